What follows belongs to an exercise in optimizing a design on an open flow for small area, a short achievable clock period and few clock cycles; a production flow would make more cautious choices.
Where RTL was checked, it was by simulation tests only, not by an equivalence proof against the original.
Order is by start time. A run may have started before the one above it ended, and the first run may already hold edits.
Some runs may be left out. An edit can pass the tests and still lose a function that they never use.
Function not checked in runs 5 to 8, 13, 14, 30, 35 to 38 and 43: the RTL went through the layout flow alone.
Power is estimated from default activity; no workload was simulated.

File: design/flow/design.v
`timescale 1ns / 1ps
package gts_pkg;
    localparam logic [1:0] MODE_IDLE  = 2'd0;
    localparam logic [1:0] MODE_DASH  = 2'd1;
    localparam logic [1:0] MODE_STR   = 2'd2;
    localparam logic [1:0] MODE_IDENT = 2'd3;
    localparam logic [3:0] KIND_ARROW  = 4'd0;
    localparam logic [3:0] KIND_LPAREN = 4'd1;
    localparam logic [3:0] KIND_RPAREN = 4'd2;
    localparam logic [3:0] KIND_STAR   = 4'd3;
    localparam logic [3:0] KIND_OPT    = 4'd4;
    localparam logic [3:0] KIND_BAR    = 4'd5;
    localparam logic [3:0] KIND_SEMI   = 4'd6;
    localparam logic [3:0] KIND_LIT    = 4'd7;
    localparam logic [3:0] KIND_IDENT  = 4'd8;
    localparam logic [3:0] KIND_EOF    = 4'd9;
    localparam logic [3:0] KIND_ERR    = 4'd10;
    localparam logic [1:0] ERR_NONE       = 2'd0;
    localparam logic [1:0] ERR_UNEXPECTED = 2'd1;
    localparam logic [1:0] ERR_OPEN_STR   = 2'd2;
    localparam logic [7:0] CH_DASH   = 8'h2D;
    localparam logic [7:0] CH_GT     = 8'h3E;
    localparam logic [7:0] CH_LPAREN = 8'h28;
    localparam logic [7:0] CH_RPAREN = 8'h29;
    localparam logic [7:0] CH_STAR   = 8'h2A;
    localparam logic [7:0] CH_QMARK  = 8'h3F;
    localparam logic [7:0] CH_BAR    = 8'h7C;
    localparam logic [7:0] CH_SEMI   = 8'h3B;
    localparam logic [7:0] CH_QUOTE  = 8'h22;
    localparam logic [7:0] CH_LF     = 8'h0A;
    localparam logic [7:0] CH_TAB    = 8'h09;
    localparam logic [7:0] CH_CR     = 8'h0D;
    localparam logic [7:0] CH_SPACE  = 8'h20;
    localparam int unsigned MAX_TOKENS = 3;
    localparam int unsigned QUEUE_DEPTH = 4;
    localparam int unsigned TOK_W = 54;
    localparam int unsigned BUNDLE_W = 2 + MAX_TOKENS * TOK_W;
endpackage
`timescale 1ns / 1ps
module gts_queue (
    input  logic                          aclk,
    input  logic                          aresetn,
    input  logic                          push_valid,
    input  logic [gts_pkg::BUNDLE_W-1:0]  push_bundle,
    output logic                          q_not_full,
    output logic                          q_valid,
    output logic [gts_pkg::BUNDLE_W-1:0]  q_data,
    input  logic                          q_pop
);
    localparam int unsigned PTR_W = $clog2(gts_pkg::QUEUE_DEPTH);
    localparam int unsigned CNT_W = $clog2(gts_pkg::QUEUE_DEPTH + 1);
    logic [gts_pkg::BUNDLE_W-1:0] mem_reg [gts_pkg::QUEUE_DEPTH];
    logic [PTR_W-1:0]   wr_ptr_reg, wr_ptr_next;
    logic [PTR_W-1:0]   rd_ptr_reg, rd_ptr_next;
    logic [CNT_W-1:0]   cnt_reg, cnt_next;
    logic               do_push, do_pop;
    assign q_not_full = (cnt_reg != CNT_W'(gts_pkg::QUEUE_DEPTH));
    assign q_valid    = (cnt_reg != '0);
    assign q_data     = mem_reg[rd_ptr_reg];
    assign do_push    = push_valid && q_not_full;
    assign do_pop     = q_pop && q_valid;
    always_comb begin
        wr_ptr_next = do_push ? wr_ptr_reg + PTR_W'(1) : wr_ptr_reg;
        rd_ptr_next = do_pop ? rd_ptr_reg + PTR_W'(1) : rd_ptr_reg;
        cnt_next    = cnt_reg;
        if (do_push && !do_pop) begin
            cnt_next = cnt_reg + CNT_W'(1);
        end else if (!do_push && do_pop) begin
            cnt_next = cnt_reg - CNT_W'(1);
        end
    end
    always_ff @(posedge aclk) begin
        if (!aresetn) begin
            wr_ptr_reg <= '0;
            rd_ptr_reg <= '0;
            cnt_reg    <= '0;
        end else begin
            wr_ptr_reg <= wr_ptr_next;
            rd_ptr_reg <= rd_ptr_next;
            cnt_reg    <= cnt_next;
        end
    end
    always_ff @(posedge aclk) begin
        if (do_push) begin
            mem_reg[wr_ptr_reg] <= push_bundle;
        end
    end
endmodule
`timescale 1ns / 1ps
module gts_front #(
    parameter int unsigned SOURCE_DEPTH = 65536
) (
    input  logic             aclk,
    input  logic             aresetn,
    input  logic             cfg_we,
    input  logic [15:0]      cfg_wdata,
    input  logic             s_valid,
    output logic             s_ready,
    input  logic [7:0]       s_ch,
    input  logic             s_end_of_source,
    input  logic                          q_not_full,
    output logic                          push_valid,
    output logic [gts_pkg::BUNDLE_W-1:0]  push_bundle
);
    localparam int unsigned POS_MAX_INT =
        (SOURCE_DEPTH - 1 < 65535) ? SOURCE_DEPTH - 1 : 65535;
    localparam logic [15:0] POS_MAX = 16'(POS_MAX_INT);
    localparam int unsigned TW = gts_pkg::TOK_W;
    logic [1:0]     mode_reg, mode_next, mode_mid;
    logic [15:0]    line_reg, line_next, line_mid;
    logic [15:0]    pos_reg, pos_next;
    logic [15:0]    ts_reg, ts_next, ts_mid;
    logic [15:0]    first_line_reg;
    logic           accept;
    logic           do_fresh;
    logic           is_alpha, is_alnum;
    logic [16:0]    ts_p1, lit_len_w, id_len_w;
    logic [15:0]    lit_start, lit_len, id_len;
    logic [4*TW-1:0] cand;
    logic [3:0]      cand_v;
    logic [1:0]      n_tok;
    logic [gts_pkg::MAX_TOKENS*TW-1:0] slot;
    function automatic logic [53:0] mk_tok(
                                               logic [3:0] k, logic [15:0] ln,
                                               logic [15:0] st, logic [15:0] len,
                                               logic [1:0] e);
        mk_tok = {k, ln, st, len, e};
    endfunction
    assign s_ready = q_not_full;
    assign accept  = s_valid & s_ready;
    assign is_alpha = ((s_ch >= 8'h61) && (s_ch <= 8'h7A)) ||
                      ((s_ch >= 8'h41) && (s_ch <= 8'h5A));
    assign is_alnum = is_alpha || ((s_ch >= 8'h30) && (s_ch <= 8'h39));
    assign ts_p1     = {1'b0, ts_reg} + 17'd1;
    assign lit_start = ts_p1[16] ? 16'hFFFF : ts_p1[15:0];
    assign lit_len_w = {1'b0, pos_reg} - ts_p1;
    assign lit_len   = ({1'b0, pos_reg} > ts_p1) ? lit_len_w[15:0] : 16'd0;
    assign id_len_w  = {1'b0, pos_reg} + 17'd1 - {1'b0, ts_mid};
    assign id_len    = id_len_w[16] ? 16'hFFFF : id_len_w[15:0];
    always_comb begin
        mode_mid  = mode_reg;
        ts_mid    = ts_reg;
        line_mid  = line_reg;
        do_fresh  = 1'b0;
        cand_v    = '0;
        for (int i = 0; i < 4; i++) begin
            cand[i*TW +: TW] = mk_tok(gts_pkg::KIND_EOF, line_reg, 16'd0, 16'd0, gts_pkg::ERR_NONE);
        end
        unique case (mode_reg)
            gts_pkg::MODE_DASH: begin
                mode_mid = gts_pkg::MODE_IDLE;
                if (s_ch == gts_pkg::CH_GT) begin
                    cand_v[0] = 1'b1;
                    cand[0*TW +: TW] = mk_tok(gts_pkg::KIND_ARROW, line_reg, 16'd0, 16'd0,
                                       gts_pkg::ERR_NONE);
                end else begin
                    do_fresh = 1'b1;
                end
            end
            gts_pkg::MODE_STR: begin
                if (s_ch == gts_pkg::CH_QUOTE) begin
                    cand_v[0] = 1'b1;
                    cand[0*TW +: TW] = mk_tok(gts_pkg::KIND_LIT, line_reg, lit_start, lit_len,
                                       gts_pkg::ERR_NONE);
                    mode_mid  = gts_pkg::MODE_IDLE;
                end else if (s_ch == gts_pkg::CH_LF) begin
                    line_mid = (line_reg != 16'hFFFF) ? line_reg + 16'd1 : line_reg;
                end
            end
            gts_pkg::MODE_IDENT: begin
                if (!is_alnum) begin
                    cand_v[0] = 1'b1;
                    cand[0*TW +: TW] = mk_tok(gts_pkg::KIND_IDENT, line_reg, ts_reg,
                                       pos_reg - ts_reg, gts_pkg::ERR_NONE);
                    mode_mid  = gts_pkg::MODE_IDLE;
                    do_fresh  = 1'b1;
                end
            end
            gts_pkg::MODE_IDLE: begin
                do_fresh = 1'b1;
            end
            default: begin
                do_fresh = 1'b1;
            end
        endcase
        if (do_fresh) begin
            cand[1*TW +: TW] = mk_tok(gts_pkg::KIND_ERR, line_reg, 16'd0, 16'd0, gts_pkg::ERR_NONE);
            unique case (s_ch)
                gts_pkg::CH_DASH:   mode_mid = gts_pkg::MODE_DASH;
                gts_pkg::CH_LPAREN: begin
                    cand_v[1]    = 1'b1;
                    cand[1*TW+50 +: 4] = gts_pkg::KIND_LPAREN;
                end
                gts_pkg::CH_RPAREN: begin
                    cand_v[1]    = 1'b1;
                    cand[1*TW+50 +: 4] = gts_pkg::KIND_RPAREN;
                end
                gts_pkg::CH_STAR: begin
                    cand_v[1]    = 1'b1;
                    cand[1*TW+50 +: 4] = gts_pkg::KIND_STAR;
                end
                gts_pkg::CH_QMARK: begin
                    cand_v[1]    = 1'b1;
                    cand[1*TW+50 +: 4] = gts_pkg::KIND_OPT;
                end
                gts_pkg::CH_BAR: begin
                    cand_v[1]    = 1'b1;
                    cand[1*TW+50 +: 4] = gts_pkg::KIND_BAR;
                end
                gts_pkg::CH_SEMI: begin
                    cand_v[1]    = 1'b1;
                    cand[1*TW+50 +: 4] = gts_pkg::KIND_SEMI;
                end
                gts_pkg::CH_LF: begin
                    line_mid = (line_reg != 16'hFFFF) ? line_reg + 16'd1 : line_reg;
                end
                gts_pkg::CH_CR, gts_pkg::CH_SPACE, gts_pkg::CH_TAB: begin
                end
                gts_pkg::CH_QUOTE: begin
                    ts_mid   = pos_reg;
                    mode_mid = gts_pkg::MODE_STR;
                end
                default: begin
                    if (is_alpha) begin
                        ts_mid   = pos_reg;
                        mode_mid = gts_pkg::MODE_IDENT;
                    end else begin
                        cand_v[1]   = 1'b1;
                        cand[1*TW +: 2] = gts_pkg::ERR_UNEXPECTED;
                    end
                end
            endcase
        end
        if (s_end_of_source) begin
            if (mode_mid == gts_pkg::MODE_STR) begin
                cand_v[2] = 1'b1;
                cand[2*TW +: TW] = mk_tok(gts_pkg::KIND_ERR, line_mid, 16'd0, 16'd0,
                                   gts_pkg::ERR_OPEN_STR);
            end else if (mode_mid == gts_pkg::MODE_IDENT) begin
                cand_v[2] = 1'b1;
                cand[2*TW +: TW] = mk_tok(gts_pkg::KIND_IDENT, line_mid, ts_mid, id_len,
                                   gts_pkg::ERR_NONE);
            end
            cand_v[3] = 1'b1;
            cand[3*TW +: TW] = mk_tok(gts_pkg::KIND_EOF, line_mid, 16'd0, 16'd0, gts_pkg::ERR_NONE);
        end
    end
    always_comb begin
        n_tok = 2'd0;
        for (int j = 0; j < gts_pkg::MAX_TOKENS; j++) begin
            slot[j*TW +: TW] = cand[3*TW +: TW];
        end
        for (int i = 0; i < 4; i++) begin
            if (cand_v[i] && (n_tok != 2'd3)) begin
                slot[n_tok*TW +: TW] = cand[i*TW +: TW];
                n_tok                = n_tok + 2'd1;
            end
        end
        push_valid  = accept && (n_tok != 2'd0);
        push_bundle = {n_tok, slot};
    end
    always_comb begin
        if (s_end_of_source) begin
            mode_next = gts_pkg::MODE_IDLE;
            line_next = first_line_reg;
            pos_next  = 16'd0;
            ts_next   = 16'd0;
        end else begin
            mode_next = mode_mid;
            line_next = line_mid;
            ts_next   = ts_mid;
            pos_next  = (pos_reg < POS_MAX) ? pos_reg + 16'd1 : pos_reg;
        end
    end
    always_ff @(posedge aclk) begin
        if (!aresetn) begin
            mode_reg       <= gts_pkg::MODE_IDLE;
            line_reg       <= 16'd1;
            pos_reg        <= 16'd0;
            ts_reg         <= 16'd0;
            first_line_reg <= 16'd1;
        end else begin
            if (accept) begin
                mode_reg <= mode_next;
                pos_reg  <= pos_next;
                ts_reg   <= ts_next;
            end
            if (cfg_we && (pos_reg == 16'd0) && (mode_reg == gts_pkg::MODE_IDLE)) begin
                line_reg <= cfg_wdata;
            end else if (accept) begin
                line_reg <= line_next;
            end
            if (cfg_we) begin
                first_line_reg <= cfg_wdata;
            end
        end
    end
endmodule
`timescale 1ns / 1ps
module gts_back (
    input  logic              aclk,
    input  logic              aresetn,
    input  logic              q_valid,
    input  logic [gts_pkg::BUNDLE_W-1:0] q_data,
    output logic              q_pop,
    output logic              m_valid,
    input  logic              m_ready,
    output logic [3:0]        m_kind,
    output logic [15:0]       m_line,
    output logic [15:0]       m_start_res,
    output logic [15:0]       m_length,
    output logic [1:0]        m_error_code,
    output logic              m_last_result
);
    localparam int unsigned TW = gts_pkg::TOK_W;
    logic [gts_pkg::BUNDLE_W-1:0] bundle_reg;
    logic             bval_reg, bval_next;
    logic [1:0]       idx_reg, idx_next;
    logic [TW-1:0]    cur;
    logic [1:0]       b_count;
    logic             is_last;
    logic             out_take;
    assign b_count  = bundle_reg[gts_pkg::BUNDLE_W-1 -: 2];
    assign cur      = bundle_reg[idx_reg*TW +: TW];
    assign is_last  = (idx_reg == b_count - 2'd1);
    assign out_take = bval_reg && m_ready;
    assign m_valid       = bval_reg;
    assign m_kind        = cur[53:50];
    assign m_line        = cur[49:34];
    assign m_start_res   = cur[33:18];
    assign m_length      = cur[17:2];
    assign m_error_code  = cur[1:0];
    assign m_last_result = is_last;
    assign q_pop = q_valid && (!bval_reg || (out_take && is_last));
    always_comb begin
        bval_next = bval_reg;
        idx_next  = idx_reg;
        if (q_pop) begin
            bval_next = 1'b1;
            idx_next  = 2'd0;
        end else if (out_take) begin
            if (is_last) begin
                bval_next = 1'b0;
            end else begin
                idx_next = idx_reg + 2'd1;
            end
        end
    end
    always_ff @(posedge aclk) begin
        if (!aresetn) begin
            bval_reg <= 1'b0;
            idx_reg  <= 2'd0;
        end else begin
            bval_reg <= bval_next;
            idx_reg  <= idx_next;
        end
    end
    always_ff @(posedge aclk) begin
        if (q_pop) begin
            bundle_reg <= q_data;
        end
    end
endmodule
`timescale 1ns / 1ps
module grammar_token_scanner #(
    parameter int unsigned SOURCE_DEPTH = 65536
) (
    input  logic        aclk,
    input  logic        aresetn,
    input  logic        cfg_we,
    input  logic [15:0] cfg_wdata,
    input  logic        s_valid,
    output logic        s_ready,
    input  logic [7:0]  s_ch,
    input  logic        s_end_of_source,
    output logic        m_valid,
    input  logic        m_ready,
    output logic [3:0]  m_kind,
    output logic [15:0] m_line,
    output logic [15:0] m_start_res,
    output logic [15:0] m_length,
    output logic [1:0]  m_error_code,
    output logic        m_last_result
);
    logic                         push_valid;
    logic [gts_pkg::BUNDLE_W-1:0] push_bundle;
    logic [gts_pkg::BUNDLE_W-1:0] q_data;
    logic             q_not_full;
    logic             q_valid;
    logic             q_pop;
    gts_front #(
        .SOURCE_DEPTH (SOURCE_DEPTH)
    ) u_front (
        .aclk            (aclk),
        .aresetn         (aresetn),
        .cfg_we          (cfg_we),
        .cfg_wdata       (cfg_wdata),
        .s_valid         (s_valid),
        .s_ready         (s_ready),
        .s_ch            (s_ch),
        .s_end_of_source (s_end_of_source),
        .q_not_full      (q_not_full),
        .push_valid      (push_valid),
        .push_bundle     (push_bundle)
    );
    gts_queue u_queue (
        .aclk       (aclk),
        .aresetn    (aresetn),
        .push_valid  (push_valid),
        .push_bundle (push_bundle),
        .q_not_full (q_not_full),
        .q_valid    (q_valid),
        .q_data     (q_data),
        .q_pop      (q_pop)
    );
    gts_back u_back (
        .aclk          (aclk),
        .aresetn       (aresetn),
        .q_valid       (q_valid),
        .q_data        (q_data),
        .q_pop         (q_pop),
        .m_valid       (m_valid),
        .m_ready       (m_ready),
        .m_kind        (m_kind),
        .m_line        (m_line),
        .m_start_res   (m_start_res),
        .m_length      (m_length),
        .m_error_code  (m_error_code),
        .m_last_result (m_last_result)
    );
endmodule
File: design/flow/run.sh
#!/bin/bash
# synth_recipe.tcl (not shown) runs the flow's synth.tcl, then flattens the netlist and writes it again
# the make line also repeats each setting of config.mk as NAME=value (left out here)
make -C /OpenROAD-flow-scripts/flow DESIGN_CONFIG=/design/flow/config.mk WORK_HOME=/design/flow/orfs CLKGATE_MAP_FILE= SYNTH_SCRIPT=/design/flow/synth_recipe.tcl finish
File: design/flow/config.mk
export PLATFORM = sky130hd
export DESIGN_NAME = grammar_token_scanner
export DESIGN_NICKNAME = grammar_token_scanner
export VERILOG_FILES = /design/flow/design.v
export SDC_FILE = /design/flow/constraint.sdc
export NUM_CORES = 4
export LEC_CHECK = 0
export CAP_MARGIN = 20
export CORE_MARGIN = 2
export CORE_UTILIZATION = 40
export SLEW_MARGIN = 20
File: design/flow/constraint.sdc
create_clock -name core_clock -period 5.5 [get_ports {aclk}]
set_input_delay 1.1000 -clock core_clock [delete_from_list [all_inputs] [get_ports {aclk}]]
set_output_delay 1.1000 -clock core_clock [all_outputs]
set_load 0.01 [all_outputs]
==> qor.yml, run 1 <==
clock_network:
  clock-sinks: 876
  clock_tree.root_cell: "clkbuf_16"
  ctsHoldBuffers: 0
  clkSlewWorstSetupHoldPaths_ns: 0.06
  cts-buffers-inserted: 87
  cts.path.max_buffers: 3
  clock_latency_ns: 0.67
  cts_tree: "done"
  htree_levels: 3
setup_path:
  slowest_delay_ns: 0.56
  crit_chain: "clkdlybuf4s50_1 > or4_4 > o22a_1 > a21oi_1 > nor3b_4 > ha_1 > a21boi_2 > nand2_1 > a211o_1 > o21ai_1 > ha_1 > nand2b_4 > a21oi_2 > o41ai_4 > o21a_2 > ha_1 > inv_1 > fa_1 > xor2_1 > or3_1 > a21boi_0"
  crit_required_ns: 6.08
  critPathBufInv: 2
  worstSetupPathType: "in -> reg"
  path_common_cell: "ha_1"
  cp.arrival_ns: 5.85
  cp_max_fo: 3
  slowest_stage: "or4_4"
  worst_setup_path_end_kind: "register"
  critical_path.startpoint_type: "input port"
  critPathTopFamily: "compound AO/OA/AOI/OAI gates"
finish:
  mostFrequentLayoutCell: "edfxtp_1"
  stdcell_area_mm2: 0.0455
  largest_reg_flops: 640
  fill_cells: 8104
  drive_above_1_share_pct: 21.5
  synthToLayoutAreaGrowth_pct: 18.5
  final_nets: 2885
  layout_common_cells: "800 x edfxtp_1, 198 x nor2_1, 191 x buf_4"
timing:
  fmax_mhz: 190
  min_period_ns: 5.27
  max-slew-margin-rel_pct: 34.3
  setup_ws_ns: 0.226
  setup_tns_ns: 0
  period_share_pct: 95.9
  final_hold_viol_count: 0
  worstMarginPinSlew_ns: 0.985
  hold_ws_ns: 0.508
  setup_viol: 0
  maxSlewViolCount: 0
  fin_skew_ns: 0.0410
placement:
  place_congestion: 0.905
  placed_area_mm2: 0.0426
  portBuffers: 86
  place_ws_ns: -0.679
  hpwl_um: 64000
drt:
  first_iter_violations: 1898
  ant_nets: 0
  dr.pass1.iters: 5
  dr_total_vias: 22800
  vias_per_cell: 5.56
  wl_per_cell_um: 23.7
  drc: 0
  wl_um: 97100
worst_hold_path:
  min_path_type: "reg -> reg"
die:
  die-area_mm2: 0.0984
  ioPinCount: 87
  die_w_um: 314
  coreArea_mm2: 0.0950
  core.rowCount: 113
  start_util_pct: 40.4
  die_h_um: 314
job:
  cap_violations: 0
logic_synthesis:
  synth_cell_type_count: 90
  syn_avg_cell_area_um2: 15.4
  netlist_instances: 2496
  synthArstFlopShare_pct: 0
  synth_ff_type: "edfxtp_1"
  syn_area_mm2: 0.0384
  synth_edf_count: 800
  syn_nets: 2611
  seq_area_frac_synth_pct: 66.6
  yosys_warnings: 3
  ys_ff_latch: 876
pwr:
  ir_worst_vdd_v: 0.000385
  p_per_area_mw_per_mm2: 424
  clkPwrFrac_pct: 30.3
  p_int_w: 0.0141
  power_frac_comb_pct: 21.5
  p_total_w: 0.0193
  sequentialPowerShare_pct: 48.3
  p_sw_share_pct: 26.8
  switching_power_w: 0.00517
  power.leakage_nw: 14.8
global_routing:
  grt_max_degree: 147
  track_usage_pct: 19.7
  antenna_found_initial: 3
  grt_pass1_vias: 23100
  grt.overflow.total: 0
  grt_pass1_wl_um: 146000
status:
  status: "complete, no violations"
repair_timing:
item                       4_1_cts  5_1_grt
gates resized for setup          0       19
setup endpoints to repair        0      187
hold endpoints to repair         0        0
setup buffers                    0        0
cells in the mapped netlist, types with 7 or more instances:
| library cell | instances | share of area [%] |
|---|---|---|
| o31ai_1 | 7 | 0.14 |
| nor2_1 | 204 | 2.0 |
| mux4_2 | 161 | 9.5 |
| o21ai_0 | 120 | 1.6 |
| a21o_1 | 14 | 0.27 |
| a31oi_1 | 8 | 0.13 |
| a22oi_1 | 22 | 0.43 |
| nor2b_1 | 49 | 0.80 |
| edfxtp_1 | 800 | 63 |
| mux2_2 | 13 | 0.38 |
| nand2b_1 | 11 | 0.18 |
| nand4_1 | 11 | 0.18 |
| nor3_1 | 34 | 0.44 |
| and3_1 | 13 | 0.21 |
| dfxtp_1 | 76 | 4.0 |
| clkbuf_1 | 91 | 0.89 |
| buf_1 | 25 | 0.24 |
| nand2_1 | 148 | 1.4 |
| xor2_1 | 21 | 0.48 |
| o22ai_2 | 20 | 0.65 |
| o21a_1 | 13 | 0.25 |
| xnor2_1 | 83 | 1.9 |
| a211oi_1 | 13 | 0.25 |
| ha_1 | 81 | 2.6 |
| and2_1 | 19 | 0.31 |
| or3_1 | 11 | 0.18 |
| mux2i_1 | 86 | 2.2 |
| inv_1 | 46 | 0.45 |
| a221oi_1 | 7 | 0.16 |
| or2_2 | 7 | 0.11 |
| buf_2 | 12 | 0.16 |
| a21oi_1 | 99 | 1.3 |
| nand3_1 | 54 | 0.70 |
worst reg2reg max path: stages, from the launching register on:
cell and delay [ns]:
dfxtp_1 0.37, ha_1 0.30, inv_1 0.27, a31oi_1 0.10, or2_2 0.37, o21ai_4 0.27, buf_12 0.18, buf_4 0.12
mux2i_1 0.24, ha_1 0.27, ha_1 0.29, o21ai_0 0.11, o21ai_0 0.28, a2bb2oi_2 0.12, a21oi_1 0.20, nand4_1 0.14
a31oi_1 0.18, xnor2_1 0.13, buf_12 0.18, nor2b_1 0.26, o22ai_2 0.17
per-layer routing:
layer | vias to the layer above | global-route usage (%) | wire length (µm)
li1 | 10200 | - | -
met1 | 11800 | 27.8 | 43400
met2 | 675 | 32.1 | 46800
met3 | 128 | 2.70 | 4730
met4 | 4 | 5.71 | 2200
met5 | - | 0 | 34
stage by stage:
stage / instances / utilization, %
after global routing: 4102 / 47.8
after CTS: 4102 / 47.8
final: 4104 / 47.9
after global placement: 3946 / 44.8
after floorplan: 2496 / -
after detailed placement: 3946 / 44.8
power by group through the flow:
stage / logic [W] / clock network (W) / registers [W]
6_report: 0.00414 / 0.00584 / 0.00931
5_1_grt: 0.00446 / 0.00621 / 0.00943
4_1_cts: 0.00423 / 0.00597 / 0.00932
3_5_place_dp: 0.00422 / 0 / 0.00946
3_3_place_gp: 0.00418 / 0 / 0.00940
2_1_floorplan: 0.00250 / 0 / 0.00923
path summary, 6_finish.rpt:
| check | depth (start not counted) | endpoint | startpoint | slack [ns] |
|---|---|---|---|---|
| setup / recovery | 21 | u_queue.cnt_reg[2] | s_ch[1] | 0.23 |
| hold / removal | 2 | u_front.first_line_reg[0] | u_front.first_line_reg[0] | 0.51 |
| setup reg to reg | 20 | u_queue.mem_reg[0][11] | u_front.mode_reg[0] | 0.65 |
| hold reg to reg | 2 | u_front.first_line_reg[0] | u_front.first_line_reg[0] | 0.51 |
layout make-up:
class	count	area [µm²]	share of cell area [%]
flip-flops and latches	876	25600	56.2
multi-input cells	1438	12200	26.9
repair buffers	320	3140	6.90
clock buffers	115	2370	5.22
well taps	1265	1580	3.48
clock inverters	41	410	0.903
inverters	47	176	0.388
diodes	2	5.00	0.0110
cell families after synthesis:
kind of cell,count (synthesis),synth area share (%)
mux,261,12.1
simple gates,591,7.23
compound gates,397,6.93
xor+xnor,104,2.37
fa+ha+maj,85,2.85
flops,876,66.6
buf+inv,182,1.94
Testbench counts, summed over its fixed seeds: cycles 24,042.
==> inputs of run 2 (changes only) <==
==> design/flow/design.v (replaced) <==
`timescale 1ns / 1ps
package gts_pkg;
    localparam logic [1:0] MODE_IDLE  = 2'd0;
    localparam logic [1:0] MODE_DASH  = 2'd1;
    localparam logic [1:0] MODE_STR   = 2'd2;
    localparam logic [1:0] MODE_IDENT = 2'd3;
    localparam logic [3:0] KIND_ARROW  = 4'd0;
    localparam logic [3:0] KIND_LPAREN = 4'd1;
    localparam logic [3:0] KIND_RPAREN = 4'd2;
    localparam logic [3:0] KIND_STAR   = 4'd3;
    localparam logic [3:0] KIND_OPT    = 4'd4;
    localparam logic [3:0] KIND_BAR    = 4'd5;
    localparam logic [3:0] KIND_SEMI   = 4'd6;
    localparam logic [3:0] KIND_LIT    = 4'd7;
    localparam logic [3:0] KIND_IDENT  = 4'd8;
    localparam logic [3:0] KIND_EOF    = 4'd9;
    localparam logic [3:0] KIND_ERR    = 4'd10;
    localparam logic [1:0] ERR_NONE       = 2'd0;
    localparam logic [1:0] ERR_UNEXPECTED = 2'd1;
    localparam logic [1:0] ERR_OPEN_STR   = 2'd2;
    localparam logic [7:0] CH_DASH   = 8'h2D;
    localparam logic [7:0] CH_GT     = 8'h3E;
    localparam logic [7:0] CH_LPAREN = 8'h28;
    localparam logic [7:0] CH_RPAREN = 8'h29;
    localparam logic [7:0] CH_STAR   = 8'h2A;
    localparam logic [7:0] CH_QMARK  = 8'h3F;
    localparam logic [7:0] CH_BAR    = 8'h7C;
    localparam logic [7:0] CH_SEMI   = 8'h3B;
    localparam logic [7:0] CH_QUOTE  = 8'h22;
    localparam logic [7:0] CH_LF     = 8'h0A;
    localparam logic [7:0] CH_TAB    = 8'h09;
    localparam logic [7:0] CH_CR     = 8'h0D;
    localparam logic [7:0] CH_SPACE  = 8'h20;
    localparam int unsigned MAX_TOKENS = 3;
    localparam int unsigned QUEUE_DEPTH = 4;
    localparam int unsigned TOK_W = 54;
    localparam int unsigned BUNDLE_W = 2 + MAX_TOKENS * TOK_W;
endpackage
`timescale 1ns / 1ps
module grammar_token_scanner #(
    parameter int unsigned SOURCE_DEPTH = 65536
) (
    input  logic        aclk,
    input  logic        aresetn,
    input  logic        cfg_we,
    input  logic [15:0] cfg_wdata,
    input  logic        s_valid,
    output logic        s_ready,
    input  logic [7:0]  s_ch,
    input  logic        s_end_of_source,
    output logic        m_valid,
    input  logic        m_ready,
    output logic [3:0]  m_kind,
    output logic [15:0] m_line,
    output logic [15:0] m_start_res,
    output logic [15:0] m_length,
    output logic [1:0]  m_error_code,
    output logic        m_last_result
);
    localparam int unsigned POS_MAX_INT =
        (SOURCE_DEPTH - 1 < 65535) ? SOURCE_DEPTH - 1 : 65535;
    localparam logic [15:0] POS_MAX = 16'(POS_MAX_INT);
    logic        b_valid;
    logic [7:0]  b_ch;
    logic        b_eos;
    logic [1:0]  stage_reg;
    logic [1:0]  mode_reg;
    logic [15:0] line_reg;
    logic [15:0] pos_reg;
    logic [15:0] ts_reg;
    logic [15:0] len_reg;
    logic [15:0] first_line_reg;
    logic is_alpha, is_digit, is_alnum, is_lf, is_quote, is_gt, is_dash, is_blank;
    logic is_punct;
    logic [3:0] punct_kind;
    always_comb begin
        is_alpha = ((b_ch >= 8'h61) && (b_ch <= 8'h7A)) || ((b_ch >= 8'h41) && (b_ch <= 8'h5A));
        is_digit = (b_ch >= 8'h30) && (b_ch <= 8'h39);
        is_alnum = is_alpha || is_digit;
        is_lf    = (b_ch == gts_pkg::CH_LF);
        is_quote = (b_ch == gts_pkg::CH_QUOTE);
        is_gt    = (b_ch == gts_pkg::CH_GT);
        is_dash  = (b_ch == gts_pkg::CH_DASH);
        is_blank = (b_ch == gts_pkg::CH_SPACE) || (b_ch == gts_pkg::CH_TAB) ||
                   (b_ch == gts_pkg::CH_CR);
        is_punct   = 1'b1;
        punct_kind = gts_pkg::KIND_ERR;
        case (b_ch)
            gts_pkg::CH_LPAREN: punct_kind = gts_pkg::KIND_LPAREN;
            gts_pkg::CH_RPAREN: punct_kind = gts_pkg::KIND_RPAREN;
            gts_pkg::CH_STAR:   punct_kind = gts_pkg::KIND_STAR;
            gts_pkg::CH_QMARK:  punct_kind = gts_pkg::KIND_OPT;
            gts_pkg::CH_BAR:    punct_kind = gts_pkg::KIND_BAR;
            gts_pkg::CH_SEMI:   punct_kind = gts_pkg::KIND_SEMI;
            default:            is_punct = 1'b0;
        endcase
    end
    logic m_dash, m_str, m_ident, m_idle;
    logic fresh;
    logic v0, v1, v2, v3;
    logic [1:0] mode_mid;
    logic fresh_ident, fresh_str;
    logic [15:0] line_inc, line_mid;
    logic [16:0] pos_inc, len_inc;
    logic [15:0] pos_next;
    logic [15:0] len2;
    assign m_idle  = (mode_reg == gts_pkg::MODE_IDLE);
    assign m_dash  = (mode_reg == gts_pkg::MODE_DASH);
    assign m_str   = (mode_reg == gts_pkg::MODE_STR);
    assign m_ident = (mode_reg == gts_pkg::MODE_IDENT);
    assign v0    = (m_dash & is_gt) | (m_str & is_quote) | (m_ident & ~is_alnum);
    assign fresh = m_idle | (m_dash & ~is_gt) | (m_ident & ~is_alnum);
    assign v1    = fresh & ~is_dash & ~is_lf & ~is_blank & ~is_quote & ~is_alpha;
    assign fresh_ident = fresh & is_alpha;
    assign fresh_str   = fresh & is_quote;
    always_comb begin
        if (fresh) begin
            if (is_dash)       mode_mid = gts_pkg::MODE_DASH;
            else if (is_quote) mode_mid = gts_pkg::MODE_STR;
            else if (is_alpha) mode_mid = gts_pkg::MODE_IDENT;
            else               mode_mid = gts_pkg::MODE_IDLE;
        end else if (v0) begin
            mode_mid = gts_pkg::MODE_IDLE;
        end else begin
            mode_mid = mode_reg;
        end
    end
    assign v2 = b_eos & mode_mid[1];
    assign v3 = b_eos;
    assign line_inc = (line_reg != 16'hFFFF) ? line_reg + 16'd1 : line_reg;
    assign line_mid = is_lf ? line_inc : line_reg;
    assign pos_inc  = {1'b0, pos_reg} + 17'd1;
    assign pos_next = (pos_reg < POS_MAX) ? pos_inc[15:0] : pos_reg;
    assign len_inc  = {1'b0, len_reg} + 17'd1;
    assign len2     = fresh_ident ? 16'd1 : (len_inc[16] ? 16'hFFFF : len_inc[15:0]);
    logic r0, r1, r2, r3;
    logic any_left, is_last, consume;
    logic [1:0] sel;
    assign r0 = v0 & (stage_reg == 2'd0);
    assign r1 = v1 & (stage_reg <= 2'd1);
    assign r2 = v2 & (stage_reg <= 2'd2);
    assign r3 = v3;
    always_comb begin
        if (r0)      sel = 2'd0;
        else if (r1) sel = 2'd1;
        else if (r2) sel = 2'd2;
        else         sel = 2'd3;
    end
    assign any_left = r0 | r1 | r2 | r3;
    always_comb begin
        unique case (sel)
            2'd0: is_last = ~(v1 | v2 | v3);
            2'd1: is_last = ~(v2 | v3);
            2'd2: is_last = ~v3;
            default: is_last = 1'b1;
        endcase
    end
    assign m_valid = b_valid & any_left;
    assign consume = b_valid & (~any_left | (m_ready & is_last));
    assign s_ready = ~b_valid | consume;
    always_comb begin
        m_kind       = gts_pkg::KIND_EOF;
        m_line       = line_mid;
        m_start_res  = 16'd0;
        m_length     = 16'd0;
        m_error_code = gts_pkg::ERR_NONE;
        unique case (sel)
            2'd0: begin
                m_line = line_reg;
                if (m_dash) begin
                    m_kind = gts_pkg::KIND_ARROW;
                end else if (m_str) begin
                    m_kind      = gts_pkg::KIND_LIT;
                    m_start_res = ts_reg;
                    m_length    = len_reg;
                end else begin
                    m_kind      = gts_pkg::KIND_IDENT;
                    m_start_res = ts_reg;
                    m_length    = len_reg;
                end
            end
            2'd1: begin
                m_line = line_reg;
                m_kind = punct_kind;
                if (!is_punct) m_error_code = gts_pkg::ERR_UNEXPECTED;
            end
            2'd2: begin
                if (mode_mid == gts_pkg::MODE_STR) begin
                    m_kind       = gts_pkg::KIND_ERR;
                    m_error_code = gts_pkg::ERR_OPEN_STR;
                end else begin
                    m_kind      = gts_pkg::KIND_IDENT;
                    m_start_res = fresh_ident ? pos_reg : ts_reg;
                    m_length    = len2;
                end
            end
            default: ;
        endcase
    end
    assign m_last_result = is_last;
    logic take;
    assign take = s_valid & s_ready;
    always_ff @(posedge aclk) begin
        if (take) begin
            b_ch  <= s_ch;
            b_eos <= s_end_of_source;
        end
        if (consume && !b_eos) begin
            if (fresh_ident) begin
                ts_reg  <= pos_reg;
                len_reg <= {15'd0, (pos_reg < POS_MAX)};
            end else if (fresh_str) begin
                ts_reg  <= pos_inc[16] ? 16'hFFFF : pos_inc[15:0];
                len_reg <= 16'd0;
            end else if (pos_reg < POS_MAX) begin
                len_reg <= len_inc[15:0];
            end
        end
    end
    always_ff @(posedge aclk) begin
        if (!aresetn) begin
            b_valid        <= 1'b0;
            stage_reg      <= 2'd0;
            mode_reg       <= gts_pkg::MODE_IDLE;
            line_reg       <= 16'd1;
            pos_reg        <= 16'd0;
            first_line_reg <= 16'd1;
        end else begin
            if (take) begin
                b_valid <= 1'b1;
            end else if (consume) begin
                b_valid <= 1'b0;
            end
            if (consume) begin
                stage_reg <= 2'd0;
            end else if (m_valid && m_ready) begin
                stage_reg <= sel + 2'd1;
            end
            if (consume) begin
                if (b_eos) begin
                    mode_reg <= gts_pkg::MODE_IDLE;
                    pos_reg  <= 16'd0;
                end else begin
                    mode_reg <= mode_mid;
                    pos_reg  <= pos_next;
                end
            end
            if (cfg_we && (b_valid ? (consume && b_eos)
                                   : (pos_reg == 16'd0 && mode_reg == gts_pkg::MODE_IDLE))) begin
                line_reg <= cfg_wdata;
            end else if (consume) begin
                line_reg <= b_eos ? first_line_reg : line_mid;
            end
            if (cfg_we) begin
                first_line_reg <= cfg_wdata;
            end
        end
    end
endmodule
==> run 2 against run 1 <==
Compared with the run above:
- global-route usage grew 1.9 points
- clock-buffer cell count shrank 105
- final cell count shrank 74%
- combinational power shrank about 90%
- non-clock buffer count shrank 201
- sequential power shrank 91%
- clock power shrank 89%
- total power shrank 90%
- critical endpoint is now s_ready
- largest power group unchanged
==> qor.yml, run 2 <==
status:
  status: "complete, no violations"
timing:
  maxSlewViolCount: 0  # unchanged
  setup_tns_ns: 0  # unchanged
  fmax_mhz: 185  # -2.5%
  period_share_pct: 98.3  # +2.5 points
  min_period_ns: 5.41  # +0.135 ns
  max-slew-margin-rel_pct: 40.6  # +6.3 points
  final_hold_viol_count: 0  # unchanged
  setup_viol: 0  # unchanged
  fin_skew_ns: 0.00982  # -0.0312 ns
  worstMarginPinSlew_ns: 0.888  # -0.0970 ns
  hold_ws_ns: 0.490  # -0.0178 ns
clock_network:
  htree_levels: 3  # unchanged
  clock-sinks: 94  # -89%
  ctsHoldBuffers: 0  # unchanged
  clock_tree.root_cell: "clkbuf_16"
  clkSlewWorstSetupHoldPaths_ns: 0.07  # about the same
  cts.path.max_buffers: 2  # -1
  cts_tree: "done"
  clock_latency_ns: 0.36  # -0.31 ns
  cts-buffers-inserted: 9  # -90%
drt:
  dr_total_vias: 6007  # -74%
  drc: 0  # unchanged
  wl_um: 18200  # -81%
  first_iter_violations: 617  # -67%
  vias_per_cell: 5.68  # +2.2%
  dr.pass1.iters: 5  # unchanged
  ant_nets: 0  # unchanged
  wl_per_cell_um: 17.2  # -27%
pwr:
  ir_worst_vdd_v: 0.000155  # -60%
  p_per_area_mw_per_mm2: 237  # -44%
  power.leakage_nw: 2.94  # -80%
logic_synthesis:
  seq_area_frac_synth_pct: 36.1  # -31 points
  syn_nets: 805  # -69%
  syn_area_mm2: 0.00636  # -83%
  yosysMostFrequentCell: "nand2_1"
  synth_top_cell_by_area: "edfxtp_1"
  synthTopCellsByArea: "edfxtp_1 19%, dfxtp_1 17%, nand2_1 4.3%, a22o_1 4.3%, nor2_1 4.1%"
  syn_avg_cell_area_um2: 8.33  # -46%
  netlist_top_cells_count: "73 x nand2_1, 69 x nor2_1, 53 x dfxtp_1"
  synth_cell_type_count: 71  # -21%
  synth_ff_type: "dfxtp_1"
  yosys.area.top_type_share_pct: 19.4  # -43 points
  netlist_instances: 763  # -69%
  ys_ff_latch: 94  # -89%
  synthArstFlopShare_pct: 0  # unchanged
  yosys_warnings: 1  # -2
  synth_edf_count: 41  # -95%
placement:
  place_congestion: 0.891  # -1.6%
  dp_cells: 1029  # -74%
  hpwl_um: 12600  # -80%
  portBuffers: 86  # unchanged
finish:
  fin_cells: 1057  # -74%
  ff_latch_area_mm2: 0.00229  # -91%
  multi_input_area_mm2: 0.00382  # -69%
  final_util_pct: 50.0  # +2.1 points
  mostFrequentLayoutCell: "clkdlybuf4s50_1"
  synthToLayoutAreaGrowth_pct: 23.5
  diodes: 0  # -2
  final_nets: 878  # -70%
  layout_common_cells: "86 x clkdlybuf4s50_1, 73 x nand2_1, 67 x nor2_1"
  drive_above_1_share_pct: 9.63  # -12 points
  fill_cells: 1500  # -81%
worst_hold_path:
  min_path_type: "reg -> reg"
  holdPathStages: 2  # unchanged
setup_path:
  worst_r2r_path_depth: 16  # -20%
  cp_max_fo: 7  # +4
  worstSetupPathType: "reg -> out"
  critical_path.startpoint_type: "register"
  crit_required_ns: 4.40  # -1.68 ns
  worst_setup_path_end_kind: "primary output"
  cp.arrival_ns: 4.31  # -1.54 ns
global_routing:
  track_usage_pct: 21.6  # +1.9 points
  grt.overflow.total: 0  # unchanged
  grt_pass1_wl_um: 29100  # -80%
  antenna_found_initial: 0  # -3
  grt_max_degree: 25  # -83%
  grt_pass1_vias: 5680  # -75%
die:
  start_util_pct: 40.5  # +0.068 points
  die-area_mm2: 0.0169  # -83%
  die_h_um: 130  # -59%
  coreArea_mm2: 0.0157  # -83%
  ioPinCount: 87  # unchanged
  die_w_um: 130  # -59%
  core.rowCount: 46  # -59%
job:
  cap_violations: 0  # unchanged
## run 2: routing by layer
| metal | global-route usage (%) | share of wire, % | vias to the layer above |
|---|---|---|---|
| met4 | 8.29 | 1.9 | 0 |
| li1 | - | - | 2926 |
| met5 | 0 | 0 | - |
| met3 | 2.79 | 4.3 | 24 |
| met2 | 36.3 | 49 | 174 |
| met1 | 28.5 | 45 | 2883 |
## run 2: critical path: stages (launching register included)
cell and delay (ns):
edfxtp_1 0.46, buf_4 0.20, and4b_1 0.30, a21boi_2 0.12, or2_0 0.23, a221o_1 0.30, o31a_1 0.15, a31oi_4 0.23
inv_2 0.08, ha_1 0.21, or2_2 0.32, nor2_1 0.16, nor4b_4 0.26, nor2_1 0.11, and2_1 0.19, nor2b_2 0.13
inv_1 0.05, clkdlybuf4s50_1 0.47
## run 2: report_power, final
group	switching [W]	total (W)	leakage (nW)	internal, W
Combinational	0.000233	0.000425	1.96	0.000192
Clock	0.000296	0.000618	0.139	0.000321
Sequential	0.0000503	0.000817	0.840	0.000766
## run 2: metrics by stage
stage	cell area [µm²]	worst slack (ns)	total power [W]
detailed placement	7380	0.168	0.00123
global route	7850	-0.0707	0.00194
finish	7850	0.0910	0.00186
CTS	7680	0.000920	0.00185
global placement	7380	0.347	0.00122
floorplan	6360	0.265	0.00107
## run 2: repair_timing
| action | in CTS | in global routing |
|---|---|---|
| cloned | 0 | 1 |
| gates resized for setup | 3 | 12 |
| setup buffers | 0 | 11 |
| pin swaps | 0 | 5 |
| endpoints found under the setup margin | 17 | 25 |
## run 2: logic make-up after synthesis
kind of cell / synth area share, %
AND/OR/NAND/NOR: 24.8
flip-flops: 36.1
XOR/XNOR: 4.55
multiplexers: 4.88
adder cells (fa/ha/maj): 2.36
AO/OA/AOI/OAI: 22.1
buffers and inverters: 5.24
## run 2: layout make-up
type | instances | share of cell area [%]
sequential | 94 | 29.2
inverter | 17 | 0.844
timing repair buffer | 119 | 14.3
clock buffer | 10 | 3.04
tap | 216 | 3.44
clock inverter | 6 | 0.542
multi-input combinational | 595 | 48.6
## run 2: path summary, 6_finish.rpt
| path | startpoint | to | slack [ns] |
|---|---|---|---|
| hold reg to reg | first_line_reg[0] | first_line_reg[0] | 0.49 |
| hold / removal | first_line_reg[0] | first_line_reg[0] | 0.49 |
| setup / recovery | b_ch[0] | s_ready | 0.09 |
| setup reg to reg | b_ch[0] | line_reg[6] | 0.88 |
Testbench counts for the RTL of run 2, summed over its fixed seeds: cycles 24,751.
==> inputs of run 3 (changes only) <==
--- a/design/flow/config.mk
+++ b/design/flow/config.mk
@@ -5,7 +5,9 @@
 export SDC_FILE = /design/flow/constraint.sdc
 export NUM_CORES = 4
 export LEC_CHECK = 0
+export ABC_CLOCK_PERIOD_IN_PS = 3000
 export CAP_MARGIN = 20
 export CORE_MARGIN = 2
 export CORE_UTILIZATION = 40
+export SETUP_SLACK_MARGIN = 2.0
 export SLEW_MARGIN = 20
==> run 3 against run 2 <==
Compared with the run above:
- still clean on timing, DRC and antenna
- critical path depth down 3
- final cell count up 9.8%
- worst hold slack better by 0.010 ns
- sequential share of layout area shrank 4.5 points
- critical endpoint is now m_length[14]
==> qor.yml, run 3 <==
status:
  status: "complete, no violations"
finish:
  diodes: 0  # unchanged
  drive_above_1_share_pct: 33.4  # +24 points
  fill_cells: 1296  # -14%
  layout_common_cells: "79 x buf_4, 66 x nand2_1, 56 x nor2_1"
  final_nets: 982  # +12%
  fin_cells: 1161  # +9.8%
  mostFrequentLayoutCell: "buf_4"
  synthToLayoutAreaGrowth_pct: 46.3
timing:
  fmax_mhz: 206  # +11%
  setup_tns_ns: 0  # unchanged
  setup_viol: 0  # unchanged
  rsz0062_at_grt: "yes"
  worstMarginPinSlew_ns: 1.32  # +0.429 ns
  fin_skew_ns: 0.00856  # -0.00126 ns
  min_period_ns: 4.85  # -0.557 ns
  max-slew-margin-rel_pct: 11.4  # -29 points
  period_share_pct: 88.2  # -10 points
  maxSlewViolCount: 0  # unchanged
  final_hold_viol_count: 0  # unchanged
global_routing:
  track_usage_pct: 24.8  # +3.1 points
  grt_max_degree: 25  # unchanged
  grt_pass1_vias: 6419  # +13%
  grt_pass1_wl_um: 33000  # +13%
  grt.overflow.total: 0  # unchanged
  antenna_found_initial: 0  # unchanged
placement:
  portBuffers: 86  # unchanged
  hpwl_um: 12700  # +1.0%
  place_congestion: 0.896  # +0.56%
  dp_cells: 1020  # -0.87%
logic_synthesis:
  seq_area_frac_synth_pct: 36.1  # unchanged
  netlist_instances: 763  # unchanged
  yosys.area_share.simple_pct: 24.8  # unchanged
  yosysMostFrequentCell: "nand2_1"
  synthMuxAreaShare_pct: 4.88  # unchanged
  synth_cell_type_count: 71  # unchanged
  synthXorXnorAreaFrac_pct: 4.55  # unchanged
  synthArstFlopShare_pct: 0  # unchanged
  synth_compound_area_share_pct: 22.1  # unchanged
  syn_nets: 805  # unchanged
  ys_ff_latch: 94  # unchanged
  syn_avg_cell_area_um2: 8.33  # unchanged
  synth_ff_type: "dfxtp_1"
  synth_comb_area_leader: "simple AND/OR/NAND/NOR gates"
  synth-adder-area-share_pct: 2.36  # unchanged
  syn_area_mm2: 0.00636  # unchanged
  yosys.area.top_type_share_pct: 19.4  # unchanged
  yosys_warnings: 1  # unchanged
  netlist_top_cells_count: "73 x nand2_1, 69 x nor2_1, 53 x dfxtp_1"
  synthTopCellsByArea: "edfxtp_1 19%, dfxtp_1 17%, nand2_1 4.3%, a22o_1 4.3%, nor2_1 4.1%"
  synth_top_cell_by_area: "edfxtp_1"
  synth_edf_count: 41  # unchanged
die:
  die-area_mm2: 0.0169  # unchanged
  core.rowCount: 46  # unchanged
  die_w_um: 130  # unchanged
  coreArea_mm2: 0.0157  # unchanged
  ioPinCount: 87  # unchanged
  die_h_um: 130  # unchanged
  start_util_pct: 40.5  # unchanged
clock_network:
  clock_tree.root_cell: "clkbuf_16"
  ctsHoldBuffers: 0  # unchanged
  cts.path.max_buffers: 2  # unchanged
  clkSlewWorstSetupHoldPaths_ns: 0.07  # about the same
  clock_latency_ns: 0.36  # about the same
  cts-buffers-inserted: 9  # unchanged
  htree_levels: 3  # unchanged
  clock-sinks: 94  # unchanged
  cts_tree: "done"
setup_path:
  cp.arrival_ns: 3.75  # -0.56 ns
  worstSetupPathType: "reg -> out"
  cp_max_fo: 8  # +1
  critical_path.startpoint_type: "register"
  worst_setup_path_end_kind: "primary output"
  crit_required_ns: 4.40  # about the same
pwr:
  switching_power_w: 0.000698  # +20%
  sequentialPowerShare_pct: 37.6  # -6.3 points
  p_int_w: 0.00148  # +16%
  clkPwrFrac_pct: 30.5  # -2.7 points
  p_per_area_mw_per_mm2: 235  # -0.88%
  ir_worst_vdd_v: 0.000163  # +5.6%
  power.leakage_nw: 3.76  # +28%
  power_frac_comb_pct: 31.9  # +9.1 points
  p_sw_share_pct: 32.0  # +0.84 points
drt:
  vias_per_cell: 5.94  # +4.5%
  wl_um: 23000  # +26%
  ant_nets: 0  # unchanged
  first_iter_violations: 817  # +32%
  dr_total_vias: 6898  # +15%
  dr.pass1.iters: 5  # unchanged
  drc: 0  # unchanged
  wl_per_cell_um: 19.8  # +15%
worst_hold_path:
  min_path_type: "reg -> reg"
job:
  cap_violations: 0  # unchanged
## run 3: cell counts after synthesis
No cell type changed its count.
## run 3: cell type report
class,instances,area (µm²),share of cell area [%]
clock buffer,13,250,2.69
clock inverter,3,45.0,0.485
inverter,17,76.3,0.821
multi-input combinational,600,4430,47.7
sequential,94,2290,24.7
tap,216,270,2.91
timing repair buffer,218,1930,20.8
## run 3: cells by family (layout without fill, tap and decap cells)
family / after synthesis / count (layout)
AND/OR/NAND/NOR: 310 / 312
adder cells (fa/ha/maj): 12 / 12
flip-flops: 94 / 94
XOR/XNOR: 33 / 33
AO/OA/AOI/OAI: 210 / 213
buffers and inverters: 74 / 251
multiplexers: 30 / 30
## run 3: per-layer routing
layer | part of all wire, % | wire length [µm] | global-route usage, %
met5 | 0 | 0 | 0
met4 | 4.1 | 954 | 11.5
met3 | 5.5 | 1260 | 3.28
met2 | 49 | 11200 | 41.6
met1 | 42 | 9570 | 31.7
## run 3: critical path: stages, from the launching register on
cell and delay (ns):
edfxtp_1 0.50, or4_4 0.60, o22ai_4 0.23, nor2_2 0.06
o31a_1 0.33, a31oi_4 0.25, inv_2 0.09, buf_4 0.15
ha_4 0.18, nor2b_4 0.15, buf_4 0.14, buf_8 0.14
nor4bb_2 0.33, nor4_2 0.09, buf_2 0.15
## run 3: repair_timing
action / in CTS / in global routing
gates cloned: 5 / 7
hold endpoints to repair: 0 / 0
gates resized for setup: 235 / 139
endpoints found under the setup margin: 135 / 135
setup buffers: 75 / 38
pin swaps: 46 / 38
## run 3: final timing paths
| check | start | to | slack, ns | cells past startpoint |
|---|---|---|---|---|
| max | b_ch[0] | m_length[14] | 0.65 | 14 |
| min | first_line_reg[0] | first_line_reg[0] | 0.50 | 2 |
| max reg2reg | b_ch[0] | line_reg[6] | 1.46 | 17 |
| min reg2reg | first_line_reg[0] | first_line_reg[0] | 0.50 | 2 |
## run 3: stage by stage
step	instance area [µm²]	utilization [%]	hold slack, ns	total power, W	setup WS, ns
after CTS	8740	55.6	0.503	0.00205	0.794
after floorplan	6590	-	0.442	0.00111	1.18
final	9300	59.2	0.501	0.00218	0.648
after global placement	7480	47.6	0.472	0.00125	0.309
after detailed placement	7480	47.6	0.484	0.00125	0.191
after global routing	9300	59.2	0.532	0.00225	0.520
## run 3: power by group through the flow
| stage | registers, W | clock network, W | logic (W) |
|---|---|---|---|
| finish | 0.000820 | 0.000666 | 0.000696 |
| global route | 0.000824 | 0.000692 | 0.000730 |
| CTS | 0.000815 | 0.000665 | 0.000569 |
| detailed placement | 0.000833 | 0 | 0.000421 |
| global placement | 0.000832 | 0 | 0.000418 |
| floorplan | 0.000807 | 0 | 0.000304 |
==> inputs of run 4 (changes only) <==
--- a/design/flow/config.mk
+++ b/design/flow/config.mk
@@ -5,9 +5,9 @@
 export SDC_FILE = /design/flow/constraint.sdc
 export NUM_CORES = 4
 export LEC_CHECK = 0
-export ABC_CLOCK_PERIOD_IN_PS = 3000
+export ABC_CLOCK_PERIOD_IN_PS = 2500
 export CAP_MARGIN = 20
 export CORE_MARGIN = 2
 export CORE_UTILIZATION = 40
-export SETUP_SLACK_MARGIN = 2.0
+export SETUP_SLACK_MARGIN = 2.5
 export SLEW_MARGIN = 20
==> run 4 against run 3 <==
Compared with the run above:
- sequential cell count unchanged
- non-clock buffer count up 5
- sequential power about the same
- global-route usage down 0.34 points
- fmax down 0.25%
- critical endpoint is now s_ready
- combinational power up 5.7%
- sequential share of layout area down 0.94 points
- area after synthesis unchanged
- critical path depth up 1
- clock-buffer cell count down 2
- utilization up 2.3 points
==> qor.yml, run 4 <==
die:
  die_h_um: 130  # unchanged
  core.rowCount: 46  # unchanged
  start_util_pct: 40.5  # unchanged
  die-area_mm2: 0.0169  # unchanged
  die_w_um: 130  # unchanged
  coreArea_mm2: 0.0157  # unchanged
  ioPinCount: 87  # unchanged
setup_path:
  critical_path.startpoint_type: "register"
  worstSetupPathType: "reg -> out"
  cp.arrival_ns: 3.76  # about the same
  cp_max_fo: 5  # -3
  worst_setup_path_end_kind: "primary output"
  crit_required_ns: 4.40  # about the same
logic_synthesis:
  syn_nets: 805  # unchanged
  yosys_warnings: 1  # unchanged
  syn_area_mm2: 0.00636  # unchanged
  netlist_top_cells_count: "73 x nand2_1, 69 x nor2_1, 53 x dfxtp_1"
  synthTopCellsByArea: "edfxtp_1 19%, dfxtp_1 17%, nand2_1 4.3%, a22o_1 4.3%, nor2_1 4.1%"
  netlist_instances: 763  # unchanged
  synth_edf_count: 41  # unchanged
  synth_top_cell_by_area: "edfxtp_1"
  synth_ff_type: "dfxtp_1"
  ys_ff_latch: 94  # unchanged
  syn_avg_cell_area_um2: 8.33  # unchanged
  yosysMostFrequentCell: "nand2_1"
  synthArstFlopShare_pct: 0  # unchanged
  seq_area_frac_synth_pct: 36.1  # unchanged
  yosys.area.top_type_share_pct: 19.4  # unchanged
  synth_cell_type_count: 71  # unchanged
drt:
  first_iter_violations: 534  # -35%
  wl_per_cell_um: 18.8  # -5.0%
  drc: 0  # unchanged
  vias_per_cell: 5.76  # -3.1%
  dr.pass1.iters: 5  # unchanged
  ant_nets: 0  # unchanged
  dr_total_vias: 6701  # -2.9%
  wl_um: 21900  # -4.7%
finish:
  synthToLayoutAreaGrowth_pct: 52.0
  mostFrequentLayoutCell: "buf_4"
  layout_common_cells: "70 x buf_4, 60 x buf_6, 59 x nand2_1"
  stdcell_area_mm2: 0.00966  # +3.9%
  diodes: 0  # unchanged
  fin_cells: 1164  # +0.26%
  drive_above_1_share_pct: 38.5  # +5.1 points
  final_nets: 985  # +0.31%
timing:
  min_period_ns: 4.86  # +0.0121 ns
  final_hold_viol_count: 0  # unchanged
  setup_viol: 0  # unchanged
  worstMarginPinSlew_ns: 0.792  # -0.525 ns
  maxSlewViolCount: 0  # unchanged
  fin_skew_ns: 0.0105  # +0.00198 ns
  setup_tns_ns: 0  # unchanged
  period_share_pct: 88.4  # +0.22 points
  rsz0062_at_grt: "yes"
  max-slew-margin-rel_pct: 46.7  # +35 points
  fmax_mhz: 206  # -0.25%
clock_network:
  clock_tree.root_cell: "clkbuf_16"
  htree_levels: 3  # unchanged
  clkSlewWorstSetupHoldPaths_ns: 0.07  # about the same
  clock_latency_ns: 0.36  # about the same
  cts_tree: "done"
  clock-sinks: 94  # unchanged
  ctsHoldBuffers: 0  # unchanged
  cts.path.max_buffers: 2  # unchanged
  cts-buffers-inserted: 9  # unchanged
global_routing:
  antenna_found_initial: 0  # unchanged
  grt_pass1_vias: 6352  # -1.0%
  track_usage_pct: 24.4  # -0.34 points
  grt_max_degree: 19  # -24%
  grt_pass1_wl_um: 32600  # -1.2%
  grt.overflow.total: 0  # unchanged
placement:
  placed_area_mm2: 0.00763  # +2.0%
  dp_cells: 1022  # +0.20%
  hpwl_um: 12400  # -2.8%
  portBuffers: 86  # unchanged
  place_congestion: 0.888  # -0.95%
status:
  status: "complete, no violations"
worst_hold_path:
  min_path_type: "reg -> reg"
pwr:
  power.leakage_nw: 3.85  # +2.3%
  ir_worst_vdd_v: 0.000162  # -0.83%
  p_per_area_mw_per_mm2: 229  # -2.4%
job:
  cap_violations: 0  # unchanged
-- run 4: cell counts after synthesis --
Identical to the previous run, type by type.
-- run 4: repair_timing --
action                                  4_1_cts  5_1_grt
setup buffers                                86       31
pin swaps                                    62       71
gates cloned                                  9        0
endpoints found under the setup margin      135      145
resized for setup                           342      118
-- run 4: cells by family (layout without fill, tap and decap cells) --
| logic type | count (synthesis) | after routing | synth area share [%] |
|---|---|---|---|
| DFF | 94 | 94 | 36.1 |
| muxes | 30 | 30 | 4.88 |
| AOI/OAI and AO/OA | 210 | 212 | 22.1 |
| adders and majority gates | 12 | 12 | 2.36 |
| xor gates and xnor gates | 33 | 33 | 4.55 |
| and+or+nand+nor | 310 | 311 | 24.8 |
| buffers and inverters | 74 | 256 | 5.24 |
-- run 4: final timing paths --
path | to | slack [ns] | start | depth (start not counted)
setup reg to reg | b_ch[4] | 1.27 | b_ch[4] | 22
hold / removal | first_line_reg[0] | 0.49 | first_line_reg[0] | 2
hold reg to reg | first_line_reg[0] | 0.49 | first_line_reg[0] | 2
setup / recovery | s_ready | 0.64 | b_ch[4] | 15
-- run 4: metal layers --
metal  vias up  part of all wire, %  global-route usage, %
li1       3162                    -                      -
met2       240                   49                   41.1
met4         0                  3.4                   9.87
met5         -                    0                      0
met3        62                  4.7                   2.91
met1      3237                   43                   32.0
-- run 4: stage by stage --
step                worst slack, ns  hold slack [ns]  total power (W)  util [%]
global placement              0.433            0.463          0.00127      48.6
floorplan                      1.18            0.442          0.00113         -
detailed placement            0.385            0.467          0.00127      48.6
global route                  0.513            0.531          0.00228      61.5
finish                        0.636            0.491          0.00221      61.5
CTS                           0.692            0.489          0.00211      57.6
-- run 4: cell type report --
cell class	instances	area, µm²
fillers	1263	6050
clock inverters	5	58.8
multi-input cells	598	4690
flip-flops and latches	94	2290
inverters	17	78.8
repair buffers	223	2030
clock buffers	11	243
well taps	216	270
-- run 4: critical path, stage by stage (launching register included) --
cell and delay, ns:
edfxtp_1 0.47, or4_4 0.60, o22ai_4 0.20, nor2_2 0.09, o31a_1 0.33, a31oi_4 0.27, inv_4 0.08, ha_4 0.20
or2_4 0.27, or3_1 0.33, o21ai_2 0.07, nor2_2 0.07, and2_4 0.16, nor2b_4 0.12, inv_2 0.04, buf_6 0.11
-- run 4: where the power goes --
part	total (W)	internal [W]	switching [W]
Sequential	0.000817	0.000766	0.0000510
Combinational	0.000736	0.000374	0.000362
Clock	0.000659	0.000366	0.000294
==> inputs of run 5 (changes only) <==
--- a/design/flow/design.v
+++ b/design/flow/design.v
@@ -99,11 +99,10 @@
     logic fresh;
     logic v0, v1, v2, v3;
     logic [1:0] mode_mid;
-    logic fresh_ident, fresh_str;
+    logic fresh_ident, fresh_str, end_ident;
     logic [15:0] line_inc, line_mid;
     logic [16:0] pos_inc, len_inc;
     logic [15:0] pos_next;
-    logic [15:0] len2;
     assign m_idle  = (mode_reg == gts_pkg::MODE_IDLE);
     assign m_dash  = (mode_reg == gts_pkg::MODE_DASH);
     assign m_str   = (mode_reg == gts_pkg::MODE_STR);
@@ -127,26 +126,29 @@
     end
     assign v2 = b_eos & mode_mid[1];
     assign v3 = b_eos;
+    assign end_ident = b_eos & (mode_mid == gts_pkg::MODE_IDENT);
     assign line_inc = (line_reg != 16'hFFFF) ? line_reg + 16'd1 : line_reg;
     assign line_mid = is_lf ? line_inc : line_reg;
     assign pos_inc  = {1'b0, pos_reg} + 17'd1;
     assign pos_next = (pos_reg < POS_MAX) ? pos_inc[15:0] : pos_reg;
     assign len_inc  = {1'b0, len_reg} + 17'd1;
-    assign len2     = fresh_ident ? 16'd1 : (len_inc[16] ? 16'hFFFF : len_inc[15:0]);
-    logic r0, r1, r2, r3;
-    logic any_left, is_last, consume;
+    logic r0, r1, r2, r3, pre_left, need_prep, bubble;
+    logic any_left, is_last, consume, out_take, prep;
     logic [1:0] sel;
     assign r0 = v0 & (stage_reg == 2'd0);
-    assign r1 = v1 & (stage_reg <= 2'd1);
-    assign r2 = v2 & (stage_reg <= 2'd2);
+    assign r1 = v1 & ~stage_reg[1];
+    assign r2 = v2 & (stage_reg != 2'd3);
     assign r3 = v3;
+    assign pre_left  = r0 | r1;
+    assign need_prep = b_eos & (is_lf | end_ident);
+    assign bubble    = ~pre_left & need_prep & ~stage_reg[1];
     always_comb begin
         if (r0)      sel = 2'd0;
         else if (r1) sel = 2'd1;
         else if (r2) sel = 2'd2;
         else         sel = 2'd3;
     end
-    assign any_left = r0 | r1 | r2 | r3;
+    assign any_left = pre_left | r2 | r3;
     always_comb begin
         unique case (sel)
             2'd0: is_last = ~(v1 | v2 | v3);
@@ -155,48 +157,41 @@
             default: is_last = 1'b1;
         endcase
     end
-    assign m_valid = b_valid & any_left;
-    assign consume = b_valid & (~any_left | (m_ready & is_last));
-    assign s_ready = ~b_valid | consume;
+    assign m_valid  = b_valid & any_left & ~bubble;
+    assign out_take = m_valid & m_ready;
+    assign consume  = b_valid & (~any_left | (out_take & is_last));
+    assign s_ready  = ~b_valid | consume;
+    assign prep     = b_valid & b_eos & ~stage_reg[1] &
+                      (bubble | (out_take & ~sel[1] & ~(~sel[0] & v1)));
+    logic text_tok;
+    assign text_tok = ((sel == 2'd0) & ~m_dash) | ((sel == 2'd2) & end_ident);
     always_comb begin
         m_kind       = gts_pkg::KIND_EOF;
-        m_line       = line_mid;
-        m_start_res  = 16'd0;
-        m_length     = 16'd0;
         m_error_code = gts_pkg::ERR_NONE;
         unique case (sel)
             2'd0: begin
-                m_line = line_reg;
-                if (m_dash) begin
-                    m_kind = gts_pkg::KIND_ARROW;
-                end else if (m_str) begin
-                    m_kind      = gts_pkg::KIND_LIT;
-                    m_start_res = ts_reg;
-                    m_length    = len_reg;
-                end else begin
-                    m_kind      = gts_pkg::KIND_IDENT;
-                    m_start_res = ts_reg;
-                    m_length    = len_reg;
-                end
+                if (m_dash)     m_kind = gts_pkg::KIND_ARROW;
+                else if (m_str) m_kind = gts_pkg::KIND_LIT;
+                else            m_kind = gts_pkg::KIND_IDENT;
             end
             2'd1: begin
-                m_line = line_reg;
                 m_kind = punct_kind;
                 if (!is_punct) m_error_code = gts_pkg::ERR_UNEXPECTED;
             end
             2'd2: begin
-                if (mode_mid == gts_pkg::MODE_STR) begin
+                if (end_ident) begin
+                    m_kind = gts_pkg::KIND_IDENT;
+                end else begin
                     m_kind       = gts_pkg::KIND_ERR;
                     m_error_code = gts_pkg::ERR_OPEN_STR;
-                end else begin
-                    m_kind      = gts_pkg::KIND_IDENT;
-                    m_start_res = fresh_ident ? pos_reg : ts_reg;
-                    m_length    = len2;
                 end
             end
             default: ;
         endcase
     end
+    assign m_line        = line_reg;
+    assign m_start_res   = text_tok ? ts_reg : 16'd0;
+    assign m_length      = text_tok ? len_reg : 16'd0;
     assign m_last_result = is_last;
     logic take;
     assign take = s_valid & s_ready;
@@ -205,7 +200,14 @@
             b_ch  <= s_ch;
             b_eos <= s_end_of_source;
         end
-        if (consume && !b_eos) begin
+        if (prep) begin
+            if (fresh_ident) begin
+                ts_reg  <= pos_reg;
+                len_reg <= 16'd1;
+            end else if (end_ident) begin
+                len_reg <= len_inc[16] ? 16'hFFFF : len_inc[15:0];
+            end
+        end else if (consume && !b_eos) begin
             if (fresh_ident) begin
                 ts_reg  <= pos_reg;
                 len_reg <= {15'd0, (pos_reg < POS_MAX)};
@@ -233,7 +235,9 @@
             end
             if (consume) begin
                 stage_reg <= 2'd0;
-            end else if (m_valid && m_ready) begin
+            end else if (prep) begin
+                stage_reg <= 2'd2;
+            end else if (out_take) begin
                 stage_reg <= sel + 2'd1;
             end
             if (consume) begin
@@ -250,6 +254,8 @@
                 line_reg <= cfg_wdata;
             end else if (consume) begin
                 line_reg <= b_eos ? first_line_reg : line_mid;
+            end else if (prep) begin
+                line_reg <= line_mid;
             end
             if (cfg_we) begin
                 first_line_reg <= cfg_wdata;
--- a/design/flow/config.mk
+++ b/design/flow/config.mk
@@ -5,9 +5,9 @@
 export SDC_FILE = /design/flow/constraint.sdc
 export NUM_CORES = 4
 export LEC_CHECK = 0
-export ABC_CLOCK_PERIOD_IN_PS = 2500
+export ABC_CLOCK_PERIOD_IN_PS = 1000
 export CAP_MARGIN = 20
 export CORE_MARGIN = 2
 export CORE_UTILIZATION = 40
-export SETUP_SLACK_MARGIN = 2.5
+export SETUP_SLACK_MARGIN = 3.0
 export SLEW_MARGIN = 20
==> run 5 against run 4 <==
Compared with the run above:
- still clean on timing, DRC and antenna
- global-route usage fell by 1.6 points
- utilization up 1.7 points
- register-to-register slack got worse by 0.25 ns
- sequential cell count stayed put
- critical path type unchanged
==> qor.yml, run 5 <==
logic_synthesis:
  synth_top_cell_by_area: "edfxtp_1"
  ys_ff_latch: 94  # unchanged
  syn_avg_cell_area_um2: 8.74  # +4.9%
  netlist_top_cells_count: "53 x dfxtp_1, 53 x nor2b_1, 51 x a21oi_1"
  syn_area_mm2: 0.00591  # -7.0%
  yosys_warnings: 1  # unchanged
  synthTopCellsByArea: "edfxtp_1 21%, dfxtp_1 18%, nor2b_1 5.6%, a21oi_1 4.3%, o21ai_0 3.6%"
  synth_cell_type_count: 82  # +15%
  seq_area_frac_synth_pct: 38.8  # +2.7 points
  synth_ff_type: "dfxtp_1"
  synth_edf_count: 41  # unchanged
  netlist_instances: 676  # -11%
  yosys.area.top_type_share_pct: 20.8  # +1.5 points
  syn_nets: 718  # -11%
  synthArstFlopShare_pct: 0  # unchanged
die:
  core.rowCount: 44  # -4.3%
  start_util_pct: 40.8  # +0.36 points
  ioPinCount: 87  # unchanged
  coreArea_mm2: 0.0145  # -7.9%
  die_h_um: 126  # -3.5%
  die_w_um: 126  # -3.5%
  die-area_mm2: 0.0158  # -6.8%
global_routing:
  grt_pass1_wl_um: 29200  # -10%
  grt_pass1_vias: 5620  # -12%
  track_usage_pct: 22.8  # -1.6 points
  grt.overflow.total: 0  # unchanged
  antenna_found_initial: 0  # unchanged
  grt_max_degree: 33  # +14
timing:
  max-slew-margin-rel_pct: 43.4  # -3.3 points
  rsz0062_at_grt: "yes"
  min_period_ns: 5.05  # +0.190 ns
  maxSlewViolCount: 0  # unchanged
  setup_tns_ns: 0  # unchanged
  final_hold_viol_count: 0  # unchanged
  fin_skew_ns: 0.0143  # +0.00371 ns
  fmax_mhz: 198  # -3.8%
  period_share_pct: 91.9  # +3.5 points
  worstMarginPinSlew_ns: 0.838  # +0.0455 ns
  setup_viol: 0  # unchanged
finish:
  drive_above_1_share_pct: 37.2  # -1.3 points
  final_nets: 910  # -7.6%
  diodes: 0  # unchanged
  synthToLayoutAreaGrowth_pct: 55.0
  layout_common_cells: "88 x buf_4, 46 x clkdlybuf4s50_1, 44 x nor2_1, 44 x dfxtp_1, 43 x nor2b_1"
  mostFrequentLayoutCell: "buf_4"
  stdcell_area_mm2: 0.00916  # -5.2%
setup_path:
  worstSetupPathType: "reg -> out"
  cp.arrival_ns: 3.95  # +0.19 ns
  critical_path.startpoint_type: "register"
  crit_required_ns: 4.40  # about the same
  cp_max_fo: 5  # unchanged
  worst_setup_path_end_kind: "primary output"
drt:
  ant_nets: 0  # unchanged
  vias_per_cell: 6.00  # +4.3%
  drc: 0  # unchanged
  dr_total_vias: 6345  # -5.3%
  dr.pass1.iters: 6  # +1
  first_iter_violations: 642  # +20%
  wl_per_cell_um: 19.6  # +4.1%
  wl_um: 20700  # -5.5%
clock_network:
  htree_levels: 3  # unchanged
  clock_latency_ns: 0.36  # about the same
  cts-buffers-inserted: 9  # unchanged
  clock-sinks: 94  # unchanged
  clkSlewWorstSetupHoldPaths_ns: 0.07  # about the same
  cts.path.max_buffers: 2  # unchanged
  clock_tree.root_cell: "clkbuf_16"
  ctsHoldBuffers: 0  # unchanged
  cts_tree: "done"
placement:
  hpwl_um: 11100  # -10%
  place_congestion: 0.913  # +2.8%
  placed_area_mm2: 0.00708  # -7.2%
  portBuffers: 86  # unchanged
worst_hold_path:
  min_path_type: "reg -> reg"
pwr:
  power.leakage_nw: 3.56  # -7.5%
  ir_worst_vdd_v: 0.000154  # -5.2%
  p_per_area_mw_per_mm2: 256  # +12%
status:
  status: "complete, no violations"
job:
  cap_violations: 0  # unchanged
run 5: changes by cell type after synthesis, moves of 13 or more:
cell | previous run | this run
nor3_1 | 33 | 15
a21oi_1 | 38 | 51
o21ai_1 | 22 | 5
nor2_1 | 69 | 50
nand2_1 | 73 | 44
nor2b_1 | 31 | 53
a22o_1 | 31 | 0
run 5: cell type report:
cell class / count / area, µm²
Timing Repair Buffer: 219 / 2090
Tap cell: 184 / 230
Clock inverter: 6 / 65.1
Clock buffer: 10 / 239
Multi-Input combinational cell: 525 / 4150
Sequential cell: 94 / 2310
Fill cell: 1169 / 5320
Inverter: 19 / 76.3
run 5: timing repair:
action,in CTS,in global routing
setup endpoints to repair,152,157
resized for setup,118,182
setup buffers,63,49
pin swaps,30,43
cloned,9,6
run 5: logic make-up after synthesis:
| logic type | Yosys count | synth area share, % |
|---|---|---|
| XOR/XNOR | 17 | 2.52 |
| AO/OA/AOI/OAI | 201 | 23.0 |
| multiplexers | 21 | 3.60 |
| buffers and inverters | 63 | 4.57 |
| adder cells (fa/ha/maj) | 12 | 2.54 |
| AND/OR/NAND/NOR | 268 | 25.0 |
| flip-flops | 94 | 38.8 |
run 5: worst max-delay path: stages (launching register included):
cell and delay [ns]:
edfxtp_1 0.49, buf_4 0.19, o21a_1 0.17, o31a_1 0.37, a211o_1 0.31, o32a_1 0.26, nand2_1 0.16, nand2_2 0.08
o21ai_4 0.12, inv_2 0.11, ha_4 0.19, nor3_4 0.25, buf_6 0.15, a31oi_4 0.10, and3_4 0.23, nor3_4 0.20
nand2_2 0.09, buf_6 0.14
run 5: per-stage QoR:
step	util (%)	hold WS (ns)	worst slack [ns]	power, W	instances
after CTS	58.2	0.473	0.672	0.00218	1002
final	63.2	0.508	0.446	0.00234	1057
after floorplan	-	0.436	1.19	0.00115	676
after detailed placement	48.9	0.454	0.479	0.00135	914
after global placement	48.9	0.455	0.549	0.00134	914
after global routing	63.2	0.534	0.330	0.00242	1057
run 5: worst paths after layout:
check	endpoint	slack (ns)	start	cells after the start
worst min register to register	first_line_reg[0]	0.51	first_line_reg[0]	2
worst max-delay path	s_ready	0.45	b_ch[2]	17
worst min-delay path	first_line_reg[0]	0.51	first_line_reg[0]	2
worst max register to register	ts_reg[6]	1.02	b_ch[2]	22
run 5: metal layers:
metal	global-route usage, %	up-vias	wire length, µm
met2	37.7	317	10000
met1	29.9	3022	8480
met3	3.55	78	1420
met5	0	-	0
met4	8.95	0	791
li1	-	2928	-
run 5: power breakdown:
group / internal (W) / switching [W] / total, W
sequential: 0.000773 / 0.0000445 / 0.000818
combinational: 0.000441 / 0.000428 / 0.000869
clock: 0.000368 / 0.000287 / 0.000655
==> inputs of run 6 (changes only) <==
==> design/flow/design.v (replaced) <==
`timescale 1ns / 1ps
package gts_pkg;
    localparam logic [1:0] MODE_IDLE  = 2'd0;
    localparam logic [1:0] MODE_DASH  = 2'd1;
    localparam logic [1:0] MODE_STR   = 2'd2;
    localparam logic [1:0] MODE_IDENT = 2'd3;
    localparam logic [3:0] KIND_ARROW  = 4'd0;
    localparam logic [3:0] KIND_LPAREN = 4'd1;
    localparam logic [3:0] KIND_RPAREN = 4'd2;
    localparam logic [3:0] KIND_STAR   = 4'd3;
    localparam logic [3:0] KIND_OPT    = 4'd4;
    localparam logic [3:0] KIND_BAR    = 4'd5;
    localparam logic [3:0] KIND_SEMI   = 4'd6;
    localparam logic [3:0] KIND_LIT    = 4'd7;
    localparam logic [3:0] KIND_IDENT  = 4'd8;
    localparam logic [3:0] KIND_EOF    = 4'd9;
    localparam logic [3:0] KIND_ERR    = 4'd10;
    localparam logic [1:0] ERR_NONE       = 2'd0;
    localparam logic [1:0] ERR_UNEXPECTED = 2'd1;
    localparam logic [1:0] ERR_OPEN_STR   = 2'd2;
    localparam logic [7:0] CH_DASH   = 8'h2D;
    localparam logic [7:0] CH_GT     = 8'h3E;
    localparam logic [7:0] CH_LPAREN = 8'h28;
    localparam logic [7:0] CH_RPAREN = 8'h29;
    localparam logic [7:0] CH_STAR   = 8'h2A;
    localparam logic [7:0] CH_QMARK  = 8'h3F;
    localparam logic [7:0] CH_BAR    = 8'h7C;
    localparam logic [7:0] CH_SEMI   = 8'h3B;
    localparam logic [7:0] CH_QUOTE  = 8'h22;
    localparam logic [7:0] CH_LF     = 8'h0A;
    localparam logic [7:0] CH_TAB    = 8'h09;
    localparam logic [7:0] CH_CR     = 8'h0D;
    localparam logic [7:0] CH_SPACE  = 8'h20;
    localparam int unsigned MAX_TOKENS = 3;
    localparam int unsigned QUEUE_DEPTH = 4;
    localparam int unsigned TOK_W = 54;
    localparam int unsigned BUNDLE_W = 2 + MAX_TOKENS * TOK_W;
endpackage
`timescale 1ns / 1ps
module grammar_token_scanner #(
    parameter int unsigned SOURCE_DEPTH = 65536
) (
    input  logic        aclk,
    input  logic        aresetn,
    input  logic        cfg_we,
    input  logic [15:0] cfg_wdata,
    input  logic        s_valid,
    output logic        s_ready,
    input  logic [7:0]  s_ch,
    input  logic        s_end_of_source,
    output logic        m_valid,
    input  logic        m_ready,
    output logic [3:0]  m_kind,
    output logic [15:0] m_line,
    output logic [15:0] m_start_res,
    output logic [15:0] m_length,
    output logic [1:0]  m_error_code,
    output logic        m_last_result
);
    localparam int unsigned POS_MAX_INT =
        (SOURCE_DEPTH - 1 < 65535) ? SOURCE_DEPTH - 1 : 65535;
    localparam logic [15:0] POS_MAX = 16'(POS_MAX_INT);
    logic        k_valid;
    logic [7:0]  k_ch;
    logic        k_eos;
    logic        b_valid;
    logic        d_eos;         
    logic        d_lf;          
    logic        d_fid;         
    logic        d_fstr;        
    logic        d_id2;         
    logic        d_prep;        
    logic [1:0]  d_mode;        
    logic        o_valid;
    logic        o_bubble;      
    logic [3:0]  o_kind;
    logic [1:0]  o_err;
    logic        o_text;
    logic        o_last;
    logic        q_valid;
    logic [2:0]  q_code;
    logic        f_pend;
    logic [15:0] line_reg;
    logic [15:0] pos_reg;
    logic [15:0] ts_reg;
    logic [15:0] len_reg;
    logic [15:0] first_line_reg;
    logic [7:0] n_ch;
    logic       n_eos;
    logic is_alpha, is_alnum, is_lf, is_quote, is_gt, is_dash, is_blank;
    logic [2:0] punct_code;
    logic n_dash, n_str, n_ident, n_idle, n_fresh;
    logic n_v0, n_v1, n_v2, n_id2, n_fid, n_fstr, n_prep, n_bub;
    logic [1:0] n_mid, n_mode;
    logic [3:0] n_kind0, n_kind;
    logic [1:0] n_err;
    logic       n_text, n_last, n_valid, n_qv;
    logic [2:0] n_qcode;
    assign n_ch  = k_valid ? k_ch : s_ch;
    assign n_eos = k_valid ? k_eos : s_end_of_source;
    always_comb begin
        is_alpha = ((n_ch >= 8'h61) && (n_ch <= 8'h7A)) || ((n_ch >= 8'h41) && (n_ch <= 8'h5A));
        is_alnum = is_alpha || ((n_ch >= 8'h30) && (n_ch <= 8'h39));
        is_lf    = (n_ch == gts_pkg::CH_LF);
        is_quote = (n_ch == gts_pkg::CH_QUOTE);
        is_gt    = (n_ch == gts_pkg::CH_GT);
        is_dash  = (n_ch == gts_pkg::CH_DASH);
        is_blank = (n_ch == gts_pkg::CH_SPACE) || (n_ch == gts_pkg::CH_TAB) ||
                   (n_ch == gts_pkg::CH_CR);
        case (n_ch)
            gts_pkg::CH_LPAREN: punct_code = 3'd1;
            gts_pkg::CH_RPAREN: punct_code = 3'd2;
            gts_pkg::CH_STAR:   punct_code = 3'd3;
            gts_pkg::CH_QMARK:  punct_code = 3'd4;
            gts_pkg::CH_BAR:    punct_code = 3'd5;
            gts_pkg::CH_SEMI:   punct_code = 3'd6;
            default:            punct_code = 3'd7;
        endcase
        n_idle  = (d_mode == gts_pkg::MODE_IDLE);
        n_dash  = (d_mode == gts_pkg::MODE_DASH);
        n_str   = (d_mode == gts_pkg::MODE_STR);
        n_ident = (d_mode == gts_pkg::MODE_IDENT);
        n_v0    = (n_dash & is_gt) | (n_str & is_quote) | (n_ident & ~is_alnum);
        n_kind0 = n_dash ? gts_pkg::KIND_ARROW : (n_str ? gts_pkg::KIND_LIT : gts_pkg::KIND_IDENT);
        n_fresh = n_idle | (n_dash & ~is_gt) | (n_ident & ~is_alnum);
        n_v1    = n_fresh & ~is_dash & ~is_lf & ~is_blank & ~is_quote & ~is_alpha;
        n_fid   = n_fresh & is_alpha;
        n_fstr  = n_fresh & is_quote;
        if (n_fresh) begin
            if (is_dash)       n_mid = gts_pkg::MODE_DASH;
            else if (is_quote) n_mid = gts_pkg::MODE_STR;
            else if (is_alpha) n_mid = gts_pkg::MODE_IDENT;
            else               n_mid = gts_pkg::MODE_IDLE;
        end else if (n_v0) begin
            n_mid = gts_pkg::MODE_IDLE;
        end else begin
            n_mid = d_mode;
        end
        n_v2   = n_eos & n_mid[1];
        n_id2  = (n_mid == gts_pkg::MODE_IDENT);
        n_mode = n_eos ? gts_pkg::MODE_IDLE : n_mid;
        n_prep = n_eos & (is_lf | (n_mid == gts_pkg::MODE_IDENT));
        n_bub  = ~n_v0 & ~n_v1 & n_prep;
        n_valid = ~n_bub & (n_v0 | n_v1 | n_eos);
        n_kind  = gts_pkg::KIND_EOF;
        n_err   = gts_pkg::ERR_NONE;
        n_text  = 1'b0;
        n_last  = 1'b1;
        if (n_v0) begin
            n_kind = n_kind0;
            n_text = ~n_dash;
            n_last = ~(n_v1 | n_eos);
        end else if (n_v1) begin
            n_kind = (punct_code == 3'd7) ? gts_pkg::KIND_ERR : {1'b0, punct_code};
            n_err  = (punct_code == 3'd7) ? gts_pkg::ERR_UNEXPECTED : gts_pkg::ERR_NONE;
            n_last = ~n_eos;
        end else if (n_v2) begin
            n_kind = n_id2 ? gts_pkg::KIND_IDENT : gts_pkg::KIND_ERR;
            n_err  = n_id2 ? gts_pkg::ERR_NONE : gts_pkg::ERR_OPEN_STR;
            n_text = n_id2;
            n_last = 1'b0;
        end
        n_qv    = (n_v0 & n_v1) | (n_v2 & (n_v0 | n_bub));
        n_qcode = n_v1 ? punct_code : 3'd0;
    end
    logic out_take, advance, consume, main_free, take, load;
    logic to_post, prep;
    assign m_valid       = o_valid;
    assign m_kind        = o_kind;
    assign m_error_code  = o_err;
    assign m_last_result = o_last;
    assign m_line        = line_reg;
    assign m_start_res   = o_text ? ts_reg : 16'd0;
    assign m_length      = o_text ? len_reg : 16'd0;
    assign s_ready       = ~k_valid & ~(b_valid & d_eos);
    assign out_take  = o_valid & m_ready;
    assign advance   = (out_take & ~o_last) | o_bubble;
    assign consume   = b_valid & ((out_take & o_last) | (~o_valid & ~o_bubble));
    assign main_free = ~b_valid | consume;
    assign take      = s_valid & s_ready;
    assign load      = main_free & (k_valid | take);
    assign to_post   = ~q_valid | (q_code == 3'd0);
    assign prep      = advance & d_prep & to_post;
    always_ff @(posedge aclk) begin
        if (take && !main_free) begin
            k_ch  <= s_ch;
            k_eos <= s_end_of_source;
        end
        if (load) begin
            d_eos  <= n_eos;
            d_lf   <= is_lf;
            d_fid  <= n_fid;
            d_fstr <= n_fstr;
            d_id2  <= n_id2;
            o_kind <= n_kind;
            o_err  <= n_err;
            o_text <= n_text;
            o_last <= n_last;
            q_code <= n_qcode;
        end else if (advance) begin
            if (q_valid) begin
                if (q_code == 3'd0) begin
                    o_kind <= d_id2 ? gts_pkg::KIND_IDENT : gts_pkg::KIND_ERR;
                    o_err  <= d_id2 ? gts_pkg::ERR_NONE : gts_pkg::ERR_OPEN_STR;
                    o_text <= d_id2;
                end else begin
                    o_kind <= (q_code == 3'd7) ? gts_pkg::KIND_ERR : {1'b0, q_code};
                    o_err  <= (q_code == 3'd7) ? gts_pkg::ERR_UNEXPECTED : gts_pkg::ERR_NONE;
                    o_text <= 1'b0;
                end
                o_last <= ~f_pend;
            end else begin
                o_kind <= gts_pkg::KIND_EOF;
                o_err  <= gts_pkg::ERR_NONE;
                o_text <= 1'b0;
                o_last <= 1'b1;
            end
        end
        if (prep) begin
            if (d_fid) begin
                ts_reg  <= pos_reg;
                len_reg <= 16'd1;
            end else if (d_id2) begin
                len_reg <= (len_reg == 16'hFFFF) ? 16'hFFFF : len_reg + 16'd1;
            end
        end else if (consume && !d_eos) begin
            if (d_fid) begin
                ts_reg  <= pos_reg;
                len_reg <= {15'd0, (pos_reg < POS_MAX)};
            end else if (d_fstr) begin
                ts_reg  <= (pos_reg == 16'hFFFF) ? 16'hFFFF : pos_reg + 16'd1;
                len_reg <= 16'd0;
            end else if (pos_reg < POS_MAX) begin
                len_reg <= len_reg + 16'd1;
            end
        end
    end
    always_ff @(posedge aclk) begin
        if (!aresetn) begin
            k_valid        <= 1'b0;
            b_valid        <= 1'b0;
            o_valid        <= 1'b0;
            o_bubble       <= 1'b0;
            q_valid        <= 1'b0;
            f_pend         <= 1'b0;
            d_prep         <= 1'b0;
            d_mode         <= gts_pkg::MODE_IDLE;
            line_reg       <= 16'd1;
            pos_reg        <= 16'd0;
            first_line_reg <= 16'd1;
        end else begin
            if (k_valid) begin
                k_valid <= ~main_free;
            end else begin
                k_valid <= take & ~main_free;
            end
            if (load) begin
                b_valid  <= 1'b1;
                d_mode   <= n_mode;
                d_prep   <= n_prep;
                o_valid  <= n_valid;
                o_bubble <= n_bub;
                q_valid  <= n_qv;
                f_pend   <= n_eos & (n_v0 | n_v1 | n_v2 | n_bub);
            end else begin
                if (consume) begin
                    b_valid <= 1'b0;
                    o_valid <= 1'b0;
                end else if (advance) begin
                    o_valid  <= 1'b1;
                    o_bubble <= 1'b0;
                    if (q_valid) begin
                        q_valid <= 1'b0;
                    end else begin
                        f_pend <= 1'b0;
                    end
                end
                if (prep) begin
                    d_prep <= 1'b0;
                end
            end
            if (consume) begin
                if (d_eos) begin
                    pos_reg <= 16'd0;
                end else if (pos_reg < POS_MAX) begin
                    pos_reg <= pos_reg + 16'd1;
                end
            end
            if (cfg_we && ((!b_valid && !k_valid && pos_reg == 16'd0 &&
                            d_mode == gts_pkg::MODE_IDLE) ||
                           (consume && d_eos && !k_valid))) begin
                line_reg <= cfg_wdata;
            end else if (consume && d_eos) begin
                line_reg <= first_line_reg;
            end else if ((consume || prep) && d_lf) begin
                line_reg <= (line_reg == 16'hFFFF) ? 16'hFFFF : line_reg + 16'd1;
            end
            if (cfg_we) begin
                first_line_reg <= cfg_wdata;
            end
        end
    end
endmodule
--- a/design/flow/config.mk
+++ b/design/flow/config.mk
@@ -9,5 +9,5 @@
 export CAP_MARGIN = 20
 export CORE_MARGIN = 2
 export CORE_UTILIZATION = 40
-export SETUP_SLACK_MARGIN = 3.0
+export SETUP_SLACK_MARGIN = 3.4
 export SLEW_MARGIN = 20
==> run 6 against run 5 <==
Compared with the run above:
- combinational power shrank 11%
- setup slack gained 2.1 ns
- first-iteration DRC count shrank 10%
- total power grew 26%
- sequential share of layout area grew 1.7 points
- fmax grew 69%
- critical endpoint is now o_err[1]
- largest power group is now the clock network
- highest routed layer unchanged
==> qor.yml, run 6 <==
status:
  status: "complete, no violations"
logic_synthesis:
  netlist_top_cells_count: "84 x nor2_1, 70 x a21oi_1, 57 x dfxtp_1, 57 x edfxtp_1, 49 x nand2_1"
  synth_edf_count: 57  # +39%
  syn_area_mm2: 0.00661  # +12%
  synth_cell_type_count: 72  # -12%
  syn_avg_cell_area_um2: 8.83  # +1.0%
  seq_area_frac_synth_pct: 43.2  # +4.4 points
  netlist_instances: 748  # +11%
  yosys_warnings: 1  # unchanged
  synthTopCellsByArea: "edfxtp_1 26%, dfxtp_1 17%, a21oi_1 5.3%, mux2i_1 5.0%, nor2_1 4.8%"
  synth_top_cell_by_area: "edfxtp_1"
  syn_nets: 787  # +9.6%
  ys_ff_latch: 114  # +21%
  yosys.area.top_type_share_pct: 25.9  # +5.1 points
  synth_ff_type: "edfxtp_1"
  synthArstFlopShare_pct: 0  # unchanged
  yosysMostFrequentCell: "nor2_1"
setup_path:
  critPathTopFamily: "compound AO/OA/AOI/OAI gates"
  worstSetupPathType: "in -> reg"
  critPathBufInv: 2  # -2
  crit_chain: "buf_8 > or3_4 > a22o_4 > o31ai_4 > a32o_2 > buf_6 > o32ai_4 > or4_4 > o22ai_2"
  critical_path.startpoint_type: "input port"
  crit_required_ns: 5.76  # +1.36 ns
  worst-path-stages: 9  # -8
  worst_r2r_path_depth: 9  # -59%
  cp_max_fo: 4  # -1
  worst_setup_path_end_kind: "register"
  slowest_delay_ns: 0.54  # +0.05 ns
  cp.arrival_ns: 3.24  # -0.71 ns
  slowest_stage: "or4_4"
drt:
  first_iter_violations: 576  # -10%
  ant_nets: 0  # unchanged
  vias_per_cell: 5.86  # -2.4%
  wl_per_cell_um: 19.3  # -1.7%
  drc: 0  # unchanged
  dr.pass1.iters: 5  # -1
  dr_total_vias: 7004  # +10%
  wl_um: 23000  # +11%
finish:
  final_util_pct: 68.7  # +5.4 points
  synthToLayoutAreaGrowth_pct: 66.4
  drive_above_1_share_pct: 49.0  # +12 points
  diodes: 0  # unchanged
  final_nets: 1006  # +11%
  ff_latch_area_mm2: 0.00296  # +28%
  fill_cells: 1189  # +1.7%
  multi_input_area_mm2: 0.00479  # +15%
  mostFrequentLayoutCell: "buf_4"
  layout_common_cells: "86 x buf_4, 76 x buf_6, 74 x nor2_1"
timing:
  max-slew-margin-rel_pct: 55.0  # +12 points
  setup_viol: 0  # unchanged
  period_share_pct: 54.2  # -38 points
  worstMarginPinSlew_ns: 0.670  # -0.168 ns
  maxSlewViolCount: 0  # unchanged
  setup_ws_ns: 2.52  # +2.07 ns
  min_period_ns: 2.98  # -2.07 ns
  setup_tns_ns: 0  # unchanged
  final_hold_viol_count: 0  # unchanged
  fmax_mhz: 335  # +69%
  fin_skew_ns: 0.0103  # -0.00397 ns
  rsz0062_at_grt: "yes"
die:
  core.rowCount: 46  # +4.5%
  die-area_mm2: 0.0176  # +11%
  die_w_um: 133  # +5.5%
  die_h_um: 133  # +5.5%
  ioPinCount: 87  # unchanged
  coreArea_mm2: 0.0160  # +11%
  start_util_pct: 41.3  # +0.47 points
pwr:
  switching_power_w: 0.000854  # +12%
  p_per_area_mw_per_mm2: 268  # +4.7%
  p_int_w: 0.00209  # +32%
  p_sw_share_pct: 29.0  # -3.4 points
  power.leakage_nw: 4.37  # +23%
  ir_worst_vdd_v: 0.000190  # +24%
  power_frac_comb_pct: 26.2  # -11 points
  clkPwrFrac_pct: 39.1  # +11 points
  sequentialPowerShare_pct: 34.7  # -0.2 points
placement:
  portBuffers: 86  # unchanged
  place_ws_ns: 1.48  # +0.997 ns
  place_congestion: 0.865  # -5.3%
  hpwl_um: 12000  # +7.5%
clock_network:
  htree_levels: 4  # +1
  cts.path.max_buffers: 2  # unchanged
  clock_tree.root_cell: "clkbuf_16"
  cts_tree: "done"
  clkSlewWorstSetupHoldPaths_ns: 0.05  # -0.02 ns
  clock_latency_ns: 0.42  # +0.06 ns
  clock-sinks: 114  # +21%
  cts-buffers-inserted: 17  # +8
  ctsHoldBuffers: 0  # unchanged
global_routing:
  grt_max_degree: 31  # -6.1%
  grt.overflow.total: 0  # unchanged
  grt_pass1_wl_um: 32900  # +13%
  track_usage_pct: 23.3  # +0.52 points
  grt_pass1_vias: 6368  # +13%
  antenna_found_initial: 0  # unchanged
job:
  cap_violations: 0  # unchanged
worst_hold_path:
  holdPathStages: 2  # unchanged
  min_path_type: "reg -> reg"
-- run 6: cell types whose count changed after synthesis, sizes merged, moves of 8 or more --
cell    previous run  this run
nor2b             53         3
and2               9        37
or3                1        13
o21ai             48        40
a211oi             5        13
a311oi            11         1
nor2              52        84
mux2i             19        33
a21oi             51        70
nand3             24        39
edfxtp            41        57
-- run 6: repair_timing --
action | CTS | global route
cloned | 8 | 6
endpoints found under the setup margin | 217 | 168
pin swaps | 42 | 50
resized for setup | 438 | 205
setup buffers | 81 | 55
-- run 6: per-stage QoR --
stage | cell area (µm²) | cells | hold WS [ns] | total power [W]
6_report | 11000 | 1195 | 0.493 | 0.00294
5_1_grt | 11000 | 1195 | 0.519 | 0.00304
4_1_cts | 9660 | 1134 | 0.481 | 0.00275
3_5_place_dp | 7920 | 1014 | 0.463 | 0.00150
3_3_place_gp | 7920 | 1014 | 0.459 | 0.00149
2_1_floorplan | 7090 | 748 | 0.442 | 0.00134
-- run 6: cell type report --
| class | count | share of cell area (%) |
|---|---|---|
| Clock buffer | 19 | 3.94 |
| Clock inverter | 12 | 1.50 |
| Inverter | 18 | 0.763 |
| Multi-Input combinational cell | 584 | 43.6 |
| Sequential cell | 114 | 26.9 |
| Tap cell | 216 | 2.46 |
| Timing Repair Buffer | 230 | 20.7 |
| Timing Repair inverter | 2 | 0.125 |
-- run 6: logic make-up after synthesis --
family	count (synthesis)	share of synthesized area, %
simple gates	310	24.2
buf+inv	57	3.41
xor+xnor	25	3.32
compound gates	198	18.8
flops	114	43.2
mux	35	5.40
fa+ha+maj	9	1.70
-- run 6: worst register-to-register path: cells and delay by family, from the launching register on --
kind / cells / cell delay [ns]
buffers and inverters: 2 / 0.30
AOI/OAI and AO/OA: 5 / 1.02
and+or+nand+nor: 2 / 0.96
DFF: 1 / 0.39
-- run 6: routing by layer --
layer | global-route usage [%] | wire length, µm | up-vias
li1 | - | - | 3240
met1 | 29.7 | 9690 | 3415
met2 | 39.3 | 11500 | 289
met3 | 4.87 | 1230 | 60
met4 | 8.00 | 568 | 0
met5 | 0 | 0 | -
-- run 6: power groups by stage --
stage	Combinational, W	Sequential [W]	Clock [W]
floorplan	0.000306	0.00103	0
global placement	0.000445	0.00104	0
detailed placement	0.000453	0.00104	0
CTS	0.000578	0.00102	0.00116
global route	0.000815	0.00103	0.00120
finish	0.000771	0.00102	0.00115
-- run 6: worst paths after layout --
kind,slack (ns),end,start
worst max register to register,2.66,o_err[1],k_valid
worst min-delay path,0.49,first_line_reg[8],first_line_reg[8]
worst max-delay path,2.52,o_err[1],s_ch[7]
worst min register to register,0.49,first_line_reg[8],first_line_reg[8]
==> inputs of run 7 (changes only) <==
--- a/design/flow/config.mk
+++ b/design/flow/config.mk
@@ -9,5 +9,5 @@
 export CAP_MARGIN = 20
 export CORE_MARGIN = 2
 export CORE_UTILIZATION = 40
-export SETUP_SLACK_MARGIN = 3.4
+export SETUP_SLACK_MARGIN = 3.0
 export SLEW_MARGIN = 20
==> run 7 against run 6 <==
Compared with the run above:
- clock skew decreased by 0.0015 ns
- sequential cell count is the same
- setup slack improved by 0.0020 ns
- wire length shrank 8.6%
- die area did not move
- sequential power barely moved
- utilization down 7.1 points
- via count fell by 5.9%
- critical path type unchanged
- largest cell class unchanged
==> qor.yml, run 7 <==
status:
  status: "complete, no violations"
finish:
  fill_cells: 1339  # +13%
  multi_input_area_mm2: 0.00420  # -12%
  drive_above_1_share_pct: 32.2  # -17 points
  synthToLayoutAreaGrowth_pct: 49.3
  diodes: 0  # unchanged
  layout_common_cells: "80 x nor2_1, 62 x a21oi_1, 61 x buf_6"
  mostFrequentLayoutCell: "nor2_1"
  ff_latch_area_mm2: 0.00287  # -3.0%
  final_nets: 952  # -5.4%
  fin_cells: 1142  # -4.4%
logic_synthesis:
  syn_avg_cell_area_um2: 8.83  # unchanged
  netlist_top_cells_count: "84 x nor2_1, 70 x a21oi_1, 57 x dfxtp_1, 57 x edfxtp_1, 49 x nand2_1"
  seq_area_frac_synth_pct: 43.2  # unchanged
  yosysMostFrequentCell: "nor2_1"
  synth_top_cell_by_area: "edfxtp_1"
  synth_compound_area_share_pct: 18.8  # unchanged
  yosys_warnings: 1  # unchanged
  netlist_instances: 748  # unchanged
  synthArstFlopShare_pct: 0  # unchanged
  synthXorXnorAreaFrac_pct: 3.32  # unchanged
  synth_cell_type_count: 72  # unchanged
  ys_ff_latch: 114  # unchanged
  synthTopCellsByArea: "edfxtp_1 26%, dfxtp_1 17%, a21oi_1 5.3%, mux2i_1 5.0%, nor2_1 4.8%"
  syn_nets: 787  # unchanged
  synth-adder-area-share_pct: 1.70  # unchanged
  synthMuxAreaShare_pct: 5.40  # unchanged
  yosys.area.top_type_share_pct: 25.9  # unchanged
  syn_area_mm2: 0.00661  # unchanged
  synth_comb_area_leader: "simple AND/OR/NAND/NOR gates"
  synth_edf_count: 57  # unchanged
  yosys.area_share.simple_pct: 24.2  # unchanged
  synth_ff_type: "edfxtp_1"
placement:
  dp_cells: 1018  # +0.39%
  place_congestion: 0.869  # +0.52%
  hpwl_um: 12100  # +0.99%
  portBuffers: 86  # unchanged
  place_ws_ns: 1.49  # +0.0119 ns
drt:
  drc: 0  # unchanged
  wl_um: 21000  # -8.6%
  dr_total_vias: 6593  # -5.9%
  first_iter_violations: 605  # +5.0%
  wl_per_cell_um: 18.4  # -4.4%
  ant_nets: 0  # unchanged
  vias_per_cell: 5.77  # -1.5%
  dr.pass1.iters: 5  # unchanged
timing:
  setup_viol: 0  # unchanged
  fmax_mhz: 335  # about the same
  setup_ws_ns: 2.52  # +0.00196 ns
  rsz0062_at_grt: "yes"
  worstMarginPinSlew_ns: 0.777  # +0.107 ns
  final_hold_viol_count: 0  # unchanged
  fin_skew_ns: 0.00876  # -0.00152 ns
  maxSlewViolCount: 0  # unchanged
  min_period_ns: 2.98  # -0.00196 ns
  hold_ws_ns: 0.488  # -0.00483 ns
  period_share_pct: 54.2  # about the same
  setup_tns_ns: 0  # unchanged
  max-slew-margin-rel_pct: 48.0  # -7.0 points
die:
  ioPinCount: 87  # unchanged
  die-area_mm2: 0.0176  # unchanged
  die_w_um: 133  # unchanged
  coreArea_mm2: 0.0160  # unchanged
  die_h_um: 133  # unchanged
  core.rowCount: 46  # unchanged
  start_util_pct: 41.3  # unchanged
global_routing:
  grt.met1_usage_pct: 30.3  # +0.56 points
  grt_pass1_wl_um: 32600  # -1.2%
  grt_pass1_vias: 6276  # -1.4%
  grt_use_met3_pct: 5.33  # +0.46 points
  grt_max_degree: 35  # +13%
  grt.met2_usage_pct: 36.8  # -2.5 points
  antenna_found_initial: 0  # unchanged
  grt_busiest_layer: "met2"
  track_usage_pct: 22.9  # -0.38 points
  grt.overflow.total: 0  # unchanged
setup_path:
  crit_required_ns: 5.76  # about the same
  worst_r2r_path_depth: 8  # -1
  critical_path.startpoint_type: "input port"
  worst_setup_path_end_kind: "register"
  cp_max_fo: 5  # +1
  cp.arrival_ns: 3.24  # about the same
  worstSetupPathType: "in -> reg"
clock_network:
  clock_latency_ns: 0.41  # about the same
  cts-buffers-inserted: 17  # unchanged
  cts_tree: "done"
  clock_tree.root_cell: "clkbuf_16"
  ctsHoldBuffers: 0  # unchanged
  htree_levels: 4  # unchanged
  cts.path.max_buffers: 2  # unchanged
  clkSlewWorstSetupHoldPaths_ns: 0.05  # about the same
  clock-sinks: 114  # unchanged
pwr:
  power.leakage_nw: 4.00  # -8.6%
  p_total_w: 0.00268  # -9.0%
  p_per_area_mw_per_mm2: 271  # +1.4%
  ir_worst_vdd_v: 0.000239  # +26%
worst_hold_path:
  min_path_type: "reg -> reg"
  holdPathStages: 2  # unchanged
job:
  cap_violations: 0  # unchanged
[run 7: layout make-up]
cell class | instances | share of cell area (%)
well taps | 216 | 2.74
repair buffers | 182 | 19.3
clock buffers | 23 | 4.75
repair inverters | 2 | 0.127
flip-flops and latches | 114 | 29.1
clock inverters | 9 | 0.660
inverters | 18 | 0.762
multi-input cells | 578 | 42.6
[run 7: cell families (layout without fill, tap and decap cells)]
group,after synthesis,after routing
and+or+nand+nor,310,311
AOI/OAI and AO/OA,198,198
adders and majority gates,9,9
xor gates and xnor gates,25,25
muxes,35,35
DFF,114,114
buffers and inverters,57,234
[run 7: critical path, cell delays in order]
cell	delay [ns]
buf_8	0.10
or3_4	0.37
a22o_4	0.27
o31ai_4	0.24
a32o_2	0.33
nor3_4	0.06
or4_4	0.56
o22ai_2	0.19
[run 7: final timing paths]
path            from         to  slack (ns)
min reg2reg   d_prep     d_prep        0.49
max reg2reg  k_valid  o_kind[1]        2.62
min           d_prep     d_prep        0.49
max          s_ch[7]  o_kind[1]        2.52
[run 7: what timing repair did]
item	in CTS	in global routing
endpoints found under the hold margin	0	0
endpoints found under the setup margin	204	128
setup buffers	51	33
gates resized for setup	293	122
pin swaps	31	27
cloned	7	1
[run 7: power breakdown]
part | switching, W | internal (W) | leakage [nW] | total (W)
Combinational | 0.000314 | 0.000329 | 2.71 | 0.000643
Sequential | 0.0000678 | 0.000960 | 1.02 | 0.00103
Clock | 0.000371 | 0.000634 | 0.265 | 0.00100
[run 7: per-layer routing]
metal	routed length [µm]	share of wire (%)
met2	10400	49
met1	9000	43
met3	1180	5.6
met4	463	2.2
met5	0	0
[run 7: metrics by stage]
stage          utilization [%]  cell area, µm²
4_1_cts                   57.0            9120
2_1_floorplan                -            6740
3_3_place_gp              48.3            7730
3_5_place_dp              48.3            7730
6_report                  61.6            9860
5_1_grt                   61.6            9860
==> inputs of run 8 (changes only) <==
--- a/design/flow/design.v
+++ b/design/flow/design.v
@@ -60,9 +60,6 @@
     localparam int unsigned POS_MAX_INT =
         (SOURCE_DEPTH - 1 < 65535) ? SOURCE_DEPTH - 1 : 65535;
     localparam logic [15:0] POS_MAX = 16'(POS_MAX_INT);
-    logic        k_valid;
-    logic [7:0]  k_ch;
-    logic        k_eos;
     logic        b_valid;
     logic        d_eos;         
     logic        d_lf;          
@@ -96,8 +93,8 @@
     logic [1:0] n_err;
     logic       n_text, n_last, n_valid, n_qv;
     logic [2:0] n_qcode;
-    assign n_ch  = k_valid ? k_ch : s_ch;
-    assign n_eos = k_valid ? k_eos : s_end_of_source;
+    assign n_ch  = s_ch;
+    assign n_eos = s_end_of_source;
     always_comb begin
         is_alpha = ((n_ch >= 8'h61) && (n_ch <= 8'h7A)) || ((n_ch >= 8'h41) && (n_ch <= 8'h5A));
         is_alnum = is_alpha || ((n_ch >= 8'h30) && (n_ch <= 8'h39));
@@ -172,20 +169,16 @@
     assign m_line        = line_reg;
     assign m_start_res   = o_text ? ts_reg : 16'd0;
     assign m_length      = o_text ? len_reg : 16'd0;
-    assign s_ready       = ~k_valid & ~(b_valid & d_eos);
+    assign s_ready       = main_free;
     assign out_take  = o_valid & m_ready;
     assign advance   = (out_take & ~o_last) | o_bubble;
     assign consume   = b_valid & ((out_take & o_last) | (~o_valid & ~o_bubble));
     assign main_free = ~b_valid | consume;
-    assign take      = s_valid & s_ready;
-    assign load      = main_free & (k_valid | take);
+    assign take      = s_valid & main_free;
+    assign load      = take;
     assign to_post   = ~q_valid | (q_code == 3'd0);
     assign prep      = advance & d_prep & to_post;
     always_ff @(posedge aclk) begin
-        if (take && !main_free) begin
-            k_ch  <= s_ch;
-            k_eos <= s_end_of_source;
-        end
         if (load) begin
             d_eos  <= n_eos;
             d_lf   <= is_lf;
@@ -237,7 +230,6 @@
     end
     always_ff @(posedge aclk) begin
         if (!aresetn) begin
-            k_valid        <= 1'b0;
             b_valid        <= 1'b0;
             o_valid        <= 1'b0;
             o_bubble       <= 1'b0;
@@ -249,11 +241,6 @@
             pos_reg        <= 16'd0;
             first_line_reg <= 16'd1;
         end else begin
-            if (k_valid) begin
-                k_valid <= ~main_free;
-            end else begin
-                k_valid <= take & ~main_free;
-            end
             if (load) begin
                 b_valid  <= 1'b1;
                 d_mode   <= n_mode;
@@ -286,9 +273,9 @@
                     pos_reg <= pos_reg + 16'd1;
                 end
             end
-            if (cfg_we && ((!b_valid && !k_valid && pos_reg == 16'd0 &&
+            if (cfg_we && ((!b_valid && pos_reg == 16'd0 &&
                             d_mode == gts_pkg::MODE_IDLE) ||
-                           (consume && d_eos && !k_valid))) begin
+                           (consume && d_eos))) begin
                 line_reg <= cfg_wdata;
             end else if (consume && d_eos) begin
                 line_reg <= first_line_reg;
==> run 8 against run 7 <==
Compared with the run above:
- synthesized cell count down 6.7%
- wire length decreased by 11%
- critical path depth decreased by 4
- non-clock buffer count decreased by 5
- final cell count down 8.7%
- fmax rose by 1.3%
- sequential share of layout area decreased by 0.19 points
- register-to-register slack improved by 0.52 ns
- clock skew up 0.0020 ns
- critical path type is now in -> out
- clock-buffer cell count is 7 lower
- sequential cell count shrank 10
- highest routed layer unchanged
- die area down 6.5%
- critical endpoint is now s_ready
==> qor.yml, run 8 <==
clock_network:
  cts-buffers-inserted: 9  # -8
  cts.path.max_buffers: 2  # unchanged
  htree_levels: 3  # -1
  clock-sinks: 104  # -8.8%
  clkSlewWorstSetupHoldPaths_ns: 0.06  # about the same
  clock_latency_ns: 0.36  # -0.05 ns
  clock_tree.root_cell: "clkbuf_16"
  cts_tree: "done"
drt:
  wl_per_cell_um: 17.9  # -3.1%
  dr_total_vias: 6009  # -8.9%
  vias_per_cell: 5.76  # -0.21%
  wl_um: 18600  # -11%
  dr.pass1.iters: 6  # +1
  drc: 0  # unchanged
  ant_nets: 0  # unchanged
  first_iter_violations: 486  # -20%
logic_synthesis:
  netlist_instances: 698  # -6.7%
  synthTopCellsByArea: "edfxtp_1 23%, dfxtp_1 18%, a21oi_1 4.7%, and2_1 4.2%, nor2_1 3.9%"
  syn_avg_cell_area_um2: 8.83  # about the same
  netlist_top_cells_count: "64 x nor2_1, 58 x a21oi_1, 56 x dfxtp_1"
  syn_area_mm2: 0.00616  # -6.7%
  yosys.area.top_type_share_pct: 23.4  # -2.5 points
  synth_ff_type: "dfxtp_1"
  synthArstFlopShare_pct: 0  # unchanged
  seq_area_frac_synth_pct: 41.6  # -1.6 points
  synth_cell_type_count: 85  # +18%
  synth_edf_count: 48  # -16%
  yosysMostFrequentCell: "nor2_1"
  syn_nets: 737  # -6.4%
  yosys_warnings: 1  # unchanged
  synth_top_cell_by_area: "edfxtp_1"
  ys_ff_latch: 104  # -8.8%
die:
  die_w_um: 128  # -3.3%
  start_util_pct: 40.7  # -0.60 points
  die_h_um: 128  # -3.3%
  coreArea_mm2: 0.0151  # -5.3%
  core.rowCount: 45  # -2.2%
  ioPinCount: 87  # unchanged
  die-area_mm2: 0.0164  # -6.5%
timing:
  rsz0062_at_grt: "yes"
  period_share_pct: 53.5  # -0.68 points
  worstMarginPinSlew_ns: 0.715  # -0.0625 ns
  fmax_mhz: 340  # +1.3%
  fin_skew_ns: 0.0108  # +0.00202 ns
  maxSlewViolCount: 0  # unchanged
  min_period_ns: 2.94  # -0.0374 ns
  final_hold_viol_count: 0  # unchanged
  setup_viol: 0  # unchanged
  setup_tns_ns: 0  # unchanged
  max-slew-margin-rel_pct: 52.4  # +4.4 points
global_routing:
  grt_pass1_vias: 5430  # -13%
  grt_pass1_wl_um: 28500  # -13%
  antenna_found_initial: 0  # unchanged
  grt.overflow.total: 0  # unchanged
  grt_max_degree: 29  # -17%
  track_usage_pct: 21.7  # -1.2 points
pwr:
  ir_worst_vdd_v: 0.000155  # -35%
  p_total_w: 0.00192  # -28%
  p_per_area_mw_per_mm2: 216  # -20%
  power.leakage_nw: 3.34  # -16%
setup_path:
  slowest_delay_ns: 0.35  # -0.21 ns
  critPathTopFamily: "simple AND/OR/NAND/NOR gates"
  cp_max_fo: 2  # -3
  r2r_slack_ns: 3.14  # +0.52 ns
  worst_setup_path_end_kind: "primary output"
  crit_chain: "buf_6 > and3_4 > or3_4 > buf_6"
  slowest_stage: "or3_4"
  critPathBufInv: 2  # +1
  path_common_cell: "buf_6"
  crit_required_ns: 4.40  # -1.36 ns
  worstSetupPathType: "in -> out"
  critical_path.startpoint_type: "input port"
  cp.arrival_ns: 1.84  # -1.40 ns
finish:
  drive_above_1_share_pct: 30.8  # -1.4 points
  synthToLayoutAreaGrowth_pct: 44.4
  layout_common_cells: "60 x nor2_1, 60 x buf_6, 52 x a21oi_1"
  final_nets: 889  # -6.6%
  diodes: 0  # unchanged
placement:
  portBuffers: 86  # unchanged
  place_congestion: 0.870  # about the same
  hpwl_um: 11200  # -7.1%
worst_hold_path:
  min_path_type: "reg -> reg"
status:
  status: "complete, no violations"
job:
  cap_violations: 0  # unchanged
run 8: cell count changes after synthesis, sizes merged, moves of 9 or more:
cell    before  now
a21oi       70   58
nor2        84   64
a211oi      13    4
edfxtp      57   48
mux2i       33   16
o221ai       0    9
run 8: worst reg2reg max path: cells and delay by family, from the launching register on:
kind                       cells  cell delay, ns
AOI/OAI and AO/OA              2            0.34
adders and majority gates      1            0.25
buffers and inverters          1            0.16
DFF                            1            0.43
and+or+nand+nor                4            1.10
run 8: logic make-up after synthesis:
kind of cell    share of synthesized area, %
simple gates                            25.0
compound gates                          21.5
flops                                   41.6
buf+inv                                 4.47
xor+xnor                                2.84
mux                                     2.78
fa+ha+maj                               1.83
run 8: layout make-up:
class | count | area [µm²]
inverter | 24 | 101
clock buffer | 16 | 272
tap | 188 | 235
timing repair buffer | 177 | 1810
fill | 1301 | 6250
timing repair inverter | 1 | 5.00
multi-input combinational | 533 | 3900
sequential | 104 | 2570
run 8: metrics by stage:
stage	std cells	instance area (µm²)	util, %	hold WS (ns)	setup slack, ns
global route	1043	8900	58.8	0.517	2.55
detailed placement	936	7190	47.5	0.472	1.55
finish	1043	8900	58.8	0.488	2.56
floorplan	698	6280	-	0.442	2.62
CTS	1004	8070	53.3	0.488	2.51
global placement	936	7190	47.5	0.455	1.65
run 8: path summary, 6_finish.rpt:
kind / from / cells past startpoint / to
max: m_ready / 4 / s_ready
max reg2reg: line_reg[1] / 8 / line_reg[6]
min: first_line_reg[0] / 2 / first_line_reg[0]
min reg2reg: first_line_reg[0] / 2 / first_line_reg[0]
run 8: power breakdown:
group	switching, W	internal (W)
registers	0.0000435	0.000850
logic	0.000196	0.000219
clock network	0.000278	0.000333
total	0.000518	0.00140
run 8: timing repair:
| item | CTS | global route |
|---|---|---|
| gates resized for setup | 233 | 139 |
| cloned | 6 | 2 |
| setup buffers | 46 | 37 |
| setup endpoints to repair | 169 | 106 |
| pin swaps | 26 | 47 |
| hold buffers | 0 | 0 |
run 8: metal layers:
metal / up-vias / part of all wire [%] / track usage [%]
met4: 0 / 1.7 / 6.66
met3: 29 / 4.3 / 3.05
met5: - / 0 / 0
met2: 190 / 48 / 35.3
met1: 2895 / 46 / 29.9
li1: 2895 / - / -
==> inputs of run 9 (changes only) <==
--- a/design/flow/design.v
+++ b/design/flow/design.v
@@ -74,6 +74,9 @@
     logic [1:0]  o_err;
     logic        o_text;
     logic        o_last;
+    logic        m_busy;
+    logic        o_vl;
+    logic [1:0]  o_text_c;
     logic        q_valid;
     logic [2:0]  q_code;
     logic        f_pend;
@@ -167,13 +170,13 @@
     assign m_error_code  = o_err;
     assign m_last_result = o_last;
     assign m_line        = line_reg;
-    assign m_start_res   = o_text ? ts_reg : 16'd0;
-    assign m_length      = o_text ? len_reg : 16'd0;
+    assign m_start_res   = o_text_c[0] ? ts_reg : 16'd0;
+    assign m_length      = o_text_c[1] ? len_reg : 16'd0;
     assign s_ready       = main_free;
     assign out_take  = o_valid & m_ready;
     assign advance   = (out_take & ~o_last) | o_bubble;
     assign consume   = b_valid & ((out_take & o_last) | (~o_valid & ~o_bubble));
-    assign main_free = ~b_valid | consume;
+    assign main_free = ~m_busy | (m_ready & o_vl);
     assign take      = s_valid & main_free;
     assign load      = take;
     assign to_post   = ~q_valid | (q_code == 3'd0);
@@ -188,6 +191,7 @@
             o_kind <= n_kind;
             o_err  <= n_err;
             o_text <= n_text;
+            o_text_c <= {2{n_text}};
             o_last <= n_last;
             q_code <= n_qcode;
         end else if (advance) begin
@@ -196,16 +200,19 @@
                     o_kind <= d_id2 ? gts_pkg::KIND_IDENT : gts_pkg::KIND_ERR;
                     o_err  <= d_id2 ? gts_pkg::ERR_NONE : gts_pkg::ERR_OPEN_STR;
                     o_text <= d_id2;
+                    o_text_c <= {2{d_id2}};
                 end else begin
                     o_kind <= (q_code == 3'd7) ? gts_pkg::KIND_ERR : {1'b0, q_code};
                     o_err  <= (q_code == 3'd7) ? gts_pkg::ERR_UNEXPECTED : gts_pkg::ERR_NONE;
                     o_text <= 1'b0;
+                    o_text_c <= 2'b00;
                 end
                 o_last <= ~f_pend;
             end else begin
                 o_kind <= gts_pkg::KIND_EOF;
                 o_err  <= gts_pkg::ERR_NONE;
                 o_text <= 1'b0;
+                    o_text_c <= 2'b00;
                 o_last <= 1'b1;
             end
         end
@@ -232,6 +239,8 @@
         if (!aresetn) begin
             b_valid        <= 1'b0;
             o_valid        <= 1'b0;
+            m_busy         <= 1'b0;
+            o_vl           <= 1'b0;
             o_bubble       <= 1'b0;
             q_valid        <= 1'b0;
             f_pend         <= 1'b0;
@@ -242,6 +251,8 @@
             first_line_reg <= 16'd1;
         end else begin
             if (load) begin
+                m_busy   <= n_valid | n_bub;
+                o_vl     <= n_valid & n_last;
                 b_valid  <= 1'b1;
                 d_mode   <= n_mode;
                 d_prep   <= n_prep;
@@ -253,8 +264,11 @@
                 if (consume) begin
                     b_valid <= 1'b0;
                     o_valid <= 1'b0;
+                    m_busy  <= 1'b0;
+                    o_vl    <= 1'b0;
                 end else if (advance) begin
                     o_valid  <= 1'b1;
+                    o_vl     <= ~q_valid | ~f_pend;
                     o_bubble <= 1'b0;
                     if (q_valid) begin
                         q_valid <= 1'b0;
--- a/design/flow/config.mk
+++ b/design/flow/config.mk
@@ -9,5 +9,5 @@
 export CAP_MARGIN = 20
 export CORE_MARGIN = 2
 export CORE_UTILIZATION = 40
-export SETUP_SLACK_MARGIN = 3.0
+export SETUP_SLACK_MARGIN = 2.8
 export SLEW_MARGIN = 20
==> run 9 against run 8 <==
Compared with the run above:
- sequential share of layout area rose by 3.8 points
- via count fell by 3.5%
- worst hold slack improved by 0.0093 ns
- non-clock buffer count fell by 62
- wire length fell by 11%
- highest routed layer unchanged
==> qor.yml, run 9 <==
finish:
  drive_above_1_share_pct: 13.8  # -17 points
  fill_cells: 1400  # +7.6%
  ff_latch_area_mm2: 0.00260  # +1.2%
  synthToLayoutAreaGrowth_pct: 28.9
  mostFrequentLayoutCell: "clkdlybuf4s50_1"
  final_nets: 839  # -5.6%
  layout_common_cells: "75 x clkdlybuf4s50_1, 57 x nand2_1, 57 x dfxtp_1"
  diodes: 0  # unchanged
  multi_input_area_mm2: 0.00366  # -6.1%
clock_network:
  clock_latency_ns: 0.36  # about the same
  clkSlewWorstSetupHoldPaths_ns: 0.07  # about the same
  clock_tree.root_cell: "clkbuf_16"
  clock-sinks: 106  # +1.9%
  ctsHoldBuffers: 0  # unchanged
  htree_levels: 3  # unchanged
  cts-buffers-inserted: 9  # unchanged
  cts.path.max_buffers: 2  # unchanged
  cts_tree: "done"
timing:
  min_period_ns: 2.68  # -0.266 ns
  maxSlewViolCount: 0  # unchanged
  setup_tns_ns: 0  # unchanged
  period_share_pct: 48.7  # -4.8 points
  setup_ws_ns: 2.82  # +0.266 ns
  max-slew-margin-rel_pct: 38.0  # -14 points
  rsz0062_at_grt: "yes"
  fmax_mhz: 374  # +9.9%
  fin_skew_ns: 0.00671  # -0.00408 ns
  worstMarginPinSlew_ns: 0.929  # +0.215 ns
  hold_ws_ns: 0.497  # +0.00926 ns
  final_hold_viol_count: 0  # unchanged
  setup_viol: 0  # unchanged
pwr:
  p_per_area_mw_per_mm2: 243  # +13%
  power.leakage_nw: 2.90  # -13%
  ir_worst_vdd_v: 0.000173  # +11%
drt:
  dr.pass1.iters: 7  # +1
  ant_nets: 0  # unchanged
  drc: 0  # unchanged
  wl_per_cell_um: 16.8  # -6.2%
  wl_um: 16600  # -11%
  first_iter_violations: 515  # +6.0%
  dr_total_vias: 5801  # -3.5%
  vias_per_cell: 5.84  # +1.4%
setup_path:
  r2r_slack_ns: 3.00  # -0.14 ns
  crit_chain: "buf_4 > and2_1 > clkdlybuf4s50_1"
  slowest_stage: "clkdlybuf4s50_1"
  r2r_end: "len_reg[3]"
  cp.arrival_ns: 1.58  # -0.26 ns
  cp_max_fo: 16  # +14
  worstSetupPathType: "reg -> out"
  r2r-start: "pos_reg[0]"
  worst_setup_path_end_kind: "primary output"
  worst_r2r_path_depth: 8  # unchanged
  crit_required_ns: 4.40  # about the same
  critPathLaunch: "o_text_c[0]"
  slowest_delay_ns: 0.53  # +0.18 ns
  critical_path.startpoint_type: "register"
logic_synthesis:
  synth_cell_type_count: 69  # -19%
  synth_ff_type: "dfxtp_1"
  yosysMostFrequentCell: "nand2_1"
  syn_avg_cell_area_um2: 8.66  # -1.8%
  syn_area_mm2: 0.00618  # +0.26%
  yosys_warnings: 1  # unchanged
  ys_ff_latch: 106  # +1.9%
  synth_edf_count: 48  # unchanged
  synth_top_cell_by_area: "edfxtp_1"
  synthArstFlopShare_pct: 0  # unchanged
  seq_area_frac_synth_pct: 42.1  # +0.54 points
  synthTopCellsByArea: "edfxtp_1 23%, dfxtp_1 19%, o21ai_0 4.2%, and2_1 4.2%, nand2_1 3.9%"
  yosys.area.top_type_share_pct: 23.3  # -0.062 points
  netlist_instances: 713  # +2.1%
  netlist_top_cells_count: "65 x nand2_1, 61 x nor2_1, 58 x dfxtp_1"
  syn_nets: 752  # +2.0%
die:
  die_w_um: 128  # +0.13%
  core.rowCount: 45  # unchanged
  die_h_um: 128  # +0.13%
  start_util_pct: 40.8  # +0.11 points
  ioPinCount: 87  # unchanged
  die-area_mm2: 0.0165  # +0.26%
  coreArea_mm2: 0.0151  # unchanged
global_routing:
  grt_pass1_wl_um: 27000  # -5.2%
  grt_max_degree: 32  # +10%
  track_usage_pct: 20.3  # -1.4 points
  grt.met1_usage_pct: 27.6  # -2.3 points
  antenna_found_initial: 0  # unchanged
  grt_busiest_layer: "met2"
  grt.met2_usage_pct: 33.3  # -2.0 points
  grt.overflow.total: 0  # unchanged
  grt_use_met3_pct: 2.88  # -0.17 points
  grt_pass1_vias: 5399  # -0.57%
placement:
  place_ws_ns: 1.52  # -0.0213 ns
  portBuffers: 86  # unchanged
  hpwl_um: 11300  # +0.48%
  place_congestion: 0.849  # -2.4%
worst_hold_path:
  hold_end: "m_busy"
  holdPathStages: 2  # unchanged
  worst_hold_startpoint: "m_busy"
  min_path_type: "reg -> reg"
job:
  cap_violations: 0  # unchanged
status:
  status: "complete, no violations"
[run 9: changes by cell type after synthesis, sizes merged, moves of 6 or more]
| cell | change |
|---|---|
| a31oi | +16 |
| nand2 | +15 |
| or4 | -6 |
| a21oi | -12 |
| inv | -6 |
| nor2b | +14 |
| o21ai | +15 |
[run 9: what timing repair did]
| item | 4_1_cts | 5_1_grt |
|---|---|---|
| gates resized for setup | 63 | 38 |
| setup buffers | 14 | 7 |
| endpoints found under the setup margin | 144 | 117 |
| gates cloned | 0 | 0 |
| pin swaps | 6 | 15 |
[run 9: cell type report]
cell class / instances / area share [%]
multi-input cells: 550 / 46.0
flip-flops and latches: 106 / 32.7
repair buffers: 115 / 13.7
clock buffers: 14 / 3.58
well taps: 188 / 2.95
inverters: 18 / 0.896
clock inverters: 2 / 0.110
[run 9: worst max-delay path by stage]
| stage | to | slack [ns] | cells after the start |
|---|---|---|---|
| floorplan | o_last | 2.75 | 8 |
| detailed placement | line_reg[4] | 1.52 | 8 |
| CTS | m_start_res[11] | 2.79 | 3 |
| finish | m_start_res[11] | 2.82 | 3 |
| global placement | line_reg[3] | 1.55 | 8 |
| global route | m_start_res[11] | 2.71 | 3 |
[run 9: metrics by stage]
step	std cells	utilization [%]	cell area (µm²)	total power, W
final	993	52.6	7960	0.00193
after global routing	993	52.6	7960	0.00203
after CTS	986	51.4	7780	0.00193
after detailed placement	956	47.8	7230	0.00126
after global placement	956	47.8	7230	0.00126
after floorplan	713	-	6240	0.00112
[run 9: power breakdown]
group / total, W / internal (W) / leakage [nW] / switching (W)
sequential: 0.000920 / 0.000872 / 0.912 / 0.0000486
clock: 0.000645 / 0.000358 / 0.149 / 0.000287
combinational: 0.000369 / 0.000177 / 1.84 / 0.000192
total: 0.00193 / 0.00141 / 2.90 / 0.000528
[run 9: critical path, delay by kind of cell, from the launching register on]
family / cells / cell delay, ns
buffers and inverters: 2 / 0.72
AND/OR/NAND/NOR: 1 / 0.16
flip-flops: 1 / 0.34
[run 9: cell families after synthesis]
logic type      synth area share (%)
mux                             2.75
xor+xnor                        2.98
fa+ha+maj                       1.82
compound gates                  21.7
flops                           42.1
simple gates                    25.1
buf+inv                         3.54
[run 9: routing by layer]
layer / share of wire (%) / vias to the layer above
li1: - / 2815
met1: 48 / 2789
met2: 47 / 178
met3: 3.8 / 19
met4: 1.4 / 0
met5: 0 / -
Testbench counts for the RTL of run 9, summed over its fixed seeds: cycles 24,819.
==> inputs of run 10 (changes only) <==
==> design/flow/flow/run.sh (new file) <==
#!/bin/bash
# The standard layout, with the port buffers made from sky130_fd_sc_hd__buf_2
# instead of the delay cell buffer_ports picks by default. ORFS writes each
# step's log under orfs/logs; make's own output goes to standard.log.
bash standard.sh BUFFER_PORTS_ARGS="-buffer_cell sky130_fd_sc_hd__buf_2" finish > standard.log 2>&1
==> design/flow/standard.sh (new file) <==
#!/bin/bash
# synth_recipe.tcl (not shown) runs the flow's synth.tcl, then flattens the netlist and writes it again
# the make line also repeats each setting of config.mk as NAME=value (left out here)
make -C /OpenROAD-flow-scripts/flow DESIGN_CONFIG=/design/flow/config.mk WORK_HOME=/design/flow/orfs CLKGATE_MAP_FILE= SYNTH_SCRIPT=/design/flow/synth_recipe.tcl "${@:-finish}"
removed: design/flow/run.sh
==> run 10 against run 9 <==
Compared with the run above:
- register-to-register slack better by 0.05 ns
- via count is 1.4% lower
- area after synthesis stayed put
- critical endpoint is now o_err[1]
- still clean
- sequential power hardly changed
- critical path type is now in -> reg
==> qor.yml, run 10 <==
setup_path:
  worst_setup_path_end_kind: "register"
  worstSetupPathType: "in -> reg"
  crit_chain: "buf_2 > nor3b_4 > buf_4 > a31o_2 > nor2_1 > o31ai_1 > nand4_1 > o21ai_1"
  slowest_stage: "o31ai_1"
  crit_required_ns: 5.70  # +1.30 ns
  cp_max_fo: 5  # -11
  slowest_delay_ns: 0.44  # -0.09 ns
  cp.arrival_ns: 2.85  # +1.27 ns
  critPathTopFamily: "compound AO/OA/AOI/OAI gates"
  critical_path.startpoint_type: "input port"
  critPathBufInv: 2  # unchanged
timing:
  rsz0062_at_grt: "no"
  period_share_pct: 48.1  # -0.53 points
  maxSlewViolCount: 0  # unchanged
  max-slew-margin-rel_pct: 40.0  # +2.0 points
  worstMarginPinSlew_ns: 0.900  # -0.0286 ns
  fmax_mhz: 378  # +1.1%
  final_hold_viol_count: 0  # unchanged
  setup_viol: 0  # unchanged
  min_period_ns: 2.65  # -0.0294 ns
  setup_tns_ns: 0  # unchanged
  fin_skew_ns: 0.00601  # -0.000694 ns
logic_synthesis:
  yosys_warnings: 1  # unchanged
  synthArstFlopShare_pct: 0  # unchanged
  synth_edf_count: 48  # unchanged
  synthMuxAreaShare_pct: 2.75  # unchanged
  ys_ff_latch: 106  # unchanged
  syn_nets: 752  # unchanged
  synth-adder-area-share_pct: 1.82  # unchanged
  syn_avg_cell_area_um2: 8.66  # unchanged
  synth_ff_type: "dfxtp_1"
  netlist_instances: 713  # unchanged
  synth_comb_area_leader: "simple AND/OR/NAND/NOR gates"
  synth_compound_area_share_pct: 21.7  # unchanged
  synth_cell_type_count: 69  # unchanged
  synthXorXnorAreaFrac_pct: 2.98  # unchanged
  yosys.area.top_type_share_pct: 23.3  # unchanged
  synth_top_cell_by_area: "edfxtp_1"
  netlist_top_cells_count: "65 x nand2_1, 61 x nor2_1, 58 x dfxtp_1"
  yosysMostFrequentCell: "nand2_1"
  syn_area_mm2: 0.00618  # unchanged
  seq_area_frac_synth_pct: 42.1  # unchanged
  yosys.area_share.simple_pct: 25.1  # unchanged
  synthTopCellsByArea: "edfxtp_1 23%, dfxtp_1 19%, o21ai_0 4.2%, and2_1 4.2%, nand2_1 3.9%"
drt:
  drc: 0  # unchanged
  ant_nets: 0  # unchanged
  vias_per_cell: 5.81  # -0.60%
  dr_total_vias: 5720  # -1.4%
  wl_per_cell_um: 16.5  # -1.4%
  first_iter_violations: 465  # -9.7%
  wl_um: 16300  # -2.2%
  dr.pass1.iters: 7  # unchanged
global_routing:
  grt_pass1_vias: 5179  # -4.1%
  grt_max_degree: 58  # +81%
  grt_pass1_wl_um: 26200  # -3.0%
  grt.overflow.total: 0  # unchanged
  track_usage_pct: 19.5  # -0.73 points
  antenna_found_initial: 0  # unchanged
worst_hold_path:
  min_path_type: "reg -> reg"
clock_network:
  clock_latency_ns: 0.36  # about the same
  clock-sinks: 106  # unchanged
  ctsHoldBuffers: 0  # unchanged
  clock_tree.root_cell: "clkbuf_16"
  htree_levels: 3  # unchanged
  cts.path.max_buffers: 2  # unchanged
  cts-buffers-inserted: 9  # unchanged
  clkSlewWorstSetupHoldPaths_ns: 0.07  # about the same
  cts_tree: "done"
placement:
  placed_area_mm2: 0.00677  # -6.5%
  place_congestion: 0.849  # about the same
  portBuffers: 86  # unchanged
  hpwl_um: 10800  # -3.7%
  dp_cells: 951  # -0.52%
pwr:
  p_per_area_mw_per_mm2: 259  # +6.5%
  power.leakage_nw: 2.90  # about the same
  ir_worst_vdd_v: 0.000135  # -22%
  p_total_w: 0.00192  # -0.52%
die:
  core.rowCount: 45  # unchanged
  die_h_um: 128  # unchanged
  die-area_mm2: 0.0165  # unchanged
  die_w_um: 128  # unchanged
  coreArea_mm2: 0.0151  # unchanged
  ioPinCount: 87  # unchanged
  start_util_pct: 40.8  # unchanged
finish:
  mostFrequentLayoutCell: "buf_2"
  synthToLayoutAreaGrowth_pct: 20.4
  layout_common_cells: "86 x buf_2, 62 x nand2_1, 58 x dfxtp_1"
  drive_above_1_share_pct: 20.7  # +6.9 points
  stdcell_area_mm2: 0.00744  # -6.6%
  fin_cells: 985  # -0.81%
  diodes: 0  # unchanged
  final_nets: 831  # -0.95%
status:
  status: "complete, no violations"
job:
  cap_violations: 0  # unchanged
-- run 10: repair_timing --
action / 4_1_cts / 5_1_grt
cloned: 1 / 0
setup buffers: 7 / 10
setup endpoints to repair: 85 / 94
pin swaps: 2 / 4
gates resized for setup: 12 / 21
-- run 10: cells by family after synthesis --
| group | Yosys count |
|---|---|
| simple gates | 296 |
| xor+xnor | 21 |
| flops | 106 |
| fa+ha+maj | 9 |
| compound gates | 207 |
| mux | 17 |
| buf+inv | 57 |
-- run 10: stage by stage --
stage,hold slack [ns],setup WS [ns],util [%]
floorplan,0.438,2.75,-
global placement,0.472,2.01,44.7
detailed placement,0.466,1.87,44.7
CTS,0.484,2.79,47.7
global route,0.530,2.78,49.1
finish,0.477,2.85,49.1
-- run 10: final timing paths --
check,from,to,slack (ns),cells past startpoint
min,m_busy,m_busy,0.48,2
max,s_ch[4],o_err[1],2.85,8
min reg2reg,m_busy,m_busy,0.48,2
max reg2reg,line_reg[0],line_reg[7],3.05,7
-- run 10: area by class of cell --
type                            count  area, µm²
Tap cell                          188        235
Sequential cell                   106       2600
Fill cell                        1433       7710
Timing Repair Buffer              106        637
Clock buffer                        9        225
Multi-Input combinational cell    551       3580
Inverter                           18       71.3
Clock inverter                      7       92.6
-- run 10: per-layer routing --
layer  vias up  part of all wire [%]  global-route usage (%)  wire, µm
li1       2796                     -                       -         -
met1      2712                    47                    28.2      7650
met2       191                    46                    29.7      7510
met3        21                   5.3                    3.71       870
met4         0                   1.4                    5.82       230
met5         -                     0                       0         0
-- run 10: where the power goes --
group	total [W]	switching [W]	leakage (nW)	internal (W)
clock	0.000691	0.000294	0.146	0.000398
combinational	0.000315	0.000186	1.84	0.000129
sequential	0.000918	0.0000466	0.912	0.000872
total	0.00192	0.000527	2.90	0.00140
-- run 10: tightest hold or removal path: cells and delay by family (launching register included) --
| family | cells | cell delay, ns |
|---|---|---|
| simple gates | 2 | 0.12 |
| flops | 1 | 0.33 |
==> inputs of run 11 (changes only) <==
==> design/flow/run.sh (new file) <==
#!/bin/bash
# synth_recipe.tcl (not shown) runs the flow's synth.tcl, then flattens the netlist and writes it again
# the make line also repeats each setting of config.mk as NAME=value (left out here)
make -C /OpenROAD-flow-scripts/flow DESIGN_CONFIG=/design/flow/config.mk WORK_HOME=/design/flow/orfs CLKGATE_MAP_FILE= SYNTH_SCRIPT=/design/flow/synth_recipe.tcl finish
--- a/design/flow/config.mk
+++ b/design/flow/config.mk
@@ -5,7 +5,7 @@
 export SDC_FILE = /design/flow/constraint.sdc
 export NUM_CORES = 4
 export LEC_CHECK = 0
-export ABC_CLOCK_PERIOD_IN_PS = 1000
+export ABC_AREA = 1
 export CAP_MARGIN = 20
 export CORE_MARGIN = 2
 export CORE_UTILIZATION = 40
removed: design/flow/flow/run.sh
removed: design/flow/standard.sh
==> run 11 against run 10 <==
Compared with the run above:
- still clean on timing, DRC and antenna
- synthesized cell count up 23%
- non-clock buffer count grew 3
- sequential power increased by 3.1%
- clock-buffer cell count up 6
- die area grew 1.0%
==> qor.yml, run 11 <==
finish:
  fill_cells: 1528  # +6.6%
  drive_above_1_share_pct: 11.2  # -9.5 points
  layout_common_cells: "173 x nand2_1, 117 x inv_1, 101 x nor2_1"
  diodes: 0  # unchanged
  mostFrequentLayoutCell: "nand2_1"
  final_nets: 1015  # +22%
  synthToLayoutAreaGrowth_pct: 27.7
global_routing:
  grt_pass1_wl_um: 26400  # +0.92%
  grt_max_degree: 31  # -47%
  grt.overflow.total: 0  # unchanged
  antenna_found_initial: 0  # unchanged
  grt_pass1_vias: 5484  # +5.9%
  track_usage_pct: 19.6  # +0.067 points
timing:
  rsz0062_at_grt: "yes"
  final_hold_viol_count: 0  # unchanged
  fin_skew_ns: 0.0101  # +0.00414 ns
  max-slew-margin-rel_pct: 55.3  # +15 points
  worstMarginPinSlew_ns: 0.667  # -0.233 ns
  maxSlewViolCount: 0  # unchanged
  min_period_ns: 2.70  # +0.0516 ns
  hold_ws_ns: 0.470  # -0.00683 ns
  period_share_pct: 49.1  # +0.94 points
  setup_tns_ns: 0  # unchanged
  setup_viol: 0  # unchanged
  fmax_mhz: 370  # -1.9%
logic_synthesis:
  yosys.area.top_type_share_pct: 23.1  # -0.24 points
  synthTopCellsByArea: "edfxtp_1 23%, dfxtp_1 19%, nand2_1 12%, inv_1 7.5%, nor2_1 6.6%"
  seq_area_frac_synth_pct: 41.7  # -0.43 points
  synth_top_cell_by_area: "edfxtp_1"
  syn_area_mm2: 0.00624  # +1.0%
  syn_nets: 916  # +22%
  yosys_warnings: 1  # unchanged
  synth_ff_type: "dfxtp_1"
  synthArstFlopShare_pct: 0  # unchanged
  ys_ff_latch: 106  # unchanged
  netlist_top_cells_count: "195 x nand2_1, 124 x inv_1, 110 x nor2_1"
  syn_avg_cell_area_um2: 7.12  # -18%
  yosysMostFrequentCell: "nand2_1"
  synth_cell_type_count: 45  # -35%
  synth_edf_count: 48  # unchanged
  netlist_instances: 877  # +23%
clock_network:
  clock-sinks: 106  # unchanged
  cts.path.max_buffers: 2  # unchanged
  cts_tree: "done"
  clock_latency_ns: 0.35  # about the same
  cts-buffers-inserted: 9  # unchanged
  clkSlewWorstSetupHoldPaths_ns: 0.07  # about the same
  htree_levels: 3  # unchanged
  clock_tree.root_cell: "clkbuf_16"
setup_path:
  slowest_stage: "clkdlybuf4s50_1"
  critical_path.startpoint_type: "register"
  worst_r2r_path_depth: 11  # +4
  crit_chain: "buf_6 > nand2_1 > inv_1 > clkdlybuf4s50_1"
  worstSetupPathType: "reg -> out"
  cp.arrival_ns: 1.60  # -1.25 ns
  cp_max_fo: 16  # +11
  worst_setup_path_end_kind: "primary output"
  slowest_delay_ns: 0.52  # +0.08 ns
  crit_required_ns: 4.40  # -1.30 ns
die:
  ioPinCount: 87  # unchanged
  start_util_pct: 41.1  # +0.27 points
  coreArea_mm2: 0.0152  # +0.37%
  die_w_um: 129  # +0.50%
  core.rowCount: 45  # unchanged
  die-area_mm2: 0.0166  # +1.0%
  die_h_um: 129  # +0.50%
pwr:
  power.leakage_nw: 3.48  # +20%
  p_per_area_mw_per_mm2: 256  # -1.2%
  ir_worst_vdd_v: 0.000154  # +15%
  p_total_w: 0.00204  # +5.9%
worst_hold_path:
  min_path_type: "reg -> reg"
  holdPathStages: 2  # unchanged
drt:
  vias_per_cell: 5.12  # -12%
  dr.pass1.iters: 5  # -2
  ant_nets: 0  # unchanged
  drc: 0  # unchanged
  wl_um: 16100  # -1.0%
  first_iter_violations: 566  # +22%
  dr_total_vias: 5984  # +4.6%
  wl_per_cell_um: 13.8  # -17%
placement:
  hpwl_um: 11300  # +4.1%
  place_congestion: 0.898  # +5.7%
  portBuffers: 86  # unchanged
job:
  cap_violations: 0  # unchanged
status:
  status: "complete, no violations"
-- run 11: cell types whose count changed in the layout (fill, tap and decap cells not counted), sizes merged, moves of 41 or more --
cell           previous run  this run
nor2                     61       115
nand2                    65       198
inv                      18       129
clkdlybuf4s50             0        73
and2                     41         0
buf                     105        25
-- run 11: layout make-up --
type                    count  area [µm²]  share of cell area (%)
clock buffers              15         290                    3.64
multi-input cells         617        3250                    40.8
clock inverters             1        7.51                  0.0942
well taps                 188         235                    2.95
repair buffers            109        1080                    13.5
flip-flops and latches    106        2600                    32.6
inverters                 133         508                    6.37
-- run 11: layer usage --
layer	vias up	track usage, %	wire length [µm]
met1	2720	27.5	7870
li1	3095	-	-
met3	19	2.33	591
met2	150	31.5	7430
met5	-	0	0
met4	0	6.71	213
-- run 11: report_power, final --
part           switching, W  leakage, nW  internal, W
sequential        0.0000563        0.927     0.000889
clock              0.000289        0.140     0.000364
combinational      0.000254         2.42     0.000184
total              0.000600         3.48      0.00144
-- run 11: cell families (layout without fill, tap and decap cells) --
kind of cell	Yosys count	in the layout	synth area share [%]
xor gates and xnor gates	21	21	2.95
buffers and inverters	154	258	9.44
AOI/OAI and AO/OA	166	166	14.7
and+or+nand+nor	421	421	29.4
adders and majority gates	9	9	1.80
DFF	106	106	41.7
-- run 11: final timing paths --
kind | start | end | slack [ns]
worst max-delay path | o_text_c[0] | m_length[1] | 2.80
worst min-delay path | first_line_reg[0] | first_line_reg[0] | 0.47
worst max register to register | line_reg[0] | line_reg[7] | 3.16
worst min register to register | first_line_reg[0] | first_line_reg[0] | 0.47
-- run 11: stage by stage --
stage	worst slack (ns)	area, µm²	utilization (%)	cells
after floorplan	2.89	6250	-	877
after global placement	1.29	7270	47.9	1132
after detailed placement	1.08	7270	47.9	1132
after CTS	2.78	7840	51.6	1164
after global routing	2.69	7970	52.4	1169
final	2.80	7970	52.4	1169
-- run 11: timing repair --
item,CTS,global route
setup buffers,16,4
hold buffers,0,0
gates resized for setup,57,28
setup endpoints to repair,162,87
pin swaps,10,13
-- run 11: critical path: cells and delay by family (launching register included) --
kind | cells | cell delay, ns
buf+inv | 3 | 0.76
flops | 1 | 0.42
simple gates | 1 | 0.07
==> inputs of run 12 (changes only) <==
==> design/flow/flow/run.sh (new file) <==
#!/bin/bash
# The standard layout, with the port buffers made from sky130_fd_sc_hd__buf_1
# instead of the delay cell buffer_ports picks by default. ORFS writes each
# step's log under orfs/logs; make's own output goes to standard.log.
bash standard.sh BUFFER_PORTS_ARGS="-buffer_cell sky130_fd_sc_hd__buf_1" finish > standard.log 2>&1
==> design/flow/standard.sh (new file) <==
#!/bin/bash
# synth_recipe.tcl (not shown) runs the flow's synth.tcl, then flattens the netlist and writes it again
# the make line also repeats each setting of config.mk as NAME=value (left out here)
make -C /OpenROAD-flow-scripts/flow DESIGN_CONFIG=/design/flow/config.mk WORK_HOME=/design/flow/orfs CLKGATE_MAP_FILE= SYNTH_SCRIPT=/design/flow/synth_recipe.tcl "${@:-finish}"
--- a/design/flow/config.mk
+++ b/design/flow/config.mk
@@ -5,7 +5,7 @@
 export SDC_FILE = /design/flow/constraint.sdc
 export NUM_CORES = 4
 export LEC_CHECK = 0
-export ABC_AREA = 1
+export ABC_CLOCK_PERIOD_IN_PS = 1000
 export CAP_MARGIN = 20
 export CORE_MARGIN = 2
 export CORE_UTILIZATION = 40
removed: design/flow/run.sh
==> run 12 against run 11 <==
Compared with the run above:
- still clean on timing, DRC and antenna
- critical path depth increased by 4
- total power decreased by 5.2%
- worst hold slack better by 0.014 ns
- clock skew down 0.0029 ns
- largest cell class unchanged
- clock-buffer cell count is 3 lower
- combinational power down 32%
- global-route usage fell by 0.87 points
- synthesized cell count fell by 19%
- clock power is 9.2% higher
- sequential cell count stayed put
- final cell count is 16% lower
- critical endpoint is now o_kind[0]
- sequential power decreased by 2.9%
- largest power group unchanged
==> qor.yml, run 12 <==
status:
  status: "complete, no violations"
setup_path:
  slowest_stage: "a221o_1"
  worstSetupPathType: "in -> reg"
  crit_required_ns: 5.71  # +1.31 ns
  cp_max_fo: 5  # -11
  critical_path.startpoint_type: "input port"
  slowest_delay_ns: 0.34  # -0.18 ns
  worst_setup_path_end_kind: "register"
  path_common_cell: "and3_4"
  cp.arrival_ns: 2.89  # +1.29 ns
  worst_r2r_path_depth: 8  # -3
  crit_chain: "clkbuf_4 > nor3b_4 > and3_4 > o21ai_2 > a221o_1 > and3_4 > a211o_1 > a21oi_2"
global_routing:
  track_usage_pct: 18.7  # -0.87 points
  grt.met1_usage_pct: 26.4  # -1.1 points
  grt_pass1_wl_um: 25200  # -4.8%
  grt_max_degree: 58  # +87%
  grt_use_met3_pct: 4.26  # +1.9 points
  antenna_found_initial: 0  # unchanged
  grt_busiest_layer: "met2"
  grt.overflow.total: 0  # unchanged
  grt_pass1_vias: 5114  # -6.7%
  grt.met2_usage_pct: 28.9  # -2.6 points
finish:
  synthToLayoutAreaGrowth_pct: 19.3
  fin_cells: 987  # -16%
  fill_cells: 1456  # -4.7%
  multi_input_area_mm2: 0.00359  # +10%
  diodes: 0  # unchanged
  final_nets: 833  # -18%
  final_util_pct: 48.7  # -3.8 points
  mostFrequentLayoutCell: "buf_1"
  ff_latch_area_mm2: 0.00260  # unchanged
  layout_common_cells: "75 x buf_1, 61 x nand2_1, 58 x dfxtp_1"
  drive_above_1_share_pct: 11.9  # +0.68 points
clock_network:
  clkSlewWorstSetupHoldPaths_ns: 0.07  # about the same
  clock_latency_ns: 0.35  # about the same
  cts.path.max_buffers: 2  # unchanged
  cts-buffers-inserted: 9  # unchanged
  clock-sinks: 106  # unchanged
  htree_levels: 3  # unchanged
  clock_tree.root_cell: "clkbuf_16"
  cts_tree: "done"
drt:
  drc: 0  # unchanged
  ant_nets: 0  # unchanged
  dr.pass1.iters: 5  # unchanged
  dr_total_vias: 5688  # -4.9%
  wl_per_cell_um: 15.9  # +15%
  wl_um: 15700  # -2.8%
  first_iter_violations: 410  # -28%
  vias_per_cell: 5.76  # +13%
timing:
  final_hold_viol_count: 0  # unchanged
  setup_viol: 0  # unchanged
  fmax_mhz: 373  # +0.67%
  maxSlewViolCount: 0  # unchanged
  max-slew-margin-rel_pct: 33.9  # -21 points
  worstMarginPinSlew_ns: 0.992  # +0.324 ns
  setup_tns_ns: 0  # unchanged
  fin_skew_ns: 0.00725  # -0.00290 ns
  period_share_pct: 48.8  # -0.33 points
  rsz0062_at_grt: "yes"
  min_period_ns: 2.68  # -0.0181 ns
logic_synthesis:
  yosys_warnings: 1  # unchanged
  syn_avg_cell_area_um2: 8.66  # +22%
  synthTopCellsByArea: "edfxtp_1 23%, dfxtp_1 19%, o21ai_0 4.2%, and2_1 4.2%, nand2_1 3.9%"
  netlist_top_cells_count: "65 x nand2_1, 61 x nor2_1, 58 x dfxtp_1"
  synth_edf_count: 48  # unchanged
  synth_top_cell_by_area: "edfxtp_1"
  netlist_instances: 713  # -19%
  synth_ff_type: "dfxtp_1"
  ys_ff_latch: 106  # unchanged
  yosysMostFrequentCell: "nand2_1"
  synthArstFlopShare_pct: 0  # unchanged
  synth_cell_type_count: 69  # +53%
  yosys.area.top_type_share_pct: 23.3  # +0.24 points
  syn_nets: 752  # -18%
  seq_area_frac_synth_pct: 42.1  # +0.43 points
  syn_area_mm2: 0.00618  # -1.0%
pwr:
  power.leakage_nw: 2.68  # -23%
  p_per_area_mw_per_mm2: 262  # +2.6%
  ir_worst_vdd_v: 0.000143  # -7.1%
die:
  ioPinCount: 87  # unchanged
  coreArea_mm2: 0.0151  # -0.37%
  die_h_um: 128  # -0.50%
  die_w_um: 128  # -0.50%
  die-area_mm2: 0.0165  # -0.99%
  core.rowCount: 45  # unchanged
  start_util_pct: 40.8  # -0.27 points
job:
  cap_violations: 0  # unchanged
placement:
  hpwl_um: 10800  # -4.8%
  place_congestion: 0.905  # +0.77%
  dp_cells: 951  # -16%
  portBuffers: 86  # unchanged
worst_hold_path:
  holdPathStages: 2  # unchanged
  min_path_type: "reg -> reg"
[run 12: cell types whose count changed in the layout (fill, tap and decap cells not counted), sizes merged, moves of 12 or more]
cell           change
nand2            -133
inv              -111
buf               +77
clkdlybuf4s50     -73
nor2              -54
and2              +41
nand3             -28
a31oi             +26
nor2b             +20
and3              +18
mux2i             +17
a21oi             -13
o21ai             -12
[run 12: timing repair]
action,in CTS,in global routing
gates cloned,1,0
hold buffers,0,0
setup buffers,11,8
pin swaps,3,7
resized for setup,20,28
endpoints found under the setup margin,104,115
[run 12: final timing paths]
check        startpoint     endpoint  slack, ns
max reg2reg  pos_reg[0]  len_reg[14]       3.00
max             s_ch[4]    o_kind[0]       2.82
min              m_busy       m_busy       0.48
min reg2reg      m_busy       m_busy       0.48
[run 12: worst max-delay path, delay by kind of cell]
family                 cells  cell delay, ns
AOI/OAI and AO/OA          4            0.88
and+or+nand+nor            3            0.75
buffers and inverters      1            0.15
[run 12: where the power goes]
part           leakage, nW  internal, W  switching [W]
logic                 1.60     0.000116       0.000183
registers            0.912     0.000872      0.0000473
clock network        0.166     0.000422       0.000292
[run 12: layer usage]
| metal | share of wire [%] | vias up | wire length (µm) |
|---|---|---|---|
| met3 | 6.3 | 16 | 992 |
| li1 | - | 2812 | - |
| met5 | 0 | - | 0 |
| met4 | 1.2 | 0 | 185 |
| met2 | 46 | 185 | 7140 |
| met1 | 47 | 2675 | 7330 |
[run 12: kinds of logic (layout without fill, tap and decap cells)]
logic type / Yosys count / in the layout / synth area share [%]
fa+ha+maj: 9 / 9 / 1.82
mux: 17 / 17 / 2.75
xor+xnor: 21 / 21 / 2.98
simple gates: 296 / 297 / 25.1
buf+inv: 57 / 142 / 3.54
compound gates: 207 / 207 / 21.7
flops: 106 / 106 / 42.1
[run 12: through the flow]
step	setup slack (ns)	power [W]	hold WS, ns	cell area, µm²
2_1_floorplan	2.75	0.00112	0.438	6240
3_3_place_gp	2.01	0.00120	0.462	6660
3_5_place_dp	1.89	0.00120	0.471	6660
4_1_cts	2.76	0.00193	0.489	7170
5_1_grt	2.72	0.00203	0.531	7370
6_report	2.82	0.00193	0.484	7370
[run 12: cell type report]
cell class / instances / share of cell area [%]
clock inverters: 4 / 0.713
repair buffers: 108 / 7.23
flip-flops and latches: 106 / 35.3
multi-input cells: 551 / 48.7
inverters: 18 / 0.968
clock buffers: 12 / 3.92
well taps: 188 / 3.19
==> inputs of run 13 (changes only) <==
--- a/design/flow/design.v
+++ b/design/flow/design.v
@@ -60,6 +60,17 @@
     localparam int unsigned POS_MAX_INT =
         (SOURCE_DEPTH - 1 < 65535) ? SOURCE_DEPTH - 1 : 65535;
     localparam logic [15:0] POS_MAX = 16'(POS_MAX_INT);
+    localparam logic [3:0] C_BLANK = 4'd0;
+    localparam logic [3:0] C_DASH  = 4'd7;
+    localparam logic [3:0] C_OTHER = 4'd8;
+    localparam logic [3:0] C_DIGIT = 4'd9;
+    localparam logic [3:0] C_GT    = 4'd11;
+    localparam logic [3:0] C_LF    = 4'd12;
+    localparam logic [3:0] C_QUOTE = 4'd13;
+    localparam logic [3:0] C_ALPHA = 4'd14;
+    logic        f0_v, f1_v;
+    logic [3:0]  f0_c, f1_c;
+    logic        f0_e, f1_e;
     logic        b_valid;
     logic        d_eos;         
     logic        d_lf;          
@@ -72,11 +83,10 @@
     logic        o_bubble;      
     logic [3:0]  o_kind;
     logic [1:0]  o_err;
-    logic        o_text;
     logic        o_last;
+    logic [1:0]  o_text;        
     logic        m_busy;
     logic        o_vl;
-    logic [1:0]  o_text_c;
     logic        q_valid;
     logic [2:0]  q_code;
     logic        f_pend;
@@ -85,37 +95,47 @@
     logic [15:0] ts_reg;
     logic [15:0] len_reg;
     logic [15:0] first_line_reg;
-    logic [7:0] n_ch;
-    logic       n_eos;
-    logic is_alpha, is_alnum, is_lf, is_quote, is_gt, is_dash, is_blank;
-    logic [2:0] punct_code;
+    logic [3:0] s_cls;
+    always_comb begin
+        unique case (s_ch)
+            gts_pkg::CH_LPAREN: s_cls = gts_pkg::KIND_LPAREN;
+            gts_pkg::CH_RPAREN: s_cls = gts_pkg::KIND_RPAREN;
+            gts_pkg::CH_STAR:   s_cls = gts_pkg::KIND_STAR;
+            gts_pkg::CH_QMARK:  s_cls = gts_pkg::KIND_OPT;
+            gts_pkg::CH_BAR:    s_cls = gts_pkg::KIND_BAR;
+            gts_pkg::CH_SEMI:   s_cls = gts_pkg::KIND_SEMI;
+            gts_pkg::CH_DASH:   s_cls = C_DASH;
+            gts_pkg::CH_GT:     s_cls = C_GT;
+            gts_pkg::CH_LF:     s_cls = C_LF;
+            gts_pkg::CH_QUOTE:  s_cls = C_QUOTE;
+            gts_pkg::CH_SPACE, gts_pkg::CH_TAB, gts_pkg::CH_CR: s_cls = C_BLANK;
+            default: begin
+                if (((s_ch >= 8'h61) && (s_ch <= 8'h7A)) || ((s_ch >= 8'h41) && (s_ch <= 8'h5A)))
+                    s_cls = C_ALPHA;
+                else if ((s_ch >= 8'h30) && (s_ch <= 8'h39))
+                    s_cls = C_DIGIT;
+                else
+                    s_cls = C_OTHER;
+            end
+        endcase
+    end
+    logic is_alpha, is_alnum, is_lf, is_quote, is_gt, is_dash, is_tokch;
     logic n_dash, n_str, n_ident, n_idle, n_fresh;
     logic n_v0, n_v1, n_v2, n_id2, n_fid, n_fstr, n_prep, n_bub;
     logic [1:0] n_mid, n_mode;
-    logic [3:0] n_kind0, n_kind;
+    logic [3:0] n_kind0, n_kind1, n_kind;
     logic [1:0] n_err;
     logic       n_text, n_last, n_valid, n_qv;
     logic [2:0] n_qcode;
-    assign n_ch  = s_ch;
-    assign n_eos = s_end_of_source;
     always_comb begin
-        is_alpha = ((n_ch >= 8'h61) && (n_ch <= 8'h7A)) || ((n_ch >= 8'h41) && (n_ch <= 8'h5A));
-        is_alnum = is_alpha || ((n_ch >= 8'h30) && (n_ch <= 8'h39));
-        is_lf    = (n_ch == gts_pkg::CH_LF);
-        is_quote = (n_ch == gts_pkg::CH_QUOTE);
-        is_gt    = (n_ch == gts_pkg::CH_GT);
-        is_dash  = (n_ch == gts_pkg::CH_DASH);
-        is_blank = (n_ch == gts_pkg::CH_SPACE) || (n_ch == gts_pkg::CH_TAB) ||
-                   (n_ch == gts_pkg::CH_CR);
-        case (n_ch)
-            gts_pkg::CH_LPAREN: punct_code = 3'd1;
-            gts_pkg::CH_RPAREN: punct_code = 3'd2;
-            gts_pkg::CH_STAR:   punct_code = 3'd3;
-            gts_pkg::CH_QMARK:  punct_code = 3'd4;
-            gts_pkg::CH_BAR:    punct_code = 3'd5;
-            gts_pkg::CH_SEMI:   punct_code = 3'd6;
-            default:            punct_code = 3'd7;
-        endcase
+        is_alpha = (f0_c == C_ALPHA);
+        is_alnum = (f0_c == C_ALPHA) || (f0_c == C_DIGIT);
+        is_lf    = (f0_c == C_LF);
+        is_quote = (f0_c == C_QUOTE);
+        is_gt    = (f0_c == C_GT);
+        is_dash  = (f0_c == C_DASH);
+        is_tokch = (f0_c != C_BLANK) && (f0_c != C_DASH) && (f0_c[3:2] != 2'b11);
+        n_kind1  = f0_c[3] ? gts_pkg::KIND_ERR : f0_c;
         n_idle  = (d_mode == gts_pkg::MODE_IDLE);
         n_dash  = (d_mode == gts_pkg::MODE_DASH);
         n_str   = (d_mode == gts_pkg::MODE_STR);
@@ -123,7 +143,7 @@
         n_v0    = (n_dash & is_gt) | (n_str & is_quote) | (n_ident & ~is_alnum);
         n_kind0 = n_dash ? gts_pkg::KIND_ARROW : (n_str ? gts_pkg::KIND_LIT : gts_pkg::KIND_IDENT);
         n_fresh = n_idle | (n_dash & ~is_gt) | (n_ident & ~is_alnum);
-        n_v1    = n_fresh & ~is_dash & ~is_lf & ~is_blank & ~is_quote & ~is_alpha;
+        n_v1    = n_fresh & is_tokch;
         n_fid   = n_fresh & is_alpha;
         n_fstr  = n_fresh & is_quote;
         if (n_fresh) begin
@@ -136,12 +156,12 @@
         end else begin
             n_mid = d_mode;
         end
-        n_v2   = n_eos & n_mid[1];
+        n_v2   = f0_e & n_mid[1];
         n_id2  = (n_mid == gts_pkg::MODE_IDENT);
-        n_mode = n_eos ? gts_pkg::MODE_IDLE : n_mid;
-        n_prep = n_eos & (is_lf | (n_mid == gts_pkg::MODE_IDENT));
+        n_mode = f0_e ? gts_pkg::MODE_IDLE : n_mid;
+        n_prep = f0_e & (is_lf | (n_mid == gts_pkg::MODE_IDENT));
         n_bub  = ~n_v0 & ~n_v1 & n_prep;
-        n_valid = ~n_bub & (n_v0 | n_v1 | n_eos);
+        n_valid = ~n_bub & (n_v0 | n_v1 | f0_e);
         n_kind  = gts_pkg::KIND_EOF;
         n_err   = gts_pkg::ERR_NONE;
         n_text  = 1'b0;
@@ -149,11 +169,11 @@
         if (n_v0) begin
             n_kind = n_kind0;
             n_text = ~n_dash;
-            n_last = ~(n_v1 | n_eos);
+            n_last = ~(n_v1 | f0_e);
         end else if (n_v1) begin
-            n_kind = (punct_code == 3'd7) ? gts_pkg::KIND_ERR : {1'b0, punct_code};
-            n_err  = (punct_code == 3'd7) ? gts_pkg::ERR_UNEXPECTED : gts_pkg::ERR_NONE;
-            n_last = ~n_eos;
+            n_kind = n_kind1;
+            n_err  = f0_c[3] ? gts_pkg::ERR_UNEXPECTED : gts_pkg::ERR_NONE;
+            n_last = ~f0_e;
         end else if (n_v2) begin
             n_kind = n_id2 ? gts_pkg::KIND_IDENT : gts_pkg::KIND_ERR;
             n_err  = n_id2 ? gts_pkg::ERR_NONE : gts_pkg::ERR_OPEN_STR;
@@ -161,7 +181,7 @@
             n_last = 1'b0;
         end
         n_qv    = (n_v0 & n_v1) | (n_v2 & (n_v0 | n_bub));
-        n_qcode = n_v1 ? punct_code : 3'd0;
+        n_qcode = n_v1 ? (f0_c[3] ? 3'd7 : f0_c[2:0]) : 3'd0;
     end
     logic out_take, advance, consume, main_free, take, load;
     logic to_post, prep;
@@ -170,28 +190,43 @@
     assign m_error_code  = o_err;
     assign m_last_result = o_last;
     assign m_line        = line_reg;
-    assign m_start_res   = o_text_c[0] ? ts_reg : 16'd0;
-    assign m_length      = o_text_c[1] ? len_reg : 16'd0;
-    assign s_ready       = main_free;
+    assign m_start_res   = o_text[0] ? ts_reg : 16'd0;
+    assign m_length      = o_text[1] ? len_reg : 16'd0;
+    assign s_ready       = ~f1_v & ~(f0_v & f0_e) & ~(b_valid & d_eos);
     assign out_take  = o_valid & m_ready;
     assign advance   = (out_take & ~o_last) | o_bubble;
     assign consume   = b_valid & ((out_take & o_last) | (~o_valid & ~o_bubble));
     assign main_free = ~m_busy | (m_ready & o_vl);
-    assign take      = s_valid & main_free;
-    assign load      = take;
+    assign take      = s_valid & s_ready;
+    assign load      = f0_v & main_free;
     assign to_post   = ~q_valid | (q_code == 3'd0);
     assign prep      = advance & d_prep & to_post;
     always_ff @(posedge aclk) begin
         if (load) begin
-            d_eos  <= n_eos;
+            if (f1_v) begin
+                f0_c <= f1_c;
+                f0_e <= f1_e;
+            end else begin
+                f0_c <= s_cls;
+                f0_e <= s_end_of_source;
+            end
+        end else if (!f0_v) begin
+            f0_c <= s_cls;
+            f0_e <= s_end_of_source;
+        end
+        if (!f1_v && f0_v && !load) begin
+            f1_c <= s_cls;
+            f1_e <= s_end_of_source;
+        end
+        if (load) begin
+            d_eos  <= f0_e;
             d_lf   <= is_lf;
             d_fid  <= n_fid;
             d_fstr <= n_fstr;
             d_id2  <= n_id2;
             o_kind <= n_kind;
             o_err  <= n_err;
-            o_text <= n_text;
-            o_text_c <= {2{n_text}};
+            o_text <= {2{n_text}};
             o_last <= n_last;
             q_code <= n_qcode;
         end else if (advance) begin
@@ -199,20 +234,17 @@
                 if (q_code == 3'd0) begin
                     o_kind <= d_id2 ? gts_pkg::KIND_IDENT : gts_pkg::KIND_ERR;
                     o_err  <= d_id2 ? gts_pkg::ERR_NONE : gts_pkg::ERR_OPEN_STR;
-                    o_text <= d_id2;
-                    o_text_c <= {2{d_id2}};
+                    o_text <= {2{d_id2}};
                 end else begin
                     o_kind <= (q_code == 3'd7) ? gts_pkg::KIND_ERR : {1'b0, q_code};
                     o_err  <= (q_code == 3'd7) ? gts_pkg::ERR_UNEXPECTED : gts_pkg::ERR_NONE;
-                    o_text <= 1'b0;
-                    o_text_c <= 2'b00;
+                    o_text <= 2'b00;
                 end
                 o_last <= ~f_pend;
             end else begin
                 o_kind <= gts_pkg::KIND_EOF;
                 o_err  <= gts_pkg::ERR_NONE;
-                o_text <= 1'b0;
-                    o_text_c <= 2'b00;
+                o_text <= 2'b00;
                 o_last <= 1'b1;
             end
         end
@@ -237,6 +269,8 @@
     end
     always_ff @(posedge aclk) begin
         if (!aresetn) begin
+            f0_v           <= 1'b0;
+            f1_v           <= 1'b0;
             b_valid        <= 1'b0;
             o_valid        <= 1'b0;
             m_busy         <= 1'b0;
@@ -251,6 +285,13 @@
             first_line_reg <= 16'd1;
         end else begin
             if (load) begin
+                f0_v <= f1_v | take;
+                f1_v <= 1'b0;
+            end else if (take) begin
+                f0_v <= 1'b1;
+                f1_v <= f0_v;
+            end
+            if (load) begin
                 m_busy   <= n_valid | n_bub;
                 o_vl     <= n_valid & n_last;
                 b_valid  <= 1'b1;
@@ -259,7 +300,7 @@
                 o_valid  <= n_valid;
                 o_bubble <= n_bub;
                 q_valid  <= n_qv;
-                f_pend   <= n_eos & (n_v0 | n_v1 | n_v2 | n_bub);
+                f_pend   <= f0_e & (n_v0 | n_v1 | n_v2 | n_bub);
             end else begin
                 if (consume) begin
                     b_valid <= 1'b0;
@@ -287,7 +328,7 @@
                     pos_reg <= pos_reg + 16'd1;
                 end
             end
-            if (cfg_we && ((!b_valid && pos_reg == 16'd0 &&
+            if (cfg_we && ((!b_valid && !f0_v && pos_reg == 16'd0 &&
                             d_mode == gts_pkg::MODE_IDLE) ||
                            (consume && d_eos))) begin
                 line_reg <= cfg_wdata;
--- a/design/flow/config.mk
+++ b/design/flow/config.mk
@@ -9,5 +9,5 @@
 export CAP_MARGIN = 20
 export CORE_MARGIN = 2
 export CORE_UTILIZATION = 40
-export SETUP_SLACK_MARGIN = 2.8
+export SETUP_SLACK_MARGIN = 3.2
 export SLEW_MARGIN = 20
==> run 13 against run 12 <==
Compared with the run above:
- wire length increased by 21%
- via count increased by 13%
- final cell count increased by 13%
- die area increased by 9.5%
- sequential power increased by 12%
- setup slack improved by 0.21 ns
- fmax increased by 8.6%
- area after synthesis increased by 9.8%
- design area increased by 17%
- first-iteration DRC count increased by 22%
- critical endpoint is now s_ready
- largest cell class unchanged
==> qor.yml, run 13 <==
finish:
  stdcell_area_mm2: 0.00866  # +17%
  synthToLayoutAreaGrowth_pct: 27.6
  mostFrequentLayoutCell: "buf_1"
  diodes: 0  # unchanged
  drive_above_1_share_pct: 18.5  # +6.6 points
  layout_common_cells: "76 x buf_1, 68 x nor2_1, 58 x a21oi_1, 58 x edfxtp_1, 54 x dfxtp_1"
  fill_cells: 1566  # +7.6%
  final_nets: 922  # +11%
logic_synthesis:
  synth_edf_count: 58  # +21%
  syn_nets: 809  # +7.6%
  synthMuxAreaShare_pct: 1.44  # -1.3 points
  synthArstFlopShare_pct: 0  # unchanged
  synth_top_cell_by_area: "edfxtp_1"
  netlist_top_cells_count: "71 x nor2_1, 67 x a21oi_1, 60 x dfxtp_1"
  syn_area_mm2: 0.00678  # +9.8%
  yosys.area.top_type_share_pct: 25.7  # +2.3 points
  synth_cell_type_count: 72  # +4.3%
  yosys.area_share.simple_pct: 23.8  # -1.2 points
  synth_ff_type: "dfxtp_1"
  yosysMostFrequentCell: "nor2_1"
  yosys_warnings: 1  # unchanged
  ys_ff_latch: 118  # +11%
  synthXorXnorAreaFrac_pct: 3.61  # +0.64 points
  netlist_instances: 770  # +8.0%
  synth_compound_area_share_pct: 21.5  # -0.15 points
  synthTopCellsByArea: "edfxtp_1 26%, dfxtp_1 18%, a21oi_1 4.9%, nor2_1 3.9%, o21ai_0 3.7%"
  synth-adder-area-share_pct: 1.66  # -0.16 points
  synth_comb_area_leader: "simple AND/OR/NAND/NOR gates"
  seq_area_frac_synth_pct: 43.4  # +1.2 points
  syn_avg_cell_area_um2: 8.81  # +1.7%
status:
  status: "complete, no violations"
global_routing:
  grt_pass1_vias: 5913  # +16%
  grt_max_degree: 24  # -59%
  grt.overflow.total: 0  # unchanged
  grt_pass1_wl_um: 29800  # +19%
  track_usage_pct: 20.8  # +2.1 points
  antenna_found_initial: 0  # unchanged
timing:
  fmax_mhz: 405  # +8.6%
  fin_skew_ns: 0.00930  # +0.00205 ns
  rsz0062_at_grt: "yes"
  final_hold_viol_count: 0  # unchanged
  max-slew-margin-rel_pct: 61.6  # +28 points
  maxSlewViolCount: 0  # unchanged
  worstMarginPinSlew_ns: 0.573  # -0.419 ns
  setup_viol: 0  # unchanged
  setup_tns_ns: 0  # unchanged
  min_period_ns: 2.47  # -0.212 ns
  period_share_pct: 44.9  # -3.9 points
drt:
  wl_per_cell_um: 17.0  # +7.3%
  dr.pass1.iters: 5  # unchanged
  drc: 0  # unchanged
  ant_nets: 0  # unchanged
  vias_per_cell: 5.78  # +0.24%
  first_iter_violations: 502  # +22%
  wl_um: 19000  # +21%
  dr_total_vias: 6447  # +13%
setup_path:
  cp.arrival_ns: 1.37  # -1.52 ns
  worstSetupPathType: "reg -> out"
  critPathLaunch: "f0_e"
  crit_required_ns: 4.40  # -1.31 ns
  r2r-start: "pos_reg[0]"
  cp_max_fo: 2  # -3
  slowest_delay_ns: 0.44  # +0.10 ns
  critPathTopFamily: "flip-flops"
  critPathBufInv: 1  # unchanged
  critical_path.startpoint_type: "register"
  slowest_stage: "edfxtp_1"
  crit_chain: "a221oi_4 > buf_2"
  worst_setup_path_end_kind: "primary output"
worst_hold_path:
  min_path_type: "reg -> reg"
  worst_hold_startpoint: "first_line_reg[6]"
job:
  cap_violations: 0  # unchanged
clock_network:
  clock_latency_ns: 0.41  # +0.06 ns
  clock_tree.root_cell: "clkbuf_16"
  clkSlewWorstSetupHoldPaths_ns: 0.05  # -0.02 ns
  cts.path.max_buffers: 2  # unchanged
  cts-buffers-inserted: 17  # +8
  htree_levels: 4  # +1
  cts_tree: "done"
  clock-sinks: 118  # +11%
die:
  ioPinCount: 87  # unchanged
  die_h_um: 134  # +4.6%
  die_w_um: 134  # +4.6%
  start_util_pct: 40.9  # +0.12 points
  coreArea_mm2: 0.0166  # +9.5%
  core.rowCount: 47  # +4.4%
  die-area_mm2: 0.0180  # +9.5%
placement:
  place_congestion: 0.856  # -5.3%
  placed_area_mm2: 0.00732  # +9.9%
  portBuffers: 86  # unchanged
  hpwl_um: 11700  # +9.1%
pwr:
  ir_worst_vdd_v: 0.000215  # +50%
  power.leakage_nw: 3.04  # +14%
  p_per_area_mw_per_mm2: 289  # +10%
-- run 13: cell types whose count changed after synthesis, moves of 8 or more --
| cell | previous run | this run |
|---|---|---|
| and2_1 | 41 | 33 |
| a21oi_1 | 45 | 67 |
| edfxtp_1 | 48 | 58 |
| buf_2 | 4 | 12 |
| mux2i_1 | 17 | 3 |
| o21ai_1 | 5 | 14 |
| nand2_1 | 65 | 50 |
| nor2_1 | 61 | 71 |
-- run 13: cell families after synthesis --
| family | after synthesis |
|---|---|
| AND/OR/NAND/NOR | 303 |
| AO/OA/AOI/OAI | 233 |
| flip-flops | 118 |
| buffers and inverters | 70 |
| XOR/XNOR | 28 |
| multiplexers | 9 |
| adder cells (fa/ha/maj) | 9 |
-- run 13: final timing paths --
kind                             to  slack (ns)  depth (start not counted)
hold / removal    first_line_reg[6]        0.47                          2
hold reg to reg   first_line_reg[6]        0.47                          2
setup reg to reg       line_reg[12]        3.15                          8
setup / recovery            s_ready        3.03                          2
-- run 13: layer usage --
metal	routed length (µm)	global-route usage [%]	share of wire, %
met5	0	0	0
met4	316	7.66	1.7
met3	1130	4.69	6.0
met2	9000	32.9	47
met1	8540	28.0	45
-- run 13: metrics by stage --
stage	setup slack [ns]	instances	total power (W)	hold WS (ns)	util, %
finish	3.03	1116	0.00250	0.472	52.2
global route	2.95	1116	0.00260	0.514	52.2
CTS	2.98	1099	0.00249	0.476	50.6
detailed placement	1.99	1031	0.00135	0.468	44.1
global placement	2.02	1031	0.00134	0.471	44.1
floorplan	2.93	770	0.00127	0.424	-
-- run 13: final cells by class --
| type | count | area [µm²] | area share [%] |
|---|---|---|---|
| repair inverters | 1 | 5.00 | 0.0578 |
| clock inverters | 10 | 100 | 1.16 |
| multi-input cells | 587 | 3920 | 45.3 |
| flip-flops and latches | 118 | 2960 | 34.1 |
| repair buffers | 137 | 830 | 9.58 |
| inverters | 21 | 85.1 | 0.983 |
| clock buffers | 22 | 485 | 5.61 |
| well taps | 220 | 275 | 3.18 |
-- run 13: what timing repair did --
| action | in CTS | in global routing |
|---|---|---|
| cloned | 7 | 1 |
| hold buffers | 0 | 0 |
| endpoints found under the setup margin | 171 | 110 |
| endpoints found under the hold margin | 0 | 0 |
| pin swaps | 9 | 10 |
| setup buffers | 29 | 16 |
| resized for setup | 41 | 41 |
-- run 13: power by group --
part	total, W	internal, W	switching, W
logic	0.000378	0.000154	0.000224
clock network	0.00110	0.000710	0.000388
registers	0.00103	0.000971	0.0000542
-- run 13: tightest hold or removal path, cell delays in order (launching register included) --
cell      delay [ns]
dfxtp_1         0.29
nand2b_1        0.07
a21oi_1         0.06
==> inputs of run 14 (changes only) <==
--- a/design/flow/config.mk
+++ b/design/flow/config.mk
@@ -9,5 +9,5 @@
 export CAP_MARGIN = 20
 export CORE_MARGIN = 2
 export CORE_UTILIZATION = 40
-export SETUP_SLACK_MARGIN = 3.2
+export SETUP_SLACK_MARGIN = 3.5
 export SLEW_MARGIN = 20
==> run 14 against run 13 <==
Compared with the run above:
- still clean
- non-clock buffer count rose by 59
- final cell count rose by 5.7%
- critical path depth did not move
- register-to-register slack improved by 0.06 ns
- via count rose by 11%
- setup slack improved by 0.034 ns
- sequential share of layout area fell by 5.0 points
- synthesized cell count did not move
- die area did not move
==> qor.yml, run 14 <==
logic_synthesis:
  synthTopCellsByArea: "edfxtp_1 26%, dfxtp_1 18%, a21oi_1 4.9%, nor2_1 3.9%, o21ai_0 3.7%"
  ys_ff_latch: 118  # unchanged
  seq_area_frac_synth_pct: 43.4  # unchanged
  netlist_instances: 770  # unchanged
  syn_area_mm2: 0.00678  # unchanged
  syn_nets: 809  # unchanged
  synth_top_cell_by_area: "edfxtp_1"
  synth_edf_count: 58  # unchanged
  yosys.area.top_type_share_pct: 25.7  # unchanged
  syn_avg_cell_area_um2: 8.81  # unchanged
  synthArstFlopShare_pct: 0  # unchanged
  yosysMostFrequentCell: "nor2_1"
  synth_ff_type: "dfxtp_1"
  yosys_warnings: 1  # unchanged
  synth_cell_type_count: 72  # unchanged
  netlist_top_cells_count: "71 x nor2_1, 67 x a21oi_1, 60 x dfxtp_1"
job:
  cap_violations: 0  # unchanged
setup_path:
  slowest_delay_ns: 0.43  # about the same
  slowest_stage: "edfxtp_1"
  worst_r2r_path_depth: 8  # unchanged
  worst-path-stages: 2  # unchanged
  critPathTopFamily: "flip-flops"
  critPathBufInv: 1  # unchanged
  r2r_slack_ns: 3.21  # +0.06 ns
  r2r_end: "line_reg[9]"
  worstSetupPathType: "reg -> out"
  worst_setup_path_end_kind: "primary output"
  crit_required_ns: 4.40  # about the same
  cp-endpoint: "s_ready"
  critical_path.startpoint_type: "register"
  r2r-start: "pos_reg[1]"
  cp_max_fo: 2  # unchanged
  critPathLaunch: "f0_e"
  cp.arrival_ns: 1.34  # -0.03 ns
  crit_chain: "a221oi_4 > buf_2"
die:
  coreArea_mm2: 0.0166  # unchanged
  die-area_mm2: 0.0180  # unchanged
  die_h_um: 134  # unchanged
  start_util_pct: 40.9  # unchanged
  ioPinCount: 87  # unchanged
  core.rowCount: 47  # unchanged
  die_w_um: 134  # unchanged
timing:
  worstMarginPinSlew_ns: 0.605  # +0.0314 ns
  setup_ws_ns: 3.06  # +0.0340 ns
  setup_tns_ns: 0  # unchanged
  min_period_ns: 2.44  # -0.0340 ns
  fin_skew_ns: 0.0103  # +0.00103 ns
  fmax_mhz: 411  # +1.4%
  setup_viol: 0  # unchanged
  final_hold_viol_count: 0  # unchanged
  rsz0062_at_grt: "yes"
  max-slew-margin-rel_pct: 59.6  # -1.9 points
  period_share_pct: 44.3  # -0.62 points
  maxSlewViolCount: 0  # unchanged
drt:
  vias_per_cell: 6.05  # +4.7%
  wl_um: 23100  # +22%
  dr_total_vias: 7139  # +11%
  drc: 0  # unchanged
  dr.pass1.iters: 8  # +3
  first_iter_violations: 658  # +31%
  ant_nets: 0  # unchanged
  wl_per_cell_um: 19.6  # +15%
finish:
  layout_common_cells: "75 x buf_4, 58 x edfxtp_1, 56 x nor2_1"
  fin_cells: 1180  # +5.7%
  diodes: 0  # unchanged
  synthToLayoutAreaGrowth_pct: 52.9
  final_util_pct: 62.5  # +10 points
  stdcell_area_mm2: 0.0104  # +20%
  fill_cells: 1284  # -18%
  mostFrequentLayoutCell: "buf_4"
  final_nets: 986  # +6.9%
  drive_above_1_share_pct: 39.6  # +21 points
global_routing:
  antenna_found_initial: 0  # unchanged
  grt_max_degree: 36  # +50%
  grt_pass1_wl_um: 33000  # +11%
  grt_pass1_vias: 6519  # +10%
  grt.overflow.total: 0  # unchanged
  track_usage_pct: 22.8  # +2.0 points
clock_network:
  htree_levels: 4  # unchanged
  clock_latency_ns: 0.42  # about the same
  clock_tree.root_cell: "clkbuf_16"
  cts-buffers-inserted: 17  # unchanged
  clkSlewWorstSetupHoldPaths_ns: 0.05  # about the same
  cts_tree: "done"
  cts.path.max_buffers: 2  # unchanged
  clock-sinks: 118  # unchanged
placement:
  dp_cells: 1030  # -0.097%
  portBuffers: 86  # unchanged
  place_ws_ns: 1.92  # -0.0721 ns
  placed_area_mm2: 0.00740  # +1.1%
  place_congestion: 0.886  # +3.4%
  hpwl_um: 11500  # -2.0%
worst_hold_path:
  min_path_type: "reg -> reg"
  worst_hold_startpoint: "first_line_reg[6]"
  holdPathStages: 2  # unchanged
pwr:
  p_per_area_mw_per_mm2: 262  # -9.4%
  power.leakage_nw: 3.75  # +23%
  ir_worst_vdd_v: 0.000237  # +10%
status:
  status: "complete, no violations"
## run 14: routing by layer
layer / vias up / wire length [µm] / track usage, %
met3: 62 / 1780 / 4.84
met5: - / 0 / 0
met1: 3447 / 9400 / 29.2
met4: 0 / 618 / 10.1
met2: 383 / 11300 / 37.2
li1: 3247 / - / -
## run 14: cell families (layout without fill, tap and decap cells)
logic type / after synthesis / count (layout) / synth area share (%)
adder cells (fa/ha/maj): 9 / 9 / 1.66
multiplexers: 9 / 9 / 1.44
buffers and inverters: 70 / 249 / 4.54
XOR/XNOR: 28 / 28 / 3.61
flip-flops: 118 / 118 / 43.4
AO/OA/AOI/OAI: 233 / 237 / 21.5
AND/OR/NAND/NOR: 303 / 310 / 23.8
## run 14: area by class of cell
type                            instances  area, µm²  area share (%)
Multi-Input combinational cell        593       4770            46.0
Sequential cell                       118       3020            29.1
Timing Repair Buffer                  196       1610            15.6
Clock buffer                           27        557            5.37
Tap cell                              220        275            2.65
Inverter                               21       85.1           0.820
Clock inverter                          5       55.1           0.531
## run 14: power breakdown
part	leakage, nW	switching (W)	internal (W)	total (W)
Combinational	2.43	0.000298	0.000251	0.000549
Clock	0.303	0.000402	0.000739	0.00114
Sequential	1.02	0.0000487	0.000976	0.00102
## run 14: how the worst min path moves through the flow
| stage | end | slack, ns |
|---|---|---|
| floorplan | d_eos | 0.43 |
| finish | first_line_reg[6] | 0.49 |
| detailed placement | first_line_reg[6] | 0.47 |
| global route | first_line_reg[6] | 0.52 |
| global placement | first_line_reg[6] | 0.47 |
| CTS | first_line_reg[6] | 0.48 |
## run 14: what timing repair did
action	4_1_cts	5_1_grt
gates cloned	11	5
resized for setup	192	143
hold endpoints to repair	0	0
endpoints found under the setup margin	179	172
pin swaps	31	68
setup buffers	69	33
hold buffers	0	0
## run 14: tightest hold or removal path, stage by stage (launching register included)
cell      delay (ns)
dfxtp_1         0.30
nand2b_1        0.08
a21oi_1         0.06
## run 14: stage by stage
| stage | hold WS, ns | power, W |
|---|---|---|
| after detailed placement | 0.472 | 0.00135 |
| final | 0.488 | 0.00271 |
| after global routing | 0.517 | 0.00280 |
| after global placement | 0.468 | 0.00134 |
| after CTS | 0.482 | 0.00261 |
| after floorplan | 0.425 | 0.00128 |
==> inputs of run 15 (changes only) <==
==> design/flow/design.v: back to that of run 9 <==
--- a/design/flow/config.mk
+++ b/design/flow/config.mk
@@ -9,5 +9,6 @@
 export CAP_MARGIN = 20
 export CORE_MARGIN = 2
 export CORE_UTILIZATION = 40
-export SETUP_SLACK_MARGIN = 3.5
+export CTS_BUF_LIST = sky130_fd_sc_hd__clkbuf_4 sky130_fd_sc_hd__clkbuf_8
+export SETUP_SLACK_MARGIN = 2.8
 export SLEW_MARGIN = 20
==> run 15 against run 14 <==
Compared with the run above:
- sequential power down 9.9%
- global-route usage shrank 4.0 points
- final cell count is 16% lower
- clock-buffer cell count fell by 17
- critical endpoint is now o_kind[0]
- highest routed layer unchanged
- first-iteration DRC count is 38% lower
- combinational power decreased by 45%
==> qor.yml, run 15 <==
die:
  ioPinCount: 87  # unchanged
  core.rowCount: 45  # -4.3%
  coreArea_mm2: 0.0151  # -8.7%
  start_util_pct: 40.8  # -0.12 points
  die_h_um: 128  # -4.4%
  die_w_um: 128  # -4.4%
  die-area_mm2: 0.0165  # -8.7%
global_routing:
  grt_max_degree: 58  # +61%
  grt_pass1_vias: 5120  # -21%
  grt_pass1_wl_um: 25300  # -23%
  antenna_found_initial: 0  # unchanged
  track_usage_pct: 18.8  # -4.0 points
  grt.overflow.total: 0  # unchanged
timing:
  fin_skew_ns: 0.0114  # +0.00104 ns
  period_share_pct: 48.0  # +3.7 points
  min_period_ns: 2.64  # +0.206 ns
  final_hold_viol_count: 0  # unchanged
  worstMarginPinSlew_ns: 0.988  # +0.384 ns
  maxSlewViolCount: 0  # unchanged
  setup_tns_ns: 0  # unchanged
  rsz0062_at_grt: "yes"
  fmax_mhz: 379  # -7.8%
  max-slew-margin-rel_pct: 34.1  # -26 points
  setup_viol: 0  # unchanged
drt:
  route.met2.wl_um: 7200  # -36%
  drc: 0  # unchanged
  dr_total_vias: 5706  # -20%
  top_layer: "met4"
  dr.pass1.iters: 5  # -3
  ant_nets: 0  # unchanged
  wl_um: 15800  # -32%
  vias_per_cell: 5.77  # -4.6%
  first_iter_violations: 410  # -38%
  wl_met3_um: 880  # -51%
  m1WireLength_um: 7500  # -20%
  wl_per_cell_um: 16.0  # -18%
logic_synthesis:
  synth_ff_type: "dfxtp_1"
  seq_area_frac_synth_pct: 42.1  # -1.2 points
  netlist_instances: 713  # -7.4%
  yosysMostFrequentCell: "nand2_1"
  synthArstFlopShare_pct: 0  # unchanged
  yosys.area.top_type_share_pct: 23.3  # -2.3 points
  syn_nets: 752  # -7.0%
  syn_avg_cell_area_um2: 8.66  # -1.7%
  netlist_top_cells_count: "65 x nand2_1, 61 x nor2_1, 58 x dfxtp_1"
  synth_top_cell_by_area: "edfxtp_1"
  ys_ff_latch: 106  # -10%
  syn_area_mm2: 0.00618  # -8.9%
  synth_edf_count: 48  # -17%
  synthTopCellsByArea: "edfxtp_1 23%, dfxtp_1 19%, o21ai_0 4.2%, and2_1 4.2%, nand2_1 3.9%"
  yosys_warnings: 1  # unchanged
  synth_cell_type_count: 69  # -4.2%
placement:
  hpwl_um: 10800  # -6.5%
  portBuffers: 86  # unchanged
  place_congestion: 0.905  # +2.1%
pwr:
  p_total_w: 0.00181  # -33%
  p_per_area_mw_per_mm2: 249  # -4.9%
  power.leakage_nw: 2.64  # -30%
  ir_worst_vdd_v: 0.000146  # -39%
setup_path:
  cp_max_fo: 5  # +3
  worst_setup_path_end_kind: "register"
  slowest_stage: "a221o_1"
  slowest_delay_ns: 0.35  # -0.08 ns
  critical_path.startpoint_type: "input port"
  cp.arrival_ns: 2.88  # +1.54 ns
  crit_required_ns: 5.74  # +1.34 ns
  worstSetupPathType: "in -> reg"
  crit_chain: "buf_2 > nor3b_4 > and3_1 > o21ai_2 > a221o_1 > and3_4 > a211o_1 > a21oi_2"
finish:
  ff_latch_area_mm2: 0.00260  # -14%
  layout_common_cells: "75 x buf_1, 63 x nand2_1, 58 x dfxtp_1"
  multi_input_area_mm2: 0.00358  # -25%
  drive_above_1_share_pct: 11.9  # -28 points
  final_nets: 835  # -15%
  diodes: 0  # unchanged
  synthToLayoutAreaGrowth_pct: 17.9
  mostFrequentLayoutCell: "buf_1"
  fill_cells: 1464  # +14%
clock_network:
  cts-buffers-inserted: 9  # -8
  ctsHoldBuffers: 0  # unchanged
  cts.path.max_buffers: 2  # unchanged
  clock-sinks: 106  # -10%
  clock_latency_ns: 0.39  # -0.03 ns
  clkSlewWorstSetupHoldPaths_ns: 0.10  # +0.05 ns
  htree_levels: 3  # -1
  clock_tree.root_cell: "clkbuf_8"
  cts_tree: "done"
worst_hold_path:
  min_path_type: "reg -> reg"
status:
  status: "complete, no violations"
job:
  cap_violations: 0  # unchanged
## run 15: repair_timing
item / CTS / global route
gates cloned: 1 / 0
gates resized for setup: 21 / 23
setup buffers: 14 / 7
setup endpoints to repair: 117 / 85
pin swaps: 2 / 7
## run 15: layer usage
layer | global-route usage [%] | vias up
li1 | - | 2805
met4 | 5.56 | 0
met3 | 3.76 | 18
met1 | 26.2 | 2693
met2 | 29.6 | 190
met5 | 0 | -
## run 15: logic make-up (layout without fill, tap and decap cells)
logic type	after synthesis	after routing	synth area share, %
AND/OR/NAND/NOR	296	297	25.1
AO/OA/AOI/OAI	207	207	21.7
flip-flops	106	106	42.1
buffers and inverters	57	144	3.54
XOR/XNOR	21	21	2.98
multiplexers	17	17	2.75
adder cells (fa/ha/maj)	9	9	1.82
## run 15: cell type report
cell class / count / share of cell area, %
clock buffers: 10 / 1.89
inverters: 18 / 0.979
flip-flops and latches: 106 / 35.7
well taps: 188 / 3.23
clock inverters: 6 / 1.55
repair buffers: 110 / 7.44
multi-input cells: 551 / 49.2
## run 15: power breakdown
part / internal (W) / switching, W / total (W)
Clock: 0.000316 / 0.000280 / 0.000595
Sequential: 0.000871 / 0.0000474 / 0.000919
Combinational: 0.000116 / 0.000184 / 0.000300
## run 15: worst max-delay path: cells and delay by family
family | cells | cell delay, ns
buffers and inverters | 1 | 0.15
AO/OA/AOI/OAI | 4 | 0.90
AND/OR/NAND/NOR | 3 | 0.73
## run 15: final timing paths
check | start | depth (start not counted) | endpoint | slack [ns]
hold / removal | m_busy | 2 | m_busy | 0.49
setup / recovery | s_ch[4] | 8 | o_kind[0] | 2.86
hold reg to reg | m_busy | 2 | m_busy | 0.49
setup reg to reg | pos_reg[0] | 8 | len_reg[13] | 3.05
## run 15: per-stage QoR
stage / instances / hold WS, ns / worst slack, ns / util (%) / cell area (µm²)
global route: 989 / 0.537 / 2.76 / 48.1 / 7280
CTS: 982 / 0.497 / 2.79 / 46.9 / 7110
global placement: 951 / 0.462 / 2.01 / 44.0 / 6660
detailed placement: 951 / 0.471 / 1.89 / 44.0 / 6660
floorplan: 713 / 0.438 / 2.75 / - / 6240
finish: 989 / 0.493 / 2.86 / 48.1 / 7280
Testbench counts for the RTL of run 15, summed over its fixed seeds: cycles 24,819.
==> inputs of run 16 (changes only) <==
--- a/design/flow/config.mk
+++ b/design/flow/config.mk
@@ -8,7 +8,6 @@
 export ABC_CLOCK_PERIOD_IN_PS = 1000
 export CAP_MARGIN = 20
 export CORE_MARGIN = 2
-export CORE_UTILIZATION = 40
-export CTS_BUF_LIST = sky130_fd_sc_hd__clkbuf_4 sky130_fd_sc_hd__clkbuf_8
+export CORE_UTILIZATION = 65
 export SETUP_SLACK_MARGIN = 2.8
 export SLEW_MARGIN = 20
==> run 16 against run 15 <==
Compared with the run above:
- critical endpoint is now o_last
- synthesized cell count unchanged
- area after synthesis unchanged
- final cell count down 6.5%
- fmax fell by 1.0%
- clock power shrank 15%
- non-clock buffer count fell by 5
- register-to-register slack got worse by 0.07 ns
- clock-buffer cell count fell by 1
==> qor.yml, run 16 <==
status:
  status: "complete, no violations"
global_routing:
  grt.overflow.total: 0  # unchanged
  grt_pass1_vias: 5231  # +2.2%
  track_usage_pct: 29.9  # +11 points
  grt_max_degree: 33  # -43%
  grt_pass1_wl_um: 24900  # -1.6%
  antenna_found_initial: 0  # unchanged
finish:
  mostFrequentLayoutCell: "buf_1"
  layout_common_cells: "78 x buf_1, 63 x nand2_1, 58 x dfxtp_1"
  diodes: 0  # unchanged
  final_nets: 830  # -0.60%
  synthToLayoutAreaGrowth_pct: 14.6
  final_util_pct: 76.6  # +29 points
  stdcell_area_mm2: 0.00708  # -2.8%
  drive_above_1_share_pct: 10.9  # -0.93 points
drt:
  first_iter_violations: 332  # -19%
  vias_per_cell: 6.34  # +9.8%
  wl_um: 15600  # -1.5%
  drc: 0  # unchanged
  ant_nets: 0  # unchanged
  dr.pass1.iters: 5  # unchanged
  dr_total_vias: 5861  # +2.7%
  wl_per_cell_um: 16.8  # +5.3%
die:
  die_w_um: 101  # -21%
  ioPinCount: 87  # unchanged
  coreArea_mm2: 0.00924  # -39%
  start_util_pct: 66.9  # +26 points
  die_h_um: 101  # -21%
  core.rowCount: 35  # -22%
  die-area_mm2: 0.0103  # -37%
placement:
  place_ws_ns: 1.94  # +0.0450 ns
  hpwl_um: 10300  # -4.1%
  placed_area_mm2: 0.00660  # -0.90%
  portBuffers: 86  # unchanged
  place_congestion: 0.947  # +4.6%
timing:
  setup_ws_ns: 2.83  # -0.0270 ns
  worstMarginPinSlew_ns: 0.963  # -0.0254 ns
  rsz0062_at_grt: "yes"
  min_period_ns: 2.67  # +0.0270 ns
  maxSlewViolCount: 0  # unchanged
  final_hold_viol_count: 0  # unchanged
  setup_viol: 0  # unchanged
  fmax_mhz: 375  # -1.0%
  max-slew-margin-rel_pct: 35.8  # +1.7 points
  period_share_pct: 48.5  # +0.49 points
  fin_skew_ns: 0.0169  # +0.00552 ns
  setup_tns_ns: 0  # unchanged
logic_synthesis:
  yosys_warnings: 1  # unchanged
  syn_area_mm2: 0.00618  # unchanged
  seq_area_frac_synth_pct: 42.1  # unchanged
  yosys.area.top_type_share_pct: 23.3  # unchanged
  synthTopCellsByArea: "edfxtp_1 23%, dfxtp_1 19%, o21ai_0 4.2%, and2_1 4.2%, nand2_1 3.9%"
  synthArstFlopShare_pct: 0  # unchanged
  syn_avg_cell_area_um2: 8.66  # unchanged
  synth_top_cell_by_area: "edfxtp_1"
  netlist_instances: 713  # unchanged
  syn_nets: 752  # unchanged
  synth_edf_count: 48  # unchanged
  yosysMostFrequentCell: "nand2_1"
  synth_cell_type_count: 69  # unchanged
  ys_ff_latch: 106  # unchanged
  netlist_top_cells_count: "65 x nand2_1, 61 x nor2_1, 58 x dfxtp_1"
  synth_ff_type: "dfxtp_1"
clock_network:
  htree_levels: 3  # unchanged
  cts-buffers-inserted: 9  # unchanged
  clkSlewWorstSetupHoldPaths_ns: 0.11  # about the same
  clock_tree.root_cell: "clkbuf_8"
  cts_tree: "done"
  cts.path.max_buffers: 2  # unchanged
  clock_latency_ns: 0.37  # -0.02 ns
  clock-sinks: 106  # unchanged
pwr:
  power.leakage_nw: 2.59  # -2.0%
  sequentialPowerShare_pct: 53.2  # +2.6 points
  p_int_w: 0.00120  # -7.6%
  p_sw_share_pct: 30.2  # +2.0 points
  clkPwrFrac_pct: 29.4  # -3.4 points
  p_per_area_mw_per_mm2: 244  # -2.1%
  power_frac_comb_pct: 17.3  # +0.8 points
  switching_power_w: 0.000521  # +2.1%
  ir_worst_vdd_v: 0.000167  # +14%
setup_path:
  worst_setup_path_end_kind: "register"
  cp.arrival_ns: 2.88  # about the same
  critPathLaunch: "s_ch[0]"
  critical_path.startpoint_type: "input port"
  worst_r2r_path_depth: 9  # +1
  cp_max_fo: 12  # +7
  crit_required_ns: 5.71  # -0.03 ns
  r2r-start: "pos_reg[0]"
  worstSetupPathType: "in -> reg"
worst_hold_path:
  min_path_type: "reg -> reg"
  holdPathStages: 2  # unchanged
  worst_hold_startpoint: "m_busy"
job:
  cap_violations: 0  # unchanged
-- run 16: cell counts after synthesis --
No cell type changed its count.
-- run 16: final cells by class --
class,instances,area [µm²]
clock buffers,9,124
repair buffers,105,488
multi-input cells,551,3550
clock inverters,7,83.8
fillers,673,2160
inverters,18,71.3
well taps,129,161
flip-flops and latches,106,2600
-- run 16: critical path, cell delays in order --
cell     delay, ns
buf_2         0.18
nor4b_1       0.46
a31oi_1       0.10
o22ai_2       0.21
a21o_1        0.25
nand2_1       0.14
o221a_1       0.30
a31oi_1       0.13
-- run 16: path summary, 6_finish.rpt --
kind | slack (ns) | to
setup / recovery | 2.83 | o_last
hold / removal | 0.50 | m_busy
setup reg to reg | 2.98 | len_reg[0]
hold reg to reg | 0.50 | m_busy
-- run 16: kinds of logic after synthesis --
kind of cell / Yosys count / share of synthesized area [%]
compound gates: 207 / 21.7
xor+xnor: 21 / 2.98
fa+ha+maj: 9 / 1.82
buf+inv: 57 / 3.54
flops: 106 / 42.1
mux: 17 / 2.75
simple gates: 296 / 25.1
-- run 16: metrics by stage --
stage / std cells / hold slack [ns] / total power [W]
global route: 925 / 0.507 / 0.00179
floorplan: 713 / 0.438 / 0.00112
finish: 925 / 0.501 / 0.00173
detailed placement: 894 / 0.468 / 0.00120
CTS: 918 / 0.495 / 0.00171
global placement: 894 / 0.452 / 0.00119
-- run 16: what timing repair did --
action	in CTS	in global routing
setup buffers	7	7
gates resized for setup	17	21
gates cloned	1	0
hold buffers	0	0
endpoints found under the setup margin	75	116
pin swaps	3	5
-- run 16: power by group through the flow --
stage | registers [W] | clock network, W | logic (W)
final | 0.000919 | 0.000508 | 0.000299
after global routing | 0.000925 | 0.000540 | 0.000330
after CTS | 0.000920 | 0.000514 | 0.000278
after detailed placement | 0.000937 | 0 | 0.000262
after global placement | 0.000935 | 0 | 0.000255
after floorplan | 0.000929 | 0 | 0.000186
-- run 16: routing by layer --
layer  global-route usage, %  vias up  share of wire (%)
met1                    39.2     2768                 42
met3                    5.24       30                6.4
met4                    10.5        0                1.9
met2                    50.0      255                 50
li1                        -     2808                  -
met5                       0        -                  0
==> inputs of run 17 (changes only) <==
--- a/design/flow/config.mk
+++ b/design/flow/config.mk
@@ -8,6 +8,7 @@
 export ABC_CLOCK_PERIOD_IN_PS = 1000
 export CAP_MARGIN = 20
 export CORE_MARGIN = 2
-export CORE_UTILIZATION = 65
-export SETUP_SLACK_MARGIN = 2.8
+export CORE_UTILIZATION = 40
+export CTS_BUF_LIST = sky130_fd_sc_hd__clkbuf_4 sky130_fd_sc_hd__clkbuf_8
+export SETUP_SLACK_MARGIN = 3.0
 export SLEW_MARGIN = 20
==> run 17 against run 16 <==
Compared with the run above:
- area after synthesis stayed put
- wire length increased by 3.8%
- highest routed layer unchanged
- clock power decreased by 7.9%
- total power decreased by 1.1%
- via count shrank 2.6%
==> qor.yml, run 17 <==
logic_synthesis:
  netlist_instances: 713  # unchanged
  synthTopCellsByArea: "edfxtp_1 23%, dfxtp_1 19%, o21ai_0 4.2%, and2_1 4.2%, nand2_1 3.9%"
  ys_ff_latch: 106  # unchanged
  synth_ff_type: "dfxtp_1"
  synthArstFlopShare_pct: 0  # unchanged
  yosysMostFrequentCell: "nand2_1"
  syn_area_mm2: 0.00618  # unchanged
  synth_cell_type_count: 69  # unchanged
  yosys_warnings: 1  # unchanged
  netlist_top_cells_count: "65 x nand2_1, 61 x nor2_1, 58 x dfxtp_1"
  yosys.area.top_type_share_pct: 23.3  # unchanged
  synth_top_cell_by_area: "edfxtp_1"
  seq_area_frac_synth_pct: 42.1  # unchanged
  synth_edf_count: 48  # unchanged
  syn_nets: 752  # unchanged
  syn_avg_cell_area_um2: 8.66  # unchanged
clock_network:
  clkSlewWorstSetupHoldPaths_ns: 0.10  # about the same
  clock_latency_ns: 0.39  # +0.02 ns
  cts_tree: "done"
  cts-buffers-inserted: 9  # unchanged
  htree_levels: 3  # unchanged
  ctsHoldBuffers: 0  # unchanged
  clock-sinks: 106  # unchanged
  cts.path.max_buffers: 2  # unchanged
  clock_tree.root_cell: "clkbuf_8"
timing:
  setup_tns_ns: 0  # unchanged
  rsz0062_at_grt: "yes"
  fin_skew_ns: 0.0121  # -0.00477 ns
  setup_viol: 0  # unchanged
  max-slew-margin-rel_pct: 33.7  # -2.1 points
  period_share_pct: 45.8  # -2.7 points
  fmax_mhz: 397  # +5.9%
  min_period_ns: 2.52  # -0.150 ns
  final_hold_viol_count: 0  # unchanged
  maxSlewViolCount: 0  # unchanged
  worstMarginPinSlew_ns: 0.994  # +0.0313 ns
global_routing:
  grt_max_degree: 58  # +76%
  grt_pass1_wl_um: 26200  # +5.3%
  track_usage_pct: 19.6  # -10 points
  grt_pass1_vias: 5203  # -0.54%
  grt.overflow.total: 0  # unchanged
  antenna_found_initial: 0  # unchanged
finish:
  drive_above_1_share_pct: 14.6  # +3.7 points
  diodes: 0  # unchanged
  final_nets: 836  # +0.72%
  synthToLayoutAreaGrowth_pct: 19.9
  layout_common_cells: "75 x buf_1, 59 x nand2_1, 55 x nor2_1, 55 x dfxtp_1, 52 x o21ai_0"
  mostFrequentLayoutCell: "buf_1"
  stdcell_area_mm2: 0.00740  # +4.5%
die:
  start_util_pct: 40.8  # -26 points
  die-area_mm2: 0.0165  # +60%
  coreArea_mm2: 0.0151  # +64%
  die_h_um: 128  # +26%
  core.rowCount: 45  # +29%
  ioPinCount: 87  # unchanged
  die_w_um: 128  # +26%
setup_path:
  crit_required_ns: 4.40  # -1.31 ns
  critPathBufInv: 2  # +1
  slowest_delay_ns: 0.12  # -0.34 ns
  slowest_stage: "buf_6"
  worst_setup_path_end_kind: "primary output"
  crit_chain: "buf_8 > nand2_4 > nand2_4 > buf_6"
  cp.arrival_ns: 1.42  # -1.46 ns
  cp_max_fo: 3  # -9
  worstSetupPathType: "in -> out"
  path_common_cell: "nand2_4"
  critPathTopFamily: "buffers and inverters"
  critical_path.startpoint_type: "input port"
job:
  cap_violations: 0  # unchanged
placement:
  placed_area_mm2: 0.00673  # +1.9%
  portBuffers: 86  # unchanged
  place_congestion: 0.850  # -10%
  hpwl_um: 10800  # +4.6%
pwr:
  ir_worst_vdd_v: 0.000114  # -32%
  p_per_area_mw_per_mm2: 231  # -5.4%
  power.leakage_nw: 2.68  # +3.4%
status:
  status: "complete, no violations"
drt:
  wl_per_cell_um: 16.3  # -3.1%
  vias_per_cell: 5.76  # -9.0%
  ant_nets: 0  # unchanged
  dr.pass1.iters: 5  # unchanged
  wl_um: 16100  # +3.8%
  first_iter_violations: 553  # +67%
  drc: 0  # unchanged
  dr_total_vias: 5707  # -2.6%
worst_hold_path:
  min_path_type: "reg -> reg"
## run 17: power breakdown
part / switching [W] / internal, W
Sequential: 0.0000486 / 0.000871
Clock: 0.000273 / 0.000195
Combinational: 0.000191 / 0.000128
Total: 0.000513 / 0.00119
## run 17: worst reg2reg max path, stage by stage, from the launching register on
cell	delay (ns)
dfxtp_1	0.41
ha_2	0.25
and3_1	0.28
and3_2	0.29
nand4_1	0.15
buf_4	0.23
nor3_1	0.12
o21bai_1	0.19
a21oi_4	0.10
buf_12	0.16
## run 17: path summary, 6_finish.rpt
kind	start	end	slack (ns)	cells after the start
min	first_line_reg[0]	first_line_reg[0]	0.52	2
max	m_ready	s_ready	2.98	4
max reg2reg	pos_reg[1]	len_reg[13]	3.10	9
min reg2reg	first_line_reg[0]	first_line_reg[0]	0.52	2
## run 17: kinds of logic (layout without fill, tap and decap cells)
group / count (synthesis) / count (layout) / synth area share, %
and+or+nand+nor: 296 / 296 / 25.1
AOI/OAI and AO/OA: 207 / 207 / 21.7
DFF: 106 / 106 / 42.1
buffers and inverters: 57 / 146 / 3.54
xor gates and xnor gates: 21 / 21 / 2.98
muxes: 17 / 17 / 2.75
adders and majority gates: 9 / 9 / 1.82
## run 17: repair_timing
action                     in CTS  in global routing
pin swaps                      13                  5
cloned                          0                  0
setup endpoints to repair     114                 54
resized for setup              44                 33
setup buffers                  15                  6
## run 17: layout make-up
cell class / count / area, µm²
multi-input cells: 550 / 3690
inverters: 18 / 71.3
clock inverters: 4 / 25.0
repair buffers: 112 / 609
clock buffers: 12 / 159
fillers: 1419 / 7740
well taps: 188 / 235
flip-flops and latches: 106 / 2610
## run 17: metrics by stage
stage | total power, W | worst slack [ns] | util, % | hold WS, ns | instances
floorplan | 0.00112 | 2.78 | - | 0.438 | 713
global placement | 0.00120 | 2.23 | 44.4 | 0.465 | 953
detailed placement | 0.00121 | 2.11 | 44.4 | 0.469 | 953
CTS | 0.00170 | 2.97 | 47.7 | 0.503 | 984
global route | 0.00179 | 2.94 | 48.9 | 0.557 | 990
finish | 0.00171 | 2.98 | 48.9 | 0.519 | 990
## run 17: layer usage
| metal | vias to the layer above | wire length (µm) | global-route usage [%] |
|---|---|---|---|
| met4 | 0 | 276 | 5.88 |
| li1 | 2805 | - | - |
| met3 | 27 | 839 | 3.92 |
| met1 | 2722 | 7610 | 27.0 |
| met2 | 153 | 7410 | 31.2 |
| met5 | - | 0 | 0 |
==> inputs of run 18 (changes only) <==
==> design/flow/config.mk (replaced) <==
export PLATFORM = sky130hd
export DESIGN_NAME = grammar_token_scanner
export DESIGN_NICKNAME = grammar_token_scanner
export VERILOG_FILES = /design/flow/design.v
export SDC_FILE = /design/flow/constraint.sdc
export NUM_CORES = 4
export LEC_CHECK = 0
export ABC_AREA = 1
export CAP_MARGIN = 20
export CORE_MARGIN = 2
export CORE_UTILIZATION = 65
export CTS_BUF_LIST = sky130_fd_sc_hd__clkbuf_4 sky130_fd_sc_hd__clkbuf_8
export SETUP_SLACK_MARGIN = 2.8
export SLEW_MARGIN = 20
==> run 18 against run 17 <==
Compared with the run above:
- fmax shrank 4.8%
- global-route usage grew 10 points
- first-iteration DRC count grew 7.4%
- via count grew 10%
- die area shrank 37%
- critical path type unchanged
- critical endpoint unchanged
- highest routed layer unchanged
==> qor.yml, run 18 <==
logic_synthesis:
  synth_compound_area_share_pct: 14.7  # -7.0 points
  synth_ff_type: "dfxtp_1"
  synthTopCellsByArea: "edfxtp_1 23%, dfxtp_1 19%, nand2_1 12%, inv_1 7.5%, nor2_1 6.6%"
  seq_area_frac_synth_pct: 41.7  # -0.43 points
  synth_cell_type_count: 45  # -35%
  synth_edf_count: 48  # unchanged
  yosys.area.top_type_share_pct: 23.1  # -0.24 points
  yosysMostFrequentCell: "nand2_1"
  synth-adder-area-share_pct: 1.80  # -0.019 points
  syn_avg_cell_area_um2: 7.12  # -18%
  yosys.area_share.simple_pct: 29.4  # +4.4 points
  synth_top_cell_by_area: "edfxtp_1"
  syn_area_mm2: 0.00624  # +1.0%
  synthXorXnorAreaFrac_pct: 2.95  # -0.030 points
  ys_ff_latch: 106  # unchanged
  synthArstFlopShare_pct: 0  # unchanged
  netlist_top_cells_count: "195 x nand2_1, 124 x inv_1, 110 x nor2_1"
  synth_comb_area_leader: "simple AND/OR/NAND/NOR gates"
  synthMuxAreaShare_pct: 0  # -2.8 points
  yosys_warnings: 1  # unchanged
  netlist_instances: 877  # +23%
  syn_nets: 916  # +22%
pwr:
  power.leakage_nw: 3.05  # +14%
  p_per_area_mw_per_mm2: 256  # +11%
  ir_worst_vdd_v: 0.000135  # +19%
drt:
  drc: 0  # unchanged
  dr_total_vias: 6287  # +10%
  first_iter_violations: 594  # +7.4%
  ant_nets: 0  # unchanged
  wl_um: 15700  # -2.5%
  wl_per_cell_um: 14.4  # -12%
  dr.pass1.iters: 6  # +1
  vias_per_cell: 5.74  # -0.40%
global_routing:
  grt_pass1_vias: 5437  # +4.5%
  grt_max_degree: 31  # -47%
  track_usage_pct: 30.0  # +10 points
  antenna_found_initial: 0  # unchanged
  grt_pass1_wl_um: 25300  # -3.5%
  grt.overflow.total: 0  # unchanged
clock_network:
  clock_tree.root_cell: "clkbuf_8"
  cts-buffers-inserted: 9  # unchanged
  ctsHoldBuffers: 0  # unchanged
  htree_levels: 3  # unchanged
  clock_latency_ns: 0.38  # about the same
  cts_tree: "done"
  clkSlewWorstSetupHoldPaths_ns: 0.11  # about the same
  cts.path.max_buffers: 2  # unchanged
  clock-sinks: 106  # unchanged
finish:
  ff_latch_area_mm2: 0.00260  # -0.24%
  layout_common_cells: "187 x nand2_1, 123 x inv_1, 104 x nor2_1"
  final_util_pct: 75.7  # +27 points
  fill_cells: 723  # -49%
  drive_above_1_share_pct: 7.66  # -6.9 points
  final_nets: 1000  # +20%
  mostFrequentLayoutCell: "nand2_1"
  multi_input_area_mm2: 0.00315  # -15%
  diodes: 0  # unchanged
  synthToLayoutAreaGrowth_pct: 12.6
setup_path:
  r2r-start: "len_reg[0]"
  worstSetupPathType: "in -> out"
  crit_required_ns: 4.40  # about the same
  worst_setup_path_end_kind: "primary output"
  crit_chain: "buf_1 > nand2_1 > nand2_1 > clkbuf_2"
  cp_max_fo: 3  # unchanged
  slowest_delay_ns: 0.15  # +0.03 ns
  slowest_stage: "clkbuf_2"
  path_common_cell: "nand2_1"
  cp.arrival_ns: 1.55  # +0.13 ns
  critPathLaunch: "m_ready"
  critical_path.startpoint_type: "input port"
timing:
  worstMarginPinSlew_ns: 1.02  # +0.0211 ns
  min_period_ns: 2.65  # +0.127 ns
  rsz0062_at_grt: "yes"
  setup_viol: 0  # unchanged
  fmax_mhz: 378  # -4.8%
  hold_ws_ns: 0.499  # -0.0193 ns
  fin_skew_ns: 0.0171  # +0.00502 ns
  period_share_pct: 48.1  # +2.3 points
  setup_ws_ns: 2.85  # -0.127 ns
  setup_tns_ns: 0  # unchanged
  final_hold_viol_count: 0  # unchanged
  max-slew-margin-rel_pct: 32.2  # -1.5 points
  maxSlewViolCount: 0  # unchanged
die:
  coreArea_mm2: 0.00928  # -39%
  ioPinCount: 87  # unchanged
  die_w_um: 102  # -20%
  start_util_pct: 67.2  # +26 points
  die_h_um: 102  # -20%
  core.rowCount: 35  # -22%
  die-area_mm2: 0.0104  # -37%
placement:
  place_ws_ns: 1.64  # -0.471 ns
  portBuffers: 86  # unchanged
  hpwl_um: 10800  # +0.42%
  place_congestion: 0.911  # +7.3%
status:
  status: "complete, no violations"
worst_hold_path:
  min_path_type: "reg -> reg"
  worst_hold_startpoint: "first_line_reg[0]"
job:
  cap_violations: 0  # unchanged
run 18: what timing repair did:
action	4_1_cts	5_1_grt
pin swaps	1	3
setup buffers	4	2
gates resized for setup	10	20
endpoints found under the setup margin	94	70
run 18: through the flow:
stage / instances / area [µm²] / power, W
3_3_place_gp: 1073 / 6660 / 0.00129
3_5_place_dp: 1073 / 6660 / 0.00130
5_1_grt: 1095 / 7020 / 0.00188
4_1_cts: 1093 / 6940 / 0.00178
2_1_floorplan: 877 / 6250 / 0.00120
6_report: 1095 / 7020 / 0.00180
run 18: power breakdown:
part           internal, W  total, W  switching [W]
Sequential        0.000889  0.000946      0.0000571
Clock             0.000187  0.000482       0.000294
Combinational     0.000121  0.000373       0.000251
run 18: cell type report:
cell class | count | area share, %
multi-input combinational | 617 | 44.8
sequential | 106 | 37.1
tap | 129 | 2.30
clock buffer | 10 | 1.96
inverter | 133 | 7.18
clock inverter | 6 | 0.784
timing repair buffer | 94 | 5.91
run 18: worst max-delay path, delay by kind of cell:
kind                   cells  cell delay (ns)
buffers and inverters      2             0.26
AND/OR/NAND/NOR            2             0.19
run 18: logic make-up after synthesis:
kind of cell | Yosys count
simple gates | 421
compound gates | 166
buf+inv | 154
flops | 106
xor+xnor | 21
fa+ha+maj | 9
run 18: final timing paths:
check / cells after the start / slack, ns / endpoint
worst max-delay path: 4 / 2.85 / s_ready
worst min-delay path: 2 / 0.50 / first_line_reg[0]
worst max register to register: 9 / 3.04 / len_reg[13]
worst min register to register: 2 / 0.50 / first_line_reg[0]
run 18: routing by layer:
metal | vias up | track usage, % | wire length [µm]
met5 | - | 0 | 0
met4 | 0 | 8.00 | 310
met3 | 44 | 4.04 | 1270
met2 | 330 | 49.8 | 7580
met1 | 2846 | 41.7 | 6570
li1 | 3067 | - | -
==> inputs of run 19 (changes only) <==
--- a/design/flow/config.mk
+++ b/design/flow/config.mk
@@ -5,7 +5,7 @@
 export SDC_FILE = /design/flow/constraint.sdc
 export NUM_CORES = 4
 export LEC_CHECK = 0
-export ABC_AREA = 1
+export ABC_CLOCK_PERIOD_IN_PS = 1000
 export CAP_MARGIN = 20
 export CORE_MARGIN = 2
 export CORE_UTILIZATION = 65
==> run 19 against run 18 <==
Compared with the run above:
- sequential share of layout area fell by 0.30 points
- final cell count fell by 16%
- clock skew about the same
- combinational power is about 20% lower
- worst hold slack better by 0.0019 ns
- setup slack worse by 0.022 ns
- register-to-register slack got worse by 0.06 ns
- via count shrank 6.8%
- non-clock buffer count up 11
- area after synthesis shrank 1.0%
- clock-buffer cell count down 1
- critical path type is now in -> reg
==> qor.yml, run 19 <==
pwr:
  sequentialPowerShare_pct: 53.2  # +0.6 points
  clkPwrFrac_pct: 29.4  # +2.6 points
  p_per_area_mw_per_mm2: 244  # -4.9%
  ir_worst_vdd_v: 0.000167  # +24%
  p_total_w: 0.00173  # -4.1%
  power.leakage_nw: 2.59  # -15%
  power_frac_comb_pct: 17.3  # -3.4 points
  p_int_w: 0.00120  # +0.59%
  switching_power_w: 0.000521  # -14%
  p_sw_share_pct: 30.2  # -3.3 points
die:
  die-area_mm2: 0.0103  # -0.98%
  ioPinCount: 87  # unchanged
  start_util_pct: 66.9  # -0.37 points
  die_w_um: 101  # -0.49%
  coreArea_mm2: 0.00924  # -0.47%
  core.rowCount: 35  # unchanged
  die_h_um: 101  # -0.49%
logic_synthesis:
  syn_avg_cell_area_um2: 8.66  # +22%
  syn_area_mm2: 0.00618  # -1.0%
  synthTopCellsByArea: "edfxtp_1 23%, dfxtp_1 19%, o21ai_0 4.2%, and2_1 4.2%, nand2_1 3.9%"
  synth_edf_count: 48  # unchanged
  syn_nets: 752  # -18%
  yosys_warnings: 1  # unchanged
  synth_top_cell_by_area: "edfxtp_1"
  netlist_top_cells_count: "65 x nand2_1, 61 x nor2_1, 58 x dfxtp_1"
  synth_ff_type: "dfxtp_1"
  netlist_instances: 713  # -19%
  ys_ff_latch: 106  # unchanged
  synth_cell_type_count: 69  # +53%
  yosysMostFrequentCell: "nand2_1"
  seq_area_frac_synth_pct: 42.1  # +0.43 points
  yosys.area.top_type_share_pct: 23.3  # +0.24 points
  synthArstFlopShare_pct: 0  # unchanged
timing:
  rsz0062_at_grt: "yes"
  max-slew-margin-rel_pct: 35.8  # +3.6 points
  setup_viol: 0  # unchanged
  fmax_mhz: 375  # -0.84%
  fin_skew_ns: 0.0169  # -0.000249 ns
  period_share_pct: 48.5  # +0.41 points
  worstMarginPinSlew_ns: 0.963  # -0.0524 ns
  min_period_ns: 2.67  # +0.0224 ns
  setup_tns_ns: 0  # unchanged
  maxSlewViolCount: 0  # unchanged
  final_hold_viol_count: 0  # unchanged
setup_path:
  cp.arrival_ns: 2.88  # +1.33 ns
  worst_setup_path_end_kind: "register"
  worstSetupPathType: "in -> reg"
  cp_max_fo: 12  # +9
  critical_path.startpoint_type: "input port"
  crit_required_ns: 5.71  # +1.31 ns
finish:
  drive_above_1_share_pct: 10.9  # +3.3 points
  final_nets: 830  # -17%
  diodes: 0  # unchanged
  mostFrequentLayoutCell: "buf_1"
  synthToLayoutAreaGrowth_pct: 14.6
  fin_cells: 925  # -16%
  layout_common_cells: "78 x buf_1, 63 x nand2_1, 58 x dfxtp_1"
drt:
  wl_per_cell_um: 16.8  # +17%
  dr.pass1.iters: 5  # -1
  vias_per_cell: 6.34  # +10%
  drc: 0  # unchanged
  dr_total_vias: 5861  # -6.8%
  first_iter_violations: 332  # -44%
  wl_um: 15600  # -1.1%
  ant_nets: 0  # unchanged
clock_network:
  clock_tree.root_cell: "clkbuf_8"
  clock_latency_ns: 0.37  # about the same
  cts.path.max_buffers: 2  # unchanged
  clkSlewWorstSetupHoldPaths_ns: 0.11  # about the same
  htree_levels: 3  # unchanged
  cts-buffers-inserted: 9  # unchanged
  clock-sinks: 106  # unchanged
  cts_tree: "done"
placement:
  hpwl_um: 10300  # -4.8%
  dp_cells: 894  # -17%
  place_congestion: 0.947  # +3.9%
  portBuffers: 86  # unchanged
global_routing:
  grt_pass1_vias: 5231  # -3.8%
  antenna_found_initial: 0  # unchanged
  grt_pass1_wl_um: 24900  # -1.6%
  grt.overflow.total: 0  # unchanged
  grt_max_degree: 33  # +6.5%
  track_usage_pct: 29.9  # -0.14 points
job:
  cap_violations: 0  # unchanged
worst_hold_path:
  min_path_type: "reg -> reg"
status:
  status: "complete, no violations"
[run 19: changes by cell type in the layout (fill, tap and decap cells not counted), sizes merged, moves of 20 or more]
cell / change
nor2: -54
inv: -113
and2: +41
nand2: -133
a31oi: +26
nand3: -28
nor2b: +20
[run 19: critical path: stages]
cell and delay [ns]:
buf_2 0.18, nor4b_1 0.46, a31oi_1 0.10, o22ai_2 0.21, a21o_1 0.25, nand2_1 0.14
o221a_1 0.30, a31oi_1 0.13
[run 19: path summary, 6_finish.rpt]
kind / startpoint / endpoint / slack (ns) / cells past startpoint
setup / recovery: s_ch[0] / o_last / 2.83 / 8
hold / removal: m_busy / m_busy / 0.50 / 2
setup reg to reg: pos_reg[0] / len_reg[0] / 2.98 / 9
hold reg to reg: m_busy / m_busy / 0.50 / 2
[run 19: stage by stage]
stage / hold slack, ns / utilization, % / area [µm²] / worst slack [ns]
6_report: 0.501 / 76.6 / 7080 / 2.83
5_1_grt: 0.507 / 76.6 / 7080 / 2.72
4_1_cts: 0.495 / 75.0 / 6930 / 2.74
3_5_place_dp: 0.468 / 71.4 / 6600 / 1.94
3_3_place_gp: 0.452 / 71.4 / 6600 / 2.01
2_1_floorplan: 0.438 / - / 6240 / 2.75
[run 19: layout make-up]
type	instances	area, µm²
Timing Repair Buffer	105	488
Clock inverter	7	83.8
Multi-Input combinational cell	551	3550
Clock buffer	9	124
Tap cell	129	161
Inverter	18	71.3
Fill cell	673	2160
Sequential cell	106	2600
[run 19: power by group through the flow]
stage	Clock, W	Combinational [W]	Sequential [W]
CTS	0.000514	0.000278	0.000920
floorplan	0	0.000186	0.000929
detailed placement	0	0.000262	0.000937
global placement	0	0.000255	0.000935
global route	0.000540	0.000330	0.000925
finish	0.000508	0.000299	0.000919
[run 19: timing repair]
action                     in CTS  in global routing
resized for setup              17                 21
setup endpoints to repair      75                116
setup buffers                   7                  7
pin swaps                       3                  5
cloned                          1                  0
hold buffers                    0                  0
[run 19: cells by family after synthesis]
group	synth area share, %
fa+ha+maj	1.82
xor+xnor	2.98
compound gates	21.7
mux	2.75
simple gates	25.1
buf+inv	3.54
flops	42.1
[run 19: routing by layer]
metal  GRT usage [%]  wire length, µm  up-vias
met1            39.2             6490     2768
met4            10.5              300        0
li1                -                -     2808
met5               0                0        -
met2            50.0             7770      255
met3            5.24              991       30
==> inputs of run 20 (changes only) <==
--- a/design/flow/config.mk
+++ b/design/flow/config.mk
@@ -10,5 +10,5 @@
 export CORE_MARGIN = 2
 export CORE_UTILIZATION = 65
 export CTS_BUF_LIST = sky130_fd_sc_hd__clkbuf_4 sky130_fd_sc_hd__clkbuf_8
-export SETUP_SLACK_MARGIN = 2.8
+export SETUP_SLACK_MARGIN = 3.0
 export SLEW_MARGIN = 20
==> run 20 against run 19 <==
Compared with the run above:
- critical path type is now in -> out
- worst hold slack improved by 0.0029 ns
- non-clock buffer count is 16 higher
- still clean on timing, DRC and antenna
- wire length is 2.9% higher
- sequential share of layout area down 1.8 points
- global-route usage decreased by 0.25 points
- design area rose by 5.5%
- synthesized cell count unchanged
==> qor.yml, run 20 <==
global_routing:
  grt_max_degree: 58  # +76%
  grt_pass1_vias: 5117  # -2.2%
  grt_pass1_wl_um: 24700  # -0.75%
  track_usage_pct: 29.6  # -0.25 points
  antenna_found_initial: 0  # unchanged
  grt.overflow.total: 0  # unchanged
logic_synthesis:
  seq_area_frac_synth_pct: 42.1  # unchanged
  synth_ff_type: "dfxtp_1"
  yosysMostFrequentCell: "nand2_1"
  yosys_warnings: 1  # unchanged
  syn_area_mm2: 0.00618  # unchanged
  synth_edf_count: 48  # unchanged
  syn_nets: 752  # unchanged
  synthArstFlopShare_pct: 0  # unchanged
  yosys.area.top_type_share_pct: 23.3  # unchanged
  synthTopCellsByArea: "edfxtp_1 23%, dfxtp_1 19%, o21ai_0 4.2%, and2_1 4.2%, nand2_1 3.9%"
  synth_top_cell_by_area: "edfxtp_1"
  netlist_instances: 713  # unchanged
  netlist_top_cells_count: "65 x nand2_1, 61 x nor2_1, 58 x dfxtp_1"
  syn_avg_cell_area_um2: 8.66  # unchanged
  synth_cell_type_count: 69  # unchanged
  ys_ff_latch: 106  # unchanged
timing:
  setup_viol: 0  # unchanged
  rsz0062_at_grt: "yes"
  fmax_mhz: 394  # +5.2%
  setup_ws_ns: 2.96  # +0.131 ns
  setup_tns_ns: 0  # unchanged
  maxSlewViolCount: 0  # unchanged
  final_hold_viol_count: 0  # unchanged
  worstMarginPinSlew_ns: 0.657  # -0.305 ns
  min_period_ns: 2.54  # -0.131 ns
  fin_skew_ns: 0.0138  # -0.00312 ns
  period_share_pct: 46.1  # -2.4 points
  max-slew-margin-rel_pct: 56.2  # +20 points
die:
  ioPinCount: 87  # unchanged
  start_util_pct: 66.9  # unchanged
  die-area_mm2: 0.0103  # unchanged
  die_h_um: 101  # unchanged
  die_w_um: 101  # unchanged
  coreArea_mm2: 0.00924  # unchanged
  core.rowCount: 35  # unchanged
worst_hold_path:
  holdPathStages: 2  # unchanged
  hold_end: "first_line_reg[0]"
  min_path_type: "reg -> reg"
  worst_hold_startpoint: "first_line_reg[0]"
status:
  status: "complete, no violations"
setup_path:
  r2r-start: "q_code[0]"
  critical_path.startpoint_type: "input port"
  crit_chain: "buf_8 > nand2_4 > nand2_4 > buf_6"
  cp.arrival_ns: 1.44  # -1.44 ns
  r2r_end: "len_reg[11]"
  path_common_cell: "nand2_4"
  r2r_slack_ns: 3.12  # +0.14 ns
  worst_r2r_path_depth: 6  # -3
  worstSetupPathType: "in -> out"
  slowest_stage: "buf_6"
  cp_max_fo: 3  # -9
  crit_required_ns: 4.40  # -1.31 ns
  worst_setup_path_end_kind: "primary output"
  slowest_delay_ns: 0.12  # -0.34 ns
drt:
  wl_um: 16000  # +2.9%
  dr.pass1.iters: 5  # unchanged
  drc: 0  # unchanged
  ant_nets: 0  # unchanged
  vias_per_cell: 6.32  # -0.25%
  wl_per_cell_um: 17.0  # +1.2%
  first_iter_violations: 404  # +22%
  dr_total_vias: 5941  # +1.4%
clock_network:
  clock_tree.root_cell: "clkbuf_8"
  clock-sinks: 106  # unchanged
  cts_tree: "done"
  clkSlewWorstSetupHoldPaths_ns: 0.10  # about the same
  cts-buffers-inserted: 9  # unchanged
  ctsHoldBuffers: 0  # unchanged
  clock_latency_ns: 0.38  # about the same
  cts.path.max_buffers: 2  # unchanged
  htree_levels: 3  # unchanged
finish:
  synthToLayoutAreaGrowth_pct: 21.0
  layout_common_cells: "76 x buf_1, 58 x nand2_1, 54 x nor2_1, 54 x dfxtp_1, 52 x o21ai_0"
  final_nets: 845  # +1.8%
  diodes: 0  # unchanged
  mostFrequentLayoutCell: "buf_1"
  fill_cells: 593  # -12%
  drive_above_1_share_pct: 16.5  # +5.6 points
pwr:
  p_per_area_mw_per_mm2: 230  # -5.8%
  power.leakage_nw: 2.72  # +5.2%
  ir_worst_vdd_v: 0.000166  # -0.41%
placement:
  place_congestion: 0.902  # -4.7%
  hpwl_um: 10300  # +0.38%
  portBuffers: 86  # unchanged
  place_ws_ns: 2.00  # +0.0592 ns
job:
  cap_violations: 0  # unchanged
## run 20: power by group
group | leakage [nW] | total [W] | switching (W) | internal [W]
registers | 0.914 | 0.000922 | 0.0000506 | 0.000871
logic | 1.71 | 0.000328 | 0.000196 | 0.000132
clock network | 0.0942 | 0.000466 | 0.000289 | 0.000177
## run 20: cells by family (layout without fill, tap and decap cells)
kind of cell	after synthesis	in the layout	synth area share, %
AO/OA/AOI/OAI	207	207	21.7
XOR/XNOR	21	21	2.98
adder cells (fa/ha/maj)	9	9	1.82
buffers and inverters	57	155	3.54
flip-flops	106	106	42.1
multiplexers	17	17	2.75
AND/OR/NAND/NOR	296	296	25.1
## run 20: worst max-delay path by stage
| stage | to | depth (start not counted) | from | slack [ns] |
|---|---|---|---|---|
| floorplan | o_err[0] | 8 | s_ch[2] | 2.78 |
| global placement | line_reg[7] | 7 | m_ready | 2.03 |
| detailed placement | line_reg[3] | 7 | m_ready | 2.00 |
| CTS | s_ready | 4 | m_ready | 2.98 |
| global route | o_vl | 11 | s_ch[7] | 2.93 |
| finish | s_ready | 4 | m_ready | 2.96 |
## run 20: critical path: cells and delay by family
kind / cells / cell delay (ns)
AND/OR/NAND/NOR: 2 / 0.11
buffers and inverters: 2 / 0.22
## run 20: layout make-up
type                    instances  area, µm²  share of cell area [%]
clock inverters                 6       50.0                   0.670
inverters                      18       71.3                   0.954
repair buffers                121        681                    9.11
flip-flops and latches        106       2610                    34.9
clock buffers                  10        131                    1.76
well taps                     129        161                    2.16
multi-input cells             550       3770                    50.4
## run 20: metrics by stage
step                      hold slack, ns  util [%]  std cells  instance area [µm²]  power [W]
after floorplan                    0.438         -        713                 6300    0.00112
after global placement             0.461      71.9        893                 6640    0.00119
after detailed placement           0.487      71.9        893                 6640    0.00120
after CTS                          0.514      77.3        924                 7140    0.00168
after global routing               0.544      80.9        940                 7470    0.00178
final                              0.504      80.9        940                 7470    0.00172
## run 20: repair_timing
action	in CTS	in global routing
setup buffers	15	16
endpoints found under the hold margin	0	0
pin swaps	10	11
cloned	0	0
endpoints found under the setup margin	128	53
resized for setup	47	55
## run 20: layer usage
layer / GRT usage [%] / share of wire (%)
met1: 39.4 / 41
met4: 9.77 / 2.4
met3: 4.49 / 7.1
met2: 49.9 / 50
met5: 0 / 0
==> inputs of run 21 (changes only) <==
--- a/design/flow/config.mk
+++ b/design/flow/config.mk
@@ -10,5 +10,5 @@
 export CORE_MARGIN = 2
 export CORE_UTILIZATION = 65
 export CTS_BUF_LIST = sky130_fd_sc_hd__clkbuf_4 sky130_fd_sc_hd__clkbuf_8
-export SETUP_SLACK_MARGIN = 3.0
+export SETUP_SLACK_MARGIN = 3.2
 export SLEW_MARGIN = 20
==> run 21 against run 20 <==
Compared with the run above:
- still clean on timing, DRC and antenna
- area after synthesis unchanged
- sequential share of layout area decreased by 3.5 points
- critical path depth grew 5
- synthesized cell count unchanged
- total power rose by 6.2%
- utilization increased by 9.2 points
- largest power group unchanged
- highest routed layer unchanged
==> qor.yml, run 21 <==
placement:
  place_congestion: 0.899  # -0.37%
  place_ws_ns: 2.19  # +0.189 ns
  dp_cells: 893  # unchanged
  portBuffers: 86  # unchanged
  hpwl_um: 10300  # -0.36%
setup_path:
  worst_r2r_path_depth: 9  # +3
  slowest_delay_ns: 0.32  # +0.20 ns
  crit_chain: "buf_8 > nor3b_4 > and3_4 > o21ai_4 > buf_6 > a31oi_4 > o21bai_4 > o311ai_4 > and3_1"
  critPathBufInv: 2  # unchanged
  critical_path.startpoint_type: "input port"
  cp_max_fo: 5  # +2
  slowest_stage: "o311ai_4"
  critPathTopFamily: "simple AND/OR/NAND/NOR gates"
  worst_setup_path_end_kind: "register"
  worstSetupPathType: "in -> reg"
  worst-path-stages: 9  # +5
  cp.arrival_ns: 2.93  # +1.49 ns
  crit_required_ns: 5.82  # +1.42 ns
finish:
  drive_above_1_share_pct: 28.9  # +12 points
  diodes: 0  # unchanged
  final_nets: 881  # +4.3%
  fill_cells: 405  # -32%
  mostFrequentLayoutCell: "nand2_1"
  synthToLayoutAreaGrowth_pct: 34.7
  fin_cells: 976  # +3.8%
  layout_common_cells: "55 x nand2_1, 53 x dfxtp_1, 52 x nor2_1"
logic_synthesis:
  yosys_warnings: 1  # unchanged
  synth_cell_type_count: 69  # unchanged
  synthArstFlopShare_pct: 0  # unchanged
  yosys.area.top_type_share_pct: 23.3  # unchanged
  syn_nets: 752  # unchanged
  synth_edf_count: 48  # unchanged
  yosysMostFrequentCell: "nand2_1"
  ys_ff_latch: 106  # unchanged
  syn_area_mm2: 0.00618  # unchanged
  netlist_instances: 713  # unchanged
  synth_top_cell_by_area: "edfxtp_1"
  netlist_top_cells_count: "65 x nand2_1, 61 x nor2_1, 58 x dfxtp_1"
  synthTopCellsByArea: "edfxtp_1 23%, dfxtp_1 19%, o21ai_0 4.2%, and2_1 4.2%, nand2_1 3.9%"
  seq_area_frac_synth_pct: 42.1  # unchanged
  synth_ff_type: "dfxtp_1"
  syn_avg_cell_area_um2: 8.66  # unchanged
die:
  coreArea_mm2: 0.00924  # unchanged
  die_h_um: 101  # unchanged
  ioPinCount: 87  # unchanged
  die-area_mm2: 0.0103  # unchanged
  start_util_pct: 66.9  # unchanged
  die_w_um: 101  # unchanged
  core.rowCount: 35  # unchanged
timing:
  max-slew-margin-rel_pct: 51.5  # -4.7 points
  setup_ws_ns: 2.89  # -0.0722 ns
  fmax_mhz: 383  # -2.8%
  maxSlewViolCount: 0  # unchanged
  worstMarginPinSlew_ns: 0.727  # +0.0699 ns
  period_share_pct: 47.4  # +1.3 points
  setup_viol: 0  # unchanged
  fin_skew_ns: 0.00926  # -0.00450 ns
  setup_tns_ns: 0  # unchanged
  rsz0062_at_grt: "yes"
  final_hold_viol_count: 0  # unchanged
  min_period_ns: 2.61  # +0.0722 ns
clock_network:
  cts_tree: "done"
  cts.path.max_buffers: 2  # unchanged
  clkSlewWorstSetupHoldPaths_ns: 0.11  # about the same
  clock_tree.root_cell: "clkbuf_8"
  htree_levels: 3  # unchanged
  clock_latency_ns: 0.38  # about the same
  cts-buffers-inserted: 9  # unchanged
  clock-sinks: 106  # unchanged
drt:
  wl_um: 21100  # +32%
  wl_per_cell_um: 21.6  # +27%
  dr.pass1.iters: 6  # +1
  drc: 0  # unchanged
  first_iter_violations: 619  # +53%
  vias_per_cell: 6.94  # +9.8%
  ant_nets: 0  # unchanged
  dr_total_vias: 6774  # +14%
global_routing:
  grt_pass1_wl_um: 26600  # +7.7%
  grt_pass1_vias: 5637  # +10%
  grt_max_degree: 42  # -28%
  track_usage_pct: 31.9  # +2.3 points
  antenna_found_initial: 0  # unchanged
  grt.overflow.total: 0  # unchanged
job:
  cap_violations: 0  # unchanged
worst_hold_path:
  min_path_type: "reg -> reg"
  holdPathStages: 2  # unchanged
pwr:
  ir_worst_vdd_v: 0.000153  # -8.0%
  p_per_area_mw_per_mm2: 219  # -4.6%
  p_total_w: 0.00182  # +6.2%
  power.leakage_nw: 3.12  # +15%
status:
  status: "complete, no violations"
-- run 21: per-layer routing --
layer	vias up	share of wire (%)	track usage [%]	routed length, µm
li1	2912	-	-	-
met1	3131	35	41.0	7440
met2	566	49	54.8	10300
met3	165	9.2	5.04	1930
met4	0	6.5	11.2	1370
met5	-	0	0	0
-- run 21: tightest hold or removal path, delay by kind of cell, from the launching register on --
kind / cells / cell delay, ns
mux: 1 / 0.08
flops: 1 / 0.37
simple gates: 1 / 0.06
-- run 21: where the power goes --
group	internal (W)	total [W]	switching, W
registers	0.000871	0.000932	0.0000610
logic	0.000189	0.000430	0.000241
clock network	0.000169	0.000460	0.000292
-- run 21: through the flow --
step / hold WS [ns] / util, % / cell area [µm²]
floorplan: 0.443 / - / 6460
global placement: 0.462 / 73.1 / 6750
detailed placement: 0.464 / 73.1 / 6750
CTS: 0.493 / 81.6 / 7540
global route: 0.546 / 90.0 / 8320
finish: 0.527 / 90.0 / 8320
-- run 21: final timing paths --
kind,start,endpoint,slack [ns]
worst max register to register,pos_reg[0],pos_reg[12],2.97
worst max-delay path,s_ch[7],o_vl,2.89
worst min-delay path,first_line_reg[0],first_line_reg[0],0.53
worst min register to register,first_line_reg[0],first_line_reg[0],0.53
-- run 21: what timing repair did --
action | 4_1_cts | 5_1_grt
gates cloned | 0 | 8
endpoints found under the setup margin | 158 | 145
setup buffers | 35 | 24
hold buffers | 0 | 0
pin swaps | 18 | 29
gates resized for setup | 69 | 177
-- run 21: kinds of logic after synthesis --
family,after synthesis,share of synthesized area [%]
AND/OR/NAND/NOR,296,25.1
AO/OA/AOI/OAI,207,21.7
flip-flops,106,42.1
buffers and inverters,57,3.54
XOR/XNOR,21,2.98
multiplexers,17,2.75
adder cells (fa/ha/maj),9,1.82
-- run 21: cell type report --
type,instances,area (µm²),share of cell area [%]
multi-input cells,554,4100,49.3
flip-flops and latches,106,2610,31.4
repair buffers,153,1200,14.4
well taps,129,161,1.94
clock buffers,9,124,1.49
inverters,18,71.3,0.857
clock inverters,7,51.3,0.617
==> inputs of run 22 (changes only) <==
--- a/design/flow/design.v
+++ b/design/flow/design.v
@@ -85,6 +85,7 @@
     logic [15:0] ts_reg;
     logic [15:0] len_reg;
     logic [15:0] first_line_reg;
+    logic        src_start;
     logic [7:0] n_ch;
     logic       n_eos;
     logic is_alpha, is_alnum, is_lf, is_quote, is_gt, is_dash, is_blank;
@@ -164,7 +165,12 @@
         n_qcode = n_v1 ? punct_code : 3'd0;
     end
     logic out_take, advance, consume, main_free, take, load;
-    logic to_post, prep;
+    logic to_post, prep, new_src;
+    logic [16:0] pos_inc, line_inc, len_inc;
+    assign pos_inc  = {1'b0, pos_reg} + 17'd1;
+    assign line_inc = {1'b0, line_reg} + 17'd1;
+    assign len_inc  = {1'b0, len_reg} + 17'd1;
+    assign new_src  = load & (src_start | (consume & d_eos));
     assign m_valid       = o_valid;
     assign m_kind        = o_kind;
     assign m_error_code  = o_err;
@@ -220,22 +226,29 @@
             if (d_fid) begin
                 ts_reg  <= pos_reg;
                 len_reg <= 16'd1;
-            end else if (d_id2) begin
-                len_reg <= (len_reg == 16'hFFFF) ? 16'hFFFF : len_reg + 16'd1;
+            end else if (d_id2 && !len_inc[16]) begin
+                len_reg <= len_inc[15:0];
             end
         end else if (consume && !d_eos) begin
             if (d_fid) begin
                 ts_reg  <= pos_reg;
                 len_reg <= {15'd0, (pos_reg < POS_MAX)};
             end else if (d_fstr) begin
-                ts_reg  <= (pos_reg == 16'hFFFF) ? 16'hFFFF : pos_reg + 16'd1;
+                ts_reg  <= (pos_reg < POS_MAX) ? pos_inc[15:0] : pos_reg;
                 len_reg <= 16'd0;
             end else if (pos_reg < POS_MAX) begin
-                len_reg <= len_reg + 16'd1;
+                len_reg <= len_inc[15:0];
             end
         end
     end
     always_ff @(posedge aclk) begin
+        if (new_src) begin
+            line_reg <= first_line_reg;
+        end else if ((consume || prep) && d_lf && !line_inc[16]) begin
+            line_reg <= line_inc[15:0];
+        end
+    end
+    always_ff @(posedge aclk) begin
         if (!aresetn) begin
             b_valid        <= 1'b0;
             o_valid        <= 1'b0;
@@ -246,7 +259,7 @@
             f_pend         <= 1'b0;
             d_prep         <= 1'b0;
             d_mode         <= gts_pkg::MODE_IDLE;
-            line_reg       <= 16'd1;
+            src_start      <= 1'b1;
             pos_reg        <= 16'd0;
             first_line_reg <= 16'd1;
         end else begin
@@ -284,17 +297,13 @@
                 if (d_eos) begin
                     pos_reg <= 16'd0;
                 end else if (pos_reg < POS_MAX) begin
-                    pos_reg <= pos_reg + 16'd1;
+                    pos_reg <= pos_inc[15:0];
                 end
             end
-            if (cfg_we && ((!b_valid && pos_reg == 16'd0 &&
-                            d_mode == gts_pkg::MODE_IDLE) ||
-                           (consume && d_eos))) begin
-                line_reg <= cfg_wdata;
+            if (load) begin
+                src_start <= 1'b0;
             end else if (consume && d_eos) begin
-                line_reg <= first_line_reg;
-            end else if ((consume || prep) && d_lf) begin
-                line_reg <= (line_reg == 16'hFFFF) ? 16'hFFFF : line_reg + 16'd1;
+                src_start <= 1'b1;
             end
             if (cfg_we) begin
                 first_line_reg <= cfg_wdata;
--- a/design/flow/config.mk
+++ b/design/flow/config.mk
@@ -8,7 +8,7 @@
 export ABC_CLOCK_PERIOD_IN_PS = 1000
 export CAP_MARGIN = 20
 export CORE_MARGIN = 2
-export CORE_UTILIZATION = 65
+export CORE_UTILIZATION = 40
 export CTS_BUF_LIST = sky130_fd_sc_hd__clkbuf_4 sky130_fd_sc_hd__clkbuf_8
-export SETUP_SLACK_MARGIN = 3.2
+export SETUP_SLACK_MARGIN = 3.0
 export SLEW_MARGIN = 20
==> run 22 against run 21 <==
Compared with the run above:
- still clean on timing, DRC and antenna
- sequential cell count rose by 1
- via count fell by 26%
- wire length fell by 31%
- first-iteration DRC count fell by 38%
- register-to-register slack got worse by 0.09 ns
- critical path depth fell by 1
- critical path type unchanged
==> qor.yml, run 22 <==
setup_path:
  critPathTopFamily: "simple AND/OR/NAND/NOR gates"
  crit_chain: "buf_2 > and3_1 > a41oi_2 > nor2_4 > buf_4 > o311ai_4 > nor3_1 > or4_1"
  r2r_slack_ns: 2.88  # -0.09 ns
  worstSetupPathType: "in -> reg"
  cp_max_fo: 7  # +2
  critPathBufInv: 2  # unchanged
  worst_setup_path_end_kind: "register"
  crit_required_ns: 5.62  # -0.20 ns
  r2r_end: "o_last"
  cp.arrival_ns: 3.04  # +0.11 ns
  r2r-start: "d_mode[0]"
  slowest_stage: "or4_1"
  slowest_delay_ns: 0.48  # +0.16 ns
  critical_path.startpoint_type: "input port"
  worst_r2r_path_depth: 8  # -1
die:
  ioPinCount: 87  # unchanged
  die_h_um: 125  # +23%
  die-area_mm2: 0.0156  # +52%
  start_util_pct: 40.6  # -26 points
  coreArea_mm2: 0.0144  # +56%
  die_w_um: 125  # +23%
  core.rowCount: 44  # +26%
timing:
  final_hold_viol_count: 0  # unchanged
  setup_viol: 0  # unchanged
  min_period_ns: 2.92  # +0.312 ns
  maxSlewViolCount: 0  # unchanged
  setup_tns_ns: 0  # unchanged
  fin_skew_ns: 0.0115  # +0.00229 ns
  hold_ws_ns: 0.495  # -0.0316 ns
  worstMarginPinSlew_ns: 0.655  # -0.0728 ns
  period_share_pct: 53.1  # +5.7 points
  setup_ws_ns: 2.58  # -0.312 ns
  max-slew-margin-rel_pct: 56.4  # +4.9 points
  rsz0062_at_grt: "yes"
  fmax_mhz: 342  # -11%
logic_synthesis:
  netlist_top_cells_count: "64 x edfxtp_1, 64 x nand2_1, 63 x nor2_1"
  yosys.area.top_type_share_pct: 32.8  # +9.5 points
  synth_cell_type_count: 64  # -7.2%
  synthTopCellsByArea: "edfxtp_1 33%, dfxtp_1 15%, and2_1 4.3%, nand2_1 4.1%, nor2_1 4.0%"
  syn_nets: 677  # -10%
  synth_edf_count: 64  # +33%
  ys_ff_latch: 107  # +0.94%
  syn_avg_cell_area_um2: 9.16  # +5.7%
  seq_area_frac_synth_pct: 47.5  # +5.4 points
  synth_top_cell_by_area: "edfxtp_1"
  synthArstFlopShare_pct: 0  # unchanged
  netlist_instances: 639  # -10%
  synth_ff_type: "edfxtp_1"
  syn_area_mm2: 0.00585  # -5.2%
  yosys_warnings: 1  # unchanged
global_routing:
  antenna_found_initial: 0  # unchanged
  grt_pass1_vias: 4635  # -18%
  grt_max_degree: 25  # -40%
  grt_pass1_wl_um: 23000  # -14%
  grt.overflow.total: 0  # unchanged
  track_usage_pct: 18.0  # -14 points
finish:
  mostFrequentLayoutCell: "buf_1"
  final_nets: 767  # -13%
  final_util_pct: 49.6  # -40 points
  drive_above_1_share_pct: 15.4  # -14 points
  layout_common_cells: "77 x buf_1, 64 x edfxtp_1, 59 x nand2_1"
  synthToLayoutAreaGrowth_pct: 22.1
  diodes: 0  # unchanged
  stdcell_area_mm2: 0.00715  # -14%
drt:
  drc: 0  # unchanged
  wl_per_cell_um: 15.7  # -27%
  ant_nets: 0  # unchanged
  dr_total_vias: 5027  # -26%
  vias_per_cell: 5.48  # -21%
  wl_um: 14500  # -31%
  dr.pass1.iters: 5  # -1
  first_iter_violations: 382  # -38%
worst_hold_path:
  worst_hold_startpoint: "pos_reg[9]"
  holdPathStages: 2  # unchanged
  min_path_type: "reg -> reg"
  hold_end: "pos_reg[9]"
job:
  cap_violations: 0  # unchanged
pwr:
  p_per_area_mw_per_mm2: 244  # +12%
  ir_worst_vdd_v: 0.000129  # -16%
  power.leakage_nw: 2.47  # -21%
placement:
  placed_area_mm2: 0.00635  # -5.9%
  hpwl_um: 9690  # -6.0%
  place_congestion: 0.946  # +5.2%
  place_ws_ns: 1.85  # -0.342 ns
  portBuffers: 86  # unchanged
clock_network:
  clock_latency_ns: 0.38  # about the same
  clock-sinks: 107  # +0.94%
  htree_levels: 3  # unchanged
  clock_tree.root_cell: "clkbuf_8"
  cts-buffers-inserted: 9  # unchanged
  cts_tree: "done"
  clkSlewWorstSetupHoldPaths_ns: 0.10  # about the same
  cts.path.max_buffers: 2  # unchanged
status:
  status: "complete, no violations"
[run 22: worst reg2reg max path, stage by stage (launching register included)]
cell	delay, ns
dfxtp_1	0.47
ha_1	0.32
inv_1	0.10
a41oi_2	0.28
nor2_4	0.10
buf_4	0.15
o311ai_4	0.39
nor3_1	0.09
or4_1	0.48
[run 22: power breakdown]
part	switching [W]	leakage (nW)	total, W	internal (W)
combinational	0.000174	1.41	0.000291	0.000117
sequential	0.0000447	0.958	0.000952	0.000907
clock	0.000267	0.110	0.000505	0.000238
[run 22: what timing repair did]
action / CTS / global route
hold buffers: 0 / 0
pin swaps: 13 / 18
cloned: 1 / 0
setup endpoints to repair: 135 / 60
setup buffers: 12 / 10
resized for setup: 58 / 36
[run 22: cells by family (layout without fill, tap and decap cells)]
kind of cell / after synthesis / in the layout / share of synthesized area, %
AND/OR/NAND/NOR: 295 / 296 / 25.6
AO/OA/AOI/OAI: 129 / 129 / 13.5
flip-flops: 107 / 107 / 47.5
buffers and inverters: 46 / 140 / 3.14
XOR/XNOR: 35 / 35 / 5.24
multiplexers: 19 / 19 / 3.29
adder cells (fa/ha/maj): 8 / 8 / 1.71
[run 22: layout make-up]
type | instances | area (µm²)
tap | 184 | 230
fill | 1395 | 7270
inverter | 14 | 56.3
multi-input combinational | 487 | 3260
sequential | 107 | 2780
clock buffer | 11 | 151
timing repair buffer | 110 | 614
clock inverter | 5 | 58.8
[run 22: how the worst max path moves through the flow]
stage / cells past startpoint / startpoint / slack [ns] / to
final: 8 / s_ch[5] / 2.58 / o_last
after global routing: 8 / s_ch[5] / 2.55 / o_last
after global placement: 7 / s_ch[4] / 1.96 / o_last
after floorplan: 8 / s_ch[1] / 2.13 / o_last
after CTS: 7 / s_ch[4] / 2.66 / o_last
after detailed placement: 7 / s_ch[2] / 1.85 / o_last
[run 22: per-stage QoR]
| step | total power, W | instances |
|---|---|---|
| after global routing | 0.00184 | 918 |
| final | 0.00175 | 918 |
| after CTS | 0.00174 | 908 |
| after detailed placement | 0.00120 | 879 |
| after global placement | 0.00120 | 879 |
| after floorplan | 0.00113 | 639 |
[run 22: metal layers]
layer / vias to the layer above / wire length (µm) / global-route usage (%)
li1: 2490 / - / -
met1: 2403 / 6330 / 23.3
met2: 116 / 7370 / 30.9
met3: 18 / 563 / 3.17
met4: 0 / 194 / 5.49
met5: - / 0 / 0
Testbench counts for the RTL of run 22, summed over its fixed seeds: cycles 24,819.
==> inputs of run 23 (changes only) <==
--- a/design/flow/config.mk
+++ b/design/flow/config.mk
@@ -5,7 +5,7 @@
 export SDC_FILE = /design/flow/constraint.sdc
 export NUM_CORES = 4
 export LEC_CHECK = 0
-export ABC_CLOCK_PERIOD_IN_PS = 1000
+export ABC_CLOCK_PERIOD_IN_PS = 1500
 export CAP_MARGIN = 20
 export CORE_MARGIN = 2
 export CORE_UTILIZATION = 40
==> run 23 against run 22 <==
Compared with the run above:
- fmax did not move
- critical path depth did not move
- sequential cell count did not move
- critical endpoint unchanged
- clock power barely moved
- still clean
==> qor.yml, run 23 <==
status:
  status: "complete, no violations"
die:
  core.rowCount: 44  # unchanged
  die_w_um: 125  # unchanged
  ioPinCount: 87  # unchanged
  die_h_um: 125  # unchanged
  start_util_pct: 40.6  # unchanged
  die-area_mm2: 0.0156  # unchanged
  coreArea_mm2: 0.0144  # unchanged
setup_path:
  crit_chain: "buf_2 > and3_1 > a41oi_2 > nor2_4 > buf_4 > o311ai_4 > nor3_1 > or4_1"
  worstSetupPathType: "in -> reg"
  slowest_stage: "or4_1"
  worst_setup_path_end_kind: "register"
  slowest_delay_ns: 0.48  # about the same
  cp.arrival_ns: 3.04  # about the same
  critical_path.startpoint_type: "input port"
  critPathBufInv: 2  # unchanged
  critPathTopFamily: "simple AND/OR/NAND/NOR gates"
  cp_max_fo: 7  # unchanged
  crit_required_ns: 5.62  # about the same
worst_hold_path:
  min_path_type: "reg -> reg"
timing:
  rsz0062_at_grt: "yes"
  final_hold_viol_count: 0  # unchanged
  min_period_ns: 2.92  # unchanged
  fin_skew_ns: 0.0115  # unchanged
  setup_ws_ns: 2.58  # unchanged
  maxSlewViolCount: 0  # unchanged
  max-slew-margin-rel_pct: 56.4  # unchanged
  fmax_mhz: 342  # unchanged
  hold_ws_ns: 0.495  # unchanged
  worstMarginPinSlew_ns: 0.655  # unchanged
  period_share_pct: 53.1  # unchanged
  setup_tns_ns: 0  # unchanged
  setup_viol: 0  # unchanged
drt:
  first_iter_violations: 382  # unchanged
  dr.pass1.iters: 5  # unchanged
  ant_nets: 0  # unchanged
  wl_um: 14500  # unchanged
  dr_total_vias: 5027  # unchanged
  drc: 0  # unchanged
  vias_per_cell: 5.48  # unchanged
  wl_per_cell_um: 15.7  # unchanged
finish:
  final_nets: 767  # unchanged
  drive_above_1_share_pct: 15.4  # unchanged
  fill_cells: 1395  # unchanged
  mostFrequentLayoutCell: "buf_1"
  synthToLayoutAreaGrowth_pct: 22.1  # unchanged
  layout_common_cells: "77 x buf_1, 64 x edfxtp_1, 59 x nand2_1"
  diodes: 0  # unchanged
clock_network:
  cts_tree: "done"
  clock-sinks: 107  # unchanged
  cts-buffers-inserted: 9  # unchanged
  clock_tree.root_cell: "clkbuf_8"
  htree_levels: 3  # unchanged
  ctsHoldBuffers: 0  # unchanged
  cts.path.max_buffers: 2  # unchanged
  clock_latency_ns: 0.38  # about the same
  clkSlewWorstSetupHoldPaths_ns: 0.10  # about the same
global_routing:
  grt_pass1_vias: 4635  # unchanged
  antenna_found_initial: 0  # unchanged
  grt_pass1_wl_um: 23000  # unchanged
  grt_max_degree: 25  # unchanged
  grt.overflow.total: 0  # unchanged
  track_usage_pct: 18.0  # unchanged
logic_synthesis:
  synth_edf_count: 64  # unchanged
  synth_ff_type: "edfxtp_1"
  synth_cell_type_count: 64  # unchanged
  synthTopCellsByArea: "edfxtp_1 33%, dfxtp_1 15%, and2_1 4.3%, nand2_1 4.1%, nor2_1 4.0%"
  yosys_warnings: 1  # unchanged
  netlist_instances: 639  # unchanged
  syn_nets: 677  # unchanged
  ys_ff_latch: 107  # unchanged
  seq_area_frac_synth_pct: 47.5  # unchanged
  synth_top_cell_by_area: "edfxtp_1"
  syn_avg_cell_area_um2: 9.16  # unchanged
  syn_area_mm2: 0.00585  # unchanged
  synthArstFlopShare_pct: 0  # unchanged
  yosys.area.top_type_share_pct: 32.8  # unchanged
  netlist_top_cells_count: "64 x edfxtp_1, 64 x nand2_1, 63 x nor2_1"
placement:
  portBuffers: 86  # unchanged
  place_ws_ns: 1.85  # unchanged
  hpwl_um: 9690  # unchanged
  place_congestion: 0.946  # unchanged
pwr:
  p_per_area_mw_per_mm2: 244  # unchanged
  p_total_w: 0.00175  # unchanged
  power.leakage_nw: 2.47  # unchanged
  ir_worst_vdd_v: 0.000129  # unchanged
job:
  cap_violations: 0  # unchanged
run 23: cell counts in the layout (fill, tap and decap cells not counted):
Identical to the previous run, type by type.
run 23: path summary, 6_finish.rpt:
| kind | from | end | slack (ns) | depth (start not counted) |
|---|---|---|---|---|
| worst min register to register | pos_reg[9] | pos_reg[9] | 0.49 | 2 |
| worst max register to register | d_mode[0] | o_last | 2.88 | 8 |
| worst min-delay path | pos_reg[9] | pos_reg[9] | 0.49 | 2 |
| worst max-delay path | s_ch[5] | o_last | 2.58 | 8 |
run 23: metrics by stage:
stage	area, µm²	cells	utilization (%)
global route	7150	918	49.6
global placement	6350	879	44.0
floorplan	5940	639	-
detailed placement	6350	879	44.0
CTS	6910	908	47.9
finish	7150	918	49.6
run 23: cell type report:
| cell class | count | area, µm² | area share [%] |
|---|---|---|---|
| Clock buffer | 11 | 151 | 2.12 |
| Clock inverter | 5 | 58.8 | 0.822 |
| Inverter | 14 | 56.3 | 0.787 |
| Multi-Input combinational cell | 487 | 3260 | 45.5 |
| Sequential cell | 107 | 2780 | 38.9 |
| Tap cell | 184 | 230 | 3.22 |
| Timing Repair Buffer | 110 | 614 | 8.59 |
run 23: what timing repair did:
action | 4_1_cts | 5_1_grt
resized for setup | 58 | 36
setup buffers | 12 | 10
pin swaps | 13 | 18
setup endpoints to repair | 135 | 60
gates cloned | 1 | 0
run 23: worst min-delay path: cells and delay by family (launching register included):
family          cells  cell delay (ns)
flops               1             0.33
compound gates      2             0.13
run 23: per-layer routing:
metal	up-vias	track usage, %	routed length (µm)
li1	2490	-	-
met1	2403	23.3	6330
met2	116	30.9	7370
met3	18	3.17	563
met4	0	5.49	194
met5	-	0	0
run 23: report_power, final:
group / internal [W] / switching, W
clock: 0.000238 / 0.000267
combinational: 0.000117 / 0.000174
sequential: 0.000907 / 0.0000447
total: 0.00126 / 0.000486
run 23: cells by family (layout without fill, tap and decap cells):
logic type,after synthesis,in the layout,synth area share (%)
XOR/XNOR,35,35,5.24
AND/OR/NAND/NOR,295,296,25.6
buffers and inverters,46,140,3.14
adder cells (fa/ha/maj),8,8,1.71
flip-flops,107,107,47.5
AO/OA/AOI/OAI,129,129,13.5
multiplexers,19,19,3.29
==> inputs of run 24 (changes only) <==
--- a/design/flow/config.mk
+++ b/design/flow/config.mk
@@ -5,7 +5,7 @@
 export SDC_FILE = /design/flow/constraint.sdc
 export NUM_CORES = 4
 export LEC_CHECK = 0
-export ABC_CLOCK_PERIOD_IN_PS = 1500
+export ABC_AREA = 1
 export CAP_MARGIN = 20
 export CORE_MARGIN = 2
 export CORE_UTILIZATION = 40
==> run 24 against run 23 <==
Compared with the run above:
- combinational power rose by 1%
- final cell count rose by 14%
- first-iteration DRC count fell by 20%
- largest cell class unchanged
==> qor.yml, run 24 <==
status:
  status: "complete, no violations"
pwr:
  p_per_area_mw_per_mm2: 246  # +0.51%
  ir_worst_vdd_v: 0.0000920  # -28%
  p_total_w: 0.00171  # -2.3%
  power.leakage_nw: 2.82  # +14%
finish:
  synthToLayoutAreaGrowth_pct: 15.1
  fin_cells: 1048  # +14%
  fill_cells: 1485  # +6.5%
  stdcell_area_mm2: 0.00695  # -2.8%
  diodes: 0  # unchanged
  drive_above_1_share_pct: 13.8  # -1.6 points
  layout_common_cells: "173 x nand2_1, 98 x inv_1, 84 x nor2_1"
  ff_latch_area_mm2: 0.00278  # unchanged
  final_nets: 897  # +17%
  mostFrequentLayoutCell: "nand2_1"
  multi_input_area_mm2: 0.00282  # -13%
setup_path:
  critPathBufInv: 2  # unchanged
  slowest_delay_ns: 0.12  # -0.36 ns
  crit_chain: "buf_8 > nand2_2 > nand2_2 > buf_6"
  crit_required_ns: 4.40  # -1.22 ns
  worstSetupPathType: "in -> out"
  slowest_stage: "buf_6"
  worst_setup_path_end_kind: "primary output"
  path_common_cell: "nand2_2"
  cp_max_fo: 3  # -4
  critical_path.startpoint_type: "input port"
  critPathTopFamily: "buffers and inverters"
  cp.arrival_ns: 1.43  # -1.61 ns
die:
  die-area_mm2: 0.0161  # +3.0%
  core.rowCount: 44  # unchanged
  start_util_pct: 41.2  # +0.65 points
  die_w_um: 127  # +1.5%
  ioPinCount: 87  # unchanged
  die_h_um: 127  # +1.5%
  coreArea_mm2: 0.0146  # +1.5%
clock_network:
  cts_tree: "done"
  htree_levels: 3  # unchanged
  clock-sinks: 107  # unchanged
  clkSlewWorstSetupHoldPaths_ns: 0.09  # about the same
  clock_latency_ns: 0.39  # about the same
  clock_tree.root_cell: "clkbuf_8"
  cts.path.max_buffers: 2  # unchanged
  cts-buffers-inserted: 9  # unchanged
global_routing:
  grt_pass1_wl_um: 22400  # -2.6%
  track_usage_pct: 17.3  # -0.74 points
  grt_pass1_vias: 4736  # +2.2%
  antenna_found_initial: 0  # unchanged
  grt.overflow.total: 0  # unchanged
  grt_max_degree: 31  # +24%
drt:
  dr.pass1.iters: 5  # unchanged
  drc: 0  # unchanged
  wl_um: 13400  # -7.2%
  ant_nets: 0  # unchanged
  dr_total_vias: 5106  # +1.6%
  first_iter_violations: 305  # -20%
  vias_per_cell: 4.87  # -11%
  wl_per_cell_um: 12.8  # -19%
logic_synthesis:
  syn_avg_cell_area_um2: 7.88  # -14%
  synthArstFlopShare_pct: 0  # unchanged
  seq_area_frac_synth_pct: 46.1  # -1.4 points
  netlist_top_cells_count: "176 x nand2_1, 99 x inv_1, 93 x nor2_1"
  yosysMostFrequentCell: "nand2_1"
  netlist_instances: 766  # +20%
  synth_ff_type: "edfxtp_1"
  yosys.area.top_type_share_pct: 31.8  # -1.0 points
  synth_edf_count: 64  # unchanged
  synth_top_cell_by_area: "edfxtp_1"
  synth_cell_type_count: 49  # -23%
  syn_nets: 804  # +19%
  syn_area_mm2: 0.00604  # +3.1%
  ys_ff_latch: 107  # unchanged
  yosys_warnings: 1  # unchanged
  synthTopCellsByArea: "edfxtp_1 32%, dfxtp_1 14%, nand2_1 11%, inv_1 6.2%, nor2_1 5.8%"
placement:
  dp_cells: 1016  # +16%
  portBuffers: 86  # unchanged
  place_ws_ns: 2.14  # +0.292 ns
  place_congestion: 0.844  # -11%
  placed_area_mm2: 0.00652  # +2.6%
  hpwl_um: 9650  # -0.36%
timing:
  setup_tns_ns: 0  # unchanged
  worstMarginPinSlew_ns: 0.768  # +0.113 ns
  fmax_mhz: 395  # +16%
  final_hold_viol_count: 0  # unchanged
  period_share_pct: 46.0  # -7.1 points
  setup_ws_ns: 2.97  # +0.392 ns
  min_period_ns: 2.53  # -0.392 ns
  setup_viol: 0  # unchanged
  fin_skew_ns: 0.0116  # +0.0000448 ns
  rsz0062_at_grt: "yes"
  maxSlewViolCount: 0  # unchanged
  max-slew-margin-rel_pct: 48.8  # -7.6 points
job:
  cap_violations: 0  # unchanged
worst_hold_path:
  min_path_type: "reg -> reg"
## run 24: changes by cell type after synthesis, moves of 8 or more
cell	before	now
nand2_1	64	176
inv_1	13	99
and2_1	40	0
nor2_1	63	93
and3_1	18	0
mux2i_1	17	0
nor3_1	20	7
or3_1	11	0
clkbuf_1	26	16
inv_2	0	9
nand2_2	0	9
xnor2_1	14	6
## run 24: power by group
group,internal (W),switching [W]
logic,0.000106,0.000189
clock network,0.000176,0.000274
registers,0.000916,0.0000455
## run 24: what timing repair did
action / in CTS / in global routing
pin swaps: 3 / 3
hold buffers: 0 / 0
resized for setup: 11 / 22
gates cloned: 1 / 1
setup endpoints to repair: 98 / 63
setup buffers: 7 / 7
## run 24: final cells by class
cell class / count / area share (%)
clock buffers: 10 / 1.98
clock inverters: 6 / 0.576
inverters: 110 / 6.21
multi-input cells: 528 / 40.6
flip-flops and latches: 107 / 40.0
well taps: 184 / 3.31
repair buffers: 102 / 7.13
repair inverters: 1 / 0.108
## run 24: per-stage QoR
| step | utilization [%] | hold WS (ns) |
|---|---|---|
| finish | 47.5 | 0.486 |
| global route | 47.5 | 0.509 |
| CTS | 46.5 | 0.491 |
| detailed placement | 44.5 | 0.464 |
| global placement | 44.5 | 0.460 |
| floorplan | - | 0.430 |
## run 24: path summary, 6_finish.rpt
path,slack [ns],end,cells past startpoint,start
max,2.97,s_ready,4,m_ready
min reg2reg,0.49,first_line_reg[0],2,first_line_reg[0]
min,0.49,first_line_reg[0],2,first_line_reg[0]
max reg2reg,3.16,ts_reg[9],10,q_code[2]
## run 24: logic make-up (layout without fill, tap and decap cells)
kind of cell	Yosys count	after routing	share of synthesized area, %
AOI/OAI and AO/OA	127	127	11.9
xor gates and xnor gates	21	21	3.05
adders and majority gates	8	8	1.66
buffers and inverters	132	229	9.26
DFF	107	107	46.1
muxes	4	4	0.746
and+or+nand+nor	367	368	27.3
## run 24: per-layer routing
metal  wire (µm)  track usage, %
met5           0               0
met4         354            7.95
met3         473            2.95
met2        6120            27.5
met1        6460            23.0
## run 24: worst reg2reg max path, stage by stage (launching register included)
cell        delay (ns)
edfxtp_1          0.40
inv_1             0.08
nand2_1           0.08
nor2_2            0.16
nor2_1            0.11
nor3_2            0.33
inv_2             0.11
nand2_1           0.26
clkinvlp_4        0.31
nand2_1           0.13
o21ai_0           0.12
==> inputs of run 25 (changes only) <==
--- a/design/flow/config.mk
+++ b/design/flow/config.mk
@@ -10,5 +10,5 @@
 export CORE_MARGIN = 2
 export CORE_UTILIZATION = 40
 export CTS_BUF_LIST = sky130_fd_sc_hd__clkbuf_4 sky130_fd_sc_hd__clkbuf_8
-export SETUP_SLACK_MARGIN = 3.0
+export SETUP_SLACK_MARGIN = 3.2
 export SLEW_MARGIN = 20
==> run 25 against run 24 <==
Compared with the run above:
- still clean on timing, DRC and antenna
- clock-buffer cell count increased by 1
- sequential share of layout area is 4.0 points lower
- non-clock buffer count is 19 higher
- area after synthesis unchanged
- total power grew 8.7%
- synthesized cell count unchanged
- worst hold slack lost 0.0048 ns
- register-to-register slack barely moved
- design area increased by 11%
- clock skew up 0.0056 ns
- highest routed layer unchanged
==> qor.yml, run 25 <==
placement:
  dp_cells: 1016  # unchanged
  hpwl_um: 9820  # +1.7%
  portBuffers: 86  # unchanged
  place_congestion: 0.809  # -4.1%
timing:
  period_share_pct: 45.9  # -0.056 points
  setup_tns_ns: 0  # unchanged
  min_period_ns: 2.53  # -0.00308 ns
  fin_skew_ns: 0.0172  # +0.00558 ns
  fmax_mhz: 396  # +0.12%
  maxSlewViolCount: 0  # unchanged
  setup_viol: 0  # unchanged
  hold_ws_ns: 0.481  # -0.00479 ns
  rsz0062_at_grt: "yes"
  max-slew-margin-rel_pct: 55.1  # +6.3 points
  final_hold_viol_count: 0  # unchanged
  worstMarginPinSlew_ns: 0.673  # -0.0947 ns
die:
  die_w_um: 127  # unchanged
  coreArea_mm2: 0.0146  # unchanged
  ioPinCount: 87  # unchanged
  die-area_mm2: 0.0161  # unchanged
  die_h_um: 127  # unchanged
  core.rowCount: 44  # unchanged
  start_util_pct: 41.2  # unchanged
clock_network:
  clock-sinks: 107  # unchanged
  htree_levels: 3  # unchanged
  clock_tree.root_cell: "clkbuf_8"
  cts-buffers-inserted: 9  # unchanged
  clkSlewWorstSetupHoldPaths_ns: 0.10  # about the same
  ctsHoldBuffers: 0  # unchanged
  clock_latency_ns: 0.38  # about the same
  cts_tree: "done"
  cts.path.max_buffers: 2  # unchanged
finish:
  final_nets: 917  # +2.2%
  drive_above_1_share_pct: 26.6  # +13 points
  fill_cells: 1400  # -5.7%
  synthToLayoutAreaGrowth_pct: 27.9
  layout_common_cells: "146 x nand2_1, 81 x inv_1, 79 x nor2_1"
  mostFrequentLayoutCell: "nand2_1"
  fin_cells: 1068  # +1.9%
  diodes: 0  # unchanged
  ff_latch_area_mm2: 0.00279  # about the same
  multi_input_area_mm2: 0.00322  # +14%
setup_path:
  r2r_slack_ns: 3.15  # about the same
  cp_max_fo: 3  # unchanged
  critPathLaunch: "m_ready"
  worst_r2r_path_depth: 12  # +2
  critical_path.startpoint_type: "input port"
  worst_setup_path_end_kind: "primary output"
  r2r_end: "len_reg[15]"
  crit_required_ns: 4.40  # about the same
  cp.arrival_ns: 1.43  # about the same
  worstSetupPathType: "in -> out"
  r2r-start: "len_reg[1]"
drt:
  dr.pass1.iters: 6  # +1
  first_iter_violations: 394  # +29%
  wl_um: 14700  # +9.5%
  wl_per_cell_um: 13.8  # +7.5%
  vias_per_cell: 4.97  # +2.1%
  ant_nets: 0  # unchanged
  dr_total_vias: 5313  # +4.1%
  drc: 0  # unchanged
worst_hold_path:
  hold_end: "first_line_reg[0]"
  worst_hold_startpoint: "first_line_reg[0]"
  holdPathStages: 2  # unchanged
  min_path_type: "reg -> reg"
logic_synthesis:
  syn_avg_cell_area_um2: 7.88  # unchanged
  syn_nets: 804  # unchanged
  syn_area_mm2: 0.00604  # unchanged
  synthTopCellsByArea: "edfxtp_1 32%, dfxtp_1 14%, nand2_1 11%, inv_1 6.2%, nor2_1 5.8%"
  netlist_top_cells_count: "176 x nand2_1, 99 x inv_1, 93 x nor2_1"
  yosys_warnings: 1  # unchanged
  synth_edf_count: 64  # unchanged
  yosysMostFrequentCell: "nand2_1"
  yosys.area.top_type_share_pct: 31.8  # unchanged
  synthArstFlopShare_pct: 0  # unchanged
  synth_top_cell_by_area: "edfxtp_1"
  synth_ff_type: "edfxtp_1"
  ys_ff_latch: 107  # unchanged
  netlist_instances: 766  # unchanged
  synth_cell_type_count: 49  # unchanged
  seq_area_frac_synth_pct: 46.1  # unchanged
global_routing:
  grt_max_degree: 28  # -9.7%
  grt_pass1_wl_um: 22200  # -0.74%
  antenna_found_initial: 0  # unchanged
  grt.overflow.total: 0  # unchanged
  track_usage_pct: 17.2  # -0.075 points
  grt_pass1_vias: 4555  # -3.8%
pwr:
  ir_worst_vdd_v: 0.000150  # +63%
  p_per_area_mw_per_mm2: 240  # -2.2%
  power.leakage_nw: 3.17  # +12%
job:
  cap_violations: 0  # unchanged
status:
  status: "complete, no violations"
[run 25: cell counts after synthesis]
No cell type changed its count.
[run 25: power breakdown]
part / internal, W / leakage (nW) / switching (W)
registers: 0.000916 / 0.947 / 0.0000515
logic: 0.000144 / 2.11 / 0.000218
clock network: 0.000241 / 0.111 / 0.000283
[run 25: kinds of logic after synthesis]
logic type | share of synthesized area [%]
buf+inv | 9.26
fa+ha+maj | 1.66
mux | 0.746
xor+xnor | 3.05
simple gates | 27.3
compound gates | 11.9
flops | 46.1
[run 25: worst max path at each step]
stage | endpoint | slack [ns]
floorplan | o_last | 3.05
global placement | len_reg[8] | 2.24
detailed placement | len_reg[8] | 2.18
CTS | s_ready | 2.96
global route | m_start_res[5] | 2.95
finish | s_ready | 2.97
[run 25: layout make-up]
class	instances	area share [%]
Multi-Input combinational cell	528	41.7
Sequential cell	107	36.1
Timing Repair Buffer	121	10.6
Inverter	110	5.67
Tap cell	184	2.98
Clock buffer	11	1.96
Clock inverter	5	0.843
Timing Repair inverter	2	0.162
[run 25: repair_timing]
action | CTS | global route
setup buffers | 8 | 23
pin swaps | 7 | 24
setup endpoints to repair | 133 | 100
gates resized for setup | 26 | 151
cloned | 2 | 3
[run 25: routing by layer]
metal / GRT usage, % / share of wire [%] / wire, µm / up-vias
met4: 4.52 / 1.1 / 155 / 0
met1: 24.0 / 47 / 6880 / 2424
li1: - / - / - / 2733
met5: 0 / 0 / 0 / -
met3: 3.50 / 4.5 / 655 / 16
met2: 27.3 / 48 / 7000 / 140
[run 25: through the flow]
| step | power (W) | area (µm²) | util (%) | setup slack, ns |
|---|---|---|---|---|
| global placement | 0.00126 | 6630 | 45.3 | 2.24 |
| floorplan | 0.00118 | 6200 | - | 3.05 |
| CTS | 0.00181 | 7050 | 48.1 | 2.96 |
| global route | 0.00194 | 7720 | 52.7 | 2.95 |
| detailed placement | 0.00126 | 6630 | 45.3 | 2.18 |
| finish | 0.00185 | 7720 | 52.7 | 2.97 |
[run 25: worst max-delay path, cell delays in order]
cell and delay, ns:
buf_8 0.10, nand2_4 0.06, nand2_4 0.05, buf_6 0.11
==> inputs of run 26 (changes only) <==
==> design/flow/flow/run.sh (replaced) <==
#!/bin/bash
# The standard layout, with the port buffers made from sky130_fd_sc_hd__buf_1
# instead of the delay cell buffer_ports picks by default, and power recovery
# (downsizing of gates off the critical paths) after global routing. ORFS
# writes each step's log under orfs/logs; make's own output goes to standard.log.
bash standard.sh BUFFER_PORTS_ARGS="-buffer_cell sky130_fd_sc_hd__buf_1" RECOVER_POWER=100 finish > standard.log 2>&1
--- a/design/flow/config.mk
+++ b/design/flow/config.mk
@@ -10,5 +10,5 @@
 export CORE_MARGIN = 2
 export CORE_UTILIZATION = 40
 export CTS_BUF_LIST = sky130_fd_sc_hd__clkbuf_4 sky130_fd_sc_hd__clkbuf_8
-export SETUP_SLACK_MARGIN = 3.2
+export SETUP_SLACK_MARGIN = 3.0
 export SLEW_MARGIN = 20
==> run 26 against run 25 <==
Compared with the run above:
- utilization fell by 6.7 points
- design area fell by 13%
- synthesized cell count did not move
- still clean on timing, DRC and antenna
- clock-buffer cell count fell by 1
- wire length fell by 8.4%
- final cell count fell by 1.9%
- total power fell by 9.2%
- highest routed layer unchanged
- critical path type is now in -> reg
- non-clock buffer count fell by 19
- critical path depth rose by 6
- critical endpoint is now o_kind[1]
- register-to-register slack got worse by 0.51 ns
- area after synthesis did not move
- via count fell by 4.3%
==> qor.yml, run 26 <==
status:
  status: "complete, no violations"
finish:
  layout_common_cells: "179 x nand2_1, 99 x inv_1, 88 x nor2_1"
  diodes: 0  # unchanged
  final_nets: 897  # -2.2%
  stdcell_area_mm2: 0.00675  # -13%
  mostFrequentLayoutCell: "nand2_1"
  fill_cells: 1512  # +8.0%
  drive_above_1_share_pct: 9.84  # -17 points
  synthToLayoutAreaGrowth_pct: 11.7
logic_synthesis:
  netlist_instances: 766  # unchanged
  synth_top_cell_by_area: "edfxtp_1"
  seq_area_frac_synth_pct: 46.1  # unchanged
  yosys_warnings: 1  # unchanged
  syn_avg_cell_area_um2: 7.88  # unchanged
  synthArstFlopShare_pct: 0  # unchanged
  yosys.area.top_type_share_pct: 31.8  # unchanged
  synthTopCellsByArea: "edfxtp_1 32%, dfxtp_1 14%, nand2_1 11%, inv_1 6.2%, nor2_1 5.8%"
  synth_cell_type_count: 49  # unchanged
  ys_ff_latch: 107  # unchanged
  syn_area_mm2: 0.00604  # unchanged
  netlist_top_cells_count: "176 x nand2_1, 99 x inv_1, 93 x nor2_1"
  yosysMostFrequentCell: "nand2_1"
  synth_ff_type: "edfxtp_1"
  synth_edf_count: 64  # unchanged
  syn_nets: 804  # unchanged
clock_network:
  clock_tree.root_cell: "clkbuf_8"
  clock_latency_ns: 0.39  # about the same
  clock-sinks: 107  # unchanged
  cts.path.max_buffers: 2  # unchanged
  htree_levels: 3  # unchanged
  clkSlewWorstSetupHoldPaths_ns: 0.10  # about the same
  ctsHoldBuffers: 0  # unchanged
  cts_tree: "done"
  cts-buffers-inserted: 9  # unchanged
timing:
  fmax_mhz: 304  # -23%
  min_period_ns: 3.29  # +0.759 ns
  setup_viol: 0  # unchanged
  maxSlewViolCount: 0  # unchanged
  fin_skew_ns: 0.0121  # -0.00504 ns
  setup_tns_ns: 0  # unchanged
  period_share_pct: 59.7  # +14 points
  setup_ws_ns: 2.21  # -0.759 ns
  final_hold_viol_count: 0  # unchanged
  max-slew-margin-rel_pct: 31.9  # -23 points
  worstMarginPinSlew_ns: 1.02  # +0.349 ns
  rsz0062_at_grt: "yes"
pwr:
  p_per_area_mw_per_mm2: 250  # +3.9%
  p_int_w: 0.00118  # -9.1%
  clkPwrFrac_pct: 26.7  # -1.6 points
  switching_power_w: 0.000499  # -9.7%
  power.leakage_nw: 2.73  # -14%
  power_frac_comb_pct: 16.2  # -3.3 points
  sequentialPowerShare_pct: 57.1  # +4.9 points
  p_sw_share_pct: 29.6  # -0.14 points
  ir_worst_vdd_v: 0.0000928  # -38%
setup_path:
  slowest_stage: "clkbuf_1"
  r2r_slack_ns: 2.64  # -0.51 ns
  worst_setup_path_end_kind: "register"
  critPathTopFamily: "buffers and inverters"
  worst_r2r_path_depth: 7  # -5
  crit_chain: "clkbuf_1 > nand2_1 > nand2_1 > clkbuf_4 > nand2_1 > inv_1 > clkbuf_1 > nor2_1 > o21ai_0 > o2111ai_1"
  r2r_end: "len_reg[3]"
  r2r-start: "o_valid"
  critPathBufInv: 4  # +2
  cp_max_fo: 22  # +19
  worstSetupPathType: "in -> reg"
  path_common_cell: "nand2_1"
  critical_path.startpoint_type: "input port"
  slowest_delay_ns: 0.78  # +0.67 ns
  crit_required_ns: 5.62  # +1.22 ns
  cp.arrival_ns: 3.41  # +1.98 ns
worst_hold_path:
  min_path_type: "reg -> reg"
  worst_hold_startpoint: "first_line_reg[0]"
  holdPathStages: 2  # unchanged
  hold_end: "first_line_reg[0]"
global_routing:
  grt_busiest_layer: "met2"
  grt_pass1_vias: 4736  # +4.0%
  grt_pass1_wl_um: 22400  # +0.75%
  grt.met2_usage_pct: 27.5  # +0.25 points
  grt.met1_usage_pct: 23.0  # -1.1 points
  grt_use_met3_pct: 2.95  # -0.55 points
  grt.overflow.total: 0  # unchanged
  antenna_found_initial: 0  # unchanged
  track_usage_pct: 17.3  # +0.075 points
  grt_max_degree: 31  # +11%
drt:
  wl_per_cell_um: 12.8  # -6.7%
  drc: 0  # unchanged
  ant_nets: 0  # unchanged
  dr_total_vias: 5084  # -4.3%
  wl_um: 13500  # -8.4%
  first_iter_violations: 343  # -13%
  dr.pass1.iters: 5  # -1
  vias_per_cell: 4.85  # -2.5%
placement:
  placed_area_mm2: 0.00652  # -1.7%
  portBuffers: 86  # unchanged
  hpwl_um: 9650  # -1.7%
  place_ws_ns: 2.14  # -0.0461 ns
  place_congestion: 0.844  # +4.3%
die:
  ioPinCount: 87  # unchanged
  coreArea_mm2: 0.0146  # unchanged
  die_h_um: 127  # unchanged
  die-area_mm2: 0.0161  # unchanged
  die_w_um: 127  # unchanged
  start_util_pct: 41.2  # unchanged
  core.rowCount: 44  # unchanged
job:
  cap_violations: 0  # unchanged
run 26: cell counts after synthesis:
Identical to the previous run, type by type.
run 26: stage by stage:
step,hold WS [ns],total power (W),util (%),cells
floorplan,0.430,0.00117,-,766
global placement,0.460,0.00125,44.5,1016
detailed placement,0.464,0.00125,44.5,1016
CTS,0.491,0.00171,46.5,1040
global route,0.509,0.00178,46.1,1048
finish,0.485,0.00168,46.1,1048
run 26: metal layers:
metal	share of wire (%)	routed length (µm)
met5	0	0
met3	3.6	482
met1	48	6510
met4	2.6	354
met2	45	6100
run 26: kinds of logic after synthesis:
logic type | after synthesis | synth area share, %
AOI/OAI and AO/OA | 127 | 11.9
xor gates and xnor gates | 21 | 3.05
adders and majority gates | 8 | 1.66
buffers and inverters | 132 | 9.26
DFF | 107 | 46.1
muxes | 4 | 0.746
and+or+nand+nor | 367 | 27.3
run 26: worst max-delay path by stage:
stage / from / endpoint / slack [ns] / cells after the start
finish: m_ready / o_kind[1] / 2.21 / 10
global route: m_ready / o_kind[1] / 1.96 / 10
CTS: m_ready / s_ready / 2.95 / 4
detailed placement: m_ready / len_reg[8] / 2.14 / 8
global placement: m_ready / len_reg[8] / 2.21 / 8
floorplan: m_ready / o_kind[0] / 3.00 / 8
run 26: worst reg2reg max path: stages, from the launching register on:
cell      delay (ns)
dfxtp_1         0.37
o21ai_0         0.42
nand2_2         0.15
nor2_2          0.11
clkbuf_1        0.55
a21oi_1         0.16
a21oi_1         0.20
clkbuf_1        0.54
run 26: power by group through the flow:
stage	registers (W)	logic (W)	clock network [W]
global route	0.000968	0.000313	0.000500
global placement	0.000983	0.000264	0
floorplan	0.000977	0.000189	0
CTS	0.000961	0.000287	0.000467
detailed placement	0.000984	0.000266	0
finish	0.000961	0.000273	0.000450
run 26: what timing repair did:
item / 4_1_cts / 5_1_grt
gates resized for setup: 11 / 22
pin swaps: 3 / 3
setup buffers: 7 / 7
cloned: 1 / 1
setup endpoints to repair: 98 / 63
run 26: final cells by class:
| class | count | area (µm²) | share of cell area [%] |
|---|---|---|---|
| Clock buffer | 10 | 138 | 2.04 |
| Tap cell | 184 | 230 | 3.41 |
| Inverter | 110 | 429 | 6.36 |
| Timing Repair Buffer | 102 | 417 | 6.18 |
| Multi-Input combinational cell | 528 | 2710 | 40.1 |
| Clock inverter | 6 | 40.0 | 0.593 |
| Timing Repair inverter | 1 | 5.00 | 0.0742 |
| Sequential cell | 107 | 2780 | 41.2 |
==> inputs of run 27 (changes only) <==
==> design/flow/flow/run.sh (replaced) <==
#!/bin/bash
# The standard layout, with the port buffers made from sky130_fd_sc_hd__buf_1
# instead of the delay cell buffer_ports picks by default, and power recovery
# (downsizing of gates off the critical paths) after global routing. ORFS
# writes each step's log under orfs/logs; make's own output goes to standard.log.
bash standard.sh BUFFER_PORTS_ARGS="-buffer_cell sky130_fd_sc_hd__buf_1" RECOVER_POWER=50 finish > standard.log 2>&1
==> run 27 against run 26 <==
Compared with the run above:
- total power rose by 0.94%
- design area rose by 1.6%
- largest cell class unchanged
- setup slack worse by 0.051 ns
- highest routed layer unchanged
==> qor.yml, run 27 <==
drt:
  first_iter_violations: 323  # -5.8%
  dr_total_vias: 5093  # +0.18%
  dr.pass1.iters: 5  # unchanged
  vias_per_cell: 4.86  # +0.18%
  ant_nets: 0  # unchanged
  drc: 0  # unchanged
  wl_um: 13500  # +0.23%
  wl_per_cell_um: 12.9  # +0.23%
timing:
  max-slew-margin-rel_pct: 31.7  # -0.19 points
  min_period_ns: 3.34  # +0.0506 ns
  fin_skew_ns: 0.0127  # +0.000577 ns
  worstMarginPinSlew_ns: 1.02  # +0.00279 ns
  period_share_pct: 60.7  # +0.92 points
  rsz0062_at_grt: "yes"
  maxSlewViolCount: 0  # unchanged
  setup_tns_ns: 0  # unchanged
  setup_viol: 0  # unchanged
  fmax_mhz: 300  # -1.5%
  final_hold_viol_count: 0  # unchanged
  setup_ws_ns: 2.16  # -0.0506 ns
logic_synthesis:
  yosysMostFrequentCell: "nand2_1"
  seq_area_frac_synth_pct: 46.1  # unchanged
  synth_compound_area_share_pct: 11.9  # unchanged
  synthTopCellsByArea: "edfxtp_1 32%, dfxtp_1 14%, nand2_1 11%, inv_1 6.2%, nor2_1 5.8%"
  synthMuxAreaShare_pct: 0.746  # unchanged
  yosys.area.top_type_share_pct: 31.8  # unchanged
  synth_edf_count: 64  # unchanged
  synth_comb_area_leader: "simple AND/OR/NAND/NOR gates"
  synth_ff_type: "edfxtp_1"
  syn_avg_cell_area_um2: 7.88  # unchanged
  synthXorXnorAreaFrac_pct: 3.05  # unchanged
  yosys_warnings: 1  # unchanged
  netlist_top_cells_count: "176 x nand2_1, 99 x inv_1, 93 x nor2_1"
  synth_cell_type_count: 49  # unchanged
  ys_ff_latch: 107  # unchanged
  yosys.area_share.simple_pct: 27.3  # unchanged
  syn_area_mm2: 0.00604  # unchanged
  synth-adder-area-share_pct: 1.66  # unchanged
  synthArstFlopShare_pct: 0  # unchanged
  synth_top_cell_by_area: "edfxtp_1"
  netlist_instances: 766  # unchanged
  syn_nets: 804  # unchanged
worst_hold_path:
  min_path_type: "reg -> reg"
  hold_end: "first_line_reg[0]"
  worst_hold_startpoint: "first_line_reg[0]"
  holdPathStages: 2  # unchanged
die:
  die_h_um: 127  # unchanged
  die-area_mm2: 0.0161  # unchanged
  die_w_um: 127  # unchanged
  core.rowCount: 44  # unchanged
  coreArea_mm2: 0.0146  # unchanged
  ioPinCount: 87  # unchanged
  start_util_pct: 41.2  # unchanged
finish:
  stdcell_area_mm2: 0.00685  # +1.6%
  mostFrequentLayoutCell: "nand2_1"
  layout_common_cells: "178 x nand2_1, 98 x inv_1, 88 x nor2_1"
  fill_cells: 1501  # -0.73%
  diodes: 0  # unchanged
  final_nets: 897  # unchanged
  drive_above_1_share_pct: 11.3  # +1.5 points
  synthToLayoutAreaGrowth_pct: 13.5
clock_network:
  htree_levels: 3  # unchanged
  ctsHoldBuffers: 0  # unchanged
  clock_tree.root_cell: "clkbuf_8"
  cts.path.max_buffers: 2  # unchanged
  cts-buffers-inserted: 9  # unchanged
  clkSlewWorstSetupHoldPaths_ns: 0.10  # about the same
  cts_tree: "done"
  clock_latency_ns: 0.39  # about the same
  clock-sinks: 107  # unchanged
setup_path:
  r2r_slack_ns: 2.64  # about the same
  r2r_end: "o_kind[1]"
  critical_path.startpoint_type: "input port"
  worst_setup_path_end_kind: "register"
  worstSetupPathType: "in -> reg"
  crit_chain: "clkbuf_1 > nand2_1 > nand2_1 > clkbuf_4 > nand2_1 > inv_1 > clkbuf_1 > nor2_1 > o21ai_0 > o2111ai_1"
  slowest_delay_ns: 0.78  # about the same
  worst_r2r_path_depth: 9  # +2
  crit_required_ns: 5.62  # about the same
  slowest_stage: "clkbuf_1"
  r2r-start: "o_vl"
  path_common_cell: "nand2_1"
  cp.arrival_ns: 3.46  # +0.05 ns
  cp_max_fo: 22  # unchanged
global_routing:
  antenna_found_initial: 0  # unchanged
  grt.met1_usage_pct: 23.0  # unchanged
  grt_max_degree: 31  # unchanged
  grt_pass1_vias: 4736  # unchanged
  grt.met2_usage_pct: 27.5  # unchanged
  grt_busiest_layer: "met2"
  track_usage_pct: 17.3  # unchanged
  grt_use_met3_pct: 2.95  # unchanged
  grt_pass1_wl_um: 22400  # unchanged
  grt.overflow.total: 0  # unchanged
placement:
  place_congestion: 0.844  # unchanged
  portBuffers: 86  # unchanged
  place_ws_ns: 2.14  # unchanged
  hpwl_um: 9650  # unchanged
  placed_area_mm2: 0.00652  # unchanged
pwr:
  ir_worst_vdd_v: 0.0000922  # -0.63%
  power.leakage_nw: 2.78  # +1.8%
  p_per_area_mw_per_mm2: 248  # -0.61%
job:
  cap_violations: 0  # unchanged
status:
  status: "complete, no violations"
## run 27: changes by cell type in the layout (fill, tap and decap cells not counted), sizes merged
cell and change:
clkinv +1, clkbuf -7, buf +7, clkinvlp -1
## run 27: final cells by class
class	count	area [µm²]	area share, %
Inverter	110	432	6.30
Multi-Input combinational cell	528	2750	40.1
Timing Repair Buffer	102	475	6.94
Clock buffer	10	138	2.01
Tap cell	184	230	3.36
Timing Repair inverter	1	7.51	0.110
Sequential cell	107	2780	40.6
Clock inverter	6	40.0	0.584
## run 27: metrics by stage
stage / hold slack (ns) / cells / utilization [%] / power [W]
after floorplan: 0.430 / 766 / - / 0.00117
after global placement: 0.460 / 1016 / 44.5 / 0.00125
after detailed placement: 0.464 / 1016 / 44.5 / 0.00125
after CTS: 0.491 / 1040 / 46.5 / 0.00171
after global routing: 0.509 / 1048 / 46.8 / 0.00180
final: 0.486 / 1048 / 46.8 / 0.00170
## run 27: worst max-delay path: cells and delay by family
kind | cells | cell delay (ns)
buffers and inverters | 4 | 1.24
AND/OR/NAND/NOR | 4 | 0.80
AO/OA/AOI/OAI | 2 | 0.30
## run 27: power by group
part	switching [W]	leakage, nW	internal [W]
Combinational	0.000185	1.75	0.000102
Clock	0.000275	0.0840	0.000176
Sequential	0.0000451	0.946	0.000916
Total	0.000505	2.78	0.00119
## run 27: layer usage
metal  share of wire (%)  vias to the layer above  wire length, µm
li1                    -                     2685                -
met1                  49                     2273             6580
met2                  45                      106             6100
met3                 3.3                       29              450
met4                 2.6                        0              350
met5                   0                        -                0
## run 27: worst max-delay path by stage
| stage | start | end | slack, ns |
|---|---|---|---|
| 2_1_floorplan | m_ready | o_kind[0] | 3.00 |
| 3_3_place_gp | m_ready | len_reg[8] | 2.21 |
| 3_5_place_dp | m_ready | len_reg[8] | 2.14 |
| 4_1_cts | m_ready | s_ready | 2.95 |
| 5_1_grt | m_ready | o_kind[1] | 1.91 |
| 6_report | m_ready | o_kind[1] | 2.16 |
## run 27: logic make-up after synthesis
kind of cell    count (synthesis)
simple gates                  367
buf+inv                       132
compound gates                127
flops                         107
xor+xnor                       21
fa+ha+maj                       8
mux                             4
## run 27: repair_timing
item,4_1_cts,5_1_grt
pin swaps,3,3
setup buffers,7,7
setup endpoints to repair,98,63
cloned,1,1
gates resized for setup,11,22
==> inputs of run 28 (changes only) <==
--- a/design/flow/design.v
+++ b/design/flow/design.v
@@ -140,7 +140,7 @@
         n_v2   = n_eos & n_mid[1];
         n_id2  = (n_mid == gts_pkg::MODE_IDENT);
         n_mode = n_eos ? gts_pkg::MODE_IDLE : n_mid;
-        n_prep = n_eos & (is_lf | (n_mid == gts_pkg::MODE_IDENT));
+        n_prep = n_eos & (is_lf | (n_ident & is_alnum));
         n_bub  = ~n_v0 & ~n_v1 & n_prep;
         n_valid = ~n_bub & (n_v0 | n_v1 | n_eos);
         n_kind  = gts_pkg::KIND_EOF;
@@ -171,6 +171,11 @@
     assign line_inc = {1'b0, line_reg} + 17'd1;
     assign len_inc  = {1'b0, len_reg} + 17'd1;
     assign new_src  = load & (src_start | (consume & d_eos));
+    logic        pos_sat;
+    logic [15:0] pos_nx;
+    assign pos_sat = (pos_reg >= POS_MAX);
+    assign pos_nx  = (POS_MAX == 16'hFFFF) ? (pos_inc[15:0] | {16{pos_sat}})
+                                           : (pos_sat ? pos_reg : pos_inc[15:0]);
     assign m_valid       = o_valid;
     assign m_kind        = o_kind;
     assign m_error_code  = o_err;
@@ -222,21 +227,28 @@
                 o_last <= 1'b1;
             end
         end
-        if (prep) begin
-            if (d_fid) begin
-                ts_reg  <= pos_reg;
-                len_reg <= 16'd1;
-            end else if (d_id2 && !len_inc[16]) begin
+        if (new_src) begin
+            pos_reg <= 16'd0;
+        end else if (consume && !d_eos) begin
+            pos_reg <= pos_nx;
+        end
+        if (new_src) begin
+            ts_reg  <= 16'd0;
+            len_reg <= 16'd1;
+        end else if (prep) begin
+            if (d_id2 && !len_inc[16]) begin
                 len_reg <= len_inc[15:0];
             end
         end else if (consume && !d_eos) begin
             if (d_fid) begin
-                ts_reg  <= pos_reg;
-                len_reg <= {15'd0, (pos_reg < POS_MAX)};
+                len_reg <= {15'd0, ~pos_sat};
             end else if (d_fstr) begin
-                ts_reg  <= (pos_reg < POS_MAX) ? pos_inc[15:0] : pos_reg;
+                ts_reg  <= pos_nx;
                 len_reg <= 16'd0;
-            end else if (pos_reg < POS_MAX) begin
+            end else if (!d_mode[1]) begin
+                ts_reg  <= pos_nx;
+                len_reg <= 16'd1;
+            end else if (!pos_sat) begin
                 len_reg <= len_inc[15:0];
             end
         end
@@ -260,7 +272,6 @@
             d_prep         <= 1'b0;
             d_mode         <= gts_pkg::MODE_IDLE;
             src_start      <= 1'b1;
-            pos_reg        <= 16'd0;
             first_line_reg <= 16'd1;
         end else begin
             if (load) begin
@@ -293,13 +304,6 @@
                     d_prep <= 1'b0;
                 end
             end
-            if (consume) begin
-                if (d_eos) begin
-                    pos_reg <= 16'd0;
-                end else if (pos_reg < POS_MAX) begin
-                    pos_reg <= pos_inc[15:0];
-                end
-            end
             if (load) begin
                 src_start <= 1'b0;
             end else if (consume && d_eos) begin
==> design/flow/flow/run.sh (replaced) <==
#!/bin/bash
# The standard layout, with the port buffers made from sky130_fd_sc_hd__buf_1
# instead of the delay cell buffer_ports picks by default. ORFS writes each
# step's log under orfs/logs; make's own output goes to standard.log.
bash standard.sh BUFFER_PORTS_ARGS="-buffer_cell sky130_fd_sc_hd__buf_1" finish > standard.log 2>&1
--- a/design/flow/config.mk
+++ b/design/flow/config.mk
@@ -5,7 +5,7 @@
 export SDC_FILE = /design/flow/constraint.sdc
 export NUM_CORES = 4
 export LEC_CHECK = 0
-export ABC_AREA = 1
+export ABC_CLOCK_PERIOD_IN_PS = 1000
 export CAP_MARGIN = 20
 export CORE_MARGIN = 2
 export CORE_UTILIZATION = 40
==> run 28 against run 27 <==
Compared with the run above:
- register-to-register slack improved by 0.51 ns
- critical endpoint is now o_vl
- highest routed layer unchanged
- die area fell by 3.7%
- first-iteration DRC count rose by 19%
- critical path type unchanged
- final cell count fell by 8.2%
==> qor.yml, run 28 <==
status:
  status: "complete, no violations"
timing:
  period_share_pct: 47.6  # -13 points
  worstMarginPinSlew_ns: 0.603  # -0.422 ns
  hold_ws_ns: 0.468  # -0.0177 ns
  fmax_mhz: 382  # +27%
  final_hold_viol_count: 0  # unchanged
  setup_tns_ns: 0  # unchanged
  setup_viol: 0  # unchanged
  min_period_ns: 2.62  # -0.719 ns
  max-slew-margin-rel_pct: 59.7  # +28 points
  rsz0062_at_grt: "yes"
  maxSlewViolCount: 0  # unchanged
  fin_skew_ns: 0.0103  # -0.00245 ns
placement:
  place_congestion: 0.881  # +4.4%
  placed_area_mm2: 0.00640  # -1.7%
  portBuffers: 86  # unchanged
  dp_cells: 894  # -12%
  hpwl_um: 10400  # +8.1%
clock_network:
  ctsHoldBuffers: 0  # unchanged
  clock-sinks: 107  # unchanged
  cts.path.max_buffers: 2  # unchanged
  htree_levels: 3  # unchanged
  cts-buffers-inserted: 9  # unchanged
  clkSlewWorstSetupHoldPaths_ns: 0.10  # about the same
  clock_tree.root_cell: "clkbuf_8"
  cts_tree: "done"
  clock_latency_ns: 0.39  # about the same
setup_path:
  crit_required_ns: 5.84  # +0.22 ns
  critPathTopFamily: "simple AND/OR/NAND/NOR gates"
  cp_max_fo: 7  # -68%
  cp.arrival_ns: 2.96  # -0.50 ns
  slowest_delay_ns: 0.26  # -0.52 ns
  critical_path.startpoint_type: "input port"
  worst_setup_path_end_kind: "register"
  worstSetupPathType: "in -> reg"
  crit_chain: "buf_12 > or2_4 > nor4_4 > buf_4 > o311ai_4 > buf_6 > a21oi_4 > a31oi_4 > buf_4 > nor4_4 > o31a_1"
  critPathBufInv: 4  # unchanged
  slowest_stage: "or2_4"
logic_synthesis:
  synthArstFlopShare_pct: 0  # unchanged
  syn_avg_cell_area_um2: 8.86  # +12%
  synth_top_cell_by_area: "dfxtp_1"
  synth_ff_type: "dfxtp_1"
  syn_area_mm2: 0.00581  # -3.8%
  netlist_instances: 656  # -14%
  yosys_warnings: 1  # unchanged
  yosysMostFrequentCell: "dfxtp_1"
  netlist_top_cells_count: "75 x dfxtp_1, 74 x nand2_1, 57 x nor2_1"
  synth_cell_type_count: 72  # +47%
  syn_nets: 694  # -14%
  yosys.area.top_type_share_pct: 25.8  # -6.0 points
  synth_edf_count: 32  # -50%
  seq_area_frac_synth_pct: 42.4  # -3.7 points
  synthTopCellsByArea: "dfxtp_1 26%, edfxtp_1 17%, nand2_1 4.8%, and2_1 4.1%, nor2_1 3.7%"
  ys_ff_latch: 107  # unchanged
finish:
  multi_input_area_mm2: 0.00362  # +32%
  synthToLayoutAreaGrowth_pct: 27.3
  fin_cells: 962  # -8.2%
  layout_common_cells: "74 x dfxtp_1, 74 x buf_1, 67 x nand2_1"
  final_util_pct: 51.5  # +4.7 points
  ff_latch_area_mm2: 0.00246  # -11%
  final_nets: 811  # -9.6%
  stdcell_area_mm2: 0.00740  # +7.9%
  drive_above_1_share_pct: 19.9  # +8.6 points
  fill_cells: 1349  # -10%
  diodes: 0  # unchanged
job:
  cap_violations: 0  # unchanged
drt:
  wl_um: 16300  # +21%
  first_iter_violations: 385  # +19%
  dr.pass1.iters: 5  # unchanged
  dr_total_vias: 5394  # +5.9%
  wl_per_cell_um: 17.0  # +32%
  vias_per_cell: 5.61  # +15%
  ant_nets: 0  # unchanged
  drc: 0  # unchanged
global_routing:
  grt.overflow.total: 0  # unchanged
  grt_pass1_wl_um: 26600  # +19%
  grt_max_degree: 29  # -6.5%
  antenna_found_initial: 0  # unchanged
  track_usage_pct: 20.9  # +3.6 points
  grt_pass1_vias: 5230  # +10%
pwr:
  p_per_area_mw_per_mm2: 237  # -4.4%
  power.leakage_nw: 2.64  # -4.9%
  clkPwrFrac_pct: 29.3  # +2.8 points
  p_int_w: 0.00124  # +3.8%
  ir_worst_vdd_v: 0.000130  # +41%
  p_sw_share_pct: 29.3  # -0.42 points
  sequentialPowerShare_pct: 52.9  # -3.7 points
  power_frac_comb_pct: 17.8  # +0.9 points
  switching_power_w: 0.000514  # +1.8%
die:
  core.rowCount: 44  # unchanged
  die_w_um: 125  # -1.8%
  die_h_um: 125  # -1.8%
  ioPinCount: 87  # unchanged
  coreArea_mm2: 0.0144  # -1.9%
  start_util_pct: 40.4  # -0.79 points
  die-area_mm2: 0.0155  # -3.7%
worst_hold_path:
  min_path_type: "reg -> reg"
-- run 28: metrics by stage --
| step | setup WS (ns) | total power [W] |
|---|---|---|
| 6_report | 2.88 | 0.00175 |
| 5_1_grt | 2.82 | 0.00183 |
| 4_1_cts | 2.92 | 0.00175 |
| 3_5_place_dp | 1.86 | 0.00119 |
| 3_3_place_gp | 1.86 | 0.00118 |
| 2_1_floorplan | 2.78 | 0.00111 |
-- run 28: final timing paths --
check        startpoint    endpoint  slack, ns  cells after the start
max reg2reg  len_reg[3]  len_reg[4]       3.15                      9
max             s_ch[3]        o_vl       2.88                     11
min reg2reg  ts_reg[15]  ts_reg[15]       0.47                      2
min          ts_reg[15]  ts_reg[15]       0.47                      2
-- run 28: per-layer routing --
metal  global-route usage, %  wire, µm  vias to the layer above
met2                    35.6      8010                      166
met3                    3.74       843                       35
met1                    26.3      7100                     2599
met5                       0         0                        -
met4                    7.73       397                        0
li1                        -         -                     2594
-- run 28: kinds of logic (layout without fill, tap and decap cells) --
kind of cell / count (synthesis) / count (layout) / synth area share, %
AND/OR/NAND/NOR: 299 / 301 / 27.2
multiplexers: 21 / 21 / 3.68
AO/OA/AOI/OAI: 136 / 137 / 16.5
XOR/XNOR: 33 / 33 / 4.97
adder cells (fa/ha/maj): 8 / 8 / 1.72
buffers and inverters: 52 / 171 / 3.60
flip-flops: 107 / 107 / 42.4
-- run 28: area by class of cell --
cell class                      instances  area share (%)
Tap cell                              184            3.11
Clock buffer                           12            2.06
Clock inverter                          4           0.694
Timing Repair inverter                  1          0.0677
Sequential cell                       107            33.3
Timing Repair Buffer                  137            10.9
Inverter                               17           0.914
Multi-Input combinational cell        500            49.0
-- run 28: power groups by stage --
stage               logic, W  registers [W]  clock network (W)
floorplan           0.000169       0.000937                  0
global placement    0.000242       0.000943                  0
detailed placement  0.000245       0.000945                  0
CTS                 0.000298       0.000925           0.000526
global route        0.000343       0.000936           0.000555
finish              0.000312       0.000928           0.000514
-- run 28: timing repair --
item,CTS,global route
setup buffers,38,10
setup endpoints to repair,123,40
gates resized for setup,64,24
gates cloned,4,0
pin swaps,30,13
-- run 28: worst reg2reg max path: cells and delay by family (launching register included) --
family,cells,cell delay (ns)
xor gates and xnor gates,1,0.16
buffers and inverters,2,0.29
DFF,1,0.44
and+or+nand+nor,4,0.67
AOI/OAI and AO/OA,2,0.68
Testbench counts for the RTL of run 28, summed over its fixed seeds: cycles 24,756.
==> inputs of run 29 (changes only) <==
--- a/design/flow/config.mk
+++ b/design/flow/config.mk
@@ -5,7 +5,7 @@
 export SDC_FILE = /design/flow/constraint.sdc
 export NUM_CORES = 4
 export LEC_CHECK = 0
-export ABC_CLOCK_PERIOD_IN_PS = 1000
+export ABC_AREA = 1
 export CAP_MARGIN = 20
 export CORE_MARGIN = 2
 export CORE_UTILIZATION = 40
==> run 29 against run 28 <==
Compared with the run above:
- worst hold slack hardly changed
- die area is 0.23% lower
- synthesized cell count is 22% higher
- non-clock buffer count is 40 lower
- critical path depth is 7 lower
- clock-buffer cell count stayed put
- wire length is 16% lower
- via count is 2.9% lower
- global-route usage is 3.2 points lower
- design area is 10% lower
- final cell count is 11% higher
- critical endpoint is now s_ready
- largest power group unchanged
- highest routed layer unchanged
==> qor.yml, run 29 <==
logic_synthesis:
  netlist_instances: 802  # +22%
  yosys.area.top_type_share_pct: 25.9  # +0.061 points
  seq_area_frac_synth_pct: 42.5  # +0.10 points
  synthXorXnorAreaFrac_pct: 2.27  # -2.7 points
  synth_top_cell_by_area: "dfxtp_1"
  ys_ff_latch: 107  # unchanged
  synth_compound_area_share_pct: 15.4  # -1.0 points
  synth_cell_type_count: 46  # -36%
  syn_area_mm2: 0.00580  # -0.24%
  synth_edf_count: 32  # unchanged
  yosysMostFrequentCell: "nand2_1"
  synthMuxAreaShare_pct: 0  # -3.7 points
  syn_avg_cell_area_um2: 7.23  # -18%
  synth_comb_area_leader: "simple AND/OR/NAND/NOR gates"
  yosys.area_share.simple_pct: 29.3  # +2.1 points
  syn_nets: 840  # +21%
  synthTopCellsByArea: "dfxtp_1 26%, edfxtp_1 17%, nand2_1 12%, nor2_1 6.7%, o21ai_0 6.4%"
  yosys_warnings: 1  # unchanged
  synth-adder-area-share_pct: 1.73  # +0.0041 points
  synthArstFlopShare_pct: 0  # unchanged
  synth_ff_type: "dfxtp_1"
  netlist_top_cells_count: "185 x nand2_1, 103 x nor2_1, 92 x inv_1"
die:
  die-area_mm2: 0.0155  # -0.23%
  core.rowCount: 43  # -2.3%
  die_w_um: 124  # -0.12%
  coreArea_mm2: 0.0140  # -2.3%
  ioPinCount: 87  # unchanged
  start_util_pct: 41.3  # +0.84 points
  die_h_um: 124  # -0.12%
timing:
  maxSlewViolCount: 0  # unchanged
  fin_skew_ns: 0.0166  # +0.00632 ns
  final_hold_viol_count: 0  # unchanged
  worstMarginPinSlew_ns: 0.859  # +0.257 ns
  min_period_ns: 2.53  # -0.0863 ns
  rsz0062_at_grt: "yes"
  period_share_pct: 46.0  # -1.6 points
  setup_tns_ns: 0  # unchanged
  max-slew-margin-rel_pct: 42.7  # -17 points
  fmax_mhz: 395  # +3.4%
  setup_viol: 0  # unchanged
global_routing:
  grt_max_degree: 42  # +45%
  grt.overflow.total: 0  # unchanged
  grt_busiest_layer: "met2"
  antenna_found_initial: 0  # unchanged
  grt.met2_usage_pct: 28.5  # -7.1 points
  grt_use_met3_pct: 2.28  # -1.5 points
  grt_pass1_wl_um: 22800  # -14%
  grt.met1_usage_pct: 24.2  # -2.1 points
  grt_pass1_vias: 4760  # -9.0%
  track_usage_pct: 17.6  # -3.2 points
pwr:
  ir_worst_vdd_v: 0.000127  # -2.4%
  p_per_area_mw_per_mm2: 269  # +14%
  power.leakage_nw: 2.85  # +7.8%
setup_path:
  worst_setup_path_end_kind: "primary output"
  crit_required_ns: 4.40  # -1.44 ns
  worstSetupPathType: "in -> out"
  cp.arrival_ns: 1.43  # -1.53 ns
  critPathLaunch: "m_ready"
  r2r-start: "line_reg[0]"
  cp_max_fo: 3  # -4
  critical_path.startpoint_type: "input port"
finish:
  multi_input_area_mm2: 0.00291  # -20%
  fin_cells: 1072  # +11%
  layout_common_cells: "182 x nand2_1, 99 x nor2_1, 92 x inv_1"
  mostFrequentLayoutCell: "nand2_1"
  ff_latch_area_mm2: 0.00246  # about the same
  stdcell_area_mm2: 0.00665  # -10%
  drive_above_1_share_pct: 10.3  # -9.6 points
  fill_cells: 1419  # +5.2%
  synthToLayoutAreaGrowth_pct: 14.8
  final_nets: 925  # +14%
  diodes: 0  # unchanged
drt:
  dr.pass1.iters: 5  # unchanged
  wl_um: 13700  # -16%
  vias_per_cell: 4.89  # -13%
  first_iter_violations: 344  # -11%
  dr_total_vias: 5240  # -2.9%
  ant_nets: 0  # unchanged
  wl_per_cell_um: 12.8  # -25%
  drc: 0  # unchanged
clock_network:
  clkSlewWorstSetupHoldPaths_ns: 0.10  # about the same
  ctsHoldBuffers: 0  # unchanged
  clock-sinks: 107  # unchanged
  htree_levels: 3  # unchanged
  clock_latency_ns: 0.39  # about the same
  clock_tree.root_cell: "clkbuf_8"
  cts.path.max_buffers: 2  # unchanged
  cts_tree: "done"
  cts-buffers-inserted: 9  # unchanged
placement:
  place_congestion: 0.818  # -7.1%
  placed_area_mm2: 0.00626  # -2.2%
  hpwl_um: 9500  # -9.0%
  portBuffers: 86  # unchanged
  dp_cells: 1047  # +17%
worst_hold_path:
  min_path_type: "reg -> reg"
  worst_hold_startpoint: "first_line_reg[0]"
job:
  cap_violations: 0  # unchanged
status:
  status: "complete, no violations"
[run 29: cell count changes after synthesis, sizes merged, moves of 11 or more]
cell    before  now
a21oi       28   57
a311oi      13    0
o21ai       33   83
xor2        20    9
clkbuf      26   13
and2        39    0
and3        16    1
nor2        58  111
nor2b       24    0
nand3       24   53
mux2i       18    0
nand2       75  192
inv         17  104
[run 29: logic make-up after synthesis]
kind of cell / count (synthesis)
AND/OR/NAND/NOR: 381
AO/OA/AOI/OAI: 163
buffers and inverters: 128
flip-flops: 107
XOR/XNOR: 15
adder cells (fa/ha/maj): 8
[run 29: what timing repair did]
| action | in CTS | in global routing |
|---|---|---|
| hold endpoints to repair | 0 | 0 |
| setup buffers | 2 | 6 |
| resized for setup | 9 | 21 |
| cloned | 0 | 1 |
| endpoints found under the setup margin | 60 | 40 |
| pin swaps | 1 | 3 |
[run 29: worst max-delay path, cell delays in order]
cell	delay (ns)
buf_8	0.10
nand2_4	0.05
nand2_4	0.05
buf_6	0.12
[run 29: report_power, final]
group	leakage, nW	switching [W]	internal (W)	total [W]
logic	1.82	0.000208	0.000116	0.000325
registers	0.925	0.0000617	0.000900	0.000962
clock network	0.105	0.000276	0.000228	0.000505
[run 29: metal layers]
metal | routed length (µm) | up-vias
met5 | 0 | -
met4 | 220 | 0
met3 | 484 | 16
met2 | 6320 | 111
met1 | 6650 | 2335
li1 | - | 2778
[run 29: per-stage QoR]
step                      util (%)  worst slack, ns  hold slack (ns)  power [W]
after floorplan                  -             3.01            0.429    0.00119
after global placement        44.6             2.16            0.441    0.00128
after detailed placement      44.6             2.10            0.448    0.00128
after CTS                     46.4             2.94            0.473    0.00179
after global routing          47.4             2.96            0.501    0.00188
final                         47.4             2.97            0.468    0.00179
[run 29: final cells by class]
type	instances	area share, %
flip-flops and latches	107	37.0
well taps	180	3.39
repair buffers	97	6.92
clock buffers	12	2.20
multi-input cells	568	43.7
clock inverters	4	0.790
inverters	104	6.02
[run 29: final timing paths]
kind | endpoint | slack (ns) | depth (start not counted)
max | s_ready | 2.97 | 4
min | first_line_reg[0] | 0.47 | 2
max reg2reg | line_reg[12] | 3.13 | 10
min reg2reg | first_line_reg[0] | 0.47 | 2
==> inputs of run 30 (changes only) <==
--- a/design/flow/design.v
+++ b/design/flow/design.v
@@ -73,7 +73,6 @@
     logic [3:0]  o_kind;
     logic [1:0]  o_err;
     logic        o_text;
-    logic        o_last;
     logic        m_busy;
     logic        o_vl;
     logic [1:0]  o_text_c;
@@ -179,14 +178,14 @@
     assign m_valid       = o_valid;
     assign m_kind        = o_kind;
     assign m_error_code  = o_err;
-    assign m_last_result = o_last;
+    assign m_last_result = ~(q_valid | f_pend);
     assign m_line        = line_reg;
     assign m_start_res   = o_text_c[0] ? ts_reg : 16'd0;
     assign m_length      = o_text_c[1] ? len_reg : 16'd0;
     assign s_ready       = main_free;
     assign out_take  = o_valid & m_ready;
-    assign advance   = (out_take & ~o_last) | o_bubble;
-    assign consume   = b_valid & ((out_take & o_last) | (~o_valid & ~o_bubble));
+    assign advance   = (out_take & ~o_vl) | o_bubble;
+    assign consume   = b_valid & ((m_ready & o_vl) | (~o_valid & ~o_bubble));
     assign main_free = ~m_busy | (m_ready & o_vl);
     assign take      = s_valid & main_free;
     assign load      = take;
@@ -203,7 +202,6 @@
             o_err  <= n_err;
             o_text <= n_text;
             o_text_c <= {2{n_text}};
-            o_last <= n_last;
             q_code <= n_qcode;
         end else if (advance) begin
             if (q_valid) begin
@@ -218,13 +216,11 @@
                     o_text <= 1'b0;
                     o_text_c <= 2'b00;
                 end
-                o_last <= ~f_pend;
             end else begin
                 o_kind <= gts_pkg::KIND_EOF;
                 o_err  <= gts_pkg::ERR_NONE;
                 o_text <= 1'b0;
                     o_text_c <= 2'b00;
-                o_last <= 1'b1;
             end
         end
         if (new_src) begin
==> run 30 against run 29 <==
Compared with the run above:
- still clean
- utilization grew 0.84 points
- clock-buffer cell count shrank 3
- critical path type unchanged
- largest cell class unchanged
- setup slack gained 0.0051 ns
- critical endpoint unchanged
- clock skew grew 0.0059 ns
- global-route usage is 1.1 points higher
==> qor.yml, run 30 <==
placement:
  portBuffers: 86  # unchanged
  placed_area_mm2: 0.00628  # +0.22%
  hpwl_um: 9940  # +4.7%
  place_congestion: 0.844  # +3.2%
  place_ws_ns: 1.72  # -0.388 ns
logic_synthesis:
  synth_edf_count: 31  # -3.1%
  synthArstFlopShare_pct: 0  # unchanged
  seq_area_frac_synth_pct: 41.8  # -0.68 points
  syn_avg_cell_area_um2: 7.26  # +0.39%
  synthTopCellsByArea: "dfxtp_1 26%, edfxtp_1 16%, nand2_1 11%, o21ai_0 7.1%, nor2_1 6.5%"
  netlist_instances: 802  # unchanged
  ys_ff_latch: 106  # -0.93%
  syn_nets: 840  # unchanged
  synth_ff_type: "dfxtp_1"
  netlist_top_cells_count: "178 x nand2_1, 100 x nor2_1, 98 x inv_1"
  synth_cell_type_count: 47  # +2.2%
  synth_top_cell_by_area: "dfxtp_1"
  yosys.area.top_type_share_pct: 25.8  # -0.10 points
  syn_area_mm2: 0.00582  # +0.39%
  yosys_warnings: 1  # unchanged
  yosysMostFrequentCell: "nand2_1"
setup_path:
  crit_required_ns: 4.40  # about the same
  worst_setup_path_end_kind: "primary output"
  critPathLaunch: "m_ready"
  r2r-start: "len_reg[0]"
  worstSetupPathType: "in -> out"
  worst_r2r_path_depth: 10  # unchanged
  cp.arrival_ns: 1.43  # about the same
  critical_path.startpoint_type: "input port"
  cp_max_fo: 2  # -1
  cp-endpoint: "s_ready"
  r2r_end: "len_reg[6]"
  r2r_slack_ns: 3.30  # +0.17 ns
global_routing:
  grt_pass1_wl_um: 23800  # +4.5%
  antenna_found_initial: 0  # unchanged
  grt.overflow.total: 0  # unchanged
  grt_max_degree: 33  # -21%
  track_usage_pct: 18.7  # +1.1 points
  grt_pass1_vias: 4809  # +1.0%
timing:
  fmax_mhz: 396  # +0.20%
  maxSlewViolCount: 0  # unchanged
  setup_tns_ns: 0  # unchanged
  max-slew-margin-rel_pct: 50.3  # +7.6 points
  min_period_ns: 2.53  # -0.00508 ns
  setup_viol: 0  # unchanged
  period_share_pct: 45.9  # -0.092 points
  fin_skew_ns: 0.0225  # +0.00593 ns
  setup_ws_ns: 2.97  # +0.00508 ns
  final_hold_viol_count: 0  # unchanged
  worstMarginPinSlew_ns: 0.746  # -0.113 ns
  rsz0062_at_grt: "yes"
drt:
  vias_per_cell: 4.95  # +1.3%
  first_iter_violations: 395  # +15%
  dr.pass1.iters: 4  # -1
  wl_um: 14800  # +8.5%
  ant_nets: 0  # unchanged
  dr_total_vias: 5416  # +3.4%
  drc: 0  # unchanged
  wl_per_cell_um: 13.6  # +6.3%
clock_network:
  ctsHoldBuffers: 0  # unchanged
  cts-buffers-inserted: 9  # unchanged
  clock_tree.root_cell: "clkbuf_8"
  cts.path.max_buffers: 2  # unchanged
  clkSlewWorstSetupHoldPaths_ns: 0.10  # about the same
  htree_levels: 3  # unchanged
  clock-sinks: 106  # -0.93%
  cts_tree: "done"
  clock_latency_ns: 0.39  # about the same
die:
  coreArea_mm2: 0.0144  # +2.3%
  core.rowCount: 44  # +2.3%
  die_w_um: 125  # +0.19%
  ioPinCount: 87  # unchanged
  die_h_um: 125  # +0.19%
  start_util_pct: 40.5  # -0.78 points
  die-area_mm2: 0.0155  # +0.38%
finish:
  diodes: 0  # unchanged
  fill_cells: 1475  # +3.9%
  stdcell_area_mm2: 0.00693  # +4.1%
  drive_above_1_share_pct: 12.7  # +2.4 points
  synthToLayoutAreaGrowth_pct: 19.0
  layout_common_cells: "170 x nand2_1, 95 x inv_1, 95 x nor2_1"
  final_nets: 943  # +1.9%
  mostFrequentLayoutCell: "nand2_1"
pwr:
  ir_worst_vdd_v: 0.000111  # -13%
  power.leakage_nw: 2.95  # +3.5%
  p_per_area_mw_per_mm2: 259  # -4.0%
job:
  cap_violations: 0  # unchanged
worst_hold_path:
  min_path_type: "reg -> reg"
status:
  status: "complete, no violations"
-- run 30: cell count changes after synthesis, sizes merged, moves of 3 or more --
cell	change
buf	-3
o21ai	+10
a21oi	-7
o31ai	-4
xor2	+5
nor3	+4
clkbuf	+4
nand3	-8
nand2	-7
nand4	+5
-- run 30: worst min-delay path by stage --
stage	from	to	slack [ns]	depth (start not counted)
global placement	first_line_reg[0]	first_line_reg[0]	0.44	2
global route	first_line_reg[0]	first_line_reg[0]	0.52	2
finish	first_line_reg[0]	first_line_reg[0]	0.48	2
floorplan	first_line_reg[0]	first_line_reg[0]	0.43	2
detailed placement	first_line_reg[0]	first_line_reg[0]	0.45	2
CTS	first_line_reg[0]	first_line_reg[0]	0.48	2
-- run 30: logic make-up after synthesis --
logic type	after synthesis	synth area share (%)
AOI/OAI and AO/OA	164	15.5
xor gates and xnor gates	19	2.86
adders and majority gates	8	1.72
buffers and inverters	131	8.84
DFF	106	41.8
and+or+nand+nor	374	29.3
-- run 30: critical path, stage by stage --
cell	delay, ns
buf_8	0.10
nand2_4	0.06
nand2_4	0.05
buf_6	0.11
-- run 30: final cells by class --
type,count,area [µm²],share of cell area (%)
Clock inverter,7,61.3,0.885
Multi-Input combinational cell,567,3010,43.4
Tap cell,184,230,3.32
Timing Repair Buffer,113,637,9.19
Inverter,106,420,6.07
Timing Repair inverter,2,15.0,0.217
Sequential cell,106,2430,35.1
Clock buffer,9,124,1.79
-- run 30: repair_timing --
item,4_1_cts,5_1_grt
setup endpoints to repair,109,61
setup buffers,9,14
resized for setup,18,32
gates cloned,3,3
pin swaps,4,11
hold endpoints to repair,0,0
-- run 30: per-layer routing --
metal  up-vias  track usage [%]  part of all wire (%)
met3        12             2.79                   4.3
li1       2829                -                     -
met2       127             27.7                    44
met4         0             5.68                   1.2
met1      2448             27.9                    51
met5         -                0                     0
-- run 30: metrics by stage --
step	hold slack, ns	util [%]	instances	total power [W]
global placement	0.441	43.7	1049	0.00127
finish	0.477	48.2	1094	0.00179
CTS	0.480	46.2	1077	0.00176
global route	0.519	48.2	1094	0.00189
floorplan	0.429	-	802	0.00118
detailed placement	0.454	43.7	1049	0.00128
-- run 30: report_power, final --
group,switching (W),internal [W]
clock network,0.000298,0.000174
logic,0.000225,0.000135
registers,0.0000674,0.000892
==> inputs of run 31 (changes only) <==
--- a/design/flow/design.v
+++ b/design/flow/design.v
@@ -73,6 +73,7 @@
     logic [3:0]  o_kind;
     logic [1:0]  o_err;
     logic        o_text;
+    logic        o_last;
     logic        m_busy;
     logic        o_vl;
     logic [1:0]  o_text_c;
@@ -178,14 +179,14 @@
     assign m_valid       = o_valid;
     assign m_kind        = o_kind;
     assign m_error_code  = o_err;
-    assign m_last_result = ~(q_valid | f_pend);
+    assign m_last_result = o_last;
     assign m_line        = line_reg;
     assign m_start_res   = o_text_c[0] ? ts_reg : 16'd0;
     assign m_length      = o_text_c[1] ? len_reg : 16'd0;
     assign s_ready       = main_free;
     assign out_take  = o_valid & m_ready;
-    assign advance   = (out_take & ~o_vl) | o_bubble;
-    assign consume   = b_valid & ((m_ready & o_vl) | (~o_valid & ~o_bubble));
+    assign advance   = (out_take & ~o_last) | o_bubble;
+    assign consume   = b_valid & ((out_take & o_last) | (~o_valid & ~o_bubble));
     assign main_free = ~m_busy | (m_ready & o_vl);
     assign take      = s_valid & main_free;
     assign load      = take;
@@ -202,6 +203,7 @@
             o_err  <= n_err;
             o_text <= n_text;
             o_text_c <= {2{n_text}};
+            o_last <= n_last;
             q_code <= n_qcode;
         end else if (advance) begin
             if (q_valid) begin
@@ -216,11 +218,13 @@
                     o_text <= 1'b0;
                     o_text_c <= 2'b00;
                 end
+                o_last <= ~f_pend;
             end else begin
                 o_kind <= gts_pkg::KIND_EOF;
                 o_err  <= gts_pkg::ERR_NONE;
                 o_text <= 1'b0;
                     o_text_c <= 2'b00;
+                o_last <= 1'b1;
             end
         end
         if (new_src) begin
--- a/design/flow/config.mk
+++ b/design/flow/config.mk
@@ -10,5 +10,5 @@
 export CORE_MARGIN = 2
 export CORE_UTILIZATION = 40
 export CTS_BUF_LIST = sky130_fd_sc_hd__clkbuf_4 sky130_fd_sc_hd__clkbuf_8
-export SETUP_SLACK_MARGIN = 3.0
+export SETUP_SLACK_MARGIN = 3.1
 export SLEW_MARGIN = 20
==> run 31 against run 30 <==
Compared with the run above:
- sequential power grew 0.7%
- design area grew 4.2%
- synthesized cell count did not move
- clock skew is 0.0072 ns lower
- fmax about the same
- sequential cell count is 1 higher
==> qor.yml, run 31 <==
timing:
  final_hold_viol_count: 0  # unchanged
  min_period_ns: 2.52  # -0.00245 ns
  period_share_pct: 45.9  # about the same
  fmax_mhz: 396  # about the same
  worstMarginPinSlew_ns: 0.825  # +0.0792 ns
  setup_tns_ns: 0  # unchanged
  max-slew-margin-rel_pct: 45.0  # -5.3 points
  setup_viol: 0  # unchanged
  fin_skew_ns: 0.0154  # -0.00717 ns
  maxSlewViolCount: 0  # unchanged
  rsz0062_at_grt: "yes"
die:
  die_w_um: 124  # -0.19%
  ioPinCount: 87  # unchanged
  die_h_um: 124  # -0.19%
  die-area_mm2: 0.0155  # -0.38%
  core.rowCount: 43  # -2.3%
  start_util_pct: 41.3  # +0.78 points
  coreArea_mm2: 0.0140  # -2.3%
drt:
  wl_met3_um: 552  # -13%
  first_iter_violations: 335  # -15%
  dr_total_vias: 5304  # -2.1%
  m1WireLength_um: 6930  # -7.5%
  ant_nets: 0  # unchanged
  drc: 0  # unchanged
  vias_per_cell: 4.94  # -0.24%
  wl_per_cell_um: 13.2  # -2.6%
  wl_um: 14200  # -4.3%
  dr.pass1.iters: 7  # +3
  top_layer: "met4"
  route.met2.wl_um: 6560  # +0.55%
logic_synthesis:
  ys_ff_latch: 107  # +0.94%
  synthArstFlopShare_pct: 0  # unchanged
  syn_avg_cell_area_um2: 7.23  # -0.39%
  synth_ff_type: "dfxtp_1"
  synth-adder-area-share_pct: 1.73  # +0.0067 points
  synthXorXnorAreaFrac_pct: 2.27  # -0.59 points
  seq_area_frac_synth_pct: 42.5  # +0.68 points
  synth_comb_area_leader: "simple AND/OR/NAND/NOR gates"
  synthMuxAreaShare_pct: 0  # unchanged
  netlist_instances: 802  # unchanged
  yosys_warnings: 1  # unchanged
  netlist_top_cells_count: "185 x nand2_1, 103 x nor2_1, 92 x inv_1"
  yosys.area.top_type_share_pct: 25.9  # +0.10 points
  yosysMostFrequentCell: "nand2_1"
  synth_cell_type_count: 46  # -2.1%
  syn_area_mm2: 0.00580  # -0.39%
  synth_top_cell_by_area: "dfxtp_1"
  synth_compound_area_share_pct: 15.4  # -0.069 points
  yosys.area_share.simple_pct: 29.3  # +0.049 points
  synth_edf_count: 32  # +3.2%
  syn_nets: 840  # unchanged
  synthTopCellsByArea: "dfxtp_1 26%, edfxtp_1 17%, nand2_1 12%, nor2_1 6.7%, o21ai_0 6.4%"
clock_network:
  clock_latency_ns: 0.39  # about the same
  htree_levels: 3  # unchanged
  cts_tree: "done"
  ctsHoldBuffers: 0  # unchanged
  clock-sinks: 107  # +0.94%
  clock_tree.root_cell: "clkbuf_8"
  cts.path.max_buffers: 2  # unchanged
  clkSlewWorstSetupHoldPaths_ns: 0.09  # about the same
  cts-buffers-inserted: 9  # unchanged
placement:
  place_congestion: 0.861  # +2.0%
  placed_area_mm2: 0.00628  # unchanged
  hpwl_um: 9490  # -4.5%
  portBuffers: 86  # unchanged
setup_path:
  worst_r2r_path_depth: 9  # -1
  worstSetupPathType: "in -> out"
  cp_max_fo: 3  # +1
  cp.arrival_ns: 1.42  # about the same
  critical_path.startpoint_type: "input port"
  worst_setup_path_end_kind: "primary output"
  crit_required_ns: 4.40  # about the same
  r2r_slack_ns: 3.26  # -0.04 ns
  r2r-start: "line_reg[1]"
  r2r_end: "line_reg[10]"
finish:
  mostFrequentLayoutCell: "nand2_1"
  layout_common_cells: "145 x nand2_1, 99 x nor2_1, 75 x dfxtp_1"
  stdcell_area_mm2: 0.00722  # +4.2%
  drive_above_1_share_pct: 21.1  # +8.4 points
  diodes: 0  # unchanged
  final_nets: 927  # -1.7%
  synthToLayoutAreaGrowth_pct: 24.5
  fill_cells: 1417  # -3.9%
global_routing:
  grt_pass1_wl_um: 22700  # -4.8%
  track_usage_pct: 17.6  # -1.1 points
  grt_pass1_vias: 4691  # -2.5%
  grt.overflow.total: 0  # unchanged
  antenna_found_initial: 0  # unchanged
  grt_max_degree: 42  # +27%
worst_hold_path:
  holdPathStages: 2  # unchanged
  hold_end: "b_valid"
  min_path_type: "reg -> reg"
  worst_hold_startpoint: "b_valid"
status:
  status: "complete, no violations"
job:
  cap_violations: 0  # unchanged
pwr:
  ir_worst_vdd_v: 0.000112  # +0.74%
  power.leakage_nw: 3.25  # +10%
  p_per_area_mw_per_mm2: 259  # about the same
-- run 31: changes by cell type after synthesis, moves of 5 or more --
cell,before,now
o21ai_0,83,74
nand2_1,178,185
inv_1,98,92
a21oi_1,49,56
nor3_1,15,9
xor2_1,14,9
nand3_1,38,43
-- run 31: worst max-delay path: stages --
cell and delay (ns):
buf_8 0.10, nand2_4 0.05, nand2_4 0.05, buf_6 0.12
-- run 31: kinds of logic after synthesis --
family	count (synthesis)
XOR/XNOR	15
flip-flops	107
AND/OR/NAND/NOR	381
buffers and inverters	128
adder cells (fa/ha/maj)	8
AO/OA/AOI/OAI	163
-- run 31: cell type report --
class | count | area, µm² | share of cell area (%)
Multi-Input combinational cell | 567 | 3180 | 44.0
Tap cell | 180 | 225 | 3.12
Sequential cell | 107 | 2460 | 34.1
Clock inverter | 4 | 67.6 | 0.936
Timing Repair Buffer | 100 | 728 | 10.1
Clock buffer | 12 | 146 | 2.03
Inverter | 104 | 409 | 5.67
-- run 31: report_power, final --
group          internal (W)  switching [W]  total, W
Sequential         0.000900      0.0000665  0.000967
Combinational      0.000136       0.000225  0.000361
Clock              0.000270       0.000269  0.000539
-- run 31: repair_timing --
item                                    4_1_cts  5_1_grt
setup buffers                                 4        6
pin swaps                                     3       31
endpoints found under the setup margin       76       73
hold endpoints to repair                      0        0
resized for setup                            15      200
cloned                                        0        2
-- run 31: layer usage --
layer  up-vias  global-route usage (%)
met2       108                    27.4
li1       2779                       -
met4         0                    4.89
met3        11                    3.09
met1      2406                    25.1
met5         -                       0
-- run 31: how the worst max path moves through the flow --
| stage | startpoint | endpoint | cells past startpoint | slack (ns) |
|---|---|---|---|---|
| 5_1_grt | o_text_c[0] | m_length[4] | 5 | 2.95 |
| 3_5_place_dp | m_ready | len_reg[8] | 11 | 2.27 |
| 6_report | m_ready | s_ready | 4 | 2.98 |
| 2_1_floorplan | m_ready | line_reg[0] | 8 | 3.10 |
| 3_3_place_gp | m_ready | len_reg[8] | 11 | 2.27 |
| 4_1_cts | m_ready | s_ready | 4 | 2.96 |
-- run 31: through the flow --
stage / setup WS [ns] / power, W / hold slack [ns] / utilization, % / instances
final: 2.98 / 0.00187 / 0.471 / 51.4 / 1074
after global routing: 2.95 / 0.00196 / 0.488 / 51.4 / 1074
after CTS: 2.96 / 0.00183 / 0.469 / 47.0 / 1066
after detailed placement: 2.27 / 0.00128 / 0.450 / 44.7 / 1046
after global placement: 2.27 / 0.00128 / 0.444 / 44.7 / 1046
after floorplan: 3.10 / 0.00119 / 0.429 / - / 802
Testbench counts for the RTL of run 31, summed over its fixed seeds: cycles 24,756.
==> inputs of run 32 (changes only) <==
--- a/design/flow/config.mk
+++ b/design/flow/config.mk
@@ -10,5 +10,5 @@
 export CORE_MARGIN = 2
 export CORE_UTILIZATION = 40
 export CTS_BUF_LIST = sky130_fd_sc_hd__clkbuf_4 sky130_fd_sc_hd__clkbuf_8
-export SETUP_SLACK_MARGIN = 3.1
+export SETUP_SLACK_MARGIN = 2.9
 export SLEW_MARGIN = 20
==> run 32 against run 31 <==
Compared with the run above:
- still clean on timing, DRC and antenna
- utilization shrank 4.7 points
- fmax down 1.6%
- critical path depth unchanged
- clock power decreased by 15%
==> qor.yml, run 32 <==
status:
  status: "complete, no violations"
timing:
  worstMarginPinSlew_ns: 0.814  # -0.0112 ns
  setup_ws_ns: 2.94  # -0.0404 ns
  fin_skew_ns: 0.0199  # +0.00451 ns
  maxSlewViolCount: 0  # unchanged
  max-slew-margin-rel_pct: 45.7  # +0.74 points
  final_hold_viol_count: 0  # unchanged
  rsz0062_at_grt: "yes"
  setup_tns_ns: 0  # unchanged
  fmax_mhz: 390  # -1.6%
  setup_viol: 0  # unchanged
  period_share_pct: 46.6  # +0.73 points
  min_period_ns: 2.56  # +0.0404 ns
finish:
  mostFrequentLayoutCell: "nand2_1"
  stdcell_area_mm2: 0.00656  # -9.2%
  drive_above_1_share_pct: 8.79  # -12 points
  multi_input_area_mm2: 0.00288  # -9.5%
  synthToLayoutAreaGrowth_pct: 13.1
  fill_cells: 1447  # +2.1%
  layout_common_cells: "182 x nand2_1, 101 x nor2_1, 92 x inv_1"
  final_nets: 920  # -0.76%
  diodes: 0  # unchanged
  fin_cells: 1067  # -0.65%
  final_util_pct: 46.7  # -4.7 points
  ff_latch_area_mm2: 0.00246  # unchanged
setup_path:
  crit_required_ns: 4.40  # about the same
  slowest_stage: "buf_2"
  cp-endpoint: "s_ready"
  critical_path.startpoint_type: "input port"
  worstSetupPathType: "in -> out"
  r2r-start: "line_reg[0]"
  worst_setup_path_end_kind: "primary output"
  worst_r2r_path_depth: 9  # unchanged
  critPathLaunch: "m_ready"
  crit_chain: "buf_2 > nand2_2 > nand2_4 > buf_6"
  cp_max_fo: 3  # unchanged
  cp.arrival_ns: 1.46  # +0.04 ns
  slowest_delay_ns: 0.12  # about the same
  r2r_slack_ns: 3.11  # -0.15 ns
  r2r_end: "line_reg[7]"
logic_synthesis:
  yosys.area_share.simple_pct: 29.3  # unchanged
  synthXorXnorAreaFrac_pct: 2.27  # unchanged
  synth_comb_area_leader: "simple AND/OR/NAND/NOR gates"
  synth_cell_type_count: 46  # unchanged
  synthMuxAreaShare_pct: 0  # unchanged
  synth_top_cell_by_area: "dfxtp_1"
  netlist_instances: 802  # unchanged
  synthArstFlopShare_pct: 0  # unchanged
  yosys_warnings: 1  # unchanged
  netlist_top_cells_count: "185 x nand2_1, 103 x nor2_1, 92 x inv_1"
  yosys.area.top_type_share_pct: 25.9  # unchanged
  syn_nets: 840  # unchanged
  synth-adder-area-share_pct: 1.73  # unchanged
  synth_edf_count: 32  # unchanged
  synthTopCellsByArea: "dfxtp_1 26%, edfxtp_1 17%, nand2_1 12%, nor2_1 6.7%, o21ai_0 6.4%"
  synth_compound_area_share_pct: 15.4  # unchanged
  seq_area_frac_synth_pct: 42.5  # unchanged
  yosysMostFrequentCell: "nand2_1"
  synth_ff_type: "dfxtp_1"
  syn_avg_cell_area_um2: 7.23  # unchanged
  ys_ff_latch: 107  # unchanged
  syn_area_mm2: 0.00580  # unchanged
clock_network:
  cts_tree: "done"
  ctsHoldBuffers: 0  # unchanged
  htree_levels: 3  # unchanged
  clock_latency_ns: 0.39  # about the same
  clock_tree.root_cell: "clkbuf_8"
  cts-buffers-inserted: 9  # unchanged
  clock-sinks: 107  # unchanged
  clkSlewWorstSetupHoldPaths_ns: 0.11  # +0.02 ns
  cts.path.max_buffers: 2  # unchanged
die:
  die_h_um: 124  # unchanged
  die-area_mm2: 0.0155  # unchanged
  start_util_pct: 41.3  # unchanged
  die_w_um: 124  # unchanged
  ioPinCount: 87  # unchanged
  core.rowCount: 43  # unchanged
  coreArea_mm2: 0.0140  # unchanged
drt:
  vias_per_cell: 4.84  # -2.0%
  wl_um: 13500  # -4.9%
  dr.pass1.iters: 5  # -2
  first_iter_violations: 364  # +8.7%
  wl_per_cell_um: 12.6  # -4.3%
  dr_total_vias: 5165  # -2.6%
  ant_nets: 0  # unchanged
  drc: 0  # unchanged
worst_hold_path:
  min_path_type: "reg -> reg"
placement:
  dp_cells: 1046  # unchanged
  place_congestion: 0.826  # -4.0%
  placed_area_mm2: 0.00625  # -0.38%
  place_ws_ns: 2.01  # -0.253 ns
  portBuffers: 86  # unchanged
  hpwl_um: 9520  # +0.31%
global_routing:
  grt_pass1_vias: 4763  # +1.5%
  antenna_found_initial: 0  # unchanged
  grt_max_degree: 42  # unchanged
  track_usage_pct: 17.7  # +0.084 points
  grt_pass1_wl_um: 22800  # +0.55%
  grt.overflow.total: 0  # unchanged
pwr:
  power.leakage_nw: 2.79  # -14%
  ir_worst_vdd_v: 0.000181  # +62%
  p_per_area_mw_per_mm2: 265  # +2.4%
job:
  cap_violations: 0  # unchanged
run 32: timing repair:
item / in CTS / in global routing
cloned: 0 / 0
gates resized for setup: 8 / 10
pin swaps: 0 / 3
setup buffers: 3 / 2
endpoints found under the setup margin: 60 / 31
run 32: critical path: cells and delay by family:
kind	cells	cell delay, ns
buffers and inverters	2	0.24
and+or+nand+nor	2	0.13
run 32: cells by family after synthesis:
kind of cell | Yosys count
and+or+nand+nor | 381
AOI/OAI and AO/OA | 163
buffers and inverters | 128
DFF | 107
xor gates and xnor gates | 15
adders and majority gates | 8
run 32: through the flow:
| step | hold slack, ns | total power [W] |
|---|---|---|
| after floorplan | 0.429 | 0.00119 |
| after global placement | 0.442 | 0.00128 |
| after detailed placement | 0.445 | 0.00128 |
| after CTS | 0.473 | 0.00175 |
| after global routing | 0.504 | 0.00184 |
| final | 0.469 | 0.00174 |
run 32: layer usage:
metal | GRT usage, % | up-vias | wire length, µm
met2 | 29.0 | 76 | 6270
met5 | 0 | - | 0
li1 | - | 2764 | -
met1 | 24.0 | 2316 | 6660
met3 | 3.99 | 9 | 444
met4 | 3.50 | 0 | 112
run 32: layout make-up:
cell class / count / area share [%]
Clock buffer: 10 / 2.00
Clock inverter: 6 / 0.764
Inverter: 104 / 6.07
Multi-Input combinational cell: 567 / 43.9
Sequential cell: 107 / 37.6
Tap cell: 180 / 3.44
Timing Repair Buffer: 93 / 6.30
run 32: worst min path at each step:
stage | from | endpoint | depth (start not counted) | slack (ns)
floorplan | first_line_reg[0] | first_line_reg[0] | 2 | 0.43
global placement | first_line_reg[0] | first_line_reg[0] | 2 | 0.44
detailed placement | first_line_reg[0] | first_line_reg[0] | 2 | 0.45
CTS | first_line_reg[0] | first_line_reg[0] | 2 | 0.47
global route | b_valid | b_valid | 2 | 0.50
finish | first_line_reg[0] | first_line_reg[0] | 2 | 0.47
run 32: report_power, final:
group | internal, W | leakage [nW] | switching [W]
Clock | 0.000175 | 0.0934 | 0.000285
Combinational | 0.000111 | 1.77 | 0.000205
Sequential | 0.000900 | 0.925 | 0.0000600
==> inputs of run 33 (changes only) <==
--- a/design/flow/config.mk
+++ b/design/flow/config.mk
@@ -10,5 +10,6 @@
 export CORE_MARGIN = 2
 export CORE_UTILIZATION = 40
 export CTS_BUF_LIST = sky130_fd_sc_hd__clkbuf_4 sky130_fd_sc_hd__clkbuf_8
-export SETUP_SLACK_MARGIN = 2.9
+export SETUP_SLACK_MARGIN = 3.0
 export SLEW_MARGIN = 20
+export TNS_END_PERCENT = 20
==> run 33 against run 32 <==
Compared with the run above:
- fmax rose by 0.22%
- sequential power barely moved
- final cell count hardly changed
- clock power is 8.7% higher
- via count up 1.2%
- utilization grew 0.17 points
- sequential share of layout area shrank 0.14 points
- largest cell class unchanged
- die area stayed put
- clock-buffer cell count up 2
- first-iteration DRC count is 4.7% higher
- critical endpoint unchanged
- total power increased by 2.3%
- synthesized cell count stayed put
==> qor.yml, run 33 <==
status:
  status: "complete, no violations"
pwr:
  ir_worst_vdd_v: 0.000127  # -30%
  power_frac_comb_pct: 17.6  # -0.6 points
  p_total_w: 0.00178  # +2.3%
  clkPwrFrac_pct: 28.2  # +1.7 points
  p_per_area_mw_per_mm2: 270  # +1.9%
  p_sw_share_pct: 30.2  # -1.4 points
  switching_power_w: 0.000537  # -2.4%
  p_int_w: 0.00124  # +4.4%
  sequentialPowerShare_pct: 54.2  # -1.1 points
  power.leakage_nw: 2.81  # +0.69%
die:
  start_util_pct: 41.3  # unchanged
  die-area_mm2: 0.0155  # unchanged
  core.rowCount: 43  # unchanged
  die_h_um: 124  # unchanged
  ioPinCount: 87  # unchanged
  coreArea_mm2: 0.0140  # unchanged
  die_w_um: 124  # unchanged
logic_synthesis:
  synth_top_cell_by_area: "dfxtp_1"
  synth_edf_count: 32  # unchanged
  seq_area_frac_synth_pct: 42.5  # unchanged
  synthTopCellsByArea: "dfxtp_1 26%, edfxtp_1 17%, nand2_1 12%, nor2_1 6.7%, o21ai_0 6.4%"
  synth_ff_type: "dfxtp_1"
  synth_cell_type_count: 46  # unchanged
  yosys.area.top_type_share_pct: 25.9  # unchanged
  syn_nets: 840  # unchanged
  yosys_warnings: 1  # unchanged
  netlist_top_cells_count: "185 x nand2_1, 103 x nor2_1, 92 x inv_1"
  netlist_instances: 802  # unchanged
  syn_avg_cell_area_um2: 7.23  # unchanged
  yosysMostFrequentCell: "nand2_1"
  ys_ff_latch: 107  # unchanged
  syn_area_mm2: 0.00580  # unchanged
  synthArstFlopShare_pct: 0  # unchanged
drt:
  drc: 0  # unchanged
  ant_nets: 0  # unchanged
  wl_per_cell_um: 12.7  # +0.16%
  dr_total_vias: 5225  # +1.2%
  first_iter_violations: 381  # +4.7%
  dr.pass1.iters: 5  # unchanged
  vias_per_cell: 4.90  # +1.3%
  wl_um: 13500  # about the same
setup_path:
  critical_path.startpoint_type: "input port"
  crit_required_ns: 4.40  # about the same
  r2r_end: "line_reg[12]"
  r2r-start: "line_reg[0]"
  worst_setup_path_end_kind: "primary output"
  worst_r2r_path_depth: 9  # unchanged
  worstSetupPathType: "in -> out"
  cp.arrival_ns: 1.46  # about the same
  r2r_slack_ns: 3.13  # +0.02 ns
  cp_max_fo: 3  # unchanged
timing:
  setup_tns_ns: 0  # unchanged
  fmax_mhz: 391  # +0.22%
  fin_skew_ns: 0.0143  # -0.00555 ns
  maxSlewViolCount: 0  # unchanged
  hold_ws_ns: 0.468  # -0.00115 ns
  min_period_ns: 2.56  # -0.00575 ns
  rsz0062_at_grt: "yes"
  max-slew-margin-rel_pct: 42.9  # -2.9 points
  setup_viol: 0  # unchanged
  final_hold_viol_count: 0  # unchanged
  period_share_pct: 46.5  # -0.10 points
  worstMarginPinSlew_ns: 0.857  # +0.0429 ns
clock_network:
  cts_tree: "done"
  clock_latency_ns: 0.39  # about the same
  ctsHoldBuffers: 0  # unchanged
  cts.path.max_buffers: 2  # unchanged
  clock-sinks: 107  # unchanged
  cts-buffers-inserted: 9  # unchanged
  htree_levels: 3  # unchanged
  clkSlewWorstSetupHoldPaths_ns: 0.10  # about the same
  clock_tree.root_cell: "clkbuf_8"
job:
  cap_violations: 0  # unchanged
placement:
  place_congestion: 0.818  # -0.94%
  portBuffers: 86  # unchanged
  hpwl_um: 9500  # -0.27%
  dp_cells: 1047  # +0.096%
finish:
  diodes: 0  # unchanged
  fin_cells: 1066  # -0.094%
  mostFrequentLayoutCell: "nand2_1"
  synthToLayoutAreaGrowth_pct: 13.5
  drive_above_1_share_pct: 9.26  # +0.46 points
  final_nets: 919  # -0.11%
  layout_common_cells: "182 x nand2_1, 101 x nor2_1, 92 x inv_1"
  final_util_pct: 46.9  # +0.17 points
worst_hold_path:
  worst_hold_startpoint: "first_line_reg[0]"
  min_path_type: "reg -> reg"
  holdPathStages: 2  # unchanged
  hold_end: "first_line_reg[0]"
global_routing:
  grt_max_degree: 42  # unchanged
  grt_pass1_vias: 4750  # -0.27%
  grt.overflow.total: 0  # unchanged
  grt_pass1_wl_um: 22800  # -0.21%
  antenna_found_initial: 0  # unchanged
  track_usage_pct: 17.6  # -0.088 points
run 33: how the worst max path moves through the flow:
stage / startpoint / to
3_5_place_dp: m_ready / len_reg[8]
5_1_grt: line_reg[0] / line_reg[12]
2_1_floorplan: m_ready / line_reg[0]
6_report: m_ready / s_ready
4_1_cts: m_ready / s_ready
3_3_place_gp: m_ready / len_reg[8]
run 33: critical path, stage by stage:
cell	delay, ns
buf_8	0.10
nand2_2	0.05
nand2_2	0.07
buf_6	0.13
run 33: cell families (layout without fill, tap and decap cells):
group	Yosys count	count (layout)	share of synthesized area, %
buffers and inverters	128	212	8.76
AOI/OAI and AO/OA	163	163	15.4
xor gates and xnor gates	15	15	2.27
adders and majority gates	8	8	1.73
and+or+nand+nor	381	381	29.3
DFF	107	107	42.5
run 33: routing by layer:
metal  vias to the layer above  part of all wire (%)  global-route usage, %
met5                         -                     0                      0
met4                         0                   1.6                   6.01
met3                        16                   3.5                   2.28
met2                       109                    46                   28.4
met1                      2338                    49                   24.2
li1                       2762                     -                      -
run 33: power by group through the flow:
stage / registers, W / logic [W] / clock network (W)
global placement: 0.000983 / 0.000292 / 0
detailed placement: 0.000984 / 0.000295 / 0
CTS: 0.000962 / 0.000309 / 0.000515
global route: 0.000975 / 0.000359 / 0.000540
finish: 0.000962 / 0.000313 / 0.000500
floorplan: 0.000974 / 0.000213 / 0
run 33: cell type report:
class	instances	area (µm²)
Multi-Input combinational cell	567	2880
Fill cell	1422	7460
Tap cell	180	225
Inverter	104	398
Clock inverter	4	52.6
Timing Repair Buffer	92	419
Sequential cell	107	2460
Clock buffer	12	146
run 33: metrics by stage:
step	instance area, µm²	setup WS (ns)
CTS	6510	2.85
global route	6580	2.93
floorplan	5810	3.01
global placement	6260	2.16
finish	6580	2.94
detailed placement	6260	2.10
run 33: timing repair:
action	4_1_cts	5_1_grt
setup endpoints to repair	60	70
resized for setup	3	21
pin swaps	0	3
setup buffers	2	1
==> inputs of run 34 (changes only) <==
--- a/design/flow/config.mk
+++ b/design/flow/config.mk
@@ -8,8 +8,7 @@
 export ABC_AREA = 1
 export CAP_MARGIN = 20
 export CORE_MARGIN = 2
-export CORE_UTILIZATION = 40
+export CORE_UTILIZATION = 55
 export CTS_BUF_LIST = sky130_fd_sc_hd__clkbuf_4 sky130_fd_sc_hd__clkbuf_8
 export SETUP_SLACK_MARGIN = 3.0
 export SLEW_MARGIN = 20
-export TNS_END_PERCENT = 20
==> run 34 against run 33 <==
Compared with the run above:
- utilization increased by 17 points
- global-route usage increased by 5.9 points
- setup slack improved by 0.033 ns
- sequential power about the same
- synthesized cell count unchanged
- die area decreased by 26%
- combinational power increased by 3%
- fmax increased by 1.3%
- critical path type unchanged
- highest routed layer unchanged
==> qor.yml, run 34 <==
status:
  status: "complete, no violations"
finish:
  final_nets: 923  # +0.44%
  stdcell_area_mm2: 0.00660  # +0.34%
  synthToLayoutAreaGrowth_pct: 13.9
  diodes: 0  # unchanged
  drive_above_1_share_pct: 9.66  # +0.41 points
  layout_common_cells: "182 x nand2_1, 101 x nor2_1, 91 x inv_1"
  fill_cells: 937  # -34%
  mostFrequentLayoutCell: "nand2_1"
setup_path:
  slowest_delay_ns: 0.12  # about the same
  cp_max_fo: 2  # -1
  r2r-start: "line_reg[1]"
  crit_required_ns: 4.40  # about the same
  slowest_stage: "buf_6"
  critical_path.startpoint_type: "input port"
  cp.arrival_ns: 1.43  # -0.03 ns
  worst_r2r_path_depth: 9  # unchanged
  crit_chain: "buf_8 > nand2_4 > nand2_4 > buf_6"
  worstSetupPathType: "in -> out"
  worst_setup_path_end_kind: "primary output"
  r2r_end: "line_reg[14]"
  path_common_cell: "nand2_4"
  r2r_slack_ns: 3.11  # -0.02 ns
pwr:
  ir_worst_vdd_v: 0.000149  # +18%
  power.leakage_nw: 2.84  # +0.95%
  power_frac_comb_pct: 17.2  # -0.4 points
  switching_power_w: 0.000554  # +3.2%
  largestPowerGroup: "registers"
  sequentialPowerShare_pct: 51.2  # -3.0 points
  clkPwrFrac_pct: 31.6  # +3.4 points
  p_sw_share_pct: 29.6  # -0.65 points
  p_per_area_mw_per_mm2: 284  # +5.1%
  p_seq_w: 0.000959  # about the same
  p_comb_w: 0.000323  # +3%
  p_int_w: 0.00132  # +6.5%
  clk-power_w: 0.000591  # +18%
drt:
  wl_per_cell_um: 13.1  # +3.2%
  vias_per_cell: 5.30  # +8.2%
  wl_um: 13400  # -0.64%
  ant_nets: 0  # unchanged
  dr.pass1.iters: 6  # +1
  first_iter_violations: 403  # +5.8%
  drc: 0  # unchanged
  dr_total_vias: 5442  # +4.2%
placement:
  placed_area_mm2: 0.00620  # -1.0%
  place_congestion: 0.905  # +11%
  portBuffers: 86  # unchanged
  hpwl_um: 9260  # -2.5%
worst_hold_path:
  holdPathStages: 2  # unchanged
  hold_end: "first_line_reg[0]"
  worst_hold_startpoint: "first_line_reg[0]"
  min_path_type: "reg -> reg"
global_routing:
  antenna_found_initial: 0  # unchanged
  grt_pass1_wl_um: 22000  # -3.2%
  grt_max_degree: 42  # unchanged
  track_usage_pct: 23.5  # +5.9 points
  grt.overflow.total: 0  # unchanged
  grt_pass1_vias: 5027  # +5.8%
timing:
  rsz0062_at_grt: "yes"
  max-slew-margin-rel_pct: 49.6  # +6.7 points
  fin_skew_ns: 0.0168  # +0.00252 ns
  final_hold_viol_count: 0  # unchanged
  setup_tns_ns: 0  # unchanged
  period_share_pct: 45.9  # -0.60 points
  setup_viol: 0  # unchanged
  maxSlewViolCount: 0  # unchanged
  fmax_mhz: 396  # +1.3%
  min_period_ns: 2.53  # -0.0329 ns
  worstMarginPinSlew_ns: 0.756  # -0.101 ns
logic_synthesis:
  syn_nets: 840  # unchanged
  synth_cell_type_count: 46  # unchanged
  synth_ff_type: "dfxtp_1"
  yosys_warnings: 1  # unchanged
  seq_area_frac_synth_pct: 42.5  # unchanged
  yosysMostFrequentCell: "nand2_1"
  synthArstFlopShare_pct: 0  # unchanged
  yosys.area.top_type_share_pct: 25.9  # unchanged
  syn_area_mm2: 0.00580  # unchanged
  netlist_instances: 802  # unchanged
  synth_edf_count: 32  # unchanged
  syn_avg_cell_area_um2: 7.23  # unchanged
  synth_top_cell_by_area: "dfxtp_1"
  synthTopCellsByArea: "dfxtp_1 26%, edfxtp_1 17%, nand2_1 12%, nor2_1 6.7%, o21ai_0 6.4%"
  ys_ff_latch: 107  # unchanged
  netlist_top_cells_count: "185 x nand2_1, 103 x nor2_1, 92 x inv_1"
clock_network:
  cts_tree: "done"
  clock_tree.root_cell: "clkbuf_8"
  htree_levels: 3  # unchanged
  cts-buffers-inserted: 9  # unchanged
  cts.path.max_buffers: 2  # unchanged
  clkSlewWorstSetupHoldPaths_ns: 0.10  # about the same
  ctsHoldBuffers: 0  # unchanged
  clock-sinks: 107  # unchanged
  clock_latency_ns: 0.38  # about the same
job:
  cap_violations: 0  # unchanged
die:
  start_util_pct: 56.4  # +15 points
  coreArea_mm2: 0.0103  # -27%
  ioPinCount: 87  # unchanged
  core.rowCount: 37  # -14%
  die-area_mm2: 0.0114  # -26%
  die_w_um: 107  # -14%
  die_h_um: 107  # -14%
==> run 34: cell count changes in the layout (fill, tap and decap cells not counted), moves of 2 or more <==
cell	delta
nand2_4	+2
buf_4	+3
inv_8	+2
clkbuf_4	-3
clkinvlp_4	+3
bufinv_16	+2
==> run 34: area by class of cell <==
type | count | area [µm²] | area share (%)
flip-flops and latches | 107 | 2460 | 37.3
inverters | 104 | 407 | 6.16
well taps | 136 | 170 | 2.58
clock inverters | 7 | 123 | 1.86
clock buffers | 9 | 124 | 1.88
repair buffers | 94 | 422 | 6.39
repair inverters | 1 | 7.51 | 0.114
multi-input cells | 568 | 2890 | 43.7
==> run 34: how the worst max path moves through the flow <==
| stage | endpoint | slack [ns] | start |
|---|---|---|---|
| after floorplan | line_reg[0] | 3.01 | m_ready |
| after global placement | len_reg[8] | 2.24 | m_ready |
| after detailed placement | len_reg[8] | 2.13 | m_ready |
| after CTS | len_reg[8] | 2.93 | m_ready |
| after global routing | line_reg[11] | 2.96 | line_reg[1] |
| final | s_ready | 2.97 | m_ready |
==> run 34: timing repair <==
item | in CTS | in global routing
setup buffers | 4 | 2
setup endpoints to repair | 60 | 55
gates cloned | 0 | 2
gates resized for setup | 11 | 16
pin swaps | 1 | 3
==> run 34: routing by layer <==
metal	vias to the layer above	track usage, %	wire, µm
met4	0	9.09	131
li1	2786	-	-
met3	9	2.61	550
met2	121	39.9	6610
met1	2526	30.8	6120
met5	-	0	0
==> run 34: kinds of logic (layout without fill, tap and decap cells) <==
logic type	Yosys count	count (layout)	synth area share [%]
buf+inv	128	215	8.76
fa+ha+maj	8	8	1.73
compound gates	163	163	15.4
simple gates	381	382	29.3
flops	107	107	42.5
xor+xnor	15	15	2.27
==> run 34: critical path: cells and delay by family <==
| family | cells | cell delay [ns] |
|---|---|---|
| buf+inv | 2 | 0.22 |
| simple gates | 2 | 0.10 |
==> run 34: per-stage QoR <==
| step | util [%] | instances | hold slack [ns] | power, W | worst slack [ns] |
|---|---|---|---|---|---|
| 6_report | 64.2 | 1026 | 0.474 | 0.00187 | 2.97 |
| 5_1_grt | 64.2 | 1026 | 0.516 | 0.00196 | 2.96 |
| 4_1_cts | 63.4 | 1022 | 0.476 | 0.00187 | 2.93 |
| 3_5_place_dp | 60.3 | 1002 | 0.452 | 0.00128 | 2.13 |
| 3_3_place_gp | 60.3 | 1002 | 0.449 | 0.00127 | 2.24 |
| 2_1_floorplan | - | 802 | 0.429 | 0.00119 | 3.01 |
==> inputs of run 35 (changes only) <==
--- a/design/flow/design.v
+++ b/design/flow/design.v
@@ -73,7 +73,6 @@
     logic [3:0]  o_kind;
     logic [1:0]  o_err;
     logic        o_text;
-    logic        o_last;
     logic        m_busy;
     logic        o_vl;
     logic [1:0]  o_text_c;
@@ -179,14 +178,14 @@
     assign m_valid       = o_valid;
     assign m_kind        = o_kind;
     assign m_error_code  = o_err;
-    assign m_last_result = o_last;
+    assign m_last_result = ~(q_valid | f_pend);
     assign m_line        = line_reg;
     assign m_start_res   = o_text_c[0] ? ts_reg : 16'd0;
     assign m_length      = o_text_c[1] ? len_reg : 16'd0;
     assign s_ready       = main_free;
     assign out_take  = o_valid & m_ready;
-    assign advance   = (out_take & ~o_last) | o_bubble;
-    assign consume   = b_valid & ((out_take & o_last) | (~o_valid & ~o_bubble));
+    assign advance   = (out_take & ~o_vl) | o_bubble;
+    assign consume   = b_valid & ((m_ready & o_vl) | (~o_valid & ~o_bubble));
     assign main_free = ~m_busy | (m_ready & o_vl);
     assign take      = s_valid & main_free;
     assign load      = take;
@@ -203,7 +202,6 @@
             o_err  <= n_err;
             o_text <= n_text;
             o_text_c <= {2{n_text}};
-            o_last <= n_last;
             q_code <= n_qcode;
         end else if (advance) begin
             if (q_valid) begin
@@ -218,13 +216,11 @@
                     o_text <= 1'b0;
                     o_text_c <= 2'b00;
                 end
-                o_last <= ~f_pend;
             end else begin
                 o_kind <= gts_pkg::KIND_EOF;
                 o_err  <= gts_pkg::ERR_NONE;
                 o_text <= 1'b0;
                     o_text_c <= 2'b00;
-                o_last <= 1'b1;
             end
         end
         if (new_src) begin
==> run 35 against run 34 <==
Compared with the run above:
- largest cell class unchanged
- clock-buffer cell count unchanged
- synthesized cell count stayed put
- sequential share of layout area fell by 2.0 points
- still clean on timing, DRC and antenna
- largest power group unchanged
- via count increased by 0.74%
- combinational power grew 11%
- global-route usage is 2.0 points higher
- wire length grew 9.3%
==> qor.yml, run 35 <==
status:
  status: "complete, no violations"
pwr:
  power.leakage_nw: 2.96  # +4.4%
  ir_worst_vdd_v: 0.000228  # +53%
  p_per_area_mw_per_mm2: 271  # -4.6%
  p_total_w: 0.00186  # -0.56%
die:
  die_w_um: 107  # +0.19%
  ioPinCount: 87  # unchanged
  die_h_um: 107  # +0.19%
  start_util_pct: 56.6  # +0.22 points
  core.rowCount: 37  # unchanged
  die-area_mm2: 0.0114  # +0.38%
  coreArea_mm2: 0.0103  # unchanged
clock_network:
  cts-buffers-inserted: 9  # unchanged
  clock-sinks: 106  # -0.93%
  cts_tree: "done"
  clock_latency_ns: 0.39  # about the same
  ctsHoldBuffers: 0  # unchanged
  htree_levels: 3  # unchanged
  clock_tree.root_cell: "clkbuf_8"
  clkSlewWorstSetupHoldPaths_ns: 0.10  # about the same
  cts.path.max_buffers: 2  # unchanged
drt:
  wl_um: 14700  # +9.3%
  dr_total_vias: 5482  # +0.74%
  dr.pass1.iters: 5  # -1
  drc: 0  # unchanged
  ant_nets: 0  # unchanged
  first_iter_violations: 280  # -31%
  vias_per_cell: 5.24  # -1.2%
  wl_per_cell_um: 14.0  # +7.2%
setup_path:
  worstSetupPathType: "in -> out"
  cp.arrival_ns: 1.43  # about the same
  worst_r2r_path_depth: 8  # -1
  crit_required_ns: 4.40  # about the same
  r2r-start: "line_reg[0]"
  worst_setup_path_end_kind: "primary output"
  cp-endpoint: "s_ready"
  cp_max_fo: 2  # unchanged
  r2r_slack_ns: 3.28  # +0.17 ns
  critical_path.startpoint_type: "input port"
  r2r_end: "line_reg[1]"
  critPathLaunch: "m_ready"
timing:
  maxSlewViolCount: 0  # unchanged
  fin_skew_ns: 0.0118  # -0.00503 ns
  final_hold_viol_count: 0  # unchanged
  max-slew-margin-rel_pct: 48.0  # -1.6 points
  fmax_mhz: 395  # -0.35%
  min_period_ns: 2.53  # +0.00875 ns
  period_share_pct: 46.1  # +0.16 points
  rsz0062_at_grt: "yes"
  setup_viol: 0  # unchanged
  worstMarginPinSlew_ns: 0.780  # +0.0242 ns
  setup_tns_ns: 0  # unchanged
  hold_ws_ns: 0.468  # -0.00535 ns
logic_synthesis:
  syn_avg_cell_area_um2: 7.26  # +0.39%
  synth_top_cell_by_area: "dfxtp_1"
  synth_cell_type_count: 47  # +2.2%
  synthTopCellsByArea: "dfxtp_1 26%, edfxtp_1 16%, nand2_1 11%, o21ai_0 7.1%, nor2_1 6.5%"
  seq_area_frac_synth_pct: 41.8  # -0.68 points
  netlist_instances: 802  # unchanged
  netlist_top_cells_count: "178 x nand2_1, 100 x nor2_1, 98 x inv_1"
  yosys_warnings: 1  # unchanged
  synthArstFlopShare_pct: 0  # unchanged
  yosys.area.top_type_share_pct: 25.8  # -0.10 points
  ys_ff_latch: 106  # -0.93%
  synth_edf_count: 31  # -3.1%
  syn_area_mm2: 0.00582  # +0.39%
  syn_nets: 840  # unchanged
  yosysMostFrequentCell: "nand2_1"
  synth_ff_type: "dfxtp_1"
global_routing:
  grt_pass1_wl_um: 23500  # +6.5%
  grt_pass1_vias: 5080  # +1.1%
  antenna_found_initial: 0  # unchanged
  track_usage_pct: 25.6  # +2.0 points
  grt_max_degree: 32  # -24%
  grt.overflow.total: 0  # unchanged
finish:
  mostFrequentLayoutCell: "nand2_1"
  stdcell_area_mm2: 0.00688  # +4.3%
  diodes: 0  # unchanged
  drive_above_1_share_pct: 12.2  # +2.5 points
  final_util_pct: 67.0  # +2.7 points
  final_nets: 943  # +2.2%
  synthToLayoutAreaGrowth_pct: 18.3
  fill_cells: 952  # +1.6%
  layout_common_cells: "174 x nand2_1, 95 x inv_1, 95 x nor2_1"
placement:
  portBuffers: 86  # unchanged
  hpwl_um: 9490  # +2.5%
  placed_area_mm2: 0.00622  # +0.26%
  place_congestion: 0.887  # -2.0%
worst_hold_path:
  min_path_type: "reg -> reg"
job:
  cap_violations: 0  # unchanged
==> run 35: cell types whose count changed in the layout (fill, tap and decap cells not counted), sizes merged, moves of 5 or more <==
| cell | previous run | this run |
|---|---|---|
| o21ai | 83 | 93 |
| xor2 | 9 | 14 |
| a21oi | 57 | 50 |
| buf | 91 | 111 |
| nand4 | 5 | 10 |
| nand2 | 193 | 185 |
| nand3 | 53 | 45 |
==> run 35: worst max-delay path: stages <==
cell and delay (ns):
buf_8 0.10, nand2_4 0.06, nand2_4 0.05, buf_6 0.12
==> run 35: worst min-delay path by stage <==
stage                            from                 to  slack (ns)  cells past startpoint
finish              first_line_reg[0]  first_line_reg[0]        0.47                      2
detailed placement  first_line_reg[0]  first_line_reg[0]        0.44                      2
global placement    first_line_reg[0]  first_line_reg[0]        0.44                      2
CTS                 first_line_reg[0]  first_line_reg[0]        0.47                      2
global route        first_line_reg[0]  first_line_reg[0]        0.51                      2
floorplan           first_line_reg[0]  first_line_reg[0]        0.43                      2
==> run 35: layout make-up <==
type                            count  area (µm²)  share of cell area [%]
Clock buffer                        9         124                    1.80
Clock inverter                      7        98.8                    1.44
Inverter                          106         415                    6.04
Multi-Input combinational cell    566        2980                    43.3
Sequential cell                   106        2430                    35.3
Tap cell                          136         170                    2.47
Timing Repair Buffer              114         649                    9.43
Timing Repair inverter              2        12.5                   0.182
==> run 35: kinds of logic (layout without fill, tap and decap cells) <==
group,Yosys count,in the layout,share of synthesized area [%]
and+or+nand+nor,374,375,29.3
AOI/OAI and AO/OA,164,164,15.5
DFF,106,106,41.8
xor gates and xnor gates,19,19,2.86
adders and majority gates,8,8,1.72
buffers and inverters,131,238,8.84
==> run 35: routing by layer <==
layer	share of wire (%)	wire (µm)	vias up	track usage (%)
met5	0	0	-	0
met4	1.3	195	0	6.59
met3	5.0	730	18	5.17
met2	49	7130	132	43.4
met1	45	6600	2527	33.3
li1	-	-	2805	-
==> run 35: power by group <==
part	internal (W)	switching [W]
sequential	0.000892	0.0000673
combinational	0.000133	0.000224
clock	0.000260	0.000286
total	0.00129	0.000578
==> run 35: through the flow <==
step | std cells | setup WS [ns]
3_3_place_gp | 1001 | 2.10
6_report | 1046 | 2.97
2_1_floorplan | 802 | 3.03
5_1_grt | 1046 | 2.95
4_1_cts | 1036 | 2.92
3_5_place_dp | 1001 | 2.01
==> run 35: repair_timing <==
action | CTS | global route
pin swaps | 5 | 6
endpoints found under the setup margin | 107 | 97
gates resized for setup | 10 | 31
setup buffers | 16 | 8
cloned | 3 | 2
==> inputs of run 36 (changes only) <==
--- a/design/flow/config.mk
+++ b/design/flow/config.mk
@@ -8,7 +8,7 @@
 export ABC_AREA = 1
 export CAP_MARGIN = 20
 export CORE_MARGIN = 2
-export CORE_UTILIZATION = 55
+export CORE_UTILIZATION = 40
 export CTS_BUF_LIST = sky130_fd_sc_hd__clkbuf_4 sky130_fd_sc_hd__clkbuf_8
-export SETUP_SLACK_MARGIN = 3.0
+export SETUP_SLACK_MARGIN = 2.9
 export SLEW_MARGIN = 20
==> run 36 against run 35 <==
Compared with the run above:
- clock-buffer cell count did not move
- total power fell by 6.0%
- sequential cell count unchanged
- clock power down 14%
- die area grew 36%
- non-clock buffer count shrank 18
- largest cell class unchanged
- worst hold slack improved by 0.0092 ns
- critical path type unchanged
- first-iteration DRC count rose by 22%
- area after synthesis is the same
- largest power group unchanged
- design area is 3.4% lower
==> qor.yml, run 36 <==
setup_path:
  cp_max_fo: 2  # unchanged
  worstSetupPathType: "in -> out"
  r2r_slack_ns: 3.24  # -0.04 ns
  crit_required_ns: 4.40  # about the same
  worst_r2r_path_depth: 10  # +2
  worst_setup_path_end_kind: "primary output"
  r2r_end: "len_reg[6]"
  critical_path.startpoint_type: "input port"
  cp.arrival_ns: 1.46  # +0.03 ns
  critPathLaunch: "m_ready"
  r2r-start: "len_reg[0]"
global_routing:
  grt_pass1_wl_um: 23600  # +0.59%
  grt_pass1_vias: 4790  # -5.7%
  track_usage_pct: 18.5  # -7.0 points
  grt.overflow.total: 0  # unchanged
  antenna_found_initial: 0  # unchanged
  grt_max_degree: 33  # +3.1%
worst_hold_path:
  min_path_type: "reg -> reg"
  worst_hold_startpoint: "first_line_reg[0]"
  holdPathStages: 2  # unchanged
  hold_end: "first_line_reg[0]"
die:
  coreArea_mm2: 0.0144  # +40%
  ioPinCount: 87  # unchanged
  start_util_pct: 40.5  # -16 points
  die-area_mm2: 0.0155  # +36%
  die_h_um: 125  # +17%
  die_w_um: 125  # +17%
  core.rowCount: 44  # +19%
pwr:
  power.leakage_nw: 2.82  # -4.7%
  p_per_area_mw_per_mm2: 263  # -2.7%
  ir_worst_vdd_v: 0.000107  # -53%
logic_synthesis:
  yosys_warnings: 1  # unchanged
  syn_area_mm2: 0.00582  # unchanged
  syn_nets: 840  # unchanged
  synth_top_cell_by_area: "dfxtp_1"
  syn_avg_cell_area_um2: 7.26  # unchanged
  ys_ff_latch: 106  # unchanged
  synth_edf_count: 31  # unchanged
  synth_cell_type_count: 47  # unchanged
  yosysMostFrequentCell: "nand2_1"
  yosys.area.top_type_share_pct: 25.8  # unchanged
  synthArstFlopShare_pct: 0  # unchanged
  netlist_instances: 802  # unchanged
  synthTopCellsByArea: "dfxtp_1 26%, edfxtp_1 16%, nand2_1 11%, o21ai_0 7.1%, nor2_1 6.5%"
  seq_area_frac_synth_pct: 41.8  # unchanged
  netlist_top_cells_count: "178 x nand2_1, 100 x nor2_1, 98 x inv_1"
  synth_ff_type: "dfxtp_1"
clock_network:
  clock_tree.root_cell: "clkbuf_8"
  htree_levels: 3  # unchanged
  cts-buffers-inserted: 9  # unchanged
  clkSlewWorstSetupHoldPaths_ns: 0.11  # about the same
  clock_latency_ns: 0.39  # about the same
  cts_tree: "done"
  cts.path.max_buffers: 2  # unchanged
  clock-sinks: 106  # unchanged
placement:
  place_congestion: 0.844  # -4.8%
  portBuffers: 86  # unchanged
  hpwl_um: 9940  # +4.7%
drt:
  ant_nets: 0  # unchanged
  wl_per_cell_um: 13.1  # -6.4%
  drc: 0  # unchanged
  vias_per_cell: 4.90  # -6.6%
  dr.pass1.iters: 4  # -1
  wl_um: 14100  # -3.7%
  dr_total_vias: 5269  # -3.9%
  first_iter_violations: 342  # +22%
timing:
  worstMarginPinSlew_ns: 0.957  # +0.177 ns
  final_hold_viol_count: 0  # unchanged
  setup_viol: 0  # unchanged
  maxSlewViolCount: 0  # unchanged
  rsz0062_at_grt: "no"
  max-slew-margin-rel_pct: 36.0  # -12 points
  period_share_pct: 46.5  # +0.41 points
  setup_tns_ns: 0  # unchanged
  fin_skew_ns: 0.0171  # +0.00526 ns
  fmax_mhz: 391  # -0.89%
  min_period_ns: 2.56  # +0.0228 ns
finish:
  diodes: 0  # unchanged
  layout_common_cells: "172 x nand2_1, 97 x inv_1, 96 x nor2_1"
  drive_above_1_share_pct: 10.3  # -1.9 points
  mostFrequentLayoutCell: "nand2_1"
  synthToLayoutAreaGrowth_pct: 14.3
  final_util_pct: 46.3  # -21 points
  final_nets: 925  # -1.9%
status:
  status: "complete, no violations"
job:
  cap_violations: 0  # unchanged
[run 36: how the worst max path moves through the flow]
stage	endpoint	slack, ns	cells past startpoint
detailed placement	line_reg[6]	1.72	8
finish	s_ready	2.94	4
floorplan	line_reg[0]	3.03	8
global route	o_err[1]	2.90	13
global placement	line_reg[0]	1.74	8
CTS	s_ready	2.90	4
[run 36: worst max-delay path, cell delays in order]
cell and delay (ns):
buf_6 0.10, nand2_2 0.08, nand2_2 0.07, buf_6 0.12
[run 36: routing by layer]
layer	GRT usage (%)	wire length, µm	vias up
met5	0	0	-
met4	6.15	201	0
met3	2.84	676	14
met2	27.1	6060	131
met1	27.7	7170	2342
li1	-	-	2782
[run 36: where the power goes]
part           switching (W)  leakage (nW)  internal, W  total (W)
Clock               0.000294        0.0936     0.000174   0.000468
Sequential         0.0000657         0.916     0.000892   0.000958
Combinational       0.000213          1.81     0.000113   0.000326
[run 36: repair_timing]
item | 4_1_cts | 5_1_grt
endpoints found under the hold margin | 0 | 0
endpoints found under the setup margin | 106 | 37
gates resized for setup | 12 | 12
setup buffers | 4 | 4
pin swaps | 2 | 4
cloned | 3 | 0
hold buffers | 0 | 0
[run 36: per-stage QoR]
step                power (W)  instance area (µm²)  hold slack [ns]  cells  setup slack [ns]
CTS                   0.00176                 6570            0.480   1072              2.90
global placement      0.00127                 6280            0.441   1049              1.74
global route          0.00185                 6650            0.519   1076              2.90
finish                0.00175                 6650            0.478   1076              2.94
floorplan             0.00118                 5820            0.429    802              3.03
detailed placement    0.00128                 6280            0.454   1049              1.72
[run 36: logic make-up after synthesis]
| family | count (synthesis) | share of synthesized area [%] |
|---|---|---|
| simple gates | 374 | 29.3 |
| compound gates | 164 | 15.5 |
| buf+inv | 131 | 8.84 |
| flops | 106 | 41.8 |
| xor+xnor | 19 | 2.86 |
| fa+ha+maj | 8 | 1.72 |
[run 36: layout make-up]
| cell class | count | area, µm² |
|---|---|---|
| Sequential cell | 106 | 2430 |
| Timing Repair inverter | 2 | 12.5 |
| Clock inverter | 7 | 61.3 |
| Multi-Input combinational cell | 566 | 2930 |
| Inverter | 106 | 407 |
| Fill cell | 1503 | 7720 |
| Tap cell | 184 | 230 |
| Timing Repair Buffer | 96 | 455 |
| Clock buffer | 9 | 124 |
==> inputs of run 37 (changes only) <==
--- a/design/flow/design.v
+++ b/design/flow/design.v
@@ -73,6 +73,7 @@
     logic [3:0]  o_kind;
     logic [1:0]  o_err;
     logic        o_text;
+    logic        o_last;
     logic        m_busy;
     logic        o_vl;
     logic [1:0]  o_text_c;
@@ -80,9 +81,9 @@
     logic [2:0]  q_code;
     logic        f_pend;
     logic [15:0] line_reg;
-    logic [15:0] pos_reg;
     logic [15:0] ts_reg;
     logic [15:0] len_reg;
+    logic        in_text;
     logic [15:0] first_line_reg;
     logic        src_start;
     logic [7:0] n_ch;
@@ -166,26 +167,28 @@
     logic out_take, advance, consume, main_free, take, load;
     logic to_post, prep, new_src;
     logic [16:0] pos_inc, line_inc, len_inc;
-    assign pos_inc  = {1'b0, pos_reg} + 17'd1;
+    logic [17:0] pos_sum;
+    assign pos_sum  = {1'b0, ts_reg, in_text} + {1'b0, len_reg, in_text};
+    assign pos_inc  = pos_sum[17:1];
     assign line_inc = {1'b0, line_reg} + 17'd1;
     assign len_inc  = {1'b0, len_reg} + 17'd1;
     assign new_src  = load & (src_start | (consume & d_eos));
     logic        pos_sat;
     logic [15:0] pos_nx;
-    assign pos_sat = (pos_reg >= POS_MAX);
+    assign pos_sat = (POS_MAX == 16'hFFFF) ? pos_inc[16] : (pos_inc > {1'b0, POS_MAX});
     assign pos_nx  = (POS_MAX == 16'hFFFF) ? (pos_inc[15:0] | {16{pos_sat}})
-                                           : (pos_sat ? pos_reg : pos_inc[15:0]);
+                                           : (pos_sat ? POS_MAX : pos_inc[15:0]);
     assign m_valid       = o_valid;
     assign m_kind        = o_kind;
     assign m_error_code  = o_err;
-    assign m_last_result = ~(q_valid | f_pend);
+    assign m_last_result = o_last;
     assign m_line        = line_reg;
     assign m_start_res   = o_text_c[0] ? ts_reg : 16'd0;
     assign m_length      = o_text_c[1] ? len_reg : 16'd0;
     assign s_ready       = main_free;
     assign out_take  = o_valid & m_ready;
-    assign advance   = (out_take & ~o_vl) | o_bubble;
-    assign consume   = b_valid & ((m_ready & o_vl) | (~o_valid & ~o_bubble));
+    assign advance   = (out_take & ~o_last) | o_bubble;
+    assign consume   = b_valid & ((out_take & o_last) | (~o_valid & ~o_bubble));
     assign main_free = ~m_busy | (m_ready & o_vl);
     assign take      = s_valid & main_free;
     assign load      = take;
@@ -202,6 +205,7 @@
             o_err  <= n_err;
             o_text <= n_text;
             o_text_c <= {2{n_text}};
+            o_last <= n_last;
             q_code <= n_qcode;
         end else if (advance) begin
             if (q_valid) begin
@@ -216,17 +220,19 @@
                     o_text <= 1'b0;
                     o_text_c <= 2'b00;
                 end
+                o_last <= ~f_pend;
             end else begin
                 o_kind <= gts_pkg::KIND_EOF;
                 o_err  <= gts_pkg::ERR_NONE;
                 o_text <= 1'b0;
                     o_text_c <= 2'b00;
+                o_last <= 1'b1;
             end
         end
         if (new_src) begin
-            pos_reg <= 16'd0;
+            in_text <= 1'b0;
         end else if (consume && !d_eos) begin
-            pos_reg <= pos_nx;
+            in_text <= d_mode[1];
         end
         if (new_src) begin
             ts_reg  <= 16'd0;
==> run 37 against run 36 <==
Compared with the run above:
- clock power increased by 11%
- largest cell class unchanged
- sequential share of layout area down 4.2 points
- final cell count up 1.7%
- clock skew down 0.0072 ns
- largest power group unchanged
- critical endpoint unchanged
- highest routed layer unchanged
- area after synthesis is 0.73% higher
- total power increased by 0.28%
==> qor.yml, run 37 <==
status:
  status: "complete, no violations"
logic_synthesis:
  netlist_top_cells_count: "182 x nand2_1, 104 x inv_1, 99 x nor2_1"
  synthArstFlopShare_pct: 0  # unchanged
  syn_area_mm2: 0.00586  # +0.73%
  yosysMostFrequentCell: "nand2_1"
  syn_nets: 873  # +3.9%
  synthTopCellsByArea: "dfxtp_1 20%, edfxtp_1 16%, nand2_1 12%, inv_1 6.7%, nor2_1 6.3%"
  synth_top_cell_by_area: "dfxtp_1"
  seq_area_frac_synth_pct: 36.9  # -4.9 points
  synth_ff_type: "dfxtp_1"
  yosys.area.top_type_share_pct: 20.5  # -5.3 points
  synth_edf_count: 32  # +3.2%
  synth_cell_type_count: 51  # +8.5%
  ys_ff_latch: 92  # -13%
  netlist_instances: 819  # +2.1%
  syn_avg_cell_area_um2: 7.16  # -1.4%
  yosys_warnings: 1  # unchanged
pwr:
  sequentialPowerShare_pct: 48.6  # -6.1 points
  ir_worst_vdd_v: 0.000203  # +90%
  power_frac_comb_pct: 21.7  # +3.1 points
  power.leakage_nw: 2.96  # +4.9%
  p_per_area_mw_per_mm2: 263  # -0.24%
  clkPwrFrac_pct: 29.6  # +2.9 points
  switching_power_w: 0.000571  # -0.40%
  p_int_w: 0.00119  # +0.61%
  p_sw_share_pct: 32.5  # -0.22 points
global_routing:
  antenna_found_initial: 0  # unchanged
  grt_pass1_wl_um: 24300  # +3.0%
  grt.met2_usage_pct: 31.7  # +4.6 points
  grt.met1_usage_pct: 25.3  # -2.4 points
  grt_busiest_layer: "met2"
  track_usage_pct: 19.0  # +0.51 points
  grt.overflow.total: 0  # unchanged
  grt_pass1_vias: 5023  # +4.9%
  grt_max_degree: 31  # -6.1%
  grt_use_met3_pct: 4.28  # +1.4 points
finish:
  layout_common_cells: "177 x nand2_1, 102 x inv_1, 97 x nor2_1"
  final_nets: 959  # +3.7%
  mostFrequentLayoutCell: "nand2_1"
  drive_above_1_share_pct: 10.2  # -0.094 points
  diodes: 0  # unchanged
  synthToLayoutAreaGrowth_pct: 14.1
drt:
  first_iter_violations: 273  # -20%
  wl_per_cell_um: 13.3  # +1.8%
  ant_nets: 0  # unchanged
  vias_per_cell: 4.96  # +1.4%
  dr_total_vias: 5430  # +3.1%
  drc: 0  # unchanged
  wl_um: 14600  # +3.5%
  dr.pass1.iters: 5  # +1
setup_path:
  worstSetupPathType: "in -> out"
  critical_path.startpoint_type: "input port"
  worst_setup_path_end_kind: "primary output"
  cp_max_fo: 3  # +1
  path_common_cell: "nand2_2"
  slowest_delay_ns: 0.13  # about the same
  crit_chain: "buf_2 > nand2_2 > nand2_2 > buf_6"
  cp.arrival_ns: 1.47  # about the same
  crit_required_ns: 4.40  # about the same
  slowest_stage: "buf_2"
die:
  coreArea_mm2: 0.0144  # +0.38%
  die_h_um: 125  # +0.35%
  start_util_pct: 40.6  # +0.14 points
  ioPinCount: 87  # unchanged
  die_w_um: 125  # +0.35%
  die-area_mm2: 0.0156  # +0.71%
  core.rowCount: 44  # unchanged
timing:
  setup_viol: 0  # unchanged
  period_share_pct: 46.8  # +0.28 points
  hold_ws_ns: 0.477  # -0.000926 ns
  worstMarginPinSlew_ns: 0.789  # -0.168 ns
  setup_tns_ns: 0  # unchanged
  rsz0062_at_grt: "yes"
  min_period_ns: 2.57  # +0.0154 ns
  fmax_mhz: 389  # -0.60%
  maxSlewViolCount: 0  # unchanged
  setup_ws_ns: 2.93  # -0.0154 ns
  max-slew-margin-rel_pct: 47.4  # +11 points
  final_hold_viol_count: 0  # unchanged
  fin_skew_ns: 0.00991  # -0.00716 ns
clock_network:
  clock_tree.root_cell: "clkbuf_8"
  cts_tree: "done"
  cts.path.max_buffers: 2  # unchanged
  clkSlewWorstSetupHoldPaths_ns: 0.09  # -0.02 ns
  clock-sinks: 92  # -13%
  htree_levels: 3  # unchanged
  clock_latency_ns: 0.38  # about the same
  ctsHoldBuffers: 0  # unchanged
  cts-buffers-inserted: 9  # unchanged
placement:
  hpwl_um: 10700  # +7.8%
  place_congestion: 0.854  # +1.1%
  place_ws_ns: 1.56  # -0.159 ns
  portBuffers: 86  # unchanged
worst_hold_path:
  min_path_type: "reg -> reg"
job:
  cap_violations: 0  # unchanged
## run 37: final cells by class
cell class | instances | area, µm²
multi-input combinational | 589 | 3190
clock buffer | 10 | 131
inverter | 119 | 454
timing repair inverter | 1 | 7.51
tap | 184 | 230
timing repair buffer | 93 | 415
clock inverter | 6 | 92.6
sequential | 92 | 2160
fill | 1517 | 7740
## run 37: cells by family after synthesis
| family | after synthesis | synth area share, % |
|---|---|---|
| simple gates | 383 | 29.6 |
| flops | 92 | 36.9 |
| mux | 1 | 0.192 |
| buf+inv | 138 | 9.28 |
| fa+ha+maj | 24 | 5.25 |
| xor+xnor | 22 | 3.29 |
| compound gates | 159 | 15.5 |
## run 37: power groups by stage
| stage | Sequential (W) | Clock [W] | Combinational, W |
|---|---|---|---|
| after global routing | 0.000866 | 0.000565 | 0.000434 |
| final | 0.000854 | 0.000521 | 0.000382 |
| after floorplan | 0.000857 | 0 | 0.000264 |
| after global placement | 0.000875 | 0 | 0.000355 |
| after CTS | 0.000854 | 0.000538 | 0.000380 |
| after detailed placement | 0.000875 | 0 | 0.000357 |
## run 37: stage by stage
step           instance area [µm²]  utilization (%)  power [W]  std cells
2_1_floorplan                 5860                -    0.00112        819
3_3_place_gp                  6330             43.9    0.00123       1071
3_5_place_dp                  6330             43.9    0.00123       1071
4_1_cts                       6650             46.1    0.00177       1094
5_1_grt                       6690             46.4    0.00186       1094
6_report                      6690             46.4    0.00176       1094
## run 37: worst max-delay path, delay by kind of cell
kind	cells	cell delay, ns
AND/OR/NAND/NOR	2	0.13
buffers and inverters	2	0.25
## run 37: repair_timing
| action | in CTS | in global routing |
|---|---|---|
| setup buffers | 6 | 0 |
| cloned | 1 | 0 |
| resized for setup | 7 | 11 |
| setup endpoints to repair | 85 | 56 |
## run 37: final timing paths
check	startpoint	end	slack (ns)	depth (start not counted)
max reg2reg	len_reg[11]	len_reg[14]	3.17	12
min reg2reg	first_line_reg[0]	first_line_reg[0]	0.48	2
max	m_ready	s_ready	2.93	4
min	first_line_reg[0]	first_line_reg[0]	0.48	2
## run 37: routing by layer
metal	vias up	share of wire [%]
met1	2459	49
met3	14	3.4
met2	110	46
li1	2847	-
met5	-	0
met4	0	1.1
==> inputs of run 38 (changes only) <==
--- a/design/flow/config.mk
+++ b/design/flow/config.mk
@@ -10,5 +10,5 @@
 export CORE_MARGIN = 2
 export CORE_UTILIZATION = 40
 export CTS_BUF_LIST = sky130_fd_sc_hd__clkbuf_4 sky130_fd_sc_hd__clkbuf_8
-export SETUP_SLACK_MARGIN = 2.9
+export SETUP_SLACK_MARGIN = 3.0
 export SLEW_MARGIN = 20
==> run 38 against run 37 <==
Compared with the run above:
- still clean on timing, DRC and antenna
- design area grew 3.6%
- utilization is 1.7 points higher
- combinational power rose by 5.2%
- setup slack improved by 0.051 ns
- critical endpoint unchanged
==> qor.yml, run 38 <==
finish:
  final_util_pct: 48.0  # +1.7 points
  final_nets: 972  # +1.4%
  diodes: 0  # unchanged
  mostFrequentLayoutCell: "nand2_1"
  stdcell_area_mm2: 0.00693  # +3.6%
  drive_above_1_share_pct: 14.2  # +4.0 points
  layout_common_cells: "171 x nand2_1, 101 x inv_1, 93 x nor2_1"
  synthToLayoutAreaGrowth_pct: 18.2
pwr:
  p_total_w: 0.00178  # +1.5%
  power.leakage_nw: 3.06  # +3.4%
  ir_worst_vdd_v: 0.000172  # -15%
  p_per_area_mw_per_mm2: 257  # -2.0%
timing:
  fin_skew_ns: 0.00881  # -0.00110 ns
  period_share_pct: 45.8  # -0.92 points
  min_period_ns: 2.52  # -0.0508 ns
  setup_tns_ns: 0  # unchanged
  final_hold_viol_count: 0  # unchanged
  fmax_mhz: 397  # +2.0%
  setup_viol: 0  # unchanged
  maxSlewViolCount: 0  # unchanged
  max-slew-margin-rel_pct: 48.7  # +1.3 points
  worstMarginPinSlew_ns: 0.770  # -0.0195 ns
  rsz0062_at_grt: "yes"
clock_network:
  cts.path.max_buffers: 2  # unchanged
  clock_tree.root_cell: "clkbuf_8"
  clock-sinks: 92  # unchanged
  cts-buffers-inserted: 9  # unchanged
  cts_tree: "done"
  htree_levels: 3  # unchanged
  clkSlewWorstSetupHoldPaths_ns: 0.09  # about the same
  clock_latency_ns: 0.39  # about the same
drt:
  wl_um: 14800  # +1.7%
  ant_nets: 0  # unchanged
  dr_total_vias: 5523  # +1.7%
  drc: 0  # unchanged
  first_iter_violations: 250  # -8.4%
  dr.pass1.iters: 5  # unchanged
  wl_per_cell_um: 13.4  # +0.46%
  vias_per_cell: 4.99  # +0.52%
logic_synthesis:
  yosysMostFrequentCell: "nand2_1"
  syn_area_mm2: 0.00586  # unchanged
  yosys_warnings: 1  # unchanged
  synthArstFlopShare_pct: 0  # unchanged
  synth_ff_type: "dfxtp_1"
  netlist_top_cells_count: "182 x nand2_1, 104 x inv_1, 99 x nor2_1"
  synth_top_cell_by_area: "dfxtp_1"
  syn_avg_cell_area_um2: 7.16  # unchanged
  synthTopCellsByArea: "dfxtp_1 20%, edfxtp_1 16%, nand2_1 12%, inv_1 6.7%, nor2_1 6.3%"
  netlist_instances: 819  # unchanged
  syn_nets: 873  # unchanged
  synth_cell_type_count: 51  # unchanged
  ys_ff_latch: 92  # unchanged
  seq_area_frac_synth_pct: 36.9  # unchanged
  synth_edf_count: 32  # unchanged
  yosys.area.top_type_share_pct: 20.5  # unchanged
setup_path:
  critPathLaunch: "m_ready"
  critPathBufInv: 2  # unchanged
  crit_required_ns: 4.40  # about the same
  worst_r2r_path_depth: 11  # -1
  critical_path.startpoint_type: "input port"
  critPathTopFamily: "buffers and inverters"
  worst-path-stages: 4  # unchanged
  slowest_stage: "buf_6"
  cp.arrival_ns: 1.42  # -0.05 ns
  cp-endpoint: "s_ready"
  worst_setup_path_end_kind: "primary output"
  cp_max_fo: 2  # -1
  crit_chain: "buf_6 > nand2_2 > nand2_2 > buf_6"
  r2r_slack_ns: 3.23  # +0.06 ns
  worstSetupPathType: "in -> out"
  r2r_end: "len_reg[15]"
  r2r-start: "len_reg[0]"
  slowest_delay_ns: 0.12  # about the same
die:
  die_h_um: 125  # unchanged
  start_util_pct: 40.6  # unchanged
  core.rowCount: 44  # unchanged
  ioPinCount: 87  # unchanged
  die_w_um: 125  # unchanged
  coreArea_mm2: 0.0144  # unchanged
  die-area_mm2: 0.0156  # unchanged
global_routing:
  antenna_found_initial: 0  # unchanged
  grt_max_degree: 31  # unchanged
  track_usage_pct: 19.2  # +0.21 points
  grt_pass1_vias: 5130  # +2.1%
  grt.overflow.total: 0  # unchanged
  grt_pass1_wl_um: 24700  # +1.7%
worst_hold_path:
  min_path_type: "reg -> reg"
  worst_hold_startpoint: "first_line_reg[0]"
placement:
  hpwl_um: 10600  # -0.81%
  portBuffers: 86  # unchanged
  placed_area_mm2: 0.00633  # about the same
  place_congestion: 0.855  # +0.14%
job:
  cap_violations: 0  # unchanged
status:
  status: "complete, no violations"
## run 38: cell counts after synthesis
Identical to the previous run, type by type.
## run 38: how the worst min path moves through the flow
| stage | endpoint | cells after the start | slack (ns) |
|---|---|---|---|
| global route | f_pend | 2 | 0.51 |
| detailed placement | first_line_reg[0] | 2 | 0.46 |
| CTS | first_line_reg[0] | 2 | 0.48 |
| global placement | first_line_reg[0] | 2 | 0.45 |
| finish | first_line_reg[0] | 2 | 0.48 |
| floorplan | first_line_reg[0] | 2 | 0.43 |
## run 38: tightest hold or removal path, delay by kind of cell (launching register included)
family | cells | cell delay, ns
flip-flops | 1 | 0.34
AND/OR/NAND/NOR | 2 | 0.11
## run 38: layout make-up
class | instances | area [µm²]
Inverter | 119 | 459
Multi-Input combinational cell | 589 | 3280
Clock inverter | 5 | 85.1
Sequential cell | 92 | 2170
Clock buffer | 11 | 139
Timing Repair Buffer | 106 | 561
Tap cell | 184 | 230
Timing Repair inverter | 1 | 7.51
Fill cell | 1516 | 7490
## run 38: power breakdown
group / leakage [nW] / switching, W / internal [W]
Sequential: 0.805 / 0.0000734 / 0.000783
Combinational: 2.15 / 0.000251 / 0.000152
Clock: 0.111 / 0.000255 / 0.000270
Total: 3.06 / 0.000579 / 0.00120
## run 38: per-stage QoR
stage | hold WS [ns] | cells | worst slack [ns]
6_report | 0.476 | 1107 | 2.98
5_1_grt | 0.507 | 1107 | 2.96
4_1_cts | 0.477 | 1096 | 2.96
3_5_place_dp | 0.455 | 1071 | 1.82
3_3_place_gp | 0.451 | 1071 | 1.87
2_1_floorplan | 0.429 | 819 | 3.04
## run 38: cells by family (layout without fill, tap and decap cells)
family	after synthesis	after routing	synth area share [%]
simple gates	383	383	29.6
compound gates	159	159	15.5
buf+inv	138	242	9.28
flops	92	92	36.9
fa+ha+maj	24	24	5.25
xor+xnor	22	22	3.29
mux	1	1	0.192
## run 38: layer usage
layer | global-route usage [%] | share of wire (%) | up-vias
li1 | - | - | 2878
met1 | 25.9 | 47 | 2484
met2 | 31.2 | 46 | 139
met3 | 4.36 | 5.1 | 22
met4 | 5.16 | 1.7 | 0
met5 | 0 | 0 | -
## run 38: repair_timing
| item | 4_1_cts | 5_1_grt |
|---|---|---|
| hold buffers | 0 | 0 |
| cloned | 1 | 1 |
| pin swaps | 1 | 9 |
| endpoints found under the setup margin | 87 | 62 |
| resized for setup | 11 | 46 |
| setup buffers | 8 | 10 |
==> inputs of run 39 (changes only) <==
--- a/design/flow/design.v
+++ b/design/flow/design.v
@@ -81,9 +81,9 @@
     logic [2:0]  q_code;
     logic        f_pend;
     logic [15:0] line_reg;
+    logic [15:0] pos_reg;
     logic [15:0] ts_reg;
     logic [15:0] len_reg;
-    logic        in_text;
     logic [15:0] first_line_reg;
     logic        src_start;
     logic [7:0] n_ch;
@@ -167,17 +167,15 @@
     logic out_take, advance, consume, main_free, take, load;
     logic to_post, prep, new_src;
     logic [16:0] pos_inc, line_inc, len_inc;
-    logic [17:0] pos_sum;
-    assign pos_sum  = {1'b0, ts_reg, in_text} + {1'b0, len_reg, in_text};
-    assign pos_inc  = pos_sum[17:1];
+    assign pos_inc  = {1'b0, pos_reg} + 17'd1;
     assign line_inc = {1'b0, line_reg} + 17'd1;
     assign len_inc  = {1'b0, len_reg} + 17'd1;
     assign new_src  = load & (src_start | (consume & d_eos));
     logic        pos_sat;
     logic [15:0] pos_nx;
-    assign pos_sat = (POS_MAX == 16'hFFFF) ? pos_inc[16] : (pos_inc > {1'b0, POS_MAX});
+    assign pos_sat = (pos_reg >= POS_MAX);
     assign pos_nx  = (POS_MAX == 16'hFFFF) ? (pos_inc[15:0] | {16{pos_sat}})
-                                           : (pos_sat ? POS_MAX : pos_inc[15:0]);
+                                           : (pos_sat ? pos_reg : pos_inc[15:0]);
     assign m_valid       = o_valid;
     assign m_kind        = o_kind;
     assign m_error_code  = o_err;
@@ -230,9 +228,9 @@
             end
         end
         if (new_src) begin
-            in_text <= 1'b0;
+            pos_reg <= 16'd0;
         end else if (consume && !d_eos) begin
-            in_text <= d_mode[1];
+            pos_reg <= pos_nx;
         end
         if (new_src) begin
             ts_reg  <= 16'd0;
--- a/design/flow/config.mk
+++ b/design/flow/config.mk
@@ -10,5 +10,6 @@
 export CORE_MARGIN = 2
 export CORE_UTILIZATION = 40
 export CTS_BUF_LIST = sky130_fd_sc_hd__clkbuf_4 sky130_fd_sc_hd__clkbuf_8
-export SETUP_SLACK_MARGIN = 3.0
+export GPL_TIMING_DRIVEN = 0
+export SETUP_SLACK_MARGIN = 2.9
 export SLEW_MARGIN = 20
==> run 39 against run 38 <==
Compared with the run above:
- fmax fell by 2.0%
- combinational power fell by about 20%
- design area fell by 4.8%
- non-clock buffer count rose by 4
- synthesized cell count fell by 2.1%
- final cell count fell by 2.1%
- critical path depth did not move
- worst hold slack got worse by 0.0034 ns
- clock-buffer cell count did not move
- sequential power rose by 12%
- highest routed layer unchanged
==> qor.yml, run 39 <==
setup_path:
  slowest_delay_ns: 0.12  # about the same
  crit_required_ns: 4.40  # about the same
  worst_r2r_path_depth: 9  # -2
  crit_chain: "buf_2 > nand2_1 > nand2_2 > buf_6"
  cp.arrival_ns: 1.47  # +0.05 ns
  worst_setup_path_end_kind: "primary output"
  worstSetupPathType: "in -> out"
  cp_max_fo: 3  # +1
  critical_path.startpoint_type: "input port"
  slowest_stage: "buf_2"
die:
  die_h_um: 124  # -0.54%
  die_w_um: 124  # -0.54%
  die-area_mm2: 0.0155  # -1.1%
  ioPinCount: 87  # unchanged
  start_util_pct: 41.3  # +0.64 points
  core.rowCount: 43  # -2.3%
  coreArea_mm2: 0.0140  # -2.6%
drt:
  wl_per_cell_um: 12.9  # -3.5%
  drc: 0  # unchanged
  dr.pass1.iters: 5  # unchanged
  vias_per_cell: 4.91  # -1.6%
  dr_total_vias: 5324  # -3.6%
  first_iter_violations: 428  # +71%
  wl_um: 14000  # -5.5%
  ant_nets: 0  # unchanged
logic_synthesis:
  synth_ff_type: "dfxtp_1"
  syn_nets: 840  # -3.8%
  synth_cell_type_count: 46  # -9.8%
  synthArstFlopShare_pct: 0  # unchanged
  netlist_instances: 802  # -2.1%
  yosysMostFrequentCell: "nand2_1"
  syn_avg_cell_area_um2: 7.23  # +0.99%
  yosys_warnings: 1  # unchanged
  synthTopCellsByArea: "dfxtp_1 26%, edfxtp_1 17%, nand2_1 12%, nor2_1 6.7%, o21ai_0 6.4%"
  yosys.area.top_type_share_pct: 25.9  # +5.4 points
  synth_edf_count: 32  # unchanged
  ys_ff_latch: 107  # +16%
  synth_top_cell_by_area: "dfxtp_1"
  seq_area_frac_synth_pct: 42.5  # +5.6 points
  netlist_top_cells_count: "185 x nand2_1, 103 x nor2_1, 92 x inv_1"
  syn_area_mm2: 0.00580  # -1.1%
finish:
  drive_above_1_share_pct: 9.29  # -4.9 points
  layout_common_cells: "182 x nand2_1, 101 x nor2_1, 92 x inv_1"
  synthToLayoutAreaGrowth_pct: 13.8
  final_util_pct: 47.0  # -1.1 points
  diodes: 0  # unchanged
  final_nets: 937  # -3.6%
  mostFrequentLayoutCell: "nand2_1"
  fill_cells: 1492  # -1.6%
timing:
  min_period_ns: 2.57  # +0.0506 ns
  maxSlewViolCount: 0  # unchanged
  setup_viol: 0  # unchanged
  hold_ws_ns: 0.473  # -0.00337 ns
  fmax_mhz: 389  # -2.0%
  period_share_pct: 46.8  # +0.92 points
  rsz0062_at_grt: "yes"
  setup_ws_ns: 2.93  # -0.0506 ns
  fin_skew_ns: 0.00936  # +0.000550 ns
  setup_tns_ns: 0  # unchanged
  final_hold_viol_count: 0  # unchanged
  max-slew-margin-rel_pct: 63.7  # +15 points
  worstMarginPinSlew_ns: 0.545  # -0.225 ns
clock_network:
  clkSlewWorstSetupHoldPaths_ns: 0.10  # about the same
  clock-sinks: 107  # +16%
  htree_levels: 3  # unchanged
  clock_tree.root_cell: "clkbuf_8"
  cts-buffers-inserted: 9  # unchanged
  cts.path.max_buffers: 2  # unchanged
  clock_latency_ns: 0.38  # about the same
  cts_tree: "done"
  ctsHoldBuffers: 0  # unchanged
placement:
  place_ws_ns: 2.33  # +0.514 ns
  portBuffers: 85  # -1.2%
  hpwl_um: 10500  # -1.4%
  place_congestion: 0.842  # -1.5%
job:
  cap_violations: 0  # unchanged
global_routing:
  antenna_found_initial: 0  # unchanged
  grt.overflow.total: 0  # unchanged
  grt_max_degree: 18  # -42%
  grt_pass1_vias: 4868  # -5.1%
  grt_pass1_wl_um: 23700  # -4.2%
  track_usage_pct: 18.4  # -0.80 points
pwr:
  p_per_area_mw_per_mm2: 268  # +4.0%
  ir_worst_vdd_v: 0.000153  # -11%
  p_total_w: 0.00177  # -0.95%
  power.leakage_nw: 2.83  # -7.6%
worst_hold_path:
  min_path_type: "reg -> reg"
  holdPathStages: 2  # unchanged
status:
  status: "complete, no violations"
[run 39: stage by stage]
stage / instances / area (µm²)
global placement: 1067 / 6350
finish: 1084 / 6600
global route: 1084 / 6600
floorplan: 802 / 5800
CTS: 1084 / 6560
detailed placement: 1067 / 6350
[run 39: kinds of logic (layout without fill, tap and decap cells)]
family,Yosys count,after routing,synth area share [%]
AO/OA/AOI/OAI,163,163,15.4
buffers and inverters,128,230,8.76
flip-flops,107,107,42.5
adder cells (fa/ha/maj),8,8,1.73
AND/OR/NAND/NOR,381,381,29.3
XOR/XNOR,15,15,2.27
[run 39: worst paths after layout]
check	end	slack, ns	from
worst min-delay path	first_line_reg[0]	0.47	first_line_reg[0]
worst max-delay path	s_ready	2.93	m_ready
worst max register to register	line_reg[15]	3.09	line_reg[0]
worst min register to register	first_line_reg[0]	0.47	first_line_reg[0]
[run 39: worst max-delay path: cells and delay by family]
family	cells	cell delay, ns
buffers and inverters	2	0.24
and+or+nand+nor	2	0.13
[run 39: metal layers]
| layer | track usage [%] | share of wire (%) | up-vias |
|---|---|---|---|
| met1 | 25.3 | 50 | 2419 |
| li1 | - | - | 2809 |
| met5 | 0 | 0 | - |
| met4 | 3.77 | 0.69 | 0 |
| met3 | 3.65 | 3.3 | 6 |
| met2 | 30.1 | 46 | 90 |
[run 39: cell type report]
class	instances	area [µm²]	area share (%)
Clock buffer	11	139	2.11
Inverter	104	398	6.03
Tap cell	180	225	3.41
Timing Repair Buffer	86	335	5.08
Multi-Input combinational cell	567	2860	43.4
Buffer	24	124	1.88
Sequential cell	107	2460	37.3
Clock inverter	5	51.3	0.778
[run 39: what timing repair did]
item                       CTS  global route
pin swaps                    2             3
setup endpoints to repair   47            27
setup buffers                1             0
gates resized for setup      7            12
[run 39: report_power, final]
group,internal [W],switching (W)
Combinational,0.000110,0.000210
Sequential,0.000900,0.0000595
Clock,0.000219,0.000268
Total,0.00123,0.000537
Testbench counts for the RTL of run 39, summed over its fixed seeds: cycles 24,756.
==> inputs of run 40 (changes only) <==
--- a/design/flow/config.mk
+++ b/design/flow/config.mk
@@ -10,6 +10,6 @@
 export CORE_MARGIN = 2
 export CORE_UTILIZATION = 40
 export CTS_BUF_LIST = sky130_fd_sc_hd__clkbuf_4 sky130_fd_sc_hd__clkbuf_8
-export GPL_TIMING_DRIVEN = 0
+export GPL_ROUTABILITY_DRIVEN = 0
 export SETUP_SLACK_MARGIN = 2.9
 export SLEW_MARGIN = 20
==> run 40 against run 39 <==
Compared with the run above:
- still clean on timing, DRC and antenna
- sequential cell count unchanged
- clock power is 5.5% lower
- non-clock buffer count fell by 17
- sequential power barely moved
- largest cell class unchanged
==> qor.yml, run 40 <==
logic_synthesis:
  yosysMostFrequentCell: "nand2_1"
  synth_top_cell_by_area: "dfxtp_1"
  synthArstFlopShare_pct: 0  # unchanged
  synth-adder-area-share_pct: 1.73  # unchanged
  synth_comb_area_leader: "simple AND/OR/NAND/NOR gates"
  yosys.area_share.simple_pct: 29.3  # unchanged
  syn_nets: 840  # unchanged
  synthTopCellsByArea: "dfxtp_1 26%, edfxtp_1 17%, nand2_1 12%, nor2_1 6.7%, o21ai_0 6.4%"
  synthXorXnorAreaFrac_pct: 2.27  # unchanged
  yosys.area.top_type_share_pct: 25.9  # unchanged
  syn_area_mm2: 0.00580  # unchanged
  netlist_top_cells_count: "185 x nand2_1, 103 x nor2_1, 92 x inv_1"
  synth_cell_type_count: 46  # unchanged
  syn_avg_cell_area_um2: 7.23  # unchanged
  yosys_warnings: 1  # unchanged
  synth_ff_type: "dfxtp_1"
  seq_area_frac_synth_pct: 42.5  # unchanged
  netlist_instances: 802  # unchanged
  synth_edf_count: 32  # unchanged
  synthMuxAreaShare_pct: 0  # unchanged
  ys_ff_latch: 107  # unchanged
  synth_compound_area_share_pct: 15.4  # unchanged
pwr:
  p_per_area_mw_per_mm2: 265  # -1.1%
  clkPwrFrac_pct: 26.5  # -1.1 points
  p_int_w: 0.00119  # -3.5%
  p_total_w: 0.00174  # -1.7%
  power.leakage_nw: 2.79  # -1.3%
  sequentialPowerShare_pct: 55.3  # +1.0 points
  switching_power_w: 0.000550  # +2.4%
  p_sw_share_pct: 31.7  # +1.3 points
  power_frac_comb_pct: 18.2  # about the same
  ir_worst_vdd_v: 0.000181  # +19%
placement:
  portBuffers: 86  # +1.2%
  hpwl_um: 9520  # -9.1%
finish:
  final_nets: 920  # -1.8%
  drive_above_1_share_pct: 8.79  # -0.50 points
  fill_cells: 1447  # -3.0%
  mostFrequentLayoutCell: "nand2_1"
  diodes: 0  # unchanged
  synthToLayoutAreaGrowth_pct: 13.1
  layout_common_cells: "182 x nand2_1, 101 x nor2_1, 92 x inv_1"
timing:
  setup_viol: 0  # unchanged
  final_hold_viol_count: 0  # unchanged
  min_period_ns: 2.56  # -0.00809 ns
  rsz0062_at_grt: "yes"
  maxSlewViolCount: 0  # unchanged
  fin_skew_ns: 0.0199  # +0.0105 ns
  fmax_mhz: 390  # +0.32%
  period_share_pct: 46.6  # -0.15 points
  setup_tns_ns: 0  # unchanged
  max-slew-margin-rel_pct: 45.7  # -18 points
  hold_ws_ns: 0.469  # -0.00343 ns
  worstMarginPinSlew_ns: 0.814  # +0.269 ns
setup_path:
  critical_path.startpoint_type: "input port"
  worstSetupPathType: "in -> out"
  worst_setup_path_end_kind: "primary output"
  crit_required_ns: 4.40  # about the same
  cp_max_fo: 3  # unchanged
  cp.arrival_ns: 1.46  # about the same
clock_network:
  clock_latency_ns: 0.39  # about the same
  clock-sinks: 107  # unchanged
  cts-buffers-inserted: 9  # unchanged
  clock_tree.root_cell: "clkbuf_8"
  htree_levels: 3  # unchanged
  cts.path.max_buffers: 2  # unchanged
  ctsHoldBuffers: 0  # unchanged
  clkSlewWorstSetupHoldPaths_ns: 0.11  # about the same
  cts_tree: "done"
job:
  cap_violations: 0  # unchanged
die:
  start_util_pct: 41.3  # unchanged
  core.rowCount: 43  # unchanged
  die_h_um: 124  # unchanged
  ioPinCount: 87  # unchanged
  die_w_um: 124  # unchanged
  coreArea_mm2: 0.0140  # unchanged
  die-area_mm2: 0.0155  # unchanged
drt:
  dr.pass1.iters: 5  # unchanged
  ant_nets: 0  # unchanged
  drc: 0  # unchanged
  dr_total_vias: 5165  # -3.0%
  wl_per_cell_um: 12.6  # -2.3%
  vias_per_cell: 4.84  # -1.4%
  first_iter_violations: 364  # -15%
  wl_um: 13500  # -3.9%
global_routing:
  grt.overflow.total: 0  # unchanged
  antenna_found_initial: 0  # unchanged
  grt_pass1_vias: 4763  # -2.2%
  grt_max_degree: 42  # +24
  track_usage_pct: 17.7  # -0.76 points
  grt_pass1_wl_um: 22800  # -3.8%
worst_hold_path:
  min_path_type: "reg -> reg"
status:
  status: "complete, no violations"
==> run 40: cell counts after synthesis <==
Identical to the previous run, type by type.
==> run 40: kinds of logic after synthesis <==
family                     after synthesis
and+or+nand+nor                        381
AOI/OAI and AO/OA                      163
buffers and inverters                  128
DFF                                    107
xor gates and xnor gates                15
adders and majority gates                8
==> run 40: timing repair <==
item / in CTS / in global routing
setup buffers: 3 / 2
gates resized for setup: 8 / 10
endpoints found under the setup margin: 60 / 31
pin swaps: 0 / 3
==> run 40: power groups by stage <==
| stage | clock [W] | sequential, W | combinational (W) |
|---|---|---|---|
| 2_1_floorplan | 0 | 0.000974 | 0.000213 |
| 3_3_place_gp | 0 | 0.000982 | 0.000293 |
| 3_5_place_dp | 0 | 0.000983 | 0.000296 |
| 4_1_cts | 0.000475 | 0.000961 | 0.000311 |
| 5_1_grt | 0.000503 | 0.000972 | 0.000362 |
| 6_report | 0.000460 | 0.000960 | 0.000316 |
==> run 40: area by class of cell <==
class                   count  area (µm²)  share of cell area (%)
flip-flops and latches    107        2460                    37.6
clock inverters             6        50.0                   0.764
inverters                 104         398                    6.07
repair buffers             93         413                    6.30
clock buffers              10         131                    2.00
multi-input cells         567        2880                    43.9
well taps                 180         225                    3.44
==> run 40: worst paths after layout <==
path	startpoint	end	slack, ns	cells after the start
max	m_ready	s_ready	2.94	4
min	first_line_reg[0]	first_line_reg[0]	0.47	2
max reg2reg	line_reg[0]	line_reg[7]	3.11	9
min reg2reg	first_line_reg[0]	first_line_reg[0]	0.47	2
==> run 40: metrics by stage <==
step | worst slack (ns) | util (%) | instances | instance area, µm²
after floorplan | 2.94 | - | 802 | 5800
after global placement | 2.08 | 44.5 | 1046 | 6250
after detailed placement | 2.01 | 44.5 | 1046 | 6250
after CTS | 2.90 | 46.3 | 1065 | 6500
after global routing | 2.90 | 46.7 | 1067 | 6560
final | 2.94 | 46.7 | 1067 | 6560
==> run 40: layer usage <==
metal  global-route usage (%)  vias to the layer above  share of wire (%)
met5                        0                        -                  0
met4                     3.50                        0               0.83
met3                     3.99                        9                3.3
met2                     29.0                       76                 46
met1                     24.0                     2316                 49
li1                         -                     2764                  -
==> run 40: critical path, cell delays in order <==
cell and delay, ns:
buf_2 0.12, nand2_2 0.07, nand2_4 0.06, buf_6 0.12
==> inputs of run 41 (changes only) <==
--- a/design/flow/config.mk
+++ b/design/flow/config.mk
@@ -10,6 +10,5 @@
 export CORE_MARGIN = 2
 export CORE_UTILIZATION = 40
 export CTS_BUF_LIST = sky130_fd_sc_hd__clkbuf_4 sky130_fd_sc_hd__clkbuf_8
-export GPL_ROUTABILITY_DRIVEN = 0
-export SETUP_SLACK_MARGIN = 2.9
+export SETUP_SLACK_MARGIN = 2.95
 export SLEW_MARGIN = 20
==> run 41 against run 40 <==
Compared with the run above:
- combinational power hardly changed
- global-route usage is 0.052 points lower
- setup slack better by 0.018 ns
- synthesized cell count stayed put
- clock power is 9.1% higher
- non-clock buffer count is 1 lower
- total power is 2.4% higher
- fmax is 0.72% higher
- area after synthesis stayed put
- clock skew is 0.0035 ns lower
- design area is 0.40% higher
- critical endpoint unchanged
- first-iteration DRC count is 3.8% higher
==> qor.yml, run 41 <==
logic_synthesis:
  syn_nets: 840  # unchanged
  synth_ff_type: "dfxtp_1"
  netlist_instances: 802  # unchanged
  ys_ff_latch: 107  # unchanged
  seq_area_frac_synth_pct: 42.5  # unchanged
  synth_top_cell_by_area: "dfxtp_1"
  netlist_top_cells_count: "185 x nand2_1, 103 x nor2_1, 92 x inv_1"
  yosysMostFrequentCell: "nand2_1"
  synthTopCellsByArea: "dfxtp_1 26%, edfxtp_1 17%, nand2_1 12%, nor2_1 6.7%, o21ai_0 6.4%"
  synth_cell_type_count: 46  # unchanged
  yosys_warnings: 1  # unchanged
  synthArstFlopShare_pct: 0  # unchanged
  yosys.area.top_type_share_pct: 25.9  # unchanged
  syn_area_mm2: 0.00580  # unchanged
  syn_avg_cell_area_um2: 7.23  # unchanged
  synth_edf_count: 32  # unchanged
global_routing:
  antenna_found_initial: 0  # unchanged
  grt_pass1_vias: 4760  # -0.063%
  grt_pass1_wl_um: 22800  # unchanged
  grt.overflow.total: 0  # unchanged
  grt_max_degree: 42  # unchanged
  track_usage_pct: 17.6  # -0.052 points
timing:
  final_hold_viol_count: 0  # unchanged
  min_period_ns: 2.55  # -0.0183 ns
  fin_skew_ns: 0.0163  # -0.00354 ns
  setup_tns_ns: 0  # unchanged
  rsz0062_at_grt: "no"
  worstMarginPinSlew_ns: 0.837  # +0.0236 ns
  hold_ws_ns: 0.469  # +0.0000380 ns
  setup_viol: 0  # unchanged
  max-slew-margin-rel_pct: 44.2  # -1.6 points
  maxSlewViolCount: 0  # unchanged
  fmax_mhz: 393  # +0.72%
  period_share_pct: 46.3  # -0.33 points
clock_network:
  ctsHoldBuffers: 0  # unchanged
  clock-sinks: 107  # unchanged
  cts-buffers-inserted: 9  # unchanged
  htree_levels: 3  # unchanged
  cts_tree: "done"
  clkSlewWorstSetupHoldPaths_ns: 0.10  # about the same
  cts.path.max_buffers: 2  # unchanged
  clock_latency_ns: 0.39  # about the same
  clock_tree.root_cell: "clkbuf_8"
setup_path:
  crit_required_ns: 4.40  # about the same
  slowest_delay_ns: 0.13  # about the same
  critical_path.startpoint_type: "input port"
  critPathBufInv: 2  # unchanged
  critPathTopFamily: "buffers and inverters"
  worstSetupPathType: "in -> out"
  slowest_stage: "buf_6"
  r2r_slack_ns: 3.14  # +0.03 ns
  cp_max_fo: 3  # unchanged
  crit_chain: "buf_8 > nand2_4 > nand2_2 > buf_6"
  cp.arrival_ns: 1.45  # about the same
  worst_setup_path_end_kind: "primary output"
drt:
  drc: 0  # unchanged
  vias_per_cell: 4.88  # +0.83%
  wl_um: 13600  # +0.45%
  dr.pass1.iters: 5  # unchanged
  wl_per_cell_um: 12.7  # +0.55%
  ant_nets: 0  # unchanged
  first_iter_violations: 378  # +3.8%
  dr_total_vias: 5203  # +0.74%
die:
  core.rowCount: 43  # unchanged
  start_util_pct: 41.3  # unchanged
  die-area_mm2: 0.0155  # unchanged
  ioPinCount: 87  # unchanged
  die_w_um: 124  # unchanged
  die_h_um: 124  # unchanged
  coreArea_mm2: 0.0140  # unchanged
finish:
  layout_common_cells: "182 x nand2_1, 101 x nor2_1, 92 x inv_1"
  synthToLayoutAreaGrowth_pct: 13.5
  final_util_pct: 46.9  # +0.19 points
  mostFrequentLayoutCell: "nand2_1"
  drive_above_1_share_pct: 9.26  # +0.46 points
  final_nets: 919  # -0.11%
  diodes: 0  # unchanged
placement:
  portBuffers: 86  # unchanged
  hpwl_um: 9500  # -0.27%
  place_congestion: 0.818
pwr:
  ir_worst_vdd_v: 0.000127  # -30%
  p_per_area_mw_per_mm2: 270  # +2.0%
  power.leakage_nw: 2.82  # +0.84%
job:
  cap_violations: 0  # unchanged
worst_hold_path:
  min_path_type: "reg -> reg"
status:
  status: "complete, no violations"
[run 41: worst paths after layout]
path | endpoint | cells past startpoint | startpoint
worst max-delay path | s_ready | 4 | m_ready
worst min-delay path | first_line_reg[0] | 2 | first_line_reg[0]
worst max register to register | line_reg[12] | 9 | line_reg[0]
worst min register to register | first_line_reg[0] | 2 | first_line_reg[0]
[run 41: layout make-up]
class                      count  area, µm²
multi-input combinational    567       2880
tap                          180        225
clock inverter                 4       52.6
inverter                     104        400
sequential                   107       2460
clock buffer                  12        146
fill                        1421       7460
timing repair buffer          92        414
[run 41: through the flow]
| step | instances | instance area (µm²) | power [W] | setup slack [ns] |
|---|---|---|---|---|
| detailed placement | 1047 | 6260 | 0.00128 | 2.10 |
| finish | 1066 | 6580 | 0.00178 | 2.95 |
| global route | 1066 | 6580 | 0.00187 | 2.93 |
| CTS | 1065 | 6520 | 0.00179 | 2.93 |
| floorplan | 802 | 5810 | 0.00119 | 3.01 |
| global placement | 1047 | 6260 | 0.00128 | 2.16 |
[run 41: routing by layer]
layer	vias up	wire length [µm]	track usage, %
li1	2760	-	-
met3	16	421	2.28
met4	0	221	6.01
met5	-	0	0
met1	2332	6640	24.2
met2	95	6270	28.5
[run 41: power by group]
part	leakage [nW]	switching (W)	internal, W	total [W]
registers	0.925	0.0000622	0.000900	0.000963
logic	1.79	0.000203	0.000110	0.000313
clock network	0.105	0.000274	0.000228	0.000502
total	2.82	0.000540	0.00124	0.00178
[run 41: tightest hold or removal path, delay by kind of cell (launching register included)]
kind             cells  cell delay, ns
flip-flops           1            0.34
AND/OR/NAND/NOR      2            0.10
[run 41: cell families (layout without fill, tap and decap cells)]
kind of cell,Yosys count,in the layout,synth area share [%]
AO/OA/AOI/OAI,163,163,15.4
XOR/XNOR,15,15,2.27
adder cells (fa/ha/maj),8,8,1.73
buffers and inverters,128,212,8.76
flip-flops,107,107,42.5
AND/OR/NAND/NOR,381,381,29.3
[run 41: repair_timing]
item,in CTS,in global routing
pin swaps,1,2
setup buffers,2,1
gates resized for setup,8,15
setup endpoints to repair,60,33
==> inputs of run 42 (changes only) <==
--- a/design/flow/config.mk
+++ b/design/flow/config.mk
@@ -10,5 +10,5 @@
 export CORE_MARGIN = 2
 export CORE_UTILIZATION = 40
 export CTS_BUF_LIST = sky130_fd_sc_hd__clkbuf_4 sky130_fd_sc_hd__clkbuf_8
-export SETUP_SLACK_MARGIN = 2.95
+export SETUP_SLACK_MARGIN = 2.97
 export SLEW_MARGIN = 20
==> run 42 against run 41 <==
Compared with the run above:
- first-iteration DRC count shrank 6.6%
- largest cell class unchanged
- sequential share of layout area fell by 0.16 points
- sequential cell count unchanged
- still clean on timing, DRC and antenna
==> qor.yml, run 42 <==
die:
  core.rowCount: 43  # unchanged
  coreArea_mm2: 0.0140  # unchanged
  die_w_um: 124  # unchanged
  ioPinCount: 87  # unchanged
  die-area_mm2: 0.0155  # unchanged
  die_h_um: 124  # unchanged
  start_util_pct: 41.3  # unchanged
timing:
  max-slew-margin-rel_pct: 42.4  # -1.8 points
  min_period_ns: 2.53  # -0.0144 ns
  maxSlewViolCount: 0  # unchanged
  rsz0062_at_grt: "yes"
  period_share_pct: 46.0  # -0.26 points
  setup_ws_ns: 2.97  # +0.0144 ns
  setup_viol: 0  # unchanged
  setup_tns_ns: 0  # unchanged
  fin_skew_ns: 0.0160  # -0.000363 ns
  final_hold_viol_count: 0  # unchanged
  fmax_mhz: 395  # +0.57%
  worstMarginPinSlew_ns: 0.864  # +0.0265 ns
  hold_ws_ns: 0.470  # +0.000904 ns
finish:
  final_util_pct: 47.1  # +0.20 points
  mostFrequentLayoutCell: "nand2_1"
  diodes: 0  # unchanged
  final_nets: 922  # +0.33%
  fill_cells: 1420  # -0.070%
  synthToLayoutAreaGrowth_pct: 14.0
  layout_common_cells: "182 x nand2_1, 101 x nor2_1, 92 x inv_1"
  drive_above_1_share_pct: 9.56  # +0.31 points
logic_synthesis:
  yosysMostFrequentCell: "nand2_1"
  synth_comb_area_leader: "simple AND/OR/NAND/NOR gates"
  synthArstFlopShare_pct: 0  # unchanged
  synth_ff_type: "dfxtp_1"
  synth_cell_type_count: 46  # unchanged
  yosys.area_share.simple_pct: 29.3  # unchanged
  synthMuxAreaShare_pct: 0  # unchanged
  syn_nets: 840  # unchanged
  netlist_top_cells_count: "185 x nand2_1, 103 x nor2_1, 92 x inv_1"
  seq_area_frac_synth_pct: 42.5  # unchanged
  syn_avg_cell_area_um2: 7.23  # unchanged
  netlist_instances: 802  # unchanged
  syn_area_mm2: 0.00580  # unchanged
  yosys.area.top_type_share_pct: 25.9  # unchanged
  synth-adder-area-share_pct: 1.73  # unchanged
  synth_compound_area_share_pct: 15.4  # unchanged
  synthTopCellsByArea: "dfxtp_1 26%, edfxtp_1 17%, nand2_1 12%, nor2_1 6.7%, o21ai_0 6.4%"
  synthXorXnorAreaFrac_pct: 2.27  # unchanged
  yosys_warnings: 1  # unchanged
  synth_edf_count: 32  # unchanged
  ys_ff_latch: 107  # unchanged
  synth_top_cell_by_area: "dfxtp_1"
placement:
  place_congestion: 0.818  # unchanged
  place_ws_ns: 2.10  # unchanged
  hpwl_um: 9500  # unchanged
  portBuffers: 86  # unchanged
job:
  cap_violations: 0  # unchanged
status:
  status: "complete, no violations"
clock_network:
  clock_tree.root_cell: "clkbuf_8"
  cts.path.max_buffers: 2  # unchanged
  cts_tree: "done"
  cts-buffers-inserted: 9  # unchanged
  clock_latency_ns: 0.38  # about the same
  ctsHoldBuffers: 0  # unchanged
  clock-sinks: 107  # unchanged
  clkSlewWorstSetupHoldPaths_ns: 0.10  # about the same
  htree_levels: 3  # unchanged
setup_path:
  critPathLaunch: "m_ready"
  r2r-start: "line_reg[1]"
  r2r_slack_ns: 3.17  # +0.03 ns
  r2r_end: "line_reg[6]"
  crit_required_ns: 4.40  # about the same
  worstSetupPathType: "in -> out"
  cp-endpoint: "s_ready"
  critical_path.startpoint_type: "input port"
  cp_max_fo: 3  # unchanged
  worst_setup_path_end_kind: "primary output"
  worst_r2r_path_depth: 9  # unchanged
  cp.arrival_ns: 1.43  # -0.02 ns
drt:
  first_iter_violations: 353  # -6.6%
  dr.pass1.iters: 5  # unchanged
  vias_per_cell: 4.87  # -0.28%
  drc: 0  # unchanged
  ant_nets: 0  # unchanged
  dr_total_vias: 5203  # unchanged
  wl_um: 13500  # -0.44%
  wl_per_cell_um: 12.6  # -0.71%
global_routing:
  track_usage_pct: 17.6  # unchanged
  antenna_found_initial: 0  # unchanged
  grt.overflow.total: 0  # unchanged
  grt_max_degree: 42  # unchanged
  grt_pass1_vias: 4760  # unchanged
  grt_pass1_wl_um: 22800  # unchanged
pwr:
  ir_worst_vdd_v: 0.000127  # about the same
  p_per_area_mw_per_mm2: 270  # -0.22%
  power.leakage_nw: 2.83  # +0.58%
  p_total_w: 0.00178  # +0.20%
worst_hold_path:
  min_path_type: "reg -> reg"
==> run 42: final cells by class <==
cell class                      count  area [µm²]  share of cell area (%)
Multi-Input combinational cell    567        2890                    43.7
Inverter                          104         400                    6.06
Tap cell                          180         225                    3.41
Sequential cell                   107        2460                    37.3
Timing Repair Buffer               95         437                    6.61
Clock buffer                       12         146                    2.22
Clock inverter                      4        52.6                   0.795
==> run 42: worst min path at each step <==
stage / from / end / slack, ns / cells past startpoint
finish: first_line_reg[0] / first_line_reg[0] / 0.47 / 2
global route: b_valid / b_valid / 0.50 / 2
CTS: first_line_reg[0] / first_line_reg[0] / 0.47 / 2
detailed placement: first_line_reg[0] / first_line_reg[0] / 0.45 / 2
global placement: first_line_reg[0] / first_line_reg[0] / 0.44 / 2
floorplan: first_line_reg[0] / first_line_reg[0] / 0.43 / 2
==> run 42: power breakdown <==
group	switching [W]	internal [W]	total, W
sequential	0.0000618	0.000900	0.000962
combinational	0.000204	0.000113	0.000317
clock	0.000274	0.000228	0.000502
total	0.000540	0.00124	0.00178
==> run 42: routing by layer <==
metal  track usage, %  share of wire (%)  vias to the layer above
met3             2.28                4.0                       17
met5                0                  0                        -
met2             28.5                 46                       95
met1             24.2                 48                     2317
li1                 -                  -                     2774
met4             6.01                1.6                        0
==> run 42: per-stage QoR <==
step                instance area [µm²]  instances
detailed placement                 6260       1047
floorplan                          5810        802
global placement                   6260       1047
finish                             6610       1069
global route                       6610       1069
CTS                                6520       1065
==> run 42: cell families (layout without fill, tap and decap cells) <==
group / count (synthesis) / in the layout
AND/OR/NAND/NOR: 381 / 381
AO/OA/AOI/OAI: 163 / 163
buffers and inverters: 128 / 215
flip-flops: 107 / 107
XOR/XNOR: 15 / 15
adder cells (fa/ha/maj): 8 / 8
==> run 42: timing repair <==
action / CTS / global route
gates resized for setup: 9 / 15
endpoints found under the hold margin: 0 / 0
setup buffers: 2 / 4
pin swaps: 1 / 2
setup endpoints to repair: 60 / 39
==> run 42: critical path, stage by stage <==
cell	delay (ns)
buf_8	0.10
nand2_4	0.05
nand2_4	0.05
buf_6	0.12
==> inputs of run 43 (changes only) <==
--- a/design/flow/design.v
+++ b/design/flow/design.v
@@ -72,9 +72,6 @@
     logic        o_bubble;      
     logic [3:0]  o_kind;
     logic [1:0]  o_err;
-    logic        o_text;
-    logic        o_last;
-    logic        m_busy;
     logic        o_vl;
     logic [1:0]  o_text_c;
     logic        q_valid;
@@ -179,15 +176,15 @@
     assign m_valid       = o_valid;
     assign m_kind        = o_kind;
     assign m_error_code  = o_err;
-    assign m_last_result = o_last;
+    assign m_last_result = ~(q_valid | f_pend);
     assign m_line        = line_reg;
     assign m_start_res   = o_text_c[0] ? ts_reg : 16'd0;
     assign m_length      = o_text_c[1] ? len_reg : 16'd0;
     assign s_ready       = main_free;
     assign out_take  = o_valid & m_ready;
-    assign advance   = (out_take & ~o_last) | o_bubble;
-    assign consume   = b_valid & ((out_take & o_last) | (~o_valid & ~o_bubble));
-    assign main_free = ~m_busy | (m_ready & o_vl);
+    assign advance   = (out_take & ~o_vl) | o_bubble;
+    assign consume   = b_valid & ((m_ready & o_vl) | (~o_valid & ~o_bubble));
+    assign main_free = ~(o_valid | o_bubble) | (m_ready & o_vl);
     assign take      = s_valid & main_free;
     assign load      = take;
     assign to_post   = ~q_valid | (q_code == 3'd0);
@@ -201,30 +198,23 @@
             d_id2  <= n_id2;
             o_kind <= n_kind;
             o_err  <= n_err;
-            o_text <= n_text;
             o_text_c <= {2{n_text}};
-            o_last <= n_last;
             q_code <= n_qcode;
         end else if (advance) begin
             if (q_valid) begin
                 if (q_code == 3'd0) begin
                     o_kind <= d_id2 ? gts_pkg::KIND_IDENT : gts_pkg::KIND_ERR;
                     o_err  <= d_id2 ? gts_pkg::ERR_NONE : gts_pkg::ERR_OPEN_STR;
-                    o_text <= d_id2;
                     o_text_c <= {2{d_id2}};
                 end else begin
                     o_kind <= (q_code == 3'd7) ? gts_pkg::KIND_ERR : {1'b0, q_code};
                     o_err  <= (q_code == 3'd7) ? gts_pkg::ERR_UNEXPECTED : gts_pkg::ERR_NONE;
-                    o_text <= 1'b0;
                     o_text_c <= 2'b00;
                 end
-                o_last <= ~f_pend;
             end else begin
                 o_kind <= gts_pkg::KIND_EOF;
                 o_err  <= gts_pkg::ERR_NONE;
-                o_text <= 1'b0;
                     o_text_c <= 2'b00;
-                o_last <= 1'b1;
             end
         end
         if (new_src) begin
@@ -264,7 +254,6 @@
         if (!aresetn) begin
             b_valid        <= 1'b0;
             o_valid        <= 1'b0;
-            m_busy         <= 1'b0;
             o_vl           <= 1'b0;
             o_bubble       <= 1'b0;
             q_valid        <= 1'b0;
@@ -275,7 +264,6 @@
             first_line_reg <= 16'd1;
         end else begin
             if (load) begin
-                m_busy   <= n_valid | n_bub;
                 o_vl     <= n_valid & n_last;
                 b_valid  <= 1'b1;
                 d_mode   <= n_mode;
@@ -288,7 +276,6 @@
                 if (consume) begin
                     b_valid <= 1'b0;
                     o_valid <= 1'b0;
-                    m_busy  <= 1'b0;
                     o_vl    <= 1'b0;
                 end else if (advance) begin
                     o_valid  <= 1'b1;
==> run 43 against run 42 <==
Compared with the run above:
- critical endpoint unchanged
- critical path depth is the same
- sequential cell count shrank 2
- clock power shrank 2%
- final cell count grew 1.2%
==> qor.yml, run 43 <==
finish:
  drive_above_1_share_pct: 12.0  # +2.5 points
  final_nets: 931  # +0.98%
  diodes: 0  # unchanged
  fill_cells: 1480  # +4.2%
  fin_cells: 1082  # +1.2%
  synthToLayoutAreaGrowth_pct: 15.3
  final_util_pct: 46.8  # -0.23 points
  mostFrequentLayoutCell: "nand2_1"
  layout_common_cells: "170 x nand2_1, 102 x nor2_1, 87 x inv_1"
drt:
  wl_um: 14400  # +6.4%
  first_iter_violations: 358  # +1.4%
  vias_per_cell: 4.93  # +1.2%
  dr.pass1.iters: 5  # unchanged
  wl_per_cell_um: 13.3  # +5.2%
  dr_total_vias: 5332  # +2.5%
  ant_nets: 0  # unchanged
  drc: 0  # unchanged
worst_hold_path:
  min_path_type: "reg -> reg"
  holdPathStages: 2  # unchanged
  hold_end: "first_line_reg[0]"
  worst_hold_startpoint: "first_line_reg[0]"
setup_path:
  critPathBufInv: 2  # unchanged
  cp_max_fo: 2  # -1
  cp.arrival_ns: 1.44  # about the same
  r2r_slack_ns: 3.26  # +0.09 ns
  crit_chain: "buf_6 > nand2_2 > o21ai_2 > buf_2"
  worst_r2r_path_depth: 9  # unchanged
  slowest_stage: "buf_2"
  critPathLaunch: "m_ready"
  crit_required_ns: 4.40  # about the same
  slowest_delay_ns: 0.14  # +0.02 ns
  r2r-start: "line_reg[0]"
  critical_path.startpoint_type: "input port"
  critPathTopFamily: "buffers and inverters"
  worstSetupPathType: "in -> out"
  worst-path-stages: 4  # unchanged
  r2r_end: "line_reg[6]"
  worst_setup_path_end_kind: "primary output"
timing:
  setup_tns_ns: 0  # unchanged
  min_period_ns: 2.54  # +0.00600 ns
  fin_skew_ns: 0.0101  # -0.00582 ns
  period_share_pct: 46.1  # +0.11 points
  hold_ws_ns: 0.465  # -0.00485 ns
  rsz0062_at_grt: "yes"
  worstMarginPinSlew_ns: 0.806  # -0.0578 ns
  max-slew-margin-rel_pct: 46.3  # +3.9 points
  final_hold_viol_count: 0  # unchanged
  fmax_mhz: 394  # -0.24%
  setup_viol: 0  # unchanged
  maxSlewViolCount: 0  # unchanged
status:
  status: "complete, no violations"
logic_synthesis:
  synth_ff_type: "dfxtp_1"
  yosys.area.top_type_share_pct: 25.4  # -0.51 points
  yosysMostFrequentCell: "nand2_1"
  syn_area_mm2: 0.00583  # +0.65%
  netlist_instances: 801  # -0.12%
  syn_nets: 839  # -0.12%
  netlist_top_cells_count: "175 x nand2_1, 103 x nor2_1, 91 x inv_1"
  yosys_warnings: 1  # unchanged
  syn_avg_cell_area_um2: 7.28  # +0.77%
  ys_ff_latch: 105  # -1.9%
  synth_edf_count: 31  # -3.1%
  synth_top_cell_by_area: "dfxtp_1"
  synthTopCellsByArea: "dfxtp_1 25%, edfxtp_1 16%, nand2_1 11%, o21ai_0 6.7%, nor2_1 6.6%"
  seq_area_frac_synth_pct: 41.3  # -1.1 points
  synth_cell_type_count: 48  # +4.3%
  synthArstFlopShare_pct: 0  # unchanged
die:
  coreArea_mm2: 0.0144  # +2.3%
  die-area_mm2: 0.0156  # +0.63%
  die_h_um: 125  # +0.31%
  die_w_um: 125  # +0.31%
  core.rowCount: 44  # +2.3%
  ioPinCount: 87  # unchanged
  start_util_pct: 40.6  # -0.68 points
placement:
  hpwl_um: 9680  # +2.0%
  place_congestion: 0.856  # +4.6%
  dp_cells: 1047  # unchanged
  portBuffers: 86  # unchanged
clock_network:
  ctsHoldBuffers: 0  # unchanged
  clock-sinks: 105  # -1.9%
  clock_latency_ns: 0.39  # about the same
  cts-buffers-inserted: 9  # unchanged
  cts.path.max_buffers: 2  # unchanged
  clkSlewWorstSetupHoldPaths_ns: 0.10  # about the same
  htree_levels: 3  # unchanged
  clock_tree.root_cell: "clkbuf_8"
  cts_tree: "done"
global_routing:
  track_usage_pct: 18.5  # +0.84 points
  grt.overflow.total: 0  # unchanged
  grt_pass1_wl_um: 23600  # +3.5%
  grt_max_degree: 32  # -24%
  antenna_found_initial: 0  # unchanged
  grt_pass1_vias: 5044  # +6.0%
pwr:
  p_per_area_mw_per_mm2: 283  # +4.9%
  power.leakage_nw: 2.86  # +1.1%
  ir_worst_vdd_v: 0.000117  # -7.9%
  p_total_w: 0.00190  # +6.8%
job:
  cap_violations: 0  # unchanged
==> run 43: layout make-up <==
class / instances / area, µm² / share of cell area, %
repair buffers: 103 / 519 / 7.72
repair inverters: 4 / 27.5 / 0.409
clock buffers: 10 / 138 / 2.05
multi-input cells: 568 / 2940 / 43.7
inverters: 102 / 403 / 5.99
clock inverters: 6 / 57.6 / 0.855
flip-flops and latches: 105 / 2410 / 35.8
well taps: 184 / 230 / 3.42
==> run 43: report_power, final <==
group          total (W)  switching (W)  internal (W)
Combinational   0.000418       0.000266      0.000151
Clock           0.000493       0.000273      0.000220
Sequential      0.000992      0.0000832      0.000909
Total            0.00190       0.000623       0.00128
==> run 43: kinds of logic after synthesis <==
logic type / count (synthesis) / synth area share (%)
fa+ha+maj: 8 / 1.72
simple gates: 386 / 29.9
buf+inv: 128 / 8.96
xor+xnor: 23 / 3.45
compound gates: 151 / 14.7
flops: 105 / 41.3
==> run 43: per-stage QoR <==
step	setup slack, ns	cell area, µm²
2_1_floorplan	2.97	5840
3_3_place_gp	2.03	6270
3_5_place_dp	1.92	6280
4_1_cts	2.93	6610
5_1_grt	2.93	6730
6_report	2.96	6730
==> run 43: worst max-delay path by stage <==
| stage | to |
|---|---|
| 3_5_place_dp | ts_reg[9] |
| 6_report | s_ready |
| 2_1_floorplan | line_reg[0] |
| 4_1_cts | ts_reg[9] |
| 3_3_place_gp | ts_reg[0] |
| 5_1_grt | m_start_res[13] |
==> run 43: metal layers <==
layer	up-vias	routed length [µm]	track usage, %	share of wire [%]
met5	-	0	0	0
met4	0	221	5.35	1.5
met3	13	514	4.30	3.6
met2	80	7000	31.9	49
met1	2451	6620	23.0	46
li1	2788	-	-	-
==> run 43: worst reg2reg max path, stage by stage (launching register included) <==
cell,delay (ns)
edfxtp_1,0.43
ha_1,0.21
nand3_1,0.12
nand3b_1,0.21
nor2_1,0.18
nand4_1,0.15
nor2_1,0.15
nand4_1,0.12
o211ai_1,0.17
nand2_4,0.21
==> run 43: timing repair <==
action,4_1_cts,5_1_grt
resized for setup,11,17
setup buffers,8,6
hold endpoints to repair,0,0
pin swaps,2,0
setup endpoints to repair,74,46
gates cloned,3,2
==> inputs of run 44 (changes only) <==
==> design/flow/design.v: back to that of run 28 <==
--- a/design/flow/config.mk
+++ b/design/flow/config.mk
@@ -10,5 +10,7 @@
 export CORE_MARGIN = 2
 export CORE_UTILIZATION = 40
 export CTS_BUF_LIST = sky130_fd_sc_hd__clkbuf_4 sky130_fd_sc_hd__clkbuf_8
+export CTS_CLUSTER_DIAMETER = 100
+export CTS_CLUSTER_SIZE = 30
 export SETUP_SLACK_MARGIN = 2.97
 export SLEW_MARGIN = 20
==> run 44 against run 43 <==
Compared with the run above:
- via count fell by 2.4%
- sequential power fell by 3.0%
- utilization rose by 0.23 points
- setup slack improved by 0.0060 ns
- critical path depth did not move
- non-clock buffer count fell by 8
- design area fell by 1.8%
- first-iteration DRC count fell by 1.4%
==> qor.yml, run 44 <==
logic_synthesis:
  syn_nets: 840  # +0.12%
  synth_top_cell_by_area: "dfxtp_1"
  synth_cell_type_count: 46  # -4.2%
  synthArstFlopShare_pct: 0  # unchanged
  synth_ff_type: "dfxtp_1"
  yosys_warnings: 1  # unchanged
  yosys.area.top_type_share_pct: 25.9  # +0.51 points
  synth_edf_count: 32  # +3.2%
  synthTopCellsByArea: "dfxtp_1 26%, edfxtp_1 17%, nand2_1 12%, nor2_1 6.7%, o21ai_0 6.4%"
  netlist_top_cells_count: "185 x nand2_1, 103 x nor2_1, 92 x inv_1"
  seq_area_frac_synth_pct: 42.5  # +1.1 points
  yosysMostFrequentCell: "nand2_1"
  ys_ff_latch: 107  # +1.9%
  syn_area_mm2: 0.00580  # -0.64%
  netlist_instances: 802  # +0.12%
  syn_avg_cell_area_um2: 7.23  # -0.77%
clock_network:
  htree_levels: 3  # unchanged
  cts-buffers-inserted: 9  # unchanged
  clock_latency_ns: 0.38  # about the same
  clkSlewWorstSetupHoldPaths_ns: 0.10  # about the same
  cts.path.max_buffers: 2  # unchanged
  clock_tree.root_cell: "clkbuf_8"
  clock-sinks: 107  # +1.9%
  cts_tree: "done"
drt:
  ant_nets: 0  # unchanged
  dr_total_vias: 5203  # -2.4%
  route.met2.wl_um: 6200  # -12%
  wl_per_cell_um: 12.6  # -4.9%
  vias_per_cell: 4.87  # -1.2%
  drc: 0  # unchanged
  wl_um: 13500  # -6.0%
  top_layer: "met4"
  dr.pass1.iters: 5  # unchanged
  first_iter_violations: 353  # -1.4%
  m1WireLength_um: 6530  # -1.4%
  wl_met3_um: 544  # +5.8%
timing:
  period_share_pct: 46.0  # -0.11 points
  fmax_mhz: 395  # +0.24%
  setup_tns_ns: 0  # unchanged
  min_period_ns: 2.53  # -0.00600 ns
  hold_ws_ns: 0.470  # +0.00485 ns
  max-slew-margin-rel_pct: 42.4  # -3.9 points
  final_hold_viol_count: 0  # unchanged
  maxSlewViolCount: 0  # unchanged
  setup_viol: 0  # unchanged
  fin_skew_ns: 0.0160  # +0.00582 ns
  rsz0062_at_grt: "yes"
  worstMarginPinSlew_ns: 0.864  # +0.0578 ns
global_routing:
  grt_max_degree: 42  # +31%
  track_usage_pct: 17.6  # -0.84 points
  antenna_found_initial: 0  # unchanged
  grt_pass1_wl_um: 22800  # -3.3%
  grt_pass1_vias: 4760  # -5.6%
  grt.overflow.total: 0  # unchanged
placement:
  place_congestion: 0.818  # -4.4%
  portBuffers: 86  # unchanged
  hpwl_um: 9500  # -1.9%
  dp_cells: 1047  # unchanged
setup_path:
  worst_r2r_path_depth: 9  # unchanged
  critPathTopFamily: "buffers and inverters"
  crit_chain: "buf_8 > nand2_4 > nand2_4 > buf_6"
  critPathBufInv: 2  # unchanged
  worstSetupPathType: "in -> out"
  r2r_slack_ns: 3.17  # -0.09 ns
  crit_required_ns: 4.40  # about the same
  cp-endpoint: "s_ready"
  critPathLaunch: "m_ready"
  cp.arrival_ns: 1.43  # about the same
  slowest_stage: "buf_6"
  slowest_delay_ns: 0.12  # -0.02 ns
  r2r_end: "line_reg[6]"
  worst_setup_path_end_kind: "primary output"
  r2r-start: "line_reg[1]"
  path_common_cell: "nand2_4"
  cp_max_fo: 3  # +1
  worst-path-stages: 4  # unchanged
  critical_path.startpoint_type: "input port"
finish:
  final_util_pct: 47.1  # +0.23 points
  multi_input_area_mm2: 0.00289  # -1.9%
  fin_cells: 1069  # -1.2%
  layout_common_cells: "182 x nand2_1, 101 x nor2_1, 92 x inv_1"
  drive_above_1_share_pct: 9.56  # -2.5 points
  fill_cells: 1420  # -4.1%
  synthToLayoutAreaGrowth_pct: 14.0
  final_nets: 922  # -0.97%
  mostFrequentLayoutCell: "nand2_1"
  diodes: 0  # unchanged
  ff_latch_area_mm2: 0.00246  # +2.1%
pwr:
  sequentialPowerShare_pct: 54.0  # +1.9 points
  clkPwrFrac_pct: 28.2  # +2.3 points
  p_int_w: 0.00124  # -3.1%
  p_sw_share_pct: 30.3  # -2.4 points
  p_per_area_mw_per_mm2: 270  # -4.7%
  p_total_w: 0.00178  # -6.4%
  power_frac_comb_pct: 17.8  # -4.1 points
  power.leakage_nw: 2.83  # -1.1%
  ir_worst_vdd_v: 0.000127  # +8.6%
  switching_power_w: 0.000540  # -13%
die:
  die_w_um: 124  # -0.31%
  die_h_um: 124  # -0.31%
  coreArea_mm2: 0.0140  # -2.3%
  start_util_pct: 41.3  # +0.68 points
  ioPinCount: 87  # unchanged
  die-area_mm2: 0.0155  # -0.62%
  core.rowCount: 43  # -2.3%
status:
  status: "complete, no violations"
worst_hold_path:
  min_path_type: "reg -> reg"
job:
  cap_violations: 0  # unchanged
## run 44: cell count changes after synthesis, sizes merged, moves of 5 or more
| cell | before | now |
|---|---|---|
| nand4 | 16 | 5 |
| a21oi | 51 | 57 |
| nor3 | 19 | 13 |
| nand3 | 48 | 53 |
| o31ai | 0 | 5 |
| nand2 | 186 | 192 |
## run 44: worst min-delay path by stage
stage | start | endpoint | slack, ns | depth (start not counted)
CTS | first_line_reg[0] | first_line_reg[0] | 0.47 | 2
detailed placement | first_line_reg[0] | first_line_reg[0] | 0.45 | 2
finish | first_line_reg[0] | first_line_reg[0] | 0.47 | 2
global placement | first_line_reg[0] | first_line_reg[0] | 0.44 | 2
floorplan | first_line_reg[0] | first_line_reg[0] | 0.43 | 2
global route | b_valid | b_valid | 0.50 | 2
## run 44: cell families (layout without fill, tap and decap cells)
family | after synthesis | after routing | share of synthesized area (%)
adders and majority gates | 8 | 8 | 1.73
AOI/OAI and AO/OA | 163 | 163 | 15.4
DFF | 107 | 107 | 42.5
xor gates and xnor gates | 15 | 15 | 2.27
buffers and inverters | 128 | 215 | 8.76
and+or+nand+nor | 381 | 381 | 29.3
## run 44: metal layers
layer / track usage, % / up-vias
met5: 0 / -
met4: 6.01 / 0
met3: 2.28 / 17
met2: 28.5 / 95
met1: 24.2 / 2317
li1: - / 2774
## run 44: layout make-up
cell class | count | share of cell area (%)
clock buffers | 12 | 2.22
clock inverters | 4 | 0.795
inverters | 104 | 6.06
multi-input cells | 567 | 43.7
flip-flops and latches | 107 | 37.3
well taps | 180 | 3.41
repair buffers | 95 | 6.61
## run 44: worst min-delay path, cell delays in order, from the launching register on
cell     delay (ns)
dfxtp_1        0.34
nand2_1        0.05
nand3_1        0.05
## run 44: power by group through the flow
stage	clock network (W)	registers, W	logic [W]
3_5_place_dp	0	0.000984	0.000295
6_report	0.000502	0.000962	0.000317
4_1_cts	0.000515	0.000962	0.000310
5_1_grt	0.000541	0.000975	0.000363
2_1_floorplan	0	0.000974	0.000213
3_3_place_gp	0	0.000983	0.000292
## run 44: metrics by stage
stage / setup slack, ns / area [µm²]
finish: 2.97 / 6610
global route: 2.96 / 6610
CTS: 2.94 / 6520
detailed placement: 2.10 / 6260
global placement: 2.16 / 6260
floorplan: 3.01 / 5810
## run 44: repair_timing
item | CTS | global route
gates cloned | 0 | 0
endpoints found under the hold margin | 0 | 0
pin swaps | 1 | 2
setup endpoints to repair | 60 | 39
gates resized for setup | 9 | 15
setup buffers | 2 | 4
hold buffers | 0 | 0
Testbench counts for the RTL of run 44, summed over its fixed seeds: cycles 24,756.
==> inputs of run 45 (changes only) <==
--- a/design/flow/config.mk
+++ b/design/flow/config.mk
@@ -8,9 +8,7 @@
 export ABC_AREA = 1
 export CAP_MARGIN = 20
 export CORE_MARGIN = 2
-export CORE_UTILIZATION = 40
+export CORE_UTILIZATION = 50
 export CTS_BUF_LIST = sky130_fd_sc_hd__clkbuf_4 sky130_fd_sc_hd__clkbuf_8
-export CTS_CLUSTER_DIAMETER = 100
-export CTS_CLUSTER_SIZE = 30
 export SETUP_SLACK_MARGIN = 2.97
 export SLEW_MARGIN = 20
==> run 45 against run 44 <==
Compared with the run above:
- total power is 5.5% higher
- via count is 2.2% higher
- clock power is about 20% higher
- highest routed layer unchanged
- still clean
- sequential share of layout area is 0.092 points higher
- critical path type unchanged
==> qor.yml, run 45 <==
pwr:
  power.leakage_nw: 2.84  # +0.13%
  clkPwrFrac_pct: 32.1  # +3.9 points
  power_frac_comb_pct: 16.9  # -0.9 points
  p_int_w: 0.00134  # +8.0%
  p_sw_share_pct: 28.7  # -1.7 points
  switching_power_w: 0.000538  # -0.40%
  ir_worst_vdd_v: 0.000234  # +85%
  p_per_area_mw_per_mm2: 285  # +5.7%
  sequentialPowerShare_pct: 51.0  # -3.0 points
  p_total_w: 0.00188  # +5.5%
logic_synthesis:
  yosys.area.top_type_share_pct: 25.9  # unchanged
  synthTopCellsByArea: "dfxtp_1 26%, edfxtp_1 17%, nand2_1 12%, nor2_1 6.7%, o21ai_0 6.4%"
  synth_top_cell_by_area: "dfxtp_1"
  syn_nets: 840  # unchanged
  synth_cell_type_count: 46  # unchanged
  netlist_instances: 802  # unchanged
  netlist_top_cells_count: "185 x nand2_1, 103 x nor2_1, 92 x inv_1"
  synthArstFlopShare_pct: 0  # unchanged
  syn_area_mm2: 0.00580  # unchanged
  syn_avg_cell_area_um2: 7.23  # unchanged
  yosysMostFrequentCell: "nand2_1"
  yosys_warnings: 1  # unchanged
  seq_area_frac_synth_pct: 42.5  # unchanged
  synth_ff_type: "dfxtp_1"
  synth_edf_count: 32  # unchanged
  ys_ff_latch: 107  # unchanged
drt:
  wl_per_cell_um: 12.9  # +2.1%
  wl_um: 13300  # -1.7%
  dr_total_vias: 5316  # +2.2%
  drc: 0  # unchanged
  ant_nets: 0  # unchanged
  dr.pass1.iters: 5  # unchanged
  vias_per_cell: 5.17  # +6.1%
  first_iter_violations: 352  # -0.28%
die:
  start_util_pct: 51.0  # +9.7 points
  die_w_um: 112  # -10%
  ioPinCount: 87  # unchanged
  coreArea_mm2: 0.0114  # -19%
  die_h_um: 112  # -10%
  die-area_mm2: 0.0125  # -19%
  core.rowCount: 39  # -9.3%
finish:
  layout_common_cells: "182 x nand2_1, 101 x nor2_1, 92 x inv_1"
  stdcell_area_mm2: 0.00659  # -0.25%
  diodes: 0  # unchanged
  drive_above_1_share_pct: 8.92  # -0.64 points
  final_nets: 919  # -0.33%
  synthToLayoutAreaGrowth_pct: 13.7
  mostFrequentLayoutCell: "nand2_1"
  final_util_pct: 58.0  # +11 points
setup_path:
  worst_setup_path_end_kind: "primary output"
  crit_required_ns: 4.40  # about the same
  cp.arrival_ns: 1.44  # about the same
  critical_path.startpoint_type: "input port"
  cp_max_fo: 3  # unchanged
  worstSetupPathType: "in -> out"
  critPathLaunch: "m_ready"
  r2r-start: "line_reg[1]"
timing:
  rsz0062_at_grt: "yes"
  worstMarginPinSlew_ns: 0.829  # -0.0351 ns
  maxSlewViolCount: 0  # unchanged
  fin_skew_ns: 0.0126  # -0.00334 ns
  fmax_mhz: 394  # -0.20%
  min_period_ns: 2.54  # +0.00506 ns
  final_hold_viol_count: 0  # unchanged
  max-slew-margin-rel_pct: 44.7  # +2.3 points
  setup_ws_ns: 2.96  # -0.00506 ns
  setup_viol: 0  # unchanged
  period_share_pct: 46.1  # +0.092 points
  setup_tns_ns: 0  # unchanged
global_routing:
  track_usage_pct: 21.6  # +4.0 points
  grt_pass1_vias: 4876  # +2.4%
  antenna_found_initial: 0  # unchanged
  grt_max_degree: 42  # unchanged
  grt.overflow.total: 0  # unchanged
  grt_pass1_wl_um: 22400  # -1.8%
status:
  status: "complete, no violations"
placement:
  placed_area_mm2: 0.00621  # -0.86%
  portBuffers: 86  # unchanged
  place_ws_ns: 2.11  # +0.00167 ns
  place_congestion: 0.855  # +4.4%
  hpwl_um: 9340  # -1.6%
worst_hold_path:
  worst_hold_startpoint: "first_line_reg[0]"
  min_path_type: "reg -> reg"
clock_network:
  clock_tree.root_cell: "clkbuf_8"
  cts_tree: "done"
  ctsHoldBuffers: 0  # unchanged
  clock_latency_ns: 0.38  # about the same
  cts-buffers-inserted: 9  # unchanged
  clock-sinks: 107  # unchanged
  htree_levels: 3  # unchanged
  cts.path.max_buffers: 2  # unchanged
  clkSlewWorstSetupHoldPaths_ns: 0.09  # about the same
job:
  cap_violations: 0  # unchanged
-- run 45: per-stage QoR --
step	hold WS [ns]	instances
3_3_place_gp	0.448	1009
2_1_floorplan	0.429	802
6_report	0.464	1029
4_1_cts	0.469	1028
5_1_grt	0.492	1029
3_5_place_dp	0.445	1009
-- run 45: what timing repair did --
action / 4_1_cts / 5_1_grt
resized for setup: 10 / 13
setup buffers: 3 / 1
gates cloned: 0 / 0
endpoints found under the setup margin: 60 / 39
pin swaps: 1 / 1
-- run 45: final cells by class --
class | instances | area (µm²)
clock inverters | 5 | 108
multi-input cells | 567 | 2880
inverters | 104 | 400
clock buffers | 11 | 151
repair buffers | 92 | 412
flip-flops and latches | 107 | 2460
well taps | 143 | 179
fillers | 1108 | 4780
-- run 45: logic make-up after synthesis --
group	Yosys count	share of synthesized area, %
AND/OR/NAND/NOR	381	29.3
AO/OA/AOI/OAI	163	15.4
buffers and inverters	128	8.76
flip-flops	107	42.5
XOR/XNOR	15	2.27
adder cells (fa/ha/maj)	8	1.73
-- run 45: metal layers --
metal | global-route usage [%] | share of wire (%)
met1 | 29.2 | 48
met5 | 0 | 0
met3 | 5.33 | 4.4
met4 | 5.93 | 1.4
met2 | 34.7 | 46
-- run 45: worst max-delay path: stages --
cell	delay (ns)
buf_8	0.10
nand2_4	0.05
nand2_4	0.06
buf_6	0.12
-- run 45: power by group through the flow --
stage | Clock (W) | Sequential [W] | Combinational, W
global route | 0.000653 | 0.000970 | 0.000361
CTS | 0.000622 | 0.000959 | 0.000310
global placement | 0 | 0.000979 | 0.000290
floorplan | 0 | 0.000974 | 0.000213
finish | 0.000603 | 0.000959 | 0.000317
detailed placement | 0 | 0.000981 | 0.000295
-- run 45: worst paths after layout --
kind,slack [ns],cells past startpoint,to
worst min-delay path,0.46,2,first_line_reg[0]
worst max register to register,3.21,9,line_reg[0]
worst min register to register,0.46,2,first_line_reg[0]
worst max-delay path,2.96,4,s_ready
==> inputs of run 46 (changes only) <==
--- a/design/flow/config.mk
+++ b/design/flow/config.mk
@@ -6,9 +6,9 @@
 export NUM_CORES = 4
 export LEC_CHECK = 0
 export ABC_AREA = 1
-export CAP_MARGIN = 20
+export CAP_MARGIN = 5
 export CORE_MARGIN = 2
-export CORE_UTILIZATION = 50
+export CORE_UTILIZATION = 40
 export CTS_BUF_LIST = sky130_fd_sc_hd__clkbuf_4 sky130_fd_sc_hd__clkbuf_8
 export SETUP_SLACK_MARGIN = 2.97
-export SLEW_MARGIN = 20
+export SLEW_MARGIN = 5
==> run 46 against run 45 <==
Compared with the run above:
- still clean
- utilization shrank 11 points
- synthesized cell count did not move
- die area up 24%
- sequential cell count did not move
- largest power group unchanged
==> qor.yml, run 46 <==
finish:
  fin_cells: 1069  # +3.9%
  synthToLayoutAreaGrowth_pct: 14.0
  final_nets: 922  # +0.33%
  layout_common_cells: "182 x nand2_1, 101 x nor2_1, 92 x inv_1"
  diodes: 0  # unchanged
  drive_above_1_share_pct: 9.56  # +0.64 points
  mostFrequentLayoutCell: "nand2_1"
die:
  start_util_pct: 41.3  # -9.7 points
  die_w_um: 124  # +11%
  core.rowCount: 43  # +10%
  die_h_um: 124  # +11%
  die-area_mm2: 0.0155  # +24%
  coreArea_mm2: 0.0140  # +24%
  ioPinCount: 87  # unchanged
timing:
  worstMarginPinSlew_ns: 0.864  # +0.0351 ns
  period_share_pct: 46.0  # -0.092 points
  setup_ws_ns: 2.97  # +0.00506 ns
  rsz0062_at_grt: "yes"
  fmax_mhz: 395  # +0.20%
  maxSlewViolCount: 0  # unchanged
  min_period_ns: 2.53  # -0.00506 ns
  setup_viol: 0  # unchanged
  setup_tns_ns: 0  # unchanged
  fin_skew_ns: 0.0160  # +0.00334 ns
  max-slew-margin-rel_pct: 42.4  # -2.3 points
  final_hold_viol_count: 0  # unchanged
clock_network:
  clkSlewWorstSetupHoldPaths_ns: 0.10  # about the same
  ctsHoldBuffers: 0  # unchanged
  clock_latency_ns: 0.38  # about the same
  clock-sinks: 107  # unchanged
  cts.path.max_buffers: 2  # unchanged
  clock_tree.root_cell: "clkbuf_8"
  htree_levels: 3  # unchanged
  cts_tree: "done"
  cts-buffers-inserted: 9  # unchanged
placement:
  place_congestion: 0.818  # -4.3%
  portBuffers: 86  # unchanged
  dp_cells: 1047  # +3.8%
  place_ws_ns: 2.10  # -0.00167 ns
  hpwl_um: 9500  # +1.7%
setup_path:
  cp_max_fo: 3  # unchanged
  path_common_cell: "nand2_4"
  worstSetupPathType: "in -> out"
  worst_setup_path_end_kind: "primary output"
  critPathTopFamily: "buffers and inverters"
  critPathBufInv: 2  # unchanged
  r2r-start: "line_reg[1]"
  worst_r2r_path_depth: 9  # unchanged
  critPathLaunch: "m_ready"
  r2r_slack_ns: 3.17  # -0.04 ns
  cp-endpoint: "s_ready"
  crit_chain: "buf_8 > nand2_4 > nand2_4 > buf_6"
  slowest_stage: "buf_6"
  worst-path-stages: 4  # unchanged
  cp.arrival_ns: 1.43  # about the same
  crit_required_ns: 4.40  # about the same
  r2r_end: "line_reg[6]"
  slowest_delay_ns: 0.12  # about the same
  critical_path.startpoint_type: "input port"
drt:
  ant_nets: 0  # unchanged
  vias_per_cell: 4.87  # -5.8%
  first_iter_violations: 353  # +0.28%
  wl_per_cell_um: 12.6  # -2.1%
  dr.pass1.iters: 5  # unchanged
  dr_total_vias: 5203  # -2.1%
  wl_um: 13500  # +1.7%
  drc: 0  # unchanged
logic_synthesis:
  synthMuxAreaShare_pct: 0  # unchanged
  yosys.area.top_type_share_pct: 25.9  # unchanged
  netlist_instances: 802  # unchanged
  syn_nets: 840  # unchanged
  seq_area_frac_synth_pct: 42.5  # unchanged
  synthTopCellsByArea: "dfxtp_1 26%, edfxtp_1 17%, nand2_1 12%, nor2_1 6.7%, o21ai_0 6.4%"
  yosys_warnings: 1  # unchanged
  yosys.area_share.simple_pct: 29.3  # unchanged
  synth-adder-area-share_pct: 1.73  # unchanged
  synth_compound_area_share_pct: 15.4  # unchanged
  synth_ff_type: "dfxtp_1"
  ys_ff_latch: 107  # unchanged
  yosysMostFrequentCell: "nand2_1"
  synthXorXnorAreaFrac_pct: 2.27  # unchanged
  synth_comb_area_leader: "simple AND/OR/NAND/NOR gates"
  syn_avg_cell_area_um2: 7.23  # unchanged
  netlist_top_cells_count: "185 x nand2_1, 103 x nor2_1, 92 x inv_1"
  synth_cell_type_count: 46  # unchanged
  syn_area_mm2: 0.00580  # unchanged
  synthArstFlopShare_pct: 0  # unchanged
  synth_edf_count: 32  # unchanged
  synth_top_cell_by_area: "dfxtp_1"
pwr:
  p_per_area_mw_per_mm2: 270  # -5.4%
  p_int_w: 0.00124  # -7.4%
  switching_power_w: 0.000540  # +0.40%
  power.leakage_nw: 2.83  # -0.13%
  ir_worst_vdd_v: 0.000127  # -46%
  p_total_w: 0.00178  # -5.2%
  p_sw_share_pct: 30.3  # +1.7 points
  clkPwrFrac_pct: 28.2  # -3.9 points
  sequentialPowerShare_pct: 54.0  # +3.0 points
  power_frac_comb_pct: 17.8  # +0.9 points
global_routing:
  grt.overflow.total: 0  # unchanged
  grt_pass1_vias: 4760  # -2.4%
  track_usage_pct: 17.6  # -4.0 points
  antenna_found_initial: 0  # unchanged
  grt_pass1_wl_um: 22800  # +1.8%
  grt_max_degree: 42  # unchanged
worst_hold_path:
  min_path_type: "reg -> reg"
job:
  cap_violations: 0  # unchanged
status:
  status: "complete, no violations"
run 46: how the worst min path moves through the flow:
stage / from / endpoint / slack (ns) / cells past startpoint
4_1_cts: first_line_reg[0] / first_line_reg[0] / 0.47 / 2
5_1_grt: b_valid / b_valid / 0.50 / 2
3_5_place_dp: first_line_reg[0] / first_line_reg[0] / 0.45 / 2
2_1_floorplan: first_line_reg[0] / first_line_reg[0] / 0.43 / 2
6_report: first_line_reg[0] / first_line_reg[0] / 0.47 / 2
3_3_place_gp: first_line_reg[0] / first_line_reg[0] / 0.44 / 2
run 46: what timing repair did:
| action | in CTS | in global routing |
|---|---|---|
| endpoints found under the setup margin | 60 | 39 |
| pin swaps | 1 | 2 |
| resized for setup | 9 | 15 |
| setup buffers | 2 | 4 |
run 46: power by group through the flow:
stage | Clock [W] | Sequential [W] | Combinational, W
after floorplan | 0 | 0.000974 | 0.000213
after global placement | 0 | 0.000983 | 0.000292
after detailed placement | 0 | 0.000984 | 0.000295
after CTS | 0.000515 | 0.000962 | 0.000310
after global routing | 0.000541 | 0.000975 | 0.000363
final | 0.000502 | 0.000962 | 0.000317
run 46: logic make-up after synthesis:
group                      after synthesis
DFF                                    107
xor gates and xnor gates                15
AOI/OAI and AO/OA                      163
and+or+nand+nor                        381
adders and majority gates                8
buffers and inverters                  128
run 46: area by class of cell:
class	count	area (µm²)
Inverter	104	400
Fill cell	1420	7430
Timing Repair Buffer	95	437
Clock buffer	12	146
Tap cell	180	225
Multi-Input combinational cell	567	2890
Sequential cell	107	2460
Clock inverter	4	52.6
run 46: tightest hold or removal path, cell delays in order (launching register included):
cell and delay, ns:
dfxtp_1 0.34, nand2_1 0.05, nand3_1 0.05
run 46: per-stage QoR:
step	hold WS (ns)	utilization, %	instance area (µm²)
after floorplan	0.429	-	5810
after CTS	0.473	46.4	6520
after detailed placement	0.448	44.6	6260
after global routing	0.501	47.1	6610
after global placement	0.441	44.6	6260
final	0.470	47.1	6610
run 46: per-layer routing:
metal	global-route usage [%]	vias to the layer above	share of wire, %
li1	-	2774	-
met1	24.2	2317	48
met2	28.5	95	46
met4	6.01	0	1.6
met5	0	-	0
met3	2.28	17	4.0
==> inputs of run 47 (changes only) <==
--- a/design/flow/config.mk
+++ b/design/flow/config.mk
@@ -6,9 +6,9 @@
 export NUM_CORES = 4
 export LEC_CHECK = 0
 export ABC_AREA = 1
-export CAP_MARGIN = 5
+export CAP_MARGIN = 60
 export CORE_MARGIN = 2
 export CORE_UTILIZATION = 40
 export CTS_BUF_LIST = sky130_fd_sc_hd__clkbuf_4 sky130_fd_sc_hd__clkbuf_8
 export SETUP_SLACK_MARGIN = 2.97
-export SLEW_MARGIN = 5
+export SLEW_MARGIN = 60
==> run 47 against run 46 <==
Compared with the run above:
- area after synthesis is the same
- sequential power is essentially flat
- utilization grew 0.19 points
- clock power shrank 2%
- sequential cell count is the same
- sequential share of layout area shrank 0.15 points
- largest cell class unchanged
- highest routed layer unchanged
==> qor.yml, run 47 <==
global_routing:
  antenna_found_initial: 0  # unchanged
  grt_max_degree: 42  # unchanged
  track_usage_pct: 17.4  # -0.21 points
  grt_pass1_vias: 4834  # +1.6%
  grt_pass1_wl_um: 22700  # -0.27%
  grt.overflow.total: 0  # unchanged
setup_path:
  slowest_stage: "buf_6"
  critPathTopFamily: "buffers and inverters"
  critical_path.startpoint_type: "input port"
  critPathBufInv: 2  # unchanged
  worst_setup_path_end_kind: "primary output"
  cp.arrival_ns: 1.43  # about the same
  critPathLaunch: "m_ready"
  cp_max_fo: 3  # unchanged
  worstSetupPathType: "in -> out"
  crit_chain: "buf_8 > nand2_4 > nand2_4 > buf_6"
  path_common_cell: "nand2_4"
  slowest_delay_ns: 0.12  # about the same
  r2r-start: "line_reg[1]"
  crit_required_ns: 4.40  # about the same
die:
  core.rowCount: 43  # unchanged
  start_util_pct: 41.3  # unchanged
  ioPinCount: 87  # unchanged
  die_w_um: 124  # unchanged
  die_h_um: 124  # unchanged
  die-area_mm2: 0.0155  # unchanged
  coreArea_mm2: 0.0140  # unchanged
placement:
  hpwl_um: 9640  # +1.5%
  portBuffers: 86  # unchanged
  dp_cells: 1049  # +0.19%
  place_congestion: 0.818  # unchanged
finish:
  fill_cells: 1451  # +2.2%
  layout_common_cells: "182 x nand2_1, 101 x nor2_1, 90 x inv_1"
  mostFrequentLayoutCell: "nand2_1"
  drive_above_1_share_pct: 10.2  # +0.63 points
  final_nets: 926  # +0.43%
  synthToLayoutAreaGrowth_pct: 14.5
  diodes: 0  # unchanged
  fin_cells: 1073  # +0.37%
worst_hold_path:
  worst_hold_startpoint: "first_line_reg[0]"
  min_path_type: "reg -> reg"
logic_synthesis:
  yosys_warnings: 1  # unchanged
  synth-adder-area-share_pct: 1.73  # unchanged
  yosys.area.top_type_share_pct: 25.9  # unchanged
  yosys.area_share.simple_pct: 29.3  # unchanged
  syn_nets: 840  # unchanged
  synth_comb_area_leader: "simple AND/OR/NAND/NOR gates"
  synth_top_cell_by_area: "dfxtp_1"
  synth_cell_type_count: 46  # unchanged
  synthTopCellsByArea: "dfxtp_1 26%, edfxtp_1 17%, nand2_1 12%, nor2_1 6.7%, o21ai_0 6.4%"
  syn_area_mm2: 0.00580  # unchanged
  synth_compound_area_share_pct: 15.4  # unchanged
  netlist_instances: 802  # unchanged
  synth_ff_type: "dfxtp_1"
  ys_ff_latch: 107  # unchanged
  syn_avg_cell_area_um2: 7.23  # unchanged
  seq_area_frac_synth_pct: 42.5  # unchanged
  synthXorXnorAreaFrac_pct: 2.27  # unchanged
  yosysMostFrequentCell: "nand2_1"
  synthArstFlopShare_pct: 0  # unchanged
  synthMuxAreaShare_pct: 0  # unchanged
  synth_edf_count: 32  # unchanged
  netlist_top_cells_count: "185 x nand2_1, 103 x nor2_1, 92 x inv_1"
pwr:
  p_sw_share_pct: 30.0  # -0.30 points
  power_frac_comb_pct: 18.0  # +0.2 points
  p_per_area_mw_per_mm2: 267  # -0.81%
  power.leakage_nw: 2.85  # +0.59%
  clkPwrFrac_pct: 27.8  # -0.4 points
  sequentialPowerShare_pct: 54.2  # +0.2 points
  p_int_w: 0.00124  # about the same
  ir_worst_vdd_v: 0.000155  # +22%
  switching_power_w: 0.000533  # -1.4%
clock_network:
  cts_tree: "done"
  cts.path.max_buffers: 2  # unchanged
  clock-sinks: 107  # unchanged
  clkSlewWorstSetupHoldPaths_ns: 0.10  # about the same
  htree_levels: 3  # unchanged
  ctsHoldBuffers: 0  # unchanged
  cts-buffers-inserted: 9  # unchanged
  clock_tree.root_cell: "clkbuf_8"
  clock_latency_ns: 0.38  # about the same
timing:
  worstMarginPinSlew_ns: 0.434  # -0.430 ns
  fmax_mhz: 395  # about the same
  maxSlewViolCount: 0  # unchanged
  period_share_pct: 46.0  # about the same
  fin_skew_ns: 0.0107  # -0.00526 ns
  max-slew-margin-rel_pct: 71.0  # +29 points
  setup_tns_ns: 0  # unchanged
  hold_ws_ns: 0.471  # +0.000625 ns
  rsz0062_at_grt: "yes"
  setup_viol: 0  # unchanged
  final_hold_viol_count: 0  # unchanged
  min_period_ns: 2.53  # +0.00174 ns
drt:
  wl_um: 13500  # -0.27%
  dr.pass1.iters: 5  # unchanged
  wl_per_cell_um: 12.5  # -0.64%
  dr_total_vias: 5228  # +0.48%
  drc: 0  # unchanged
  vias_per_cell: 4.87  # +0.11%
  ant_nets: 0  # unchanged
  first_iter_violations: 334  # -5.4%
status:
  status: "complete, no violations"
job:
  cap_violations: 0  # unchanged
-- run 47: cell counts after synthesis --
No cell type changed its count.
-- run 47: path summary, 6_finish.rpt --
path | end | slack, ns | cells past startpoint
max | s_ready | 2.97 | 4
min | first_line_reg[0] | 0.47 | 2
max reg2reg | line_reg[10] | 3.08 | 10
min reg2reg | first_line_reg[0] | 0.47 | 2
-- run 47: routing by layer --
| metal | vias to the layer above | part of all wire (%) | global-route usage, % |
|---|---|---|---|
| met1 | 2338 | 49 | 22.9 |
| li1 | 2775 | - | - |
| met4 | 0 | 1.5 | 4.69 |
| met5 | - | 0 | 0 |
| met2 | 96 | 46 | 28.6 |
| met3 | 19 | 4.0 | 4.08 |
-- run 47: repair_timing --
item | CTS | global route
gates resized for setup | 10 | 17
endpoints found under the hold margin | 0 | 0
cloned | 0 | 1
setup buffers | 1 | 5
pin swaps | 1 | 3
endpoints found under the setup margin | 53 | 50
-- run 47: power groups by stage --
stage,Clock [W],Sequential (W),Combinational [W]
5_1_grt,0.000535,0.000974,0.000365
6_report,0.000492,0.000963,0.000319
3_5_place_dp,0,0.000979,0.000301
3_3_place_gp,0,0.000983,0.000292
4_1_cts,0.000506,0.000962,0.000309
2_1_floorplan,0,0.000974,0.000213
-- run 47: worst min-delay path, stage by stage, from the launching register on --
cell and delay, ns:
dfxtp_1 0.34, nand2_1 0.05, nand3_1 0.05
-- run 47: through the flow --
step                      total power, W  setup slack [ns]  util (%)  cell area (µm²)
after global routing             0.00188              2.92      47.3             6640
after global placement           0.00128              2.16      44.6             6260
final                            0.00177              2.97      47.3             6640
after CTS                        0.00178              2.95      46.4             6520
after detailed placement         0.00128              2.12      44.7             6280
after floorplan                  0.00119              3.01         -             5810
-- run 47: cell type report --
| type | count | area (µm²) | area share (%) |
|---|---|---|---|
| inverter | 104 | 400 | 6.03 |
| multi-input combinational | 568 | 2890 | 43.6 |
| sequential | 107 | 2460 | 37.1 |
| timing repair buffer | 98 | 460 | 6.94 |
| clock inverter | 4 | 48.8 | 0.735 |
| clock buffer | 12 | 146 | 2.21 |
| tap | 180 | 225 | 3.39 |
-- run 47: kinds of logic (layout without fill, tap and decap cells) --
group                    Yosys count  count (layout)
adder cells (fa/ha/maj)            8               8
AO/OA/AOI/OAI                    163             163
XOR/XNOR                          15              15
AND/OR/NAND/NOR                  381             382
buffers and inverters            128             218
flip-flops                       107             107
==> inputs of run 48 (changes only) <==
--- a/design/flow/config.mk
+++ b/design/flow/config.mk
@@ -6,9 +6,9 @@
 export NUM_CORES = 4
 export LEC_CHECK = 0
 export ABC_AREA = 1
-export CAP_MARGIN = 60
+export CAP_MARGIN = 40
 export CORE_MARGIN = 2
 export CORE_UTILIZATION = 40
 export CTS_BUF_LIST = sky130_fd_sc_hd__clkbuf_4 sky130_fd_sc_hd__clkbuf_8
 export SETUP_SLACK_MARGIN = 2.97
-export SLEW_MARGIN = 60
+export SLEW_MARGIN = 20
==> run 48 against run 47 <==
Compared with the run above:
- critical endpoint unchanged
- still clean on timing, DRC and antenna
- die area unchanged
- area after synthesis did not move
- sequential cell count unchanged
- final cell count about the same
- design area grew 0.26%
- worst hold slack better by 0.0054 ns
- register-to-register slack better by 0.06 ns
- clock power rose by 11%
==> qor.yml, run 48 <==
status:
  status: "complete, no violations"
placement:
  place_ws_ns: 2.12  # -0.00490 ns
  placed_area_mm2: 0.00628  # about the same
  hpwl_um: 9620  # -0.21%
  portBuffers: 86  # unchanged
  dp_cells: 1048  # -0.095%
  place_congestion: 0.818  # unchanged
die:
  die-area_mm2: 0.0155  # unchanged
  core.rowCount: 43  # unchanged
  ioPinCount: 87  # unchanged
  die_w_um: 124  # unchanged
  coreArea_mm2: 0.0140  # unchanged
  die_h_um: 124  # unchanged
  start_util_pct: 41.3  # unchanged
setup_path:
  critPathBufInv: 2  # unchanged
  r2r-start: "line_reg[0]"
  crit_chain: "buf_8 > nand2_4 > nand2_4 > buf_6"
  path_common_cell: "nand2_4"
  critical_path.startpoint_type: "input port"
  slowest_delay_ns: 0.12  # about the same
  worst_setup_path_end_kind: "primary output"
  critPathTopFamily: "buffers and inverters"
  r2r_end: "line_reg[8]"
  slowest_stage: "buf_6"
  cp.arrival_ns: 1.43  # about the same
  r2r_slack_ns: 3.14  # +0.06 ns
  crit_required_ns: 4.40  # about the same
  cp_max_fo: 3  # unchanged
  worst_r2r_path_depth: 10  # unchanged
  worstSetupPathType: "in -> out"
logic_synthesis:
  yosys_warnings: 1  # unchanged
  synth_ff_type: "dfxtp_1"
  netlist_instances: 802  # unchanged
  syn_avg_cell_area_um2: 7.23  # unchanged
  synth_top_cell_by_area: "dfxtp_1"
  syn_area_mm2: 0.00580  # unchanged
  yosys.area.top_type_share_pct: 25.9  # unchanged
  syn_nets: 840  # unchanged
  netlist_top_cells_count: "185 x nand2_1, 103 x nor2_1, 92 x inv_1"
  synthTopCellsByArea: "dfxtp_1 26%, edfxtp_1 17%, nand2_1 12%, nor2_1 6.7%, o21ai_0 6.4%"
  synth_cell_type_count: 46  # unchanged
  synth_edf_count: 32  # unchanged
  ys_ff_latch: 107  # unchanged
  yosysMostFrequentCell: "nand2_1"
  synthArstFlopShare_pct: 0  # unchanged
  seq_area_frac_synth_pct: 42.5  # unchanged
timing:
  rsz0062_at_grt: "yes"
  maxSlewViolCount: 0  # unchanged
  max-slew-margin-rel_pct: 47.3  # -24 points
  hold_ws_ns: 0.476  # +0.00537 ns
  min_period_ns: 2.53  # -0.00307 ns
  worstMarginPinSlew_ns: 0.790  # +0.356 ns
  fmax_mhz: 395  # +0.12%
  final_hold_viol_count: 0  # unchanged
  fin_skew_ns: 0.0116  # +0.000862 ns
  setup_tns_ns: 0  # unchanged
  setup_viol: 0  # unchanged
  period_share_pct: 46.0  # -0.056 points
  setup_ws_ns: 2.97  # +0.00307 ns
finish:
  layout_common_cells: "182 x nand2_1, 101 x nor2_1, 92 x inv_1"
  final_nets: 925  # -0.11%
  mostFrequentLayoutCell: "nand2_1"
  diodes: 0  # unchanged
  ff_latch_area_mm2: 0.00246  # unchanged
  multi_input_area_mm2: 0.00289  # unchanged
  drive_above_1_share_pct: 9.87  # -0.32 points
  fin_cells: 1072  # -0.093%
  fill_cells: 1431  # -1.4%
  stdcell_area_mm2: 0.00665  # +0.26%
  synthToLayoutAreaGrowth_pct: 14.8
job:
  cap_violations: 0  # unchanged
drt:
  wl_um: 13600  # +0.84%
  dr.pass1.iters: 5  # unchanged
  ant_nets: 0  # unchanged
  dr_total_vias: 5246  # +0.34%
  drc: 0  # unchanged
  first_iter_violations: 264  # -21%
  wl_per_cell_um: 12.7  # +0.93%
  vias_per_cell: 4.89  # +0.44%
global_routing:
  grt_max_degree: 42  # unchanged
  track_usage_pct: 17.4  # -0.034 points
  grt_pass1_vias: 4769  # -1.3%
  grt_pass1_wl_um: 22500  # -1.1%
  grt.overflow.total: 0  # unchanged
  antenna_found_initial: 0  # unchanged
worst_hold_path:
  worst_hold_startpoint: "first_line_reg[0]"
  min_path_type: "reg -> reg"
  hold_end: "first_line_reg[0]"
  holdPathStages: 2  # unchanged
pwr:
  p_per_area_mw_per_mm2: 275  # +2.7%
  ir_worst_vdd_v: 0.000126  # -19%
  power.leakage_nw: 2.86  # +0.24%
clock_network:
  htree_levels: 3  # unchanged
  clock_tree.root_cell: "clkbuf_8"
  cts_tree: "done"
  clock_latency_ns: 0.38  # about the same
  clkSlewWorstSetupHoldPaths_ns: 0.10  # about the same
  cts-buffers-inserted: 9  # unchanged
  clock-sinks: 107  # unchanged
  cts.path.max_buffers: 2  # unchanged
run 48: cell counts after synthesis:
No cell type changed its count.
run 48: report_power, final:
part           leakage [nW]  internal, W  switching [W]  total [W]
logic                  1.81     0.000114       0.000208   0.000321
registers             0.925     0.000900      0.0000613   0.000962
clock network         0.117     0.000279       0.000265   0.000544
total                  2.86      0.00129       0.000534    0.00183
run 48: area by class of cell:
type	count	area share [%]
multi-input combinational	568	43.5
sequential	107	37.0
timing repair buffer	97	6.71
inverter	104	6.02
tap	180	3.39
clock buffer	12	2.29
clock inverter	4	1.11
run 48: worst max-delay path by stage:
stage	start	to	slack, ns	depth (start not counted)
CTS	m_ready	len_reg[8]	2.94	11
global placement	m_ready	len_reg[8]	2.16	11
detailed placement	m_ready	len_reg[8]	2.12	11
finish	m_ready	s_ready	2.97	4
floorplan	m_ready	line_reg[0]	3.01	8
global route	m_ready	s_ready	2.96	4
run 48: through the flow:
| stage | power, W | util (%) |
|---|---|---|
| floorplan | 0.00119 | - |
| global placement | 0.00128 | 44.6 |
| detailed placement | 0.00128 | 44.7 |
| CTS | 0.00183 | 46.6 |
| global route | 0.00193 | 47.4 |
| finish | 0.00183 | 47.4 |
run 48: what timing repair did:
action / in CTS / in global routing
setup endpoints to repair: 54 / 34
hold buffers: 0 / 0
gates cloned: 0 / 1
setup buffers: 1 / 5
gates resized for setup: 9 / 15
pin swaps: 1 / 3
run 48: layer usage:
metal | up-vias | global-route usage (%) | wire length, µm
li1 | 2780 | - | -
met2 | 80 | 28.4 | 6260
met1 | 2371 | 23.0 | 6640
met4 | 0 | 4.89 | 184
met5 | - | 0 | 0
met3 | 15 | 3.99 | 481
run 48: cell families after synthesis:
group,Yosys count,synth area share (%)
AO/OA/AOI/OAI,163,15.4
XOR/XNOR,15,2.27
adder cells (fa/ha/maj),8,1.73
buffers and inverters,128,8.76
flip-flops,107,42.5
AND/OR/NAND/NOR,381,29.3
run 48: worst reg2reg max path: cells and delay by family, from the launching register on:
kind                     cells  cell delay [ns]
flip-flops                   1             0.39
adder cells (fa/ha/maj)      1             0.22
AND/OR/NAND/NOR              7             1.07
AO/OA/AOI/OAI                1             0.22
buffers and inverters        1             0.19
==> inputs of run 49 (changes only) <==
--- a/design/flow/config.mk
+++ b/design/flow/config.mk
@@ -11,4 +11,4 @@
 export CORE_UTILIZATION = 40
 export CTS_BUF_LIST = sky130_fd_sc_hd__clkbuf_4 sky130_fd_sc_hd__clkbuf_8
 export SETUP_SLACK_MARGIN = 2.97
-export SLEW_MARGIN = 20
+export SLEW_MARGIN = 40
==> run 49 against run 48 <==
Compared with the run above:
- total power shrank 6.3%
- sequential share of layout area grew 0.67 points
- area after synthesis is the same
- critical path type unchanged
- design area shrank 1.8%
- clock skew grew 0.0032 ns
- register-to-register slack is essentially flat
- sequential power is essentially flat
- still clean on timing, DRC and antenna
- sequential cell count is the same
- non-clock buffer count shrank 6
==> qor.yml, run 49 <==
status:
  status: "complete, no violations"
die:
  start_util_pct: 41.3  # unchanged
  die_w_um: 124  # unchanged
  core.rowCount: 43  # unchanged
  die_h_um: 124  # unchanged
  coreArea_mm2: 0.0140  # unchanged
  die-area_mm2: 0.0155  # unchanged
  ioPinCount: 87  # unchanged
placement:
  hpwl_um: 9620  # about the same
  place_ws_ns: 2.10  # -0.0173 ns
  portBuffers: 86  # unchanged
  place_congestion: 0.818  # unchanged
  dp_cells: 1048  # unchanged
logic_synthesis:
  synthTopCellsByArea: "dfxtp_1 26%, edfxtp_1 17%, nand2_1 12%, nor2_1 6.7%, o21ai_0 6.4%"
  synth_top_cell_by_area: "dfxtp_1"
  yosysMostFrequentCell: "nand2_1"
  synth_cell_type_count: 46  # unchanged
  netlist_top_cells_count: "185 x nand2_1, 103 x nor2_1, 92 x inv_1"
  syn_nets: 840  # unchanged
  syn_area_mm2: 0.00580  # unchanged
  seq_area_frac_synth_pct: 42.5  # unchanged
  yosys_warnings: 1  # unchanged
  ys_ff_latch: 107  # unchanged
  synth_edf_count: 32  # unchanged
  synthArstFlopShare_pct: 0  # unchanged
  netlist_instances: 802  # unchanged
  synth_ff_type: "dfxtp_1"
  yosys.area.top_type_share_pct: 25.9  # unchanged
  syn_avg_cell_area_um2: 7.23  # unchanged
global_routing:
  grt_pass1_wl_um: 22500  # +0.22%
  grt.overflow.total: 0  # unchanged
  grt_pass1_vias: 4742  # -0.57%
  antenna_found_initial: 0  # unchanged
  track_usage_pct: 17.5  # +0.16 points
  grt_max_degree: 42  # unchanged
drt:
  dr.pass1.iters: 5  # unchanged
  wl_per_cell_um: 12.5  # -1.2%
  drc: 0  # unchanged
  vias_per_cell: 4.86  # -0.67%
  dr_total_vias: 5177  # -1.3%
  wl_um: 13300  # -1.9%
  first_iter_violations: 360  # +36%
  ant_nets: 0  # unchanged
finish:
  multi_input_area_mm2: 0.00288  # -0.39%
  drive_above_1_share_pct: 9.04  # -0.83 points
  fill_cells: 1441  # +0.70%
  layout_common_cells: "182 x nand2_1, 101 x nor2_1, 92 x inv_1"
  final_nets: 918  # -0.76%
  ff_latch_area_mm2: 0.00246  # unchanged
  synthToLayoutAreaGrowth_pct: 12.7
  fin_cells: 1065  # -0.65%
  diodes: 0  # unchanged
  mostFrequentLayoutCell: "nand2_1"
timing:
  min_period_ns: 2.53  # +0.00480 ns
  setup_viol: 0  # unchanged
  period_share_pct: 46.1  # +0.087 points
  fmax_mhz: 395  # -0.19%
  setup_tns_ns: 0  # unchanged
  max-slew-margin-rel_pct: 46.7  # -0.59 points
  worstMarginPinSlew_ns: 0.799  # +0.00883 ns
  maxSlewViolCount: 0  # unchanged
  rsz0062_at_grt: "yes"
  fin_skew_ns: 0.0148  # +0.00322 ns
  setup_ws_ns: 2.97  # -0.00480 ns
  final_hold_viol_count: 0  # unchanged
setup_path:
  cp_max_fo: 3  # unchanged
  r2r_end: "line_reg[10]"
  critPathLaunch: "m_ready"
  cp.arrival_ns: 1.43  # about the same
  r2r-start: "line_reg[0]"
  worst_r2r_path_depth: 9  # -1
  critical_path.startpoint_type: "input port"
  worst_setup_path_end_kind: "primary output"
  r2r_slack_ns: 3.13  # about the same
  crit_required_ns: 4.40  # about the same
  worstSetupPathType: "in -> out"
pwr:
  power.leakage_nw: 2.79  # -2.2%
  ir_worst_vdd_v: 0.000161  # +28%
  p_per_area_mw_per_mm2: 262  # -4.6%
clock_network:
  htree_levels: 3  # unchanged
  cts_tree: "done"
  clock-sinks: 107  # unchanged
  clock_tree.root_cell: "clkbuf_8"
  ctsHoldBuffers: 0  # unchanged
  cts-buffers-inserted: 9  # unchanged
  clock_latency_ns: 0.39  # about the same
  clkSlewWorstSetupHoldPaths_ns: 0.10  # about the same
  cts.path.max_buffers: 2  # unchanged
worst_hold_path:
  holdPathStages: 2  # unchanged
  min_path_type: "reg -> reg"
  hold_end: "first_line_reg[0]"
  worst_hold_startpoint: "first_line_reg[0]"
job:
  cap_violations: 0  # unchanged
[run 49: cell counts after synthesis]
No cell type changed its count.
[run 49: per-layer routing]
layer,global-route usage (%),part of all wire [%],vias up
li1,-,-,2760
met1,23.3,48,2287
met2,28.6,46,121
met3,4.85,4.8,9
met4,3.50,0.71,0
met5,0,0,-
[run 49: how the worst max path moves through the flow]
| stage | to | slack, ns | cells past startpoint |
|---|---|---|---|
| finish | s_ready | 2.97 | 4 |
| global route | s_ready | 2.95 | 4 |
| CTS | len_reg[8] | 2.94 | 11 |
| detailed placement | len_reg[8] | 2.10 | 11 |
| global placement | len_reg[8] | 2.16 | 11 |
| floorplan | line_reg[0] | 3.01 | 8 |
[run 49: cell families (layout without fill, tap and decap cells)]
logic type                 count (synthesis)  after routing  synth area share, %
DFF                                      107            107                 42.5
adders and majority gates                  8              8                 1.73
xor gates and xnor gates                  15             15                 2.27
AOI/OAI and AO/OA                        163            163                 15.4
buffers and inverters                    128            211                 8.76
and+or+nand+nor                          381            381                 29.3
[run 49: what timing repair did]
action,in CTS,in global routing
hold endpoints to repair,0,0
gates resized for setup,9,15
setup buffers,1,0
setup endpoints to repair,60,36
pin swaps,1,2
[run 49: through the flow]
| stage | power (W) | hold WS [ns] | util, % | area (µm²) |
|---|---|---|---|---|
| 2_1_floorplan | 0.00119 | 0.429 | - | 5810 |
| 3_3_place_gp | 0.00128 | 0.441 | 44.6 | 6260 |
| 3_5_place_dp | 0.00128 | 0.445 | 44.7 | 6270 |
| 4_1_cts | 0.00172 | 0.470 | 46.1 | 6480 |
| 5_1_grt | 0.00181 | 0.498 | 46.5 | 6540 |
| 6_report | 0.00171 | 0.464 | 46.5 | 6540 |
[run 49: power breakdown]
part / internal, W / total [W] / switching, W
registers: 0.000900 / 0.000962 / 0.0000612
logic: 0.000108 / 0.000310 / 0.000202
clock network: 0.000163 / 0.000440 / 0.000277
total: 0.00117 / 0.00171 / 0.000540
[run 49: cell type report]
class                           count  area share, %
Clock buffer                        9           1.90
Clock inverter                      7          0.670
Inverter                          104           6.13
Multi-Input combinational cell    567           44.1
Sequential cell                   107           37.7
Tap cell                          180           3.45
Timing Repair Buffer               91           6.11
[run 49: critical path, stage by stage]
cell and delay (ns):
buf_8 0.10, nand2_4 0.05, nand2_4 0.06, buf_6 0.12

## separate check: timing with driven ports
In the flow no input, the clock included, has a driving cell. The finished layouts below were timed again as built, in two steps.
Step 1: set_driving_cell puts a clkbuf_16 on aclk and a buf_2 on each other input, an assumption about the parent block.
Step 2, shift: input delay + t, output delay - t, t = (earliest + latest rising clock arrival at the registers) / 2. This alone moves slack from input paths to output paths.
Slacks: ideal / step 1 / step 2; pairs: ideal / step 1.
run	t (ns)	setup slack, ns	worst slew at a driven data input, ns	pins driven straight from the clock port
run 1	0.712	0.226 / 0.273 / -0.439	0.07	1
run 2	0.395	0.091 / 0.051 / 0.446	0.03	1
run 3	0.403	0.648 / 0.604 / 1.007	0.04	1
run 4	0.398	0.636 / 0.595 / 0.992	0.04	1
run 5	0.396	0.446 / 0.402 / 0.797	0.04	1
run 6	0.457	2.517 / 2.523 / 2.066	0.06	1
run 7	0.453	2.519 / 2.523 / 2.070	0.05	1
run 8	0.397	2.557 / 2.522 / 2.465	0.06	1
run 9	0.397	2.823 / 2.781 / 2.464	0.04	1
run 10	0.397	2.852 / 2.849 / 2.478	0.03	1
run 11	0.387	2.801 / 2.760 / 2.507	0.04	1
run 12	0.390	2.819 / 2.837 / 2.447	0.04	1
run 13	0.450	3.031 / 2.989 / 2.619	0.04	1
run 14	0.462	3.065 / 3.018 / 2.682	0.10	1
run 15	0.417	2.859 / 2.872 / 2.458	0.04	1
run 16	0.400	2.832 / 2.839 / 2.447	0.04	1
run 17	0.421	2.982 / 2.934 / 2.580	0.06	1
run 18	0.405	2.855 / 2.802 / 2.443	0.05	1
run 19	0.400	2.832 / 2.839 / 2.447	0.04	1
run 20	0.408	2.963 / 2.921 / 2.607	0.05	1
run 21	0.402	2.891 / 2.873 / 2.472	0.06	1
run 22	0.404	2.579 / 2.595 / 2.191	0.06	1
run 23	0.404	2.579 / 2.595 / 2.191	0.06	1
run 24	0.418	2.971 / 2.928 / 2.664	0.06	1
run 25	0.410	2.974 / 2.928 / 2.676	0.06	1
run 26	0.418	2.215 / 2.222 / 1.804	0.04	1
run 27	0.418	2.164 / 2.171 / 1.752	0.04	1
run 28	0.420	2.883 / 2.868 / 2.447	0.06	1
run 29	0.415	2.969 / 2.928 / 2.733	0.05	1
run 30	0.417	2.974 / 2.936 / 2.657	0.05	1
run 31	0.418	2.977 / 2.933 / 2.778	0.06	1
run 32	0.414	2.936 / 2.915 / 2.683	0.04	1
run 33	0.413	2.942 / 2.901 / 2.690	0.05	1
run 34	0.409	2.975 / 2.926 / 2.645	0.06	1
run 35	0.419	2.966 / 2.922 / 2.672	0.06	1
run 36	0.417	2.943 / 2.912 / 2.652	0.04	1
run 37	0.413	2.928 / 2.909 / 2.598	0.03	1
run 38	0.417	2.979 / 2.947 / 2.720	0.04	1
run 39	0.410	2.928 / 2.907 / 2.684	0.05	1
run 40	0.414	2.936 / 2.915 / 2.683	0.04	1
run 41	0.413	2.955 / 2.913 / 2.698	0.05	1
run 42	0.411	2.969 / 2.928 / 2.721	0.05	1
run 43	0.421	2.963 / 2.931 / 2.616	0.04	1
run 44	0.411	2.969 / 2.928 / 2.721	0.05	1
run 45	0.411	2.964 / 2.917 / 2.709	0.06	1
run 46	0.411	2.969 / 2.928 / 2.721	0.05	1
run 47	0.408	2.967 / 2.926 / 2.744	0.05	1
run 48	0.409	2.970 / 2.928 / 2.722	0.05	1
run 49	0.416	2.966 / 2.925 / 2.706	0.05	1
Met with ideal ports but missed after step 2: setup timing in run 1. The setup slack of run 1, which loses most, moves by +0.047 ns with the drivers and by -0.665 ns with both steps.
